From an optimization exercise on the open Yosys and OpenROAD flow, aimed at small area, a short achievable clock period and few clock cycles per item; shortcuts taken in it are not production practice.
Function was checked by simulation only, so behaviour that the tests miss may differ from the original.
Runs are listed by start time; runs that overlapped did not see each other's results, and the first one shown may already differ from the original design.
The series may have gaps, and a smaller design here may also do less where the tests do not look.
Power is estimated from default activity; no workload was simulated.

<file path="run.sh">
#!/bin/bash
# synth_recipe.tcl (not shown) runs the flow's synth.tcl, then flattens the netlist and writes it again
# the make line also repeats each setting of config.mk as NAME=value (left out here)
make -C /OpenROAD-flow-scripts/flow DESIGN_CONFIG=/design/flow/config.mk WORK_HOME=/design/flow/orfs CLKGATE_MAP_FILE= SYNTH_SCRIPT=/design/flow/synth_recipe.tcl finish
</file>
<file path="config.mk">
export PLATFORM = sky130hd
export DESIGN_NAME = covariance_accumulator
export DESIGN_NICKNAME = covariance_accumulator
export VERILOG_FILES = /design/flow/design.v
export SDC_FILE = /design/flow/constraint.sdc
export NUM_CORES = 4
export LEC_CHECK = 0
export CAP_MARGIN = 20
export CORE_MARGIN = 2
export CORE_UTILIZATION = 40
export SLEW_MARGIN = 20
</file>
<file path="constraint.sdc">
create_clock -name core_clock -period 8.5 [get_ports {clk}]
set_input_delay 1.7000 -clock core_clock [delete_from_list [all_inputs] [get_ports {clk}]]
set_output_delay 1.7000 -clock core_clock [all_outputs]
set_load 0.01 [all_outputs]
</file>
<file path="design.v">
package pca_pkg;
   typedef enum logic [2:0] {
      ST_IDLE,
      ST_ACCUM,
      ST_DRAIN,
      ST_WRITE,
      ST_DONE
   } state_e;
   localparam logic [1:0] COV_XX = 2'd0;
   localparam logic [1:0] COV_XY = 2'd1;
   localparam logic [1:0] COV_YX = 2'd2;
   localparam logic [1:0] COV_YY = 2'd3;
   localparam int COV_DATA_W = 32;
endpackage
module cov_mac
#(
   parameter int DATA_W = 16,
   parameter int LOG2_N = 2
) (
   input  logic                           clk,
   input  logic                           rst,
   input  logic                           clear,
   input  logic                           en,
   input  logic [DATA_W-1:0]              x_in,
   input  logic [DATA_W-1:0]              y_in,
   output logic [2*DATA_W+LOG2_N-1:0]     sxx,
   output logic [2*DATA_W+LOG2_N-1:0]     sxy,
   output logic [2*DATA_W+LOG2_N-1:0]     syy
);
   localparam int PROD_W = 2 * DATA_W;
   localparam int ACC_W  = PROD_W + LOG2_N;
   logic signed [PROD_W-1:0] x_ext, y_ext;
   logic signed [PROD_W-1:0] xx_d, xx_q, xy_d, xy_q, yy_d, yy_q;
   logic                     prod_vld_d, prod_vld_q;
   logic signed [ACC_W-1:0]  sxx_d, sxx_q, sxy_d, sxy_q, syy_d, syy_q;
   assign x_ext = PROD_W'($signed(x_in));
   assign y_ext = PROD_W'($signed(y_in));
   always_comb begin
      xx_d       = xx_q;
      xy_d       = xy_q;
      yy_d       = yy_q;
      prod_vld_d = 1'b0;
      sxx_d      = sxx_q;
      sxy_d      = sxy_q;
      syy_d      = syy_q;
      if (clear) begin
         sxx_d = '0;
         sxy_d = '0;
         syy_d = '0;
      end else begin
         if (en) begin
            xx_d       = x_ext * x_ext;
            xy_d       = x_ext * y_ext;
            yy_d       = y_ext * y_ext;
            prod_vld_d = 1'b1;
         end
         if (prod_vld_q) begin
            sxx_d = sxx_q + ACC_W'(xx_q);
            sxy_d = sxy_q + ACC_W'(xy_q);
            syy_d = syy_q + ACC_W'(yy_q);
         end
      end
   end
   always_ff @(posedge clk or posedge rst) begin
      if (rst) begin
         xx_q       <= '0;
         xy_q       <= '0;
         yy_q       <= '0;
         prod_vld_q <= 1'b0;
         sxx_q      <= '0;
         sxy_q      <= '0;
         syy_q      <= '0;
      end else begin
         xx_q       <= xx_d;
         xy_q       <= xy_d;
         yy_q       <= yy_d;
         prod_vld_q <= prod_vld_d;
         sxx_q      <= sxx_d;
         sxy_q      <= sxy_d;
         syy_q      <= syy_d;
      end
   end
   assign sxx = sxx_q;
   assign sxy = sxy_q;
   assign syy = syy_q;
endmodule
module covariance_accumulator
#(
   parameter int DATA_W = 16,
   parameter int LOG2_N = 2
) (
   input  logic              clk,
   input  logic              rst,
   input  logic              start,
   input  logic              in_valid,
   output logic              in_ready,
   input  logic [DATA_W-1:0] x_in,
   input  logic [DATA_W-1:0] y_in,
   output logic              bram_ena,
   output logic              bram_wea,
   output logic [1:0]        bram_addra,
   output logic [31:0]       bram_dina,
   output logic              busy,
   output logic              done
);
   localparam int                ACC_W   = 2 * DATA_W + LOG2_N;
   localparam int                CNT_W   = LOG2_N + 1;
   localparam logic [CNT_W-1:0]  N_CNT   = CNT_W'(1 << LOG2_N);
   localparam logic [CNT_W-1:0]  N_LAST  = CNT_W'((1 << LOG2_N) - 1);
   localparam logic [2:0]        WR_LAST = 3'd4;
   pca_pkg::state_e                 state_d, state_q;
   logic [CNT_W-1:0]       cnt_d, cnt_q;
   logic [2:0]             wcnt_d, wcnt_q;
   logic                   busy_d, busy_q;
   logic                   done_d, done_q;
   logic                   ena_d, ena_q;
   logic [1:0]             addr_d, addr_q;
   logic [pca_pkg::COV_DATA_W-1:0]  dina_d, dina_q;
   logic                   accept;
   logic                   mac_clear;
   logic [ACC_W-1:0]       sxx, sxy, syy;
   logic signed [ACC_W-1:0] sel;
   assign in_ready = (state_q == pca_pkg::ST_ACCUM) && (cnt_q < N_CNT);
   assign accept   = in_valid && in_ready;
   cov_mac #(
      .DATA_W (DATA_W),
      .LOG2_N (LOG2_N)
   ) u_mac (
      .clk   (clk),
      .rst   (rst),
      .clear (mac_clear),
      .en    (accept),
      .x_in  (x_in),
      .y_in  (y_in),
      .sxx   (sxx),
      .sxy   (sxy),
      .syy   (syy)
   );
   always_comb begin
      state_d   = state_q;
      cnt_d     = cnt_q;
      wcnt_d    = wcnt_q;
      mac_clear = 1'b0;
      unique case (state_q)
         pca_pkg::ST_IDLE: begin
            if (start) begin
               state_d   = pca_pkg::ST_ACCUM;
               cnt_d     = '0;
               mac_clear = 1'b1;
            end
         end
         pca_pkg::ST_ACCUM: begin
            if (accept) begin
               cnt_d = cnt_q + CNT_W'(1);
               if (cnt_q == N_LAST) state_d = pca_pkg::ST_DRAIN;
            end
         end
         pca_pkg::ST_DRAIN: begin
            state_d = pca_pkg::ST_WRITE;
            wcnt_d  = '0;
         end
         pca_pkg::ST_WRITE: begin
            wcnt_d = wcnt_q + 3'd1;
            if (wcnt_q == WR_LAST) state_d = pca_pkg::ST_DONE;
         end
         pca_pkg::ST_DONE: state_d = pca_pkg::ST_IDLE;
         default: state_d = pca_pkg::ST_IDLE;
      endcase
   end
   always_comb begin
      unique case (wcnt_q[1:0])
         pca_pkg::COV_XX:         sel = $signed(sxx) >>> LOG2_N;
         pca_pkg::COV_XY, pca_pkg::COV_YX: sel = $signed(sxy) >>> LOG2_N;
         default:        sel = $signed(syy) >>> LOG2_N;
      endcase
      ena_d  = (state_q == pca_pkg::ST_WRITE) && (wcnt_q < WR_LAST);
      addr_d = ena_d ? wcnt_q[1:0] : 2'd0;
      dina_d = ena_d ? pca_pkg::COV_DATA_W'(sel) : '0;
      busy_d = (state_d != pca_pkg::ST_IDLE);
      done_d = (state_d == pca_pkg::ST_DONE);
   end
   always_ff @(posedge clk or posedge rst) begin
      if (rst) begin
         state_q <= pca_pkg::ST_IDLE;
         cnt_q   <= '0;
         wcnt_q  <= '0;
         busy_q  <= 1'b0;
         done_q  <= 1'b0;
         ena_q   <= 1'b0;
         addr_q  <= '0;
         dina_q  <= '0;
      end else begin
         state_q <= state_d;
         cnt_q   <= cnt_d;
         wcnt_q  <= wcnt_d;
         busy_q  <= busy_d;
         done_q  <= done_d;
         ena_q   <= ena_d;
         addr_q  <= addr_d;
         dina_q  <= dina_d;
      end
   end
   assign bram_ena   = ena_q;
   assign bram_wea   = ena_q;
   assign bram_addra = addr_q;
   assign bram_dina  = dina_q;
   assign busy       = busy_q;
   assign done       = done_q;
endmodule
</file>
==> flow_results.xml, run 1 <==
<?xml version="1.0" encoding="UTF-8"?>
<metrics>
  <group name="global_route">
    <metric name="grt_first_pass_wirelength" unit="mm">176</metric>
    <metric name="groute.usage.overall" unit="">0.207</metric>
    <metric name="antenna_found_initial" unit="">2</metric>
    <metric name="grt_overflow" unit="">0</metric>
    <metric name="grt_start_max_net_pins" unit="">124</metric>
    <metric name="grt_pass1_vias" unit="">32400</metric>
  </group>
  <group name="synthesis">
    <metric name="synth_seq_area_share" unit="">0.146</metric>
    <metric name="yosys.cell_count.top_type" unit="">sky130_fd_sc_hd__inv_1</metric>
    <metric name="yosys-top-cells-area" unit="">sky130_fd_sc_hd__fa_1 35%, sky130_fd_sc_hd__dfrtp_1 15%, sky130_fd_sc_hd__ha_1 11%</metric>
    <metric name="netlist_area" unit="sq um">41600</metric>
    <metric name="number_of_enable_flip_flop_cells_after_synthesis" unit="">0</metric>
    <metric name="post_synth_num_cell_types" unit="">82</metric>
    <metric name="post_synth_most_frequent_cells" unit="">933 x sky130_fd_sc_hd__inv_1, 730 x sky130_fd_sc_hd__fa_1, 507 x sky130_fd_sc_hd__nand2_1</metric>
    <metric name="synth_warnings" unit="">2</metric>
    <metric name="syn-mean-instance-area" unit="sq um">9.07</metric>
    <metric name="asyncSetResetFlopFracSynth" unit="">1.00</metric>
    <metric name="syn_nets" unit="">5714</metric>
    <metric name="yosysTopAreaCell" unit="">sky130_fd_sc_hd__fa_1</metric>
    <metric name="syn_inst" unit="">4580</metric>
    <metric name="top_cell_type_s_share_of_synthesized_area" unit="">0.352</metric>
    <metric name="ys_ff_latch" unit="">243</metric>
    <metric name="postSynth.topFlopCell" unit="">sky130_fd_sc_hd__dfrtp_1</metric>
  </group>
  <group name="detailed_routing">
    <metric name="via_density_per_instance" unit="">5.08</metric>
    <metric name="drc_errors" unit="">0</metric>
    <metric name="via_count" unit="">30600</metric>
    <metric name="post_drt_wl_per_cell" unit="microns">17.6</metric>
    <metric name="dr.pass1.iters" unit="">5</metric>
    <metric name="totalWireLength" unit="mm">106</metric>
    <metric name="drtIter0Drc" unit="">1853</metric>
    <metric name="final_antenna_net_count" unit="">0</metric>
  </group>
  <group name="worst_setup_path">
    <metric name="endpoint_kind" unit="">flip-flop</metric>
    <metric name="worst_setup_path_start_kind" unit="">input port</metric>
    <metric name="crit_arrival" unit="ns">8.46</metric>
    <metric name="critical_path_class" unit="">in2reg</metric>
    <metric name="required_time_of_the_critical_path" unit="ns">9.00</metric>
    <metric name="critical_path_peak_fanout" unit="">20</metric>
  </group>
  <group name="clock_tree">
    <metric name="tritoncts" unit="">done</metric>
    <metric name="ctsLongestPathBuffers" unit="">3</metric>
    <metric name="insertion_delay" unit="ns">0.60</metric>
    <metric name="cts_root_buf" unit="">sky130_fd_sc_hd__clkbuf_16</metric>
    <metric name="cts_max_level" unit="">1</metric>
    <metric name="numCtsBuffers" unit="">31</metric>
    <metric name="clock-sinks" unit="">243</metric>
    <metric name="cts_post_setup_buffers_inserted" unit="">0</metric>
    <metric name="postCtsHoldBufs" unit="">0</metric>
    <metric name="cts_repair_resize_count" unit="">0</metric>
    <metric name="clk_transition_reported_paths" unit="ns">0.06</metric>
  </group>
  <group name="cells_and_area">
    <metric name="final.fill_count" unit="">10100</metric>
    <metric name="antennaDiodeCount" unit="">0</metric>
    <metric name="layout-drive-gt1-share" unit="">0.0479</metric>
    <metric name="synthesis_to_finish_area_growth" unit="%">9.81</metric>
    <metric name="fin_nets" unit="">5760</metric>
  </group>
  <group name="sta">
    <metric name="tightestPinTransition" unit="ns">0.937</metric>
    <metric name="fin_crit_sh" unit="">0.937</metric>
    <metric name="timing.slew.headroom" unit="">0.375</metric>
    <metric name="clock_skew" unit="ns">0.0357</metric>
    <metric name="min_period" unit="ns">7.96</metric>
    <metric name="fmaxAchievable" unit="MHz">126</metric>
    <metric name="hold_ws" unit="ns">0.486</metric>
    <metric name="timing_max_transition_violations_final" unit="">0</metric>
    <metric name="finalSetupViolations" unit="">0</metric>
    <metric name="timing_hold_violations_final" unit="">0</metric>
    <metric name="setup_repair_after_global_routing_missed_its_margin" unit="">false</metric>
  </group>
  <group name="floorplan">
    <metric name="design.core.area" unit="sq um">103000</metric>
    <metric name="floorplan.rows" unit="">118</metric>
    <metric name="total_i_o_pin_count" unit="">75</metric>
    <metric name="starting_density_of_the_core" unit="">0.402</metric>
    <metric name="die-height" unit="microns">326</metric>
    <metric name="fp.dieArea" unit="sq um">106000</metric>
    <metric name="die_w" unit="microns">326</metric>
  </group>
  <group name="flow_run">
    <metric name="max-cap-violations" unit="">0</metric>
  </group>
  <group name="placement">
    <metric name="place_hpwl" unit="mm">85.9</metric>
    <metric name="port_buffer_count" unit="">74</metric>
    <metric name="gp_congestion" unit="">0.859</metric>
  </group>
  <group name="status">
    <metric name="run_status" unit="">timing/DRC/antenna clean</metric>
  </group>
  <group name="hold_path">
    <metric name="worstHoldPathType" unit="">reg2reg</metric>
  </group>
</metrics>
## stage by stage
step / setup slack (ns) / cell area [sq um] / std cells / util / TNS, ns
global route: 0.0892 / 45600 / 6031 / 0.442 / 0
floorplan: 0.127 / 41600 / 4580 / - / 0
detailed placement: -0.0189 / 44600 / 5973 / 0.431 / -0.0286
CTS: 0.599 / 45600 / 6031 / 0.442 / 0
global placement: 0.00421 / 44600 / 5973 / 0.431 / 0
finish: 0.539 / 45600 / 6031 / 0.442 / 0
## kinds of logic (layout without fill, tap and decap cells)
kind of cell               count (synthesis)  in the layout  share of synthesized area
muxes                                     51             51                     0.0123
AOI/OAI and AO/OA                        688            688                      0.108
DFF                                      243            243                      0.146
and+or+nand+nor                         1192           1192                      0.130
buffers and inverters                   1118           1189                      0.101
adders and majority gates               1098           1098                      0.462
xor gates and xnor gates                 190            190                     0.0400
## layout by cell type, fill, tap and decap left out, types with 29 or more instances in the layout
| cell type | instances |
|---|---|
| sky130_fd_sc_hd__clkbuf_16 | 31 |
| sky130_fd_sc_hd__a21o_1 | 78 |
| sky130_fd_sc_hd__a211oi_1 | 29 |
| sky130_fd_sc_hd__nand2_1 | 506 |
| sky130_fd_sc_hd__o21ai_0 | 176 |
| sky130_fd_sc_hd__clkdlybuf4s50_1 | 74 |
| sky130_fd_sc_hd__nor2_1 | 311 |
| sky130_fd_sc_hd__fa_1 | 730 |
| sky130_fd_sc_hd__buf_4 | 92 |
| sky130_fd_sc_hd__nand3_1 | 41 |
| sky130_fd_sc_hd__xnor2_1 | 127 |
| sky130_fd_sc_hd__a22oi_1 | 35 |
| sky130_fd_sc_hd__ha_1 | 367 |
| sky130_fd_sc_hd__xor2_1 | 63 |
| sky130_fd_sc_hd__mux2i_1 | 49 |
| sky130_fd_sc_hd__and2_1 | 166 |
| sky130_fd_sc_hd__nor3_1 | 38 |
| sky130_fd_sc_hd__dfrtp_1 | 242 |
| sky130_fd_sc_hd__inv_1 | 932 |
| sky130_fd_sc_hd__a21oi_1 | 172 |
## layer usage
metal  wire (microns)  track usage  part of all wire
met1            49700        0.293              0.47
met5               28            0           0.00026
met2            49600        0.346              0.47
met3             4640       0.0185             0.044
met4             2360       0.0469             0.022
## worst max-delay path: stages
cell and delay, ns:
sky130_fd_sc_hd__clkdlybuf4s50_1 0.77, sky130_fd_sc_hd__buf_4 0.38, sky130_fd_sc_hd__and2_1 0.21, sky130_fd_sc_hd__inv_1 0.07, sky130_fd_sc_hd__fa_1 0.50, sky130_fd_sc_hd__inv_1 0.06
sky130_fd_sc_hd__fa_1 0.53, sky130_fd_sc_hd__ha_1 0.14, sky130_fd_sc_hd__inv_1 0.05, sky130_fd_sc_hd__fa_1 0.47, sky130_fd_sc_hd__inv_1 0.05, sky130_fd_sc_hd__fa_1 0.56
sky130_fd_sc_hd__fa_1 0.41, sky130_fd_sc_hd__ha_1 0.35, sky130_fd_sc_hd__o21a_1 0.16, sky130_fd_sc_hd__o22a_1 0.16, sky130_fd_sc_hd__a41oi_1 0.23, sky130_fd_sc_hd__o21ai_2 0.30
sky130_fd_sc_hd__a311oi_1 0.16, sky130_fd_sc_hd__nor3_1 0.43, sky130_fd_sc_hd__and2_1 0.22, sky130_fd_sc_hd__o21ai_0 0.08, sky130_fd_sc_hd__a221o_1 0.31, sky130_fd_sc_hd__o21ai_0 0.14
## final timing paths
kind,cells past startpoint,slack (ns),start,endpoint
hold reg to reg,2,0.49,u_mac.yy_q[3]$_DFFE_PP0P_,u_mac.yy_q[3]$_DFFE_PP0P_
max in group asynchronous,3,5.45,rst,u_mac.prod_vld_q$_DFF_PP0_
setup / recovery,24,0.54,x_in[2],u_mac.xx_q[29]$_DFFE_PP0P_
min in group asynchronous,2,1.73,rst,u_mac.sxx_q[11]$_DFFE_PP0P_
hold / removal,2,0.49,u_mac.yy_q[3]$_DFFE_PP0P_,u_mac.yy_q[3]$_DFFE_PP0P_
setup reg to reg,12,4.85,u_mac.sxx_q[0]$_DFFE_PP0P_,u_mac.sxx_q[32]$_DFFE_PP0P_
## final cells by class
class	instances	area (sq um)	share of cell area
Clock buffer	43	901	0.0197
Inverter	941	3540	0.0776
Tap cell	1380	1730	0.0378
Clock inverter	15	173	0.00378
Timing Repair Buffer	190	1910	0.0419
Multi-Input combinational cell	3219	31300	0.686
Sequential cell	243	6080	0.133
## sequential cells by signal (all words and copies together) (netlist names)
register / cells
u_mac.sxx_q: 34
u_mac.sxy_q: 34
u_mac.syy_q: 34
dina_q: 32
u_mac.xy_q: 32
u_mac.xx_q: 31
u_mac.yy_q: 31
cnt_q: 3
state_q: 3
wcnt_q: 3
addr_q: 2
busy_q: 1
done_q: 1
ena_q: 1
u_mac.prod_vld_q: 1
Testbench counts, summed over its fixed seeds: cycles 6,144, windows 512.
Power of run 1 is left out: the tool's default activity adds up to more than one toggle a clock period on the data nets, which glitch-free logic cannot reach.
==> inputs of run 2 (changes only) <==
==> design.v (replaced) <==
package pca_pkg;
   localparam int DATA_W     = 16;
   localparam int ACC_W      = 34;    
   localparam int COV_DATA_W = 32;
endpackage
module cov_sq_acc #(
   parameter int W = 34
) (
   input  logic [15:0]  x,
   input  logic [W-1:0] acc_i,
   output logic [W-1:0] acc_o
);
   logic [14:0] u;
   logic        s;
   assign u = x[14:0];
   assign s = x[15];
   always_comb begin
      logic [W-1:0] t;
      t = acc_i;
      for (int i = 0; i < 15; i++) begin
         t = t + (W'(u[i]) << (2 * i));
         for (int j = i + 1; j < 15; j++)
            t = t + (W'(u[i] & u[j]) << (i + j + 1));
      end
      for (int i = 0; i < 15; i++)
         t = t + (W'(s & ~u[i]) << (16 + i));
      t = t + (W'(s) << 16);
      for (int k = 30; k < W; k++)
         t = t + (W'(s) << k);
      acc_o = t;
   end
endmodule
module cov_mac #(
   parameter int W = 34
) (
   input  logic [15:0]  x,
   input  logic [15:0]  y,
   input  logic [W-1:0] acc_i,
   output logic [W-1:0] acc_o
);
   logic [14:0] a, b;
   logic        sa, sb;
   assign a  = x[14:0];
   assign b  = y[14:0];
   assign sa = x[15];
   assign sb = y[15];
   always_comb begin
      logic [W-1:0] t;
      t = acc_i;
      for (int i = 0; i < 15; i++)
         for (int j = 0; j < 15; j++)
            t = t + (W'(a[i] & b[j]) << (i + j));
      for (int i = 0; i < 15; i++) begin
         t = t + (W'(sa & ~b[i]) << (15 + i));
         t = t + (W'(sb & ~a[i]) << (15 + i));
      end
      t = t + (W'(sa) << 15);
      t = t + (W'(sb) << 15);
      for (int k = 30; k < W; k++)
         t = t + (W'(sa | sb) << k);
      acc_o = t;
   end
endmodule
module covariance_accumulator
#(
   parameter int DATA_W = 16,
   parameter int LOG2_N = 2
) (
   input  logic              clk,
   input  logic              rst,
   input  logic              start,
   input  logic              in_valid,
   output logic              in_ready,
   input  logic [DATA_W-1:0] x_in,
   input  logic [DATA_W-1:0] y_in,
   output logic              bram_ena,
   output logic              bram_wea,
   output logic [1:0]        bram_addra,
   output logic [31:0]       bram_dina,
   output logic              busy,
   output logic              done
);
   localparam int ACC_W = pca_pkg::ACC_W;
   logic       rdy_q;         
   logic       ena_q;         
   logic [1:0] cnt_q;         
   logic [ACC_W-2:0] sxx_q, syy_q;    
   logic [ACC_W-1:0] sxy_q;
   logic [ACC_W-2:0] sxx_d, syy_d;
   logic [ACC_W-1:0] sxy_d;
   logic        accept, first, last_wr;
   logic [15:0] xg, yg;
   assign accept  = in_valid & rdy_q;
   assign first   = rdy_q & (cnt_q == 2'd0);
   assign last_wr = ena_q & (cnt_q == 2'd3);
   assign xg = x_in & {16{accept}};
   assign yg = y_in & {16{accept}};
   cov_sq_acc #(.W(ACC_W - 1)) u_xx (
      .x     (xg),
      .acc_i (sxx_q & {(ACC_W-1){~first}}),
      .acc_o (sxx_d)
   );
   cov_mac #(.W(ACC_W)) u_xy (
      .x     (xg),
      .y     (yg),
      .acc_i (sxy_q & {ACC_W{~first}}),
      .acc_o (sxy_d)
   );
   cov_sq_acc #(.W(ACC_W - 1)) u_yy (
      .x     (yg),
      .acc_i (syy_q & {(ACC_W-1){~first}}),
      .acc_o (syy_d)
   );
   always_ff @(posedge clk) begin
      sxx_q <= sxx_d;
      sxy_q <= sxy_d;
      syy_q <= syy_d;
   end
   always_ff @(posedge clk or posedge rst) begin
      if (rst) begin
         rdy_q <= 1'b0;
         ena_q <= 1'b0;
         cnt_q <= 2'd0;
      end else begin
         if (!busy && start) rdy_q <= 1'b1;
         if (accept || ena_q) cnt_q <= cnt_q + 2'd1;
         if (accept && cnt_q == 2'd3) begin
            rdy_q <= 1'b0;
            ena_q <= 1'b1;
         end
         if (last_wr) ena_q <= 1'b0;
      end
   end
   assign in_ready   = rdy_q;
   assign busy       = rdy_q | (ena_q & ~last_wr);
   assign done       = last_wr;
   assign bram_ena   = ena_q;
   assign bram_wea   = ena_q;
   assign bram_addra = cnt_q;
   always_comb begin
      unique case (cnt_q)
         2'd0:    bram_dina = {1'b0, sxx_q[ACC_W-2:2]};
         2'd3:    bram_dina = {1'b0, syy_q[ACC_W-2:2]};
         default: bram_dina = sxy_q[ACC_W-1:2];
      endcase
   end
endmodule
==> flow_results.xml, run 2 <==
<?xml version="1.0" encoding="UTF-8"?>
<metrics>
  <group name="status">
    <metric name="run_status" unit="">timing/DRC/antenna clean</metric>
  </group>
  <group name="synthesis">
    <metric name="netlist_area" unit="sq um">23600</metric>
    <metric name="postSynth.topFlopCell" unit="">sky130_fd_sc_hd__dfxtp_1</metric>
    <metric name="synth_seq_area_share" unit="">0.0889</metric>
    <metric name="ys_ff_latch" unit="">104</metric>
    <metric name="top_cell_type_s_share_of_synthesized_area" unit="">0.369</metric>
    <metric name="syn_inst" unit="">2597</metric>
    <metric name="post_synth_most_frequent_cells" unit="">436 x sky130_fd_sc_hd__fa_1, 435 x sky130_fd_sc_hd__inv_1, 335 x sky130_fd_sc_hd__nand2_1</metric>
    <metric name="synth_warnings" unit="">3</metric>
    <metric name="syn-mean-instance-area" unit="sq um">9.11</metric>
    <metric name="syn_nets" unit="">3396</metric>
    <metric name="post_synth_num_cell_types" unit="">67</metric>
    <metric name="yosys-top-cells-area" unit="">sky130_fd_sc_hd__fa_1 37%, sky130_fd_sc_hd__ha_1 17%, sky130_fd_sc_hd__dfxtp_1 8.5%</metric>
    <metric name="asyncSetResetFlopFracSynth" unit="">0.0385</metric>
    <metric name="yosys.cell_count.top_type" unit="">sky130_fd_sc_hd__fa_1</metric>
    <metric name="yosysTopAreaCell" unit="">sky130_fd_sc_hd__fa_1</metric>
    <metric name="number_of_enable_flip_flop_cells_after_synthesis" unit="">0</metric>
  </group>
  <group name="clock_tree">
    <metric name="postCtsHoldBufs" unit="">0</metric>
    <metric name="numCtsBuffers" unit="">9</metric>
    <metric name="ctsLongestPathBuffers" unit="">2</metric>
    <metric name="cts_post_setup_buffers_inserted" unit="">0</metric>
    <metric name="cts_root_buf" unit="">sky130_fd_sc_hd__clkbuf_16</metric>
    <metric name="cts_repair_resize_count" unit="">0</metric>
    <metric name="clock-sinks" unit="">104</metric>
    <metric name="tritoncts" unit="">done</metric>
    <metric name="cts_max_level" unit="">3</metric>
    <metric name="clk_transition_reported_paths" unit="ns">0.09</metric>
    <metric name="insertion_delay" unit="ns">0.42</metric>
  </group>
  <group name="sta">
    <metric name="tightestPinTransition" unit="ns">1.08</metric>
    <metric name="finalSetupViolations" unit="">0</metric>
    <metric name="fmaxAchievable" unit="MHz">122</metric>
    <metric name="timing_max_transition_violations_final" unit="">0</metric>
    <metric name="timing.slew.headroom" unit="">0.283</metric>
    <metric name="clock_skew" unit="ns">0.0176</metric>
    <metric name="timing_hold_violations_final" unit="">0</metric>
    <metric name="min_period" unit="ns">8.19</metric>
    <metric name="fin_crit_sh" unit="">0.964</metric>
    <metric name="setup_repair_after_global_routing_missed_its_margin" unit="">false</metric>
    <metric name="hold_ws" unit="ns">0.540</metric>
  </group>
  <group name="cells_and_area">
    <metric name="antennaDiodeCount" unit="">0</metric>
    <metric name="registers.top_by_ff_count" unit="">sxy_q</metric>
    <metric name="final_cell_mix" unit="">436 x sky130_fd_sc_hd__fa_1, 435 x sky130_fd_sc_hd__inv_1, 334 x sky130_fd_sc_hd__nand2_1</metric>
    <metric name="layout.cells.non_filler" unit="">3430</metric>
    <metric name="synthesis_to_finish_area_growth" unit="%">9.87</metric>
    <metric name="layout-drive-gt1-share" unit="">0.0693</metric>
    <metric name="final_core_util" unit="">0.443</metric>
    <metric name="fin_nets" unit="">3451</metric>
    <metric name="area.sequential" unit="sq um">2100</metric>
    <metric name="largest_registers" unit="">sxy_q x34, sxx_q x33, syy_q x33</metric>
    <metric name="layout.cells.most_common" unit="">sky130_fd_sc_hd__fa_1</metric>
    <metric name="largest_register_ff_count" unit="">34</metric>
    <metric name="multi_input_area" unit="sq um">19400</metric>
    <metric name="final.fill_count" unit="">5755</metric>
  </group>
  <group name="worst_setup_path">
    <metric name="worst_path_buffer_plus_inverter_count" unit="">5</metric>
    <metric name="critical_path_depth" unit="">23</metric>
    <metric name="critical_path_class" unit="">in2reg</metric>
    <metric name="critical_path.top_delay_family" unit="">adder cells</metric>
    <metric name="slowest_cell_on_the_critical_path" unit="">sky130_fd_sc_hd__and3_1</metric>
    <metric name="crit_chain" unit="">clkdlybuf4s50_1, and3_1, buf_4, nand2_1, fa_1, fa_1, fa_1, inv_1, fa_1, fa_1, inv_1, fa_1, inv_1, ha_1, a41o_1, a21oi_1, o21ai_0, a21o_1, a31oi_1, nand3_1, a311o_1, a21oi_1, xnor2_1</metric>
    <metric name="cpMostUsedCell" unit="">sky130_fd_sc_hd__fa_1</metric>
    <metric name="worst_setup_path_start_kind" unit="">input port</metric>
    <metric name="timing.reg2reg.worst_path_depth" unit="">22</metric>
    <metric name="critical_path_peak_fanout" unit="">11</metric>
    <metric name="endpoint_kind" unit="">flip-flop</metric>
    <metric name="crit_arrival" unit="ns">8.53</metric>
    <metric name="critPathMaxStageDelay" unit="ns">0.67</metric>
    <metric name="required_time_of_the_critical_path" unit="ns">8.84</metric>
  </group>
  <group name="detailed_routing">
    <metric name="drtIter0Drc" unit="">967</metric>
    <metric name="post_drt_wl_per_cell" unit="microns">18.7</metric>
    <metric name="final_antenna_net_count" unit="">0</metric>
    <metric name="totalWireLength" unit="mm">64.1</metric>
    <metric name="via_count" unit="">17800</metric>
    <metric name="dr.pass1.iters" unit="">5</metric>
    <metric name="drc_errors" unit="">0</metric>
    <metric name="via_density_per_instance" unit="">5.19</metric>
  </group>
  <group name="floorplan">
    <metric name="die_w" unit="microns">247</metric>
    <metric name="floorplan.rows" unit="">89</metric>
    <metric name="fp.dieArea" unit="sq um">61100</metric>
    <metric name="die-height" unit="microns">247</metric>
    <metric name="design.core.area" unit="sq um">58700</metric>
    <metric name="starting_density_of_the_core" unit="">0.403</metric>
    <metric name="total_i_o_pin_count" unit="">75</metric>
  </group>
  <group name="placement">
    <metric name="place_hpwl" unit="mm">53.4</metric>
    <metric name="port_buffer_count" unit="">74</metric>
    <metric name="gp_congestion" unit="">0.902</metric>
    <metric name="numPlacedInstances" unit="">3414</metric>
  </group>
  <group name="global_route">
    <metric name="grt_start_max_net_pins" unit="">65</metric>
    <metric name="antenna_found_initial" unit="">2</metric>
    <metric name="groute.usage.overall" unit="">0.223</metric>
    <metric name="grt_overflow" unit="">0</metric>
    <metric name="grt_pass1_vias" unit="">19100</metric>
    <metric name="grt_first_pass_wirelength" unit="mm">104</metric>
  </group>
  <group name="flow_run">
    <metric name="max-cap-violations" unit="">0</metric>
  </group>
  <group name="hold_path">
    <metric name="worstHoldPathType" unit="">reg2reg</metric>
    <metric name="hold_depth" unit="">1</metric>
  </group>
</metrics>
-- run 2: cell types whose count changed after synthesis, moves of 48 or more --
| cell | previous run | this run |
|---|---|---|
| sky130_fd_sc_hd__xnor2_1 | 127 | 65 |
| sky130_fd_sc_hd__inv_1 | 933 | 435 |
| sky130_fd_sc_hd__fa_1 | 730 | 436 |
| sky130_fd_sc_hd__nand2_1 | 507 | 335 |
| sky130_fd_sc_hd__mux2i_1 | 49 | 1 |
| sky130_fd_sc_hd__a21oi_1 | 172 | 62 |
| sky130_fd_sc_hd__dfrtp_1 | 243 | 4 |
| sky130_fd_sc_hd__dfxtp_1 | 0 | 100 |
| sky130_fd_sc_hd__o21ai_0 | 176 | 53 |
| sky130_fd_sc_hd__and2_1 | 166 | 253 |
| sky130_fd_sc_hd__nor2_1 | 312 | 77 |
-- run 2: worst paths after layout --
check | start | to | slack, ns
max | in_valid | sxy_q[33]$_DFF_P_ | 0.31
min | cnt_q[0]$_DFFE_PP0P_ | cnt_q[0]$_DFFE_PP0P_ | 0.54
max reg2reg | rdy_q$_DFFE_PP0P_ | sxy_q[33]$_DFF_P_ | 1.04
min reg2reg | cnt_q[0]$_DFFE_PP0P_ | cnt_q[0]$_DFFE_PP0P_ | 0.54
max in group asynchronous | rst | rdy_q$_DFFE_PP0P_ | 6.86
min in group asynchronous | rst | cnt_q[1]$_DFFE_PP0P_ | 1.48
-- run 2: routing by layer --
metal | global-route usage | wire (microns)
met3 | 0.0344 | 3620
met1 | 0.298 | 27600
met4 | 0.0730 | 2260
met2 | 0.371 | 30600
met5 | 0 | 0
-- run 2: cell type report --
cell class,count,share of cell area
sequential,104,0.0809
multi-input combinational,1925,0.747
clock inverter,7,0.00347
tap,773,0.0372
timing repair buffer,177,0.0597
inverter,435,0.0628
clock buffer,9,0.00867
-- run 2: logic make-up (layout without fill, tap and decap cells) --
family | after synthesis | in the layout | synth area share
compound gates | 270 | 270 | 0.0783
xor+xnor | 83 | 83 | 0.0307
fa+ha+maj | 763 | 763 | 0.542
buf+inv | 568 | 628 | 0.0904
flops | 104 | 104 | 0.0889
mux | 2 | 2 | 0.000899
simple gates | 807 | 807 | 0.169
-- run 2: metrics by stage --
step                instance area [sq um]  TNS, ns  setup WS (ns)
global placement                    25700        0         0.0256
CTS                                 26000        0          0.358
detailed placement                  25700   -0.122        -0.0559
floorplan                           23600        0          0.588
finish                              26000        0          0.305
global route                        26000        0         0.0126
Testbench counts for the RTL of run 2, summed over its fixed seeds: cycles 4,104, windows 512.
Power of run 2 is left out for the same reason.
==> inputs of run 3 (changes only) <==
==> design.v (replaced) <==
package pca_pkg;
   localparam int DATA_W     = 16;
   localparam int ACC_W      = 34;    
   localparam int COV_DATA_W = 32;
endpackage
module cov_sq_acc (
   input  logic [15:0]  x,
   input  logic [32:0] acc_s,
   input  logic [32:0] acc_c,
   output logic [32:0] sum_s,
   output logic [32:0] sum_c
);
   wire ts0 = (x[0] & x[13]) ^ (x[1] & x[12]);
   wire tc0 = (x[0] & x[13]) & (x[1] & x[12]);
   wire ts1 = (x[0] & x[14]) ^ (x[1] & x[13]);
   wire tc1 = (x[0] & x[14]) & (x[1] & x[13]);
   wire ts2 = (x[1] & x[14]) ^ (x[2] & x[13]) ^ (x[3] & x[12]);
   wire tc2 = ((x[1] & x[14]) & (x[2] & x[13])) | ((x[1] & x[14]) & (x[3] & x[12])) | ((x[2] & x[13]) & (x[3] & x[12]));
   wire ts3 = (x[4] & x[11]) ^ (x[5] & x[10]) ^ (x[6] & x[9]);
   wire tc3 = ((x[4] & x[11]) & (x[5] & x[10])) | ((x[4] & x[11]) & (x[6] & x[9])) | ((x[5] & x[10]) & (x[6] & x[9]));
   wire ts4 = (x[2] & x[14]) ^ (x[3] & x[13]) ^ (x[4] & x[12]);
   wire tc4 = ((x[2] & x[14]) & (x[3] & x[13])) | ((x[2] & x[14]) & (x[4] & x[12])) | ((x[3] & x[13]) & (x[4] & x[12]));
   wire ts5 = (x[3] & x[14]) ^ (x[4] & x[13]) ^ (x[5] & x[12]);
   wire tc5 = ((x[3] & x[14]) & (x[4] & x[13])) | ((x[3] & x[14]) & (x[5] & x[12])) | ((x[4] & x[13]) & (x[5] & x[12]));
   wire ts6 = (x[0] & x[7]) ^ (x[1] & x[6]);
   wire tc6 = (x[0] & x[7]) & (x[1] & x[6]);
   wire ts7 = (x[0] & x[8]) ^ (x[1] & x[7]);
   wire tc7 = (x[0] & x[8]) & (x[1] & x[7]);
   wire ts8 = (x[0] & x[9]) ^ (x[1] & x[8]) ^ (x[2] & x[7]);
   wire tc8 = ((x[0] & x[9]) & (x[1] & x[8])) | ((x[0] & x[9]) & (x[2] & x[7])) | ((x[1] & x[8]) & (x[2] & x[7]));
   wire ts9 = (x[3] & x[6]) ^ (x[4] & x[5]);
   wire tc9 = (x[3] & x[6]) & (x[4] & x[5]);
   wire ts10 = (x[0] & x[10]) ^ (x[1] & x[9]) ^ (x[2] & x[8]);
   wire tc10 = ((x[0] & x[10]) & (x[1] & x[9])) | ((x[0] & x[10]) & (x[2] & x[8])) | ((x[1] & x[9]) & (x[2] & x[8]));
   wire ts11 = (x[3] & x[7]) ^ (x[4] & x[6]);
   wire tc11 = (x[3] & x[7]) & (x[4] & x[6]);
   wire ts12 = (x[0] & x[11]) ^ (x[1] & x[10]) ^ (x[2] & x[9]);
   wire tc12 = ((x[0] & x[11]) & (x[1] & x[10])) | ((x[0] & x[11]) & (x[2] & x[9])) | ((x[1] & x[10]) & (x[2] & x[9]));
   wire ts13 = (x[3] & x[8]) ^ (x[4] & x[7]) ^ (x[5] & x[6]);
   wire tc13 = ((x[3] & x[8]) & (x[4] & x[7])) | ((x[3] & x[8]) & (x[5] & x[6])) | ((x[4] & x[7]) & (x[5] & x[6]));
   wire ts14 = x[6] ^ acc_s[12];
   wire tc14 = x[6] & acc_s[12];
   wire ts15 = (x[0] & x[12]) ^ (x[1] & x[11]) ^ (x[2] & x[10]);
   wire tc15 = ((x[0] & x[12]) & (x[1] & x[11])) | ((x[0] & x[12]) & (x[2] & x[10])) | ((x[1] & x[11]) & (x[2] & x[10]));
   wire ts16 = (x[3] & x[9]) ^ (x[4] & x[8]) ^ (x[5] & x[7]);
   wire tc16 = ((x[3] & x[9]) & (x[4] & x[8])) | ((x[3] & x[9]) & (x[5] & x[7])) | ((x[4] & x[8]) & (x[5] & x[7]));
   wire ts17 = acc_s[13] ^ acc_c[13];
   wire tc17 = acc_s[13] & acc_c[13];
   wire ts18 = (x[2] & x[11]) ^ (x[3] & x[10]) ^ (x[4] & x[9]);
   wire tc18 = ((x[2] & x[11]) & (x[3] & x[10])) | ((x[2] & x[11]) & (x[4] & x[9])) | ((x[3] & x[10]) & (x[4] & x[9]));
   wire ts19 = (x[5] & x[8]) ^ (x[6] & x[7]) ^ x[7];
   wire tc19 = ((x[5] & x[8]) & (x[6] & x[7])) | ((x[5] & x[8]) & x[7]) | ((x[6] & x[7]) & x[7]);
   wire ts20 = acc_s[14] ^ acc_c[14] ^ ts0;
   wire tc20 = (acc_s[14] & acc_c[14]) | (acc_s[14] & ts0) | (acc_c[14] & ts0);
   wire ts21 = (x[2] & x[12]) ^ (x[3] & x[11]) ^ (x[4] & x[10]);
   wire tc21 = ((x[2] & x[12]) & (x[3] & x[11])) | ((x[2] & x[12]) & (x[4] & x[10])) | ((x[3] & x[11]) & (x[4] & x[10]));
   wire ts22 = (x[5] & x[9]) ^ (x[6] & x[8]) ^ acc_s[15];
   wire tc22 = ((x[5] & x[9]) & (x[6] & x[8])) | ((x[5] & x[9]) & acc_s[15]) | ((x[6] & x[8]) & acc_s[15]);
   wire ts23 = acc_c[15] ^ tc0 ^ ts1;
   wire tc23 = (acc_c[15] & tc0) | (acc_c[15] & ts1) | (tc0 & ts1);
   wire ts24 = (x[7] & x[8]) ^ x[8] ^ ~(x[15] & x[0]);
   wire tc24 = ((x[7] & x[8]) & x[8]) | ((x[7] & x[8]) & ~(x[15] & x[0])) | (x[8] & ~(x[15] & x[0]));
   wire ts25 = acc_s[16] ^ acc_c[16] ^ 1'b1;
   wire tc25 = (acc_s[16] & acc_c[16]) | (acc_s[16] & 1'b1) | (acc_c[16] & 1'b1);
   wire ts26 = tc1 ^ ts2 ^ ts3;
   wire tc26 = (tc1 & ts2) | (tc1 & ts3) | (ts2 & ts3);
   wire ts27 = (x[5] & x[11]) ^ (x[6] & x[10]) ^ (x[7] & x[9]);
   wire tc27 = ((x[5] & x[11]) & (x[6] & x[10])) | ((x[5] & x[11]) & (x[7] & x[9])) | ((x[6] & x[10]) & (x[7] & x[9]));
   wire ts28 = ~(x[15] & x[1]) ^ acc_s[17] ^ acc_c[17];
   wire tc28 = (~(x[15] & x[1]) & acc_s[17]) | (~(x[15] & x[1]) & acc_c[17]) | (acc_s[17] & acc_c[17]);
   wire ts29 = tc2 ^ tc3 ^ ts4;
   wire tc29 = (tc2 & tc3) | (tc2 & ts4) | (tc3 & ts4);
   wire ts30 = (x[6] & x[11]) ^ (x[7] & x[10]) ^ (x[8] & x[9]);
   wire tc30 = ((x[6] & x[11]) & (x[7] & x[10])) | ((x[6] & x[11]) & (x[8] & x[9])) | ((x[7] & x[10]) & (x[8] & x[9]));
   wire ts31 = x[9] ^ ~(x[15] & x[2]) ^ acc_s[18];
   wire tc31 = (x[9] & ~(x[15] & x[2])) | (x[9] & acc_s[18]) | (~(x[15] & x[2]) & acc_s[18]);
   wire ts32 = acc_c[18] ^ tc4 ^ ts5;
   wire tc32 = (acc_c[18] & tc4) | (acc_c[18] & ts5) | (tc4 & ts5);
   wire ts33 = (x[4] & x[14]) ^ (x[5] & x[13]) ^ (x[6] & x[12]);
   wire tc33 = ((x[4] & x[14]) & (x[5] & x[13])) | ((x[4] & x[14]) & (x[6] & x[12])) | ((x[5] & x[13]) & (x[6] & x[12]));
   wire ts34 = (x[7] & x[11]) ^ (x[8] & x[10]) ^ ~(x[15] & x[3]);
   wire tc34 = ((x[7] & x[11]) & (x[8] & x[10])) | ((x[7] & x[11]) & ~(x[15] & x[3])) | ((x[8] & x[10]) & ~(x[15] & x[3]));
   wire ts35 = acc_s[19] ^ acc_c[19] ^ tc5;
   wire tc35 = (acc_s[19] & acc_c[19]) | (acc_s[19] & tc5) | (acc_c[19] & tc5);
   wire ts36 = (x[5] & x[14]) ^ (x[6] & x[13]) ^ (x[7] & x[12]);
   wire tc36 = ((x[5] & x[14]) & (x[6] & x[13])) | ((x[5] & x[14]) & (x[7] & x[12])) | ((x[6] & x[13]) & (x[7] & x[12]));
   wire ts37 = (x[8] & x[11]) ^ (x[9] & x[10]) ^ x[10];
   wire tc37 = ((x[8] & x[11]) & (x[9] & x[10])) | ((x[8] & x[11]) & x[10]) | ((x[9] & x[10]) & x[10]);
   wire ts38 = ~(x[15] & x[4]) ^ acc_s[20] ^ acc_c[20];
   wire tc38 = (~(x[15] & x[4]) & acc_s[20]) | (~(x[15] & x[4]) & acc_c[20]) | (acc_s[20] & acc_c[20]);
   wire ts39 = (x[6] & x[14]) ^ (x[7] & x[13]) ^ (x[8] & x[12]);
   wire tc39 = ((x[6] & x[14]) & (x[7] & x[13])) | ((x[6] & x[14]) & (x[8] & x[12])) | ((x[7] & x[13]) & (x[8] & x[12]));
   wire ts40 = (x[9] & x[11]) ^ ~(x[15] & x[5]) ^ acc_s[21];
   wire tc40 = ((x[9] & x[11]) & ~(x[15] & x[5])) | ((x[9] & x[11]) & acc_s[21]) | (~(x[15] & x[5]) & acc_s[21]);
   wire ts41 = (x[7] & x[14]) ^ (x[8] & x[13]) ^ (x[9] & x[12]);
   wire tc41 = ((x[7] & x[14]) & (x[8] & x[13])) | ((x[7] & x[14]) & (x[9] & x[12])) | ((x[8] & x[13]) & (x[9] & x[12]));
   wire ts42 = (x[10] & x[11]) ^ x[11] ^ ~(x[15] & x[6]);
   wire tc42 = ((x[10] & x[11]) & x[11]) | ((x[10] & x[11]) & ~(x[15] & x[6])) | (x[11] & ~(x[15] & x[6]));
   wire ts43 = (x[8] & x[14]) ^ (x[9] & x[13]) ^ (x[10] & x[12]);
   wire tc43 = ((x[8] & x[14]) & (x[9] & x[13])) | ((x[8] & x[14]) & (x[10] & x[12])) | ((x[9] & x[13]) & (x[10] & x[12]));
   wire ts44 = (x[9] & x[14]) ^ (x[10] & x[13]) ^ (x[11] & x[12]);
   wire tc44 = ((x[9] & x[14]) & (x[10] & x[13])) | ((x[9] & x[14]) & (x[11] & x[12])) | ((x[10] & x[13]) & (x[11] & x[12]));
   wire ts45 = (x[0] & x[3]) ^ (x[1] & x[2]);
   wire tc45 = (x[0] & x[3]) & (x[1] & x[2]);
   wire ts46 = (x[0] & x[4]) ^ (x[1] & x[3]);
   wire tc46 = (x[0] & x[4]) & (x[1] & x[3]);
   wire ts47 = (x[0] & x[5]) ^ (x[1] & x[4]) ^ (x[2] & x[3]);
   wire tc47 = ((x[0] & x[5]) & (x[1] & x[4])) | ((x[0] & x[5]) & (x[2] & x[3])) | ((x[1] & x[4]) & (x[2] & x[3]));
   wire ts48 = x[3] ^ acc_s[6];
   wire tc48 = x[3] & acc_s[6];
   wire ts49 = (x[0] & x[6]) ^ (x[1] & x[5]) ^ (x[2] & x[4]);
   wire tc49 = ((x[0] & x[6]) & (x[1] & x[5])) | ((x[0] & x[6]) & (x[2] & x[4])) | ((x[1] & x[5]) & (x[2] & x[4]));
   wire ts50 = acc_s[7] ^ acc_c[7];
   wire tc50 = acc_s[7] & acc_c[7];
   wire ts51 = (x[2] & x[5]) ^ (x[3] & x[4]) ^ x[4];
   wire tc51 = ((x[2] & x[5]) & (x[3] & x[4])) | ((x[2] & x[5]) & x[4]) | ((x[3] & x[4]) & x[4]);
   wire ts52 = acc_s[8] ^ acc_c[8] ^ ts6;
   wire tc52 = (acc_s[8] & acc_c[8]) | (acc_s[8] & ts6) | (acc_c[8] & ts6);
   wire ts53 = (x[2] & x[6]) ^ (x[3] & x[5]) ^ acc_s[9];
   wire tc53 = ((x[2] & x[6]) & (x[3] & x[5])) | ((x[2] & x[6]) & acc_s[9]) | ((x[3] & x[5]) & acc_s[9]);
   wire ts54 = acc_c[9] ^ tc6 ^ ts7;
   wire tc54 = (acc_c[9] & tc6) | (acc_c[9] & ts7) | (tc6 & ts7);
   wire ts55 = x[5] ^ acc_s[10] ^ acc_c[10];
   wire tc55 = (x[5] & acc_s[10]) | (x[5] & acc_c[10]) | (acc_s[10] & acc_c[10]);
   wire ts56 = tc7 ^ ts8 ^ ts9;
   wire tc56 = (tc7 & ts8) | (tc7 & ts9) | (ts8 & ts9);
   wire ts57 = acc_s[11] ^ acc_c[11] ^ tc8;
   wire tc57 = (acc_s[11] & acc_c[11]) | (acc_s[11] & tc8) | (acc_c[11] & tc8);
   wire ts58 = tc9 ^ ts10 ^ ts11;
   wire tc58 = (tc9 & ts10) | (tc9 & ts11) | (ts10 & ts11);
   wire ts59 = acc_c[12] ^ tc10 ^ tc11;
   wire tc59 = (acc_c[12] & tc10) | (acc_c[12] & tc11) | (tc10 & tc11);
   wire ts60 = ts12 ^ ts13 ^ ts14;
   wire tc60 = (ts12 & ts13) | (ts12 & ts14) | (ts13 & ts14);
   wire ts61 = tc12 ^ tc13 ^ tc14;
   wire tc61 = (tc12 & tc13) | (tc12 & tc14) | (tc13 & tc14);
   wire ts62 = ts15 ^ ts16 ^ ts17;
   wire tc62 = (ts15 & ts16) | (ts15 & ts17) | (ts16 & ts17);
   wire ts63 = tc15 ^ tc16 ^ tc17;
   wire tc63 = (tc15 & tc16) | (tc15 & tc17) | (tc16 & tc17);
   wire ts64 = ts18 ^ ts19 ^ ts20;
   wire tc64 = (ts18 & ts19) | (ts18 & ts20) | (ts19 & ts20);
   wire ts65 = tc18 ^ tc19 ^ tc20;
   wire tc65 = (tc18 & tc19) | (tc18 & tc20) | (tc19 & tc20);
   wire ts66 = ts21 ^ ts22 ^ ts23;
   wire tc66 = (ts21 & ts22) | (ts21 & ts23) | (ts22 & ts23);
   wire ts67 = tc21 ^ tc22 ^ tc23;
   wire tc67 = (tc21 & tc22) | (tc21 & tc23) | (tc22 & tc23);
   wire ts68 = ts24 ^ ts25 ^ ts26;
   wire tc68 = (ts24 & ts25) | (ts24 & ts26) | (ts25 & ts26);
   wire ts69 = tc24 ^ tc25 ^ tc26;
   wire tc69 = (tc24 & tc25) | (tc24 & tc26) | (tc25 & tc26);
   wire ts70 = ts27 ^ ts28 ^ ts29;
   wire tc70 = (ts27 & ts28) | (ts27 & ts29) | (ts28 & ts29);
   wire ts71 = tc27 ^ tc28 ^ tc29;
   wire tc71 = (tc27 & tc28) | (tc27 & tc29) | (tc28 & tc29);
   wire ts72 = ts30 ^ ts31 ^ ts32;
   wire tc72 = (ts30 & ts31) | (ts30 & ts32) | (ts31 & ts32);
   wire ts73 = tc30 ^ tc31 ^ tc32;
   wire tc73 = (tc30 & tc31) | (tc30 & tc32) | (tc31 & tc32);
   wire ts74 = ts33 ^ ts34 ^ ts35;
   wire tc74 = (ts33 & ts34) | (ts33 & ts35) | (ts34 & ts35);
   wire ts75 = tc33 ^ tc34 ^ tc35;
   wire tc75 = (tc33 & tc34) | (tc33 & tc35) | (tc34 & tc35);
   wire ts76 = ts36 ^ ts37 ^ ts38;
   wire tc76 = (ts36 & ts37) | (ts36 & ts38) | (ts37 & ts38);
   wire ts77 = acc_c[21] ^ tc36 ^ tc37;
   wire tc77 = (acc_c[21] & tc36) | (acc_c[21] & tc37) | (tc36 & tc37);
   wire ts78 = tc38 ^ ts39 ^ ts40;
   wire tc78 = (tc38 & ts39) | (tc38 & ts40) | (ts39 & ts40);
   wire ts79 = acc_s[22] ^ acc_c[22] ^ tc39;
   wire tc79 = (acc_s[22] & acc_c[22]) | (acc_s[22] & tc39) | (acc_c[22] & tc39);
   wire ts80 = tc40 ^ ts41 ^ ts42;
   wire tc80 = (tc40 & ts41) | (tc40 & ts42) | (ts41 & ts42);
   wire ts81 = ~(x[15] & x[7]) ^ acc_s[23] ^ acc_c[23];
   wire tc81 = (~(x[15] & x[7]) & acc_s[23]) | (~(x[15] & x[7]) & acc_c[23]) | (acc_s[23] & acc_c[23]);
   wire ts82 = tc41 ^ tc42 ^ ts43;
   wire tc82 = (tc41 & tc42) | (tc41 & ts43) | (tc42 & ts43);
   wire ts83 = x[12] ^ ~(x[15] & x[8]) ^ acc_s[24];
   wire tc83 = (x[12] & ~(x[15] & x[8])) | (x[12] & acc_s[24]) | (~(x[15] & x[8]) & acc_s[24]);
   wire ts84 = acc_c[24] ^ tc43 ^ ts44;
   wire tc84 = (acc_c[24] & tc43) | (acc_c[24] & ts44) | (tc43 & ts44);
   wire ts85 = (x[10] & x[14]) ^ (x[11] & x[13]) ^ ~(x[15] & x[9]);
   wire tc85 = ((x[10] & x[14]) & (x[11] & x[13])) | ((x[10] & x[14]) & ~(x[15] & x[9])) | ((x[11] & x[13]) & ~(x[15] & x[9]));
   wire ts86 = acc_s[25] ^ acc_c[25] ^ tc44;
   wire tc86 = (acc_s[25] & acc_c[25]) | (acc_s[25] & tc44) | (acc_c[25] & tc44);
   wire ts87 = (x[11] & x[14]) ^ (x[12] & x[13]) ^ x[13];
   wire tc87 = ((x[11] & x[14]) & (x[12] & x[13])) | ((x[11] & x[14]) & x[13]) | ((x[12] & x[13]) & x[13]);
   wire ts88 = ~(x[15] & x[10]) ^ acc_s[26] ^ acc_c[26];
   wire tc88 = (~(x[15] & x[10]) & acc_s[26]) | (~(x[15] & x[10]) & acc_c[26]) | (acc_s[26] & acc_c[26]);
   wire ts89 = (x[12] & x[14]) ^ ~(x[15] & x[11]) ^ acc_s[27];
   wire tc89 = ((x[12] & x[14]) & ~(x[15] & x[11])) | ((x[12] & x[14]) & acc_s[27]) | (~(x[15] & x[11]) & acc_s[27]);
   wire ts90 = (x[13] & x[14]) ^ x[14] ^ ~(x[15] & x[12]);
   wire tc90 = ((x[13] & x[14]) & x[14]) | ((x[13] & x[14]) & ~(x[15] & x[12])) | (x[14] & ~(x[15] & x[12]));
   wire ts91 = (x[0] & x[1]) ^ x[1];
   wire tc91 = (x[0] & x[1]) & x[1];
   wire ts92 = (x[0] & x[2]) ^ acc_s[3];
   wire tc92 = (x[0] & x[2]) & acc_s[3];
   wire ts93 = x[2] ^ acc_s[4] ^ acc_c[4];
   wire tc93 = (x[2] & acc_s[4]) | (x[2] & acc_c[4]) | (acc_s[4] & acc_c[4]);
   wire ts94 = acc_s[5] ^ acc_c[5] ^ tc45;
   wire tc94 = (acc_s[5] & acc_c[5]) | (acc_s[5] & tc45) | (acc_c[5] & tc45);
   wire ts95 = acc_c[6] ^ tc46 ^ ts47;
   wire tc95 = (acc_c[6] & tc46) | (acc_c[6] & ts47) | (tc46 & ts47);
   wire ts96 = tc47 ^ tc48 ^ ts49;
   wire tc96 = (tc47 & tc48) | (tc47 & ts49) | (tc48 & ts49);
   wire ts97 = tc49 ^ tc50 ^ ts51;
   wire tc97 = (tc49 & tc50) | (tc49 & ts51) | (tc50 & ts51);
   wire ts98 = tc51 ^ tc52 ^ ts53;
   wire tc98 = (tc51 & tc52) | (tc51 & ts53) | (tc52 & ts53);
   wire ts99 = tc53 ^ tc54 ^ ts55;
   wire tc99 = (tc53 & tc54) | (tc53 & ts55) | (tc54 & ts55);
   wire ts100 = tc55 ^ tc56 ^ ts57;
   wire tc100 = (tc55 & tc56) | (tc55 & ts57) | (tc56 & ts57);
   wire ts101 = tc57 ^ tc58 ^ ts59;
   wire tc101 = (tc57 & tc58) | (tc57 & ts59) | (tc58 & ts59);
   wire ts102 = tc59 ^ tc60 ^ ts61;
   wire tc102 = (tc59 & tc60) | (tc59 & ts61) | (tc60 & ts61);
   wire ts103 = tc61 ^ tc62 ^ ts63;
   wire tc103 = (tc61 & tc62) | (tc61 & ts63) | (tc62 & ts63);
   wire ts104 = tc63 ^ tc64 ^ ts65;
   wire tc104 = (tc63 & tc64) | (tc63 & ts65) | (tc64 & ts65);
   wire ts105 = tc65 ^ tc66 ^ ts67;
   wire tc105 = (tc65 & tc66) | (tc65 & ts67) | (tc66 & ts67);
   wire ts106 = tc67 ^ tc68 ^ ts69;
   wire tc106 = (tc67 & tc68) | (tc67 & ts69) | (tc68 & ts69);
   wire ts107 = tc69 ^ tc70 ^ ts71;
   wire tc107 = (tc69 & tc70) | (tc69 & ts71) | (tc70 & ts71);
   wire ts108 = tc71 ^ tc72 ^ ts73;
   wire tc108 = (tc71 & tc72) | (tc71 & ts73) | (tc72 & ts73);
   wire ts109 = tc73 ^ tc74 ^ ts75;
   wire tc109 = (tc73 & tc74) | (tc73 & ts75) | (tc74 & ts75);
   wire ts110 = tc75 ^ tc76 ^ ts77;
   wire tc110 = (tc75 & tc76) | (tc75 & ts77) | (tc76 & ts77);
   wire ts111 = tc77 ^ tc78 ^ ts79;
   wire tc111 = (tc77 & tc78) | (tc77 & ts79) | (tc78 & ts79);
   wire ts112 = tc79 ^ tc80 ^ ts81;
   wire tc112 = (tc79 & tc80) | (tc79 & ts81) | (tc80 & ts81);
   wire ts113 = tc81 ^ tc82 ^ ts83;
   wire tc113 = (tc81 & tc82) | (tc81 & ts83) | (tc82 & ts83);
   wire ts114 = tc83 ^ tc84 ^ ts85;
   wire tc114 = (tc83 & tc84) | (tc83 & ts85) | (tc84 & ts85);
   wire ts115 = tc85 ^ tc86 ^ ts87;
   wire tc115 = (tc85 & tc86) | (tc85 & ts87) | (tc86 & ts87);
   wire ts116 = acc_c[27] ^ tc87 ^ tc88;
   wire tc116 = (acc_c[27] & tc87) | (acc_c[27] & tc88) | (tc87 & tc88);
   wire ts117 = acc_s[28] ^ acc_c[28] ^ tc89;
   wire tc117 = (acc_s[28] & acc_c[28]) | (acc_s[28] & tc89) | (acc_c[28] & tc89);
   wire ts118 = ~(x[15] & x[13]) ^ acc_s[29] ^ acc_c[29];
   wire tc118 = (~(x[15] & x[13]) & acc_s[29]) | (~(x[15] & x[13]) & acc_c[29]) | (acc_s[29] & acc_c[29]);
   wire ts119 = ~(x[15] & x[14]) ^ x[15] ^ acc_s[30];
   wire tc119 = (~(x[15] & x[14]) & x[15]) | (~(x[15] & x[14]) & acc_s[30]) | (x[15] & acc_s[30]);
   wire ts120 = acc_s[31] ^ acc_c[31];
   wire tc120 = acc_s[31] & acc_c[31];
   wire ts121 = acc_s[32] ^ acc_c[32];
   wire tc121 = acc_s[32] & acc_c[32];
   wire ts122 = x[0] ^ acc_s[0];
   wire tc122 = x[0] & acc_s[0];
   wire ts123 = acc_s[1] ^ acc_c[1];
   wire tc123 = acc_s[1] & acc_c[1];
   wire ts124 = acc_s[2] ^ acc_c[2] ^ ts91;
   wire tc124 = (acc_s[2] & acc_c[2]) | (acc_s[2] & ts91) | (acc_c[2] & ts91);
   wire ts125 = acc_c[3] ^ tc91 ^ ts92;
   wire tc125 = (acc_c[3] & tc91) | (acc_c[3] & ts92) | (tc91 & ts92);
   wire ts126 = ts45 ^ tc92 ^ ts93;
   wire tc126 = (ts45 & tc92) | (ts45 & ts93) | (tc92 & ts93);
   wire ts127 = ts46 ^ tc93 ^ ts94;
   wire tc127 = (ts46 & tc93) | (ts46 & ts94) | (tc93 & ts94);
   wire ts128 = ts48 ^ tc94 ^ ts95;
   wire tc128 = (ts48 & tc94) | (ts48 & ts95) | (tc94 & ts95);
   wire ts129 = ts50 ^ tc95 ^ ts96;
   wire tc129 = (ts50 & tc95) | (ts50 & ts96) | (tc95 & ts96);
   wire ts130 = ts52 ^ tc96 ^ ts97;
   wire tc130 = (ts52 & tc96) | (ts52 & ts97) | (tc96 & ts97);
   wire ts131 = ts54 ^ tc97 ^ ts98;
   wire tc131 = (ts54 & tc97) | (ts54 & ts98) | (tc97 & ts98);
   wire ts132 = ts56 ^ tc98 ^ ts99;
   wire tc132 = (ts56 & tc98) | (ts56 & ts99) | (tc98 & ts99);
   wire ts133 = ts58 ^ tc99 ^ ts100;
   wire tc133 = (ts58 & tc99) | (ts58 & ts100) | (tc99 & ts100);
   wire ts134 = ts60 ^ tc100 ^ ts101;
   wire tc134 = (ts60 & tc100) | (ts60 & ts101) | (tc100 & ts101);
   wire ts135 = ts62 ^ tc101 ^ ts102;
   wire tc135 = (ts62 & tc101) | (ts62 & ts102) | (tc101 & ts102);
   wire ts136 = ts64 ^ tc102 ^ ts103;
   wire tc136 = (ts64 & tc102) | (ts64 & ts103) | (tc102 & ts103);
   wire ts137 = ts66 ^ tc103 ^ ts104;
   wire tc137 = (ts66 & tc103) | (ts66 & ts104) | (tc103 & ts104);
   wire ts138 = ts68 ^ tc104 ^ ts105;
   wire tc138 = (ts68 & tc104) | (ts68 & ts105) | (tc104 & ts105);
   wire ts139 = ts70 ^ tc105 ^ ts106;
   wire tc139 = (ts70 & tc105) | (ts70 & ts106) | (tc105 & ts106);
   wire ts140 = ts72 ^ tc106 ^ ts107;
   wire tc140 = (ts72 & tc106) | (ts72 & ts107) | (tc106 & ts107);
   wire ts141 = ts74 ^ tc107 ^ ts108;
   wire tc141 = (ts74 & tc107) | (ts74 & ts108) | (tc107 & ts108);
   wire ts142 = ts76 ^ tc108 ^ ts109;
   wire tc142 = (ts76 & tc108) | (ts76 & ts109) | (tc108 & ts109);
   wire ts143 = ts78 ^ tc109 ^ ts110;
   wire tc143 = (ts78 & tc109) | (ts78 & ts110) | (tc109 & ts110);
   wire ts144 = ts80 ^ tc110 ^ ts111;
   wire tc144 = (ts80 & tc110) | (ts80 & ts111) | (tc110 & ts111);
   wire ts145 = ts82 ^ tc111 ^ ts112;
   wire tc145 = (ts82 & tc111) | (ts82 & ts112) | (tc111 & ts112);
   wire ts146 = ts84 ^ tc112 ^ ts113;
   wire tc146 = (ts84 & tc112) | (ts84 & ts113) | (tc112 & ts113);
   wire ts147 = ts86 ^ tc113 ^ ts114;
   wire tc147 = (ts86 & tc113) | (ts86 & ts114) | (tc113 & ts114);
   wire ts148 = ts88 ^ tc114 ^ ts115;
   wire tc148 = (ts88 & tc114) | (ts88 & ts115) | (tc114 & ts115);
   wire ts149 = ts89 ^ tc115 ^ ts116;
   wire tc149 = (ts89 & tc115) | (ts89 & ts116) | (tc115 & ts116);
   wire ts150 = ts90 ^ tc116 ^ ts117;
   wire tc150 = (ts90 & tc116) | (ts90 & ts117) | (tc116 & ts117);
   wire ts151 = tc90 ^ tc117 ^ ts118;
   wire tc151 = (tc90 & tc117) | (tc90 & ts118) | (tc117 & ts118);
   wire ts152 = acc_c[30] ^ tc118 ^ ts119;
   wire tc152 = (acc_c[30] & tc118) | (acc_c[30] & ts119) | (tc118 & ts119);
   wire ts153 = 1'b1 ^ tc119 ^ ts120;
   wire tc153 = (1'b1 & tc119) | (1'b1 & ts120) | (tc119 & ts120);
   wire ts154 = 1'b1 ^ tc120 ^ ts121;
   wire tc154 = (1'b1 & tc120) | (1'b1 & ts121) | (tc120 & ts121);
   assign sum_s = {tc153, tc152, tc151, tc150, tc149, tc148, tc147, tc146, tc145, tc144, tc143, tc142, tc141, tc140, tc139, tc138, tc137, tc136, tc135, tc134, tc133, tc132, tc131, tc130, tc129, tc128, tc127, tc126, tc125, tc124, tc123, tc122, acc_c[0]};
   assign sum_c = {ts154, ts153, ts152, ts151, ts150, ts149, ts148, ts147, ts146, ts145, ts144, ts143, ts142, ts141, ts140, ts139, ts138, ts137, ts136, ts135, ts134, ts133, ts132, ts131, ts130, ts129, ts128, ts127, ts126, ts125, ts124, ts123, ts122};
endmodule
module cov_mac (
   input  logic [15:0]  x,
   input  logic [7:0]   one,
   input  logic [7:0]   two,
   input  logic [7:0]   neg,
   input  logic [33:0] acc_s,
   input  logic [33:0] acc_c,
   output logic [33:0] sum_s,
   output logic [33:0] sum_c
);
   wire ts0 = (((one[0] & x[12]) | (two[0] & x[11])) ^ neg[0]) ^ (((one[1] & x[10]) | (two[1] & x[9])) ^ neg[1]);
   wire tc0 = (((one[0] & x[12]) | (two[0] & x[11])) ^ neg[0]) & (((one[1] & x[10]) | (two[1] & x[9])) ^ neg[1]);
   wire ts1 = (((one[0] & x[13]) | (two[0] & x[12])) ^ neg[0]) ^ (((one[1] & x[11]) | (two[1] & x[10])) ^ neg[1]);
   wire tc1 = (((one[0] & x[13]) | (two[0] & x[12])) ^ neg[0]) & (((one[1] & x[11]) | (two[1] & x[10])) ^ neg[1]);
   wire ts2 = (((one[0] & x[14]) | (two[0] & x[13])) ^ neg[0]) ^ (((one[1] & x[12]) | (two[1] & x[11])) ^ neg[1]) ^ (((one[2] & x[10]) | (two[2] & x[9])) ^ neg[2]);
   wire tc2 = ((((one[0] & x[14]) | (two[0] & x[13])) ^ neg[0]) & (((one[1] & x[12]) | (two[1] & x[11])) ^ neg[1])) | ((((one[0] & x[14]) | (two[0] & x[13])) ^ neg[0]) & (((one[2] & x[10]) | (two[2] & x[9])) ^ neg[2])) | ((((one[1] & x[12]) | (two[1] & x[11])) ^ neg[1]) & (((one[2] & x[10]) | (two[2] & x[9])) ^ neg[2]));
   wire ts3 = (((one[3] & x[8]) | (two[3] & x[7])) ^ neg[3]) ^ (((one[4] & x[6]) | (two[4] & x[5])) ^ neg[4]);
   wire tc3 = (((one[3] & x[8]) | (two[3] & x[7])) ^ neg[3]) & (((one[4] & x[6]) | (two[4] & x[5])) ^ neg[4]);
   wire ts4 = (((one[0] & x[15]) | (two[0] & x[14])) ^ neg[0]) ^ (((one[1] & x[13]) | (two[1] & x[12])) ^ neg[1]) ^ (((one[2] & x[11]) | (two[2] & x[10])) ^ neg[2]);
   wire tc4 = ((((one[0] & x[15]) | (two[0] & x[14])) ^ neg[0]) & (((one[1] & x[13]) | (two[1] & x[12])) ^ neg[1])) | ((((one[0] & x[15]) | (two[0] & x[14])) ^ neg[0]) & (((one[2] & x[11]) | (two[2] & x[10])) ^ neg[2])) | ((((one[1] & x[13]) | (two[1] & x[12])) ^ neg[1]) & (((one[2] & x[11]) | (two[2] & x[10])) ^ neg[2]));
   wire ts5 = (((one[3] & x[9]) | (two[3] & x[8])) ^ neg[3]) ^ (((one[4] & x[7]) | (two[4] & x[6])) ^ neg[4]);
   wire tc5 = (((one[3] & x[9]) | (two[3] & x[8])) ^ neg[3]) & (((one[4] & x[7]) | (two[4] & x[6])) ^ neg[4]);
   wire ts6 = ~(((one[0] & x[15]) | (two[0] & x[15])) ^ neg[0]) ^ (((one[1] & x[14]) | (two[1] & x[13])) ^ neg[1]) ^ (((one[2] & x[12]) | (two[2] & x[11])) ^ neg[2]);
   wire tc6 = (~(((one[0] & x[15]) | (two[0] & x[15])) ^ neg[0]) & (((one[1] & x[14]) | (two[1] & x[13])) ^ neg[1])) | (~(((one[0] & x[15]) | (two[0] & x[15])) ^ neg[0]) & (((one[2] & x[12]) | (two[2] & x[11])) ^ neg[2])) | ((((one[1] & x[14]) | (two[1] & x[13])) ^ neg[1]) & (((one[2] & x[12]) | (two[2] & x[11])) ^ neg[2]));
   wire ts7 = (((one[3] & x[10]) | (two[3] & x[9])) ^ neg[3]) ^ (((one[4] & x[8]) | (two[4] & x[7])) ^ neg[4]) ^ (((one[5] & x[6]) | (two[5] & x[5])) ^ neg[5]);
   wire tc7 = ((((one[3] & x[10]) | (two[3] & x[9])) ^ neg[3]) & (((one[4] & x[8]) | (two[4] & x[7])) ^ neg[4])) | ((((one[3] & x[10]) | (two[3] & x[9])) ^ neg[3]) & (((one[5] & x[6]) | (two[5] & x[5])) ^ neg[5])) | ((((one[4] & x[8]) | (two[4] & x[7])) ^ neg[4]) & (((one[5] & x[6]) | (two[5] & x[5])) ^ neg[5]));
   wire ts8 = (((one[1] & x[15]) | (two[1] & x[14])) ^ neg[1]) ^ (((one[2] & x[13]) | (two[2] & x[12])) ^ neg[2]) ^ (((one[3] & x[11]) | (two[3] & x[10])) ^ neg[3]);
   wire tc8 = ((((one[1] & x[15]) | (two[1] & x[14])) ^ neg[1]) & (((one[2] & x[13]) | (two[2] & x[12])) ^ neg[2])) | ((((one[1] & x[15]) | (two[1] & x[14])) ^ neg[1]) & (((one[3] & x[11]) | (two[3] & x[10])) ^ neg[3])) | ((((one[2] & x[13]) | (two[2] & x[12])) ^ neg[2]) & (((one[3] & x[11]) | (two[3] & x[10])) ^ neg[3]));
   wire ts9 = (((one[4] & x[9]) | (two[4] & x[8])) ^ neg[4]) ^ (((one[5] & x[7]) | (two[5] & x[6])) ^ neg[5]);
   wire tc9 = (((one[4] & x[9]) | (two[4] & x[8])) ^ neg[4]) & (((one[5] & x[7]) | (two[5] & x[6])) ^ neg[5]);
   wire ts10 = ~(((one[1] & x[15]) | (two[1] & x[15])) ^ neg[1]) ^ (((one[2] & x[14]) | (two[2] & x[13])) ^ neg[2]) ^ (((one[3] & x[12]) | (two[3] & x[11])) ^ neg[3]);
   wire tc10 = (~(((one[1] & x[15]) | (two[1] & x[15])) ^ neg[1]) & (((one[2] & x[14]) | (two[2] & x[13])) ^ neg[2])) | (~(((one[1] & x[15]) | (two[1] & x[15])) ^ neg[1]) & (((one[3] & x[12]) | (two[3] & x[11])) ^ neg[3])) | ((((one[2] & x[14]) | (two[2] & x[13])) ^ neg[2]) & (((one[3] & x[12]) | (two[3] & x[11])) ^ neg[3]));
   wire ts11 = (((one[2] & x[15]) | (two[2] & x[14])) ^ neg[2]) ^ (((one[3] & x[13]) | (two[3] & x[12])) ^ neg[3]);
   wire tc11 = (((one[2] & x[15]) | (two[2] & x[14])) ^ neg[2]) & (((one[3] & x[13]) | (two[3] & x[12])) ^ neg[3]);
   wire ts12 = (((one[0] & x[6]) | (two[0] & x[5])) ^ neg[0]) ^ (((one[1] & x[4]) | (two[1] & x[3])) ^ neg[1]);
   wire tc12 = (((one[0] & x[6]) | (two[0] & x[5])) ^ neg[0]) & (((one[1] & x[4]) | (two[1] & x[3])) ^ neg[1]);
   wire ts13 = (((one[0] & x[7]) | (two[0] & x[6])) ^ neg[0]) ^ (((one[1] & x[5]) | (two[1] & x[4])) ^ neg[1]);
   wire tc13 = (((one[0] & x[7]) | (two[0] & x[6])) ^ neg[0]) & (((one[1] & x[5]) | (two[1] & x[4])) ^ neg[1]);
   wire ts14 = (((one[0] & x[8]) | (two[0] & x[7])) ^ neg[0]) ^ (((one[1] & x[6]) | (two[1] & x[5])) ^ neg[1]) ^ (((one[2] & x[4]) | (two[2] & x[3])) ^ neg[2]);
   wire tc14 = ((((one[0] & x[8]) | (two[0] & x[7])) ^ neg[0]) & (((one[1] & x[6]) | (two[1] & x[5])) ^ neg[1])) | ((((one[0] & x[8]) | (two[0] & x[7])) ^ neg[0]) & (((one[2] & x[4]) | (two[2] & x[3])) ^ neg[2])) | ((((one[1] & x[6]) | (two[1] & x[5])) ^ neg[1]) & (((one[2] & x[4]) | (two[2] & x[3])) ^ neg[2]));
   wire ts15 = (((one[3] & x[2]) | (two[3] & x[1])) ^ neg[3]) ^ ((one[4] & x[0]) ^ neg[4]);
   wire tc15 = (((one[3] & x[2]) | (two[3] & x[1])) ^ neg[3]) & ((one[4] & x[0]) ^ neg[4]);
   wire ts16 = (((one[0] & x[9]) | (two[0] & x[8])) ^ neg[0]) ^ (((one[1] & x[7]) | (two[1] & x[6])) ^ neg[1]) ^ (((one[2] & x[5]) | (two[2] & x[4])) ^ neg[2]);
   wire tc16 = ((((one[0] & x[9]) | (two[0] & x[8])) ^ neg[0]) & (((one[1] & x[7]) | (two[1] & x[6])) ^ neg[1])) | ((((one[0] & x[9]) | (two[0] & x[8])) ^ neg[0]) & (((one[2] & x[5]) | (two[2] & x[4])) ^ neg[2])) | ((((one[1] & x[7]) | (two[1] & x[6])) ^ neg[1]) & (((one[2] & x[5]) | (two[2] & x[4])) ^ neg[2]));
   wire ts17 = (((one[3] & x[3]) | (two[3] & x[2])) ^ neg[3]) ^ (((one[4] & x[1]) | (two[4] & x[0])) ^ neg[4]);
   wire tc17 = (((one[3] & x[3]) | (two[3] & x[2])) ^ neg[3]) & (((one[4] & x[1]) | (two[4] & x[0])) ^ neg[4]);
   wire ts18 = (((one[0] & x[10]) | (two[0] & x[9])) ^ neg[0]) ^ (((one[1] & x[8]) | (two[1] & x[7])) ^ neg[1]) ^ (((one[2] & x[6]) | (two[2] & x[5])) ^ neg[2]);
   wire tc18 = ((((one[0] & x[10]) | (two[0] & x[9])) ^ neg[0]) & (((one[1] & x[8]) | (two[1] & x[7])) ^ neg[1])) | ((((one[0] & x[10]) | (two[0] & x[9])) ^ neg[0]) & (((one[2] & x[6]) | (two[2] & x[5])) ^ neg[2])) | ((((one[1] & x[8]) | (two[1] & x[7])) ^ neg[1]) & (((one[2] & x[6]) | (two[2] & x[5])) ^ neg[2]));
   wire ts19 = (((one[3] & x[4]) | (two[3] & x[3])) ^ neg[3]) ^ (((one[4] & x[2]) | (two[4] & x[1])) ^ neg[4]) ^ ((one[5] & x[0]) ^ neg[5]);
   wire tc19 = ((((one[3] & x[4]) | (two[3] & x[3])) ^ neg[3]) & (((one[4] & x[2]) | (two[4] & x[1])) ^ neg[4])) | ((((one[3] & x[4]) | (two[3] & x[3])) ^ neg[3]) & ((one[5] & x[0]) ^ neg[5])) | ((((one[4] & x[2]) | (two[4] & x[1])) ^ neg[4]) & ((one[5] & x[0]) ^ neg[5]));
   wire ts20 = neg[5] ^ acc_s[10];
   wire tc20 = neg[5] & acc_s[10];
   wire ts21 = (((one[0] & x[11]) | (two[0] & x[10])) ^ neg[0]) ^ (((one[1] & x[9]) | (two[1] & x[8])) ^ neg[1]) ^ (((one[2] & x[7]) | (two[2] & x[6])) ^ neg[2]);
   wire tc21 = ((((one[0] & x[11]) | (two[0] & x[10])) ^ neg[0]) & (((one[1] & x[9]) | (two[1] & x[8])) ^ neg[1])) | ((((one[0] & x[11]) | (two[0] & x[10])) ^ neg[0]) & (((one[2] & x[7]) | (two[2] & x[6])) ^ neg[2])) | ((((one[1] & x[9]) | (two[1] & x[8])) ^ neg[1]) & (((one[2] & x[7]) | (two[2] & x[6])) ^ neg[2]));
   wire ts22 = (((one[3] & x[5]) | (two[3] & x[4])) ^ neg[3]) ^ (((one[4] & x[3]) | (two[4] & x[2])) ^ neg[4]) ^ (((one[5] & x[1]) | (two[5] & x[0])) ^ neg[5]);
   wire tc22 = ((((one[3] & x[5]) | (two[3] & x[4])) ^ neg[3]) & (((one[4] & x[3]) | (two[4] & x[2])) ^ neg[4])) | ((((one[3] & x[5]) | (two[3] & x[4])) ^ neg[3]) & (((one[5] & x[1]) | (two[5] & x[0])) ^ neg[5])) | ((((one[4] & x[3]) | (two[4] & x[2])) ^ neg[4]) & (((one[5] & x[1]) | (two[5] & x[0])) ^ neg[5]));
   wire ts23 = acc_s[11] ^ acc_c[11];
   wire tc23 = acc_s[11] & acc_c[11];
   wire ts24 = (((one[2] & x[8]) | (two[2] & x[7])) ^ neg[2]) ^ (((one[3] & x[6]) | (two[3] & x[5])) ^ neg[3]) ^ (((one[4] & x[4]) | (two[4] & x[3])) ^ neg[4]);
   wire tc24 = ((((one[2] & x[8]) | (two[2] & x[7])) ^ neg[2]) & (((one[3] & x[6]) | (two[3] & x[5])) ^ neg[3])) | ((((one[2] & x[8]) | (two[2] & x[7])) ^ neg[2]) & (((one[4] & x[4]) | (two[4] & x[3])) ^ neg[4])) | ((((one[3] & x[6]) | (two[3] & x[5])) ^ neg[3]) & (((one[4] & x[4]) | (two[4] & x[3])) ^ neg[4]));
   wire ts25 = (((one[5] & x[2]) | (two[5] & x[1])) ^ neg[5]) ^ ((one[6] & x[0]) ^ neg[6]) ^ neg[6];
   wire tc25 = ((((one[5] & x[2]) | (two[5] & x[1])) ^ neg[5]) & ((one[6] & x[0]) ^ neg[6])) | ((((one[5] & x[2]) | (two[5] & x[1])) ^ neg[5]) & neg[6]) | (((one[6] & x[0]) ^ neg[6]) & neg[6]);
   wire ts26 = acc_s[12] ^ acc_c[12] ^ ts0;
   wire tc26 = (acc_s[12] & acc_c[12]) | (acc_s[12] & ts0) | (acc_c[12] & ts0);
   wire ts27 = (((one[2] & x[9]) | (two[2] & x[8])) ^ neg[2]) ^ (((one[3] & x[7]) | (two[3] & x[6])) ^ neg[3]) ^ (((one[4] & x[5]) | (two[4] & x[4])) ^ neg[4]);
   wire tc27 = ((((one[2] & x[9]) | (two[2] & x[8])) ^ neg[2]) & (((one[3] & x[7]) | (two[3] & x[6])) ^ neg[3])) | ((((one[2] & x[9]) | (two[2] & x[8])) ^ neg[2]) & (((one[4] & x[5]) | (two[4] & x[4])) ^ neg[4])) | ((((one[3] & x[7]) | (two[3] & x[6])) ^ neg[3]) & (((one[4] & x[5]) | (two[4] & x[4])) ^ neg[4]));
   wire ts28 = (((one[5] & x[3]) | (two[5] & x[2])) ^ neg[5]) ^ (((one[6] & x[1]) | (two[6] & x[0])) ^ neg[6]) ^ acc_s[13];
   wire tc28 = ((((one[5] & x[3]) | (two[5] & x[2])) ^ neg[5]) & (((one[6] & x[1]) | (two[6] & x[0])) ^ neg[6])) | ((((one[5] & x[3]) | (two[5] & x[2])) ^ neg[5]) & acc_s[13]) | ((((one[6] & x[1]) | (two[6] & x[0])) ^ neg[6]) & acc_s[13]);
   wire ts29 = acc_c[13] ^ tc0 ^ ts1;
   wire tc29 = (acc_c[13] & tc0) | (acc_c[13] & ts1) | (tc0 & ts1);
   wire ts30 = (((one[5] & x[4]) | (two[5] & x[3])) ^ neg[5]) ^ (((one[6] & x[2]) | (two[6] & x[1])) ^ neg[6]) ^ ((one[7] & x[0]) ^ neg[7]);
   wire tc30 = ((((one[5] & x[4]) | (two[5] & x[3])) ^ neg[5]) & (((one[6] & x[2]) | (two[6] & x[1])) ^ neg[6])) | ((((one[5] & x[4]) | (two[5] & x[3])) ^ neg[5]) & ((one[7] & x[0]) ^ neg[7])) | ((((one[6] & x[2]) | (two[6] & x[1])) ^ neg[6]) & ((one[7] & x[0]) ^ neg[7]));
   wire ts31 = neg[7] ^ acc_s[14] ^ acc_c[14];
   wire tc31 = (neg[7] & acc_s[14]) | (neg[7] & acc_c[14]) | (acc_s[14] & acc_c[14]);
   wire ts32 = tc1 ^ ts2 ^ ts3;
   wire tc32 = (tc1 & ts2) | (tc1 & ts3) | (ts2 & ts3);
   wire ts33 = (((one[5] & x[5]) | (two[5] & x[4])) ^ neg[5]) ^ (((one[6] & x[3]) | (two[6] & x[2])) ^ neg[6]) ^ (((one[7] & x[1]) | (two[7] & x[0])) ^ neg[7]);
   wire tc33 = ((((one[5] & x[5]) | (two[5] & x[4])) ^ neg[5]) & (((one[6] & x[3]) | (two[6] & x[2])) ^ neg[6])) | ((((one[5] & x[5]) | (two[5] & x[4])) ^ neg[5]) & (((one[7] & x[1]) | (two[7] & x[0])) ^ neg[7])) | ((((one[6] & x[3]) | (two[6] & x[2])) ^ neg[6]) & (((one[7] & x[1]) | (two[7] & x[0])) ^ neg[7]));
   wire ts34 = acc_s[15] ^ acc_c[15] ^ tc2;
   wire tc34 = (acc_s[15] & acc_c[15]) | (acc_s[15] & tc2) | (acc_c[15] & tc2);
   wire ts35 = tc3 ^ ts4 ^ ts5;
   wire tc35 = (tc3 & ts4) | (tc3 & ts5) | (ts4 & ts5);
   wire ts36 = (((one[6] & x[4]) | (two[6] & x[3])) ^ neg[6]) ^ (((one[7] & x[2]) | (two[7] & x[1])) ^ neg[7]) ^ acc_s[16];
   wire tc36 = ((((one[6] & x[4]) | (two[6] & x[3])) ^ neg[6]) & (((one[7] & x[2]) | (two[7] & x[1])) ^ neg[7])) | ((((one[6] & x[4]) | (two[6] & x[3])) ^ neg[6]) & acc_s[16]) | ((((one[7] & x[2]) | (two[7] & x[1])) ^ neg[7]) & acc_s[16]);
   wire ts37 = acc_c[16] ^ 1'b1 ^ tc4;
   wire tc37 = (acc_c[16] & 1'b1) | (acc_c[16] & tc4) | (1'b1 & tc4);
   wire ts38 = tc5 ^ ts6 ^ ts7;
   wire tc38 = (tc5 & ts6) | (tc5 & ts7) | (ts6 & ts7);
   wire ts39 = (((one[6] & x[5]) | (two[6] & x[4])) ^ neg[6]) ^ (((one[7] & x[3]) | (two[7] & x[2])) ^ neg[7]) ^ acc_s[17];
   wire tc39 = ((((one[6] & x[5]) | (two[6] & x[4])) ^ neg[6]) & (((one[7] & x[3]) | (two[7] & x[2])) ^ neg[7])) | ((((one[6] & x[5]) | (two[6] & x[4])) ^ neg[6]) & acc_s[17]) | ((((one[7] & x[3]) | (two[7] & x[2])) ^ neg[7]) & acc_s[17]);
   wire ts40 = acc_c[17] ^ 1'b1 ^ tc6;
   wire tc40 = (acc_c[17] & 1'b1) | (acc_c[17] & tc6) | (1'b1 & tc6);
   wire ts41 = tc7 ^ ts8 ^ ts9;
   wire tc41 = (tc7 & ts8) | (tc7 & ts9) | (ts8 & ts9);
   wire ts42 = (((one[4] & x[10]) | (two[4] & x[9])) ^ neg[4]) ^ (((one[5] & x[8]) | (two[5] & x[7])) ^ neg[5]) ^ (((one[6] & x[6]) | (two[6] & x[5])) ^ neg[6]);
   wire tc42 = ((((one[4] & x[10]) | (two[4] & x[9])) ^ neg[4]) & (((one[5] & x[8]) | (two[5] & x[7])) ^ neg[5])) | ((((one[4] & x[10]) | (two[4] & x[9])) ^ neg[4]) & (((one[6] & x[6]) | (two[6] & x[5])) ^ neg[6])) | ((((one[5] & x[8]) | (two[5] & x[7])) ^ neg[5]) & (((one[6] & x[6]) | (two[6] & x[5])) ^ neg[6]));
   wire ts43 = (((one[7] & x[4]) | (two[7] & x[3])) ^ neg[7]) ^ acc_s[18] ^ acc_c[18];
   wire tc43 = ((((one[7] & x[4]) | (two[7] & x[3])) ^ neg[7]) & acc_s[18]) | ((((one[7] & x[4]) | (two[7] & x[3])) ^ neg[7]) & acc_c[18]) | (acc_s[18] & acc_c[18]);
   wire ts44 = tc8 ^ tc9 ^ ts10;
   wire tc44 = (tc8 & tc9) | (tc8 & ts10) | (tc9 & ts10);
   wire ts45 = (((one[4] & x[11]) | (two[4] & x[10])) ^ neg[4]) ^ (((one[5] & x[9]) | (two[5] & x[8])) ^ neg[5]) ^ (((one[6] & x[7]) | (two[6] & x[6])) ^ neg[6]);
   wire tc45 = ((((one[4] & x[11]) | (two[4] & x[10])) ^ neg[4]) & (((one[5] & x[9]) | (two[5] & x[8])) ^ neg[5])) | ((((one[4] & x[11]) | (two[4] & x[10])) ^ neg[4]) & (((one[6] & x[7]) | (two[6] & x[6])) ^ neg[6])) | ((((one[5] & x[9]) | (two[5] & x[8])) ^ neg[5]) & (((one[6] & x[7]) | (two[6] & x[6])) ^ neg[6]));
   wire ts46 = (((one[7] & x[5]) | (two[7] & x[4])) ^ neg[7]) ^ acc_s[19] ^ acc_c[19];
   wire tc46 = ((((one[7] & x[5]) | (two[7] & x[4])) ^ neg[7]) & acc_s[19]) | ((((one[7] & x[5]) | (two[7] & x[4])) ^ neg[7]) & acc_c[19]) | (acc_s[19] & acc_c[19]);
   wire ts47 = 1'b1 ^ tc10 ^ ts11;
   wire tc47 = (1'b1 & tc10) | (1'b1 & ts11) | (tc10 & ts11);
   wire ts48 = ~(((one[2] & x[15]) | (two[2] & x[15])) ^ neg[2]) ^ (((one[3] & x[14]) | (two[3] & x[13])) ^ neg[3]) ^ (((one[4] & x[12]) | (two[4] & x[11])) ^ neg[4]);
   wire tc48 = (~(((one[2] & x[15]) | (two[2] & x[15])) ^ neg[2]) & (((one[3] & x[14]) | (two[3] & x[13])) ^ neg[3])) | (~(((one[2] & x[15]) | (two[2] & x[15])) ^ neg[2]) & (((one[4] & x[12]) | (two[4] & x[11])) ^ neg[4])) | ((((one[3] & x[14]) | (two[3] & x[13])) ^ neg[3]) & (((one[4] & x[12]) | (two[4] & x[11])) ^ neg[4]));
   wire ts49 = (((one[5] & x[10]) | (two[5] & x[9])) ^ neg[5]) ^ (((one[6] & x[8]) | (two[6] & x[7])) ^ neg[6]) ^ (((one[7] & x[6]) | (two[7] & x[5])) ^ neg[7]);
   wire tc49 = ((((one[5] & x[10]) | (two[5] & x[9])) ^ neg[5]) & (((one[6] & x[8]) | (two[6] & x[7])) ^ neg[6])) | ((((one[5] & x[10]) | (two[5] & x[9])) ^ neg[5]) & (((one[7] & x[6]) | (two[7] & x[5])) ^ neg[7])) | ((((one[6] & x[8]) | (two[6] & x[7])) ^ neg[6]) & (((one[7] & x[6]) | (two[7] & x[5])) ^ neg[7]));
   wire ts50 = acc_s[20] ^ acc_c[20] ^ tc11;
   wire tc50 = (acc_s[20] & acc_c[20]) | (acc_s[20] & tc11) | (acc_c[20] & tc11);
   wire ts51 = (((one[3] & x[15]) | (two[3] & x[14])) ^ neg[3]) ^ (((one[4] & x[13]) | (two[4] & x[12])) ^ neg[4]) ^ (((one[5] & x[11]) | (two[5] & x[10])) ^ neg[5]);
   wire tc51 = ((((one[3] & x[15]) | (two[3] & x[14])) ^ neg[3]) & (((one[4] & x[13]) | (two[4] & x[12])) ^ neg[4])) | ((((one[3] & x[15]) | (two[3] & x[14])) ^ neg[3]) & (((one[5] & x[11]) | (two[5] & x[10])) ^ neg[5])) | ((((one[4] & x[13]) | (two[4] & x[12])) ^ neg[4]) & (((one[5] & x[11]) | (two[5] & x[10])) ^ neg[5]));
   wire ts52 = (((one[6] & x[9]) | (two[6] & x[8])) ^ neg[6]) ^ (((one[7] & x[7]) | (two[7] & x[6])) ^ neg[7]) ^ acc_s[21];
   wire tc52 = ((((one[6] & x[9]) | (two[6] & x[8])) ^ neg[6]) & (((one[7] & x[7]) | (two[7] & x[6])) ^ neg[7])) | ((((one[6] & x[9]) | (two[6] & x[8])) ^ neg[6]) & acc_s[21]) | ((((one[7] & x[7]) | (two[7] & x[6])) ^ neg[7]) & acc_s[21]);
   wire ts53 = acc_c[21] ^ 1'b1;
   wire tc53 = acc_c[21] & 1'b1;
   wire ts54 = ~(((one[3] & x[15]) | (two[3] & x[15])) ^ neg[3]) ^ (((one[4] & x[14]) | (two[4] & x[13])) ^ neg[4]) ^ (((one[5] & x[12]) | (two[5] & x[11])) ^ neg[5]);
   wire tc54 = (~(((one[3] & x[15]) | (two[3] & x[15])) ^ neg[3]) & (((one[4] & x[14]) | (two[4] & x[13])) ^ neg[4])) | (~(((one[3] & x[15]) | (two[3] & x[15])) ^ neg[3]) & (((one[5] & x[12]) | (two[5] & x[11])) ^ neg[5])) | ((((one[4] & x[14]) | (two[4] & x[13])) ^ neg[4]) & (((one[5] & x[12]) | (two[5] & x[11])) ^ neg[5]));
   wire ts55 = (((one[6] & x[10]) | (two[6] & x[9])) ^ neg[6]) ^ (((one[7] & x[8]) | (two[7] & x[7])) ^ neg[7]) ^ acc_s[22];
   wire tc55 = ((((one[6] & x[10]) | (two[6] & x[9])) ^ neg[6]) & (((one[7] & x[8]) | (two[7] & x[7])) ^ neg[7])) | ((((one[6] & x[10]) | (two[6] & x[9])) ^ neg[6]) & acc_s[22]) | ((((one[7] & x[8]) | (two[7] & x[7])) ^ neg[7]) & acc_s[22]);
   wire ts56 = (((one[4] & x[15]) | (two[4] & x[14])) ^ neg[4]) ^ (((one[5] & x[13]) | (two[5] & x[12])) ^ neg[5]) ^ (((one[6] & x[11]) | (two[6] & x[10])) ^ neg[6]);
   wire tc56 = ((((one[4] & x[15]) | (two[4] & x[14])) ^ neg[4]) & (((one[5] & x[13]) | (two[5] & x[12])) ^ neg[5])) | ((((one[4] & x[15]) | (two[4] & x[14])) ^ neg[4]) & (((one[6] & x[11]) | (two[6] & x[10])) ^ neg[6])) | ((((one[5] & x[13]) | (two[5] & x[12])) ^ neg[5]) & (((one[6] & x[11]) | (two[6] & x[10])) ^ neg[6]));
   wire ts57 = (((one[7] & x[9]) | (two[7] & x[8])) ^ neg[7]) ^ acc_s[23];
   wire tc57 = (((one[7] & x[9]) | (two[7] & x[8])) ^ neg[7]) & acc_s[23];
   wire ts58 = ~(((one[4] & x[15]) | (two[4] & x[15])) ^ neg[4]) ^ (((one[5] & x[14]) | (two[5] & x[13])) ^ neg[5]) ^ (((one[6] & x[12]) | (two[6] & x[11])) ^ neg[6]);
   wire tc58 = (~(((one[4] & x[15]) | (two[4] & x[15])) ^ neg[4]) & (((one[5] & x[14]) | (two[5] & x[13])) ^ neg[5])) | (~(((one[4] & x[15]) | (two[4] & x[15])) ^ neg[4]) & (((one[6] & x[12]) | (two[6] & x[11])) ^ neg[6])) | ((((one[5] & x[14]) | (two[5] & x[13])) ^ neg[5]) & (((one[6] & x[12]) | (two[6] & x[11])) ^ neg[6]));
   wire ts59 = (((one[5] & x[15]) | (two[5] & x[14])) ^ neg[5]) ^ (((one[6] & x[13]) | (two[6] & x[12])) ^ neg[6]);
   wire tc59 = (((one[5] & x[15]) | (two[5] & x[14])) ^ neg[5]) & (((one[6] & x[13]) | (two[6] & x[12])) ^ neg[6]);
   wire ts60 = (((one[0] & x[2]) | (two[0] & x[1])) ^ neg[0]) ^ ((one[1] & x[0]) ^ neg[1]);
   wire tc60 = (((one[0] & x[2]) | (two[0] & x[1])) ^ neg[0]) & ((one[1] & x[0]) ^ neg[1]);
   wire ts61 = (((one[0] & x[3]) | (two[0] & x[2])) ^ neg[0]) ^ (((one[1] & x[1]) | (two[1] & x[0])) ^ neg[1]);
   wire tc61 = (((one[0] & x[3]) | (two[0] & x[2])) ^ neg[0]) & (((one[1] & x[1]) | (two[1] & x[0])) ^ neg[1]);
   wire ts62 = (((one[0] & x[4]) | (two[0] & x[3])) ^ neg[0]) ^ (((one[1] & x[2]) | (two[1] & x[1])) ^ neg[1]) ^ ((one[2] & x[0]) ^ neg[2]);
   wire tc62 = ((((one[0] & x[4]) | (two[0] & x[3])) ^ neg[0]) & (((one[1] & x[2]) | (two[1] & x[1])) ^ neg[1])) | ((((one[0] & x[4]) | (two[0] & x[3])) ^ neg[0]) & ((one[2] & x[0]) ^ neg[2])) | ((((one[1] & x[2]) | (two[1] & x[1])) ^ neg[1]) & ((one[2] & x[0]) ^ neg[2]));
   wire ts63 = neg[2] ^ acc_s[4];
   wire tc63 = neg[2] & acc_s[4];
   wire ts64 = (((one[0] & x[5]) | (two[0] & x[4])) ^ neg[0]) ^ (((one[1] & x[3]) | (two[1] & x[2])) ^ neg[1]) ^ (((one[2] & x[1]) | (two[2] & x[0])) ^ neg[2]);
   wire tc64 = ((((one[0] & x[5]) | (two[0] & x[4])) ^ neg[0]) & (((one[1] & x[3]) | (two[1] & x[2])) ^ neg[1])) | ((((one[0] & x[5]) | (two[0] & x[4])) ^ neg[0]) & (((one[2] & x[1]) | (two[2] & x[0])) ^ neg[2])) | ((((one[1] & x[3]) | (two[1] & x[2])) ^ neg[1]) & (((one[2] & x[1]) | (two[2] & x[0])) ^ neg[2]));
   wire ts65 = acc_s[5] ^ acc_c[5];
   wire tc65 = acc_s[5] & acc_c[5];
   wire ts66 = (((one[2] & x[2]) | (two[2] & x[1])) ^ neg[2]) ^ ((one[3] & x[0]) ^ neg[3]) ^ neg[3];
   wire tc66 = ((((one[2] & x[2]) | (two[2] & x[1])) ^ neg[2]) & ((one[3] & x[0]) ^ neg[3])) | ((((one[2] & x[2]) | (two[2] & x[1])) ^ neg[2]) & neg[3]) | (((one[3] & x[0]) ^ neg[3]) & neg[3]);
   wire ts67 = acc_s[6] ^ acc_c[6] ^ ts12;
   wire tc67 = (acc_s[6] & acc_c[6]) | (acc_s[6] & ts12) | (acc_c[6] & ts12);
   wire ts68 = (((one[2] & x[3]) | (two[2] & x[2])) ^ neg[2]) ^ (((one[3] & x[1]) | (two[3] & x[0])) ^ neg[3]) ^ acc_s[7];
   wire tc68 = ((((one[2] & x[3]) | (two[2] & x[2])) ^ neg[2]) & (((one[3] & x[1]) | (two[3] & x[0])) ^ neg[3])) | ((((one[2] & x[3]) | (two[2] & x[2])) ^ neg[2]) & acc_s[7]) | ((((one[3] & x[1]) | (two[3] & x[0])) ^ neg[3]) & acc_s[7]);
   wire ts69 = acc_c[7] ^ tc12 ^ ts13;
   wire tc69 = (acc_c[7] & tc12) | (acc_c[7] & ts13) | (tc12 & ts13);
   wire ts70 = neg[4] ^ acc_s[8] ^ acc_c[8];
   wire tc70 = (neg[4] & acc_s[8]) | (neg[4] & acc_c[8]) | (acc_s[8] & acc_c[8]);
   wire ts71 = tc13 ^ ts14 ^ ts15;
   wire tc71 = (tc13 & ts14) | (tc13 & ts15) | (ts14 & ts15);
   wire ts72 = acc_s[9] ^ acc_c[9] ^ tc14;
   wire tc72 = (acc_s[9] & acc_c[9]) | (acc_s[9] & tc14) | (acc_c[9] & tc14);
   wire ts73 = tc15 ^ ts16 ^ ts17;
   wire tc73 = (tc15 & ts16) | (tc15 & ts17) | (ts16 & ts17);
   wire ts74 = acc_c[10] ^ tc16 ^ tc17;
   wire tc74 = (acc_c[10] & tc16) | (acc_c[10] & tc17) | (tc16 & tc17);
   wire ts75 = ts18 ^ ts19 ^ ts20;
   wire tc75 = (ts18 & ts19) | (ts18 & ts20) | (ts19 & ts20);
   wire ts76 = tc18 ^ tc19 ^ tc20;
   wire tc76 = (tc18 & tc19) | (tc18 & tc20) | (tc19 & tc20);
   wire ts77 = ts21 ^ ts22 ^ ts23;
   wire tc77 = (ts21 & ts22) | (ts21 & ts23) | (ts22 & ts23);
   wire ts78 = tc21 ^ tc22 ^ tc23;
   wire tc78 = (tc21 & tc22) | (tc21 & tc23) | (tc22 & tc23);
   wire ts79 = ts24 ^ ts25 ^ ts26;
   wire tc79 = (ts24 & ts25) | (ts24 & ts26) | (ts25 & ts26);
   wire ts80 = tc24 ^ tc25 ^ tc26;
   wire tc80 = (tc24 & tc25) | (tc24 & tc26) | (tc25 & tc26);
   wire ts81 = ts27 ^ ts28 ^ ts29;
   wire tc81 = (ts27 & ts28) | (ts27 & ts29) | (ts28 & ts29);
   wire ts82 = tc27 ^ tc28 ^ tc29;
   wire tc82 = (tc27 & tc28) | (tc27 & tc29) | (tc28 & tc29);
   wire ts83 = ts30 ^ ts31 ^ ts32;
   wire tc83 = (ts30 & ts31) | (ts30 & ts32) | (ts31 & ts32);
   wire ts84 = tc30 ^ tc31 ^ tc32;
   wire tc84 = (tc30 & tc31) | (tc30 & tc32) | (tc31 & tc32);
   wire ts85 = ts33 ^ ts34 ^ ts35;
   wire tc85 = (ts33 & ts34) | (ts33 & ts35) | (ts34 & ts35);
   wire ts86 = tc33 ^ tc34 ^ tc35;
   wire tc86 = (tc33 & tc34) | (tc33 & tc35) | (tc34 & tc35);
   wire ts87 = ts36 ^ ts37 ^ ts38;
   wire tc87 = (ts36 & ts37) | (ts36 & ts38) | (ts37 & ts38);
   wire ts88 = tc36 ^ tc37 ^ tc38;
   wire tc88 = (tc36 & tc37) | (tc36 & tc38) | (tc37 & tc38);
   wire ts89 = ts39 ^ ts40 ^ ts41;
   wire tc89 = (ts39 & ts40) | (ts39 & ts41) | (ts40 & ts41);
   wire ts90 = tc39 ^ tc40 ^ tc41;
   wire tc90 = (tc39 & tc40) | (tc39 & tc41) | (tc40 & tc41);
   wire ts91 = ts42 ^ ts43 ^ ts44;
   wire tc91 = (ts42 & ts43) | (ts42 & ts44) | (ts43 & ts44);
   wire ts92 = tc42 ^ tc43 ^ tc44;
   wire tc92 = (tc42 & tc43) | (tc42 & tc44) | (tc43 & tc44);
   wire ts93 = ts45 ^ ts46 ^ ts47;
   wire tc93 = (ts45 & ts46) | (ts45 & ts47) | (ts46 & ts47);
   wire ts94 = tc45 ^ tc46 ^ tc47;
   wire tc94 = (tc45 & tc46) | (tc45 & tc47) | (tc46 & tc47);
   wire ts95 = ts48 ^ ts49 ^ ts50;
   wire tc95 = (ts48 & ts49) | (ts48 & ts50) | (ts49 & ts50);
   wire ts96 = tc48 ^ tc49 ^ tc50;
   wire tc96 = (tc48 & tc49) | (tc48 & tc50) | (tc49 & tc50);
   wire ts97 = ts51 ^ ts52 ^ ts53;
   wire tc97 = (ts51 & ts52) | (ts51 & ts53) | (ts52 & ts53);
   wire ts98 = acc_c[22] ^ tc51 ^ tc52;
   wire tc98 = (acc_c[22] & tc51) | (acc_c[22] & tc52) | (tc51 & tc52);
   wire ts99 = tc53 ^ ts54 ^ ts55;
   wire tc99 = (tc53 & ts54) | (tc53 & ts55) | (ts54 & ts55);
   wire ts100 = acc_c[23] ^ 1'b1 ^ tc54;
   wire tc100 = (acc_c[23] & 1'b1) | (acc_c[23] & tc54) | (1'b1 & tc54);
   wire ts101 = tc55 ^ ts56 ^ ts57;
   wire tc101 = (tc55 & ts56) | (tc55 & ts57) | (ts56 & ts57);
   wire ts102 = (((one[7] & x[10]) | (two[7] & x[9])) ^ neg[7]) ^ acc_s[24] ^ acc_c[24];
   wire tc102 = ((((one[7] & x[10]) | (two[7] & x[9])) ^ neg[7]) & acc_s[24]) | ((((one[7] & x[10]) | (two[7] & x[9])) ^ neg[7]) & acc_c[24]) | (acc_s[24] & acc_c[24]);
   wire ts103 = tc56 ^ tc57 ^ ts58;
   wire tc103 = (tc56 & tc57) | (tc56 & ts58) | (tc57 & ts58);
   wire ts104 = (((one[7] & x[11]) | (two[7] & x[10])) ^ neg[7]) ^ acc_s[25] ^ acc_c[25];
   wire tc104 = ((((one[7] & x[11]) | (two[7] & x[10])) ^ neg[7]) & acc_s[25]) | ((((one[7] & x[11]) | (two[7] & x[10])) ^ neg[7]) & acc_c[25]) | (acc_s[25] & acc_c[25]);
   wire ts105 = 1'b1 ^ tc58 ^ ts59;
   wire tc105 = (1'b1 & tc58) | (1'b1 & ts59) | (tc58 & ts59);
   wire ts106 = ~(((one[5] & x[15]) | (two[5] & x[15])) ^ neg[5]) ^ (((one[6] & x[14]) | (two[6] & x[13])) ^ neg[6]) ^ (((one[7] & x[12]) | (two[7] & x[11])) ^ neg[7]);
   wire tc106 = (~(((one[5] & x[15]) | (two[5] & x[15])) ^ neg[5]) & (((one[6] & x[14]) | (two[6] & x[13])) ^ neg[6])) | (~(((one[5] & x[15]) | (two[5] & x[15])) ^ neg[5]) & (((one[7] & x[12]) | (two[7] & x[11])) ^ neg[7])) | ((((one[6] & x[14]) | (two[6] & x[13])) ^ neg[6]) & (((one[7] & x[12]) | (two[7] & x[11])) ^ neg[7]));
   wire ts107 = acc_s[26] ^ acc_c[26] ^ tc59;
   wire tc107 = (acc_s[26] & acc_c[26]) | (acc_s[26] & tc59) | (acc_c[26] & tc59);
   wire ts108 = (((one[6] & x[15]) | (two[6] & x[14])) ^ neg[6]) ^ (((one[7] & x[13]) | (two[7] & x[12])) ^ neg[7]) ^ acc_s[27];
   wire tc108 = ((((one[6] & x[15]) | (two[6] & x[14])) ^ neg[6]) & (((one[7] & x[13]) | (two[7] & x[12])) ^ neg[7])) | ((((one[6] & x[15]) | (two[6] & x[14])) ^ neg[6]) & acc_s[27]) | ((((one[7] & x[13]) | (two[7] & x[12])) ^ neg[7]) & acc_s[27]);
   wire ts109 = acc_c[27] ^ 1'b1;
   wire tc109 = acc_c[27] & 1'b1;
   wire ts110 = ~(((one[6] & x[15]) | (two[6] & x[15])) ^ neg[6]) ^ (((one[7] & x[14]) | (two[7] & x[13])) ^ neg[7]) ^ acc_s[28];
   wire tc110 = (~(((one[6] & x[15]) | (two[6] & x[15])) ^ neg[6]) & (((one[7] & x[14]) | (two[7] & x[13])) ^ neg[7])) | (~(((one[6] & x[15]) | (two[6] & x[15])) ^ neg[6]) & acc_s[28]) | ((((one[7] & x[14]) | (two[7] & x[13])) ^ neg[7]) & acc_s[28]);
   wire ts111 = (((one[7] & x[15]) | (two[7] & x[14])) ^ neg[7]) ^ acc_s[29];
   wire tc111 = (((one[7] & x[15]) | (two[7] & x[14])) ^ neg[7]) & acc_s[29];
   wire ts112 = ((one[0] & x[0]) ^ neg[0]) ^ neg[0];
   wire tc112 = ((one[0] & x[0]) ^ neg[0]) & neg[0];
   wire ts113 = (((one[0] & x[1]) | (two[0] & x[0])) ^ neg[0]) ^ acc_s[1];
   wire tc113 = (((one[0] & x[1]) | (two[0] & x[0])) ^ neg[0]) & acc_s[1];
   wire ts114 = neg[1] ^ acc_s[2] ^ acc_c[2];
   wire tc114 = (neg[1] & acc_s[2]) | (neg[1] & acc_c[2]) | (acc_s[2] & acc_c[2]);
   wire ts115 = acc_s[3] ^ acc_c[3] ^ tc60;
   wire tc115 = (acc_s[3] & acc_c[3]) | (acc_s[3] & tc60) | (acc_c[3] & tc60);
   wire ts116 = acc_c[4] ^ tc61 ^ ts62;
   wire tc116 = (acc_c[4] & tc61) | (acc_c[4] & ts62) | (tc61 & ts62);
   wire ts117 = tc62 ^ tc63 ^ ts64;
   wire tc117 = (tc62 & tc63) | (tc62 & ts64) | (tc63 & ts64);
   wire ts118 = tc64 ^ tc65 ^ ts66;
   wire tc118 = (tc64 & tc65) | (tc64 & ts66) | (tc65 & ts66);
   wire ts119 = tc66 ^ tc67 ^ ts68;
   wire tc119 = (tc66 & tc67) | (tc66 & ts68) | (tc67 & ts68);
   wire ts120 = tc68 ^ tc69 ^ ts70;
   wire tc120 = (tc68 & tc69) | (tc68 & ts70) | (tc69 & ts70);
   wire ts121 = tc70 ^ tc71 ^ ts72;
   wire tc121 = (tc70 & tc71) | (tc70 & ts72) | (tc71 & ts72);
   wire ts122 = tc72 ^ tc73 ^ ts74;
   wire tc122 = (tc72 & tc73) | (tc72 & ts74) | (tc73 & ts74);
   wire ts123 = tc74 ^ tc75 ^ ts76;
   wire tc123 = (tc74 & tc75) | (tc74 & ts76) | (tc75 & ts76);
   wire ts124 = tc76 ^ tc77 ^ ts78;
   wire tc124 = (tc76 & tc77) | (tc76 & ts78) | (tc77 & ts78);
   wire ts125 = tc78 ^ tc79 ^ ts80;
   wire tc125 = (tc78 & tc79) | (tc78 & ts80) | (tc79 & ts80);
   wire ts126 = tc80 ^ tc81 ^ ts82;
   wire tc126 = (tc80 & tc81) | (tc80 & ts82) | (tc81 & ts82);
   wire ts127 = tc82 ^ tc83 ^ ts84;
   wire tc127 = (tc82 & tc83) | (tc82 & ts84) | (tc83 & ts84);
   wire ts128 = tc84 ^ tc85 ^ ts86;
   wire tc128 = (tc84 & tc85) | (tc84 & ts86) | (tc85 & ts86);
   wire ts129 = tc86 ^ tc87 ^ ts88;
   wire tc129 = (tc86 & tc87) | (tc86 & ts88) | (tc87 & ts88);
   wire ts130 = tc88 ^ tc89 ^ ts90;
   wire tc130 = (tc88 & tc89) | (tc88 & ts90) | (tc89 & ts90);
   wire ts131 = tc90 ^ tc91 ^ ts92;
   wire tc131 = (tc90 & tc91) | (tc90 & ts92) | (tc91 & ts92);
   wire ts132 = tc92 ^ tc93 ^ ts94;
   wire tc132 = (tc92 & tc93) | (tc92 & ts94) | (tc93 & ts94);
   wire ts133 = tc94 ^ tc95 ^ ts96;
   wire tc133 = (tc94 & tc95) | (tc94 & ts96) | (tc95 & ts96);
   wire ts134 = tc96 ^ tc97 ^ ts98;
   wire tc134 = (tc96 & tc97) | (tc96 & ts98) | (tc97 & ts98);
   wire ts135 = tc98 ^ tc99 ^ ts100;
   wire tc135 = (tc98 & tc99) | (tc98 & ts100) | (tc99 & ts100);
   wire ts136 = tc100 ^ tc101 ^ ts102;
   wire tc136 = (tc100 & tc101) | (tc100 & ts102) | (tc101 & ts102);
   wire ts137 = tc102 ^ tc103 ^ ts104;
   wire tc137 = (tc102 & tc103) | (tc102 & ts104) | (tc103 & ts104);
   wire ts138 = tc104 ^ tc105 ^ ts106;
   wire tc138 = (tc104 & tc105) | (tc104 & ts106) | (tc105 & ts106);
   wire ts139 = tc106 ^ tc107 ^ ts108;
   wire tc139 = (tc106 & tc107) | (tc106 & ts108) | (tc107 & ts108);
   wire ts140 = acc_c[28] ^ tc108 ^ tc109;
   wire tc140 = (acc_c[28] & tc108) | (acc_c[28] & tc109) | (tc108 & tc109);
   wire ts141 = acc_c[29] ^ 1'b1 ^ tc110;
   wire tc141 = (acc_c[29] & 1'b1) | (acc_c[29] & tc110) | (1'b1 & tc110);
   wire ts142 = ~(((one[7] & x[15]) | (two[7] & x[15])) ^ neg[7]) ^ acc_s[30] ^ acc_c[30];
   wire tc142 = (~(((one[7] & x[15]) | (two[7] & x[15])) ^ neg[7]) & acc_s[30]) | (~(((one[7] & x[15]) | (two[7] & x[15])) ^ neg[7]) & acc_c[30]) | (acc_s[30] & acc_c[30]);
   wire ts143 = acc_s[31] ^ acc_c[31];
   wire tc143 = acc_s[31] & acc_c[31];
   wire ts144 = acc_s[32] ^ acc_c[32];
   wire tc144 = acc_s[32] & acc_c[32];
   wire ts145 = acc_s[33] ^ acc_c[33];
   wire tc145 = acc_s[33] & acc_c[33];
   wire ts146 = acc_s[0] ^ acc_c[0];
   wire tc146 = acc_s[0] & acc_c[0];
   wire ts147 = acc_c[1] ^ tc112 ^ ts113;
   wire tc147 = (acc_c[1] & tc112) | (acc_c[1] & ts113) | (tc112 & ts113);
   wire ts148 = ts60 ^ tc113 ^ ts114;
   wire tc148 = (ts60 & tc113) | (ts60 & ts114) | (tc113 & ts114);
   wire ts149 = ts61 ^ tc114 ^ ts115;
   wire tc149 = (ts61 & tc114) | (ts61 & ts115) | (tc114 & ts115);
   wire ts150 = ts63 ^ tc115 ^ ts116;
   wire tc150 = (ts63 & tc115) | (ts63 & ts116) | (tc115 & ts116);
   wire ts151 = ts65 ^ tc116 ^ ts117;
   wire tc151 = (ts65 & tc116) | (ts65 & ts117) | (tc116 & ts117);
   wire ts152 = ts67 ^ tc117 ^ ts118;
   wire tc152 = (ts67 & tc117) | (ts67 & ts118) | (tc117 & ts118);
   wire ts153 = ts69 ^ tc118 ^ ts119;
   wire tc153 = (ts69 & tc118) | (ts69 & ts119) | (tc118 & ts119);
   wire ts154 = ts71 ^ tc119 ^ ts120;
   wire tc154 = (ts71 & tc119) | (ts71 & ts120) | (tc119 & ts120);
   wire ts155 = ts73 ^ tc120 ^ ts121;
   wire tc155 = (ts73 & tc120) | (ts73 & ts121) | (tc120 & ts121);
   wire ts156 = ts75 ^ tc121 ^ ts122;
   wire tc156 = (ts75 & tc121) | (ts75 & ts122) | (tc121 & ts122);
   wire ts157 = ts77 ^ tc122 ^ ts123;
   wire tc157 = (ts77 & tc122) | (ts77 & ts123) | (tc122 & ts123);
   wire ts158 = ts79 ^ tc123 ^ ts124;
   wire tc158 = (ts79 & tc123) | (ts79 & ts124) | (tc123 & ts124);
   wire ts159 = ts81 ^ tc124 ^ ts125;
   wire tc159 = (ts81 & tc124) | (ts81 & ts125) | (tc124 & ts125);
   wire ts160 = ts83 ^ tc125 ^ ts126;
   wire tc160 = (ts83 & tc125) | (ts83 & ts126) | (tc125 & ts126);
   wire ts161 = ts85 ^ tc126 ^ ts127;
   wire tc161 = (ts85 & tc126) | (ts85 & ts127) | (tc126 & ts127);
   wire ts162 = ts87 ^ tc127 ^ ts128;
   wire tc162 = (ts87 & tc127) | (ts87 & ts128) | (tc127 & ts128);
   wire ts163 = ts89 ^ tc128 ^ ts129;
   wire tc163 = (ts89 & tc128) | (ts89 & ts129) | (tc128 & ts129);
   wire ts164 = ts91 ^ tc129 ^ ts130;
   wire tc164 = (ts91 & tc129) | (ts91 & ts130) | (tc129 & ts130);
   wire ts165 = ts93 ^ tc130 ^ ts131;
   wire tc165 = (ts93 & tc130) | (ts93 & ts131) | (tc130 & ts131);
   wire ts166 = ts95 ^ tc131 ^ ts132;
   wire tc166 = (ts95 & tc131) | (ts95 & ts132) | (tc131 & ts132);
   wire ts167 = ts97 ^ tc132 ^ ts133;
   wire tc167 = (ts97 & tc132) | (ts97 & ts133) | (tc132 & ts133);
   wire ts168 = ts99 ^ tc133 ^ ts134;
   wire tc168 = (ts99 & tc133) | (ts99 & ts134) | (tc133 & ts134);
   wire ts169 = ts101 ^ tc134 ^ ts135;
   wire tc169 = (ts101 & tc134) | (ts101 & ts135) | (tc134 & ts135);
   wire ts170 = ts103 ^ tc135 ^ ts136;
   wire tc170 = (ts103 & tc135) | (ts103 & ts136) | (tc135 & ts136);
   wire ts171 = ts105 ^ tc136 ^ ts137;
   wire tc171 = (ts105 & tc136) | (ts105 & ts137) | (tc136 & ts137);
   wire ts172 = ts107 ^ tc137 ^ ts138;
   wire tc172 = (ts107 & tc137) | (ts107 & ts138) | (tc137 & ts138);
   wire ts173 = ts109 ^ tc138 ^ ts139;
   wire tc173 = (ts109 & tc138) | (ts109 & ts139) | (tc138 & ts139);
   wire ts174 = ts110 ^ tc139 ^ ts140;
   wire tc174 = (ts110 & tc139) | (ts110 & ts140) | (tc139 & ts140);
   wire ts175 = ts111 ^ tc140 ^ ts141;
   wire tc175 = (ts111 & tc140) | (ts111 & ts141) | (tc140 & ts141);
   wire ts176 = tc111 ^ tc141 ^ ts142;
   wire tc176 = (tc111 & tc141) | (tc111 & ts142) | (tc141 & ts142);
   wire ts177 = 1'b1 ^ tc142 ^ ts143;
   wire tc177 = (1'b1 & tc142) | (1'b1 & ts143) | (tc142 & ts143);
   wire ts178 = 1'b1 ^ tc143 ^ ts144;
   wire tc178 = (1'b1 & tc143) | (1'b1 & ts144) | (tc143 & ts144);
   wire ts179 = 1'b1 ^ tc144 ^ ts145;
   wire tc179 = (1'b1 & tc144) | (1'b1 & ts145) | (tc144 & ts145);
   assign sum_s = {tc178, tc177, tc176, tc175, tc174, tc173, tc172, tc171, tc170, tc169, tc168, tc167, tc166, tc165, tc164, tc163, tc162, tc161, tc160, tc159, tc158, tc157, tc156, tc155, tc154, tc153, tc152, tc151, tc150, tc149, tc148, tc147, tc146, ts112};
   assign sum_c = {ts179, ts178, ts177, ts176, ts175, ts174, ts173, ts172, ts171, ts170, ts169, ts168, ts167, ts166, ts165, ts164, ts163, ts162, ts161, ts160, ts159, ts158, ts157, ts156, ts155, ts154, ts153, ts152, ts151, ts150, ts149, ts148, ts147, ts146};
endmodule
module covariance_accumulator
#(
   parameter int DATA_W = 16,
   parameter int LOG2_N = 2
) (
   input  logic              clk,
   input  logic              rst,
   input  logic              start,
   input  logic              in_valid,
   output logic              in_ready,
   input  logic [DATA_W-1:0] x_in,
   input  logic [DATA_W-1:0] y_in,
   output logic              bram_ena,
   output logic              bram_wea,
   output logic [1:0]        bram_addra,
   output logic [31:0]       bram_dina,
   output logic              busy,
   output logic              done
);
   localparam int ACC_W = pca_pkg::ACC_W;
   localparam int SQ_W  = ACC_W - 1;      
   logic       rdy_q, busy_q, ena_q, done_q;
   logic [1:0] cnt_q;                     
   logic [2:0] ph_q;                      
   logic [1:0] addr_q;
   logic [15:0]     xq, yq;               
   logic [7:0]      one_q, two_q, neg_q;  
   logic            first_q;              
   logic [SQ_W-1:0] xx_s, xx_c, yy_s, yy_c;
   logic [ACC_W-1:0] xy_s, xy_c;
   logic [SQ_W-1:0] xx_s_d, xx_c_d, yy_s_d, yy_c_d;
   logic [ACC_W-1:0] xy_s_d, xy_c_d;
   logic [31:0]     dina_q;
   logic        accept;
   logic [15:0] xg, yg;
   logic [16:0] ye;
   logic [7:0]  one_d, two_d, neg_d;
   assign accept = in_valid & rdy_q;
   assign xg     = x_in & {16{accept}};
   assign yg     = y_in & {16{accept}};
   assign ye     = {yg, 1'b0};
   always_comb begin
      for (int k = 0; k < 8; k++) begin
         one_d[k] = ye[2*k+1] ^ ye[2*k];
         two_d[k] = (ye[2*k+2] & ~ye[2*k+1] & ~ye[2*k]) |
                    (~ye[2*k+2] & ye[2*k+1] & ye[2*k]);
         neg_d[k] = ye[2*k+2];
      end
   end
   always_ff @(posedge clk) begin
      xq      <= xg;
      yq      <= yg;
      one_q   <= one_d;
      two_q   <= two_d;
      neg_q   <= neg_d;
      first_q <= accept & (cnt_q == 2'd0);
   end
   cov_sq_acc u_xx (
      .x     (xq),
      .acc_s (xx_s & {SQ_W{~first_q}}),
      .acc_c (xx_c & {SQ_W{~first_q}}),
      .sum_s (xx_s_d),
      .sum_c (xx_c_d)
   );
   cov_mac u_xy (
      .x     (xq),
      .one   (one_q),
      .two   (two_q),
      .neg   (neg_q),
      .acc_s (xy_s & {ACC_W{~first_q}}),
      .acc_c (xy_c & {ACC_W{~first_q}}),
      .sum_s (xy_s_d),
      .sum_c (xy_c_d)
   );
   cov_sq_acc u_yy (
      .x     (yq),
      .acc_s (yy_s & {SQ_W{~first_q}}),
      .acc_c (yy_c & {SQ_W{~first_q}}),
      .sum_s (yy_s_d),
      .sum_c (yy_c_d)
   );
   logic [ACC_W-1:0] sel_s, sel_c, sel_sum;
   logic             sel_xy;
   always_comb begin
      unique case (ph_q)
         3'd2:    begin sel_s = {1'b0, xx_s}; sel_c = {1'b0, xx_c}; end
         3'd3:    begin sel_s = {1'b0, yy_s}; sel_c = {1'b0, yy_c}; end
         default: begin sel_s = xy_s;         sel_c = xy_c;         end
      endcase
      sel_xy  = (ph_q != 3'd2) && (ph_q != 3'd3);
      sel_sum = sel_s + sel_c;
      sel_sum[ACC_W-1] = sel_sum[ACC_W-1] & sel_xy;
   end
   always_ff @(posedge clk) begin
      xx_s   <= xx_s_d;
      xx_c   <= xx_c_d;
      xy_s   <= xy_s_d;
      xy_c   <= xy_c_d;
      yy_s   <= yy_s_d;
      yy_c   <= yy_c_d;
      dina_q <= sel_sum[ACC_W-1:2];
   end
   always_ff @(posedge clk or posedge rst) begin
      if (rst) begin
         rdy_q  <= 1'b0;
         busy_q <= 1'b0;
         ena_q  <= 1'b0;
         done_q <= 1'b0;
         cnt_q  <= 2'd0;
         ph_q   <= 3'd0;
         addr_q <= 2'd0;
      end else begin
         if (!busy_q && start) begin
            rdy_q  <= 1'b1;
            busy_q <= 1'b1;
         end
         if (accept) begin
            cnt_q <= cnt_q + 2'd1;
            if (cnt_q == 2'd3) begin
               rdy_q <= 1'b0;
               ph_q  <= 3'd1;
            end
         end
         if (ph_q != 3'd0) ph_q <= (ph_q == 3'd6) ? 3'd0 : ph_q + 3'd1;
         done_q <= (ph_q == 3'd5);
         if (ph_q == 3'd5) busy_q <= 1'b0;
         if (ph_q == 3'd2) ena_q <= 1'b1;
         if (ph_q == 3'd6) ena_q <= 1'b0;
         unique case (ph_q)
            3'd2:    addr_q <= 2'd0;
            3'd3:    addr_q <= 2'd3;
            3'd4:    addr_q <= 2'd1;
            3'd5:    addr_q <= 2'd2;
            default: addr_q <= addr_q;
         endcase
      end
   end
   assign in_ready   = rdy_q;
   assign busy       = busy_q;
   assign done       = done_q;
   assign bram_ena   = ena_q;
   assign bram_wea   = ena_q;
   assign bram_addra = addr_q;
   assign bram_dina  = dina_q;
endmodule
==> flow_results.xml, run 3 <==
<?xml version="1.0" encoding="UTF-8"?>
<metrics>
  <group name="status">
    <metric name="run_status" unit="">timing/DRC/antenna clean</metric>
  </group>
  <group name="synthesis">
    <metric name="yosys.cell_count.top_type" unit="">sky130_fd_sc_hd__inv_1</metric>
    <metric name="yosysTopAreaCell" unit="">sky130_fd_sc_hd__fa_1</metric>
    <metric name="syn_nets" unit="">3230</metric>
    <metric name="post_synth_most_frequent_cells" unit="">442 x sky130_fd_sc_hd__inv_1, 394 x sky130_fd_sc_hd__fa_1, 280 x sky130_fd_sc_hd__dfxtp_1</metric>
    <metric name="synth_warnings" unit="">1</metric>
    <metric name="top_cell_type_s_share_of_synthesized_area" unit="">0.308</metric>
    <metric name="post_synth_num_cell_types" unit="">63</metric>
    <metric name="number_of_enable_flip_flop_cells_after_synthesis" unit="">0</metric>
    <metric name="ys_ff_latch" unit="">291</metric>
    <metric name="netlist_area" unit="sq um">25600</metric>
    <metric name="synth_seq_area_share" unit="">0.229</metric>
    <metric name="yosys-top-cells-area" unit="">sky130_fd_sc_hd__fa_1 31%, sky130_fd_sc_hd__dfxtp_1 22%, sky130_fd_sc_hd__inv_1 6.5%</metric>
    <metric name="syn-mean-instance-area" unit="sq um">9.54</metric>
    <metric name="asyncSetResetFlopFracSynth" unit="">0.0378</metric>
    <metric name="syn_inst" unit="">2688</metric>
    <metric name="postSynth.topFlopCell" unit="">sky130_fd_sc_hd__dfxtp_1</metric>
  </group>
  <group name="clock_tree">
    <metric name="ctsLongestPathBuffers" unit="">3</metric>
    <metric name="cts_post_setup_buffers_inserted" unit="">0</metric>
    <metric name="postCtsHoldBufs" unit="">0</metric>
    <metric name="clock-sinks" unit="">291</metric>
    <metric name="cts_repair_resize_count" unit="">0</metric>
    <metric name="insertion_delay" unit="ns">0.56</metric>
    <metric name="cts_root_buf" unit="">sky130_fd_sc_hd__clkbuf_16</metric>
    <metric name="cts_max_level" unit="">2</metric>
    <metric name="tritoncts" unit="">done</metric>
    <metric name="numCtsBuffers" unit="">35</metric>
    <metric name="clk_transition_reported_paths" unit="ns">0.07</metric>
  </group>
  <group name="worst_setup_path">
    <metric name="critPathMaxStageDelay" unit="ns">0.75</metric>
    <metric name="crit_arrival" unit="ns">4.97</metric>
    <metric name="critical_path.top_delay_family" unit="">compound AO/OA/AOI/OAI gates</metric>
    <metric name="critical_path_peak_fanout" unit="">93</metric>
    <metric name="worst_path_buffer_plus_inverter_count" unit="">2</metric>
    <metric name="slowest_cell_on_the_critical_path" unit="">sky130_fd_sc_hd__buf_4</metric>
    <metric name="worst_setup_path_start_kind" unit="">flip-flop</metric>
    <metric name="critical_path_class" unit="">reg2reg</metric>
    <metric name="crit_chain" unit="">inv_1, ha_4, buf_4, nor2_1, a21oi_1, ha_1, nand4_1, o211ai_1, a311oi_1, nand4b_1, a21oi_4, nor2_2, o31ai_2, xnor2_1</metric>
    <metric name="required_time_of_the_critical_path" unit="ns">8.97</metric>
    <metric name="endpoint_kind" unit="">flip-flop</metric>
  </group>
  <group name="global_route">
    <metric name="grt_first_pass_wirelength" unit="mm">109</metric>
    <metric name="grt_pass1_vias" unit="">19500</metric>
    <metric name="use_met1" unit="">0.304</metric>
    <metric name="groute.usage.overall" unit="">0.209</metric>
    <metric name="globalRoute.busiestLayer" unit="">met2</metric>
    <metric name="grt_overflow" unit="">0</metric>
    <metric name="antenna_found_initial" unit="">1</metric>
    <metric name="grt_use_met3" unit="">0.0365</metric>
    <metric name="grt_start_max_net_pins" unit="">94</metric>
    <metric name="global_route_met2_utilization" unit="">0.320</metric>
  </group>
  <group name="power">
    <metric name="combinationalPowerShare" unit="">0.618</metric>
    <metric name="cellLeakagePower" unit="nW">12.2</metric>
    <metric name="vdd_drop_max" unit="mV">0.179</metric>
    <metric name="p_clk_frac" unit="">0.148</metric>
    <metric name="pwr-share-seq" unit="">0.235</metric>
    <metric name="power.internal" unit="mW">5.76</metric>
    <metric name="p_per_area" unit="nW/um^2">382</metric>
    <metric name="total_net_switching_power" unit="mW">5.03</metric>
    <metric name="p_sw_frac" unit="">0.466</metric>
  </group>
  <group name="hold_path">
    <metric name="worstHoldPathType" unit="">reg2reg</metric>
  </group>
  <group name="cells_and_area">
    <metric name="fin_nets" unit="">3191</metric>
    <metric name="layout-drive-gt1-share" unit="">0.0452</metric>
    <metric name="antennaDiodeCount" unit="">0</metric>
    <metric name="layout.cells.non_filler" unit="">3521</metric>
    <metric name="synthesis_to_finish_area_growth" unit="%">10.1</metric>
    <metric name="largest_registers" unit="">xy_c x34, xy_s x34</metric>
    <metric name="final_cell_mix" unit="">442 x sky130_fd_sc_hd__inv_1, 394 x sky130_fd_sc_hd__fa_1, 278 x sky130_fd_sc_hd__dfxtp_1</metric>
    <metric name="layout.cells.most_common" unit="">sky130_fd_sc_hd__inv_1</metric>
  </group>
  <group name="floorplan">
    <metric name="design.core.area" unit="sq um">63200</metric>
    <metric name="die_w" unit="microns">257</metric>
    <metric name="fp.dieArea" unit="sq um">66100</metric>
    <metric name="starting_density_of_the_core" unit="">0.406</metric>
    <metric name="die-height" unit="microns">257</metric>
    <metric name="floorplan.rows" unit="">92</metric>
    <metric name="total_i_o_pin_count" unit="">75</metric>
  </group>
  <group name="detailed_routing">
    <metric name="dr.pass1.iters" unit="">5</metric>
    <metric name="via_count" unit="">18100</metric>
    <metric name="drtIter0Drc" unit="">1440</metric>
    <metric name="final_antenna_net_count" unit="">0</metric>
    <metric name="totalWireLength" unit="mm">67.6</metric>
    <metric name="via_density_per_instance" unit="">5.14</metric>
    <metric name="drc_errors" unit="">0</metric>
    <metric name="post_drt_wl_per_cell" unit="microns">19.2</metric>
  </group>
  <group name="sta">
    <metric name="finalSetupViolations" unit="">0</metric>
    <metric name="tightestPinTransition" unit="ns">0.916</metric>
    <metric name="setup_repair_after_global_routing_missed_its_margin" unit="">false</metric>
    <metric name="fmaxAchievable" unit="MHz">222</metric>
    <metric name="timing_max_transition_violations_final" unit="">0</metric>
    <metric name="clock_skew" unit="ns">0.0229</metric>
    <metric name="timing.slew.headroom" unit="">0.390</metric>
    <metric name="fin_crit_sh" unit="">0.529</metric>
    <metric name="min_period" unit="ns">4.50</metric>
    <metric name="sum_of_negative_setup_slack" unit="ns">0</metric>
    <metric name="timing_hold_violations_final" unit="">0</metric>
  </group>
  <group name="placement">
    <metric name="port_buffer_count" unit="">74</metric>
    <metric name="place_hpwl" unit="mm">47.9</metric>
    <metric name="numPlacedInstances" unit="">3458</metric>
    <metric name="gp_congestion" unit="">0.964</metric>
  </group>
  <group name="flow_run">
    <metric name="max-cap-violations" unit="">0</metric>
  </group>
</metrics>
-- run 3: cell count changes in the layout (fill, tap and decap cells not counted), sizes merged, moves of 89 or more --
cell and delta:
nand2b +93, a22oi +152, nand2 -225, dfxtp +180, nor2b +108, ha -215
and2 -89
-- run 3: per-layer routing --
layer  routed length, microns  part of all wire
met1                    31800              0.47
met2                    29500              0.44
met3                     4820             0.071
met4                     1450             0.021
met5                        0                 0
-- run 3: kinds of logic after synthesis --
group	count (synthesis)	synth area share
muxes	5	0.00200
AOI/OAI and AO/OA	384	0.102
and+or+nand+nor	680	0.144
xor gates and xnor gates	195	0.0666
adders and majority gates	506	0.362
buffers and inverters	627	0.0935
DFF	291	0.229
-- run 3: stage by stage --
step	utilization	area [sq um]	hold slack (ns)	setup slack [ns]	total power, mW
after floorplan	-	25600	0.430	4.83	7.28
after global placement	0.427	27000	0.465	4.24	8.90
after detailed placement	0.427	27000	0.461	4.06	9.19
after CTS	0.446	28200	0.470	4.03	10.8
after global routing	0.446	28200	0.490	3.76	11.9
final	0.446	28200	0.466	4.00	10.8
-- run 3: power by group through the flow --
stage	combinational, mW	sequential, mW	clock, mW
CTS	6.69	2.52	1.63
detailed placement	6.66	2.54	0
global route	7.65	2.58	1.68
finish	6.66	2.53	1.59
floorplan	4.96	2.31	0
global placement	6.36	2.54	0
-- run 3: final timing paths --
kind / from / endpoint / slack [ns] / cells past startpoint
max reg2reg: ph_q[2]$_DFFE_PP0P_ / dina_q[29]$_DFF_P_ / 4.00 / 14
min: xx_c[0]$_DFF_P_ / xx_s[0]$_DFF_P_ / 0.47 / 1
min in group asynchronous: rst / ena_q$_DFFE_PP0P_ / 1.44 / 2
max: ph_q[2]$_DFFE_PP0P_ / dina_q[29]$_DFF_P_ / 4.00 / 14
max in group asynchronous: rst / cnt_q[1]$_DFFE_PP0P_ / 6.75 / 2
min reg2reg: xx_c[0]$_DFF_P_ / xx_s[0]$_DFF_P_ / 0.47 / 1
-- run 3: final cells by class --
cell class	instances	area (sq um)
Fill cell	5876	35000
Multi-Input combinational cell	1770	17400
Sequential cell	291	5890
Inverter	442	1660
Clock buffer	54	1120
Tap cell	846	1060
Timing Repair Buffer	109	1000
Clock inverter	9	110
Testbench counts for the RTL of run 3, summed over its fixed seeds: cycles 5,128, windows 512.
==> inputs of run 4 (changes only) <==
--- a/design.v
+++ b/design.v
@@ -730,4 +730,5 @@
    logic [ACC_W-1:0] xy_s_d, xy_c_d;
    logic [31:0]     dina_q;
+   logic            sxx_q, syy_q;         
    logic        accept;
    logic [15:0] xg, yg;
@@ -781,10 +782,9 @@
    logic             sel_xy;
    always_comb begin
-      unique case (ph_q)
-         3'd2:    begin sel_s = {1'b0, xx_s}; sel_c = {1'b0, xx_c}; end
-         3'd3:    begin sel_s = {1'b0, yy_s}; sel_c = {1'b0, yy_c}; end
-         default: begin sel_s = xy_s;         sel_c = xy_c;         end
-      endcase
-      sel_xy  = (ph_q != 3'd2) && (ph_q != 3'd3);
+      sel_xy  = ~sxx_q & ~syy_q;
+      sel_s   = ({1'b0, xx_s} & {ACC_W{sxx_q}}) | ({1'b0, yy_s} & {ACC_W{syy_q}}) |
+                (xy_s & {ACC_W{sel_xy}});
+      sel_c   = ({1'b0, xx_c} & {ACC_W{sxx_q}}) | ({1'b0, yy_c} & {ACC_W{syy_q}}) |
+                (xy_c & {ACC_W{sel_xy}});
       sel_sum = sel_s + sel_c;
       sel_sum[ACC_W-1] = sel_sum[ACC_W-1] & sel_xy;
@@ -798,4 +798,6 @@
       yy_c   <= yy_c_d;
       dina_q <= sel_sum[ACC_W-1:2];
+      sxx_q  <= (ph_q == 3'd1);
+      syy_q  <= (ph_q == 3'd2);
    end
    always_ff @(posedge clk or posedge rst) begin
==> flow_results.xml, run 4 <==
<?xml version="1.0" encoding="UTF-8"?>
<metrics>
  <group name="power">
    <metric name="p_per_area" unit="nW/um^2">358</metric>
    <metric name="p_sw_frac" unit="">0.458</metric>
    <metric name="pwr-share-seq" unit="">0.247</metric>
    <metric name="vdd_drop_max" unit="mV">0.183</metric>
    <metric name="cellLeakagePower" unit="nW">12.4</metric>
    <metric name="power.total" unit="mW">10.0</metric>
    <metric name="combinationalPowerShare" unit="">0.596</metric>
    <metric name="power.internal" unit="mW">5.43</metric>
    <metric name="p_clk_frac" unit="">0.158</metric>
    <metric name="total_net_switching_power" unit="mW">4.59</metric>
  </group>
  <group name="sta">
    <metric name="timing.slew.headroom" unit="">0.361</metric>
    <metric name="tightestPinTransition" unit="ns">0.957</metric>
    <metric name="timing_max_transition_violations_final" unit="">0</metric>
    <metric name="timing_hold_violations_final" unit="">0</metric>
    <metric name="sum_of_negative_setup_slack" unit="ns">0</metric>
    <metric name="clock_skew" unit="ns">0.0338</metric>
    <metric name="fin_crit_sh" unit="">0.472</metric>
    <metric name="fmaxAchievable" unit="MHz">249</metric>
    <metric name="min_period" unit="ns">4.01</metric>
    <metric name="finalSetupViolations" unit="">0</metric>
    <metric name="setup_repair_after_global_routing_missed_its_margin" unit="">false</metric>
    <metric name="hold_ws" unit="ns">0.473</metric>
  </group>
  <group name="clock_tree">
    <metric name="cts_root_buf" unit="">sky130_fd_sc_hd__clkbuf_16</metric>
    <metric name="cts_repair_resize_count" unit="">0</metric>
    <metric name="tritoncts" unit="">done</metric>
    <metric name="ctsLongestPathBuffers" unit="">3</metric>
    <metric name="insertion_delay" unit="ns">0.57</metric>
    <metric name="cts_post_setup_buffers_inserted" unit="">0</metric>
    <metric name="clock-sinks" unit="">293</metric>
    <metric name="clk_transition_reported_paths" unit="ns">0.06</metric>
    <metric name="numCtsBuffers" unit="">36</metric>
    <metric name="postCtsHoldBufs" unit="">0</metric>
    <metric name="cts_max_level" unit="">2</metric>
  </group>
  <group name="synthesis">
    <metric name="syn-mean-instance-area" unit="sq um">9.55</metric>
    <metric name="post_synth_num_cell_types" unit="">53</metric>
    <metric name="syn_nets" unit="">3199</metric>
    <metric name="postSynth.topFlopCell" unit="">sky130_fd_sc_hd__dfxtp_1</metric>
    <metric name="yosysTopAreaCell" unit="">sky130_fd_sc_hd__fa_1</metric>
    <metric name="syn_inst" unit="">2658</metric>
    <metric name="yosys.cell_count.top_type" unit="">sky130_fd_sc_hd__inv_1</metric>
    <metric name="synth_seq_area_share" unit="">0.233</metric>
    <metric name="top_cell_type_s_share_of_synthesized_area" unit="">0.311</metric>
    <metric name="yosys-top-cells-area" unit="">sky130_fd_sc_hd__fa_1 31%, sky130_fd_sc_hd__dfxtp_1 22%, sky130_fd_sc_hd__inv_1 6.2%</metric>
    <metric name="post_synth_most_frequent_cells" unit="">416 x sky130_fd_sc_hd__inv_1, 394 x sky130_fd_sc_hd__fa_1, 282 x sky130_fd_sc_hd__dfxtp_1</metric>
    <metric name="synth_warnings" unit="">1</metric>
    <metric name="number_of_enable_flip_flop_cells_after_synthesis" unit="">0</metric>
    <metric name="netlist_area" unit="sq um">25400</metric>
    <metric name="ys_ff_latch" unit="">293</metric>
    <metric name="asyncSetResetFlopFracSynth" unit="">0.0375</metric>
  </group>
  <group name="worst_setup_path">
    <metric name="worst_setup_path_start_kind" unit="">flip-flop</metric>
    <metric name="crit_arrival" unit="ns">4.44</metric>
    <metric name="reg2reg_slack" unit="ns">4.49</metric>
    <metric name="endpoint_kind" unit="">flip-flop</metric>
    <metric name="critical_path_class" unit="">reg2reg</metric>
    <metric name="timing.reg2reg.worst_path_depth" unit="">13</metric>
    <metric name="critical_path_peak_fanout" unit="">70</metric>
    <metric name="required_time_of_the_critical_path" unit="ns">8.93</metric>
  </group>
  <group name="floorplan">
    <metric name="design.core.area" unit="sq um">63000</metric>
    <metric name="floorplan.rows" unit="">92</metric>
    <metric name="total_i_o_pin_count" unit="">75</metric>
    <metric name="die-height" unit="microns">256</metric>
    <metric name="die_w" unit="microns">256</metric>
    <metric name="fp.dieArea" unit="sq um">65500</metric>
    <metric name="starting_density_of_the_core" unit="">0.403</metric>
  </group>
  <group name="global_route">
    <metric name="grt_first_pass_wirelength" unit="mm">107</metric>
    <metric name="groute.usage.overall" unit="">0.205</metric>
    <metric name="grt_start_max_net_pins" unit="">84</metric>
    <metric name="grt_overflow" unit="">0</metric>
    <metric name="antenna_found_initial" unit="">1</metric>
    <metric name="grt_pass1_vias" unit="">19100</metric>
  </group>
  <group name="placement">
    <metric name="gp_congestion" unit="">0.863</metric>
    <metric name="place_hpwl" unit="mm">47.4</metric>
    <metric name="port_buffer_count" unit="">74</metric>
  </group>
  <group name="detailed_routing">
    <metric name="drc_errors" unit="">0</metric>
    <metric name="via_density_per_instance" unit="">5.01</metric>
    <metric name="totalWireLength" unit="mm">65.2</metric>
    <metric name="final_antenna_net_count" unit="">0</metric>
    <metric name="via_count" unit="">17500</metric>
    <metric name="dr.pass1.iters" unit="">5</metric>
    <metric name="post_drt_wl_per_cell" unit="microns">18.6</metric>
    <metric name="drtIter0Drc" unit="">981</metric>
  </group>
  <group name="hold_path">
    <metric name="hold_depth" unit="">1</metric>
    <metric name="worstHoldPathType" unit="">reg2reg</metric>
  </group>
  <group name="cells_and_area">
    <metric name="final_cell_mix" unit="">416 x sky130_fd_sc_hd__inv_1, 394 x sky130_fd_sc_hd__fa_1, 277 x sky130_fd_sc_hd__dfxtp_1</metric>
    <metric name="area.sequential" unit="sq um">5930</metric>
    <metric name="synthesis_to_finish_area_growth" unit="%">10.2</metric>
    <metric name="final.fill_count" unit="">6001</metric>
    <metric name="multi_input_area" unit="sq um">17200</metric>
    <metric name="layout.cells.most_common" unit="">sky130_fd_sc_hd__inv_1</metric>
    <metric name="fin_nets" unit="">3171</metric>
    <metric name="antennaDiodeCount" unit="">0</metric>
    <metric name="largest_registers" unit="">xy_c x34, xy_s x34</metric>
    <metric name="layout-drive-gt1-share" unit="">0.0411</metric>
  </group>
  <group name="status">
    <metric name="run_status" unit="">timing/DRC/antenna clean</metric>
  </group>
  <group name="flow_run">
    <metric name="max-cap-violations" unit="">0</metric>
  </group>
</metrics>
[run 4: changes by cell type in the layout (fill, tap and decap cells not counted), sizes merged, moves of 8 or more]
cell | previous run | this run
xnor2 | 141 | 128
nand2 | 110 | 245
inv | 443 | 419
a21oi | 107 | 31
xor2 | 54 | 63
nor2 | 119 | 57
nor2b | 113 | 121
clkbuf | 54 | 46
[run 4: path summary, 6_finish.rpt]
check                                startpoint              endpoint
worst max-delay path              syy_q$_DFF_P_    dina_q[31]$_DFF_P_
worst min-delay path            xx_c[0]$_DFF_P_       xx_s[0]$_DFF_P_
worst max register to register    syy_q$_DFF_P_    dina_q[31]$_DFF_P_
worst min register to register  xx_c[0]$_DFF_P_       xx_s[0]$_DFF_P_
max in group asynchronous                   rst  cnt_q[1]$_DFFE_PP0P_
min in group asynchronous                   rst    busy_q$_DFFE_PP0P_
[run 4: final cells by class]
class                   instances  share of cell area
clock buffers                  46              0.0357
inverters                     417              0.0559
repair buffers                109              0.0359
clock inverters                17             0.00702
well taps                     846              0.0378
multi-input cells            1773               0.616
flip-flops and latches        293               0.212
[run 4: worst max-delay path, stage by stage (launching register included)]
cell,delay (ns)
sky130_fd_sc_hd__dfxtp_2,0.31
sky130_fd_sc_hd__buf_4,0.57
sky130_fd_sc_hd__nor2_4,0.06
sky130_fd_sc_hd__buf_4,0.34
sky130_fd_sc_hd__nand2_1,0.18
sky130_fd_sc_hd__nand2_1,0.07
sky130_fd_sc_hd__ha_1,0.40
sky130_fd_sc_hd__a21oi_1,0.28
sky130_fd_sc_hd__a211oi_1,0.12
sky130_fd_sc_hd__or3_1,0.42
sky130_fd_sc_hd__a32oi_1,0.36
sky130_fd_sc_hd__nand3_1,0.23
sky130_fd_sc_hd__and3_1,0.23
sky130_fd_sc_hd__a311o_1,0.28
[run 4: cell families (layout without fill, tap and decap cells)]
kind of cell / count (synthesis) / count (layout) / synth area share
and+or+nand+nor: 759 / 759 / 0.157
adders and majority gates: 505 / 505 / 0.365
xor gates and xnor gates: 191 / 191 / 0.0659
AOI/OAI and AO/OA: 312 / 312 / 0.0878
DFF: 293 / 293 / 0.233
muxes: 6 / 6 / 0.00246
buffers and inverters: 592 / 589 / 0.0883
[run 4: metrics by stage]
| step | setup slack [ns] | utilization | area (sq um) | std cells |
|---|---|---|---|---|
| final | 4.49 | 0.444 | 28000 | 3501 |
| after detailed placement | 4.48 | 0.425 | 26800 | 3438 |
| after global routing | 4.24 | 0.444 | 28000 | 3501 |
| after CTS | 4.45 | 0.444 | 28000 | 3501 |
| after global placement | 4.31 | 0.425 | 26800 | 3438 |
| after floorplan | 4.58 | - | 25400 | 2658 |
[run 4: per-layer routing]
layer  part of all wire  global-route usage  vias to the layer above
met5                  0                   0                        -
met1               0.48               0.294                     8838
met3              0.061              0.0355                      101
met2               0.44               0.317                      468
li1                   -                   -                     8129
met4              0.026              0.0611                        0
[run 4: power groups by stage]
stage               clock network (mW)  registers (mW)  logic [mW]
floorplan                            0            2.31        4.36
global placement                     0            2.49        5.74
detailed placement                   0            2.48        5.98
CTS                               1.62            2.46        6.03
global route                      1.67            2.53        6.95
finish                            1.58            2.47        5.97
Testbench counts for the RTL of run 4, summed over its fixed seeds: cycles 5,128, windows 512.
==> inputs of run 5 (changes only) <==
--- a/config.mk
+++ b/config.mk
@@ -9,3 +9,4 @@
 export CORE_MARGIN = 2
 export CORE_UTILIZATION = 40
+export SETUP_SLACK_MARGIN = 4.8
 export SLEW_MARGIN = 20
==> flow_results.xml, run 5 <==
<?xml version="1.0" encoding="UTF-8"?>
<metrics>
  <group name="synthesis">
    <metric name="synth_xor_xnor_area_share" unit="">0.0659</metric>
    <metric name="post_synth_most_frequent_cells" unit="">416 x sky130_fd_sc_hd__inv_1, 394 x sky130_fd_sc_hd__fa_1, 282 x sky130_fd_sc_hd__dfxtp_1</metric>
    <metric name="post_synth_num_cell_types" unit="">53</metric>
    <metric name="yosysTopAreaCell" unit="">sky130_fd_sc_hd__fa_1</metric>
    <metric name="postSynth.topFlopCell" unit="">sky130_fd_sc_hd__dfxtp_1</metric>
    <metric name="synth-adder-area-share" unit="">0.365</metric>
    <metric name="asyncSetResetFlopFracSynth" unit="">0.0375</metric>
    <metric name="yosys-top-cells-area" unit="">sky130_fd_sc_hd__fa_1 31%, sky130_fd_sc_hd__dfxtp_1 22%, sky130_fd_sc_hd__inv_1 6.2%</metric>
    <metric name="synth_warnings" unit="">1</metric>
    <metric name="synth_comb_area_leader" unit="">adder cells</metric>
    <metric name="top_cell_type_s_share_of_synthesized_area" unit="">0.311</metric>
    <metric name="netlist_area" unit="sq um">25400</metric>
    <metric name="post_synth_and_or_nand_nor_area_fraction" unit="">0.157</metric>
    <metric name="syn-mean-instance-area" unit="sq um">9.55</metric>
    <metric name="number_of_enable_flip_flop_cells_after_synthesis" unit="">0</metric>
    <metric name="post_synth_mux_area_share" unit="">0.00246</metric>
    <metric name="synth_seq_area_share" unit="">0.233</metric>
    <metric name="syn_inst" unit="">2658</metric>
    <metric name="synth-compound-area-share" unit="">0.0878</metric>
    <metric name="syn_nets" unit="">3199</metric>
    <metric name="yosys.cell_count.top_type" unit="">sky130_fd_sc_hd__inv_1</metric>
    <metric name="ys_ff_latch" unit="">293</metric>
  </group>
  <group name="cells_and_area">
    <metric name="final.fill_count" unit="">5992</metric>
    <metric name="final_cell_mix" unit="">416 x sky130_fd_sc_hd__inv_1, 394 x sky130_fd_sc_hd__fa_1, 266 x sky130_fd_sc_hd__dfxtp_1</metric>
    <metric name="layout.cells.non_filler" unit="">3503</metric>
    <metric name="fin_nets" unit="">3171</metric>
    <metric name="synthesis_to_finish_area_growth" unit="%">10.7</metric>
    <metric name="layout-drive-gt1-share" unit="">0.0444</metric>
    <metric name="layout.cells.most_common" unit="">sky130_fd_sc_hd__inv_1</metric>
    <metric name="largest_registers" unit="">xy_c x34, xy_s x34</metric>
  </group>
  <group name="sta">
    <metric name="hold_ws" unit="ns">0.478</metric>
    <metric name="timing_hold_violations_final" unit="">0</metric>
    <metric name="fmaxAchievable" unit="MHz">278</metric>
    <metric name="timing_max_transition_violations_final" unit="">0</metric>
    <metric name="timing.slew.headroom" unit="">0.404</metric>
    <metric name="clock_skew" unit="ns">0.0349</metric>
    <metric name="fin_crit_sh" unit="">0.424</metric>
    <metric name="setup_repair_after_global_routing_missed_its_margin" unit="">false</metric>
    <metric name="sum_of_negative_setup_slack" unit="ns">0</metric>
    <metric name="min_period" unit="ns">3.60</metric>
    <metric name="post-route-worst-setup-slack" unit="ns">4.90</metric>
    <metric name="finalSetupViolations" unit="">0</metric>
    <metric name="tightestPinTransition" unit="ns">0.893</metric>
  </group>
  <group name="detailed_routing">
    <metric name="post_drt_wl_per_cell" unit="microns">18.8</metric>
    <metric name="drc_errors" unit="">0</metric>
    <metric name="final_antenna_net_count" unit="">0</metric>
    <metric name="totalWireLength" unit="mm">65.8</metric>
    <metric name="drtIter0Drc" unit="">1041</metric>
    <metric name="via_density_per_instance" unit="">5.06</metric>
    <metric name="dr.pass1.iters" unit="">5</metric>
    <metric name="via_count" unit="">17700</metric>
  </group>
  <group name="power">
    <metric name="p_per_area" unit="nW/um^2">358</metric>
    <metric name="pwr-share-seq" unit="">0.248</metric>
    <metric name="power.total" unit="mW">10.1</metric>
    <metric name="combinationalPowerShare" unit="">0.598</metric>
    <metric name="p_clk_frac" unit="">0.154</metric>
    <metric name="cellLeakagePower" unit="nW">12.4</metric>
    <metric name="power.internal" unit="mW">5.45</metric>
    <metric name="p_sw_frac" unit="">0.459</metric>
    <metric name="total_net_switching_power" unit="mW">4.62</metric>
    <metric name="vdd_drop_max" unit="mV">0.157</metric>
  </group>
  <group name="global_route">
    <metric name="grt_start_max_net_pins" unit="">88</metric>
    <metric name="antenna_found_initial" unit="">3</metric>
    <metric name="use_met1" unit="">0.298</metric>
    <metric name="global_route_met2_utilization" unit="">0.320</metric>
    <metric name="grt_first_pass_wirelength" unit="mm">107</metric>
    <metric name="grt_overflow" unit="">0</metric>
    <metric name="grt_pass1_vias" unit="">19300</metric>
    <metric name="groute.usage.overall" unit="">0.206</metric>
    <metric name="globalRoute.busiestLayer" unit="">met2</metric>
    <metric name="grt_use_met3" unit="">0.0329</metric>
  </group>
  <group name="clock_tree">
    <metric name="tritoncts" unit="">done</metric>
    <metric name="postCtsHoldBufs" unit="">0</metric>
    <metric name="clock-sinks" unit="">293</metric>
    <metric name="cts_max_level" unit="">2</metric>
    <metric name="cts_root_buf" unit="">sky130_fd_sc_hd__clkbuf_16</metric>
    <metric name="cts_post_setup_buffers_inserted" unit="">0</metric>
    <metric name="ctsLongestPathBuffers" unit="">3</metric>
    <metric name="numCtsBuffers" unit="">37</metric>
    <metric name="insertion_delay" unit="ns">0.57</metric>
    <metric name="cts_repair_resize_count" unit="">13</metric>
    <metric name="clk_transition_reported_paths" unit="ns">0.06</metric>
  </group>
  <group name="flow_run">
    <metric name="max-cap-violations" unit="">0</metric>
  </group>
  <group name="placement">
    <metric name="place_hpwl" unit="mm">47.6</metric>
    <metric name="numPlacedInstances" unit="">3437</metric>
    <metric name="place_worst_setup_slack" unit="ns">4.25</metric>
    <metric name="port_buffer_count" unit="">74</metric>
    <metric name="gp_congestion" unit="">0.886</metric>
  </group>
  <group name="worst_setup_path">
    <metric name="critical_path_class" unit="">reg2reg</metric>
    <metric name="required_time_of_the_critical_path" unit="ns">8.94</metric>
    <metric name="worst_setup_path_start_kind" unit="">flip-flop</metric>
    <metric name="timing.reg2reg.worst_path_depth" unit="">7</metric>
    <metric name="critical_path_peak_fanout" unit="">17</metric>
    <metric name="crit_arrival" unit="ns">4.04</metric>
    <metric name="endpoint_kind" unit="">flip-flop</metric>
  </group>
  <group name="floorplan">
    <metric name="floorplan.rows" unit="">92</metric>
    <metric name="design.core.area" unit="sq um">63000</metric>
    <metric name="fp.dieArea" unit="sq um">65500</metric>
    <metric name="starting_density_of_the_core" unit="">0.403</metric>
    <metric name="die-height" unit="microns">256</metric>
    <metric name="die_w" unit="microns">256</metric>
    <metric name="total_i_o_pin_count" unit="">75</metric>
  </group>
  <group name="hold_path">
    <metric name="worstHoldPathType" unit="">reg2reg</metric>
    <metric name="hold_depth" unit="">2</metric>
  </group>
  <group name="status">
    <metric name="run_status" unit="">timing/DRC/antenna clean</metric>
  </group>
</metrics>
[run 5: routing by layer]
metal,vias up,routed length (microns)
li1,8147,-
met3,110,4310
met1,8939,30900
met4,2,1600
met5,-,8
met2,524,29000
[run 5: critical path, stage by stage (launching register included)]
cell                      delay [ns]
sky130_fd_sc_hd__dfxtp_1        0.82
sky130_fd_sc_hd__nand2_1        0.18
sky130_fd_sc_hd__fa_1           0.64
sky130_fd_sc_hd__fa_1           0.45
sky130_fd_sc_hd__fa_1           0.40
sky130_fd_sc_hd__fa_1           0.52
sky130_fd_sc_hd__inv_1          0.05
sky130_fd_sc_hd__fa_1           0.42
[run 5: worst paths after layout]
path | from | endpoint | slack [ns]
worst max-delay path | yq[4]$_DFF_P_ | yy_c[17]$_DFF_P_ | 4.90
worst min-delay path | addr_q[0]$_DFFE_PP0P_ | addr_q[0]$_DFFE_PP0P_ | 0.48
max in group asynchronous | rst | cnt_q[1]$_DFFE_PP0P_ | 6.76
worst min register to register | addr_q[0]$_DFFE_PP0P_ | addr_q[0]$_DFFE_PP0P_ | 0.48
worst max register to register | yq[4]$_DFF_P_ | yy_c[17]$_DFF_P_ | 4.90
min in group asynchronous | rst | busy_q$_DFFE_PP0P_ | 1.44
[run 5: kinds of logic after synthesis]
group	count (synthesis)
DFF	293
AOI/OAI and AO/OA	312
adders and majority gates	505
buffers and inverters	592
and+or+nand+nor	759
xor gates and xnor gates	191
muxes	6
[run 5: area by class of cell]
type,count,area (sq um),share of cell area
multi-input combinational,1773,17300,0.614
sequential,293,5950,0.211
inverter,417,1570,0.0557
timing repair buffer,108,1100,0.0392
clock buffer,53,1070,0.0380
tap,846,1060,0.0377
clock inverter,12,111,0.00396
antenna,1,2.50,0.0000890
[run 5: metrics by stage]
| stage | utilization | area (sq um) |
|---|---|---|
| floorplan | - | 25400 |
| global route | 0.446 | 28100 |
| global placement | 0.425 | 26800 |
| detailed placement | 0.425 | 26800 |
| CTS | 0.445 | 28000 |
| finish | 0.447 | 28100 |
[run 5: power by group through the flow]
stage                     combinational, mW  sequential, mW  clock [mW]
after detailed placement               5.98            2.49           0
after floorplan                        4.36            2.31           0
after global placement                 5.73            2.49           0
final                                  6.02            2.49        1.55
after global routing                   6.97            2.54        1.63
after CTS                              6.05            2.47        1.59
==> inputs of run 6 (changes only) <==
--- a/config.mk
+++ b/config.mk
@@ -9,4 +9,4 @@
 export CORE_MARGIN = 2
 export CORE_UTILIZATION = 40
-export SETUP_SLACK_MARGIN = 4.8
+export SETUP_SLACK_MARGIN = 5
 export SLEW_MARGIN = 20
==> flow_results.xml, run 6 <==
<?xml version="1.0" encoding="UTF-8"?>
<metrics>
  <group name="status">
    <metric name="run_status" unit="">timing/DRC/antenna clean</metric>
  </group>
  <group name="placement">
    <metric name="place_hpwl" unit="mm">47.6</metric>
    <metric name="port_buffer_count" unit="">74</metric>
    <metric name="place_worst_setup_slack" unit="ns">4.29</metric>
    <metric name="gp_congestion" unit="">0.902</metric>
    <metric name="numPlacedInstances" unit="">3440</metric>
  </group>
  <group name="sta">
    <metric name="setup_repair_after_global_routing_missed_its_margin" unit="">true</metric>
    <metric name="fmaxAchievable" unit="MHz">290</metric>
    <metric name="timing_max_transition_violations_final" unit="">0</metric>
    <metric name="timing.slew.headroom" unit="">0.481</metric>
    <metric name="min_period" unit="ns">3.45</metric>
    <metric name="finalSetupViolations" unit="">0</metric>
    <metric name="post-route-worst-setup-slack" unit="ns">5.05</metric>
    <metric name="timing_hold_violations_final" unit="">0</metric>
    <metric name="tightestPinTransition" unit="ns">0.777</metric>
    <metric name="fin_crit_sh" unit="">0.406</metric>
    <metric name="sum_of_negative_setup_slack" unit="ns">0</metric>
    <metric name="clock_skew" unit="ns">0.0239</metric>
  </group>
  <group name="detailed_routing">
    <metric name="totalWireLength" unit="mm">68.1</metric>
    <metric name="via_count" unit="">17900</metric>
    <metric name="post_drt_wl_per_cell" unit="microns">19.4</metric>
    <metric name="drc_errors" unit="">0</metric>
    <metric name="via_density_per_instance" unit="">5.10</metric>
    <metric name="drtIter0Drc" unit="">1096</metric>
    <metric name="final_antenna_net_count" unit="">0</metric>
    <metric name="dr.pass1.iters" unit="">5</metric>
  </group>
  <group name="floorplan">
    <metric name="starting_density_of_the_core" unit="">0.403</metric>
    <metric name="die_w" unit="microns">256</metric>
    <metric name="total_i_o_pin_count" unit="">75</metric>
    <metric name="design.core.area" unit="sq um">63000</metric>
    <metric name="floorplan.rows" unit="">92</metric>
    <metric name="die-height" unit="microns">256</metric>
    <metric name="fp.dieArea" unit="sq um">65500</metric>
  </group>
  <group name="cells_and_area">
    <metric name="layout.cells.most_common" unit="">sky130_fd_sc_hd__inv_1</metric>
    <metric name="antennaDiodeCount" unit="">0</metric>
    <metric name="final_cell_mix" unit="">416 x sky130_fd_sc_hd__inv_1, 388 x sky130_fd_sc_hd__fa_1, 255 x sky130_fd_sc_hd__dfxtp_1</metric>
    <metric name="largest_registers" unit="">xy_c x34, xy_s x34</metric>
    <metric name="fin_nets" unit="">3189</metric>
    <metric name="layout-drive-gt1-share" unit="">0.0636</metric>
    <metric name="layout.cells.non_filler" unit="">3518</metric>
    <metric name="synthesis_to_finish_area_growth" unit="%">13.1</metric>
    <metric name="final_core_util" unit="">0.456</metric>
  </group>
  <group name="clock_tree">
    <metric name="cts_root_buf" unit="">sky130_fd_sc_hd__clkbuf_16</metric>
    <metric name="clock-sinks" unit="">293</metric>
    <metric name="cts_max_level" unit="">2</metric>
    <metric name="ctsLongestPathBuffers" unit="">3</metric>
    <metric name="clk_transition_reported_paths" unit="ns">0.06</metric>
    <metric name="tritoncts" unit="">done</metric>
    <metric name="numCtsBuffers" unit="">37</metric>
    <metric name="postCtsHoldBufs" unit="">0</metric>
    <metric name="insertion_delay" unit="ns">0.55</metric>
  </group>
  <group name="global_route">
    <metric name="groute.usage.overall" unit="">0.204</metric>
    <metric name="grt_start_max_net_pins" unit="">85</metric>
    <metric name="antenna_found_initial" unit="">0</metric>
    <metric name="grt_overflow" unit="">0</metric>
    <metric name="grt_first_pass_wirelength" unit="mm">106</metric>
    <metric name="grt_pass1_vias" unit="">19000</metric>
  </group>
  <group name="synthesis">
    <metric name="syn_inst" unit="">2658</metric>
    <metric name="syn_nets" unit="">3199</metric>
    <metric name="number_of_enable_flip_flop_cells_after_synthesis" unit="">0</metric>
    <metric name="syn-mean-instance-area" unit="sq um">9.55</metric>
    <metric name="netlist_area" unit="sq um">25400</metric>
    <metric name="yosysTopAreaCell" unit="">sky130_fd_sc_hd__fa_1</metric>
    <metric name="postSynth.topFlopCell" unit="">sky130_fd_sc_hd__dfxtp_1</metric>
    <metric name="yosys.cell_count.top_type" unit="">sky130_fd_sc_hd__inv_1</metric>
    <metric name="asyncSetResetFlopFracSynth" unit="">0.0375</metric>
    <metric name="ys_ff_latch" unit="">293</metric>
    <metric name="synth_warnings" unit="">1</metric>
    <metric name="post_synth_most_frequent_cells" unit="">416 x sky130_fd_sc_hd__inv_1, 394 x sky130_fd_sc_hd__fa_1, 282 x sky130_fd_sc_hd__dfxtp_1</metric>
    <metric name="synth_seq_area_share" unit="">0.233</metric>
    <metric name="yosys-top-cells-area" unit="">sky130_fd_sc_hd__fa_1 31%, sky130_fd_sc_hd__dfxtp_1 22%, sky130_fd_sc_hd__inv_1 6.2%</metric>
    <metric name="top_cell_type_s_share_of_synthesized_area" unit="">0.311</metric>
    <metric name="post_synth_num_cell_types" unit="">53</metric>
  </group>
  <group name="hold_path">
    <metric name="worstHoldPathType" unit="">reg2reg</metric>
  </group>
  <group name="worst_setup_path">
    <metric name="endpoint_kind" unit="">flip-flop</metric>
    <metric name="critical_path_peak_fanout" unit="">15</metric>
    <metric name="crit_arrival" unit="ns">3.86</metric>
    <metric name="critical_path_class" unit="">reg2reg</metric>
    <metric name="worst_setup_path_start_kind" unit="">flip-flop</metric>
    <metric name="required_time_of_the_critical_path" unit="ns">8.91</metric>
  </group>
  <group name="power">
    <metric name="p_per_area" unit="nW/um^2">356</metric>
    <metric name="cellLeakagePower" unit="nW">12.6</metric>
    <metric name="power.total" unit="mW">10.2</metric>
    <metric name="vdd_drop_max" unit="mV">0.161</metric>
  </group>
  <group name="flow_run">
    <metric name="max-cap-violations" unit="">0</metric>
  </group>
</metrics>
==> run 6: path summary, 6_finish.rpt <==
kind | startpoint | end | slack [ns] | cells past startpoint
worst max-delay path | neg_q[4]$_DFF_P_ | xy_c[17]$_DFF_P_ | 5.05 | 9
worst min-delay path | xx_c[0]$_DFF_P_ | xx_s[0]$_DFF_P_ | 0.47 | 1
worst max register to register | neg_q[4]$_DFF_P_ | xy_c[17]$_DFF_P_ | 5.05 | 9
worst min register to register | xx_c[0]$_DFF_P_ | xx_s[0]$_DFF_P_ | 0.47 | 1
max in group asynchronous | rst | ph_q[2]$_DFFE_PP0P_ | 6.76 | 2
min in group asynchronous | rst | busy_q$_DFFE_PP0P_ | 1.44 | 2
==> run 6: layer usage <==
layer,share of wire,vias up,track usage
li1,-,8197,-
met1,0.45,9078,0.292
met2,0.45,580,0.315
met3,0.076,86,0.0409
met4,0.022,0,0.0567
met5,0,-,0
==> run 6: layout make-up <==
class	count	area [sq um]
clock inverter	12	105
timing repair buffer	126	1560
fill	5889	34300
inverter	417	1570
clock buffer	51	1060
multi-input combinational	1773	17400
tap	846	1060
sequential	293	5990
==> run 6: metrics by stage <==
stage	hold slack [ns]	cell area (sq um)
2_1_floorplan	0.439	25400
4_1_cts	0.472	28100
6_report	0.471	28700
5_1_grt	0.483	28700
3_5_place_dp	0.463	26800
3_3_place_gp	0.452	26800
==> run 6: cell families after synthesis <==
group           after synthesis  synth area share
fa+ha+maj                   505             0.365
buf+inv                     592            0.0883
xor+xnor                    191            0.0659
mux                           6           0.00246
flops                       293             0.233
simple gates                759             0.157
compound gates              312            0.0878
==> run 6: worst max-delay path: stages, from the launching register on <==
cell and delay, ns:
sky130_fd_sc_hd__dfxtp_4 0.42, sky130_fd_sc_hd__buf_12 0.20, sky130_fd_sc_hd__inv_4 0.14, sky130_fd_sc_hd__xnor2_2 0.17, sky130_fd_sc_hd__fa_1 0.55, sky130_fd_sc_hd__fa_1 0.45
sky130_fd_sc_hd__fa_2 0.37, sky130_fd_sc_hd__fa_1 0.51, sky130_fd_sc_hd__inv_1 0.05, sky130_fd_sc_hd__fa_1 0.41
==> run 6: power by group <==
group          internal, mW  switching (mW)  total, mW
registers              2.06           0.455       2.51
clock network         0.902           0.631       1.53
logic                  2.58            3.59       6.16
total                  5.53            4.67       10.2
==> run 6: repair_timing <==
item	CTS	global route
cloned	0	10
pin swaps	0	10
setup endpoints to repair	74	41
setup buffers	1	4
gates resized for setup	48	81
==> inputs of run 7 (changes only) <==
--- a/config.mk
+++ b/config.mk
@@ -8,5 +8,5 @@
 export CAP_MARGIN = 20
 export CORE_MARGIN = 2
-export CORE_UTILIZATION = 40
+export CORE_UTILIZATION = 60
 export SETUP_SLACK_MARGIN = 5
 export SLEW_MARGIN = 20
==> flow_results.xml, run 7 <==
<?xml version="1.0" encoding="UTF-8"?>
<metrics>
  <group name="status">
    <metric name="run_status" unit="">timing/DRC/antenna clean</metric>
  </group>
  <group name="synthesis">
    <metric name="yosys-top-cells-area" unit="">sky130_fd_sc_hd__fa_1 31%, sky130_fd_sc_hd__dfxtp_1 22%, sky130_fd_sc_hd__inv_1 6.2%</metric>
    <metric name="syn_inst" unit="">2658</metric>
    <metric name="synth_warnings" unit="">1</metric>
    <metric name="syn_nets" unit="">3199</metric>
    <metric name="post_synth_most_frequent_cells" unit="">416 x sky130_fd_sc_hd__inv_1, 394 x sky130_fd_sc_hd__fa_1, 282 x sky130_fd_sc_hd__dfxtp_1</metric>
    <metric name="syn-mean-instance-area" unit="sq um">9.55</metric>
    <metric name="synth_seq_area_share" unit="">0.233</metric>
    <metric name="ys_ff_latch" unit="">293</metric>
    <metric name="netlist_area" unit="sq um">25400</metric>
    <metric name="asyncSetResetFlopFracSynth" unit="">0.0375</metric>
    <metric name="top_cell_type_s_share_of_synthesized_area" unit="">0.311</metric>
    <metric name="yosys.cell_count.top_type" unit="">sky130_fd_sc_hd__inv_1</metric>
    <metric name="post_synth_num_cell_types" unit="">53</metric>
    <metric name="yosysTopAreaCell" unit="">sky130_fd_sc_hd__fa_1</metric>
    <metric name="number_of_enable_flip_flop_cells_after_synthesis" unit="">0</metric>
    <metric name="postSynth.topFlopCell" unit="">sky130_fd_sc_hd__dfxtp_1</metric>
  </group>
  <group name="clock_tree">
    <metric name="cts_max_level" unit="">2</metric>
    <metric name="ctsLongestPathBuffers" unit="">3</metric>
    <metric name="postCtsHoldBufs" unit="">0</metric>
    <metric name="cts_root_buf" unit="">sky130_fd_sc_hd__clkbuf_16</metric>
    <metric name="tritoncts" unit="">done</metric>
    <metric name="insertion_delay" unit="ns">0.56</metric>
    <metric name="clock-sinks" unit="">293</metric>
    <metric name="clk_transition_reported_paths" unit="ns">0.06</metric>
    <metric name="numCtsBuffers" unit="">36</metric>
  </group>
  <group name="cells_and_area">
    <metric name="final_core_util" unit="">0.678</metric>
    <metric name="multi_input_area" unit="sq um">17400</metric>
    <metric name="final_cell_mix" unit="">416 x sky130_fd_sc_hd__inv_1, 386 x sky130_fd_sc_hd__fa_1, 252 x sky130_fd_sc_hd__dfxtp_1</metric>
    <metric name="area.sequential" unit="sq um">6010</metric>
    <metric name="layout-drive-gt1-share" unit="">0.0644</metric>
    <metric name="antennaDiodeCount" unit="">0</metric>
    <metric name="largest_registers" unit="">xy_c x34, xy_s x34</metric>
    <metric name="fin_nets" unit="">3191</metric>
    <metric name="final.fill_count" unit="">3352</metric>
    <metric name="layout.cells.most_common" unit="">sky130_fd_sc_hd__inv_1</metric>
    <metric name="final_area" unit="sq um">28400</metric>
    <metric name="synthesis_to_finish_area_growth" unit="%">11.7</metric>
  </group>
  <group name="worst_setup_path">
    <metric name="worst_setup_path_start_kind" unit="">flip-flop</metric>
    <metric name="endpoint_kind" unit="">flip-flop</metric>
    <metric name="critical_path_class" unit="">reg2reg</metric>
    <metric name="required_time_of_the_critical_path" unit="ns">8.94</metric>
    <metric name="crit_arrival" unit="ns">3.87</metric>
    <metric name="critical_path_peak_fanout" unit="">28</metric>
    <metric name="reg2reg_slack" unit="ns">5.06</metric>
  </group>
  <group name="detailed_routing">
    <metric name="via_density_per_instance" unit="">5.72</metric>
    <metric name="post_drt_wl_per_cell" unit="microns">21.4</metric>
    <metric name="drtIter0Drc" unit="">1827</metric>
    <metric name="totalWireLength" unit="mm">68.7</metric>
    <metric name="via_count" unit="">18400</metric>
    <metric name="final_antenna_net_count" unit="">0</metric>
    <metric name="dr.pass1.iters" unit="">6</metric>
    <metric name="drc_errors" unit="">0</metric>
  </group>
  <group name="floorplan">
    <metric name="fp.dieArea" unit="sq um">44000</metric>
    <metric name="die-height" unit="microns">210</metric>
    <metric name="floorplan.rows" unit="">75</metric>
    <metric name="die_w" unit="microns">210</metric>
    <metric name="total_i_o_pin_count" unit="">75</metric>
    <metric name="design.core.area" unit="sq um">41900</metric>
    <metric name="starting_density_of_the_core" unit="">0.607</metric>
  </group>
  <group name="global_route">
    <metric name="grt_overflow" unit="">0</metric>
    <metric name="grt_start_max_net_pins" unit="">102</metric>
    <metric name="grt_first_pass_wirelength" unit="mm">107</metric>
    <metric name="antenna_found_initial" unit="">1</metric>
    <metric name="grt_pass1_vias" unit="">19100</metric>
    <metric name="groute.usage.overall" unit="">0.317</metric>
  </group>
  <group name="sta">
    <metric name="fmaxAchievable" unit="MHz">291</metric>
    <metric name="finalSetupViolations" unit="">0</metric>
    <metric name="sum_of_negative_setup_slack" unit="ns">0</metric>
    <metric name="timing_max_transition_violations_final" unit="">0</metric>
    <metric name="timing_hold_violations_final" unit="">0</metric>
    <metric name="post-route-worst-setup-slack" unit="ns">5.06</metric>
    <metric name="fin_crit_sh" unit="">0.405</metric>
    <metric name="min_period" unit="ns">3.44</metric>
    <metric name="timing.slew.headroom" unit="">0.446</metric>
    <metric name="clock_skew" unit="ns">0.0164</metric>
    <metric name="hold_ws" unit="ns">0.478</metric>
    <metric name="tightestPinTransition" unit="ns">0.830</metric>
    <metric name="setup_repair_after_global_routing_missed_its_margin" unit="">true</metric>
  </group>
  <group name="power">
    <metric name="cellLeakagePower" unit="nW">12.6</metric>
    <metric name="p_per_area" unit="nW/um^2">364</metric>
    <metric name="vdd_drop_max" unit="mV">0.233</metric>
  </group>
  <group name="placement">
    <metric name="gp_congestion" unit="">0.882</metric>
    <metric name="place_worst_setup_slack" unit="ns">4.30</metric>
    <metric name="port_buffer_count" unit="">74</metric>
    <metric name="place_hpwl" unit="mm">46.9</metric>
    <metric name="place_area" unit="sq um">26400</metric>
  </group>
  <group name="flow_run">
    <metric name="max-cap-violations" unit="">0</metric>
  </group>
  <group name="hold_path">
    <metric name="worstHoldPathType" unit="">reg2reg</metric>
  </group>
</metrics>
[run 7: worst paths after layout]
check	start	endpoint	cells after the start
setup / recovery	syy_q$_DFF_P_	dina_q[31]$_DFF_P_	12
hold reg to reg	xx_c[0]$_DFF_P_	xx_s[0]$_DFF_P_	1
setup reg to reg	syy_q$_DFF_P_	dina_q[31]$_DFF_P_	12
min in group asynchronous	rst	rdy_q$_DFF_PP0_	2
max in group asynchronous	rst	ph_q[1]$_DFFE_PP0P_	2
hold / removal	xx_c[0]$_DFF_P_	xx_s[0]$_DFF_P_	1
[run 7: kinds of logic after synthesis]
group                    share of synthesized area
multiplexers                               0.00246
adder cells (fa/ha/maj)                      0.365
buffers and inverters                       0.0883
flip-flops                                   0.233
XOR/XNOR                                    0.0659
AO/OA/AOI/OAI                               0.0878
AND/OR/NAND/NOR                              0.157
[run 7: metal layers]
| metal | part of all wire | GRT usage | wire (microns) | vias up |
|---|---|---|---|---|
| li1 | - | - | - | 8176 |
| met1 | 0.46 | 0.469 | 31400 | 9308 |
| met2 | 0.42 | 0.466 | 29100 | 772 |
| met3 | 0.098 | 0.0820 | 6730 | 97 |
| met4 | 0.021 | 0.0831 | 1460 | 0 |
| met5 | 0 | 0 | 0 | - |
[run 7: what timing repair did]
action	4_1_cts	5_1_grt
gates cloned	0	10
gates resized for setup	56	81
endpoints found under the setup margin	69	47
setup buffers	2	8
pin swaps	1	5
[run 7: cell type report]
type                    instances  share of cell area
flip-flops and latches        293               0.212
well taps                     539              0.0238
repair buffers                129              0.0560
multi-input cells            1773               0.612
clock inverters                 7             0.00397
clock buffers                  53              0.0372
inverters                     417              0.0553
[run 7: through the flow]
stage,power [mW],cells
4_1_cts,10.2,3193
6_report,10.3,3211
5_1_grt,11.4,3211
3_3_place_gp,8.24,3131
3_5_place_dp,8.51,3131
2_1_floorplan,6.67,2658
[run 7: critical path, stage by stage, from the launching register on]
cell	delay, ns
sky130_fd_sc_hd__dfxtp_4	0.44
sky130_fd_sc_hd__nor2_4	0.28
sky130_fd_sc_hd__buf_12	0.23
sky130_fd_sc_hd__nand2_1	0.08
sky130_fd_sc_hd__nand2_1	0.07
sky130_fd_sc_hd__ha_1	0.27
sky130_fd_sc_hd__a21oi_1	0.17
sky130_fd_sc_hd__o21ai_0	0.20
sky130_fd_sc_hd__a221oi_2	0.60
sky130_fd_sc_hd__or3_1	0.29
sky130_fd_sc_hd__nand3_1	0.18
sky130_fd_sc_hd__and3_1	0.22
sky130_fd_sc_hd__a311o_1	0.27
[run 7: where the power goes]
group          leakage (nW)  total, mW  internal (mW)  switching [mW]
Combinational          9.55       6.19           2.59            3.60
Clock                 0.571       1.57          0.946           0.622
Sequential             2.50       2.56           2.06           0.501
Total                  12.6       10.3           5.59            4.73
==> inputs of run 8 (changes only) <==
--- a/config.mk
+++ b/config.mk
@@ -8,5 +8,6 @@
 export CAP_MARGIN = 20
 export CORE_MARGIN = 2
-export CORE_UTILIZATION = 60
+export CORE_UTILIZATION = 40
+export CTS_BUF_LIST = sky130_fd_sc_hd__clkbuf_4 sky130_fd_sc_hd__clkbuf_8
 export SETUP_SLACK_MARGIN = 5
 export SLEW_MARGIN = 20
==> flow_results.xml, run 8 <==
<?xml version="1.0" encoding="UTF-8"?>
<metrics>
  <group name="synthesis">
    <metric name="postSynth.topFlopCell" unit="">sky130_fd_sc_hd__dfxtp_1</metric>
    <metric name="yosysTopAreaCell" unit="">sky130_fd_sc_hd__fa_1</metric>
    <metric name="ys_ff_latch" unit="">293</metric>
    <metric name="synth_warnings" unit="">1</metric>
    <metric name="asyncSetResetFlopFracSynth" unit="">0.0375</metric>
    <metric name="post_synth_num_cell_types" unit="">53</metric>
    <metric name="syn-mean-instance-area" unit="sq um">9.55</metric>
    <metric name="syn_inst" unit="">2658</metric>
    <metric name="synth-compound-area-share" unit="">0.0878</metric>
    <metric name="top_cell_type_s_share_of_synthesized_area" unit="">0.311</metric>
    <metric name="yosys.cell_count.top_type" unit="">sky130_fd_sc_hd__inv_1</metric>
    <metric name="number_of_enable_flip_flop_cells_after_synthesis" unit="">0</metric>
    <metric name="post_synth_mux_area_share" unit="">0.00246</metric>
    <metric name="post_synth_and_or_nand_nor_area_fraction" unit="">0.157</metric>
    <metric name="synth_xor_xnor_area_share" unit="">0.0659</metric>
    <metric name="synth-adder-area-share" unit="">0.365</metric>
    <metric name="synth_seq_area_share" unit="">0.233</metric>
    <metric name="yosys-top-cells-area" unit="">sky130_fd_sc_hd__fa_1 31%, sky130_fd_sc_hd__dfxtp_1 22%, sky130_fd_sc_hd__inv_1 6.2%</metric>
    <metric name="netlist_area" unit="sq um">25400</metric>
    <metric name="synth_comb_area_leader" unit="">adder cells</metric>
    <metric name="syn_nets" unit="">3199</metric>
    <metric name="post_synth_most_frequent_cells" unit="">416 x sky130_fd_sc_hd__inv_1, 394 x sky130_fd_sc_hd__fa_1, 282 x sky130_fd_sc_hd__dfxtp_1</metric>
  </group>
  <group name="power">
    <metric name="vdd_drop_max" unit="mV">0.159</metric>
    <metric name="cellLeakagePower" unit="nW">12.7</metric>
    <metric name="power.total" unit="mW">10.2</metric>
    <metric name="p_per_area" unit="nW/um^2">354</metric>
  </group>
  <group name="clock_tree">
    <metric name="numCtsBuffers" unit="">53</metric>
    <metric name="clock-sinks" unit="">293</metric>
    <metric name="cts_root_buf" unit="">sky130_fd_sc_hd__clkbuf_8</metric>
    <metric name="insertion_delay" unit="ns">0.67</metric>
    <metric name="postCtsHoldBufs" unit="">0</metric>
    <metric name="clk_transition_reported_paths" unit="ns">0.06</metric>
    <metric name="ctsLongestPathBuffers" unit="">3</metric>
    <metric name="tritoncts" unit="">done</metric>
    <metric name="cts_max_level" unit="">2</metric>
  </group>
  <group name="detailed_routing">
    <metric name="via_density_per_instance" unit="">5.04</metric>
    <metric name="drc_errors" unit="">0</metric>
    <metric name="final_antenna_net_count" unit="">0</metric>
    <metric name="drtIter0Drc" unit="">1009</metric>
    <metric name="dr.pass1.iters" unit="">6</metric>
    <metric name="via_count" unit="">17900</metric>
    <metric name="totalWireLength" unit="mm">68.5</metric>
    <metric name="post_drt_wl_per_cell" unit="microns">19.3</metric>
  </group>
  <group name="cells_and_area">
    <metric name="synthesis_to_finish_area_growth" unit="%">13.6</metric>
    <metric name="layout-drive-gt1-share" unit="">0.0790</metric>
    <metric name="final_core_util" unit="">0.458</metric>
    <metric name="final_cell_mix" unit="">416 x sky130_fd_sc_hd__inv_1, 389 x sky130_fd_sc_hd__fa_1, 253 x sky130_fd_sc_hd__dfxtp_1</metric>
    <metric name="layout.cells.non_filler" unit="">3556</metric>
    <metric name="layout.cells.most_common" unit="">sky130_fd_sc_hd__inv_1</metric>
    <metric name="largest_registers" unit="">xy_c x34, xy_s x34</metric>
    <metric name="fin_nets" unit="">3210</metric>
  </group>
  <group name="worst_setup_path">
    <metric name="endpoint_kind" unit="">flip-flop</metric>
    <metric name="cp-startpoint" unit="">xq[14]$_DFF_P_</metric>
    <metric name="crit_chain" unit="">buf_12, a22oi_2, xnor2_2, fa_1, inv_1, fa_1, fa_1, fa_1, inv_1, fa_1</metric>
    <metric name="critPathMaxStageDelay" unit="ns">0.55</metric>
    <metric name="cpMostUsedCell" unit="">sky130_fd_sc_hd__fa_1</metric>
    <metric name="worst_setup_path_start_kind" unit="">flip-flop</metric>
    <metric name="critical_path_class" unit="">reg2reg</metric>
    <metric name="regToRegStartpoint" unit="">xq[14]$_DFF_P_</metric>
    <metric name="required_time_of_the_critical_path" unit="ns">9.01</metric>
    <metric name="reg2reg_slack" unit="ns">5.08</metric>
    <metric name="slowest_cell_on_the_critical_path" unit="">sky130_fd_sc_hd__fa_1</metric>
    <metric name="critical_path_peak_fanout" unit="">16</metric>
    <metric name="crit_path_end" unit="">xy_c[19]$_DFF_P_</metric>
    <metric name="worstReg2RegEnd" unit="">xy_c[19]$_DFF_P_</metric>
    <metric name="crit_arrival" unit="ns">3.94</metric>
    <metric name="timing.reg2reg.worst_path_depth" unit="">10</metric>
  </group>
  <group name="placement">
    <metric name="gp_congestion" unit="">0.902</metric>
    <metric name="port_buffer_count" unit="">74</metric>
    <metric name="place_hpwl" unit="mm">47.6</metric>
    <metric name="numPlacedInstances" unit="">3440</metric>
  </group>
  <group name="global_route">
    <metric name="antenna_found_initial" unit="">1</metric>
    <metric name="grt_first_pass_wirelength" unit="mm">107</metric>
    <metric name="grt_overflow" unit="">0</metric>
    <metric name="globalRoute.busiestLayer" unit="">met2</metric>
    <metric name="grt_use_met3" unit="">0.0455</metric>
    <metric name="grt_start_max_net_pins" unit="">85</metric>
    <metric name="grt_pass1_vias" unit="">19100</metric>
    <metric name="use_met1" unit="">0.294</metric>
    <metric name="groute.usage.overall" unit="">0.207</metric>
    <metric name="global_route_met2_utilization" unit="">0.315</metric>
  </group>
  <group name="floorplan">
    <metric name="die_w" unit="microns">256</metric>
    <metric name="fp.dieArea" unit="sq um">65500</metric>
    <metric name="floorplan.rows" unit="">92</metric>
    <metric name="die-height" unit="microns">256</metric>
    <metric name="starting_density_of_the_core" unit="">0.403</metric>
    <metric name="total_i_o_pin_count" unit="">75</metric>
    <metric name="design.core.area" unit="sq um">63000</metric>
  </group>
  <group name="sta">
    <metric name="hold_ws" unit="ns">0.475</metric>
    <metric name="finalSetupViolations" unit="">0</metric>
    <metric name="timing_hold_violations_final" unit="">0</metric>
    <metric name="timing.slew.headroom" unit="">0.436</metric>
    <metric name="tightestPinTransition" unit="ns">0.844</metric>
    <metric name="min_period" unit="ns">3.42</metric>
    <metric name="fmaxAchievable" unit="MHz">292</metric>
    <metric name="timing_max_transition_violations_final" unit="">0</metric>
    <metric name="clock_skew" unit="ns">0.0399</metric>
    <metric name="fin_crit_sh" unit="">0.403</metric>
    <metric name="sum_of_negative_setup_slack" unit="ns">0</metric>
    <metric name="setup_repair_after_global_routing_missed_its_margin" unit="">true</metric>
  </group>
  <group name="hold_path">
    <metric name="worstHoldPathType" unit="">reg2reg</metric>
    <metric name="min_from" unit="">xx_c[0]$_DFF_P_</metric>
  </group>
  <group name="flow_run">
    <metric name="max-cap-violations" unit="">0</metric>
  </group>
  <group name="status">
    <metric name="run_status" unit="">timing/DRC/antenna clean</metric>
  </group>
</metrics>
[run 8: area by class of cell]
cell class | instances | area [sq um]
fillers | 5894 | 34100
multi-input cells | 1773 | 17400
flip-flops and latches | 293 | 6000
repair buffers | 131 | 1660
inverters | 417 | 1570
clock buffers | 82 | 1070
well taps | 846 | 1060
clock inverters | 13 | 143
diodes | 1 | 2.50
[run 8: power breakdown]
part	total [mW]	switching, mW	internal (mW)
registers	2.51	0.454	2.06
clock network	1.51	0.646	0.863
logic	6.18	3.59	2.59
total	10.2	4.69	5.51
[run 8: metrics by stage]
stage	area, sq um	setup slack, ns
finish	28800	5.08
global route	28800	4.92
CTS	28300	5.00
detailed placement	26800	4.29
global placement	26800	4.36
floorplan	25400	4.98
[run 8: logic make-up (layout without fill, tap and decap cells)]
group / Yosys count / count (layout)
other cells: 0 / 1
compound gates: 312 / 312
xor+xnor: 191 / 191
buf+inv: 592 / 643
simple gates: 759 / 759
mux: 6 / 6
fa+ha+maj: 505 / 505
flops: 293 / 293
[run 8: worst min path at each step]
stage               slack [ns]  cells after the start              end
global placement          0.45                      1  xx_s[0]$_DFF_P_
floorplan                 0.44                      1  yy_s[0]$_DFF_P_
global route              0.48                      1  xx_s[0]$_DFF_P_
CTS                       0.47                      1  xx_s[0]$_DFF_P_
detailed placement        0.46                      1  xx_s[0]$_DFF_P_
finish                    0.48                      1  xx_s[0]$_DFF_P_
[run 8: what timing repair did]
item | CTS | global route
pin swaps | 0 | 10
gates cloned | 1 | 10
endpoints found under the setup margin | 75 | 47
resized for setup | 49 | 92
setup buffers | 5 | 4
[run 8: layer usage]
| metal | part of all wire | routed length (microns) |
|---|---|---|
| met5 | 0 | 0 |
| met4 | 0.024 | 1670 |
| met3 | 0.078 | 5360 |
| met2 | 0.44 | 30500 |
| met1 | 0.45 | 31100 |
[run 8: critical path: cells and delay by family, from the launching register on]
family          cells  cell delay (ns)
compound gates      1             0.22
xor+xnor            1             0.11
buf+inv             3             0.26
fa+ha+maj           5             2.34
flops               1             0.37
==> inputs of run 9 (changes only) <==
==> flow/run.sh (new file) <==
#!/bin/bash
set -euo pipefail
bash standard.sh SETUP_SLACK_MARGIN=6.0 finish > flow_make.log 2>&1
==> standard.sh (new file) <==
#!/bin/bash
# synth_recipe.tcl (not shown) runs the flow's synth.tcl, then flattens the netlist and writes it again
# the make line also repeats each setting of config.mk as NAME=value (left out here)
make -C /OpenROAD-flow-scripts/flow DESIGN_CONFIG=/design/flow/config.mk WORK_HOME=/design/flow/orfs CLKGATE_MAP_FILE= SYNTH_SCRIPT=/design/flow/synth_recipe.tcl "${@:-finish}"
--- a/config.mk
+++ b/config.mk
@@ -9,5 +9,4 @@
 export CORE_MARGIN = 2
 export CORE_UTILIZATION = 40
-export CTS_BUF_LIST = sky130_fd_sc_hd__clkbuf_4 sky130_fd_sc_hd__clkbuf_8
 export SETUP_SLACK_MARGIN = 5
 export SLEW_MARGIN = 20
removed: run.sh
==> flow_results.xml, run 9 <==
<?xml version="1.0" encoding="UTF-8"?>
<metrics>
  <group name="worst_setup_path">
    <metric name="worst_path_buffer_plus_inverter_count" unit="">2</metric>
    <metric name="worst_setup_path_start_kind" unit="">flip-flop</metric>
    <metric name="critical_path.top_delay_family" unit="">adder cells</metric>
    <metric name="endpoint_kind" unit="">flip-flop</metric>
    <metric name="regToRegStartpoint" unit="">xq[11]$_DFF_P_</metric>
    <metric name="required_time_of_the_critical_path" unit="ns">8.95</metric>
    <metric name="cpMostUsedCell" unit="">sky130_fd_sc_hd__fa_2</metric>
    <metric name="worstReg2RegEnd" unit="">xy_c[15]$_DFF_P_</metric>
    <metric name="crit_chain" unit="">buf_12, a22oi_2, xor2_1, fa_1, fa_2, fa_2, fa_1, inv_1, fa_2</metric>
    <metric name="reg2reg_slack" unit="ns">5.11</metric>
    <metric name="slowest_cell_on_the_critical_path" unit="">sky130_fd_sc_hd__fa_2</metric>
    <metric name="critical_path_class" unit="">reg2reg</metric>
    <metric name="critPathMaxStageDelay" unit="ns">0.54</metric>
    <metric name="crit_arrival" unit="ns">3.84</metric>
    <metric name="timing.reg2reg.worst_path_depth" unit="">9</metric>
    <metric name="critical_path_peak_fanout" unit="">8</metric>
  </group>
  <group name="detailed_routing">
    <metric name="via_count" unit="">20000</metric>
    <metric name="drtIter0Drc" unit="">1710</metric>
    <metric name="drc_errors" unit="">0</metric>
    <metric name="totalWireLength" unit="mm">85.8</metric>
    <metric name="post_drt_wl_per_cell" unit="microns">22.5</metric>
    <metric name="dr.pass1.iters" unit="">6</metric>
    <metric name="final_antenna_net_count" unit="">0</metric>
    <metric name="via_density_per_instance" unit="">5.26</metric>
  </group>
  <group name="floorplan">
    <metric name="design.core.area" unit="sq um">63000</metric>
    <metric name="floorplan.rows" unit="">92</metric>
    <metric name="die_w" unit="microns">256</metric>
    <metric name="total_i_o_pin_count" unit="">75</metric>
    <metric name="starting_density_of_the_core" unit="">0.403</metric>
    <metric name="fp.dieArea" unit="sq um">65500</metric>
    <metric name="die-height" unit="microns">256</metric>
  </group>
  <group name="synthesis">
    <metric name="post_synth_most_frequent_cells" unit="">416 x sky130_fd_sc_hd__inv_1, 394 x sky130_fd_sc_hd__fa_1, 282 x sky130_fd_sc_hd__dfxtp_1</metric>
    <metric name="ys_ff_latch" unit="">293</metric>
    <metric name="syn_inst" unit="">2658</metric>
    <metric name="syn_nets" unit="">3199</metric>
    <metric name="postSynth.topFlopCell" unit="">sky130_fd_sc_hd__dfxtp_1</metric>
    <metric name="top_cell_type_s_share_of_synthesized_area" unit="">0.311</metric>
    <metric name="syn-mean-instance-area" unit="sq um">9.55</metric>
    <metric name="post_synth_num_cell_types" unit="">53</metric>
    <metric name="synth_seq_area_share" unit="">0.233</metric>
    <metric name="number_of_enable_flip_flop_cells_after_synthesis" unit="">0</metric>
    <metric name="yosysTopAreaCell" unit="">sky130_fd_sc_hd__fa_1</metric>
    <metric name="asyncSetResetFlopFracSynth" unit="">0.0375</metric>
    <metric name="synth_warnings" unit="">1</metric>
    <metric name="yosys.cell_count.top_type" unit="">sky130_fd_sc_hd__inv_1</metric>
    <metric name="netlist_area" unit="sq um">25400</metric>
    <metric name="yosys-top-cells-area" unit="">sky130_fd_sc_hd__fa_1 31%, sky130_fd_sc_hd__dfxtp_1 22%, sky130_fd_sc_hd__inv_1 6.2%</metric>
  </group>
  <group name="global_route">
    <metric name="grt_pass1_vias" unit="">21200</metric>
    <metric name="antenna_found_initial" unit="">5</metric>
    <metric name="groute.usage.overall" unit="">0.261</metric>
    <metric name="grt_overflow" unit="">0</metric>
    <metric name="grt_start_max_net_pins" unit="">49</metric>
    <metric name="grt_first_pass_wirelength" unit="mm">130</metric>
  </group>
  <group name="hold_path">
    <metric name="min_to" unit="">xx_s[0]$_DFF_P_</metric>
    <metric name="hold_depth" unit="">1</metric>
    <metric name="worstHoldPathType" unit="">reg2reg</metric>
    <metric name="min_from" unit="">xx_c[0]$_DFF_P_</metric>
  </group>
  <group name="power">
    <metric name="power.total" unit="mW">12.9</metric>
    <metric name="power.internal" unit="mW">7.15</metric>
    <metric name="p_per_area" unit="nW/um^2">368</metric>
    <metric name="cellLeakagePower" unit="nW">14.9</metric>
    <metric name="p_clk_frac" unit="">0.124</metric>
    <metric name="total_net_switching_power" unit="mW">5.79</metric>
    <metric name="pwr-share-seq" unit="">0.199</metric>
    <metric name="p_sw_frac" unit="">0.447</metric>
    <metric name="vdd_drop_max" unit="mV">0.176</metric>
    <metric name="combinationalPowerShare" unit="">0.677</metric>
  </group>
  <group name="placement">
    <metric name="place_area" unit="sq um">27600</metric>
    <metric name="gp_congestion" unit="">0.844</metric>
    <metric name="place_hpwl" unit="mm">50.4</metric>
    <metric name="place_worst_setup_slack" unit="ns">4.64</metric>
    <metric name="port_buffer_count" unit="">74</metric>
    <metric name="numPlacedInstances" unit="">3436</metric>
  </group>
  <group name="sta">
    <metric name="setup_repair_after_global_routing_missed_its_margin" unit="">true</metric>
    <metric name="min_period" unit="ns">3.39</metric>
    <metric name="sum_of_negative_setup_slack" unit="ns">0</metric>
    <metric name="timing_hold_violations_final" unit="">0</metric>
    <metric name="fmaxAchievable" unit="MHz">295</metric>
    <metric name="post-route-worst-setup-slack" unit="ns">5.11</metric>
    <metric name="fin_crit_sh" unit="">0.399</metric>
    <metric name="timing_max_transition_violations_final" unit="">0</metric>
    <metric name="clock_skew" unit="ns">0.0318</metric>
    <metric name="finalSetupViolations" unit="">0</metric>
    <metric name="tightestPinTransition" unit="ns">0.528</metric>
    <metric name="timing.slew.headroom" unit="">0.648</metric>
    <metric name="hold_ws" unit="ns">0.464</metric>
  </group>
  <group name="clock_tree">
    <metric name="clock-sinks" unit="">293</metric>
    <metric name="numCtsBuffers" unit="">36</metric>
    <metric name="ctsLongestPathBuffers" unit="">3</metric>
    <metric name="tritoncts" unit="">done</metric>
    <metric name="cts_max_level" unit="">2</metric>
    <metric name="clk_transition_reported_paths" unit="ns">0.06</metric>
    <metric name="postCtsHoldBufs" unit="">0</metric>
    <metric name="insertion_delay" unit="ns">0.57</metric>
    <metric name="cts_root_buf" unit="">sky130_fd_sc_hd__clkbuf_16</metric>
  </group>
  <group name="cells_and_area">
    <metric name="final_core_util" unit="">0.559</metric>
    <metric name="layout-drive-gt1-share" unit="">0.423</metric>
    <metric name="final_area" unit="sq um">35200</metric>
    <metric name="layout.cells.non_filler" unit="">3814</metric>
    <metric name="final_cell_mix" unit="">287 x sky130_fd_sc_hd__inv_1, 230 x sky130_fd_sc_hd__fa_2, 214 x sky130_fd_sc_hd__dfxtp_1</metric>
    <metric name="fin_nets" unit="">3481</metric>
    <metric name="largest_registers" unit="">xy_c x34, xy_s x34</metric>
    <metric name="synthesis_to_finish_area_growth" unit="%">38.5</metric>
    <metric name="layout.cells.most_common" unit="">sky130_fd_sc_hd__inv_1</metric>
  </group>
  <group name="flow_run">
    <metric name="max-cap-violations" unit="">0</metric>
  </group>
  <group name="status">
    <metric name="run_status" unit="">timing/DRC/antenna clean</metric>
  </group>
</metrics>
## run 9: cell counts after synthesis
No cell type changed its count.
## run 9: cell type report
| class | instances | area (sq um) |
|---|---|---|
| multi-input cells | 1773 | 20000 |
| well taps | 846 | 1060 |
| repair buffers | 419 | 5240 |
| inverters | 417 | 1570 |
| clock inverters | 16 | 185 |
| fillers | 5147 | 27800 |
| diodes | 3 | 7.51 |
| flip-flops and latches | 293 | 6100 |
| clock buffers | 47 | 1020 |
## run 9: metal layers
| layer | vias up | routed length (microns) | track usage |
|---|---|---|---|
| met5 | - | 17 | 0 |
| met4 | 2 | 3300 | 0.0988 |
| met3 | 192 | 7370 | 0.0499 |
| met2 | 839 | 39200 | 0.411 |
| met1 | 10200 | 35900 | 0.356 |
| li1 | 8792 | - | - |
## run 9: cell families (layout without fill, tap and decap cells)
logic type / after synthesis / in the layout / synth area share
flip-flops: 293 / 293 / 0.233
adder cells (fa/ha/maj): 505 / 505 / 0.365
AO/OA/AOI/OAI: 312 / 312 / 0.0878
XOR/XNOR: 191 / 191 / 0.0659
multiplexers: 6 / 6 / 0.00246
AND/OR/NAND/NOR: 759 / 759 / 0.157
other: 0 / 3 / 0
buffers and inverters: 592 / 899 / 0.0883
## run 9: timing repair
| item | 4_1_cts | 5_1_grt |
|---|---|---|
| pin swaps | 219 | 187 |
| gates cloned | 35 | 2 |
| gates resized for setup | 803 | 260 |
| setup endpoints to repair | 241 | 214 |
| setup buffers | 206 | 69 |
## run 9: worst max path at each step
stage	from	to	slack, ns	cells past startpoint
detailed placement	first_q$_DFF_P_	xx_c[19]$_DFF_P_	4.64	8
global route	xq[11]$_DFF_P_	xy_c[15]$_DFF_P_	5.02	9
finish	xq[11]$_DFF_P_	xy_c[15]$_DFF_P_	5.11	9
floorplan	one_q[1]$_DFF_P_	xy_c[18]$_DFF_P_	5.23	11
global placement	first_q$_DFF_P_	xx_c[19]$_DFF_P_	4.70	8
CTS	xq[14]$_DFF_P_	xy_c[17]$_DFF_P_	5.18	9
## run 9: power groups by stage
stage,sequential [mW],clock [mW],combinational [mW]
2_1_floorplan,2.32,0,4.78
6_report,2.57,1.60,8.76
4_1_cts,2.53,1.63,7.82
3_3_place_gp,2.56,0,5.98
3_5_place_dp,2.56,0,6.23
5_1_grt,2.61,1.69,9.71
==> inputs of run 10 (changes only) <==
==> flow/run.sh (replaced) <==
#!/bin/bash
# The standard layout, except that Yosys's generic synth step skips its quick
# ABC pass (synth -noabc), so the design's own adder trees reach the full
# adder extraction as written. Everything else, including the final ABC
# mapping, the registers and the rest of the flow, is the standard one.
set -euo pipefail
sed '1s/.*/proc synth {args} { yosys synth -nofsm -noshare -noabc {*}$args }/' \
   synth_recipe.tcl > synth_noabc.tcl
grep -q -- '-noabc' synth_noabc.tcl
bash standard.sh SYNTH_SCRIPT="$PWD/synth_noabc.tcl" finish > flow_make.log 2>&1
==> flow_results.xml, run 10 <==
<?xml version="1.0" encoding="UTF-8"?>
<metrics>
  <group name="status">
    <metric name="run_status" unit="">timing/DRC/antenna clean</metric>
  </group>
  <group name="worst_setup_path">
    <metric name="cp-startpoint" unit="">one_q[0]$_DFF_P_</metric>
    <metric name="required_time_of_the_critical_path" unit="ns">8.92</metric>
    <metric name="crit_chain" unit="">buf_12, buf_4, a22oi_1, xnor2_1, ha_1, fa_1, fa_1, fa_1, fa_1</metric>
    <metric name="critical_path_peak_fanout" unit="">7</metric>
    <metric name="regToRegStartpoint" unit="">one_q[0]$_DFF_P_</metric>
    <metric name="worst_setup_path_start_kind" unit="">flip-flop</metric>
    <metric name="critPathMaxStageDelay" unit="ns">0.56</metric>
    <metric name="worst_path_buffer_plus_inverter_count" unit="">2</metric>
    <metric name="critical_path.top_delay_family" unit="">adder cells</metric>
    <metric name="endpoint_kind" unit="">flip-flop</metric>
    <metric name="crit_arrival" unit="ns">3.87</metric>
    <metric name="slowest_cell_on_the_critical_path" unit="">sky130_fd_sc_hd__fa_1</metric>
    <metric name="critical_path_class" unit="">reg2reg</metric>
    <metric name="cpMostUsedCell" unit="">sky130_fd_sc_hd__fa_1</metric>
  </group>
  <group name="floorplan">
    <metric name="fp.dieArea" unit="sq um">63000</metric>
    <metric name="floorplan.rows" unit="">90</metric>
    <metric name="die_w" unit="microns">251</metric>
    <metric name="total_i_o_pin_count" unit="">75</metric>
    <metric name="die-height" unit="microns">251</metric>
    <metric name="design.core.area" unit="sq um">60400</metric>
    <metric name="starting_density_of_the_core" unit="">0.404</metric>
  </group>
  <group name="hold_path">
    <metric name="worstHoldPathType" unit="">reg2reg</metric>
    <metric name="min_from" unit="">xx_c[0]$_DFF_P_</metric>
  </group>
  <group name="synthesis">
    <metric name="syn-mean-instance-area" unit="sq um">10.5</metric>
    <metric name="syn_inst" unit="">2323</metric>
    <metric name="synth_seq_area_share" unit="">0.243</metric>
    <metric name="post_synth_num_cell_types" unit="">57</metric>
    <metric name="ys_ff_latch" unit="">293</metric>
    <metric name="yosys-top-cells-area" unit="">sky130_fd_sc_hd__fa_1 34%, sky130_fd_sc_hd__dfxtp_1 23%, sky130_fd_sc_hd__and2_1 5.8%</metric>
    <metric name="synth_warnings" unit="">1</metric>
    <metric name="yosysTopAreaCell" unit="">sky130_fd_sc_hd__fa_1</metric>
    <metric name="yosys.cell_count.top_type" unit="">sky130_fd_sc_hd__fa_1</metric>
    <metric name="syn_nets" unit="">2883</metric>
    <metric name="netlist_area" unit="sq um">24400</metric>
    <metric name="number_of_enable_flip_flop_cells_after_synthesis" unit="">0</metric>
    <metric name="postSynth.topFlopCell" unit="">sky130_fd_sc_hd__dfxtp_1</metric>
    <metric name="post_synth_most_frequent_cells" unit="">412 x sky130_fd_sc_hd__fa_1, 282 x sky130_fd_sc_hd__dfxtp_1, 227 x sky130_fd_sc_hd__and2_1</metric>
    <metric name="asyncSetResetFlopFracSynth" unit="">0.0375</metric>
    <metric name="top_cell_type_s_share_of_synthesized_area" unit="">0.338</metric>
  </group>
  <group name="sta">
    <metric name="clock_skew" unit="ns">0.0329</metric>
    <metric name="setup_repair_after_global_routing_missed_its_margin" unit="">true</metric>
    <metric name="sum_of_negative_setup_slack" unit="ns">0</metric>
    <metric name="post-route-worst-setup-slack" unit="ns">5.05</metric>
    <metric name="timing.slew.headroom" unit="">0.374</metric>
    <metric name="fmaxAchievable" unit="MHz">290</metric>
    <metric name="timing_max_transition_violations_final" unit="">0</metric>
    <metric name="finalSetupViolations" unit="">0</metric>
    <metric name="timing_hold_violations_final" unit="">0</metric>
    <metric name="fin_crit_sh" unit="">0.406</metric>
    <metric name="min_period" unit="ns">3.45</metric>
    <metric name="tightestPinTransition" unit="ns">0.938</metric>
  </group>
  <group name="cells_and_area">
    <metric name="synthesis_to_finish_area_growth" unit="%">16.4</metric>
    <metric name="largest_registers" unit="">xy_c x34, xy_s x34</metric>
    <metric name="final_area" unit="sq um">28400</metric>
    <metric name="final_core_util" unit="">0.470</metric>
    <metric name="layout-drive-gt1-share" unit="">0.100</metric>
    <metric name="layout.cells.most_common" unit="">sky130_fd_sc_hd__fa_1</metric>
    <metric name="fin_nets" unit="">2945</metric>
    <metric name="final_cell_mix" unit="">402 x sky130_fd_sc_hd__fa_1, 243 x sky130_fd_sc_hd__dfxtp_1, 226 x sky130_fd_sc_hd__and2_1</metric>
  </group>
  <group name="clock_tree">
    <metric name="clock-sinks" unit="">293</metric>
    <metric name="cts_root_buf" unit="">sky130_fd_sc_hd__clkbuf_16</metric>
    <metric name="cts_max_level" unit="">2</metric>
    <metric name="tritoncts" unit="">done</metric>
    <metric name="insertion_delay" unit="ns">0.57</metric>
    <metric name="clk_transition_reported_paths" unit="ns">0.05</metric>
    <metric name="ctsLongestPathBuffers" unit="">3</metric>
    <metric name="numCtsBuffers" unit="">38</metric>
  </group>
  <group name="global_route">
    <metric name="grt_overflow" unit="">0</metric>
    <metric name="grt_first_pass_wirelength" unit="mm">110</metric>
    <metric name="antenna_found_initial" unit="">3</metric>
    <metric name="groute.usage.overall" unit="">0.229</metric>
    <metric name="grt_start_max_net_pins" unit="">85</metric>
    <metric name="grt_pass1_vias" unit="">18400</metric>
  </group>
  <group name="detailed_routing">
    <metric name="drc_errors" unit="">0</metric>
    <metric name="via_density_per_instance" unit="">5.42</metric>
    <metric name="via_count" unit="">17300</metric>
    <metric name="dr.pass1.iters" unit="">5</metric>
    <metric name="final_antenna_net_count" unit="">0</metric>
    <metric name="totalWireLength" unit="mm">73.4</metric>
    <metric name="drtIter0Drc" unit="">1463</metric>
    <metric name="post_drt_wl_per_cell" unit="microns">23.0</metric>
  </group>
  <group name="flow_run">
    <metric name="max-cap-violations" unit="">0</metric>
  </group>
  <group name="placement">
    <metric name="port_buffer_count" unit="">74</metric>
    <metric name="place_hpwl" unit="mm">49.2</metric>
    <metric name="place_area" unit="sq um">25700</metric>
    <metric name="place_worst_setup_slack" unit="ns">4.19</metric>
    <metric name="gp_congestion" unit="">0.898</metric>
  </group>
</metrics>
-- run 10: cell count changes after synthesis, moves of 39 or more --
cell / previous run / this run
sky130_fd_sc_hd__and2_1: 167 / 227
sky130_fd_sc_hd__inv_1: 416 / 120
sky130_fd_sc_hd__nand2_1: 244 / 179
sky130_fd_sc_hd__nand2b_1: 96 / 44
sky130_fd_sc_hd__nor2b_1: 121 / 160
sky130_fd_sc_hd__xor2_1: 63 / 17
-- run 10: cells by family after synthesis --
kind of cell	share of synthesized area
mux	0.000872
buf+inv	0.0444
fa+ha+maj	0.396
simple gates	0.164
flops	0.243
xor+xnor	0.0628
compound gates	0.0899
-- run 10: layout make-up --
cell class              count  area (sq um)
multi-input cells        1745         17500
diodes                      1          2.50
repair buffers            187          2140
clock inverters            14           216
well taps                 782           978
clock buffers              51          1060
flip-flops and latches    293          6050
fillers                  5547         32000
inverters                 120           450
-- run 10: metrics by stage --
stage	hold slack (ns)	std cells
floorplan	0.439	2323
global placement	0.463	3043
detailed placement	0.460	3043
CTS	0.474	3116
global route	0.494	3192
finish	0.473	3193
-- run 10: routing by layer --
layer	routed length, microns	track usage	share of wire
met1	31900	0.317	0.43
met2	31100	0.338	0.42
met3	8920	0.0848	0.12
met4	1450	0.0551	0.020
met5	0	0	0
-- run 10: final timing paths --
| check | to | slack (ns) | cells past startpoint |
|---|---|---|---|
| worst max-delay path | xy_c[13]$_DFF_P_ | 5.05 | 9 |
| worst min-delay path | xx_s[0]$_DFF_P_ | 0.47 | 1 |
| worst max register to register | xy_c[13]$_DFF_P_ | 5.05 | 9 |
| worst min register to register | xx_s[0]$_DFF_P_ | 0.47 | 1 |
| max in group asynchronous | busy_q$_DFFE_PP0P_ | 6.75 | 2 |
| min in group asynchronous | cnt_q[1]$_DFFE_PP0P_ | 1.43 | 2 |
-- run 10: what timing repair did --
item | 4_1_cts | 5_1_grt
endpoints found under the setup margin | 80 | 52
resized for setup | 91 | 59
setup buffers | 4 | 64
hold endpoints to repair | 0 | 0
hold buffers | 0 | 0
cloned | 4 | 12
pin swaps | 3 | 21
Power of run 10 is not shown: the default activity estimate is doubtful for this run.
==> inputs of run 11 (changes only) <==
==> design.v (replaced) <==
package pca_pkg;
   localparam int DATA_W     = 16;
   localparam int ACC_W      = 35;    
   localparam int COV_DATA_W = 32;
endpackage
module cov_sq_acc (
   input  logic [15:0] x,
   input  logic [34:0] acc_s,
   input  logic [34:0] acc_c,
   output logic [34:0] sum_s,
   output logic [34:0] sum_c
);
   wire ts0 = (x[0] & x[13]) ^ (x[1] & x[12]);
   wire tc0 = (x[0] & x[13]) & (x[1] & x[12]);
   wire ts1 = (x[0] & x[14]) ^ (x[1] & x[13]);
   wire tc1 = (x[0] & x[14]) & (x[1] & x[13]);
   wire ts2 = (x[1] & x[14]) ^ (x[2] & x[13]) ^ (x[3] & x[12]);
   wire tc2 = ((x[1] & x[14]) & (x[2] & x[13])) | ((x[1] & x[14]) & (x[3] & x[12])) | ((x[2] & x[13]) & (x[3] & x[12]));
   wire ts3 = (x[4] & x[11]) ^ (x[5] & x[10]) ^ (x[6] & x[9]);
   wire tc3 = ((x[4] & x[11]) & (x[5] & x[10])) | ((x[4] & x[11]) & (x[6] & x[9])) | ((x[5] & x[10]) & (x[6] & x[9]));
   wire ts4 = (x[2] & x[14]) ^ (x[3] & x[13]) ^ (x[4] & x[12]);
   wire tc4 = ((x[2] & x[14]) & (x[3] & x[13])) | ((x[2] & x[14]) & (x[4] & x[12])) | ((x[3] & x[13]) & (x[4] & x[12]));
   wire ts5 = (x[3] & x[14]) ^ (x[4] & x[13]) ^ (x[5] & x[12]);
   wire tc5 = ((x[3] & x[14]) & (x[4] & x[13])) | ((x[3] & x[14]) & (x[5] & x[12])) | ((x[4] & x[13]) & (x[5] & x[12]));
   wire ts6 = (x[0] & x[7]) ^ (x[1] & x[6]);
   wire tc6 = (x[0] & x[7]) & (x[1] & x[6]);
   wire ts7 = (x[0] & x[8]) ^ (x[1] & x[7]);
   wire tc7 = (x[0] & x[8]) & (x[1] & x[7]);
   wire ts8 = (x[0] & x[9]) ^ (x[1] & x[8]) ^ (x[2] & x[7]);
   wire tc8 = ((x[0] & x[9]) & (x[1] & x[8])) | ((x[0] & x[9]) & (x[2] & x[7])) | ((x[1] & x[8]) & (x[2] & x[7]));
   wire ts9 = (x[3] & x[6]) ^ (x[4] & x[5]);
   wire tc9 = (x[3] & x[6]) & (x[4] & x[5]);
   wire ts10 = (x[0] & x[10]) ^ (x[1] & x[9]) ^ (x[2] & x[8]);
   wire tc10 = ((x[0] & x[10]) & (x[1] & x[9])) | ((x[0] & x[10]) & (x[2] & x[8])) | ((x[1] & x[9]) & (x[2] & x[8]));
   wire ts11 = (x[3] & x[7]) ^ (x[4] & x[6]);
   wire tc11 = (x[3] & x[7]) & (x[4] & x[6]);
   wire ts12 = (x[0] & x[11]) ^ (x[1] & x[10]) ^ (x[2] & x[9]);
   wire tc12 = ((x[0] & x[11]) & (x[1] & x[10])) | ((x[0] & x[11]) & (x[2] & x[9])) | ((x[1] & x[10]) & (x[2] & x[9]));
   wire ts13 = (x[3] & x[8]) ^ (x[4] & x[7]) ^ (x[5] & x[6]);
   wire tc13 = ((x[3] & x[8]) & (x[4] & x[7])) | ((x[3] & x[8]) & (x[5] & x[6])) | ((x[4] & x[7]) & (x[5] & x[6]));
   wire ts14 = x[6] ^ acc_s[12];
   wire tc14 = x[6] & acc_s[12];
   wire ts15 = (x[0] & x[12]) ^ (x[1] & x[11]) ^ (x[2] & x[10]);
   wire tc15 = ((x[0] & x[12]) & (x[1] & x[11])) | ((x[0] & x[12]) & (x[2] & x[10])) | ((x[1] & x[11]) & (x[2] & x[10]));
   wire ts16 = (x[3] & x[9]) ^ (x[4] & x[8]) ^ (x[5] & x[7]);
   wire tc16 = ((x[3] & x[9]) & (x[4] & x[8])) | ((x[3] & x[9]) & (x[5] & x[7])) | ((x[4] & x[8]) & (x[5] & x[7]));
   wire ts17 = acc_s[13] ^ acc_c[13];
   wire tc17 = acc_s[13] & acc_c[13];
   wire ts18 = (x[2] & x[11]) ^ (x[3] & x[10]) ^ (x[4] & x[9]);
   wire tc18 = ((x[2] & x[11]) & (x[3] & x[10])) | ((x[2] & x[11]) & (x[4] & x[9])) | ((x[3] & x[10]) & (x[4] & x[9]));
   wire ts19 = (x[5] & x[8]) ^ (x[6] & x[7]) ^ x[7];
   wire tc19 = ((x[5] & x[8]) & (x[6] & x[7])) | ((x[5] & x[8]) & x[7]) | ((x[6] & x[7]) & x[7]);
   wire ts20 = acc_s[14] ^ acc_c[14] ^ ts0;
   wire tc20 = (acc_s[14] & acc_c[14]) | (acc_s[14] & ts0) | (acc_c[14] & ts0);
   wire ts21 = (x[2] & x[12]) ^ (x[3] & x[11]) ^ (x[4] & x[10]);
   wire tc21 = ((x[2] & x[12]) & (x[3] & x[11])) | ((x[2] & x[12]) & (x[4] & x[10])) | ((x[3] & x[11]) & (x[4] & x[10]));
   wire ts22 = (x[5] & x[9]) ^ (x[6] & x[8]) ^ acc_s[15];
   wire tc22 = ((x[5] & x[9]) & (x[6] & x[8])) | ((x[5] & x[9]) & acc_s[15]) | ((x[6] & x[8]) & acc_s[15]);
   wire ts23 = acc_c[15] ^ tc0 ^ ts1;
   wire tc23 = (acc_c[15] & tc0) | (acc_c[15] & ts1) | (tc0 & ts1);
   wire ts24 = (x[7] & x[8]) ^ x[8] ^ ~(x[15] & x[0]);
   wire tc24 = ((x[7] & x[8]) & x[8]) | ((x[7] & x[8]) & ~(x[15] & x[0])) | (x[8] & ~(x[15] & x[0]));
   wire ts25 = acc_s[16] ^ acc_c[16] ^ 1'b1;
   wire tc25 = (acc_s[16] & acc_c[16]) | (acc_s[16] & 1'b1) | (acc_c[16] & 1'b1);
   wire ts26 = tc1 ^ ts2 ^ ts3;
   wire tc26 = (tc1 & ts2) | (tc1 & ts3) | (ts2 & ts3);
   wire ts27 = (x[5] & x[11]) ^ (x[6] & x[10]) ^ (x[7] & x[9]);
   wire tc27 = ((x[5] & x[11]) & (x[6] & x[10])) | ((x[5] & x[11]) & (x[7] & x[9])) | ((x[6] & x[10]) & (x[7] & x[9]));
   wire ts28 = ~(x[15] & x[1]) ^ acc_s[17] ^ acc_c[17];
   wire tc28 = (~(x[15] & x[1]) & acc_s[17]) | (~(x[15] & x[1]) & acc_c[17]) | (acc_s[17] & acc_c[17]);
   wire ts29 = tc2 ^ tc3 ^ ts4;
   wire tc29 = (tc2 & tc3) | (tc2 & ts4) | (tc3 & ts4);
   wire ts30 = (x[6] & x[11]) ^ (x[7] & x[10]) ^ (x[8] & x[9]);
   wire tc30 = ((x[6] & x[11]) & (x[7] & x[10])) | ((x[6] & x[11]) & (x[8] & x[9])) | ((x[7] & x[10]) & (x[8] & x[9]));
   wire ts31 = x[9] ^ ~(x[15] & x[2]) ^ acc_s[18];
   wire tc31 = (x[9] & ~(x[15] & x[2])) | (x[9] & acc_s[18]) | (~(x[15] & x[2]) & acc_s[18]);
   wire ts32 = acc_c[18] ^ tc4 ^ ts5;
   wire tc32 = (acc_c[18] & tc4) | (acc_c[18] & ts5) | (tc4 & ts5);
   wire ts33 = (x[4] & x[14]) ^ (x[5] & x[13]) ^ (x[6] & x[12]);
   wire tc33 = ((x[4] & x[14]) & (x[5] & x[13])) | ((x[4] & x[14]) & (x[6] & x[12])) | ((x[5] & x[13]) & (x[6] & x[12]));
   wire ts34 = (x[7] & x[11]) ^ (x[8] & x[10]) ^ ~(x[15] & x[3]);
   wire tc34 = ((x[7] & x[11]) & (x[8] & x[10])) | ((x[7] & x[11]) & ~(x[15] & x[3])) | ((x[8] & x[10]) & ~(x[15] & x[3]));
   wire ts35 = acc_s[19] ^ acc_c[19] ^ tc5;
   wire tc35 = (acc_s[19] & acc_c[19]) | (acc_s[19] & tc5) | (acc_c[19] & tc5);
   wire ts36 = (x[5] & x[14]) ^ (x[6] & x[13]) ^ (x[7] & x[12]);
   wire tc36 = ((x[5] & x[14]) & (x[6] & x[13])) | ((x[5] & x[14]) & (x[7] & x[12])) | ((x[6] & x[13]) & (x[7] & x[12]));
   wire ts37 = (x[8] & x[11]) ^ (x[9] & x[10]) ^ x[10];
   wire tc37 = ((x[8] & x[11]) & (x[9] & x[10])) | ((x[8] & x[11]) & x[10]) | ((x[9] & x[10]) & x[10]);
   wire ts38 = ~(x[15] & x[4]) ^ acc_s[20] ^ acc_c[20];
   wire tc38 = (~(x[15] & x[4]) & acc_s[20]) | (~(x[15] & x[4]) & acc_c[20]) | (acc_s[20] & acc_c[20]);
   wire ts39 = (x[6] & x[14]) ^ (x[7] & x[13]) ^ (x[8] & x[12]);
   wire tc39 = ((x[6] & x[14]) & (x[7] & x[13])) | ((x[6] & x[14]) & (x[8] & x[12])) | ((x[7] & x[13]) & (x[8] & x[12]));
   wire ts40 = (x[9] & x[11]) ^ ~(x[15] & x[5]) ^ acc_s[21];
   wire tc40 = ((x[9] & x[11]) & ~(x[15] & x[5])) | ((x[9] & x[11]) & acc_s[21]) | (~(x[15] & x[5]) & acc_s[21]);
   wire ts41 = (x[7] & x[14]) ^ (x[8] & x[13]) ^ (x[9] & x[12]);
   wire tc41 = ((x[7] & x[14]) & (x[8] & x[13])) | ((x[7] & x[14]) & (x[9] & x[12])) | ((x[8] & x[13]) & (x[9] & x[12]));
   wire ts42 = (x[10] & x[11]) ^ x[11] ^ ~(x[15] & x[6]);
   wire tc42 = ((x[10] & x[11]) & x[11]) | ((x[10] & x[11]) & ~(x[15] & x[6])) | (x[11] & ~(x[15] & x[6]));
   wire ts43 = (x[8] & x[14]) ^ (x[9] & x[13]) ^ (x[10] & x[12]);
   wire tc43 = ((x[8] & x[14]) & (x[9] & x[13])) | ((x[8] & x[14]) & (x[10] & x[12])) | ((x[9] & x[13]) & (x[10] & x[12]));
   wire ts44 = (x[9] & x[14]) ^ (x[10] & x[13]) ^ (x[11] & x[12]);
   wire tc44 = ((x[9] & x[14]) & (x[10] & x[13])) | ((x[9] & x[14]) & (x[11] & x[12])) | ((x[10] & x[13]) & (x[11] & x[12]));
   wire ts45 = (x[0] & x[3]) ^ (x[1] & x[2]);
   wire tc45 = (x[0] & x[3]) & (x[1] & x[2]);
   wire ts46 = (x[0] & x[4]) ^ (x[1] & x[3]);
   wire tc46 = (x[0] & x[4]) & (x[1] & x[3]);
   wire ts47 = (x[0] & x[5]) ^ (x[1] & x[4]) ^ (x[2] & x[3]);
   wire tc47 = ((x[0] & x[5]) & (x[1] & x[4])) | ((x[0] & x[5]) & (x[2] & x[3])) | ((x[1] & x[4]) & (x[2] & x[3]));
   wire ts48 = x[3] ^ acc_s[6];
   wire tc48 = x[3] & acc_s[6];
   wire ts49 = (x[0] & x[6]) ^ (x[1] & x[5]) ^ (x[2] & x[4]);
   wire tc49 = ((x[0] & x[6]) & (x[1] & x[5])) | ((x[0] & x[6]) & (x[2] & x[4])) | ((x[1] & x[5]) & (x[2] & x[4]));
   wire ts50 = acc_s[7] ^ acc_c[7];
   wire tc50 = acc_s[7] & acc_c[7];
   wire ts51 = (x[2] & x[5]) ^ (x[3] & x[4]) ^ x[4];
   wire tc51 = ((x[2] & x[5]) & (x[3] & x[4])) | ((x[2] & x[5]) & x[4]) | ((x[3] & x[4]) & x[4]);
   wire ts52 = acc_s[8] ^ acc_c[8] ^ ts6;
   wire tc52 = (acc_s[8] & acc_c[8]) | (acc_s[8] & ts6) | (acc_c[8] & ts6);
   wire ts53 = (x[2] & x[6]) ^ (x[3] & x[5]) ^ acc_s[9];
   wire tc53 = ((x[2] & x[6]) & (x[3] & x[5])) | ((x[2] & x[6]) & acc_s[9]) | ((x[3] & x[5]) & acc_s[9]);
   wire ts54 = acc_c[9] ^ tc6 ^ ts7;
   wire tc54 = (acc_c[9] & tc6) | (acc_c[9] & ts7) | (tc6 & ts7);
   wire ts55 = x[5] ^ acc_s[10] ^ acc_c[10];
   wire tc55 = (x[5] & acc_s[10]) | (x[5] & acc_c[10]) | (acc_s[10] & acc_c[10]);
   wire ts56 = tc7 ^ ts8 ^ ts9;
   wire tc56 = (tc7 & ts8) | (tc7 & ts9) | (ts8 & ts9);
   wire ts57 = acc_s[11] ^ acc_c[11] ^ tc8;
   wire tc57 = (acc_s[11] & acc_c[11]) | (acc_s[11] & tc8) | (acc_c[11] & tc8);
   wire ts58 = tc9 ^ ts10 ^ ts11;
   wire tc58 = (tc9 & ts10) | (tc9 & ts11) | (ts10 & ts11);
   wire ts59 = acc_c[12] ^ tc10 ^ tc11;
   wire tc59 = (acc_c[12] & tc10) | (acc_c[12] & tc11) | (tc10 & tc11);
   wire ts60 = ts12 ^ ts13 ^ ts14;
   wire tc60 = (ts12 & ts13) | (ts12 & ts14) | (ts13 & ts14);
   wire ts61 = tc12 ^ tc13 ^ tc14;
   wire tc61 = (tc12 & tc13) | (tc12 & tc14) | (tc13 & tc14);
   wire ts62 = ts15 ^ ts16 ^ ts17;
   wire tc62 = (ts15 & ts16) | (ts15 & ts17) | (ts16 & ts17);
   wire ts63 = tc15 ^ tc16 ^ tc17;
   wire tc63 = (tc15 & tc16) | (tc15 & tc17) | (tc16 & tc17);
   wire ts64 = ts18 ^ ts19 ^ ts20;
   wire tc64 = (ts18 & ts19) | (ts18 & ts20) | (ts19 & ts20);
   wire ts65 = tc18 ^ tc19 ^ tc20;
   wire tc65 = (tc18 & tc19) | (tc18 & tc20) | (tc19 & tc20);
   wire ts66 = ts21 ^ ts22 ^ ts23;
   wire tc66 = (ts21 & ts22) | (ts21 & ts23) | (ts22 & ts23);
   wire ts67 = tc21 ^ tc22 ^ tc23;
   wire tc67 = (tc21 & tc22) | (tc21 & tc23) | (tc22 & tc23);
   wire ts68 = ts24 ^ ts25 ^ ts26;
   wire tc68 = (ts24 & ts25) | (ts24 & ts26) | (ts25 & ts26);
   wire ts69 = tc24 ^ tc25 ^ tc26;
   wire tc69 = (tc24 & tc25) | (tc24 & tc26) | (tc25 & tc26);
   wire ts70 = ts27 ^ ts28 ^ ts29;
   wire tc70 = (ts27 & ts28) | (ts27 & ts29) | (ts28 & ts29);
   wire ts71 = tc27 ^ tc28 ^ tc29;
   wire tc71 = (tc27 & tc28) | (tc27 & tc29) | (tc28 & tc29);
   wire ts72 = ts30 ^ ts31 ^ ts32;
   wire tc72 = (ts30 & ts31) | (ts30 & ts32) | (ts31 & ts32);
   wire ts73 = tc30 ^ tc31 ^ tc32;
   wire tc73 = (tc30 & tc31) | (tc30 & tc32) | (tc31 & tc32);
   wire ts74 = ts33 ^ ts34 ^ ts35;
   wire tc74 = (ts33 & ts34) | (ts33 & ts35) | (ts34 & ts35);
   wire ts75 = tc33 ^ tc34 ^ tc35;
   wire tc75 = (tc33 & tc34) | (tc33 & tc35) | (tc34 & tc35);
   wire ts76 = ts36 ^ ts37 ^ ts38;
   wire tc76 = (ts36 & ts37) | (ts36 & ts38) | (ts37 & ts38);
   wire ts77 = acc_c[21] ^ tc36 ^ tc37;
   wire tc77 = (acc_c[21] & tc36) | (acc_c[21] & tc37) | (tc36 & tc37);
   wire ts78 = tc38 ^ ts39 ^ ts40;
   wire tc78 = (tc38 & ts39) | (tc38 & ts40) | (ts39 & ts40);
   wire ts79 = acc_s[22] ^ acc_c[22] ^ tc39;
   wire tc79 = (acc_s[22] & acc_c[22]) | (acc_s[22] & tc39) | (acc_c[22] & tc39);
   wire ts80 = tc40 ^ ts41 ^ ts42;
   wire tc80 = (tc40 & ts41) | (tc40 & ts42) | (ts41 & ts42);
   wire ts81 = ~(x[15] & x[7]) ^ acc_s[23] ^ acc_c[23];
   wire tc81 = (~(x[15] & x[7]) & acc_s[23]) | (~(x[15] & x[7]) & acc_c[23]) | (acc_s[23] & acc_c[23]);
   wire ts82 = tc41 ^ tc42 ^ ts43;
   wire tc82 = (tc41 & tc42) | (tc41 & ts43) | (tc42 & ts43);
   wire ts83 = x[12] ^ ~(x[15] & x[8]) ^ acc_s[24];
   wire tc83 = (x[12] & ~(x[15] & x[8])) | (x[12] & acc_s[24]) | (~(x[15] & x[8]) & acc_s[24]);
   wire ts84 = acc_c[24] ^ tc43 ^ ts44;
   wire tc84 = (acc_c[24] & tc43) | (acc_c[24] & ts44) | (tc43 & ts44);
   wire ts85 = (x[10] & x[14]) ^ (x[11] & x[13]) ^ ~(x[15] & x[9]);
   wire tc85 = ((x[10] & x[14]) & (x[11] & x[13])) | ((x[10] & x[14]) & ~(x[15] & x[9])) | ((x[11] & x[13]) & ~(x[15] & x[9]));
   wire ts86 = acc_s[25] ^ acc_c[25] ^ tc44;
   wire tc86 = (acc_s[25] & acc_c[25]) | (acc_s[25] & tc44) | (acc_c[25] & tc44);
   wire ts87 = (x[11] & x[14]) ^ (x[12] & x[13]) ^ x[13];
   wire tc87 = ((x[11] & x[14]) & (x[12] & x[13])) | ((x[11] & x[14]) & x[13]) | ((x[12] & x[13]) & x[13]);
   wire ts88 = ~(x[15] & x[10]) ^ acc_s[26] ^ acc_c[26];
   wire tc88 = (~(x[15] & x[10]) & acc_s[26]) | (~(x[15] & x[10]) & acc_c[26]) | (acc_s[26] & acc_c[26]);
   wire ts89 = (x[12] & x[14]) ^ ~(x[15] & x[11]) ^ acc_s[27];
   wire tc89 = ((x[12] & x[14]) & ~(x[15] & x[11])) | ((x[12] & x[14]) & acc_s[27]) | (~(x[15] & x[11]) & acc_s[27]);
   wire ts90 = (x[13] & x[14]) ^ x[14] ^ ~(x[15] & x[12]);
   wire tc90 = ((x[13] & x[14]) & x[14]) | ((x[13] & x[14]) & ~(x[15] & x[12])) | (x[14] & ~(x[15] & x[12]));
   wire ts91 = (x[0] & x[1]) ^ x[1];
   wire tc91 = (x[0] & x[1]) & x[1];
   wire ts92 = (x[0] & x[2]) ^ acc_s[3];
   wire tc92 = (x[0] & x[2]) & acc_s[3];
   wire ts93 = x[2] ^ acc_s[4] ^ acc_c[4];
   wire tc93 = (x[2] & acc_s[4]) | (x[2] & acc_c[4]) | (acc_s[4] & acc_c[4]);
   wire ts94 = acc_s[5] ^ acc_c[5] ^ tc45;
   wire tc94 = (acc_s[5] & acc_c[5]) | (acc_s[5] & tc45) | (acc_c[5] & tc45);
   wire ts95 = acc_c[6] ^ tc46 ^ ts47;
   wire tc95 = (acc_c[6] & tc46) | (acc_c[6] & ts47) | (tc46 & ts47);
   wire ts96 = tc47 ^ tc48 ^ ts49;
   wire tc96 = (tc47 & tc48) | (tc47 & ts49) | (tc48 & ts49);
   wire ts97 = tc49 ^ tc50 ^ ts51;
   wire tc97 = (tc49 & tc50) | (tc49 & ts51) | (tc50 & ts51);
   wire ts98 = tc51 ^ tc52 ^ ts53;
   wire tc98 = (tc51 & tc52) | (tc51 & ts53) | (tc52 & ts53);
   wire ts99 = tc53 ^ tc54 ^ ts55;
   wire tc99 = (tc53 & tc54) | (tc53 & ts55) | (tc54 & ts55);
   wire ts100 = tc55 ^ tc56 ^ ts57;
   wire tc100 = (tc55 & tc56) | (tc55 & ts57) | (tc56 & ts57);
   wire ts101 = tc57 ^ tc58 ^ ts59;
   wire tc101 = (tc57 & tc58) | (tc57 & ts59) | (tc58 & ts59);
   wire ts102 = tc59 ^ tc60 ^ ts61;
   wire tc102 = (tc59 & tc60) | (tc59 & ts61) | (tc60 & ts61);
   wire ts103 = tc61 ^ tc62 ^ ts63;
   wire tc103 = (tc61 & tc62) | (tc61 & ts63) | (tc62 & ts63);
   wire ts104 = tc63 ^ tc64 ^ ts65;
   wire tc104 = (tc63 & tc64) | (tc63 & ts65) | (tc64 & ts65);
   wire ts105 = tc65 ^ tc66 ^ ts67;
   wire tc105 = (tc65 & tc66) | (tc65 & ts67) | (tc66 & ts67);
   wire ts106 = tc67 ^ tc68 ^ ts69;
   wire tc106 = (tc67 & tc68) | (tc67 & ts69) | (tc68 & ts69);
   wire ts107 = tc69 ^ tc70 ^ ts71;
   wire tc107 = (tc69 & tc70) | (tc69 & ts71) | (tc70 & ts71);
   wire ts108 = tc71 ^ tc72 ^ ts73;
   wire tc108 = (tc71 & tc72) | (tc71 & ts73) | (tc72 & ts73);
   wire ts109 = tc73 ^ tc74 ^ ts75;
   wire tc109 = (tc73 & tc74) | (tc73 & ts75) | (tc74 & ts75);
   wire ts110 = tc75 ^ tc76 ^ ts77;
   wire tc110 = (tc75 & tc76) | (tc75 & ts77) | (tc76 & ts77);
   wire ts111 = tc77 ^ tc78 ^ ts79;
   wire tc111 = (tc77 & tc78) | (tc77 & ts79) | (tc78 & ts79);
   wire ts112 = tc79 ^ tc80 ^ ts81;
   wire tc112 = (tc79 & tc80) | (tc79 & ts81) | (tc80 & ts81);
   wire ts113 = tc81 ^ tc82 ^ ts83;
   wire tc113 = (tc81 & tc82) | (tc81 & ts83) | (tc82 & ts83);
   wire ts114 = tc83 ^ tc84 ^ ts85;
   wire tc114 = (tc83 & tc84) | (tc83 & ts85) | (tc84 & ts85);
   wire ts115 = tc85 ^ tc86 ^ ts87;
   wire tc115 = (tc85 & tc86) | (tc85 & ts87) | (tc86 & ts87);
   wire ts116 = acc_c[27] ^ tc87 ^ tc88;
   wire tc116 = (acc_c[27] & tc87) | (acc_c[27] & tc88) | (tc87 & tc88);
   wire ts117 = acc_s[28] ^ acc_c[28] ^ tc89;
   wire tc117 = (acc_s[28] & acc_c[28]) | (acc_s[28] & tc89) | (acc_c[28] & tc89);
   wire ts118 = ~(x[15] & x[13]) ^ acc_s[29] ^ acc_c[29];
   wire tc118 = (~(x[15] & x[13]) & acc_s[29]) | (~(x[15] & x[13]) & acc_c[29]) | (acc_s[29] & acc_c[29]);
   wire ts119 = ~(x[15] & x[14]) ^ x[15] ^ acc_s[30];
   wire tc119 = (~(x[15] & x[14]) & x[15]) | (~(x[15] & x[14]) & acc_s[30]) | (x[15] & acc_s[30]);
   wire ts120 = acc_s[31] ^ acc_c[31];
   wire tc120 = acc_s[31] & acc_c[31];
   wire ts121 = acc_s[32] ^ acc_c[32];
   wire tc121 = acc_s[32] & acc_c[32];
   wire ts122 = acc_s[33] ^ acc_c[33];
   wire tc122 = acc_s[33] & acc_c[33];
   wire ts123 = acc_s[34] ^ acc_c[34];
   wire tc123 = acc_s[34] & acc_c[34];
   wire ts124 = x[0] ^ acc_s[0];
   wire tc124 = x[0] & acc_s[0];
   wire ts125 = acc_s[1] ^ acc_c[1];
   wire tc125 = acc_s[1] & acc_c[1];
   wire ts126 = acc_s[2] ^ acc_c[2] ^ ts91;
   wire tc126 = (acc_s[2] & acc_c[2]) | (acc_s[2] & ts91) | (acc_c[2] & ts91);
   wire ts127 = acc_c[3] ^ tc91 ^ ts92;
   wire tc127 = (acc_c[3] & tc91) | (acc_c[3] & ts92) | (tc91 & ts92);
   wire ts128 = ts45 ^ tc92 ^ ts93;
   wire tc128 = (ts45 & tc92) | (ts45 & ts93) | (tc92 & ts93);
   wire ts129 = ts46 ^ tc93 ^ ts94;
   wire tc129 = (ts46 & tc93) | (ts46 & ts94) | (tc93 & ts94);
   wire ts130 = ts48 ^ tc94 ^ ts95;
   wire tc130 = (ts48 & tc94) | (ts48 & ts95) | (tc94 & ts95);
   wire ts131 = ts50 ^ tc95 ^ ts96;
   wire tc131 = (ts50 & tc95) | (ts50 & ts96) | (tc95 & ts96);
   wire ts132 = ts52 ^ tc96 ^ ts97;
   wire tc132 = (ts52 & tc96) | (ts52 & ts97) | (tc96 & ts97);
   wire ts133 = ts54 ^ tc97 ^ ts98;
   wire tc133 = (ts54 & tc97) | (ts54 & ts98) | (tc97 & ts98);
   wire ts134 = ts56 ^ tc98 ^ ts99;
   wire tc134 = (ts56 & tc98) | (ts56 & ts99) | (tc98 & ts99);
   wire ts135 = ts58 ^ tc99 ^ ts100;
   wire tc135 = (ts58 & tc99) | (ts58 & ts100) | (tc99 & ts100);
   wire ts136 = ts60 ^ tc100 ^ ts101;
   wire tc136 = (ts60 & tc100) | (ts60 & ts101) | (tc100 & ts101);
   wire ts137 = ts62 ^ tc101 ^ ts102;
   wire tc137 = (ts62 & tc101) | (ts62 & ts102) | (tc101 & ts102);
   wire ts138 = ts64 ^ tc102 ^ ts103;
   wire tc138 = (ts64 & tc102) | (ts64 & ts103) | (tc102 & ts103);
   wire ts139 = ts66 ^ tc103 ^ ts104;
   wire tc139 = (ts66 & tc103) | (ts66 & ts104) | (tc103 & ts104);
   wire ts140 = ts68 ^ tc104 ^ ts105;
   wire tc140 = (ts68 & tc104) | (ts68 & ts105) | (tc104 & ts105);
   wire ts141 = ts70 ^ tc105 ^ ts106;
   wire tc141 = (ts70 & tc105) | (ts70 & ts106) | (tc105 & ts106);
   wire ts142 = ts72 ^ tc106 ^ ts107;
   wire tc142 = (ts72 & tc106) | (ts72 & ts107) | (tc106 & ts107);
   wire ts143 = ts74 ^ tc107 ^ ts108;
   wire tc143 = (ts74 & tc107) | (ts74 & ts108) | (tc107 & ts108);
   wire ts144 = ts76 ^ tc108 ^ ts109;
   wire tc144 = (ts76 & tc108) | (ts76 & ts109) | (tc108 & ts109);
   wire ts145 = ts78 ^ tc109 ^ ts110;
   wire tc145 = (ts78 & tc109) | (ts78 & ts110) | (tc109 & ts110);
   wire ts146 = ts80 ^ tc110 ^ ts111;
   wire tc146 = (ts80 & tc110) | (ts80 & ts111) | (tc110 & ts111);
   wire ts147 = ts82 ^ tc111 ^ ts112;
   wire tc147 = (ts82 & tc111) | (ts82 & ts112) | (tc111 & ts112);
   wire ts148 = ts84 ^ tc112 ^ ts113;
   wire tc148 = (ts84 & tc112) | (ts84 & ts113) | (tc112 & ts113);
   wire ts149 = ts86 ^ tc113 ^ ts114;
   wire tc149 = (ts86 & tc113) | (ts86 & ts114) | (tc113 & ts114);
   wire ts150 = ts88 ^ tc114 ^ ts115;
   wire tc150 = (ts88 & tc114) | (ts88 & ts115) | (tc114 & ts115);
   wire ts151 = ts89 ^ tc115 ^ ts116;
   wire tc151 = (ts89 & tc115) | (ts89 & ts116) | (tc115 & ts116);
   wire ts152 = ts90 ^ tc116 ^ ts117;
   wire tc152 = (ts90 & tc116) | (ts90 & ts117) | (tc116 & ts117);
   wire ts153 = tc90 ^ tc117 ^ ts118;
   wire tc153 = (tc90 & tc117) | (tc90 & ts118) | (tc117 & ts118);
   wire ts154 = acc_c[30] ^ tc118 ^ ts119;
   wire tc154 = (acc_c[30] & tc118) | (acc_c[30] & ts119) | (tc118 & ts119);
   wire ts155 = 1'b1 ^ tc119 ^ ts120;
   wire tc155 = (1'b1 & tc119) | (1'b1 & ts120) | (tc119 & ts120);
   wire ts156 = 1'b1 ^ tc120 ^ ts121;
   wire tc156 = (1'b1 & tc120) | (1'b1 & ts121) | (tc120 & ts121);
   wire ts157 = 1'b1 ^ tc121 ^ ts122;
   wire tc157 = (1'b1 & tc121) | (1'b1 & ts122) | (tc121 & ts122);
   wire ts158 = 1'b1 ^ tc122 ^ ts123;
   wire tc158 = (1'b1 & tc122) | (1'b1 & ts123) | (tc122 & ts123);
   assign sum_s = {tc157, tc156, tc155, tc154, tc153, tc152, tc151, tc150, tc149, tc148, tc147, tc146, tc145, tc144, tc143, tc142, tc141, tc140, tc139, tc138, tc137, tc136, tc135, tc134, tc133, tc132, tc131, tc130, tc129, tc128, tc127, tc126, tc125, tc124, acc_c[0]};
   assign sum_c = {ts158, ts157, ts156, ts155, ts154, ts153, ts152, ts151, ts150, ts149, ts148, ts147, ts146, ts145, ts144, ts143, ts142, ts141, ts140, ts139, ts138, ts137, ts136, ts135, ts134, ts133, ts132, ts131, ts130, ts129, ts128, ts127, ts126, ts125, ts124};
endmodule
module cov_sq17_acc (
   input  logic [16:0] x,
   input  logic g,
   input  logic [34:0] m0,
   input  logic [34:0] m1,
   input  logic [34:0] m2,
   input  logic [34:0] m3,
   input  logic [34:0] acc_s,
   input  logic [34:0] acc_c,
   output logic [34:0] sum_s,
   output logic [34:0] sum_c
);
   wire ts0 = ((x[0] & x[13]) | (~m0[14] & g)) ^ ((x[1] & x[12]) | (~m1[14] & g));
   wire tc0 = ((x[0] & x[13]) | (~m0[14] & g)) & ((x[1] & x[12]) | (~m1[14] & g));
   wire ts1 = ((x[0] & x[14]) | (~m0[15] & g)) ^ ((x[1] & x[13]) | (~m1[15] & g));
   wire tc1 = ((x[0] & x[14]) | (~m0[15] & g)) & ((x[1] & x[13]) | (~m1[15] & g));
   wire ts2 = ((x[0] & x[15]) | (~m0[16] & g)) ^ ((x[1] & x[14]) | (~m1[16] & g)) ^ ((x[2] & x[13]) | (~m2[16] & g));
   wire tc2 = (((x[0] & x[15]) | (~m0[16] & g)) & ((x[1] & x[14]) | (~m1[16] & g))) | (((x[0] & x[15]) | (~m0[16] & g)) & ((x[2] & x[13]) | (~m2[16] & g))) | (((x[1] & x[14]) | (~m1[16] & g)) & ((x[2] & x[13]) | (~m2[16] & g)));
   wire ts3 = ((x[3] & x[12]) | (~m3[16] & g)) ^ (x[4] & x[11]);
   wire tc3 = ((x[3] & x[12]) | (~m3[16] & g)) & (x[4] & x[11]);
   wire ts4 = ~(x[16] & x[0]) ^ ((x[1] & x[15]) | (~m0[17] & g)) ^ ((x[2] & x[14]) | (~m1[17] & g));
   wire tc4 = (~(x[16] & x[0]) & ((x[1] & x[15]) | (~m0[17] & g))) | (~(x[16] & x[0]) & ((x[2] & x[14]) | (~m1[17] & g))) | (((x[1] & x[15]) | (~m0[17] & g)) & ((x[2] & x[14]) | (~m1[17] & g)));
   wire ts5 = ((x[3] & x[13]) | (~m2[17] & g)) ^ ((x[4] & x[12]) | (~m3[17] & g)) ^ (x[5] & x[11]);
   wire tc5 = (((x[3] & x[13]) | (~m2[17] & g)) & ((x[4] & x[12]) | (~m3[17] & g))) | (((x[3] & x[13]) | (~m2[17] & g)) & (x[5] & x[11])) | (((x[4] & x[12]) | (~m3[17] & g)) & (x[5] & x[11]));
   wire ts6 = ~(x[16] & x[1]) ^ ((x[2] & x[15]) | (~m0[18] & g)) ^ ((x[3] & x[14]) | (~m1[18] & g));
   wire tc6 = (~(x[16] & x[1]) & ((x[2] & x[15]) | (~m0[18] & g))) | (~(x[16] & x[1]) & ((x[3] & x[14]) | (~m1[18] & g))) | (((x[2] & x[15]) | (~m0[18] & g)) & ((x[3] & x[14]) | (~m1[18] & g)));
   wire ts7 = ((x[4] & x[13]) | (~m2[18] & g)) ^ ((x[5] & x[12]) | (~m3[18] & g)) ^ (x[6] & x[11]);
   wire tc7 = (((x[4] & x[13]) | (~m2[18] & g)) & ((x[5] & x[12]) | (~m3[18] & g))) | (((x[4] & x[13]) | (~m2[18] & g)) & (x[6] & x[11])) | (((x[5] & x[12]) | (~m3[18] & g)) & (x[6] & x[11]));
   wire ts8 = ~(x[16] & x[2]) ^ ((x[3] & x[15]) | (~m0[19] & g)) ^ ((x[4] & x[14]) | (~m1[19] & g));
   wire tc8 = (~(x[16] & x[2]) & ((x[3] & x[15]) | (~m0[19] & g))) | (~(x[16] & x[2]) & ((x[4] & x[14]) | (~m1[19] & g))) | (((x[3] & x[15]) | (~m0[19] & g)) & ((x[4] & x[14]) | (~m1[19] & g)));
   wire ts9 = ~(x[16] & x[3]) ^ ((x[4] & x[15]) | (~m0[20] & g)) ^ ((x[5] & x[14]) | (~m1[20] & g));
   wire tc9 = (~(x[16] & x[3]) & ((x[4] & x[15]) | (~m0[20] & g))) | (~(x[16] & x[3]) & ((x[5] & x[14]) | (~m1[20] & g))) | (((x[4] & x[15]) | (~m0[20] & g)) & ((x[5] & x[14]) | (~m1[20] & g)));
   wire ts10 = ((x[0] & x[1]) | (~m0[2] & g)) ^ (x[1] | (~m1[2] & g));
   wire tc10 = ((x[0] & x[1]) | (~m0[2] & g)) & (x[1] | (~m1[2] & g));
   wire ts11 = ((x[0] & x[2]) | (~m0[3] & g)) ^ (~m1[3] & g);
   wire tc11 = ((x[0] & x[2]) | (~m0[3] & g)) & (~m1[3] & g);
   wire ts12 = ((x[0] & x[3]) | (~m0[4] & g)) ^ ((x[1] & x[2]) | (~m1[4] & g));
   wire tc12 = ((x[0] & x[3]) | (~m0[4] & g)) & ((x[1] & x[2]) | (~m1[4] & g));
   wire ts13 = ((x[0] & x[4]) | (~m0[5] & g)) ^ ((x[1] & x[3]) | (~m1[5] & g));
   wire tc13 = ((x[0] & x[4]) | (~m0[5] & g)) & ((x[1] & x[3]) | (~m1[5] & g));
   wire ts14 = ((x[0] & x[5]) | (~m0[6] & g)) ^ ((x[1] & x[4]) | (~m1[6] & g));
   wire tc14 = ((x[0] & x[5]) | (~m0[6] & g)) & ((x[1] & x[4]) | (~m1[6] & g));
   wire ts15 = ((x[0] & x[6]) | (~m0[7] & g)) ^ ((x[1] & x[5]) | (~m1[7] & g));
   wire tc15 = ((x[0] & x[6]) | (~m0[7] & g)) & ((x[1] & x[5]) | (~m1[7] & g));
   wire ts16 = ((x[0] & x[7]) | (~m0[8] & g)) ^ ((x[1] & x[6]) | (~m1[8] & g)) ^ ((x[2] & x[5]) | (~m2[8] & g));
   wire tc16 = (((x[0] & x[7]) | (~m0[8] & g)) & ((x[1] & x[6]) | (~m1[8] & g))) | (((x[0] & x[7]) | (~m0[8] & g)) & ((x[2] & x[5]) | (~m2[8] & g))) | (((x[1] & x[6]) | (~m1[8] & g)) & ((x[2] & x[5]) | (~m2[8] & g)));
   wire ts17 = ((x[0] & x[8]) | (~m0[9] & g)) ^ ((x[1] & x[7]) | (~m1[9] & g));
   wire tc17 = ((x[0] & x[8]) | (~m0[9] & g)) & ((x[1] & x[7]) | (~m1[9] & g));
   wire ts18 = ((x[0] & x[9]) | (~m0[10] & g)) ^ ((x[1] & x[8]) | (~m1[10] & g)) ^ ((x[2] & x[7]) | (~m2[10] & g));
   wire tc18 = (((x[0] & x[9]) | (~m0[10] & g)) & ((x[1] & x[8]) | (~m1[10] & g))) | (((x[0] & x[9]) | (~m0[10] & g)) & ((x[2] & x[7]) | (~m2[10] & g))) | (((x[1] & x[8]) | (~m1[10] & g)) & ((x[2] & x[7]) | (~m2[10] & g)));
   wire ts19 = ((x[3] & x[6]) | (~m3[10] & g)) ^ (x[4] & x[5]);
   wire tc19 = ((x[3] & x[6]) | (~m3[10] & g)) & (x[4] & x[5]);
   wire ts20 = ((x[0] & x[10]) | (~m0[11] & g)) ^ ((x[1] & x[9]) | (~m1[11] & g)) ^ ((x[2] & x[8]) | (~m2[11] & g));
   wire tc20 = (((x[0] & x[10]) | (~m0[11] & g)) & ((x[1] & x[9]) | (~m1[11] & g))) | (((x[0] & x[10]) | (~m0[11] & g)) & ((x[2] & x[8]) | (~m2[11] & g))) | (((x[1] & x[9]) | (~m1[11] & g)) & ((x[2] & x[8]) | (~m2[11] & g)));
   wire ts21 = ((x[3] & x[7]) | (~m3[11] & g)) ^ (x[4] & x[6]);
   wire tc21 = ((x[3] & x[7]) | (~m3[11] & g)) & (x[4] & x[6]);
   wire ts22 = ((x[0] & x[11]) | (~m0[12] & g)) ^ ((x[1] & x[10]) | (~m1[12] & g)) ^ ((x[2] & x[9]) | (~m2[12] & g));
   wire tc22 = (((x[0] & x[11]) | (~m0[12] & g)) & ((x[1] & x[10]) | (~m1[12] & g))) | (((x[0] & x[11]) | (~m0[12] & g)) & ((x[2] & x[9]) | (~m2[12] & g))) | (((x[1] & x[10]) | (~m1[12] & g)) & ((x[2] & x[9]) | (~m2[12] & g)));
   wire ts23 = ((x[3] & x[8]) | (~m3[12] & g)) ^ (x[4] & x[7]) ^ (x[5] & x[6]);
   wire tc23 = (((x[3] & x[8]) | (~m3[12] & g)) & (x[4] & x[7])) | (((x[3] & x[8]) | (~m3[12] & g)) & (x[5] & x[6])) | ((x[4] & x[7]) & (x[5] & x[6]));
   wire ts24 = x[6] ^ acc_s[12];
   wire tc24 = x[6] & acc_s[12];
   wire ts25 = ((x[0] & x[12]) | (~m0[13] & g)) ^ ((x[1] & x[11]) | (~m1[13] & g)) ^ ((x[2] & x[10]) | (~m2[13] & g));
   wire tc25 = (((x[0] & x[12]) | (~m0[13] & g)) & ((x[1] & x[11]) | (~m1[13] & g))) | (((x[0] & x[12]) | (~m0[13] & g)) & ((x[2] & x[10]) | (~m2[13] & g))) | (((x[1] & x[11]) | (~m1[13] & g)) & ((x[2] & x[10]) | (~m2[13] & g)));
   wire ts26 = ((x[3] & x[9]) | (~m3[13] & g)) ^ (x[4] & x[8]) ^ (x[5] & x[7]);
   wire tc26 = (((x[3] & x[9]) | (~m3[13] & g)) & (x[4] & x[8])) | (((x[3] & x[9]) | (~m3[13] & g)) & (x[5] & x[7])) | ((x[4] & x[8]) & (x[5] & x[7]));
   wire ts27 = acc_s[13] ^ acc_c[13];
   wire tc27 = acc_s[13] & acc_c[13];
   wire ts28 = ((x[2] & x[11]) | (~m2[14] & g)) ^ ((x[3] & x[10]) | (~m3[14] & g)) ^ (x[4] & x[9]);
   wire tc28 = (((x[2] & x[11]) | (~m2[14] & g)) & ((x[3] & x[10]) | (~m3[14] & g))) | (((x[2] & x[11]) | (~m2[14] & g)) & (x[4] & x[9])) | (((x[3] & x[10]) | (~m3[14] & g)) & (x[4] & x[9]));
   wire ts29 = (x[5] & x[8]) ^ (x[6] & x[7]) ^ x[7];
   wire tc29 = ((x[5] & x[8]) & (x[6] & x[7])) | ((x[5] & x[8]) & x[7]) | ((x[6] & x[7]) & x[7]);
   wire ts30 = acc_s[14] ^ acc_c[14] ^ ts0;
   wire tc30 = (acc_s[14] & acc_c[14]) | (acc_s[14] & ts0) | (acc_c[14] & ts0);
   wire ts31 = ((x[2] & x[12]) | (~m2[15] & g)) ^ ((x[3] & x[11]) | (~m3[15] & g)) ^ (x[4] & x[10]);
   wire tc31 = (((x[2] & x[12]) | (~m2[15] & g)) & ((x[3] & x[11]) | (~m3[15] & g))) | (((x[2] & x[12]) | (~m2[15] & g)) & (x[4] & x[10])) | (((x[3] & x[11]) | (~m3[15] & g)) & (x[4] & x[10]));
   wire ts32 = (x[5] & x[9]) ^ (x[6] & x[8]) ^ acc_s[15];
   wire tc32 = ((x[5] & x[9]) & (x[6] & x[8])) | ((x[5] & x[9]) & acc_s[15]) | ((x[6] & x[8]) & acc_s[15]);
   wire ts33 = acc_c[15] ^ tc0 ^ ts1;
   wire tc33 = (acc_c[15] & tc0) | (acc_c[15] & ts1) | (tc0 & ts1);
   wire ts34 = (x[5] & x[10]) ^ (x[6] & x[9]) ^ (x[7] & x[8]);
   wire tc34 = ((x[5] & x[10]) & (x[6] & x[9])) | ((x[5] & x[10]) & (x[7] & x[8])) | ((x[6] & x[9]) & (x[7] & x[8]));
   wire ts35 = x[8] ^ acc_s[16] ^ acc_c[16];
   wire tc35 = (x[8] & acc_s[16]) | (x[8] & acc_c[16]) | (acc_s[16] & acc_c[16]);
   wire ts36 = tc1 ^ ts2 ^ ts3;
   wire tc36 = (tc1 & ts2) | (tc1 & ts3) | (ts2 & ts3);
   wire ts37 = (x[6] & x[10]) ^ (x[7] & x[9]) ^ acc_s[17];
   wire tc37 = ((x[6] & x[10]) & (x[7] & x[9])) | ((x[6] & x[10]) & acc_s[17]) | ((x[7] & x[9]) & acc_s[17]);
   wire ts38 = acc_c[17] ^ 1'b1 ^ tc2;
   wire tc38 = (acc_c[17] & 1'b1) | (acc_c[17] & tc2) | (1'b1 & tc2);
   wire ts39 = tc3 ^ ts4 ^ ts5;
   wire tc39 = (tc3 & ts4) | (tc3 & ts5) | (ts4 & ts5);
   wire ts40 = (x[7] & x[10]) ^ (x[8] & x[9]) ^ x[9];
   wire tc40 = ((x[7] & x[10]) & (x[8] & x[9])) | ((x[7] & x[10]) & x[9]) | ((x[8] & x[9]) & x[9]);
   wire ts41 = acc_s[18] ^ acc_c[18] ^ tc4;
   wire tc41 = (acc_s[18] & acc_c[18]) | (acc_s[18] & tc4) | (acc_c[18] & tc4);
   wire ts42 = tc5 ^ ts6 ^ ts7;
   wire tc42 = (tc5 & ts6) | (tc5 & ts7) | (ts6 & ts7);
   wire ts43 = ((x[5] & x[13]) | (~m2[19] & g)) ^ ((x[6] & x[12]) | (~m3[19] & g)) ^ (x[7] & x[11]);
   wire tc43 = (((x[5] & x[13]) | (~m2[19] & g)) & ((x[6] & x[12]) | (~m3[19] & g))) | (((x[5] & x[13]) | (~m2[19] & g)) & (x[7] & x[11])) | (((x[6] & x[12]) | (~m3[19] & g)) & (x[7] & x[11]));
   wire ts44 = (x[8] & x[10]) ^ acc_s[19] ^ acc_c[19];
   wire tc44 = ((x[8] & x[10]) & acc_s[19]) | ((x[8] & x[10]) & acc_c[19]) | (acc_s[19] & acc_c[19]);
   wire ts45 = tc6 ^ tc7 ^ ts8;
   wire tc45 = (tc6 & tc7) | (tc6 & ts8) | (tc7 & ts8);
   wire ts46 = ((x[6] & x[13]) | (~m2[20] & g)) ^ ((x[7] & x[12]) | (~m3[20] & g)) ^ (x[8] & x[11]);
   wire tc46 = (((x[6] & x[13]) | (~m2[20] & g)) & ((x[7] & x[12]) | (~m3[20] & g))) | (((x[6] & x[13]) | (~m2[20] & g)) & (x[8] & x[11])) | (((x[7] & x[12]) | (~m3[20] & g)) & (x[8] & x[11]));
   wire ts47 = (x[9] & x[10]) ^ x[10] ^ acc_s[20];
   wire tc47 = ((x[9] & x[10]) & x[10]) | ((x[9] & x[10]) & acc_s[20]) | (x[10] & acc_s[20]);
   wire ts48 = acc_c[20] ^ tc8 ^ ts9;
   wire tc48 = (acc_c[20] & tc8) | (acc_c[20] & ts9) | (tc8 & ts9);
   wire ts49 = ~(x[16] & x[4]) ^ ((x[5] & x[15]) | (~m0[21] & g)) ^ ((x[6] & x[14]) | (~m1[21] & g));
   wire tc49 = (~(x[16] & x[4]) & ((x[5] & x[15]) | (~m0[21] & g))) | (~(x[16] & x[4]) & ((x[6] & x[14]) | (~m1[21] & g))) | (((x[5] & x[15]) | (~m0[21] & g)) & ((x[6] & x[14]) | (~m1[21] & g)));
   wire ts50 = ((x[7] & x[13]) | (~m2[21] & g)) ^ ((x[8] & x[12]) | (~m3[21] & g)) ^ (x[9] & x[11]);
   wire tc50 = (((x[7] & x[13]) | (~m2[21] & g)) & ((x[8] & x[12]) | (~m3[21] & g))) | (((x[7] & x[13]) | (~m2[21] & g)) & (x[9] & x[11])) | (((x[8] & x[12]) | (~m3[21] & g)) & (x[9] & x[11]));
   wire ts51 = acc_s[21] ^ acc_c[21] ^ tc9;
   wire tc51 = (acc_s[21] & acc_c[21]) | (acc_s[21] & tc9) | (acc_c[21] & tc9);
   wire ts52 = ~(x[16] & x[5]) ^ ((x[6] & x[15]) | (~m0[22] & g)) ^ ((x[7] & x[14]) | (~m1[22] & g));
   wire tc52 = (~(x[16] & x[5]) & ((x[6] & x[15]) | (~m0[22] & g))) | (~(x[16] & x[5]) & ((x[7] & x[14]) | (~m1[22] & g))) | (((x[6] & x[15]) | (~m0[22] & g)) & ((x[7] & x[14]) | (~m1[22] & g)));
   wire ts53 = ((x[8] & x[13]) | (~m2[22] & g)) ^ ((x[9] & x[12]) | (~m3[22] & g)) ^ (x[10] & x[11]);
   wire tc53 = (((x[8] & x[13]) | (~m2[22] & g)) & ((x[9] & x[12]) | (~m3[22] & g))) | (((x[8] & x[13]) | (~m2[22] & g)) & (x[10] & x[11])) | (((x[9] & x[12]) | (~m3[22] & g)) & (x[10] & x[11]));
   wire ts54 = x[11] ^ acc_s[22] ^ acc_c[22];
   wire tc54 = (x[11] & acc_s[22]) | (x[11] & acc_c[22]) | (acc_s[22] & acc_c[22]);
   wire ts55 = ~(x[16] & x[6]) ^ ((x[7] & x[15]) | (~m0[23] & g)) ^ ((x[8] & x[14]) | (~m1[23] & g));
   wire tc55 = (~(x[16] & x[6]) & ((x[7] & x[15]) | (~m0[23] & g))) | (~(x[16] & x[6]) & ((x[8] & x[14]) | (~m1[23] & g))) | (((x[7] & x[15]) | (~m0[23] & g)) & ((x[8] & x[14]) | (~m1[23] & g)));
   wire ts56 = ((x[9] & x[13]) | (~m2[23] & g)) ^ ((x[10] & x[12]) | (~m3[23] & g)) ^ acc_s[23];
   wire tc56 = (((x[9] & x[13]) | (~m2[23] & g)) & ((x[10] & x[12]) | (~m3[23] & g))) | (((x[9] & x[13]) | (~m2[23] & g)) & acc_s[23]) | (((x[10] & x[12]) | (~m3[23] & g)) & acc_s[23]);
   wire ts57 = ~(x[16] & x[7]) ^ ((x[8] & x[15]) | (~m0[24] & g)) ^ ((x[9] & x[14]) | (~m1[24] & g));
   wire tc57 = (~(x[16] & x[7]) & ((x[8] & x[15]) | (~m0[24] & g))) | (~(x[16] & x[7]) & ((x[9] & x[14]) | (~m1[24] & g))) | (((x[8] & x[15]) | (~m0[24] & g)) & ((x[9] & x[14]) | (~m1[24] & g)));
   wire ts58 = ((x[10] & x[13]) | (~m2[24] & g)) ^ ((x[11] & x[12]) | (~m3[24] & g)) ^ x[12];
   wire tc58 = (((x[10] & x[13]) | (~m2[24] & g)) & ((x[11] & x[12]) | (~m3[24] & g))) | (((x[10] & x[13]) | (~m2[24] & g)) & x[12]) | (((x[11] & x[12]) | (~m3[24] & g)) & x[12]);
   wire ts59 = ~(x[16] & x[8]) ^ ((x[9] & x[15]) | (~m0[25] & g)) ^ ((x[10] & x[14]) | (~m1[25] & g));
   wire tc59 = (~(x[16] & x[8]) & ((x[9] & x[15]) | (~m0[25] & g))) | (~(x[16] & x[8]) & ((x[10] & x[14]) | (~m1[25] & g))) | (((x[9] & x[15]) | (~m0[25] & g)) & ((x[10] & x[14]) | (~m1[25] & g)));
   wire ts60 = ((x[11] & x[13]) | (~m2[25] & g)) ^ (~m3[25] & g);
   wire tc60 = ((x[11] & x[13]) | (~m2[25] & g)) & (~m3[25] & g);
   wire ts61 = ~(x[16] & x[9]) ^ ((x[10] & x[15]) | (~m0[26] & g)) ^ ((x[11] & x[14]) | (~m1[26] & g));
   wire tc61 = (~(x[16] & x[9]) & ((x[10] & x[15]) | (~m0[26] & g))) | (~(x[16] & x[9]) & ((x[11] & x[14]) | (~m1[26] & g))) | (((x[10] & x[15]) | (~m0[26] & g)) & ((x[11] & x[14]) | (~m1[26] & g)));
   wire ts62 = ((x[12] & x[13]) | (~m2[26] & g)) ^ (x[13] | (~m3[26] & g));
   wire tc62 = ((x[12] & x[13]) | (~m2[26] & g)) & (x[13] | (~m3[26] & g));
   wire ts63 = ~(x[16] & x[10]) ^ ((x[11] & x[15]) | (~m0[27] & g)) ^ ((x[12] & x[14]) | (~m1[27] & g));
   wire tc63 = (~(x[16] & x[10]) & ((x[11] & x[15]) | (~m0[27] & g))) | (~(x[16] & x[10]) & ((x[12] & x[14]) | (~m1[27] & g))) | (((x[11] & x[15]) | (~m0[27] & g)) & ((x[12] & x[14]) | (~m1[27] & g)));
   wire ts64 = (~m2[27] & g) ^ (~m3[27] & g);
   wire tc64 = (~m2[27] & g) & (~m3[27] & g);
   wire ts65 = ~(x[16] & x[11]) ^ ((x[12] & x[15]) | (~m0[28] & g)) ^ ((x[13] & x[14]) | (~m1[28] & g));
   wire tc65 = (~(x[16] & x[11]) & ((x[12] & x[15]) | (~m0[28] & g))) | (~(x[16] & x[11]) & ((x[13] & x[14]) | (~m1[28] & g))) | (((x[12] & x[15]) | (~m0[28] & g)) & ((x[13] & x[14]) | (~m1[28] & g)));
   wire ts66 = (x[14] | (~m2[28] & g)) ^ (~m3[28] & g);
   wire tc66 = (x[14] | (~m2[28] & g)) & (~m3[28] & g);
   wire ts67 = ~(x[16] & x[12]) ^ ((x[13] & x[15]) | (~m0[29] & g)) ^ (~m1[29] & g);
   wire tc67 = (~(x[16] & x[12]) & ((x[13] & x[15]) | (~m0[29] & g))) | (~(x[16] & x[12]) & (~m1[29] & g)) | (((x[13] & x[15]) | (~m0[29] & g)) & (~m1[29] & g));
   wire ts68 = (~m2[29] & g) ^ (~m3[29] & g);
   wire tc68 = (~m2[29] & g) & (~m3[29] & g);
   wire ts69 = ~(x[16] & x[13]) ^ ((x[14] & x[15]) | (~m0[30] & g)) ^ (x[15] | (~m1[30] & g));
   wire tc69 = (~(x[16] & x[13]) & ((x[14] & x[15]) | (~m0[30] & g))) | (~(x[16] & x[13]) & (x[15] | (~m1[30] & g))) | (((x[14] & x[15]) | (~m0[30] & g)) & (x[15] | (~m1[30] & g)));
   wire ts70 = (~m2[30] & g) ^ (~m3[30] & g);
   wire tc70 = (~m2[30] & g) & (~m3[30] & g);
   wire ts71 = ~(x[16] & x[14]) ^ (~m0[31] & g) ^ (~m1[31] & g);
   wire tc71 = (~(x[16] & x[14]) & (~m0[31] & g)) | (~(x[16] & x[14]) & (~m1[31] & g)) | ((~m0[31] & g) & (~m1[31] & g));
   wire ts72 = (~m2[31] & g) ^ (~m3[31] & g);
   wire tc72 = (~m2[31] & g) & (~m3[31] & g);
   wire ts73 = ~(x[16] & x[15]) ^ (x[16] | (~m0[32] & g)) ^ (~m1[32] & g);
   wire tc73 = (~(x[16] & x[15]) & (x[16] | (~m0[32] & g))) | (~(x[16] & x[15]) & (~m1[32] & g)) | ((x[16] | (~m0[32] & g)) & (~m1[32] & g));
   wire ts74 = (~m2[32] & g) ^ (~m3[32] & g);
   wire tc74 = (~m2[32] & g) & (~m3[32] & g);
   wire ts75 = (~m0[33] & g) ^ (~m1[33] & g) ^ (~m2[33] & g);
   wire tc75 = ((~m0[33] & g) & (~m1[33] & g)) | ((~m0[33] & g) & (~m2[33] & g)) | ((~m1[33] & g) & (~m2[33] & g));
   wire ts76 = (~m3[33] & g) ^ acc_s[33];
   wire tc76 = (~m3[33] & g) & acc_s[33];
   wire ts77 = (~m0[34] & g) ^ (~m1[34] & g) ^ (~m2[34] & g);
   wire tc77 = ((~m0[34] & g) & (~m1[34] & g)) | ((~m0[34] & g) & (~m2[34] & g)) | ((~m1[34] & g) & (~m2[34] & g));
   wire ts78 = (~m3[34] & g) ^ acc_s[34];
   wire tc78 = (~m3[34] & g) & acc_s[34];
   wire ts79 = (x[0] | (~m0[0] & g)) ^ (~m1[0] & g) ^ (~m2[0] & g);
   wire tc79 = ((x[0] | (~m0[0] & g)) & (~m1[0] & g)) | ((x[0] | (~m0[0] & g)) & (~m2[0] & g)) | ((~m1[0] & g) & (~m2[0] & g));
   wire ts80 = (~m0[1] & g) ^ (~m1[1] & g) ^ (~m2[1] & g);
   wire tc80 = ((~m0[1] & g) & (~m1[1] & g)) | ((~m0[1] & g) & (~m2[1] & g)) | ((~m1[1] & g) & (~m2[1] & g));
   wire ts81 = (~m3[1] & g) ^ acc_s[1];
   wire tc81 = (~m3[1] & g) & acc_s[1];
   wire ts82 = (~m2[2] & g) ^ (~m3[2] & g) ^ g;
   wire tc82 = ((~m2[2] & g) & (~m3[2] & g)) | ((~m2[2] & g) & g) | ((~m3[2] & g) & g);
   wire ts83 = acc_s[2] ^ acc_c[2] ^ ts10;
   wire tc83 = (acc_s[2] & acc_c[2]) | (acc_s[2] & ts10) | (acc_c[2] & ts10);
   wire ts84 = (~m2[3] & g) ^ (~m3[3] & g) ^ acc_s[3];
   wire tc84 = ((~m2[3] & g) & (~m3[3] & g)) | ((~m2[3] & g) & acc_s[3]) | ((~m3[3] & g) & acc_s[3]);
   wire ts85 = acc_c[3] ^ tc10 ^ ts11;
   wire tc85 = (acc_c[3] & tc10) | (acc_c[3] & ts11) | (tc10 & ts11);
   wire ts86 = (x[2] | (~m2[4] & g)) ^ (~m3[4] & g) ^ acc_s[4];
   wire tc86 = ((x[2] | (~m2[4] & g)) & (~m3[4] & g)) | ((x[2] | (~m2[4] & g)) & acc_s[4]) | ((~m3[4] & g) & acc_s[4]);
   wire ts87 = acc_c[4] ^ tc11 ^ ts12;
   wire tc87 = (acc_c[4] & tc11) | (acc_c[4] & ts12) | (tc11 & ts12);
   wire ts88 = (~m2[5] & g) ^ (~m3[5] & g) ^ acc_s[5];
   wire tc88 = ((~m2[5] & g) & (~m3[5] & g)) | ((~m2[5] & g) & acc_s[5]) | ((~m3[5] & g) & acc_s[5]);
   wire ts89 = acc_c[5] ^ tc12 ^ ts13;
   wire tc89 = (acc_c[5] & tc12) | (acc_c[5] & ts13) | (tc12 & ts13);
   wire ts90 = ((x[2] & x[3]) | (~m2[6] & g)) ^ (x[3] | (~m3[6] & g)) ^ acc_s[6];
   wire tc90 = (((x[2] & x[3]) | (~m2[6] & g)) & (x[3] | (~m3[6] & g))) | (((x[2] & x[3]) | (~m2[6] & g)) & acc_s[6]) | ((x[3] | (~m3[6] & g)) & acc_s[6]);
   wire ts91 = acc_c[6] ^ tc13 ^ ts14;
   wire tc91 = (acc_c[6] & tc13) | (acc_c[6] & ts14) | (tc13 & ts14);
   wire ts92 = ((x[2] & x[4]) | (~m2[7] & g)) ^ (~m3[7] & g) ^ acc_s[7];
   wire tc92 = (((x[2] & x[4]) | (~m2[7] & g)) & (~m3[7] & g)) | (((x[2] & x[4]) | (~m2[7] & g)) & acc_s[7]) | ((~m3[7] & g) & acc_s[7]);
   wire ts93 = acc_c[7] ^ tc14 ^ ts15;
   wire tc93 = (acc_c[7] & tc14) | (acc_c[7] & ts15) | (tc14 & ts15);
   wire ts94 = ((x[3] & x[4]) | (~m3[8] & g)) ^ x[4] ^ acc_s[8];
   wire tc94 = (((x[3] & x[4]) | (~m3[8] & g)) & x[4]) | (((x[3] & x[4]) | (~m3[8] & g)) & acc_s[8]) | (x[4] & acc_s[8]);
   wire ts95 = acc_c[8] ^ tc15 ^ ts16;
   wire tc95 = (acc_c[8] & tc15) | (acc_c[8] & ts16) | (tc15 & ts16);
   wire ts96 = ((x[2] & x[6]) | (~m2[9] & g)) ^ ((x[3] & x[5]) | (~m3[9] & g)) ^ acc_s[9];
   wire tc96 = (((x[2] & x[6]) | (~m2[9] & g)) & ((x[3] & x[5]) | (~m3[9] & g))) | (((x[2] & x[6]) | (~m2[9] & g)) & acc_s[9]) | (((x[3] & x[5]) | (~m3[9] & g)) & acc_s[9]);
   wire ts97 = acc_c[9] ^ tc16 ^ ts17;
   wire tc97 = (acc_c[9] & tc16) | (acc_c[9] & ts17) | (tc16 & ts17);
   wire ts98 = x[5] ^ acc_s[10] ^ acc_c[10];
   wire tc98 = (x[5] & acc_s[10]) | (x[5] & acc_c[10]) | (acc_s[10] & acc_c[10]);
   wire ts99 = tc17 ^ ts18 ^ ts19;
   wire tc99 = (tc17 & ts18) | (tc17 & ts19) | (ts18 & ts19);
   wire ts100 = acc_s[11] ^ acc_c[11] ^ tc18;
   wire tc100 = (acc_s[11] & acc_c[11]) | (acc_s[11] & tc18) | (acc_c[11] & tc18);
   wire ts101 = tc19 ^ ts20 ^ ts21;
   wire tc101 = (tc19 & ts20) | (tc19 & ts21) | (ts20 & ts21);
   wire ts102 = acc_c[12] ^ tc20 ^ tc21;
   wire tc102 = (acc_c[12] & tc20) | (acc_c[12] & tc21) | (tc20 & tc21);
   wire ts103 = ts22 ^ ts23 ^ ts24;
   wire tc103 = (ts22 & ts23) | (ts22 & ts24) | (ts23 & ts24);
   wire ts104 = tc22 ^ tc23 ^ tc24;
   wire tc104 = (tc22 & tc23) | (tc22 & tc24) | (tc23 & tc24);
   wire ts105 = ts25 ^ ts26 ^ ts27;
   wire tc105 = (ts25 & ts26) | (ts25 & ts27) | (ts26 & ts27);
   wire ts106 = tc25 ^ tc26 ^ tc27;
   wire tc106 = (tc25 & tc26) | (tc25 & tc27) | (tc26 & tc27);
   wire ts107 = ts28 ^ ts29 ^ ts30;
   wire tc107 = (ts28 & ts29) | (ts28 & ts30) | (ts29 & ts30);
   wire ts108 = tc28 ^ tc29 ^ tc30;
   wire tc108 = (tc28 & tc29) | (tc28 & tc30) | (tc29 & tc30);
   wire ts109 = ts31 ^ ts32 ^ ts33;
   wire tc109 = (ts31 & ts32) | (ts31 & ts33) | (ts32 & ts33);
   wire ts110 = tc31 ^ tc32 ^ tc33;
   wire tc110 = (tc31 & tc32) | (tc31 & tc33) | (tc32 & tc33);
   wire ts111 = ts34 ^ ts35 ^ ts36;
   wire tc111 = (ts34 & ts35) | (ts34 & ts36) | (ts35 & ts36);
   wire ts112 = tc34 ^ tc35 ^ tc36;
   wire tc112 = (tc34 & tc35) | (tc34 & tc36) | (tc35 & tc36);
   wire ts113 = ts37 ^ ts38 ^ ts39;
   wire tc113 = (ts37 & ts38) | (ts37 & ts39) | (ts38 & ts39);
   wire ts114 = tc37 ^ tc38 ^ tc39;
   wire tc114 = (tc37 & tc38) | (tc37 & tc39) | (tc38 & tc39);
   wire ts115 = ts40 ^ ts41 ^ ts42;
   wire tc115 = (ts40 & ts41) | (ts40 & ts42) | (ts41 & ts42);
   wire ts116 = tc40 ^ tc41 ^ tc42;
   wire tc116 = (tc40 & tc41) | (tc40 & tc42) | (tc41 & tc42);
   wire ts117 = ts43 ^ ts44 ^ ts45;
   wire tc117 = (ts43 & ts44) | (ts43 & ts45) | (ts44 & ts45);
   wire ts118 = tc43 ^ tc44 ^ tc45;
   wire tc118 = (tc43 & tc44) | (tc43 & tc45) | (tc44 & tc45);
   wire ts119 = ts46 ^ ts47 ^ ts48;
   wire tc119 = (ts46 & ts47) | (ts46 & ts48) | (ts47 & ts48);
   wire ts120 = tc46 ^ tc47 ^ tc48;
   wire tc120 = (tc46 & tc47) | (tc46 & tc48) | (tc47 & tc48);
   wire ts121 = ts49 ^ ts50 ^ ts51;
   wire tc121 = (ts49 & ts50) | (ts49 & ts51) | (ts50 & ts51);
   wire ts122 = tc49 ^ tc50 ^ tc51;
   wire tc122 = (tc49 & tc50) | (tc49 & tc51) | (tc50 & tc51);
   wire ts123 = ts52 ^ ts53 ^ ts54;
   wire tc123 = (ts52 & ts53) | (ts52 & ts54) | (ts53 & ts54);
   wire ts124 = acc_c[23] ^ tc52 ^ tc53;
   wire tc124 = (acc_c[23] & tc52) | (acc_c[23] & tc53) | (tc52 & tc53);
   wire ts125 = tc54 ^ ts55 ^ ts56;
   wire tc125 = (tc54 & ts55) | (tc54 & ts56) | (ts55 & ts56);
   wire ts126 = acc_s[24] ^ acc_c[24] ^ tc55;
   wire tc126 = (acc_s[24] & acc_c[24]) | (acc_s[24] & tc55) | (acc_c[24] & tc55);
   wire ts127 = tc56 ^ ts57 ^ ts58;
   wire tc127 = (tc56 & ts57) | (tc56 & ts58) | (ts57 & ts58);
   wire ts128 = acc_s[25] ^ acc_c[25] ^ tc57;
   wire tc128 = (acc_s[25] & acc_c[25]) | (acc_s[25] & tc57) | (acc_c[25] & tc57);
   wire ts129 = tc58 ^ ts59 ^ ts60;
   wire tc129 = (tc58 & ts59) | (tc58 & ts60) | (ts59 & ts60);
   wire ts130 = acc_s[26] ^ acc_c[26] ^ tc59;
   wire tc130 = (acc_s[26] & acc_c[26]) | (acc_s[26] & tc59) | (acc_c[26] & tc59);
   wire ts131 = tc60 ^ ts61 ^ ts62;
   wire tc131 = (tc60 & ts61) | (tc60 & ts62) | (ts61 & ts62);
   wire ts132 = acc_s[27] ^ acc_c[27] ^ tc61;
   wire tc132 = (acc_s[27] & acc_c[27]) | (acc_s[27] & tc61) | (acc_c[27] & tc61);
   wire ts133 = tc62 ^ ts63 ^ ts64;
   wire tc133 = (tc62 & ts63) | (tc62 & ts64) | (ts63 & ts64);
   wire ts134 = acc_s[28] ^ acc_c[28] ^ tc63;
   wire tc134 = (acc_s[28] & acc_c[28]) | (acc_s[28] & tc63) | (acc_c[28] & tc63);
   wire ts135 = tc64 ^ ts65 ^ ts66;
   wire tc135 = (tc64 & ts65) | (tc64 & ts66) | (ts65 & ts66);
   wire ts136 = acc_s[29] ^ acc_c[29] ^ tc65;
   wire tc136 = (acc_s[29] & acc_c[29]) | (acc_s[29] & tc65) | (acc_c[29] & tc65);
   wire ts137 = tc66 ^ ts67 ^ ts68;
   wire tc137 = (tc66 & ts67) | (tc66 & ts68) | (ts67 & ts68);
   wire ts138 = acc_s[30] ^ acc_c[30] ^ tc67;
   wire tc138 = (acc_s[30] & acc_c[30]) | (acc_s[30] & tc67) | (acc_c[30] & tc67);
   wire ts139 = tc68 ^ ts69 ^ ts70;
   wire tc139 = (tc68 & ts69) | (tc68 & ts70) | (ts69 & ts70);
   wire ts140 = acc_s[31] ^ acc_c[31] ^ tc69;
   wire tc140 = (acc_s[31] & acc_c[31]) | (acc_s[31] & tc69) | (acc_c[31] & tc69);
   wire ts141 = tc70 ^ ts71 ^ ts72;
   wire tc141 = (tc70 & ts71) | (tc70 & ts72) | (ts71 & ts72);
   wire ts142 = acc_s[32] ^ acc_c[32] ^ tc71;
   wire tc142 = (acc_s[32] & acc_c[32]) | (acc_s[32] & tc71) | (acc_c[32] & tc71);
   wire ts143 = tc72 ^ ts73 ^ ts74;
   wire tc143 = (tc72 & ts73) | (tc72 & ts74) | (ts73 & ts74);
   wire ts144 = acc_c[33] ^ 1'b1 ^ tc73;
   wire tc144 = (acc_c[33] & 1'b1) | (acc_c[33] & tc73) | (1'b1 & tc73);
   wire ts145 = tc74 ^ ts75 ^ ts76;
   wire tc145 = (tc74 & ts75) | (tc74 & ts76) | (ts75 & ts76);
   wire ts146 = acc_c[34] ^ 1'b1 ^ tc75;
   wire tc146 = (acc_c[34] & 1'b1) | (acc_c[34] & tc75) | (1'b1 & tc75);
   wire ts147 = tc76 ^ ts77 ^ ts78;
   wire tc147 = (tc76 & ts77) | (tc76 & ts78) | (ts77 & ts78);
   wire ts148 = (~m3[0] & g) ^ acc_s[0];
   wire tc148 = (~m3[0] & g) & acc_s[0];
   wire ts149 = acc_c[1] ^ tc79 ^ ts80;
   wire tc149 = (acc_c[1] & tc79) | (acc_c[1] & ts80) | (tc79 & ts80);
   wire ts150 = tc80 ^ tc81 ^ ts82;
   wire tc150 = (tc80 & tc81) | (tc80 & ts82) | (tc81 & ts82);
   wire ts151 = tc82 ^ tc83 ^ ts84;
   wire tc151 = (tc82 & tc83) | (tc82 & ts84) | (tc83 & ts84);
   wire ts152 = tc84 ^ tc85 ^ ts86;
   wire tc152 = (tc84 & tc85) | (tc84 & ts86) | (tc85 & ts86);
   wire ts153 = tc86 ^ tc87 ^ ts88;
   wire tc153 = (tc86 & tc87) | (tc86 & ts88) | (tc87 & ts88);
   wire ts154 = tc88 ^ tc89 ^ ts90;
   wire tc154 = (tc88 & tc89) | (tc88 & ts90) | (tc89 & ts90);
   wire ts155 = tc90 ^ tc91 ^ ts92;
   wire tc155 = (tc90 & tc91) | (tc90 & ts92) | (tc91 & ts92);
   wire ts156 = tc92 ^ tc93 ^ ts94;
   wire tc156 = (tc92 & tc93) | (tc92 & ts94) | (tc93 & ts94);
   wire ts157 = tc94 ^ tc95 ^ ts96;
   wire tc157 = (tc94 & tc95) | (tc94 & ts96) | (tc95 & ts96);
   wire ts158 = tc96 ^ tc97 ^ ts98;
   wire tc158 = (tc96 & tc97) | (tc96 & ts98) | (tc97 & ts98);
   wire ts159 = tc98 ^ tc99 ^ ts100;
   wire tc159 = (tc98 & tc99) | (tc98 & ts100) | (tc99 & ts100);
   wire ts160 = tc100 ^ tc101 ^ ts102;
   wire tc160 = (tc100 & tc101) | (tc100 & ts102) | (tc101 & ts102);
   wire ts161 = tc102 ^ tc103 ^ ts104;
   wire tc161 = (tc102 & tc103) | (tc102 & ts104) | (tc103 & ts104);
   wire ts162 = tc104 ^ tc105 ^ ts106;
   wire tc162 = (tc104 & tc105) | (tc104 & ts106) | (tc105 & ts106);
   wire ts163 = tc106 ^ tc107 ^ ts108;
   wire tc163 = (tc106 & tc107) | (tc106 & ts108) | (tc107 & ts108);
   wire ts164 = tc108 ^ tc109 ^ ts110;
   wire tc164 = (tc108 & tc109) | (tc108 & ts110) | (tc109 & ts110);
   wire ts165 = tc110 ^ tc111 ^ ts112;
   wire tc165 = (tc110 & tc111) | (tc110 & ts112) | (tc111 & ts112);
   wire ts166 = tc112 ^ tc113 ^ ts114;
   wire tc166 = (tc112 & tc113) | (tc112 & ts114) | (tc113 & ts114);
   wire ts167 = tc114 ^ tc115 ^ ts116;
   wire tc167 = (tc114 & tc115) | (tc114 & ts116) | (tc115 & ts116);
   wire ts168 = tc116 ^ tc117 ^ ts118;
   wire tc168 = (tc116 & tc117) | (tc116 & ts118) | (tc117 & ts118);
   wire ts169 = tc118 ^ tc119 ^ ts120;
   wire tc169 = (tc118 & tc119) | (tc118 & ts120) | (tc119 & ts120);
   wire ts170 = tc120 ^ tc121 ^ ts122;
   wire tc170 = (tc120 & tc121) | (tc120 & ts122) | (tc121 & ts122);
   wire ts171 = tc122 ^ tc123 ^ ts124;
   wire tc171 = (tc122 & tc123) | (tc122 & ts124) | (tc123 & ts124);
   wire ts172 = tc124 ^ tc125 ^ ts126;
   wire tc172 = (tc124 & tc125) | (tc124 & ts126) | (tc125 & ts126);
   wire ts173 = tc126 ^ tc127 ^ ts128;
   wire tc173 = (tc126 & tc127) | (tc126 & ts128) | (tc127 & ts128);
   wire ts174 = tc128 ^ tc129 ^ ts130;
   wire tc174 = (tc128 & tc129) | (tc128 & ts130) | (tc129 & ts130);
   wire ts175 = tc130 ^ tc131 ^ ts132;
   wire tc175 = (tc130 & tc131) | (tc130 & ts132) | (tc131 & ts132);
   wire ts176 = tc132 ^ tc133 ^ ts134;
   wire tc176 = (tc132 & tc133) | (tc132 & ts134) | (tc133 & ts134);
   wire ts177 = tc134 ^ tc135 ^ ts136;
   wire tc177 = (tc134 & tc135) | (tc134 & ts136) | (tc135 & ts136);
   wire ts178 = tc136 ^ tc137 ^ ts138;
   wire tc178 = (tc136 & tc137) | (tc136 & ts138) | (tc137 & ts138);
   wire ts179 = tc138 ^ tc139 ^ ts140;
   wire tc179 = (tc138 & tc139) | (tc138 & ts140) | (tc139 & ts140);
   wire ts180 = tc140 ^ tc141 ^ ts142;
   wire tc180 = (tc140 & tc141) | (tc140 & ts142) | (tc141 & ts142);
   wire ts181 = tc142 ^ tc143 ^ ts144;
   wire tc181 = (tc142 & tc143) | (tc142 & ts144) | (tc143 & ts144);
   wire ts182 = tc144 ^ tc145 ^ ts146;
   wire tc182 = (tc144 & tc145) | (tc144 & ts146) | (tc145 & ts146);
   wire ts183 = acc_c[0] ^ ts79;
   wire tc183 = acc_c[0] & ts79;
   wire ts184 = ts81 ^ tc148 ^ ts149;
   wire tc184 = (ts81 & tc148) | (ts81 & ts149) | (tc148 & ts149);
   wire ts185 = ts83 ^ tc149 ^ ts150;
   wire tc185 = (ts83 & tc149) | (ts83 & ts150) | (tc149 & ts150);
   wire ts186 = ts85 ^ tc150 ^ ts151;
   wire tc186 = (ts85 & tc150) | (ts85 & ts151) | (tc150 & ts151);
   wire ts187 = ts87 ^ tc151 ^ ts152;
   wire tc187 = (ts87 & tc151) | (ts87 & ts152) | (tc151 & ts152);
   wire ts188 = ts89 ^ tc152 ^ ts153;
   wire tc188 = (ts89 & tc152) | (ts89 & ts153) | (tc152 & ts153);
   wire ts189 = ts91 ^ tc153 ^ ts154;
   wire tc189 = (ts91 & tc153) | (ts91 & ts154) | (tc153 & ts154);
   wire ts190 = ts93 ^ tc154 ^ ts155;
   wire tc190 = (ts93 & tc154) | (ts93 & ts155) | (tc154 & ts155);
   wire ts191 = ts95 ^ tc155 ^ ts156;
   wire tc191 = (ts95 & tc155) | (ts95 & ts156) | (tc155 & ts156);
   wire ts192 = ts97 ^ tc156 ^ ts157;
   wire tc192 = (ts97 & tc156) | (ts97 & ts157) | (tc156 & ts157);
   wire ts193 = ts99 ^ tc157 ^ ts158;
   wire tc193 = (ts99 & tc157) | (ts99 & ts158) | (tc157 & ts158);
   wire ts194 = ts101 ^ tc158 ^ ts159;
   wire tc194 = (ts101 & tc158) | (ts101 & ts159) | (tc158 & ts159);
   wire ts195 = ts103 ^ tc159 ^ ts160;
   wire tc195 = (ts103 & tc159) | (ts103 & ts160) | (tc159 & ts160);
   wire ts196 = ts105 ^ tc160 ^ ts161;
   wire tc196 = (ts105 & tc160) | (ts105 & ts161) | (tc160 & ts161);
   wire ts197 = ts107 ^ tc161 ^ ts162;
   wire tc197 = (ts107 & tc161) | (ts107 & ts162) | (tc161 & ts162);
   wire ts198 = ts109 ^ tc162 ^ ts163;
   wire tc198 = (ts109 & tc162) | (ts109 & ts163) | (tc162 & ts163);
   wire ts199 = ts111 ^ tc163 ^ ts164;
   wire tc199 = (ts111 & tc163) | (ts111 & ts164) | (tc163 & ts164);
   wire ts200 = ts113 ^ tc164 ^ ts165;
   wire tc200 = (ts113 & tc164) | (ts113 & ts165) | (tc164 & ts165);
   wire ts201 = ts115 ^ tc165 ^ ts166;
   wire tc201 = (ts115 & tc165) | (ts115 & ts166) | (tc165 & ts166);
   wire ts202 = ts117 ^ tc166 ^ ts167;
   wire tc202 = (ts117 & tc166) | (ts117 & ts167) | (tc166 & ts167);
   wire ts203 = ts119 ^ tc167 ^ ts168;
   wire tc203 = (ts119 & tc167) | (ts119 & ts168) | (tc167 & ts168);
   wire ts204 = ts121 ^ tc168 ^ ts169;
   wire tc204 = (ts121 & tc168) | (ts121 & ts169) | (tc168 & ts169);
   wire ts205 = ts123 ^ tc169 ^ ts170;
   wire tc205 = (ts123 & tc169) | (ts123 & ts170) | (tc169 & ts170);
   wire ts206 = ts125 ^ tc170 ^ ts171;
   wire tc206 = (ts125 & tc170) | (ts125 & ts171) | (tc170 & ts171);
   wire ts207 = ts127 ^ tc171 ^ ts172;
   wire tc207 = (ts127 & tc171) | (ts127 & ts172) | (tc171 & ts172);
   wire ts208 = ts129 ^ tc172 ^ ts173;
   wire tc208 = (ts129 & tc172) | (ts129 & ts173) | (tc172 & ts173);
   wire ts209 = ts131 ^ tc173 ^ ts174;
   wire tc209 = (ts131 & tc173) | (ts131 & ts174) | (tc173 & ts174);
   wire ts210 = ts133 ^ tc174 ^ ts175;
   wire tc210 = (ts133 & tc174) | (ts133 & ts175) | (tc174 & ts175);
   wire ts211 = ts135 ^ tc175 ^ ts176;
   wire tc211 = (ts135 & tc175) | (ts135 & ts176) | (tc175 & ts176);
   wire ts212 = ts137 ^ tc176 ^ ts177;
   wire tc212 = (ts137 & tc176) | (ts137 & ts177) | (tc176 & ts177);
   wire ts213 = ts139 ^ tc177 ^ ts178;
   wire tc213 = (ts139 & tc177) | (ts139 & ts178) | (tc177 & ts178);
   wire ts214 = ts141 ^ tc178 ^ ts179;
   wire tc214 = (ts141 & tc178) | (ts141 & ts179) | (tc178 & ts179);
   wire ts215 = ts143 ^ tc179 ^ ts180;
   wire tc215 = (ts143 & tc179) | (ts143 & ts180) | (tc179 & ts180);
   wire ts216 = ts145 ^ tc180 ^ ts181;
   wire tc216 = (ts145 & tc180) | (ts145 & ts181) | (tc180 & ts181);
   wire ts217 = ts147 ^ tc181 ^ ts182;
   wire tc217 = (ts147 & tc181) | (ts147 & ts182) | (tc181 & ts182);
   assign sum_s = {tc216, tc215, tc214, tc213, tc212, tc211, tc210, tc209, tc208, tc207, tc206, tc205, tc204, tc203, tc202, tc201, tc200, tc199, tc198, tc197, tc196, tc195, tc194, tc193, tc192, tc191, tc190, tc189, tc188, tc187, tc186, tc185, tc184, tc183, ts148};
   assign sum_c = {ts217, ts216, ts215, ts214, ts213, ts212, ts211, ts210, ts209, ts208, ts207, ts206, ts205, ts204, ts203, ts202, ts201, ts200, ts199, ts198, ts197, ts196, ts195, ts194, ts193, ts192, ts191, ts190, ts189, ts188, ts187, ts186, ts185, ts184, ts183};
endmodule
module covariance_accumulator
#(
   parameter int DATA_W = 16,
   parameter int LOG2_N = 2
) (
   input  logic              clk,
   input  logic              rst,
   input  logic              start,
   input  logic              in_valid,
   output logic              in_ready,
   input  logic [DATA_W-1:0] x_in,
   input  logic [DATA_W-1:0] y_in,
   output logic              bram_ena,
   output logic              bram_wea,
   output logic [1:0]        bram_addra,
   output logic [31:0]       bram_dina,
   output logic              busy,
   output logic              done
);
   localparam int W = pca_pkg::ACC_W;
   logic       rdy_q, busy_q, ena_q, done_q;
   logic [1:0] cnt_q;                     
   logic [2:0] ph_q;                      
   logic [1:0] addr_q;
   logic [15:0]  xq, yq;                  
   logic [16:0]  sq;                      
   logic         first_q;                 
   logic         sxx_q, syy_q;            
   logic [W-1:0] a_s, a_c, b_s, b_c, c_s, c_c;
   logic [W-1:0] a_s_d, a_c_d, b_s_d, b_c_d, c_s_d, c_c_d;
   logic [31:0]  dina_q;
   logic         accept;
   logic [15:0]  xg, yg;
   assign accept = in_valid & rdy_q;
   assign xg     = x_in & {16{accept}};
   assign yg     = y_in & {16{accept}};
   always_ff @(posedge clk) begin
      xq      <= xg;
      yq      <= yg;
      sq      <= {xg[15], xg} + {yg[15], yg};
      first_q <= accept & (cnt_q == 2'd0);
   end
   cov_sq_acc u_xx (
      .x     (xq),
      .acc_s (a_s & {W{~first_q}}),
      .acc_c (a_c & {W{~first_q}}),
      .sum_s (a_s_d),
      .sum_c (a_c_d)
   );
   cov_sq_acc u_yy (
      .x     (yq),
      .acc_s (b_s & {W{~first_q}}),
      .acc_c (b_c & {W{~first_q}}),
      .sum_s (b_s_d),
      .sum_c (b_c_d)
   );
   cov_sq17_acc u_ss (
      .x     (sq),
      .g     (sxx_q),
      .m0    (a_s),
      .m1    (a_c),
      .m2    (b_s),
      .m3    (b_c),
      .acc_s (c_s & {W{~first_q}}),
      .acc_c (c_c & {W{~first_q}}),
      .sum_s (c_s_d),
      .sum_c (c_c_d)
   );
   logic [W-1:0] sel_s, sel_c, sel_sum;
   logic         sel_xy;
   always_comb begin
      sel_xy  = ~sxx_q & ~syy_q;
      sel_s   = ({a_s[W-2:0], 1'b0} & {W{sxx_q}}) | ({b_s[W-2:0], 1'b0} & {W{syy_q}}) |
                (c_s & {W{sel_xy}});
      sel_c   = ({a_c[W-2:0], 1'b0} & {W{sxx_q}}) | ({b_c[W-2:0], 1'b0} & {W{syy_q}}) |
                (c_c & {W{sel_xy}});
      sel_sum = sel_s + sel_c;
   end
   always_ff @(posedge clk) begin
      a_s    <= a_s_d;
      a_c    <= a_c_d;
      b_s    <= b_s_d;
      b_c    <= b_c_d;
      c_s    <= c_s_d;
      c_c    <= c_c_d;
      dina_q <= sel_sum[W-1:3];
      sxx_q  <= (ph_q == 3'd1);
      syy_q  <= (ph_q == 3'd2);
   end
   always_ff @(posedge clk or posedge rst) begin
      if (rst) begin
         rdy_q  <= 1'b0;
         busy_q <= 1'b0;
         ena_q  <= 1'b0;
         done_q <= 1'b0;
         cnt_q  <= 2'd0;
         ph_q   <= 3'd0;
         addr_q <= 2'd0;
      end else begin
         if (!busy_q && start) begin
            rdy_q  <= 1'b1;
            busy_q <= 1'b1;
         end
         if (accept) begin
            cnt_q <= cnt_q + 2'd1;
            if (cnt_q == 2'd3) begin
               rdy_q <= 1'b0;
               ph_q  <= 3'd1;
            end
         end
         if (ph_q != 3'd0) ph_q <= (ph_q == 3'd6) ? 3'd0 : ph_q + 3'd1;
         done_q <= (ph_q == 3'd5);
         if (ph_q == 3'd5) busy_q <= 1'b0;
         if (ph_q == 3'd2) ena_q <= 1'b1;
         if (ph_q == 3'd6) ena_q <= 1'b0;
         unique case (ph_q)
            3'd2:    addr_q <= 2'd0;
            3'd3:    addr_q <= 2'd3;
            3'd4:    addr_q <= 2'd1;
            3'd5:    addr_q <= 2'd2;
            default: addr_q <= addr_q;
         endcase
      end
   end
   assign in_ready   = rdy_q;
   assign busy       = busy_q;
   assign done       = done_q;
   assign bram_ena   = ena_q;
   assign bram_wea   = ena_q;
   assign bram_addra = addr_q;
   assign bram_dina  = dina_q;
endmodule
==> run.sh (new file) <==
#!/bin/bash
# synth_recipe.tcl (not shown) runs the flow's synth.tcl, then flattens the netlist and writes it again
# the make line also repeats each setting of config.mk as NAME=value (left out here)
make -C /OpenROAD-flow-scripts/flow DESIGN_CONFIG=/design/flow/config.mk WORK_HOME=/design/flow/orfs CLKGATE_MAP_FILE= SYNTH_SCRIPT=/design/flow/synth_recipe.tcl finish
removed: flow/run.sh
removed: standard.sh
==> flow_results.xml, run 11 <==
<?xml version="1.0" encoding="UTF-8"?>
<metrics>
  <group name="status">
    <metric name="run_status" unit="">timing/DRC/antenna clean</metric>
  </group>
  <group name="global_route">
    <metric name="groute.usage.overall" unit="">0.214</metric>
    <metric name="grt_start_max_net_pins" unit="">89</metric>
    <metric name="grt_overflow" unit="">0</metric>
    <metric name="grt_pass1_vias" unit="">20500</metric>
    <metric name="grt_first_pass_wirelength" unit="mm">113</metric>
    <metric name="antenna_found_initial" unit="">0</metric>
  </group>
  <group name="cells_and_area">
    <metric name="synthesis_to_finish_area_growth" unit="%">12.8</metric>
    <metric name="antennaDiodeCount" unit="">0</metric>
    <metric name="final_cell_mix" unit="">471 x sky130_fd_sc_hd__inv_1, 429 x sky130_fd_sc_hd__fa_1, 302 x sky130_fd_sc_hd__nand2_1</metric>
    <metric name="fin_nets" unit="">3395</metric>
    <metric name="layout-drive-gt1-share" unit="">0.0645</metric>
    <metric name="final.fill_count" unit="">6134</metric>
    <metric name="layout.cells.most_common" unit="">sky130_fd_sc_hd__inv_1</metric>
    <metric name="final_area" unit="sq um">29700</metric>
  </group>
  <group name="synthesis">
    <metric name="syn_inst" unit="">2778</metric>
    <metric name="yosysTopAreaCell" unit="">sky130_fd_sc_hd__fa_1</metric>
    <metric name="top_cell_type_s_share_of_synthesized_area" unit="">0.328</metric>
    <metric name="yosys.cell_count.top_type" unit="">sky130_fd_sc_hd__inv_1</metric>
    <metric name="postSynth.topFlopCell" unit="">sky130_fd_sc_hd__dfxtp_1</metric>
    <metric name="synth_warnings" unit="">1</metric>
    <metric name="ys_ff_latch" unit="">305</metric>
    <metric name="post_synth_num_cell_types" unit="">68</metric>
    <metric name="syn-mean-instance-area" unit="sq um">9.49</metric>
    <metric name="netlist_area" unit="sq um">26400</metric>
    <metric name="synth_seq_area_share" unit="">0.234</metric>
    <metric name="yosys-top-cells-area" unit="">sky130_fd_sc_hd__fa_1 33%, sky130_fd_sc_hd__dfxtp_1 22%, sky130_fd_sc_hd__inv_1 6.7%</metric>
    <metric name="number_of_enable_flip_flop_cells_after_synthesis" unit="">0</metric>
    <metric name="syn_nets" unit="">3382</metric>
    <metric name="post_synth_most_frequent_cells" unit="">472 x sky130_fd_sc_hd__inv_1, 432 x sky130_fd_sc_hd__fa_1, 302 x sky130_fd_sc_hd__nand2_1</metric>
    <metric name="asyncSetResetFlopFracSynth" unit="">0.0361</metric>
  </group>
  <group name="clock_tree">
    <metric name="cts_root_buf" unit="">sky130_fd_sc_hd__clkbuf_16</metric>
    <metric name="insertion_delay" unit="ns">0.58</metric>
    <metric name="clock-sinks" unit="">305</metric>
    <metric name="ctsLongestPathBuffers" unit="">3</metric>
    <metric name="tritoncts" unit="">done</metric>
    <metric name="clk_transition_reported_paths" unit="ns">0.06</metric>
    <metric name="cts_max_level" unit="">2</metric>
    <metric name="numCtsBuffers" unit="">39</metric>
    <metric name="postCtsHoldBufs" unit="">0</metric>
  </group>
  <group name="worst_setup_path">
    <metric name="crit_arrival" unit="ns">3.93</metric>
    <metric name="critical_path_peak_fanout" unit="">5</metric>
    <metric name="endpoint_kind" unit="">flip-flop</metric>
    <metric name="critical_path_class" unit="">in2reg</metric>
    <metric name="worst_setup_path_start_kind" unit="">input port</metric>
    <metric name="required_time_of_the_critical_path" unit="ns">8.95</metric>
  </group>
  <group name="detailed_routing">
    <metric name="totalWireLength" unit="mm">69.8</metric>
    <metric name="drtIter0Drc" unit="">1202</metric>
    <metric name="via_density_per_instance" unit="">5.09</metric>
    <metric name="wl_met3" unit="mm">4.37</metric>
    <metric name="route.met2.wl" unit="mm">32.0</metric>
    <metric name="routed_length_on_met1" unit="mm">31.6</metric>
    <metric name="final_antenna_net_count" unit="">0</metric>
    <metric name="drc_errors" unit="">0</metric>
    <metric name="via_count" unit="">18700</metric>
    <metric name="post_drt_wl_per_cell" unit="microns">18.9</metric>
    <metric name="dr.pass1.iters" unit="">6</metric>
    <metric name="top_layer_used" unit="">met4</metric>
  </group>
  <group name="sta">
    <metric name="fmaxAchievable" unit="MHz">287</metric>
    <metric name="fin_crit_sh" unit="">0.410</metric>
    <metric name="timing.slew.headroom" unit="">0.271</metric>
    <metric name="min_period" unit="ns">3.48</metric>
    <metric name="clock_skew" unit="ns">0.0364</metric>
    <metric name="finalSetupViolations" unit="">0</metric>
    <metric name="sum_of_negative_setup_slack" unit="ns">0</metric>
    <metric name="timing_hold_violations_final" unit="">0</metric>
    <metric name="setup_repair_after_global_routing_missed_its_margin" unit="">true</metric>
    <metric name="tightestPinTransition" unit="ns">1.09</metric>
    <metric name="timing_max_transition_violations_final" unit="">0</metric>
  </group>
  <group name="flow_run">
    <metric name="max-cap-violations" unit="">0</metric>
  </group>
  <group name="placement">
    <metric name="gp_congestion" unit="">0.888</metric>
    <metric name="place_area" unit="sq um">27800</metric>
    <metric name="port_buffer_count" unit="">74</metric>
    <metric name="place_hpwl" unit="mm">52.4</metric>
  </group>
  <group name="floorplan">
    <metric name="floorplan.rows" unit="">94</metric>
    <metric name="fp.dieArea" unit="sq um">67900</metric>
    <metric name="design.core.area" unit="sq um">65500</metric>
    <metric name="starting_density_of_the_core" unit="">0.402</metric>
    <metric name="die_w" unit="microns">261</metric>
    <metric name="die-height" unit="microns">261</metric>
    <metric name="total_i_o_pin_count" unit="">75</metric>
  </group>
  <group name="hold_path">
    <metric name="worstHoldPathType" unit="">reg2reg</metric>
  </group>
</metrics>
[run 11: path summary, 6_finish.rpt]
| kind | startpoint | to | slack (ns) | depth (start not counted) |
|---|---|---|---|---|
| worst min register to register | a_c[0]$_DFF_P_ | a_s[0]$_DFF_P_ | 0.48 | 1 |
| worst max-delay path | x_in[7] | sq[14]$_DFF_P_ | 5.02 | 8 |
| min in group asynchronous | rst | busy_q$_DFFE_PP0P_ | 1.41 | 2 |
| worst min-delay path | a_c[0]$_DFF_P_ | a_s[0]$_DFF_P_ | 0.48 | 1 |
| worst max register to register | sxx_q$_DFF_P_ | c_c[18]$_DFF_P_ | 5.09 | 12 |
| max in group asynchronous | rst | rdy_q$_DFF_PP0_ | 6.74 | 2 |
[run 11: kinds of logic (layout without fill, tap and decap cells)]
logic type               count (synthesis)  count (layout)  synth area share
AND/OR/NAND/NOR                        885             886             0.173
buffers and inverters                  608             651            0.0874
adder cells (fa/ha/maj)                568             568             0.393
AO/OA/AOI/OAI                          331             331            0.0856
flip-flops                             305             305             0.234
XOR/XNOR                                80              80            0.0266
multiplexers                             1               1          0.000380
[run 11: routing by layer]
| metal | vias up | track usage |
|---|---|---|
| li1 | 8561 | - |
| met4 | 0 | 0.0675 |
| met5 | - | 0 |
| met2 | 592 | 0.345 |
| met3 | 128 | 0.0321 |
| met1 | 9464 | 0.298 |
[run 11: area by class of cell]
cell class | instances | area (sq um) | area share
sequential | 305 | 6220 | 0.209
tap | 864 | 1080 | 0.0364
clock inverter | 18 | 270 | 0.00910
timing repair buffer | 104 | 1130 | 0.0381
inverter | 473 | 1790 | 0.0603
multi-input combinational | 1866 | 18100 | 0.608
clock buffer | 54 | 1130 | 0.0382
timing repair inverter | 2 | 17.5 | 0.000590
[run 11: worst max-delay path, cell delays in order]
cell                              delay [ns]
sky130_fd_sc_hd__clkdlybuf4s50_1        0.45
sky130_fd_sc_hd__and3_1                 0.24
sky130_fd_sc_hd__ha_1                   0.27
sky130_fd_sc_hd__or4_1                  0.56
sky130_fd_sc_hd__a311oi_2               0.25
sky130_fd_sc_hd__o21a_2                 0.22
sky130_fd_sc_hd__nor4_2                 0.06
sky130_fd_sc_hd__nand4b_1               0.18
[run 11: timing repair]
item,in CTS,in global routing
setup buffers,6,7
cloned,4,1
pin swaps,1,7
endpoints found under the setup margin,114,52
resized for setup,51,51
[run 11: metrics by stage]
step / util / setup WS, ns / hold slack, ns / std cells
after floorplan: - / 4.85 / 0.452 / 2778
after global placement: 0.425 / 3.67 / 0.473 / 3596
after detailed placement: 0.425 / 3.55 / 0.478 / 3596
after CTS: 0.450 / 4.92 / 0.482 / 3678
after global routing: 0.454 / 4.96 / 0.497 / 3686
final: 0.454 / 5.02 / 0.479 / 3686
Testbench counts for the RTL of run 11, summed over its fixed seeds: cycles 5,128, windows 512.
Power of run 11 is not shown: the default activity estimate is doubtful for this run.
==> inputs of run 12 (changes only) <==
==> flow/run.sh (new file) <==
#!/bin/bash
set -euo pipefail
bash standard.sh SETUP_SLACK_MARGIN=5.4 finish > flow_make.log 2>&1
==> standard.sh (new file) <==
#!/bin/bash
# synth_recipe.tcl (not shown) runs the flow's synth.tcl, then flattens the netlist and writes it again
# the make line also repeats each setting of config.mk as NAME=value (left out here)
make -C /OpenROAD-flow-scripts/flow DESIGN_CONFIG=/design/flow/config.mk WORK_HOME=/design/flow/orfs CLKGATE_MAP_FILE= SYNTH_SCRIPT=/design/flow/synth_recipe.tcl "${@:-finish}"
removed: run.sh
==> flow_results.xml, run 12 <==
<?xml version="1.0" encoding="UTF-8"?>
<metrics>
  <group name="sta">
    <metric name="setup_repair_after_global_routing_missed_its_margin" unit="">true</metric>
    <metric name="fin_crit_sh" unit="">0.394</metric>
    <metric name="timing_max_transition_violations_final" unit="">0</metric>
    <metric name="clock_skew" unit="ns">0.0236</metric>
    <metric name="timing_hold_violations_final" unit="">0</metric>
    <metric name="finalSetupViolations" unit="">0</metric>
    <metric name="min_period" unit="ns">3.35</metric>
    <metric name="timing.slew.headroom" unit="">0.557</metric>
    <metric name="sum_of_negative_setup_slack" unit="ns">0</metric>
    <metric name="tightestPinTransition" unit="ns">0.665</metric>
    <metric name="fmaxAchievable" unit="MHz">299</metric>
  </group>
  <group name="worst_setup_path">
    <metric name="worst_setup_path_start_kind" unit="">flip-flop</metric>
    <metric name="regToRegStartpoint" unit="">sxx_q$_DFF_P_</metric>
    <metric name="worstReg2RegEnd" unit="">c_c[25]$_DFF_P_</metric>
    <metric name="reg2reg_slack" unit="ns">5.15</metric>
    <metric name="crit_arrival" unit="ns">3.85</metric>
    <metric name="critical_path_class" unit="">reg2reg</metric>
    <metric name="endpoint_kind" unit="">flip-flop</metric>
    <metric name="critical_path_peak_fanout" unit="">5</metric>
    <metric name="required_time_of_the_critical_path" unit="ns">9.00</metric>
    <metric name="timing.reg2reg.worst_path_depth" unit="">11</metric>
  </group>
  <group name="detailed_routing">
    <metric name="via_count" unit="">19700</metric>
    <metric name="drtIter0Drc" unit="">1430</metric>
    <metric name="via_density_per_instance" unit="">5.16</metric>
    <metric name="dr.pass1.iters" unit="">6</metric>
    <metric name="final_antenna_net_count" unit="">0</metric>
    <metric name="totalWireLength" unit="mm">77.6</metric>
    <metric name="post_drt_wl_per_cell" unit="microns">20.3</metric>
    <metric name="drc_errors" unit="">0</metric>
  </group>
  <group name="global_route">
    <metric name="antenna_found_initial" unit="">0</metric>
    <metric name="grt_first_pass_wirelength" unit="mm">118</metric>
    <metric name="grt_start_max_net_pins" unit="">89</metric>
    <metric name="grt_overflow" unit="">0</metric>
    <metric name="groute.usage.overall" unit="">0.224</metric>
    <metric name="grt_pass1_vias" unit="">21200</metric>
  </group>
  <group name="synthesis">
    <metric name="syn-mean-instance-area" unit="sq um">9.49</metric>
    <metric name="syn_nets" unit="">3382</metric>
    <metric name="ys_ff_latch" unit="">305</metric>
    <metric name="syn_inst" unit="">2778</metric>
    <metric name="synth_warnings" unit="">1</metric>
    <metric name="yosys.cell_count.top_type" unit="">sky130_fd_sc_hd__inv_1</metric>
    <metric name="asyncSetResetFlopFracSynth" unit="">0.0361</metric>
    <metric name="yosys-top-cells-area" unit="">sky130_fd_sc_hd__fa_1 33%, sky130_fd_sc_hd__dfxtp_1 22%, sky130_fd_sc_hd__inv_1 6.7%</metric>
    <metric name="top_cell_type_s_share_of_synthesized_area" unit="">0.328</metric>
    <metric name="post_synth_most_frequent_cells" unit="">472 x sky130_fd_sc_hd__inv_1, 432 x sky130_fd_sc_hd__fa_1, 302 x sky130_fd_sc_hd__nand2_1</metric>
    <metric name="postSynth.topFlopCell" unit="">sky130_fd_sc_hd__dfxtp_1</metric>
    <metric name="netlist_area" unit="sq um">26400</metric>
    <metric name="number_of_enable_flip_flop_cells_after_synthesis" unit="">0</metric>
    <metric name="synth_seq_area_share" unit="">0.234</metric>
    <metric name="post_synth_num_cell_types" unit="">68</metric>
    <metric name="yosysTopAreaCell" unit="">sky130_fd_sc_hd__fa_1</metric>
  </group>
  <group name="hold_path">
    <metric name="hold_depth" unit="">2</metric>
    <metric name="min_from" unit="">addr_q[0]$_DFFE_PP0P_</metric>
    <metric name="worstHoldPathType" unit="">reg2reg</metric>
    <metric name="min_to" unit="">addr_q[0]$_DFFE_PP0P_</metric>
  </group>
  <group name="cells_and_area">
    <metric name="layout.cells.non_filler" unit="">3815</metric>
    <metric name="final.fill_count" unit="">5848</metric>
    <metric name="final_cell_mix" unit="">452 x sky130_fd_sc_hd__inv_1, 347 x sky130_fd_sc_hd__fa_1, 271 x sky130_fd_sc_hd__nand2_1</metric>
    <metric name="final_area" unit="sq um">32600</metric>
    <metric name="layout-drive-gt1-share" unit="">0.207</metric>
    <metric name="fin_nets" unit="">3526</metric>
    <metric name="synthesis_to_finish_area_growth" unit="%">23.9</metric>
    <metric name="layout.cells.most_common" unit="">sky130_fd_sc_hd__inv_1</metric>
    <metric name="final_core_util" unit="">0.498</metric>
  </group>
  <group name="floorplan">
    <metric name="design.core.area" unit="sq um">65500</metric>
    <metric name="fp.dieArea" unit="sq um">67900</metric>
    <metric name="floorplan.rows" unit="">94</metric>
    <metric name="die-height" unit="microns">261</metric>
    <metric name="die_w" unit="microns">261</metric>
    <metric name="starting_density_of_the_core" unit="">0.402</metric>
    <metric name="total_i_o_pin_count" unit="">75</metric>
  </group>
  <group name="clock_tree">
    <metric name="tritoncts" unit="">done</metric>
    <metric name="cts_max_level" unit="">2</metric>
    <metric name="insertion_delay" unit="ns">0.56</metric>
    <metric name="clk_transition_reported_paths" unit="ns">0.06</metric>
    <metric name="numCtsBuffers" unit="">39</metric>
    <metric name="ctsLongestPathBuffers" unit="">3</metric>
    <metric name="cts_root_buf" unit="">sky130_fd_sc_hd__clkbuf_16</metric>
    <metric name="clock-sinks" unit="">305</metric>
  </group>
  <group name="placement">
    <metric name="place_hpwl" unit="mm">52.0</metric>
    <metric name="place_area" unit="sq um">27900</metric>
    <metric name="gp_congestion" unit="">0.836</metric>
    <metric name="port_buffer_count" unit="">74</metric>
    <metric name="numPlacedInstances" unit="">3594</metric>
  </group>
  <group name="flow_run">
    <metric name="max-cap-violations" unit="">0</metric>
  </group>
  <group name="status">
    <metric name="run_status" unit="">timing/DRC/antenna clean</metric>
  </group>
</metrics>
[run 12: cell counts after synthesis]
No cell type changed its count.
[run 12: routing by layer]
| metal | up-vias | track usage | part of all wire |
|---|---|---|---|
| met4 | 0 | 0.0738 | 0.035 |
| met3 | 184 | 0.0406 | 0.066 |
| met1 | 9948 | 0.301 | 0.43 |
| li1 | 8819 | - | - |
| met5 | - | 0 | 0 |
| met2 | 722 | 0.365 | 0.47 |
[run 12: critical path, stage by stage, from the launching register on]
cell and delay (ns):
sky130_fd_sc_hd__dfxtp_4 0.46, sky130_fd_sc_hd__buf_6 0.14, sky130_fd_sc_hd__buf_12 0.12, sky130_fd_sc_hd__buf_16 0.18, sky130_fd_sc_hd__clkinv_16 0.08, sky130_fd_sc_hd__buf_12 0.15
sky130_fd_sc_hd__a2bb2oi_2 0.16, sky130_fd_sc_hd__fa_1 0.44, sky130_fd_sc_hd__fa_2 0.43, sky130_fd_sc_hd__fa_2 0.55, sky130_fd_sc_hd__inv_2 0.04, sky130_fd_sc_hd__fa_2 0.50
[run 12: layout make-up]
type	instances	area (sq um)	share of cell area
Timing Repair inverter	5	131	0.00402
Multi-Input combinational cell	1865	19500	0.597
Inverter	473	1790	0.0549
Timing Repair Buffer	233	2500	0.0767
Clock buffer	52	1110	0.0339
Antenna cell	1	2.50	0.0000767
Clock inverter	17	226	0.00694
Tap cell	864	1080	0.0331
Sequential cell	305	6310	0.193
[run 12: how the worst max path moves through the flow]
| stage | end | start | slack, ns |
|---|---|---|---|
| floorplan | sq[15]$_DFF_P_ | in_valid | 4.85 |
| CTS | c_c[21]$_DFF_P_ | sxx_q$_DFF_P_ | 5.21 |
| finish | c_c[25]$_DFF_P_ | sxx_q$_DFF_P_ | 5.15 |
| global route | c_c[19]$_DFF_P_ | sq[15]$_DFF_P_ | 5.08 |
| detailed placement | sq[15]$_DFF_P_ | in_valid | 3.59 |
| global placement | sq[15]$_DFF_P_ | in_valid | 3.63 |
[run 12: through the flow]
step                      worst slack (ns)  hold slack [ns]
final                                 5.15            0.489
after global routing                  5.08            0.497
after CTS                             5.21            0.489
after detailed placement              3.59            0.481
after global placement                3.63            0.474
after floorplan                       4.85            0.452
[run 12: cells by family (layout without fill, tap and decap cells)]
family | after synthesis | count (layout) | synth area share
simple gates | 885 | 885 | 0.173
buf+inv | 608 | 780 | 0.0874
fa+ha+maj | 568 | 568 | 0.393
compound gates | 331 | 331 | 0.0856
flops | 305 | 305 | 0.234
xor+xnor | 80 | 80 | 0.0266
mux | 1 | 1 | 0.000380
other cells | 0 | 1 | 0
[run 12: timing repair]
item / 4_1_cts / 5_1_grt
resized for setup: 277 / 305
pin swaps: 49 / 116
endpoints found under the setup margin: 204 / 101
setup buffers: 46 / 88
gates cloned: 8 / 9
hold buffers: 0 / 0
Power of run 12 is not shown: the default activity estimate is doubtful for this run.
==> inputs of run 13 (changes only) <==
==> design.v: back to that of run 4 <==
==> run.sh (new file) <==
#!/bin/bash
# synth_recipe.tcl (not shown) runs the flow's synth.tcl, then flattens the netlist and writes it again
# the make line also repeats each setting of config.mk as NAME=value (left out here)
make -C /OpenROAD-flow-scripts/flow DESIGN_CONFIG=/design/flow/config.mk WORK_HOME=/design/flow/orfs CLKGATE_MAP_FILE= SYNTH_SCRIPT=/design/flow/synth_recipe.tcl finish
--- a/config.mk
+++ b/config.mk
@@ -9,4 +9,6 @@
 export CORE_MARGIN = 2
 export CORE_UTILIZATION = 40
+export CTS_CLUSTER_DIAMETER = 50
+export CTS_CLUSTER_SIZE = 20
 export SETUP_SLACK_MARGIN = 5
 export SLEW_MARGIN = 20
removed: flow/run.sh
removed: standard.sh
==> flow_results.xml, run 13 <==
<?xml version="1.0" encoding="UTF-8"?>
<metrics>
  <group name="sta">
    <metric name="min_period" unit="ns">3.42</metric>
    <metric name="fmaxAchievable" unit="MHz">292</metric>
    <metric name="sum_of_negative_setup_slack" unit="ns">0</metric>
    <metric name="hold_ws" unit="ns">0.472</metric>
    <metric name="fin_crit_sh" unit="">0.403</metric>
    <metric name="timing_max_transition_violations_final" unit="">0</metric>
    <metric name="timing.slew.headroom" unit="">0.477</metric>
    <metric name="clock_skew" unit="ns">0.0312</metric>
    <metric name="setup_repair_after_global_routing_missed_its_margin" unit="">true</metric>
    <metric name="timing_hold_violations_final" unit="">0</metric>
    <metric name="post-route-worst-setup-slack" unit="ns">5.08</metric>
    <metric name="finalSetupViolations" unit="">0</metric>
    <metric name="tightestPinTransition" unit="ns">0.784</metric>
  </group>
  <group name="cells_and_area">
    <metric name="synthesis_to_finish_area_growth" unit="%">13.3</metric>
    <metric name="final.fill_count" unit="">5869</metric>
    <metric name="final_cell_mix" unit="">416 x sky130_fd_sc_hd__inv_1, 389 x sky130_fd_sc_hd__fa_1, 256 x sky130_fd_sc_hd__dfxtp_1</metric>
    <metric name="layout.cells.most_common" unit="">sky130_fd_sc_hd__inv_1</metric>
    <metric name="antennaDiodeCount" unit="">0</metric>
    <metric name="layout-drive-gt1-share" unit="">0.0658</metric>
    <metric name="layout.cells.non_filler" unit="">3519</metric>
    <metric name="fin_nets" unit="">3186</metric>
    <metric name="largest_registers" unit="">xy_c x34, xy_s x34</metric>
  </group>
  <group name="status">
    <metric name="run_status" unit="">timing/DRC/antenna clean</metric>
  </group>
  <group name="synthesis">
    <metric name="postSynth.topFlopCell" unit="">sky130_fd_sc_hd__dfxtp_1</metric>
    <metric name="yosys-top-cells-area" unit="">sky130_fd_sc_hd__fa_1 31%, sky130_fd_sc_hd__dfxtp_1 22%, sky130_fd_sc_hd__inv_1 6.2%</metric>
    <metric name="ys_ff_latch" unit="">293</metric>
    <metric name="netlist_area" unit="sq um">25400</metric>
    <metric name="syn_inst" unit="">2658</metric>
    <metric name="post_synth_num_cell_types" unit="">53</metric>
    <metric name="yosys.cell_count.top_type" unit="">sky130_fd_sc_hd__inv_1</metric>
    <metric name="asyncSetResetFlopFracSynth" unit="">0.0375</metric>
    <metric name="synth_seq_area_share" unit="">0.233</metric>
    <metric name="syn-mean-instance-area" unit="sq um">9.55</metric>
    <metric name="number_of_enable_flip_flop_cells_after_synthesis" unit="">0</metric>
    <metric name="synth_warnings" unit="">1</metric>
    <metric name="yosysTopAreaCell" unit="">sky130_fd_sc_hd__fa_1</metric>
    <metric name="top_cell_type_s_share_of_synthesized_area" unit="">0.311</metric>
    <metric name="syn_nets" unit="">3199</metric>
    <metric name="post_synth_most_frequent_cells" unit="">416 x sky130_fd_sc_hd__inv_1, 394 x sky130_fd_sc_hd__fa_1, 282 x sky130_fd_sc_hd__dfxtp_1</metric>
  </group>
  <group name="global_route">
    <metric name="grt_start_max_net_pins" unit="">85</metric>
    <metric name="grt_overflow" unit="">0</metric>
    <metric name="groute.usage.overall" unit="">0.204</metric>
    <metric name="antenna_found_initial" unit="">0</metric>
    <metric name="grt_pass1_vias" unit="">19000</metric>
    <metric name="grt_first_pass_wirelength" unit="mm">106</metric>
  </group>
  <group name="worst_setup_path">
    <metric name="critical_path_class" unit="">reg2reg</metric>
    <metric name="worst_setup_path_start_kind" unit="">flip-flop</metric>
    <metric name="crit_arrival" unit="ns">3.87</metric>
    <metric name="worstReg2RegEnd" unit="">xy_c[17]$_DFF_P_</metric>
    <metric name="critical_path.top_delay_family" unit="">adder cells</metric>
    <metric name="reg2reg_slack" unit="ns">5.08</metric>
    <metric name="slowest_cell_on_the_critical_path" unit="">sky130_fd_sc_hd__fa_1</metric>
    <metric name="required_time_of_the_critical_path" unit="ns">8.95</metric>
    <metric name="critical_path_peak_fanout" unit="">15</metric>
    <metric name="critPathMaxStageDelay" unit="ns">0.54</metric>
    <metric name="cpMostUsedCell" unit="">sky130_fd_sc_hd__fa_1</metric>
    <metric name="endpoint_kind" unit="">flip-flop</metric>
    <metric name="timing.reg2reg.worst_path_depth" unit="">9</metric>
    <metric name="regToRegStartpoint" unit="">neg_q[4]$_DFF_P_</metric>
    <metric name="crit_chain" unit="">buf_12, inv_4, xnor2_2, fa_1, fa_1, fa_2, fa_1, inv_1, fa_1</metric>
    <metric name="worst_path_buffer_plus_inverter_count" unit="">3</metric>
  </group>
  <group name="detailed_routing">
    <metric name="drc_errors" unit="">0</metric>
    <metric name="drtIter0Drc" unit="">1108</metric>
    <metric name="via_count" unit="">17900</metric>
    <metric name="via_density_per_instance" unit="">5.07</metric>
    <metric name="post_drt_wl_per_cell" unit="microns">19.2</metric>
    <metric name="final_antenna_net_count" unit="">0</metric>
    <metric name="dr.pass1.iters" unit="">5</metric>
    <metric name="totalWireLength" unit="mm">67.4</metric>
  </group>
  <group name="power">
    <metric name="cellLeakagePower" unit="nW">12.6</metric>
    <metric name="p_clk_frac" unit="">0.156</metric>
    <metric name="p_per_area" unit="nW/um^2">357</metric>
    <metric name="pwr-share-seq" unit="">0.244</metric>
    <metric name="p_sw_frac" unit="">0.461</metric>
    <metric name="combinationalPowerShare" unit="">0.600</metric>
    <metric name="vdd_drop_max" unit="mV">0.146</metric>
    <metric name="total_net_switching_power" unit="mW">4.74</metric>
    <metric name="power.internal" unit="mW">5.53</metric>
  </group>
  <group name="clock_tree">
    <metric name="insertion_delay" unit="ns">0.57</metric>
    <metric name="tritoncts" unit="">done</metric>
    <metric name="cts_root_buf" unit="">sky130_fd_sc_hd__clkbuf_16</metric>
    <metric name="clock-sinks" unit="">293</metric>
    <metric name="clk_transition_reported_paths" unit="ns">0.07</metric>
    <metric name="cts_max_level" unit="">2</metric>
    <metric name="numCtsBuffers" unit="">36</metric>
    <metric name="ctsLongestPathBuffers" unit="">3</metric>
  </group>
  <group name="floorplan">
    <metric name="fp.dieArea" unit="sq um">65500</metric>
    <metric name="starting_density_of_the_core" unit="">0.403</metric>
    <metric name="die_w" unit="microns">256</metric>
    <metric name="die-height" unit="microns">256</metric>
    <metric name="design.core.area" unit="sq um">63000</metric>
    <metric name="total_i_o_pin_count" unit="">75</metric>
    <metric name="floorplan.rows" unit="">92</metric>
  </group>
  <group name="placement">
    <metric name="numPlacedInstances" unit="">3440</metric>
    <metric name="place_hpwl" unit="mm">47.6</metric>
    <metric name="place_worst_setup_slack" unit="ns">4.29</metric>
    <metric name="port_buffer_count" unit="">74</metric>
    <metric name="gp_congestion" unit="">0.902</metric>
  </group>
  <group name="flow_run">
    <metric name="max-cap-violations" unit="">0</metric>
  </group>
  <group name="hold_path">
    <metric name="min_from" unit="">xx_c[0]$_DFF_P_</metric>
    <metric name="worstHoldPathType" unit="">reg2reg</metric>
    <metric name="min_to" unit="">xx_s[0]$_DFF_P_</metric>
    <metric name="hold_depth" unit="">1</metric>
  </group>
</metrics>
==> run 13: changes by cell type in the layout (fill, tap and decap cells not counted), sizes merged, moves of 27 or more <==
cell           delta
buf             -112
a22oi           +103
xnor2            +73
clkdlybuf4s50    +58
nand2            -57
o21ai            -47
dlygate4sd2      -46
inv              -45
fa               -38
xor2             +38
a2bb2oi          -32
nor2             -32
a21oi            -27
==> run 13: cell type report <==
class / instances / area (sq um) / area share
repair buffers: 124 / 1530 / 0.0532
inverters: 417 / 1570 / 0.0545
flip-flops and latches: 293 / 5980 / 0.208
clock inverters: 27 / 310 / 0.0108
well taps: 846 / 1060 / 0.0368
multi-input cells: 1773 / 17400 / 0.604
clock buffers: 39 / 932 / 0.0324
==> run 13: worst max-delay path by stage <==
stage / endpoint / slack [ns] / depth (start not counted) / from
final: xy_c[17]$_DFF_P_ / 5.08 / 9 / neg_q[4]$_DFF_P_
after global routing: xy_c[15]$_DFF_P_ / 4.98 / 9 / xq[12]$_DFF_P_
after CTS: xy_c[17]$_DFF_P_ / 4.97 / 9 / xq[5]$_DFF_P_
after detailed placement: xy_c[17]$_DFF_P_ / 4.29 / 8 / xq[15]$_DFF_P_
after global placement: xy_c[18]$_DFF_P_ / 4.36 / 9 / xq[15]$_DFF_P_
after floorplan: xy_c[18]$_DFF_P_ / 4.98 / 11 / one_q[1]$_DFF_P_
==> run 13: through the flow <==
step	cell area [sq um]	power, mW	utilization
floorplan	25400	6.67	-
global placement	26800	8.23	0.426
detailed placement	26800	8.44	0.426
CTS	28200	10.2	0.448
global route	28800	11.3	0.457
finish	28800	10.3	0.457
==> run 13: kinds of logic (layout without fill, tap and decap cells) <==
logic type      after synthesis  after routing  synth area share
flops                       293            293             0.233
compound gates              312            312            0.0878
simple gates                759            759             0.157
xor+xnor                    191            191            0.0659
mux                           6              6           0.00246
buf+inv                     592            607            0.0883
fa+ha+maj                   505            505             0.365
==> run 13: per-layer routing <==
layer / up-vias / routed length, microns / GRT usage
li1: 8190 / - / -
met4: 0 / 1400 / 0.0572
met3: 94 / 5200 / 0.0428
met2: 552 / 30200 / 0.314
met1: 9014 / 30600 / 0.290
met5: - / 0 / 0
==> run 13: power by group through the flow <==
stage,Clock [mW],Sequential (mW),Combinational [mW]
2_1_floorplan,0,2.31,4.36
3_3_place_gp,0,2.49,5.74
3_5_place_dp,0,2.49,5.95
4_1_cts,1.64,2.47,6.05
5_1_grt,1.70,2.56,7.10
6_report,1.60,2.51,6.15
==> run 13: repair_timing <==
item                       CTS  global route
cloned                       0             8
hold buffers                 0             0
setup buffers                1             4
gates resized for setup     46            85
pin swaps                    0             7
setup endpoints to repair   75            45
==> run 13: worst reg2reg max path, stage by stage, from the launching register on <==
cell and delay, ns:
sky130_fd_sc_hd__dfxtp_4 0.42, sky130_fd_sc_hd__buf_12 0.20, sky130_fd_sc_hd__inv_4 0.16, sky130_fd_sc_hd__xnor2_2 0.17
sky130_fd_sc_hd__fa_1 0.54, sky130_fd_sc_hd__fa_1 0.45, sky130_fd_sc_hd__fa_2 0.37, sky130_fd_sc_hd__fa_1 0.51
sky130_fd_sc_hd__inv_1 0.05, sky130_fd_sc_hd__fa_1 0.41
Testbench counts for the RTL of run 13, summed over its fixed seeds: cycles 5,128, windows 512.
==> inputs of run 14 (changes only) <==
==> flow/run.sh (new file) <==
#!/bin/bash
# The standard layout, except that synthesis leaves the adder trees to ABC
# instead of mapping them onto full-adder cells (ADDER_MAP_FILE empty), and
# timing repair aims at a tighter period than the design's clock. The clock,
# constraints, registers and the rest of the flow are the standard ones.
set -euo pipefail
bash standard.sh ADDER_MAP_FILE= SETUP_SLACK_MARGIN=5.5 finish > flow_make.log 2>&1
==> standard.sh (new file) <==
#!/bin/bash
# synth_recipe.tcl (not shown) runs the flow's synth.tcl, then flattens the netlist and writes it again
# the make line also repeats each setting of config.mk as NAME=value (left out here)
make -C /OpenROAD-flow-scripts/flow DESIGN_CONFIG=/design/flow/config.mk WORK_HOME=/design/flow/orfs CLKGATE_MAP_FILE= SYNTH_SCRIPT=/design/flow/synth_recipe.tcl "${@:-finish}"
--- a/config.mk
+++ b/config.mk
@@ -9,6 +9,4 @@
 export CORE_MARGIN = 2
 export CORE_UTILIZATION = 40
-export CTS_CLUSTER_DIAMETER = 50
-export CTS_CLUSTER_SIZE = 20
 export SETUP_SLACK_MARGIN = 5
 export SLEW_MARGIN = 20
removed: run.sh
==> flow_results.xml, run 14 <==
<?xml version="1.0" encoding="UTF-8"?>
<metrics>
  <group name="cells_and_area">
    <metric name="final_cell_mix" unit="">759 x sky130_fd_sc_hd__xnor2_1, 503 x sky130_fd_sc_hd__nand2_1, 241 x sky130_fd_sc_hd__dfxtp_1</metric>
    <metric name="final_core_util" unit="">0.473</metric>
    <metric name="synthesis_to_finish_area_growth" unit="%">17.2</metric>
    <metric name="antennaDiodeCount" unit="">0</metric>
    <metric name="layout.cells.non_filler" unit="">4395</metric>
    <metric name="final_area" unit="sq um">31800</metric>
    <metric name="layout-drive-gt1-share" unit="">0.106</metric>
    <metric name="fin_nets" unit="">3527</metric>
    <metric name="layout.cells.most_common" unit="">sky130_fd_sc_hd__xnor2_1</metric>
    <metric name="largest_registers" unit="">xy_c x34, xy_s x34</metric>
    <metric name="final.fill_count" unit="">6612</metric>
  </group>
  <group name="placement">
    <metric name="port_buffer_count" unit="">74</metric>
    <metric name="numPlacedInstances" unit="">4227</metric>
    <metric name="gp_congestion" unit="">0.859</metric>
    <metric name="place_area" unit="sq um">28400</metric>
    <metric name="place_hpwl" unit="mm">54.2</metric>
  </group>
  <group name="floorplan">
    <metric name="die-height" unit="microns">265</metric>
    <metric name="design.core.area" unit="sq um">67300</metric>
    <metric name="starting_density_of_the_core" unit="">0.404</metric>
    <metric name="die_w" unit="microns">265</metric>
    <metric name="floorplan.rows" unit="">95</metric>
    <metric name="fp.dieArea" unit="sq um">70000</metric>
    <metric name="total_i_o_pin_count" unit="">75</metric>
  </group>
  <group name="sta">
    <metric name="fmaxAchievable" unit="MHz">328</metric>
    <metric name="sum_of_negative_setup_slack" unit="ns">0</metric>
    <metric name="clock_skew" unit="ns">0.0207</metric>
    <metric name="setup_repair_after_global_routing_missed_its_margin" unit="">true</metric>
    <metric name="timing_max_transition_violations_final" unit="">0</metric>
    <metric name="hold_ws" unit="ns">0.465</metric>
    <metric name="tightestPinTransition" unit="ns">0.697</metric>
    <metric name="fin_crit_sh" unit="">0.359</metric>
    <metric name="min_period" unit="ns">3.05</metric>
    <metric name="timing_hold_violations_final" unit="">0</metric>
    <metric name="finalSetupViolations" unit="">0</metric>
    <metric name="timing.slew.headroom" unit="">0.535</metric>
  </group>
  <group name="clock_tree">
    <metric name="cts_root_buf" unit="">sky130_fd_sc_hd__clkbuf_16</metric>
    <metric name="clock-sinks" unit="">293</metric>
    <metric name="tritoncts" unit="">done</metric>
    <metric name="postCtsHoldBufs" unit="">0</metric>
    <metric name="insertion_delay" unit="ns">0.58</metric>
    <metric name="numCtsBuffers" unit="">41</metric>
    <metric name="clk_transition_reported_paths" unit="ns">0.06</metric>
    <metric name="cts_max_level" unit="">2</metric>
    <metric name="ctsLongestPathBuffers" unit="">3</metric>
  </group>
  <group name="synthesis">
    <metric name="yosys-top-cells-area" unit="">sky130_fd_sc_hd__xnor2_1 25%, sky130_fd_sc_hd__dfxtp_1 21%, sky130_fd_sc_hd__maj3_1 9.0%</metric>
    <metric name="synth_seq_area_share" unit="">0.218</metric>
    <metric name="syn-mean-instance-area" unit="sq um">7.89</metric>
    <metric name="syn_inst" unit="">3446</metric>
    <metric name="postSynth.topFlopCell" unit="">sky130_fd_sc_hd__dfxtp_1</metric>
    <metric name="post_synth_most_frequent_cells" unit="">778 x sky130_fd_sc_hd__xnor2_1, 503 x sky130_fd_sc_hd__nand2_1, 282 x sky130_fd_sc_hd__dfxtp_1</metric>
    <metric name="synth_warnings" unit="">1</metric>
    <metric name="yosysTopAreaCell" unit="">sky130_fd_sc_hd__xnor2_1</metric>
    <metric name="netlist_area" unit="sq um">27200</metric>
    <metric name="ys_ff_latch" unit="">293</metric>
    <metric name="post_synth_num_cell_types" unit="">78</metric>
    <metric name="syn_nets" unit="">3482</metric>
    <metric name="number_of_enable_flip_flop_cells_after_synthesis" unit="">0</metric>
    <metric name="asyncSetResetFlopFracSynth" unit="">0.0375</metric>
    <metric name="yosys.cell_count.top_type" unit="">sky130_fd_sc_hd__xnor2_1</metric>
    <metric name="top_cell_type_s_share_of_synthesized_area" unit="">0.251</metric>
  </group>
  <group name="global_route">
    <metric name="antenna_found_initial" unit="">0</metric>
    <metric name="grt_pass1_vias" unit="">22800</metric>
    <metric name="grt_first_pass_wirelength" unit="mm">131</metric>
    <metric name="grt_start_max_net_pins" unit="">49</metric>
    <metric name="grt_overflow" unit="">0</metric>
    <metric name="groute.usage.overall" unit="">0.237</metric>
  </group>
  <group name="detailed_routing">
    <metric name="totalWireLength" unit="mm">88.2</metric>
    <metric name="post_drt_wl_per_cell" unit="microns">20.1</metric>
    <metric name="dr.pass1.iters" unit="">6</metric>
    <metric name="drtIter0Drc" unit="">1986</metric>
    <metric name="drc_errors" unit="">0</metric>
    <metric name="via_density_per_instance" unit="">5.46</metric>
    <metric name="via_count" unit="">24000</metric>
    <metric name="final_antenna_net_count" unit="">0</metric>
  </group>
  <group name="worst_setup_path">
    <metric name="required_time_of_the_critical_path" unit="ns">8.96</metric>
    <metric name="worst_setup_path_start_kind" unit="">flip-flop</metric>
    <metric name="endpoint_kind" unit="">flip-flop</metric>
    <metric name="crit_arrival" unit="ns">3.51</metric>
    <metric name="critical_path_class" unit="">reg2reg</metric>
    <metric name="critical_path_peak_fanout" unit="">5</metric>
  </group>
  <group name="power">
    <metric name="p_clk_frac" unit="">0.135</metric>
    <metric name="total_net_switching_power" unit="mW">6.27</metric>
    <metric name="cellLeakagePower" unit="nW">11.1</metric>
    <metric name="combinationalPowerShare" unit="">0.663</metric>
    <metric name="vdd_drop_max" unit="mV">0.185</metric>
    <metric name="p_per_area" unit="nW/um^2">434</metric>
    <metric name="p_sw_frac" unit="">0.454</metric>
    <metric name="power.internal" unit="mW">7.53</metric>
    <metric name="pwr-share-seq" unit="">0.203</metric>
  </group>
  <group name="flow_run">
    <metric name="max-cap-violations" unit="">0</metric>
  </group>
  <group name="hold_path">
    <metric name="worstHoldPathType" unit="">reg2reg</metric>
  </group>
  <group name="status">
    <metric name="run_status" unit="">timing/DRC/antenna clean</metric>
  </group>
</metrics>
==> run 14: cell count changes after synthesis, moves of 180 or more <==
cell	previous run	this run
sky130_fd_sc_hd__fa_1	394	0
sky130_fd_sc_hd__inv_1	416	59
sky130_fd_sc_hd__maj3_1	0	244
sky130_fd_sc_hd__nand2_1	244	503
sky130_fd_sc_hd__nor2_1	57	237
sky130_fd_sc_hd__xnor2_1	128	778
==> run 14: power by group through the flow <==
stage	clock [mW]	sequential (mW)	combinational, mW
CTS	1.89	2.77	8.75
global route	1.94	2.84	10.0
floorplan	0	2.44	6.99
finish	1.86	2.80	9.15
detailed placement	0	2.77	8.26
global placement	0	2.78	8.14
==> run 14: timing repair <==
item,CTS,global route
endpoints found under the setup margin,152,62
pin swaps,24,30
setup buffers,33,40
gates cloned,9,12
resized for setup,158,125
==> run 14: path summary, 6_finish.rpt <==
kind / cells after the start / slack [ns] / start / end
hold reg to reg: 1 / 0.47 / yy_c[0]$_DFF_P_ / yy_s[0]$_DFF_P_
min in group asynchronous: 2 / 1.43 / rst / addr_q[1]$_DFFE_PP0P_
hold / removal: 1 / 0.47 / yy_c[0]$_DFF_P_ / yy_s[0]$_DFF_P_
max in group asynchronous: 2 / 6.77 / rst / cnt_q[1]$_DFFE_PP0P_
setup / recovery: 15 / 5.45 / syy_q$_DFF_P_ / dina_q[25]$_DFF_P_
setup reg to reg: 15 / 5.45 / syy_q$_DFF_P_ / dina_q[25]$_DFF_P_
==> run 14: per-stage QoR <==
stage / total power [mW] / setup slack, ns
floorplan: 9.43 / 5.76
global placement: 10.9 / 4.48
detailed placement: 11.0 / 4.40
CTS: 13.4 / 5.46
global route: 14.8 / 5.35
finish: 13.8 / 5.45
==> run 14: logic make-up (layout without fill, tap and decap cells) <==
logic type,count (synthesis),in the layout,synth area share
mux,4,4,0.00152
simple gates,988,988,0.160
xor+xnor,1020,1020,0.333
compound gates,622,622,0.150
buf+inv,267,343,0.0447
fa+ha+maj,252,252,0.0932
flops,293,293,0.218
==> run 14: metal layers <==
metal,share of wire,track usage,vias up
li1,-,-,11600
met1,0.45,0.331,11400
met2,0.45,0.382,874
met3,0.074,0.0310,150
met4,0.027,0.0643,0
met5,0,0,-
==> run 14: layout make-up <==
class,count,area [sq um],share of cell area
timing repair buffer,209,2540,0.0799
clock inverter,27,349,0.0110
inverter,60,246,0.00774
multi-input combinational,2886,20500,0.643
clock buffer,47,1090,0.0342
sequential,293,6040,0.190
tap,873,1090,0.0343
==> run 14: critical path, cell delays in order, from the launching register on <==
cell and delay [ns]:
sky130_fd_sc_hd__dfxtp_4 0.36, sky130_fd_sc_hd__buf_12 0.14, sky130_fd_sc_hd__nor2_4 0.16, sky130_fd_sc_hd__buf_6 0.12
sky130_fd_sc_hd__buf_12 0.12, sky130_fd_sc_hd__a21oi_4 0.05, sky130_fd_sc_hd__maj3_2 0.35, sky130_fd_sc_hd__a2111oi_4 0.35
sky130_fd_sc_hd__o21ai_2 0.15, sky130_fd_sc_hd__and2_4 0.16, sky130_fd_sc_hd__o211ai_4 0.27, sky130_fd_sc_hd__a21oi_4 0.13
sky130_fd_sc_hd__buf_4 0.16, sky130_fd_sc_hd__o21ai_4 0.16, sky130_fd_sc_hd__a21oi_2 0.08, sky130_fd_sc_hd__xor2_1 0.13
==> inputs of run 15 (changes only) <==
--- a/flow/run.sh
+++ b/flow/run.sh
@@ -5,3 +5,3 @@
 # constraints, registers and the rest of the flow are the standard ones.
 set -euo pipefail
-bash standard.sh ADDER_MAP_FILE= SETUP_SLACK_MARGIN=5.5 finish > flow_make.log 2>&1
+bash standard.sh ADDER_MAP_FILE= SETUP_SLACK_MARGIN=5.0 finish > flow_make.log 2>&1
==> flow_results.xml, run 15 <==
<?xml version="1.0" encoding="UTF-8"?>
<metrics>
  <group name="synthesis">
    <metric name="synth_seq_area_share" unit="">0.218</metric>
    <metric name="ys_ff_latch" unit="">293</metric>
    <metric name="postSynth.topFlopCell" unit="">sky130_fd_sc_hd__dfxtp_1</metric>
    <metric name="yosysTopAreaCell" unit="">sky130_fd_sc_hd__xnor2_1</metric>
    <metric name="number_of_enable_flip_flop_cells_after_synthesis" unit="">0</metric>
    <metric name="yosys-top-cells-area" unit="">sky130_fd_sc_hd__xnor2_1 25%, sky130_fd_sc_hd__dfxtp_1 21%, sky130_fd_sc_hd__maj3_1 9.0%</metric>
    <metric name="syn_inst" unit="">3446</metric>
    <metric name="asyncSetResetFlopFracSynth" unit="">0.0375</metric>
    <metric name="synth_warnings" unit="">1</metric>
    <metric name="post_synth_most_frequent_cells" unit="">778 x sky130_fd_sc_hd__xnor2_1, 503 x sky130_fd_sc_hd__nand2_1, 282 x sky130_fd_sc_hd__dfxtp_1</metric>
    <metric name="syn-mean-instance-area" unit="sq um">7.89</metric>
    <metric name="top_cell_type_s_share_of_synthesized_area" unit="">0.251</metric>
    <metric name="post_synth_num_cell_types" unit="">78</metric>
    <metric name="yosys.cell_count.top_type" unit="">sky130_fd_sc_hd__xnor2_1</metric>
    <metric name="netlist_area" unit="sq um">27200</metric>
    <metric name="syn_nets" unit="">3482</metric>
  </group>
  <group name="floorplan">
    <metric name="design.core.area" unit="sq um">67300</metric>
    <metric name="fp.dieArea" unit="sq um">70000</metric>
    <metric name="starting_density_of_the_core" unit="">0.404</metric>
    <metric name="die-height" unit="microns">265</metric>
    <metric name="floorplan.rows" unit="">95</metric>
    <metric name="total_i_o_pin_count" unit="">75</metric>
    <metric name="die_w" unit="microns">265</metric>
  </group>
  <group name="status">
    <metric name="run_status" unit="">timing/DRC/antenna clean</metric>
  </group>
  <group name="cells_and_area">
    <metric name="fin_nets" unit="">3435</metric>
    <metric name="layout.cells.most_common" unit="">sky130_fd_sc_hd__xnor2_1</metric>
    <metric name="layout-drive-gt1-share" unit="">0.0571</metric>
    <metric name="largest_registers" unit="">xy_c x34, xy_s x34</metric>
    <metric name="final_cell_mix" unit="">777 x sky130_fd_sc_hd__xnor2_1, 503 x sky130_fd_sc_hd__nand2_1, 264 x sky130_fd_sc_hd__dfxtp_1</metric>
    <metric name="antennaDiodeCount" unit="">0</metric>
    <metric name="synthesis_to_finish_area_growth" unit="%">10.1</metric>
  </group>
  <group name="detailed_routing">
    <metric name="drc_errors" unit="">0</metric>
    <metric name="final_antenna_net_count" unit="">0</metric>
    <metric name="dr.pass1.iters" unit="">8</metric>
    <metric name="totalWireLength" unit="mm">80.1</metric>
    <metric name="post_drt_wl_per_cell" unit="microns">18.6</metric>
    <metric name="via_count" unit="">23100</metric>
    <metric name="via_density_per_instance" unit="">5.38</metric>
    <metric name="drtIter0Drc" unit="">1644</metric>
  </group>
  <group name="worst_setup_path">
    <metric name="worst_path_buffer_plus_inverter_count" unit="">0</metric>
    <metric name="endpoint_kind" unit="">flip-flop</metric>
    <metric name="slowest_cell_on_the_critical_path" unit="">sky130_fd_sc_hd__dfxtp_1</metric>
    <metric name="required_time_of_the_critical_path" unit="ns">8.99</metric>
    <metric name="critical_path_class" unit="">reg2reg</metric>
    <metric name="crit_arrival" unit="ns">3.85</metric>
    <metric name="cpMostUsedCell" unit="">sky130_fd_sc_hd__xnor2_1</metric>
    <metric name="critical_path.top_delay_family" unit="">XOR/XNOR gates</metric>
    <metric name="critical_path_peak_fanout" unit="">16</metric>
    <metric name="worst_setup_path_start_kind" unit="">flip-flop</metric>
    <metric name="critPathMaxStageDelay" unit="ns">0.90</metric>
    <metric name="crit_chain" unit="">a22oi_1, xnor2_1, maj3_1, xor2_1, xnor2_1, nor2_1, o21ai_1, xnor2_1, xor2_1, xor2_1, xnor2_1</metric>
  </group>
  <group name="sta">
    <metric name="finalSetupViolations" unit="">0</metric>
    <metric name="timing_hold_violations_final" unit="">0</metric>
    <metric name="min_period" unit="ns">3.36</metric>
    <metric name="hold_ws" unit="ns">0.464</metric>
    <metric name="sum_of_negative_setup_slack" unit="ns">0</metric>
    <metric name="timing_max_transition_violations_final" unit="">0</metric>
    <metric name="tightestPinTransition" unit="ns">1.07</metric>
    <metric name="fin_crit_sh" unit="">0.395</metric>
    <metric name="timing.slew.headroom" unit="">0.283</metric>
    <metric name="setup_repair_after_global_routing_missed_its_margin" unit="">false</metric>
    <metric name="fmaxAchievable" unit="MHz">297</metric>
    <metric name="clock_skew" unit="ns">0.0192</metric>
  </group>
  <group name="placement">
    <metric name="place_hpwl" unit="mm">54.2</metric>
    <metric name="gp_congestion" unit="">0.859</metric>
    <metric name="port_buffer_count" unit="">74</metric>
  </group>
  <group name="global_route">
    <metric name="grt_first_pass_wirelength" unit="mm">126</metric>
    <metric name="grt_pass1_vias" unit="">22300</metric>
    <metric name="antenna_found_initial" unit="">0</metric>
    <metric name="grt_start_max_net_pins" unit="">75</metric>
    <metric name="grt_overflow" unit="">0</metric>
    <metric name="groute.usage.overall" unit="">0.225</metric>
  </group>
  <group name="clock_tree">
    <metric name="ctsLongestPathBuffers" unit="">3</metric>
    <metric name="clock-sinks" unit="">293</metric>
    <metric name="postCtsHoldBufs" unit="">0</metric>
    <metric name="numCtsBuffers" unit="">41</metric>
    <metric name="tritoncts" unit="">done</metric>
    <metric name="cts_max_level" unit="">2</metric>
    <metric name="clk_transition_reported_paths" unit="ns">0.06</metric>
    <metric name="insertion_delay" unit="ns">0.58</metric>
    <metric name="cts_root_buf" unit="">sky130_fd_sc_hd__clkbuf_16</metric>
  </group>
  <group name="power">
    <metric name="cellLeakagePower" unit="nW">10.2</metric>
    <metric name="p_per_area" unit="nW/um^2">434</metric>
    <metric name="vdd_drop_max" unit="mV">0.207</metric>
  </group>
  <group name="flow_run">
    <metric name="max-cap-violations" unit="">0</metric>
  </group>
  <group name="hold_path">
    <metric name="worstHoldPathType" unit="">reg2reg</metric>
  </group>
</metrics>
## run 15: cell count changes in the layout (fill, tap and decap cells not counted), moves of 7 or more
cell and delta:
sky130_fd_sc_hd__xnor2_2 -17, sky130_fd_sc_hd__dlygate4sd2_1 -36, sky130_fd_sc_hd__dfxtp_1 +23, sky130_fd_sc_hd__a21oi_4 -9, sky130_fd_sc_hd__dfxtp_4 -25, sky130_fd_sc_hd__buf_6 -7
sky130_fd_sc_hd__clkbuf_16 -11, sky130_fd_sc_hd__clkdlybuf4s50_1 +40, sky130_fd_sc_hd__a21oi_1 +14, sky130_fd_sc_hd__buf_12 -23, sky130_fd_sc_hd__buf_4 -34, sky130_fd_sc_hd__buf_8 -7
sky130_fd_sc_hd__xnor2_1 +18
## run 15: timing repair
action                     CTS  global route
resized for setup            9            15
pin swaps                    0             1
setup endpoints to repair   27            34
setup buffers                0             1
cloned                       0             1
## run 15: cell type report
cell class / count / area [sq um]
clock buffers: 47 / 1090
clock inverters: 27 / 349
fillers: 6782 / 37400
inverters: 60 / 229
multi-input cells: 2886 / 20100
flip-flops and latches: 293 / 5950
well taps: 873 / 1090
repair buffers: 117 / 1130
## run 15: path summary, 6_finish.rpt
check                                 startpoint                    end  slack, ns  cells after the start
worst max-delay path            two_q[3]$_DFF_P_       xy_c[18]$_DFF_P_       5.14                     11
worst min-delay path             xx_c[0]$_DFF_P_        xx_s[0]$_DFF_P_       0.46                      1
worst max register to register  two_q[3]$_DFF_P_       xy_c[18]$_DFF_P_       5.14                     11
worst min register to register   xx_c[0]$_DFF_P_        xx_s[0]$_DFF_P_       0.46                      1
max in group asynchronous                    rst   cnt_q[1]$_DFFE_PP0P_       6.78                      2
min in group asynchronous                    rst  addr_q[1]$_DFFE_PP0P_       1.43                      2
## run 15: stage by stage
stage                     instance area [sq um]  power, mW   util  setup slack (ns)  instances
after floorplan                           27200       9.43      -              5.76       3446
after global placement                    28400       10.9  0.421              4.48       4227
after detailed placement                  28400       11.0  0.421              4.40       4227
after CTS                                 29800       13.0  0.443              5.01       4301
after global routing                      29900       14.0  0.445              5.00       4303
final                                     29900       13.0  0.445              5.14       4303
## run 15: cells by family after synthesis
logic type	Yosys count	synth area share
AO/OA/AOI/OAI	622	0.150
XOR/XNOR	1020	0.333
adder cells (fa/ha/maj)	252	0.0932
buffers and inverters	267	0.0447
flip-flops	293	0.218
multiplexers	4	0.00152
AND/OR/NAND/NOR	988	0.160
## run 15: per-layer routing
layer / share of wire / routed length, microns / vias up / global-route usage
met5: 0 / 0 / - / 0
met4: 0.022 / 1740 / 0 / 0.0560
met3: 0.071 / 5690 / 122 / 0.0279
met2: 0.44 / 35600 / 722 / 0.362
met1: 0.46 / 37100 / 10900 / 0.319
li1: - / - / 11400 / -
## run 15: power by group
| part | internal, mW | leakage, nW | switching (mW) |
|---|---|---|---|
| clock | 1.14 | 0.707 | 0.712 |
| combinational | 3.89 | 6.96 | 4.49 |
| sequential | 2.07 | 2.49 | 0.694 |
| total | 7.10 | 10.2 | 5.89 |
## run 15: worst register-to-register path: stages, from the launching register on
cell,delay (ns)
sky130_fd_sc_hd__dfxtp_1,0.90
sky130_fd_sc_hd__a22oi_1,0.19
sky130_fd_sc_hd__xnor2_1,0.22
sky130_fd_sc_hd__maj3_1,0.42
sky130_fd_sc_hd__xor2_1,0.18
sky130_fd_sc_hd__xnor2_1,0.33
sky130_fd_sc_hd__nor2_1,0.09
sky130_fd_sc_hd__o21ai_1,0.20
sky130_fd_sc_hd__xnor2_1,0.16
sky130_fd_sc_hd__xor2_1,0.27
sky130_fd_sc_hd__xor2_1,0.20
sky130_fd_sc_hd__xnor2_1,0.14
==> inputs of run 16 (changes only) <==
--- a/design.v
+++ b/design.v
@@ -730,5 +730,5 @@
    logic [ACC_W-1:0] xy_s_d, xy_c_d;
    logic [31:0]     dina_q;
-   logic            sxx_q, syy_q;         
+   logic            sxx_q, syy_q, sxy_q;  
    logic        accept;
    logic [15:0] xg, yg;
@@ -780,13 +780,11 @@
    );
    logic [ACC_W-1:0] sel_s, sel_c, sel_sum;
-   logic             sel_xy;
    always_comb begin
-      sel_xy  = ~sxx_q & ~syy_q;
       sel_s   = ({1'b0, xx_s} & {ACC_W{sxx_q}}) | ({1'b0, yy_s} & {ACC_W{syy_q}}) |
-                (xy_s & {ACC_W{sel_xy}});
+                (xy_s & {ACC_W{sxy_q}});
       sel_c   = ({1'b0, xx_c} & {ACC_W{sxx_q}}) | ({1'b0, yy_c} & {ACC_W{syy_q}}) |
-                (xy_c & {ACC_W{sel_xy}});
+                (xy_c & {ACC_W{sxy_q}});
       sel_sum = sel_s + sel_c;
-      sel_sum[ACC_W-1] = sel_sum[ACC_W-1] & sel_xy;
+      sel_sum[ACC_W-1] = sel_sum[ACC_W-1] & sxy_q;
    end
    always_ff @(posedge clk) begin
@@ -800,4 +798,5 @@
       sxx_q  <= (ph_q == 3'd1);
       syy_q  <= (ph_q == 3'd2);
+      sxy_q  <= (ph_q == 3'd3) || (ph_q == 3'd4);
    end
    always_ff @(posedge clk or posedge rst) begin
--- a/flow/run.sh
+++ b/flow/run.sh
@@ -5,3 +5,3 @@
 # constraints, registers and the rest of the flow are the standard ones.
 set -euo pipefail
-bash standard.sh ADDER_MAP_FILE= SETUP_SLACK_MARGIN=5.0 finish > flow_make.log 2>&1
+bash standard.sh ADDER_MAP_FILE= SETUP_SLACK_MARGIN=5.5 finish > flow_make.log 2>&1
==> flow_results.xml, run 16 <==
<?xml version="1.0" encoding="UTF-8"?>
<metrics>
  <group name="cells_and_area">
    <metric name="layout-drive-gt1-share" unit="">0.119</metric>
    <metric name="final_cell_mix" unit="">753 x sky130_fd_sc_hd__xnor2_1, 492 x sky130_fd_sc_hd__nand2_1, 240 x sky130_fd_sc_hd__maj3_1</metric>
    <metric name="layout.cells.non_filler" unit="">4353</metric>
    <metric name="layout.cells.most_common" unit="">sky130_fd_sc_hd__xnor2_1</metric>
    <metric name="final_core_util" unit="">0.485</metric>
    <metric name="final_area" unit="sq um">31800</metric>
    <metric name="antennaDiodeCount" unit="">0</metric>
    <metric name="fin_nets" unit="">3497</metric>
    <metric name="final.fill_count" unit="">6247</metric>
    <metric name="synthesis_to_finish_area_growth" unit="%">20.2</metric>
    <metric name="largest_registers" unit="">xy_c x34, xy_s x34</metric>
  </group>
  <group name="synthesis">
    <metric name="asyncSetResetFlopFracSynth" unit="">0.0374</metric>
    <metric name="netlist_area" unit="sq um">26500</metric>
    <metric name="syn-mean-instance-area" unit="sq um">7.91</metric>
    <metric name="yosys.cell_count.top_type" unit="">sky130_fd_sc_hd__xnor2_1</metric>
    <metric name="syn_inst" unit="">3344</metric>
    <metric name="postSynth.topFlopCell" unit="">sky130_fd_sc_hd__dfxtp_1</metric>
    <metric name="syn_nets" unit="">3380</metric>
    <metric name="synth_warnings" unit="">1</metric>
    <metric name="yosys-top-cells-area" unit="">sky130_fd_sc_hd__xnor2_1 25%, sky130_fd_sc_hd__dfxtp_1 21%, sky130_fd_sc_hd__maj3_1 9.5%</metric>
    <metric name="post_synth_num_cell_types" unit="">64</metric>
    <metric name="yosysTopAreaCell" unit="">sky130_fd_sc_hd__xnor2_1</metric>
    <metric name="top_cell_type_s_share_of_synthesized_area" unit="">0.255</metric>
    <metric name="post_synth_most_frequent_cells" unit="">769 x sky130_fd_sc_hd__xnor2_1, 492 x sky130_fd_sc_hd__nand2_1, 283 x sky130_fd_sc_hd__dfxtp_1</metric>
    <metric name="synth_seq_area_share" unit="">0.225</metric>
    <metric name="ys_ff_latch" unit="">294</metric>
    <metric name="number_of_enable_flip_flop_cells_after_synthesis" unit="">0</metric>
  </group>
  <group name="worst_setup_path">
    <metric name="critical_path.top_delay_family" unit="">compound AO/OA/AOI/OAI gates</metric>
    <metric name="timing.reg2reg.worst_path_depth" unit="">14</metric>
    <metric name="cpMostUsedCell" unit="">sky130_fd_sc_hd__o221ai_4</metric>
    <metric name="crit_chain" unit="">buf_12, buf_4, buf_16, a222oi_1, a211o_1, o221ai_4, a2bb2oi_4, o221ai_4, a21oi_4, a31oi_4, o311ai_4, o2bb2ai_4, a41oi_2, mux2i_1</metric>
    <metric name="regToRegStartpoint" unit="">syy_q$_DFF_P_</metric>
    <metric name="worstReg2RegEnd" unit="">dina_q[31]$_DFF_P_</metric>
    <metric name="critical_path_depth" unit="">14</metric>
    <metric name="reg2reg_slack" unit="ns">5.08</metric>
    <metric name="crit_arrival" unit="ns">3.92</metric>
    <metric name="worst_setup_path_start_kind" unit="">flip-flop</metric>
    <metric name="critical_path_peak_fanout" unit="">8</metric>
    <metric name="critical_path_class" unit="">reg2reg</metric>
    <metric name="critPathMaxStageDelay" unit="ns">0.48</metric>
    <metric name="slowest_cell_on_the_critical_path" unit="">sky130_fd_sc_hd__a222oi_1</metric>
    <metric name="required_time_of_the_critical_path" unit="ns">9.00</metric>
    <metric name="endpoint_kind" unit="">flip-flop</metric>
    <metric name="worst_path_buffer_plus_inverter_count" unit="">3</metric>
  </group>
  <group name="sta">
    <metric name="sum_of_negative_setup_slack" unit="ns">0</metric>
    <metric name="post-route-worst-setup-slack" unit="ns">5.08</metric>
    <metric name="fmaxAchievable" unit="MHz">292</metric>
    <metric name="timing_hold_violations_final" unit="">0</metric>
    <metric name="fin_crit_sh" unit="">0.403</metric>
    <metric name="tightestPinTransition" unit="ns">0.931</metric>
    <metric name="hold_ws" unit="ns">0.476</metric>
    <metric name="min_period" unit="ns">3.42</metric>
    <metric name="timing.slew.headroom" unit="">0.379</metric>
    <metric name="clock_skew" unit="ns">0.0228</metric>
    <metric name="finalSetupViolations" unit="">0</metric>
    <metric name="timing_max_transition_violations_final" unit="">0</metric>
    <metric name="setup_repair_after_global_routing_missed_its_margin" unit="">true</metric>
  </group>
  <group name="global_route">
    <metric name="groute.usage.overall" unit="">0.229</metric>
    <metric name="antenna_found_initial" unit="">1</metric>
    <metric name="grt_pass1_vias" unit="">21800</metric>
    <metric name="grt_overflow" unit="">0</metric>
    <metric name="grt_first_pass_wirelength" unit="mm">123</metric>
    <metric name="grt_start_max_net_pins" unit="">69</metric>
  </group>
  <group name="clock_tree">
    <metric name="numCtsBuffers" unit="">37</metric>
    <metric name="cts_root_buf" unit="">sky130_fd_sc_hd__clkbuf_16</metric>
    <metric name="cts_max_level" unit="">2</metric>
    <metric name="clk_transition_reported_paths" unit="ns">0.06</metric>
    <metric name="ctsLongestPathBuffers" unit="">3</metric>
    <metric name="insertion_delay" unit="ns">0.57</metric>
    <metric name="postCtsHoldBufs" unit="">0</metric>
    <metric name="tritoncts" unit="">done</metric>
    <metric name="clock-sinks" unit="">294</metric>
  </group>
  <group name="detailed_routing">
    <metric name="via_count" unit="">23500</metric>
    <metric name="totalWireLength" unit="mm">82.8</metric>
    <metric name="dr.pass1.iters" unit="">10</metric>
    <metric name="drc_errors" unit="">0</metric>
    <metric name="drtIter0Drc" unit="">2286</metric>
    <metric name="post_drt_wl_per_cell" unit="microns">19.0</metric>
    <metric name="via_density_per_instance" unit="">5.40</metric>
    <metric name="final_antenna_net_count" unit="">0</metric>
  </group>
  <group name="placement">
    <metric name="place_worst_setup_slack" unit="ns">4.26</metric>
    <metric name="numPlacedInstances" unit="">4113</metric>
    <metric name="place_area" unit="sq um">27800</metric>
    <metric name="gp_congestion" unit="">0.861</metric>
    <metric name="port_buffer_count" unit="">74</metric>
    <metric name="place_hpwl" unit="mm">51.4</metric>
  </group>
  <group name="status">
    <metric name="run_status" unit="">timing/DRC/antenna clean</metric>
  </group>
  <group name="power">
    <metric name="vdd_drop_max" unit="mV">0.145</metric>
    <metric name="p_per_area" unit="nW/um^2">398</metric>
    <metric name="cellLeakagePower" unit="nW">11.1</metric>
    <metric name="power.total" unit="mW">12.7</metric>
  </group>
  <group name="hold_path">
    <metric name="min_to" unit="">xx_s[0]$_DFF_P_</metric>
    <metric name="hold_depth" unit="">1</metric>
    <metric name="min_from" unit="">xx_c[0]$_DFF_P_</metric>
    <metric name="worstHoldPathType" unit="">reg2reg</metric>
  </group>
  <group name="floorplan">
    <metric name="starting_density_of_the_core" unit="">0.403</metric>
    <metric name="design.core.area" unit="sq um">65600</metric>
    <metric name="total_i_o_pin_count" unit="">75</metric>
    <metric name="die-height" unit="microns">261</metric>
    <metric name="die_w" unit="microns">261</metric>
    <metric name="fp.dieArea" unit="sq um">68200</metric>
    <metric name="floorplan.rows" unit="">94</metric>
  </group>
  <group name="flow_run">
    <metric name="max-cap-violations" unit="">0</metric>
  </group>
</metrics>
run 16: cell count changes in the layout (fill, tap and decap cells not counted), sizes merged, moves of 9 or more:
cell / delta
buf: +153
a222oi: +66
a22o: -66
a21oi: -64
clkdlybuf4s50: -39
dlygate4sd2: +34
nor2: -22
clkbuf: +12
nand2: -12
xnor2: -9
run 16: how the worst max path moves through the flow:
stage	start	to	slack [ns]
floorplan	sxx_q$_DFF_P_	dina_q[31]$_DFF_P_	5.34
global placement	sxx_q$_DFF_P_	dina_q[31]$_DFF_P_	4.32
detailed placement	sxx_q$_DFF_P_	dina_q[31]$_DFF_P_	4.26
CTS	syy_q$_DFF_P_	dina_q[28]$_DFF_P_	5.19
global route	syy_q$_DFF_P_	dina_q[28]$_DFF_P_	4.95
finish	syy_q$_DFF_P_	dina_q[31]$_DFF_P_	5.08
run 16: layout make-up:
type / instances / area [sq um] / share of cell area
repair buffers: 284 / 3110 / 0.0979
multi-input cells: 2783 / 20000 / 0.629
well taps: 864 / 1080 / 0.0340
inverters: 61 / 246 / 0.00775
clock buffers: 50 / 1080 / 0.0341
flip-flops and latches: 294 / 6060 / 0.191
clock inverters: 17 / 225 / 0.00708
run 16: kinds of logic (layout without fill, tap and decap cells):
family          after synthesis  count (layout)  share of synthesized area
fa+ha+maj                   255             255                     0.0966
buf+inv                     267             412                     0.0389
simple gates                946             946                      0.156
flops                       294             294                      0.225
mux                           4               4                    0.00156
xor+xnor                   1018            1018                      0.341
compound gates              560             560                      0.141
run 16: routing by layer:
metal / wire length (microns) / up-vias / global-route usage
met5: 0 / - / 0
met3: 6130 / 153 / 0.0329
li1: - / 11500 / -
met2: 35400 / 801 / 0.353
met1: 39200 / 11100 / 0.330
met4: 2100 / 0 / 0.0680
run 16: repair_timing:
action,CTS,global route
pin swaps,67,50
setup buffers,107,49
gates cloned,8,9
resized for setup,173,132
endpoints found under the setup margin,156,71
run 16: where the power goes:
part,internal [mW],switching [mW],leakage [nW],total (mW)
Sequential,2.05,0.708,2.51,2.76
Combinational,4.04,4.15,7.93,8.19
Clock,1.05,0.671,0.657,1.72
Testbench counts for the RTL of run 16, summed over its fixed seeds: cycles 5,128, windows 512.
==> inputs of run 17 (changes only) <==
--- a/config.mk
+++ b/config.mk
@@ -6,4 +6,5 @@
 export NUM_CORES = 4
 export LEC_CHECK = 0
+export ABC_AREA = 1
 export CAP_MARGIN = 20
 export CORE_MARGIN = 2
==> flow_results.xml, run 17 <==
<?xml version="1.0" encoding="UTF-8"?>
<metrics>
  <group name="sta">
    <metric name="timing.slew.headroom" unit="">0.328</metric>
    <metric name="setup_repair_after_global_routing_missed_its_margin" unit="">false</metric>
    <metric name="fin_crit_sh" unit="">0.347</metric>
    <metric name="post-route-worst-setup-slack" unit="ns">5.55</metric>
    <metric name="min_period" unit="ns">2.95</metric>
    <metric name="finalSetupViolations" unit="">0</metric>
    <metric name="timing_max_transition_violations_final" unit="">0</metric>
    <metric name="tightestPinTransition" unit="ns">1.01</metric>
    <metric name="sum_of_negative_setup_slack" unit="ns">0</metric>
    <metric name="fmaxAchievable" unit="MHz">339</metric>
    <metric name="clock_skew" unit="ns">0.0290</metric>
    <metric name="timing_hold_violations_final" unit="">0</metric>
  </group>
  <group name="synthesis">
    <metric name="netlist_area" unit="sq um">30200</metric>
    <metric name="synth-adder-area-share" unit="">0.000664</metric>
    <metric name="synth_warnings" unit="">1</metric>
    <metric name="number_of_enable_flip_flop_cells_after_synthesis" unit="">0</metric>
    <metric name="synth_comb_area_leader" unit="">simple AND/OR/NAND/NOR gates</metric>
    <metric name="synth-compound-area-share" unit="">0.0879</metric>
    <metric name="asyncSetResetFlopFracSynth" unit="">0.0374</metric>
    <metric name="yosysTopAreaCell" unit="">sky130_fd_sc_hd__nand2_1</metric>
    <metric name="yosys-top-cells-area" unit="">sky130_fd_sc_hd__nand2_1 31%, sky130_fd_sc_hd__dfxtp_1 19%, sky130_fd_sc_hd__xor2_1 9.1%</metric>
    <metric name="synth_seq_area_share" unit="">0.197</metric>
    <metric name="post_synth_and_or_nand_nor_area_fraction" unit="">0.478</metric>
    <metric name="synth_xor_xnor_area_share" unit="">0.124</metric>
    <metric name="syn_nets" unit="">5554</metric>
    <metric name="ys_ff_latch" unit="">294</metric>
    <metric name="postSynth.topFlopCell" unit="">sky130_fd_sc_hd__dfxtp_1</metric>
    <metric name="post_synth_num_cell_types" unit="">54</metric>
    <metric name="syn_inst" unit="">5518</metric>
    <metric name="yosys.cell_count.top_type" unit="">sky130_fd_sc_hd__nand2_1</metric>
    <metric name="top_cell_type_s_share_of_synthesized_area" unit="">0.312</metric>
    <metric name="post_synth_mux_area_share" unit="">0</metric>
    <metric name="post_synth_most_frequent_cells" unit="">2504 x sky130_fd_sc_hd__nand2_1, 595 x sky130_fd_sc_hd__inv_1, 486 x sky130_fd_sc_hd__nand3_1</metric>
    <metric name="syn-mean-instance-area" unit="sq um">5.46</metric>
  </group>
  <group name="worst_setup_path">
    <metric name="critPathMaxStageDelay" unit="ns">0.39</metric>
    <metric name="critical_path_peak_fanout" unit="">3</metric>
    <metric name="timing.reg2reg.worst_path_depth" unit="">10</metric>
    <metric name="worst_path_buffer_plus_inverter_count" unit="">1</metric>
    <metric name="critical_path.top_delay_family" unit="">flip-flops</metric>
    <metric name="required_time_of_the_critical_path" unit="ns">6.80</metric>
    <metric name="slowest_cell_on_the_critical_path" unit="">sky130_fd_sc_hd__dfrtp_1</metric>
    <metric name="crit_chain" unit="">dlygate4sd2_1</metric>
    <metric name="crit_arrival" unit="ns">1.25</metric>
    <metric name="endpoint_kind" unit="">output port</metric>
    <metric name="worst_setup_path_start_kind" unit="">flip-flop</metric>
    <metric name="critical_path_class" unit="">reg2out</metric>
    <metric name="reg2reg_slack" unit="ns">5.66</metric>
    <metric name="critical_path_depth" unit="">1</metric>
  </group>
  <group name="global_route">
    <metric name="grt_overflow" unit="">0</metric>
    <metric name="grt_pass1_vias" unit="">30000</metric>
    <metric name="antenna_found_initial" unit="">1</metric>
    <metric name="groute.usage.overall" unit="">0.264</metric>
    <metric name="grt_first_pass_wirelength" unit="mm">162</metric>
    <metric name="grt_start_max_net_pins" unit="">91</metric>
  </group>
  <group name="detailed_routing">
    <metric name="via_density_per_instance" unit="">5.11</metric>
    <metric name="post_drt_wl_per_cell" unit="microns">16.1</metric>
    <metric name="dr.pass1.iters" unit="">6</metric>
    <metric name="totalWireLength" unit="mm">105</metric>
    <metric name="final_antenna_net_count" unit="">0</metric>
    <metric name="drtIter0Drc" unit="">2455</metric>
    <metric name="via_count" unit="">33300</metric>
    <metric name="drc_errors" unit="">0</metric>
  </group>
  <group name="power">
    <metric name="vdd_drop_max" unit="mV">0.149</metric>
    <metric name="total_net_switching_power" unit="mW">6.27</metric>
    <metric name="pwr-share-seq" unit="">0.213</metric>
    <metric name="p_per_area" unit="nW/um^2">366</metric>
    <metric name="power.total" unit="mW">12.1</metric>
    <metric name="p_sw_frac" unit="">0.520</metric>
    <metric name="cellLeakagePower" unit="nW">18.3</metric>
    <metric name="p_clk_frac" unit="">0.149</metric>
    <metric name="combinationalPowerShare" unit="">0.638</metric>
    <metric name="power.internal" unit="mW">5.79</metric>
  </group>
  <group name="floorplan">
    <metric name="floorplan.rows" unit="">100</metric>
    <metric name="die_w" unit="microns">279</metric>
    <metric name="fp.dieArea" unit="sq um">77600</metric>
    <metric name="design.core.area" unit="sq um">74600</metric>
    <metric name="starting_density_of_the_core" unit="">0.404</metric>
    <metric name="total_i_o_pin_count" unit="">75</metric>
    <metric name="die-height" unit="microns">279</metric>
  </group>
  <group name="clock_tree">
    <metric name="ctsLongestPathBuffers" unit="">3</metric>
    <metric name="tritoncts" unit="">done</metric>
    <metric name="clk_transition_reported_paths" unit="ns">0.06</metric>
    <metric name="numCtsBuffers" unit="">39</metric>
    <metric name="cts_root_buf" unit="">sky130_fd_sc_hd__clkbuf_16</metric>
    <metric name="cts_max_level" unit="">2</metric>
    <metric name="postCtsHoldBufs" unit="">0</metric>
    <metric name="insertion_delay" unit="ns">0.60</metric>
    <metric name="clock-sinks" unit="">294</metric>
  </group>
  <group name="hold_path">
    <metric name="worstHoldPathType" unit="">reg2reg</metric>
    <metric name="hold_depth" unit="">2</metric>
  </group>
  <group name="cells_and_area">
    <metric name="layout.cells.most_common" unit="">sky130_fd_sc_hd__nand2_1</metric>
    <metric name="synthesis_to_finish_area_growth" unit="%">9.13</metric>
    <metric name="antennaDiodeCount" unit="">0</metric>
    <metric name="fin_nets" unit="">5545</metric>
    <metric name="largest_registers" unit="">xy_c x34, xy_s x34</metric>
    <metric name="final_cell_mix" unit="">2504 x sky130_fd_sc_hd__nand2_1, 593 x sky130_fd_sc_hd__inv_1, 486 x sky130_fd_sc_hd__nand3_1</metric>
    <metric name="layout-drive-gt1-share" unit="">0.0397</metric>
  </group>
  <group name="flow_run">
    <metric name="max-cap-violations" unit="">0</metric>
  </group>
  <group name="status">
    <metric name="run_status" unit="">timing/DRC/antenna clean</metric>
  </group>
  <group name="placement">
    <metric name="place_worst_setup_slack" unit="ns">4.80</metric>
    <metric name="place_hpwl" unit="mm">76.0</metric>
    <metric name="port_buffer_count" unit="">74</metric>
    <metric name="gp_congestion" unit="">0.922</metric>
  </group>
</metrics>
## run 17: cell count changes in the layout (fill, tap and decap cells not counted), sizes merged, moves of 138 or more
cell,previous run,this run
nor2,218,356
maj3,255,2
nand3,14,487
buf,195,42
nand2,492,2509
inv,62,624
xnor2,769,110
## run 17: cells by family after synthesis
logic type | count (synthesis)
compound gates | 466
simple gates | 3537
flops | 294
fa+ha+maj | 2
buf+inv | 795
xor+xnor | 424
## run 17: worst paths after layout
path,startpoint,endpoint
worst max register to register,two_q[0]$_DFF_P_,xy_c[7]$_DFF_P_
min in group asynchronous,rst,ph_q[1]$_DFFE_PP0P_
worst min-delay path,yy_c[0]$_DFF_P_,yy_s[0]$_DFF_P_
max in group asynchronous,rst,rdy_q$_DFF_PP0_
worst max-delay path,ena_q$_DFFE_PP0P_,bram_ena
worst min register to register,yy_c[0]$_DFF_P_,yy_s[0]$_DFF_P_
## run 17: final cells by class
type | count | area (sq um)
Clock buffer | 48 | 1050
Inverter | 626 | 2380
Sequential cell | 294 | 5970
Timing Repair Buffer | 119 | 1140
Multi-Input combinational cell | 4429 | 20800
Tap cell | 969 | 1210
Fill cell | 8166 | 41700
Clock inverter | 24 | 317
## run 17: what timing repair did
| item | CTS | global route |
|---|---|---|
| gates resized for setup | 48 | 38 |
| setup buffers | 0 | 5 |
| endpoints found under the hold margin | 0 | 0 |
| setup endpoints to repair | 139 | 94 |
| gates cloned | 0 | 1 |
## run 17: tightest hold or removal path, delay by kind of cell (launching register included)
family                 cells  cell delay (ns)
buffers and inverters      1             0.04
AND/OR/NAND/NOR            1             0.03
flip-flops                 1             0.31
## run 17: per-layer routing
layer / share of wire / global-route usage / vias to the layer above / wire [microns]
met5: 0 / 0 / - / 0
met4: 0.033 / 0.0892 / 0 / 3460
met3: 0.078 / 0.0349 / 184 / 8210
met2: 0.44 / 0.435 / 1154 / 45700
met1: 0.45 / 0.356 / 14800 / 47500
li1: - / - / 17100 / -
## run 17: power groups by stage
stage | combinational [mW] | clock (mW) | sequential (mW)
CTS | 7.58 | 1.84 | 2.54
global placement | 7.48 | 0 | 2.57
floorplan | 6.01 | 0 | 2.36
global route | 8.78 | 1.88 | 2.61
finish | 7.70 | 1.79 | 2.56
detailed placement | 7.59 | 0 | 2.57
## run 17: metrics by stage
step | area [sq um] | utilization | hold WS (ns) | instances
CTS | 32700 | 0.439 | 0.419 | 6503
global placement | 31400 | 0.421 | 0.407 | 6431
detailed placement | 31400 | 0.421 | 0.411 | 6431
finish | 32900 | 0.441 | 0.417 | 6509
global route | 32900 | 0.441 | 0.440 | 6509
floorplan | 30200 | - | 0.403 | 5518
==> inputs of run 18 (changes only) <==
--- a/design.v
+++ b/design.v
@@ -6,8 +6,8 @@
 module cov_sq_acc (
    input  logic [15:0]  x,
-   input  logic [32:0] acc_s,
-   input  logic [32:0] acc_c,
-   output logic [32:0] sum_s,
-   output logic [32:0] sum_c
+   input  logic [33:0] acc_s,
+   input  logic [33:0] acc_c,
+   output logic [33:0] sum_s,
+   output logic [33:0] sum_c
 );
    wire ts0 = (x[0] & x[13]) ^ (x[1] & x[12]);
@@ -255,72 +255,76 @@
    wire ts121 = acc_s[32] ^ acc_c[32];
    wire tc121 = acc_s[32] & acc_c[32];
-   wire ts122 = x[0] ^ acc_s[0];
-   wire tc122 = x[0] & acc_s[0];
-   wire ts123 = acc_s[1] ^ acc_c[1];
-   wire tc123 = acc_s[1] & acc_c[1];
-   wire ts124 = acc_s[2] ^ acc_c[2] ^ ts91;
-   wire tc124 = (acc_s[2] & acc_c[2]) | (acc_s[2] & ts91) | (acc_c[2] & ts91);
-   wire ts125 = acc_c[3] ^ tc91 ^ ts92;
-   wire tc125 = (acc_c[3] & tc91) | (acc_c[3] & ts92) | (tc91 & ts92);
-   wire ts126 = ts45 ^ tc92 ^ ts93;
-   wire tc126 = (ts45 & tc92) | (ts45 & ts93) | (tc92 & ts93);
-   wire ts127 = ts46 ^ tc93 ^ ts94;
-   wire tc127 = (ts46 & tc93) | (ts46 & ts94) | (tc93 & ts94);
-   wire ts128 = ts48 ^ tc94 ^ ts95;
-   wire tc128 = (ts48 & tc94) | (ts48 & ts95) | (tc94 & ts95);
-   wire ts129 = ts50 ^ tc95 ^ ts96;
-   wire tc129 = (ts50 & tc95) | (ts50 & ts96) | (tc95 & ts96);
-   wire ts130 = ts52 ^ tc96 ^ ts97;
-   wire tc130 = (ts52 & tc96) | (ts52 & ts97) | (tc96 & ts97);
-   wire ts131 = ts54 ^ tc97 ^ ts98;
-   wire tc131 = (ts54 & tc97) | (ts54 & ts98) | (tc97 & ts98);
-   wire ts132 = ts56 ^ tc98 ^ ts99;
-   wire tc132 = (ts56 & tc98) | (ts56 & ts99) | (tc98 & ts99);
-   wire ts133 = ts58 ^ tc99 ^ ts100;
-   wire tc133 = (ts58 & tc99) | (ts58 & ts100) | (tc99 & ts100);
-   wire ts134 = ts60 ^ tc100 ^ ts101;
-   wire tc134 = (ts60 & tc100) | (ts60 & ts101) | (tc100 & ts101);
-   wire ts135 = ts62 ^ tc101 ^ ts102;
-   wire tc135 = (ts62 & tc101) | (ts62 & ts102) | (tc101 & ts102);
-   wire ts136 = ts64 ^ tc102 ^ ts103;
-   wire tc136 = (ts64 & tc102) | (ts64 & ts103) | (tc102 & ts103);
-   wire ts137 = ts66 ^ tc103 ^ ts104;
-   wire tc137 = (ts66 & tc103) | (ts66 & ts104) | (tc103 & ts104);
-   wire ts138 = ts68 ^ tc104 ^ ts105;
-   wire tc138 = (ts68 & tc104) | (ts68 & ts105) | (tc104 & ts105);
-   wire ts139 = ts70 ^ tc105 ^ ts106;
-   wire tc139 = (ts70 & tc105) | (ts70 & ts106) | (tc105 & ts106);
-   wire ts140 = ts72 ^ tc106 ^ ts107;
-   wire tc140 = (ts72 & tc106) | (ts72 & ts107) | (tc106 & ts107);
-   wire ts141 = ts74 ^ tc107 ^ ts108;
-   wire tc141 = (ts74 & tc107) | (ts74 & ts108) | (tc107 & ts108);
-   wire ts142 = ts76 ^ tc108 ^ ts109;
-   wire tc142 = (ts76 & tc108) | (ts76 & ts109) | (tc108 & ts109);
-   wire ts143 = ts78 ^ tc109 ^ ts110;
-   wire tc143 = (ts78 & tc109) | (ts78 & ts110) | (tc109 & ts110);
-   wire ts144 = ts80 ^ tc110 ^ ts111;
-   wire tc144 = (ts80 & tc110) | (ts80 & ts111) | (tc110 & ts111);
-   wire ts145 = ts82 ^ tc111 ^ ts112;
-   wire tc145 = (ts82 & tc111) | (ts82 & ts112) | (tc111 & ts112);
-   wire ts146 = ts84 ^ tc112 ^ ts113;
-   wire tc146 = (ts84 & tc112) | (ts84 & ts113) | (tc112 & ts113);
-   wire ts147 = ts86 ^ tc113 ^ ts114;
-   wire tc147 = (ts86 & tc113) | (ts86 & ts114) | (tc113 & ts114);
-   wire ts148 = ts88 ^ tc114 ^ ts115;
-   wire tc148 = (ts88 & tc114) | (ts88 & ts115) | (tc114 & ts115);
-   wire ts149 = ts89 ^ tc115 ^ ts116;
-   wire tc149 = (ts89 & tc115) | (ts89 & ts116) | (tc115 & ts116);
-   wire ts150 = ts90 ^ tc116 ^ ts117;
-   wire tc150 = (ts90 & tc116) | (ts90 & ts117) | (tc116 & ts117);
-   wire ts151 = tc90 ^ tc117 ^ ts118;
-   wire tc151 = (tc90 & tc117) | (tc90 & ts118) | (tc117 & ts118);
-   wire ts152 = acc_c[30] ^ tc118 ^ ts119;
-   wire tc152 = (acc_c[30] & tc118) | (acc_c[30] & ts119) | (tc118 & ts119);
-   wire ts153 = 1'b1 ^ tc119 ^ ts120;
-   wire tc153 = (1'b1 & tc119) | (1'b1 & ts120) | (tc119 & ts120);
-   wire ts154 = 1'b1 ^ tc120 ^ ts121;
-   wire tc154 = (1'b1 & tc120) | (1'b1 & ts121) | (tc120 & ts121);
-   assign sum_s = {tc153, tc152, tc151, tc150, tc149, tc148, tc147, tc146, tc145, tc144, tc143, tc142, tc141, tc140, tc139, tc138, tc137, tc136, tc135, tc134, tc133, tc132, tc131, tc130, tc129, tc128, tc127, tc126, tc125, tc124, tc123, tc122, acc_c[0]};
-   assign sum_c = {ts154, ts153, ts152, ts151, ts150, ts149, ts148, ts147, ts146, ts145, ts144, ts143, ts142, ts141, ts140, ts139, ts138, ts137, ts136, ts135, ts134, ts133, ts132, ts131, ts130, ts129, ts128, ts127, ts126, ts125, ts124, ts123, ts122};
+   wire ts122 = acc_s[33] ^ acc_c[33];
+   wire tc122 = acc_s[33] & acc_c[33];
+   wire ts123 = x[0] ^ acc_s[0];
+   wire tc123 = x[0] & acc_s[0];
+   wire ts124 = acc_s[1] ^ acc_c[1];
+   wire tc124 = acc_s[1] & acc_c[1];
+   wire ts125 = acc_s[2] ^ acc_c[2] ^ ts91;
+   wire tc125 = (acc_s[2] & acc_c[2]) | (acc_s[2] & ts91) | (acc_c[2] & ts91);
+   wire ts126 = acc_c[3] ^ tc91 ^ ts92;
+   wire tc126 = (acc_c[3] & tc91) | (acc_c[3] & ts92) | (tc91 & ts92);
+   wire ts127 = ts45 ^ tc92 ^ ts93;
+   wire tc127 = (ts45 & tc92) | (ts45 & ts93) | (tc92 & ts93);
+   wire ts128 = ts46 ^ tc93 ^ ts94;
+   wire tc128 = (ts46 & tc93) | (ts46 & ts94) | (tc93 & ts94);
+   wire ts129 = ts48 ^ tc94 ^ ts95;
+   wire tc129 = (ts48 & tc94) | (ts48 & ts95) | (tc94 & ts95);
+   wire ts130 = ts50 ^ tc95 ^ ts96;
+   wire tc130 = (ts50 & tc95) | (ts50 & ts96) | (tc95 & ts96);
+   wire ts131 = ts52 ^ tc96 ^ ts97;
+   wire tc131 = (ts52 & tc96) | (ts52 & ts97) | (tc96 & ts97);
+   wire ts132 = ts54 ^ tc97 ^ ts98;
+   wire tc132 = (ts54 & tc97) | (ts54 & ts98) | (tc97 & ts98);
+   wire ts133 = ts56 ^ tc98 ^ ts99;
+   wire tc133 = (ts56 & tc98) | (ts56 & ts99) | (tc98 & ts99);
+   wire ts134 = ts58 ^ tc99 ^ ts100;
+   wire tc134 = (ts58 & tc99) | (ts58 & ts100) | (tc99 & ts100);
+   wire ts135 = ts60 ^ tc100 ^ ts101;
+   wire tc135 = (ts60 & tc100) | (ts60 & ts101) | (tc100 & ts101);
+   wire ts136 = ts62 ^ tc101 ^ ts102;
+   wire tc136 = (ts62 & tc101) | (ts62 & ts102) | (tc101 & ts102);
+   wire ts137 = ts64 ^ tc102 ^ ts103;
+   wire tc137 = (ts64 & tc102) | (ts64 & ts103) | (tc102 & ts103);
+   wire ts138 = ts66 ^ tc103 ^ ts104;
+   wire tc138 = (ts66 & tc103) | (ts66 & ts104) | (tc103 & ts104);
+   wire ts139 = ts68 ^ tc104 ^ ts105;
+   wire tc139 = (ts68 & tc104) | (ts68 & ts105) | (tc104 & ts105);
+   wire ts140 = ts70 ^ tc105 ^ ts106;
+   wire tc140 = (ts70 & tc105) | (ts70 & ts106) | (tc105 & ts106);
+   wire ts141 = ts72 ^ tc106 ^ ts107;
+   wire tc141 = (ts72 & tc106) | (ts72 & ts107) | (tc106 & ts107);
+   wire ts142 = ts74 ^ tc107 ^ ts108;
+   wire tc142 = (ts74 & tc107) | (ts74 & ts108) | (tc107 & ts108);
+   wire ts143 = ts76 ^ tc108 ^ ts109;
+   wire tc143 = (ts76 & tc108) | (ts76 & ts109) | (tc108 & ts109);
+   wire ts144 = ts78 ^ tc109 ^ ts110;
+   wire tc144 = (ts78 & tc109) | (ts78 & ts110) | (tc109 & ts110);
+   wire ts145 = ts80 ^ tc110 ^ ts111;
+   wire tc145 = (ts80 & tc110) | (ts80 & ts111) | (tc110 & ts111);
+   wire ts146 = ts82 ^ tc111 ^ ts112;
+   wire tc146 = (ts82 & tc111) | (ts82 & ts112) | (tc111 & ts112);
+   wire ts147 = ts84 ^ tc112 ^ ts113;
+   wire tc147 = (ts84 & tc112) | (ts84 & ts113) | (tc112 & ts113);
+   wire ts148 = ts86 ^ tc113 ^ ts114;
+   wire tc148 = (ts86 & tc113) | (ts86 & ts114) | (tc113 & ts114);
+   wire ts149 = ts88 ^ tc114 ^ ts115;
+   wire tc149 = (ts88 & tc114) | (ts88 & ts115) | (tc114 & ts115);
+   wire ts150 = ts89 ^ tc115 ^ ts116;
+   wire tc150 = (ts89 & tc115) | (ts89 & ts116) | (tc115 & ts116);
+   wire ts151 = ts90 ^ tc116 ^ ts117;
+   wire tc151 = (ts90 & tc116) | (ts90 & ts117) | (tc116 & ts117);
+   wire ts152 = tc90 ^ tc117 ^ ts118;
+   wire tc152 = (tc90 & tc117) | (tc90 & ts118) | (tc117 & ts118);
+   wire ts153 = acc_c[30] ^ tc118 ^ ts119;
+   wire tc153 = (acc_c[30] & tc118) | (acc_c[30] & ts119) | (tc118 & ts119);
+   wire ts154 = 1'b1 ^ tc119 ^ ts120;
+   wire tc154 = (1'b1 & tc119) | (1'b1 & ts120) | (tc119 & ts120);
+   wire ts155 = 1'b1 ^ tc120 ^ ts121;
+   wire tc155 = (1'b1 & tc120) | (1'b1 & ts121) | (tc120 & ts121);
+   wire ts156 = 1'b1 ^ tc121 ^ ts122;
+   wire tc156 = (1'b1 & tc121) | (1'b1 & ts122) | (tc121 & ts122);
+   assign sum_s = {tc155, tc154, tc153, tc152, tc151, tc150, tc149, tc148, tc147, tc146, tc145, tc144, tc143, tc142, tc141, tc140, tc139, tc138, tc137, tc136, tc135, tc134, tc133, tc132, tc131, tc130, tc129, tc128, tc127, tc126, tc125, tc124, tc123, acc_c[0]};
+   assign sum_c = {ts156, ts155, ts154, ts153, ts152, ts151, ts150, ts149, ts148, ts147, ts146, ts145, ts144, ts143, ts142, ts141, ts140, ts139, ts138, ts137, ts136, ts135, ts134, ts133, ts132, ts131, ts130, ts129, ts128, ts127, ts126, ts125, ts124, ts123};
 endmodule
 module cov_mac (
@@ -717,5 +721,5 @@
 );
    localparam int ACC_W = pca_pkg::ACC_W;
-   localparam int SQ_W  = ACC_W - 1;      
+   localparam int SQ_W  = ACC_W;          
    logic       rdy_q, busy_q, ena_q, done_q;
    logic [1:0] cnt_q;                     
@@ -730,5 +734,6 @@
    logic [ACC_W-1:0] xy_s_d, xy_c_d;
    logic [31:0]     dina_q;
-   logic            sxx_q, syy_q, sxy_q;  
+   logic [3:0]      sxx_q, syy_q, sxy_q;
+   logic [3:0]      sxx_d, syy_d, sxy_d;
    logic        accept;
    logic [15:0] xg, yg;
@@ -781,10 +786,25 @@
    logic [ACC_W-1:0] sel_s, sel_c, sel_sum;
    always_comb begin
-      sel_s   = ({1'b0, xx_s} & {ACC_W{sxx_q}}) | ({1'b0, yy_s} & {ACC_W{syy_q}}) |
-                (xy_s & {ACC_W{sxy_q}});
-      sel_c   = ({1'b0, xx_c} & {ACC_W{sxx_q}}) | ({1'b0, yy_c} & {ACC_W{syy_q}}) |
-                (xy_c & {ACC_W{sxy_q}});
+      for (int i = 0; i < ACC_W; i++) begin
+         sel_s[i] = (xx_s[i] & sxx_q[i*4/ACC_W]) | (yy_s[i] & syy_q[i*4/ACC_W]) |
+                    (xy_s[i] & sxy_q[i*4/ACC_W]);
+         sel_c[i] = (xx_c[i] & sxx_q[i*4/ACC_W]) | (yy_c[i] & syy_q[i*4/ACC_W]) |
+                    (xy_c[i] & sxy_q[i*4/ACC_W]);
+      end
       sel_sum = sel_s + sel_c;
-      sel_sum[ACC_W-1] = sel_sum[ACC_W-1] & sxy_q;
+   end
+   always_comb begin
+      sxx_d[0] = (ph_q == 3'd1);
+      sxx_d[1] = (ph_q == 3'd1) | (ph_q == 3'd7);
+      sxx_d[2] = (ph_q == 3'd1) & ~rdy_q;
+      sxx_d[3] = (ph_q == 3'd1) & ~ena_q;
+      syy_d[0] = (ph_q == 3'd2);
+      syy_d[1] = (ph_q == 3'd2) | (ph_q == 3'd7);
+      syy_d[2] = (ph_q == 3'd2) & ~rdy_q;
+      syy_d[3] = (ph_q == 3'd2) & ~ena_q;
+      sxy_d[0] = (ph_q == 3'd3) | (ph_q == 3'd4);
+      sxy_d[1] = (ph_q == 3'd3) | (ph_q == 3'd4) | (ph_q == 3'd7);
+      sxy_d[2] = ((ph_q == 3'd3) & ~rdy_q) | (ph_q == 3'd4);
+      sxy_d[3] = (ph_q == 3'd3) | ((ph_q == 3'd4) & ~rdy_q);
    end
    always_ff @(posedge clk) begin
@@ -796,7 +816,7 @@
       yy_c   <= yy_c_d;
       dina_q <= sel_sum[ACC_W-1:2];
-      sxx_q  <= (ph_q == 3'd1);
-      syy_q  <= (ph_q == 3'd2);
-      sxy_q  <= (ph_q == 3'd3) || (ph_q == 3'd4);
+      sxx_q  <= sxx_d;
+      syy_q  <= syy_d;
+      sxy_q  <= sxy_d;
    end
    always_ff @(posedge clk or posedge rst) begin
--- a/config.mk
+++ b/config.mk
@@ -6,5 +6,4 @@
 export NUM_CORES = 4
 export LEC_CHECK = 0
-export ABC_AREA = 1
 export CAP_MARGIN = 20
 export CORE_MARGIN = 2
==> flow_results.xml, run 18 <==
<?xml version="1.0" encoding="UTF-8"?>
<metrics>
  <group name="sta">
    <metric name="timing_hold_violations_final" unit="">0</metric>
    <metric name="hold_ws" unit="ns">0.461</metric>
    <metric name="post-route-worst-setup-slack" unit="ns">5.35</metric>
    <metric name="fmaxAchievable" unit="MHz">317</metric>
    <metric name="finalSetupViolations" unit="">0</metric>
    <metric name="tightestPinTransition" unit="ns">1.03</metric>
    <metric name="timing.slew.headroom" unit="">0.312</metric>
    <metric name="min_period" unit="ns">3.15</metric>
    <metric name="sum_of_negative_setup_slack" unit="ns">0</metric>
    <metric name="setup_repair_after_global_routing_missed_its_margin" unit="">true</metric>
    <metric name="fin_crit_sh" unit="">0.371</metric>
    <metric name="clock_skew" unit="ns">0.0239</metric>
    <metric name="timing_max_transition_violations_final" unit="">0</metric>
  </group>
  <group name="power">
    <metric name="combinationalPowerShare" unit="">0.625</metric>
    <metric name="p_clk_frac" unit="">0.141</metric>
    <metric name="cellLeakagePower" unit="nW">11.1</metric>
    <metric name="p_sw_frac" unit="">0.441</metric>
    <metric name="pwr-share-seq" unit="">0.235</metric>
    <metric name="power.internal" unit="mW">7.02</metric>
    <metric name="total_net_switching_power" unit="mW">5.55</metric>
    <metric name="vdd_drop_max" unit="mV">0.158</metric>
    <metric name="p_per_area" unit="nW/um^2">394</metric>
  </group>
  <group name="status">
    <metric name="run_status" unit="">timing/DRC/antenna clean</metric>
  </group>
  <group name="clock_tree">
    <metric name="numCtsBuffers" unit="">40</metric>
    <metric name="cts_max_level" unit="">2</metric>
    <metric name="postCtsHoldBufs" unit="">0</metric>
    <metric name="insertion_delay" unit="ns">0.58</metric>
    <metric name="cts_root_buf" unit="">sky130_fd_sc_hd__clkbuf_16</metric>
    <metric name="clock-sinks" unit="">307</metric>
    <metric name="ctsLongestPathBuffers" unit="">3</metric>
    <metric name="clk_transition_reported_paths" unit="ns">0.06</metric>
    <metric name="tritoncts" unit="">done</metric>
  </group>
  <group name="detailed_routing">
    <metric name="drtIter0Drc" unit="">2286</metric>
    <metric name="drc_errors" unit="">0</metric>
    <metric name="totalWireLength" unit="mm">82.7</metric>
    <metric name="dr.pass1.iters" unit="">8</metric>
    <metric name="via_density_per_instance" unit="">5.38</metric>
    <metric name="via_count" unit="">23700</metric>
    <metric name="final_antenna_net_count" unit="">0</metric>
    <metric name="post_drt_wl_per_cell" unit="microns">18.8</metric>
  </group>
  <group name="global_route">
    <metric name="grt_pass1_vias" unit="">21500</metric>
    <metric name="antenna_found_initial" unit="">3</metric>
    <metric name="grt_overflow" unit="">0</metric>
    <metric name="grt_first_pass_wirelength" unit="mm">122</metric>
    <metric name="groute.usage.overall" unit="">0.218</metric>
    <metric name="grt_start_max_net_pins" unit="">55</metric>
  </group>
  <group name="synthesis">
    <metric name="yosys.cell_count.top_type" unit="">sky130_fd_sc_hd__xnor2_1</metric>
    <metric name="netlist_area" unit="sq um">27100</metric>
    <metric name="synth_warnings" unit="">1</metric>
    <metric name="yosys-top-cells-area" unit="">sky130_fd_sc_hd__xnor2_1 25%, sky130_fd_sc_hd__dfxtp_1 22%, sky130_fd_sc_hd__maj3_1 9.4%</metric>
    <metric name="post_synth_most_frequent_cells" unit="">772 x sky130_fd_sc_hd__xnor2_1, 510 x sky130_fd_sc_hd__nand2_1, 296 x sky130_fd_sc_hd__dfxtp_1</metric>
    <metric name="post_synth_num_cell_types" unit="">73</metric>
    <metric name="syn_nets" unit="">3442</metric>
    <metric name="yosysTopAreaCell" unit="">sky130_fd_sc_hd__xnor2_1</metric>
    <metric name="top_cell_type_s_share_of_synthesized_area" unit="">0.250</metric>
    <metric name="syn-mean-instance-area" unit="sq um">7.95</metric>
    <metric name="asyncSetResetFlopFracSynth" unit="">0.0358</metric>
    <metric name="number_of_enable_flip_flop_cells_after_synthesis" unit="">0</metric>
    <metric name="syn_inst" unit="">3406</metric>
    <metric name="ys_ff_latch" unit="">307</metric>
    <metric name="postSynth.topFlopCell" unit="">sky130_fd_sc_hd__dfxtp_1</metric>
    <metric name="synth_seq_area_share" unit="">0.229</metric>
  </group>
  <group name="hold_path">
    <metric name="worstHoldPathType" unit="">reg2reg</metric>
  </group>
  <group name="cells_and_area">
    <metric name="layout-drive-gt1-share" unit="">0.106</metric>
    <metric name="layout.cells.most_common" unit="">sky130_fd_sc_hd__xnor2_1</metric>
    <metric name="final.fill_count" unit="">6352</metric>
    <metric name="fin_nets" unit="">3529</metric>
    <metric name="final_cell_mix" unit="">761 x sky130_fd_sc_hd__xnor2_1, 510 x sky130_fd_sc_hd__nand2_1, 251 x sky130_fd_sc_hd__maj3_1</metric>
    <metric name="antennaDiodeCount" unit="">0</metric>
    <metric name="synthesis_to_finish_area_growth" unit="%">17.8</metric>
  </group>
  <group name="worst_setup_path">
    <metric name="critical_path_peak_fanout" unit="">7</metric>
    <metric name="required_time_of_the_critical_path" unit="ns">8.98</metric>
    <metric name="critPathMaxStageDelay" unit="ns">0.43</metric>
    <metric name="slowest_cell_on_the_critical_path" unit="">sky130_fd_sc_hd__a2111oi_4</metric>
    <metric name="critical_path_class" unit="">reg2reg</metric>
    <metric name="worst_path_buffer_plus_inverter_count" unit="">3</metric>
    <metric name="crit_chain" unit="">buf_6, a222oi_1, buf_4, buf_6, a211oi_4, a2111oi_4, o31ai_4, o2111ai_4, nand2_4, a21oi_4, a211oi_4, or2_4, o311ai_2</metric>
    <metric name="endpoint_kind" unit="">flip-flop</metric>
    <metric name="crit_arrival" unit="ns">3.63</metric>
    <metric name="worst_setup_path_start_kind" unit="">flip-flop</metric>
    <metric name="critical_path.top_delay_family" unit="">compound AO/OA/AOI/OAI gates</metric>
  </group>
  <group name="floorplan">
    <metric name="design.core.area" unit="sq um">67200</metric>
    <metric name="floorplan.rows" unit="">95</metric>
    <metric name="fp.dieArea" unit="sq um">69800</metric>
    <metric name="total_i_o_pin_count" unit="">75</metric>
    <metric name="die_w" unit="microns">264</metric>
    <metric name="die-height" unit="microns">264</metric>
    <metric name="starting_density_of_the_core" unit="">0.403</metric>
  </group>
  <group name="placement">
    <metric name="place_worst_setup_slack" unit="ns">4.54</metric>
    <metric name="gp_congestion" unit="">0.882</metric>
    <metric name="port_buffer_count" unit="">74</metric>
    <metric name="place_hpwl" unit="mm">53.7</metric>
  </group>
  <group name="flow_run">
    <metric name="max-cap-violations" unit="">0</metric>
  </group>
</metrics>
## run 18: changes by cell type after synthesis, moves of 122 or more
cell | previous run | this run
sky130_fd_sc_hd__inv_1 | 595 | 64
sky130_fd_sc_hd__nand3_1 | 486 | 19
sky130_fd_sc_hd__nand2_1 | 2504 | 510
sky130_fd_sc_hd__clkbuf_1 | 8 | 143
sky130_fd_sc_hd__nor2_1 | 345 | 223
sky130_fd_sc_hd__maj3_1 | 2 | 255
sky130_fd_sc_hd__xnor2_1 | 109 | 772
## run 18: final timing paths
kind	startpoint	to	cells past startpoint	slack [ns]
worst min register to register	xx_c[0]$_DFF_P_	xx_s[0]$_DFF_P_	1	0.46
min in group asynchronous	rst	ph_q[2]$_DFFE_PP0P_	2	1.43
worst max register to register	sxx_q[0]$_DFF_P_	dina_q[28]$_DFF_P_	13	5.35
max in group asynchronous	rst	ena_q$_DFFE_PP0P_	2	6.70
worst max-delay path	sxx_q[0]$_DFF_P_	dina_q[28]$_DFF_P_	13	5.35
worst min-delay path	xx_c[0]$_DFF_P_	xx_s[0]$_DFF_P_	1	0.46
## run 18: metal layers
| layer | vias to the layer above | GRT usage | part of all wire |
|---|---|---|---|
| met1 | 11100 | 0.326 | 0.49 |
| met3 | 100 | 0.0313 | 0.075 |
| met5 | - | 0 | 0.00016 |
| met2 | 754 | 0.325 | 0.42 |
| met4 | 2 | 0.0585 | 0.020 |
| li1 | 11700 | - | - |
## run 18: kinds of logic (layout without fill, tap and decap cells)
logic type | Yosys count | after routing | synth area share
XOR/XNOR | 1026 | 1026 | 0.336
AND/OR/NAND/NOR | 977 | 977 | 0.157
AO/OA/AOI/OAI | 557 | 557 | 0.140
flip-flops | 307 | 307 | 0.229
buffers and inverters | 276 | 392 | 0.0406
adder cells (fa/ha/maj) | 258 | 258 | 0.0955
multiplexers | 5 | 5 | 0.00189
## run 18: power groups by stage
stage / logic [mW] / registers [mW] / clock network, mW
after floorplan: 6.15 / 2.49 / 0
after global placement: 7.08 / 2.90 / 0
after detailed placement: 7.21 / 2.91 / 0
after CTS: 7.50 / 2.89 / 1.81
after global routing: 8.60 / 3.00 / 1.86
final: 7.85 / 2.95 / 1.77
## run 18: what timing repair did
| action | in CTS | in global routing |
|---|---|---|
| setup buffers | 73 | 59 |
| gates resized for setup | 159 | 125 |
| setup endpoints to repair | 169 | 54 |
| endpoints found under the hold margin | 0 | 0 |
| cloned | 1 | 15 |
| pin swaps | 44 | 46 |
## run 18: worst reg2reg max path, cell delays in order, from the launching register on
cell                        delay, ns
sky130_fd_sc_hd__dfxtp_4         0.37
sky130_fd_sc_hd__buf_6           0.13
sky130_fd_sc_hd__a222oi_1        0.42
sky130_fd_sc_hd__buf_4           0.19
sky130_fd_sc_hd__buf_6           0.09
sky130_fd_sc_hd__a211oi_4        0.04
sky130_fd_sc_hd__a2111oi_4       0.43
sky130_fd_sc_hd__o31ai_4         0.15
sky130_fd_sc_hd__o2111ai_4       0.29
sky130_fd_sc_hd__nand2_4         0.12
sky130_fd_sc_hd__a21oi_4         0.22
sky130_fd_sc_hd__a211oi_4        0.07
sky130_fd_sc_hd__or2_4           0.34
sky130_fd_sc_hd__o311ai_2        0.21
## run 18: cell type report
type | instances | area (sq um) | area share
clock inverter | 17 | 223 | 0.00698
tap | 873 | 1090 | 0.0342
inverter | 66 | 267 | 0.00835
multi-input combinational | 2823 | 20200 | 0.632
clock buffer | 54 | 1130 | 0.0356
timing repair buffer | 255 | 2680 | 0.0841
sequential | 307 | 6350 | 0.199
## run 18: metrics by stage
step	instances	area, sq um	util	power, mW
floorplan	3406	27100	-	8.64
global placement	4176	28300	0.422	9.98
detailed placement	4176	28300	0.422	10.1
CTS	4321	30600	0.456	12.2
global route	4395	31900	0.475	13.5
finish	4395	31900	0.475	12.6
Testbench counts for the RTL of run 18, summed over its fixed seeds: cycles 5,128, windows 512.
==> inputs of run 19 (changes only) <==
--- a/config.mk
+++ b/config.mk
@@ -6,4 +6,5 @@
 export NUM_CORES = 4
 export LEC_CHECK = 0
+export ABC_AREA = 1
 export CAP_MARGIN = 20
 export CORE_MARGIN = 2
==> flow_results.xml, run 19 <==
<?xml version="1.0" encoding="UTF-8"?>
<metrics>
  <group name="clock_tree">
    <metric name="clk_transition_reported_paths" unit="ns">0.06</metric>
    <metric name="insertion_delay" unit="ns">0.60</metric>
    <metric name="cts_root_buf" unit="">sky130_fd_sc_hd__clkbuf_16</metric>
    <metric name="clock-sinks" unit="">307</metric>
    <metric name="tritoncts" unit="">done</metric>
    <metric name="ctsLongestPathBuffers" unit="">3</metric>
    <metric name="numCtsBuffers" unit="">41</metric>
    <metric name="cts_max_level" unit="">2</metric>
    <metric name="postCtsHoldBufs" unit="">0</metric>
  </group>
  <group name="placement">
    <metric name="port_buffer_count" unit="">74</metric>
    <metric name="place_area" unit="sq um">31600</metric>
    <metric name="gp_congestion" unit="">0.918</metric>
    <metric name="place_hpwl" unit="mm">78.4</metric>
  </group>
  <group name="global_route">
    <metric name="grt_use_met3" unit="">0.0339</metric>
    <metric name="globalRoute.busiestLayer" unit="">met2</metric>
    <metric name="use_met1" unit="">0.373</metric>
    <metric name="groute.usage.overall" unit="">0.267</metric>
    <metric name="global_route_met2_utilization" unit="">0.422</metric>
    <metric name="grt_overflow" unit="">0</metric>
    <metric name="grt_first_pass_wirelength" unit="mm">164</metric>
    <metric name="antenna_found_initial" unit="">1</metric>
    <metric name="grt_pass1_vias" unit="">29800</metric>
    <metric name="grt_start_max_net_pins" unit="">80</metric>
  </group>
  <group name="synthesis">
    <metric name="syn_inst" unit="">5538</metric>
    <metric name="synth_seq_area_share" unit="">0.204</metric>
    <metric name="netlist_area" unit="sq um">30400</metric>
    <metric name="yosys-top-cells-area" unit="">sky130_fd_sc_hd__nand2_1 31%, sky130_fd_sc_hd__dfxtp_1 19%, sky130_fd_sc_hd__xor2_1 8.9%</metric>
    <metric name="number_of_enable_flip_flop_cells_after_synthesis" unit="">0</metric>
    <metric name="yosysTopAreaCell" unit="">sky130_fd_sc_hd__nand2_1</metric>
    <metric name="top_cell_type_s_share_of_synthesized_area" unit="">0.310</metric>
    <metric name="yosys.cell_count.top_type" unit="">sky130_fd_sc_hd__nand2_1</metric>
    <metric name="post_synth_most_frequent_cells" unit="">2508 x sky130_fd_sc_hd__nand2_1, 598 x sky130_fd_sc_hd__inv_1, 481 x sky130_fd_sc_hd__nand3_1</metric>
    <metric name="post_synth_num_cell_types" unit="">49</metric>
    <metric name="syn-mean-instance-area" unit="sq um">5.49</metric>
    <metric name="postSynth.topFlopCell" unit="">sky130_fd_sc_hd__dfxtp_1</metric>
    <metric name="asyncSetResetFlopFracSynth" unit="">0.0358</metric>
    <metric name="ys_ff_latch" unit="">307</metric>
    <metric name="synth_warnings" unit="">1</metric>
    <metric name="syn_nets" unit="">5574</metric>
  </group>
  <group name="detailed_routing">
    <metric name="drtIter0Drc" unit="">2804</metric>
    <metric name="post_drt_wl_per_cell" unit="microns">16.1</metric>
    <metric name="drc_errors" unit="">0</metric>
    <metric name="final_antenna_net_count" unit="">0</metric>
    <metric name="dr.pass1.iters" unit="">8</metric>
    <metric name="via_density_per_instance" unit="">5.09</metric>
    <metric name="totalWireLength" unit="mm">106</metric>
    <metric name="via_count" unit="">33300</metric>
  </group>
  <group name="floorplan">
    <metric name="fp.dieArea" unit="sq um">78200</metric>
    <metric name="die_w" unit="microns">280</metric>
    <metric name="total_i_o_pin_count" unit="">75</metric>
    <metric name="floorplan.rows" unit="">101</metric>
    <metric name="die-height" unit="microns">280</metric>
    <metric name="starting_density_of_the_core" unit="">0.402</metric>
    <metric name="design.core.area" unit="sq um">75600</metric>
  </group>
  <group name="flow_run">
    <metric name="max-cap-violations" unit="">0</metric>
  </group>
  <group name="cells_and_area">
    <metric name="layout.cells.most_common" unit="">sky130_fd_sc_hd__nand2_1</metric>
    <metric name="fin_nets" unit="">5568</metric>
    <metric name="final_area" unit="sq um">33300</metric>
    <metric name="layout-drive-gt1-share" unit="">0.0422</metric>
    <metric name="final_cell_mix" unit="">2507 x sky130_fd_sc_hd__nand2_1, 590 x sky130_fd_sc_hd__inv_1, 481 x sky130_fd_sc_hd__nand3_1</metric>
    <metric name="synthesis_to_finish_area_growth" unit="%">9.44</metric>
    <metric name="final_core_util" unit="">0.440</metric>
  </group>
  <group name="worst_setup_path">
    <metric name="critPathMaxStageDelay" unit="ns">0.38</metric>
    <metric name="required_time_of_the_critical_path" unit="ns">6.80</metric>
    <metric name="critical_path.top_delay_family" unit="">flip-flops</metric>
    <metric name="critical_path_peak_fanout" unit="">3</metric>
    <metric name="worst_setup_path_start_kind" unit="">flip-flop</metric>
    <metric name="critical_path_class" unit="">reg2out</metric>
    <metric name="crit_arrival" unit="ns">1.26</metric>
    <metric name="worst_path_buffer_plus_inverter_count" unit="">1</metric>
    <metric name="reg2reg_slack" unit="ns">5.69</metric>
    <metric name="slowest_cell_on_the_critical_path" unit="">sky130_fd_sc_hd__dfrtp_1</metric>
    <metric name="crit_chain" unit="">dlygate4sd2_1</metric>
    <metric name="endpoint_kind" unit="">output port</metric>
  </group>
  <group name="sta">
    <metric name="timing_max_transition_violations_final" unit="">0</metric>
    <metric name="min_period" unit="ns">2.96</metric>
    <metric name="sum_of_negative_setup_slack" unit="ns">0</metric>
    <metric name="finalSetupViolations" unit="">0</metric>
    <metric name="clock_skew" unit="ns">0.0185</metric>
    <metric name="fmaxAchievable" unit="MHz">338</metric>
    <metric name="timing.slew.headroom" unit="">0.283</metric>
    <metric name="timing_hold_violations_final" unit="">0</metric>
    <metric name="setup_repair_after_global_routing_missed_its_margin" unit="">true</metric>
    <metric name="tightestPinTransition" unit="ns">1.07</metric>
    <metric name="fin_crit_sh" unit="">0.348</metric>
  </group>
  <group name="power">
    <metric name="vdd_drop_max" unit="mV">0.176</metric>
    <metric name="power.total" unit="mW">12.1</metric>
    <metric name="cellLeakagePower" unit="nW">18.3</metric>
    <metric name="p_per_area" unit="nW/um^2">364</metric>
  </group>
  <group name="status">
    <metric name="run_status" unit="">timing/DRC/antenna clean</metric>
  </group>
  <group name="hold_path">
    <metric name="worstHoldPathType" unit="">reg2reg</metric>
  </group>
</metrics>
## run 19: cell count changes after synthesis, sizes merged, moves of 126 or more
cell	change
nand3	+463
nor2	+126
clkbuf	-133
maj3	-258
nand2	+1999
xnor2	-647
inv	+553
## run 19: path summary, 6_finish.rpt
check | end | from | cells past startpoint
worst max-delay path | busy | busy_q$_DFFE_PP0P_ | 1
worst min-delay path | first_q$_DFF_P_ | cnt_q[0]$_DFFE_PP0P_ | 1
worst max register to register | xx_c[20]$_DFF_P_ | xq[7]$_DFF_P_ | 14
worst min register to register | first_q$_DFF_P_ | cnt_q[0]$_DFFE_PP0P_ | 1
max in group asynchronous | ena_q$_DFFE_PP0P_ | rst | 2
min in group asynchronous | done_q$_DFF_PP0_ | rst | 2
## run 19: through the flow
| step | std cells | setup slack, ns | hold slack, ns |
|---|---|---|---|
| final | 6544 | 5.54 | 0.423 |
| after global routing | 6543 | 5.38 | 0.437 |
| after CTS | 6530 | 5.27 | 0.427 |
| after detailed placement | 6451 | 5.22 | 0.420 |
| after global placement | 6451 | 5.18 | 0.410 |
| after floorplan | 5538 | 5.87 | 0.403 |
## run 19: metal layers
metal  wire (microns)  up-vias
met5                0        -
met4             3620        0
met3             8030      210
met2            44800     1120
met1            49200    14800
li1                 -    17200
## run 19: kinds of logic (layout without fill, tap and decap cells)
family / count (synthesis) / after routing / synth area share
AO/OA/AOI/OAI: 460 / 460 / 0.0830
XOR/XNOR: 434 / 434 / 0.126
buffers and inverters: 795 / 822 / 0.112
flip-flops: 307 / 307 / 0.204
other: 0 / 1 / 0
AND/OR/NAND/NOR: 3542 / 3542 / 0.475
## run 19: cell type report
class                      count  area (sq um)
antenna                        1          2.50
clock inverter                18           289
tap                          978          1220
multi-input combinational   4436         20800
clock buffer                  58          1200
timing repair buffer         127          1170
inverter                     619          2370
fill                        8173         42300
sequential                   307          6230
## run 19: worst reg2reg max path: stages, from the launching register on
cell                         delay [ns]
sky130_fd_sc_hd__dfxtp_1           0.30
sky130_fd_sc_hd__buf_4             0.46
sky130_fd_sc_hd__clkinvlp_4        0.27
sky130_fd_sc_hd__buf_4             0.21
sky130_fd_sc_hd__o21ai_1           0.22
sky130_fd_sc_hd__o21ai_0           0.15
sky130_fd_sc_hd__xor2_1            0.17
sky130_fd_sc_hd__or2_1             0.25
sky130_fd_sc_hd__nand2_1           0.07
sky130_fd_sc_hd__nand2_1           0.07
sky130_fd_sc_hd__nand2_1           0.06
sky130_fd_sc_hd__nand2_1           0.06
sky130_fd_sc_hd__or2_1             0.25
sky130_fd_sc_hd__nand3b_1          0.09
sky130_fd_sc_hd__nand2_1           0.06
## run 19: timing repair
item,in CTS,in global routing
resized for setup,48,49
endpoints found under the setup margin,62,78
setup buffers,3,13
## run 19: report_power, final
| part | switching, mW | total, mW | internal [mW] | leakage [nW] |
|---|---|---|---|---|
| logic | 4.72 | 7.34 | 2.62 | 14.9 |
| registers | 0.711 | 2.84 | 2.13 | 2.60 |
| clock network | 0.741 | 1.92 | 1.18 | 0.721 |
| total | 6.17 | 12.1 | 5.93 | 18.3 |
==> inputs of run 20 (changes only) <==
==> run.sh (new file) <==
#!/bin/bash
# synth_recipe.tcl (not shown) runs the flow's synth.tcl, then flattens the netlist and writes it again
# the make line also repeats each setting of config.mk as NAME=value (left out here)
make -C /OpenROAD-flow-scripts/flow DESIGN_CONFIG=/design/flow/config.mk WORK_HOME=/design/flow/orfs CLKGATE_MAP_FILE= SYNTH_SCRIPT=/design/flow/synth_recipe.tcl finish
removed: flow/run.sh
removed: standard.sh
==> flow_results.xml, run 20 <==
<?xml version="1.0" encoding="UTF-8"?>
<metrics>
  <group name="synthesis">
    <metric name="number_of_enable_flip_flop_cells_after_synthesis" unit="">0</metric>
    <metric name="syn_inst" unit="">3230</metric>
    <metric name="netlist_area" unit="sq um">26400</metric>
    <metric name="synth_seq_area_share" unit="">0.235</metric>
    <metric name="syn-mean-instance-area" unit="sq um">8.17</metric>
    <metric name="postSynth.topFlopCell" unit="">sky130_fd_sc_hd__dfxtp_1</metric>
    <metric name="synth_warnings" unit="">1</metric>
    <metric name="ys_ff_latch" unit="">307</metric>
    <metric name="post_synth_most_frequent_cells" unit="">815 x sky130_fd_sc_hd__inv_1, 659 x sky130_fd_sc_hd__nand2_1, 394 x sky130_fd_sc_hd__fa_1</metric>
    <metric name="top_cell_type_s_share_of_synthesized_area" unit="">0.299</metric>
    <metric name="post_synth_num_cell_types" unit="">45</metric>
    <metric name="yosysTopAreaCell" unit="">sky130_fd_sc_hd__fa_1</metric>
    <metric name="yosys.cell_count.top_type" unit="">sky130_fd_sc_hd__inv_1</metric>
    <metric name="syn_nets" unit="">3776</metric>
    <metric name="asyncSetResetFlopFracSynth" unit="">0.0358</metric>
    <metric name="yosys-top-cells-area" unit="">sky130_fd_sc_hd__fa_1 30%, sky130_fd_sc_hd__dfxtp_1 22%, sky130_fd_sc_hd__inv_1 12%</metric>
  </group>
  <group name="placement">
    <metric name="place_worst_setup_slack" unit="ns">4.12</metric>
    <metric name="port_buffer_count" unit="">74</metric>
    <metric name="numPlacedInstances" unit="">4044</metric>
    <metric name="gp_congestion" unit="">0.909</metric>
    <metric name="place_hpwl" unit="mm">58.3</metric>
  </group>
  <group name="cells_and_area">
    <metric name="layout.cells.most_common" unit="">sky130_fd_sc_hd__inv_1</metric>
    <metric name="synthesis_to_finish_area_growth" unit="%">15.3</metric>
    <metric name="layout.cells.non_filler" unit="">4187</metric>
    <metric name="layout-drive-gt1-share" unit="">0.0915</metric>
    <metric name="multi_input_area" unit="sq um">16700</metric>
    <metric name="final_cell_mix" unit="">793 x sky130_fd_sc_hd__inv_1, 658 x sky130_fd_sc_hd__nand2_1, 377 x sky130_fd_sc_hd__fa_1</metric>
    <metric name="final.fill_count" unit="">6310</metric>
    <metric name="area.sequential" unit="sq um">6260</metric>
    <metric name="fin_nets" unit="">3837</metric>
  </group>
  <group name="worst_setup_path">
    <metric name="required_time_of_the_critical_path" unit="ns">8.95</metric>
    <metric name="critical_path_peak_fanout" unit="">6</metric>
    <metric name="worst_path_buffer_plus_inverter_count" unit="">5</metric>
    <metric name="critPathMaxStageDelay" unit="ns">0.51</metric>
    <metric name="critical_path_class" unit="">reg2reg</metric>
    <metric name="endpoint_kind" unit="">flip-flop</metric>
    <metric name="crit_chain" unit="">buf_12, clkinvlp_4, buf_4, o22ai_1, xor2_1, ha_1, inv_1, fa_2, fa_2, fa_1, inv_1, fa_1</metric>
    <metric name="reg2reg_slack" unit="ns">5.04</metric>
    <metric name="timing.reg2reg.worst_path_depth" unit="">12</metric>
    <metric name="crit_arrival" unit="ns">3.91</metric>
    <metric name="worstReg2RegEnd" unit="">xy_c[15]$_DFF_P_</metric>
    <metric name="slowest_cell_on_the_critical_path" unit="">sky130_fd_sc_hd__fa_1</metric>
    <metric name="regToRegStartpoint" unit="">xq[5]$_DFF_P_</metric>
    <metric name="worst_setup_path_start_kind" unit="">flip-flop</metric>
    <metric name="critical_path.top_delay_family" unit="">adder cells</metric>
  </group>
  <group name="sta">
    <metric name="timing_max_transition_violations_final" unit="">0</metric>
    <metric name="fin_crit_sh" unit="">0.407</metric>
    <metric name="fmaxAchievable" unit="MHz">289</metric>
    <metric name="finalSetupViolations" unit="">0</metric>
    <metric name="post-route-worst-setup-slack" unit="ns">5.04</metric>
    <metric name="tightestPinTransition" unit="ns">1.02</metric>
    <metric name="min_period" unit="ns">3.46</metric>
    <metric name="clock_skew" unit="ns">0.0252</metric>
    <metric name="timing.slew.headroom" unit="">0.319</metric>
    <metric name="setup_repair_after_global_routing_missed_its_margin" unit="">true</metric>
    <metric name="timing_hold_violations_final" unit="">0</metric>
    <metric name="sum_of_negative_setup_slack" unit="ns">0</metric>
  </group>
  <group name="clock_tree">
    <metric name="insertion_delay" unit="ns">0.57</metric>
    <metric name="tritoncts" unit="">done</metric>
    <metric name="cts_max_level" unit="">2</metric>
    <metric name="cts_root_buf" unit="">sky130_fd_sc_hd__clkbuf_16</metric>
    <metric name="clk_transition_reported_paths" unit="ns">0.06</metric>
    <metric name="ctsLongestPathBuffers" unit="">3</metric>
    <metric name="clock-sinks" unit="">307</metric>
    <metric name="numCtsBuffers" unit="">39</metric>
  </group>
  <group name="hold_path">
    <metric name="worstHoldPathType" unit="">reg2reg</metric>
    <metric name="min_to" unit="">yy_s[0]$_DFF_P_</metric>
    <metric name="min_from" unit="">yy_c[0]$_DFF_P_</metric>
    <metric name="hold_depth" unit="">2</metric>
  </group>
  <group name="flow_run">
    <metric name="max-cap-violations" unit="">0</metric>
  </group>
  <group name="detailed_routing">
    <metric name="drc_errors" unit="">0</metric>
    <metric name="totalWireLength" unit="mm">78.0</metric>
    <metric name="via_density_per_instance" unit="">4.85</metric>
    <metric name="post_drt_wl_per_cell" unit="microns">18.6</metric>
    <metric name="final_antenna_net_count" unit="">0</metric>
    <metric name="dr.pass1.iters" unit="">6</metric>
    <metric name="via_count" unit="">20300</metric>
    <metric name="drtIter0Drc" unit="">1589</metric>
  </group>
  <group name="global_route">
    <metric name="grt_overflow" unit="">0</metric>
    <metric name="groute.usage.overall" unit="">0.238</metric>
    <metric name="grt_start_max_net_pins" unit="">69</metric>
    <metric name="grt_pass1_vias" unit="">21100</metric>
    <metric name="antenna_found_initial" unit="">0</metric>
    <metric name="grt_first_pass_wirelength" unit="mm">123</metric>
  </group>
  <group name="power">
    <metric name="power.total" unit="mW">11.2</metric>
    <metric name="cellLeakagePower" unit="nW">15.6</metric>
    <metric name="p_per_area" unit="nW/um^2">367</metric>
    <metric name="vdd_drop_max" unit="mV">0.138</metric>
  </group>
  <group name="status">
    <metric name="run_status" unit="">timing/DRC/antenna clean</metric>
  </group>
  <group name="floorplan">
    <metric name="die-height" unit="microns">261</metric>
    <metric name="starting_density_of_the_core" unit="">0.403</metric>
    <metric name="floorplan.rows" unit="">94</metric>
    <metric name="total_i_o_pin_count" unit="">75</metric>
    <metric name="fp.dieArea" unit="sq um">68000</metric>
    <metric name="die_w" unit="microns">261</metric>
    <metric name="design.core.area" unit="sq um">65500</metric>
  </group>
</metrics>
==> run 20: per-layer routing <==
layer  routed length [microns]  up-vias  share of wire  global-route usage
li1                          -     9543              -                   -
met1                     34200     9829           0.44               0.326
met2                     34100      765           0.44               0.371
met3                      6130      172          0.079              0.0449
met4                      3560        0          0.046              0.0984
met5                         0        -              0                   0
==> run 20: per-stage QoR <==
step / hold slack (ns) / area, sq um / util
after floorplan: 0.403 / 26400 / -
after global placement: 0.412 / 27800 / 0.424
after detailed placement: 0.416 / 27800 / 0.424
after CTS: 0.432 / 30100 / 0.459
after global routing: 0.457 / 30400 / 0.464
final: 0.434 / 30400 / 0.464
==> run 20: logic make-up after synthesis <==
kind of cell | Yosys count | share of synthesized area
AND/OR/NAND/NOR | 1002 | 0.152
buffers and inverters | 981 | 0.142
adder cells (fa/ha/maj) | 510 | 0.354
flip-flops | 307 | 0.235
AO/OA/AOI/OAI | 250 | 0.0570
XOR/XNOR | 177 | 0.0590
multiplexers | 3 | 0.00128
==> run 20: repair_timing <==
item | 4_1_cts | 5_1_grt
cloned | 2 | 1
setup endpoints to repair | 77 | 36
hold buffers | 0 | 0
pin swaps | 2 | 19
gates resized for setup | 98 | 63
setup buffers | 56 | 11
==> run 20: layout make-up <==
class | instances | share of cell area
diodes | 1 | 0.0000822
clock inverters | 20 | 0.0102
well taps | 864 | 0.0355
inverters | 832 | 0.108
repair buffers | 169 | 0.0570
clock buffers | 52 | 0.0361
multi-input cells | 1942 | 0.547
flip-flops and latches | 307 | 0.206
==> run 20: worst max path at each step <==
stage / startpoint / to / slack, ns / depth (start not counted)
global route: one_q[1]$_DFF_P_ / xy_c[18]$_DFF_P_ / 4.90 / 10
floorplan: xq[12]$_DFF_P_ / xy_c[16]$_DFF_P_ / 5.01 / 11
CTS: one_q[5]$_DFF_P_ / xy_c[17]$_DFF_P_ / 4.98 / 9
detailed placement: one_q[0]$_DFF_P_ / xy_c[15]$_DFF_P_ / 4.12 / 9
finish: xq[5]$_DFF_P_ / xy_c[15]$_DFF_P_ / 5.04 / 12
global placement: one_q[0]$_DFF_P_ / xy_c[16]$_DFF_P_ / 4.20 / 9
==> run 20: worst register-to-register path, cell delays in order (launching register included) <==
cell                         delay (ns)
sky130_fd_sc_hd__dfxtp_1           0.36
sky130_fd_sc_hd__buf_12            0.13
sky130_fd_sc_hd__clkinvlp_4        0.14
sky130_fd_sc_hd__buf_4             0.20
sky130_fd_sc_hd__o22ai_1           0.20
sky130_fd_sc_hd__xor2_1            0.18
sky130_fd_sc_hd__ha_1              0.25
sky130_fd_sc_hd__inv_1             0.10
sky130_fd_sc_hd__fa_2              0.45
sky130_fd_sc_hd__fa_2              0.36
sky130_fd_sc_hd__fa_1              0.51
sky130_fd_sc_hd__inv_1             0.05
sky130_fd_sc_hd__fa_1              0.42
==> run 20: where the power goes <==
group          switching (mW)  leakage (nW)  internal, mW  total [mW]
combinational            3.98          12.3          2.60        6.58
sequential              0.534          2.61          2.21        2.75
clock                   0.705         0.676          1.13        1.83
total                    5.22          15.6          5.94        11.2
==> inputs of run 21 (changes only) <==
==> flow/run.sh (new file) <==
#!/bin/bash
# The standard layout, except that:
#  - synthesis leaves the adder trees to ABC instead of mapping them onto
#    full-adder cells (ADDER_MAP_FILE empty), and Yosys's generic synth step
#    skips its quick ABC pass (synth -noabc), so the final ABC mapping starts
#    from the design's own XOR/majority trees;
#  - timing repair aims at a tighter period than the design's clock.
# The clock, constraints, registers and the rest of the flow are the standard ones.
set -euo pipefail
sed '1s/.*/proc synth {args} { yosys synth -nofsm -noshare -noabc {*}$args }/' \
   synth_recipe.tcl > synth_noabc.tcl
grep -q -- '-noabc' synth_noabc.tcl
bash standard.sh SYNTH_SCRIPT="$PWD/synth_noabc.tcl" ADDER_MAP_FILE= SETUP_SLACK_MARGIN=5.5 finish > flow_make.log 2>&1
==> standard.sh (new file) <==
#!/bin/bash
# synth_recipe.tcl (not shown) runs the flow's synth.tcl, then flattens the netlist and writes it again
# the make line also repeats each setting of config.mk as NAME=value (left out here)
make -C /OpenROAD-flow-scripts/flow DESIGN_CONFIG=/design/flow/config.mk WORK_HOME=/design/flow/orfs CLKGATE_MAP_FILE= SYNTH_SCRIPT=/design/flow/synth_recipe.tcl "${@:-finish}"
removed: run.sh
==> flow_results.xml, run 21 <==
<?xml version="1.0" encoding="UTF-8"?>
<metrics>
  <group name="placement">
    <metric name="place_hpwl" unit="mm">78.6</metric>
    <metric name="place_area" unit="sq um">32000</metric>
    <metric name="port_buffer_count" unit="">74</metric>
    <metric name="numPlacedInstances" unit="">6481</metric>
    <metric name="gp_congestion" unit="">0.897</metric>
  </group>
  <group name="worst_setup_path">
    <metric name="worstReg2RegEnd" unit="">yy_c[18]$_DFF_P_</metric>
    <metric name="reg2reg_slack" unit="ns">5.66</metric>
    <metric name="critical_path_depth" unit="">1</metric>
    <metric name="crit_arrival" unit="ns">1.25</metric>
    <metric name="required_time_of_the_critical_path" unit="ns">6.80</metric>
    <metric name="regToRegStartpoint" unit="">neg_q[3]$_DFF_P_</metric>
    <metric name="critical_path_peak_fanout" unit="">2</metric>
    <metric name="timing.reg2reg.worst_path_depth" unit="">12</metric>
    <metric name="worst_path_buffer_plus_inverter_count" unit="">1</metric>
    <metric name="critical_path.top_delay_family" unit="">flip-flops</metric>
    <metric name="slowest_cell_on_the_critical_path" unit="">sky130_fd_sc_hd__dfrtp_1</metric>
    <metric name="endpoint_kind" unit="">output port</metric>
    <metric name="critPathMaxStageDelay" unit="ns">0.37</metric>
    <metric name="critical_path_class" unit="">reg2out</metric>
    <metric name="crit_chain" unit="">dlygate4sd2_1</metric>
    <metric name="worst_setup_path_start_kind" unit="">flip-flop</metric>
  </group>
  <group name="sta">
    <metric name="finalSetupViolations" unit="">0</metric>
    <metric name="fin_crit_sh" unit="">0.347</metric>
    <metric name="timing_hold_violations_final" unit="">0</metric>
    <metric name="sum_of_negative_setup_slack" unit="ns">0</metric>
    <metric name="fmaxAchievable" unit="MHz">339</metric>
    <metric name="timing_max_transition_violations_final" unit="">0</metric>
    <metric name="timing.slew.headroom" unit="">0.431</metric>
    <metric name="tightestPinTransition" unit="ns">0.852</metric>
    <metric name="min_period" unit="ns">2.95</metric>
    <metric name="setup_repair_after_global_routing_missed_its_margin" unit="">true</metric>
    <metric name="clock_skew" unit="ns">0.0284</metric>
  </group>
  <group name="synthesis">
    <metric name="post_synth_most_frequent_cells" unit="">2343 x sky130_fd_sc_hd__nand2_1, 664 x sky130_fd_sc_hd__inv_1, 445 x sky130_fd_sc_hd__nand3_1</metric>
    <metric name="postSynth.topFlopCell" unit="">sky130_fd_sc_hd__dfxtp_1</metric>
    <metric name="syn_inst" unit="">5515</metric>
    <metric name="yosysTopAreaCell" unit="">sky130_fd_sc_hd__nand2_1</metric>
    <metric name="synth_warnings" unit="">1</metric>
    <metric name="yosys-top-cells-area" unit="">sky130_fd_sc_hd__nand2_1 29%, sky130_fd_sc_hd__dfxtp_1 19%, sky130_fd_sc_hd__xor2_1 11%</metric>
    <metric name="post_synth_num_cell_types" unit="">52</metric>
    <metric name="yosys.cell_count.top_type" unit="">sky130_fd_sc_hd__nand2_1</metric>
    <metric name="syn_nets" unit="">5551</metric>
    <metric name="number_of_enable_flip_flop_cells_after_synthesis" unit="">0</metric>
    <metric name="netlist_area" unit="sq um">30800</metric>
    <metric name="top_cell_type_s_share_of_synthesized_area" unit="">0.285</metric>
    <metric name="synth_seq_area_share" unit="">0.201</metric>
    <metric name="ys_ff_latch" unit="">307</metric>
    <metric name="syn-mean-instance-area" unit="sq um">5.59</metric>
    <metric name="asyncSetResetFlopFracSynth" unit="">0.0358</metric>
  </group>
  <group name="power">
    <metric name="vdd_drop_max" unit="mV">0.213</metric>
    <metric name="total_net_switching_power" unit="mW">6.05</metric>
    <metric name="combinationalPowerShare" unit="">0.609</metric>
    <metric name="cellLeakagePower" unit="nW">18.2</metric>
    <metric name="p_per_area" unit="nW/um^2">348</metric>
    <metric name="pwr-share-seq" unit="">0.236</metric>
    <metric name="power.internal" unit="mW">5.71</metric>
    <metric name="p_clk_frac" unit="">0.155</metric>
    <metric name="power.total" unit="mW">11.8</metric>
    <metric name="p_sw_frac" unit="">0.515</metric>
  </group>
  <group name="clock_tree">
    <metric name="clock-sinks" unit="">307</metric>
    <metric name="cts_root_buf" unit="">sky130_fd_sc_hd__clkbuf_16</metric>
    <metric name="numCtsBuffers" unit="">40</metric>
    <metric name="ctsLongestPathBuffers" unit="">3</metric>
    <metric name="cts_max_level" unit="">2</metric>
    <metric name="tritoncts" unit="">done</metric>
    <metric name="insertion_delay" unit="ns">0.61</metric>
    <metric name="clk_transition_reported_paths" unit="ns">0.06</metric>
    <metric name="postCtsHoldBufs" unit="">0</metric>
  </group>
  <group name="global_route">
    <metric name="grt_pass1_vias" unit="">30100</metric>
    <metric name="antenna_found_initial" unit="">5</metric>
    <metric name="grt_first_pass_wirelength" unit="mm">165</metric>
    <metric name="groute.usage.overall" unit="">0.265</metric>
    <metric name="grt_overflow" unit="">0</metric>
    <metric name="grt_start_max_net_pins" unit="">107</metric>
  </group>
  <group name="detailed_routing">
    <metric name="via_count" unit="">33200</metric>
    <metric name="final_antenna_net_count" unit="">0</metric>
    <metric name="totalWireLength" unit="mm">105</metric>
    <metric name="via_density_per_instance" unit="">5.04</metric>
    <metric name="drc_errors" unit="">0</metric>
    <metric name="post_drt_wl_per_cell" unit="microns">16.0</metric>
    <metric name="drtIter0Drc" unit="">2966</metric>
    <metric name="dr.pass1.iters" unit="">5</metric>
  </group>
  <group name="floorplan">
    <metric name="fp.dieArea" unit="sq um">79300</metric>
    <metric name="total_i_o_pin_count" unit="">75</metric>
    <metric name="die-height" unit="microns">282</metric>
    <metric name="floorplan.rows" unit="">101</metric>
    <metric name="starting_density_of_the_core" unit="">0.405</metric>
    <metric name="design.core.area" unit="sq um">76200</metric>
    <metric name="die_w" unit="microns">282</metric>
  </group>
  <group name="cells_and_area">
    <metric name="layout.cells.most_common" unit="">sky130_fd_sc_hd__nand2_1</metric>
    <metric name="layout.cells.non_filler" unit="">6581</metric>
    <metric name="final_cell_mix" unit="">2343 x sky130_fd_sc_hd__nand2_1, 655 x sky130_fd_sc_hd__inv_1, 445 x sky130_fd_sc_hd__nand3_1</metric>
    <metric name="multi_input_area" unit="sq um">21000</metric>
    <metric name="layout-drive-gt1-share" unit="">0.0477</metric>
    <metric name="antennaDiodeCount" unit="">0</metric>
    <metric name="area.sequential" unit="sq um">6230</metric>
    <metric name="synthesis_to_finish_area_growth" unit="%">9.53</metric>
    <metric name="final_core_util" unit="">0.443</metric>
    <metric name="fin_nets" unit="">5557</metric>
    <metric name="final.fill_count" unit="">8226</metric>
    <metric name="final_area" unit="sq um">33800</metric>
  </group>
  <group name="status">
    <metric name="run_status" unit="">timing/DRC/antenna clean</metric>
  </group>
  <group name="hold_path">
    <metric name="min_from" unit="">xx_c[0]$_DFF_P_</metric>
    <metric name="worstHoldPathType" unit="">reg2reg</metric>
    <metric name="min_to" unit="">xx_s[0]$_DFF_P_</metric>
    <metric name="hold_depth" unit="">2</metric>
  </group>
  <group name="flow_run">
    <metric name="max-cap-violations" unit="">0</metric>
  </group>
</metrics>
[run 21: changes by cell type after synthesis, sizes merged, moves of 83 or more]
cell / change
a21oi: +100
buf: +105
clkbuf: -83
fa: -394
ha: -116
inv: -133
nand2: +1668
nand3: +361
nor2: +174
o21ai: +168
xnor2: +114
xor2: +214
[run 21: worst max path at each step]
| stage | startpoint | to | slack (ns) |
|---|---|---|---|
| 6_report | addr_q[1]$_DFFE_PP0P_ | bram_addra[1] | 5.55 |
| 5_1_grt | neg_q[6]$_DFF_P_ | xy_c[15]$_DFF_P_ | 5.40 |
| 4_1_cts | rdy_q$_DFF_PP0_ | in_ready | 5.28 |
| 3_5_place_dp | first_q$_DFF_P_ | yy_s[21]$_DFF_P_ | 5.04 |
| 3_3_place_gp | first_q$_DFF_P_ | yy_s[21]$_DFF_P_ | 5.01 |
| 2_1_floorplan | in_valid | one_q[0]$_DFF_P_ | 5.88 |
[run 21: tightest hold or removal path: stages (launching register included)]
cell,delay [ns]
sky130_fd_sc_hd__dfxtp_1,0.30
sky130_fd_sc_hd__inv_1,0.05
sky130_fd_sc_hd__nor2_1,0.03
[run 21: final cells by class]
class | count | share of cell area
Clock buffer | 50 | 0.0319
Tap cell | 1030 | 0.0381
Multi-Input combinational cell | 4342 | 0.620
Inverter | 695 | 0.0793
Clock inverter | 22 | 0.00915
Sequential cell | 307 | 0.184
Timing Repair Buffer | 135 | 0.0366
[run 21: repair_timing]
action | CTS | global route
gates resized for setup | 51 | 64
setup buffers | 2 | 26
setup endpoints to repair | 145 | 99
pin swaps | 0 | 0
endpoints found under the hold margin | 0 | 0
gates cloned | 0 | 0
[run 21: routing by layer]
metal	share of wire	vias to the layer above	global-route usage
li1	-	17000	-
met1	0.46	14800	0.368
met2	0.42	1125	0.417
met3	0.084	238	0.0400
met4	0.034	4	0.0915
met5	0.00060	-	0
[run 21: cell families (layout without fill, tap and decap cells)]
| group | Yosys count | after routing | synth area share |
|---|---|---|---|
| XOR/XNOR | 505 | 505 | 0.146 |
| adder cells (fa/ha/maj) | 23 | 23 | 0.00746 |
| AND/OR/NAND/NOR | 3331 | 3331 | 0.437 |
| flip-flops | 307 | 307 | 0.201 |
| buffers and inverters | 866 | 902 | 0.120 |
| AO/OA/AOI/OAI | 483 | 483 | 0.0884 |
[run 21: power groups by stage]
stage	Sequential (mW)	Combinational, mW	Clock, mW
finish	2.78	7.16	1.82
global placement	2.79	6.94	0
detailed placement	2.78	7.05	0
global route	2.83	8.17	1.90
CTS	2.74	7.06	1.86
floorplan	2.41	5.68	0
[run 21: per-stage QoR]
stage | setup WS (ns) | hold slack [ns]
global route | 5.40 | 0.446
finish | 5.55 | 0.427
detailed placement | 5.04 | 0.419
global placement | 5.01 | 0.417
CTS | 5.28 | 0.430
floorplan | 5.88 | 0.403
==> inputs of run 22 (changes only) <==
==> design.v: back to that of run 16 <==
==> flow/run.sh (replaced) <==
#!/bin/bash
# The standard layout, except that synthesis leaves the adder trees to ABC
# instead of mapping them onto full-adder cells (ADDER_MAP_FILE empty), and
# timing repair aims at a tighter period than the design's clock. The clock,
# constraints, registers and the rest of the flow are the standard ones.
set -euo pipefail
bash standard.sh ADDER_MAP_FILE= SETUP_SLACK_MARGIN=5.65 finish > flow_make.log 2>&1
==> flow_results.xml, run 22 <==
<?xml version="1.0" encoding="UTF-8"?>
<metrics>
  <group name="synthesis">
    <metric name="syn-mean-instance-area" unit="sq um">5.46</metric>
    <metric name="netlist_area" unit="sq um">30200</metric>
    <metric name="synth_comb_area_leader" unit="">simple AND/OR/NAND/NOR gates</metric>
    <metric name="yosysTopAreaCell" unit="">sky130_fd_sc_hd__nand2_1</metric>
    <metric name="syn_nets" unit="">5554</metric>
    <metric name="yosys.cell_count.top_type" unit="">sky130_fd_sc_hd__nand2_1</metric>
    <metric name="syn_inst" unit="">5518</metric>
    <metric name="post_synth_most_frequent_cells" unit="">2504 x sky130_fd_sc_hd__nand2_1, 595 x sky130_fd_sc_hd__inv_1, 486 x sky130_fd_sc_hd__nand3_1</metric>
    <metric name="yosys-top-cells-area" unit="">sky130_fd_sc_hd__nand2_1 31%, sky130_fd_sc_hd__dfxtp_1 19%, sky130_fd_sc_hd__xor2_1 9.1%</metric>
    <metric name="asyncSetResetFlopFracSynth" unit="">0.0374</metric>
    <metric name="number_of_enable_flip_flop_cells_after_synthesis" unit="">0</metric>
    <metric name="synth_warnings" unit="">1</metric>
    <metric name="ys_ff_latch" unit="">294</metric>
    <metric name="synth_seq_area_share" unit="">0.197</metric>
    <metric name="top_cell_type_s_share_of_synthesized_area" unit="">0.312</metric>
    <metric name="synth-adder-area-share" unit="">0.000664</metric>
    <metric name="synth-compound-area-share" unit="">0.0879</metric>
    <metric name="postSynth.topFlopCell" unit="">sky130_fd_sc_hd__dfxtp_1</metric>
    <metric name="post_synth_num_cell_types" unit="">54</metric>
    <metric name="post_synth_and_or_nand_nor_area_fraction" unit="">0.478</metric>
    <metric name="synth_xor_xnor_area_share" unit="">0.124</metric>
    <metric name="post_synth_mux_area_share" unit="">0</metric>
  </group>
  <group name="global_route">
    <metric name="grt_pass1_vias" unit="">30100</metric>
    <metric name="use_met1" unit="">0.356</metric>
    <metric name="grt_start_max_net_pins" unit="">91</metric>
    <metric name="grt_first_pass_wirelength" unit="mm">162</metric>
    <metric name="groute.usage.overall" unit="">0.265</metric>
    <metric name="grt_use_met3" unit="">0.0361</metric>
    <metric name="grt_overflow" unit="">0</metric>
    <metric name="globalRoute.busiestLayer" unit="">met2</metric>
    <metric name="global_route_met2_utilization" unit="">0.435</metric>
    <metric name="antenna_found_initial" unit="">0</metric>
  </group>
  <group name="power">
    <metric name="p_per_area" unit="nW/um^2">366</metric>
    <metric name="vdd_drop_max" unit="mV">0.149</metric>
    <metric name="cellLeakagePower" unit="nW">18.3</metric>
  </group>
  <group name="cells_and_area">
    <metric name="layout.cells.non_filler" unit="">6526</metric>
    <metric name="layout.cells.most_common" unit="">sky130_fd_sc_hd__nand2_1</metric>
    <metric name="area.sequential" unit="sq um">5980</metric>
    <metric name="antennaDiodeCount" unit="">0</metric>
    <metric name="final_core_util" unit="">0.446</metric>
    <metric name="final.fill_count" unit="">8136</metric>
    <metric name="largest_registers" unit="">xy_c x34, xy_s x34</metric>
    <metric name="layout-drive-gt1-share" unit="">0.0524</metric>
    <metric name="fin_nets" unit="">5562</metric>
    <metric name="final_cell_mix" unit="">2504 x sky130_fd_sc_hd__nand2_1, 589 x sky130_fd_sc_hd__inv_1, 485 x sky130_fd_sc_hd__nand3_1</metric>
    <metric name="synthesis_to_finish_area_growth" unit="%">10.2</metric>
    <metric name="multi_input_area" unit="sq um">20900</metric>
  </group>
  <group name="worst_setup_path">
    <metric name="worst_setup_path_start_kind" unit="">flip-flop</metric>
    <metric name="critical_path.top_delay_family" unit="">flip-flops</metric>
    <metric name="cp-startpoint" unit="">dina_q[24]$_DFF_P_</metric>
    <metric name="critPathMaxStageDelay" unit="ns">0.31</metric>
    <metric name="endpoint_kind" unit="">output port</metric>
    <metric name="critical_path_class" unit="">reg2out</metric>
    <metric name="worst_path_buffer_plus_inverter_count" unit="">1</metric>
    <metric name="crit_arrival" unit="ns">1.11</metric>
    <metric name="slowest_cell_on_the_critical_path" unit="">sky130_fd_sc_hd__dfxtp_1</metric>
    <metric name="critical_path_peak_fanout" unit="">1</metric>
    <metric name="regToRegStartpoint" unit="">sxy_q$_DFF_P_</metric>
    <metric name="required_time_of_the_critical_path" unit="ns">6.80</metric>
    <metric name="crit_chain" unit="">clkdlybuf4s15_1</metric>
  </group>
  <group name="placement">
    <metric name="port_buffer_count" unit="">74</metric>
    <metric name="place_hpwl" unit="mm">76.0</metric>
    <metric name="numPlacedInstances" unit="">6431</metric>
    <metric name="gp_congestion" unit="">0.922</metric>
  </group>
  <group name="detailed_routing">
    <metric name="drtIter0Drc" unit="">2603</metric>
    <metric name="via_density_per_instance" unit="">5.12</metric>
    <metric name="via_count" unit="">33400</metric>
    <metric name="final_antenna_net_count" unit="">0</metric>
    <metric name="totalWireLength" unit="mm">107</metric>
    <metric name="dr.pass1.iters" unit="">8</metric>
    <metric name="post_drt_wl_per_cell" unit="microns">16.4</metric>
    <metric name="drc_errors" unit="">0</metric>
  </group>
  <group name="hold_path">
    <metric name="worstHoldPathType" unit="">reg2reg</metric>
    <metric name="min_from" unit="">yy_c[0]$_DFF_P_</metric>
  </group>
  <group name="sta">
    <metric name="timing_hold_violations_final" unit="">0</metric>
    <metric name="setup_repair_after_global_routing_missed_its_margin" unit="">true</metric>
    <metric name="timing.slew.headroom" unit="">0.592</metric>
    <metric name="tightestPinTransition" unit="ns">0.607</metric>
    <metric name="min_period" unit="ns">2.81</metric>
    <metric name="fin_crit_sh" unit="">0.331</metric>
    <metric name="clock_skew" unit="ns">0.0320</metric>
    <metric name="finalSetupViolations" unit="">0</metric>
    <metric name="timing_max_transition_violations_final" unit="">0</metric>
    <metric name="sum_of_negative_setup_slack" unit="ns">0</metric>
    <metric name="fmaxAchievable" unit="MHz">355</metric>
  </group>
  <group name="floorplan">
    <metric name="floorplan.rows" unit="">100</metric>
    <metric name="design.core.area" unit="sq um">74600</metric>
    <metric name="die-height" unit="microns">279</metric>
    <metric name="starting_density_of_the_core" unit="">0.404</metric>
    <metric name="fp.dieArea" unit="sq um">77600</metric>
    <metric name="total_i_o_pin_count" unit="">75</metric>
    <metric name="die_w" unit="microns">279</metric>
  </group>
  <group name="clock_tree">
    <metric name="clock-sinks" unit="">294</metric>
    <metric name="clk_transition_reported_paths" unit="ns">0.06</metric>
    <metric name="ctsLongestPathBuffers" unit="">3</metric>
    <metric name="insertion_delay" unit="ns">0.61</metric>
    <metric name="cts_max_level" unit="">2</metric>
    <metric name="numCtsBuffers" unit="">39</metric>
    <metric name="tritoncts" unit="">done</metric>
    <metric name="cts_root_buf" unit="">sky130_fd_sc_hd__clkbuf_16</metric>
  </group>
  <group name="status">
    <metric name="run_status" unit="">timing/DRC/antenna clean</metric>
  </group>
  <group name="flow_run">
    <metric name="max-cap-violations" unit="">0</metric>
  </group>
</metrics>
## run 22: cell count changes after synthesis, moves of 10 or more
cell | before | now
sky130_fd_sc_hd__o21ai_0 | 181 | 151
sky130_fd_sc_hd__nand3_1 | 445 | 486
sky130_fd_sc_hd__o22ai_1 | 61 | 41
sky130_fd_sc_hd__dfxtp_1 | 296 | 283
sky130_fd_sc_hd__maj3_1 | 23 | 2
sky130_fd_sc_hd__nand2_1 | 2343 | 2504
sky130_fd_sc_hd__a21o_1 | 4 | 23
sky130_fd_sc_hd__nor2_1 | 380 | 345
sky130_fd_sc_hd__nand3b_1 | 17 | 28
sky130_fd_sc_hd__or2_1 | 21 | 40
sky130_fd_sc_hd__nand4_1 | 41 | 55
sky130_fd_sc_hd__inv_1 | 664 | 595
sky130_fd_sc_hd__xnor2_1 | 119 | 109
sky130_fd_sc_hd__xor2_1 | 374 | 312
## run 22: worst reg2reg max path: stages (launching register included)
cell and delay (ns):
sky130_fd_sc_hd__dfxtp_4 0.47, sky130_fd_sc_hd__buf_16 0.26, sky130_fd_sc_hd__nand2_1 0.24, sky130_fd_sc_hd__nand3_1 0.24
sky130_fd_sc_hd__nor2_1 0.11, sky130_fd_sc_hd__nor2_1 0.18, sky130_fd_sc_hd__inv_1 0.11, sky130_fd_sc_hd__nor2_1 0.21
sky130_fd_sc_hd__nand2_1 0.14, sky130_fd_sc_hd__o21ai_0 0.30, sky130_fd_sc_hd__a21oi_1 0.17, sky130_fd_sc_hd__nand3_1 0.12
sky130_fd_sc_hd__nand2_1 0.07
## run 22: power by group
part	switching [mW]	internal (mW)
clock	0.747	1.05
sequential	0.521	2.05
combinational	5.04	2.75
## run 22: kinds of logic (layout without fill, tap and decap cells)
kind of cell	count (synthesis)	in the layout
XOR/XNOR	424	424
adder cells (fa/ha/maj)	2	2
AO/OA/AOI/OAI	466	466
AND/OR/NAND/NOR	3537	3537
flip-flops	294	294
buffers and inverters	795	834
## run 22: final cells by class
type                            count  share of cell area
Sequential cell                   294               0.180
Timing Repair inverter              1            0.000339
Inverter                          626              0.0728
Timing Repair Buffer              135              0.0419
Tap cell                          969              0.0365
Clock inverter                     24             0.00952
Multi-Input combinational cell   4429               0.627
Clock buffer                       48              0.0316
## run 22: path summary, 6_finish.rpt
check	endpoint	slack, ns	depth (start not counted)
worst max-delay path	bram_dina[24]	5.69	1
min in group asynchronous	ph_q[1]$_DFFE_PP0P_	1.42	2
worst min register to register	yy_s[0]$_DFF_P_	0.42	2
worst min-delay path	yy_s[0]$_DFF_P_	0.42	2
max in group asynchronous	rdy_q$_DFF_PP0_	6.78	2
worst max register to register	dina_q[28]$_DFF_P_	5.77	12
## run 22: layer usage
layer	up-vias	share of wire	wire length, microns
li1	17200	-	-
met1	14900	0.45	48000
met3	205	0.082	8740
met2	1113	0.44	46500
met5	-	0	0
met4	0	0.034	3630
## run 22: timing repair
action | in CTS | in global routing
cloned | 0 | 4
setup buffers | 5 | 14
endpoints found under the hold margin | 0 | 0
gates resized for setup | 144 | 89
endpoints found under the setup margin | 161 | 105
hold buffers | 0 | 0
## run 22: per-stage QoR
step,total power [mW],cell area [sq um],worst slack (ns),hold WS [ns]
after floorplan,8.37,30200,5.77,0.403
after global placement,10.1,31400,4.84,0.407
after detailed placement,10.2,31400,4.80,0.411
after CTS,12.0,32800,5.65,0.419
after global routing,13.4,33200,5.65,0.440
final,12.2,33200,5.69,0.419
Testbench counts for the RTL of run 22, summed over its fixed seeds: cycles 5,128, windows 512.
==> inputs of run 23 (changes only) <==
--- a/flow/run.sh
+++ b/flow/run.sh
@@ -5,3 +5,3 @@
 # constraints, registers and the rest of the flow are the standard ones.
 set -euo pipefail
-bash standard.sh ADDER_MAP_FILE= SETUP_SLACK_MARGIN=5.65 finish > flow_make.log 2>&1
+bash standard.sh ADDER_MAP_FILE= SETUP_SLACK_MARGIN=5.5 finish > flow_make.log 2>&1
--- a/config.mk
+++ b/config.mk
@@ -9,5 +9,5 @@
 export CAP_MARGIN = 20
 export CORE_MARGIN = 2
-export CORE_UTILIZATION = 40
+export CORE_UTILIZATION = 55
 export SETUP_SLACK_MARGIN = 5
 export SLEW_MARGIN = 20
==> flow_results.xml, run 23 <==
<?xml version="1.0" encoding="UTF-8"?>
<metrics>
  <group name="status">
    <metric name="run_status" unit="">timing/DRC/antenna clean</metric>
  </group>
  <group name="sta">
    <metric name="min_period" unit="ns">2.96</metric>
    <metric name="timing.slew.headroom" unit="">0.322</metric>
    <metric name="setup_repair_after_global_routing_missed_its_margin" unit="">true</metric>
    <metric name="post-route-worst-setup-slack" unit="ns">5.54</metric>
    <metric name="timing_hold_violations_final" unit="">0</metric>
    <metric name="fin_crit_sh" unit="">0.348</metric>
    <metric name="timing_max_transition_violations_final" unit="">0</metric>
    <metric name="tightestPinTransition" unit="ns">1.02</metric>
    <metric name="fmaxAchievable" unit="MHz">338</metric>
    <metric name="finalSetupViolations" unit="">0</metric>
    <metric name="sum_of_negative_setup_slack" unit="ns">0</metric>
    <metric name="clock_skew" unit="ns">0.0262</metric>
  </group>
  <group name="power">
    <metric name="p_per_area" unit="nW/um^2">369</metric>
    <metric name="cellLeakagePower" unit="nW">18.3</metric>
    <metric name="vdd_drop_max" unit="mV">0.215</metric>
  </group>
  <group name="worst_setup_path">
    <metric name="critical_path_peak_fanout" unit="">3</metric>
    <metric name="critPathMaxStageDelay" unit="ns">0.39</metric>
    <metric name="worst_path_buffer_plus_inverter_count" unit="">1</metric>
    <metric name="endpoint_kind" unit="">output port</metric>
    <metric name="cp-startpoint" unit="">busy_q$_DFFE_PP0P_</metric>
    <metric name="worst_setup_path_start_kind" unit="">flip-flop</metric>
    <metric name="critical_path_class" unit="">reg2out</metric>
    <metric name="crit_path_end" unit="">busy</metric>
    <metric name="regToRegStartpoint" unit="">xq[15]$_DFF_P_</metric>
    <metric name="critical_path.top_delay_family" unit="">flip-flops</metric>
    <metric name="timing.reg2reg.worst_path_depth" unit="">15</metric>
    <metric name="required_time_of_the_critical_path" unit="ns">6.80</metric>
    <metric name="crit_arrival" unit="ns">1.26</metric>
    <metric name="worstReg2RegEnd" unit="">xy_c[23]$_DFF_P_</metric>
    <metric name="slowest_cell_on_the_critical_path" unit="">sky130_fd_sc_hd__dfrtp_1</metric>
    <metric name="critical_path_depth" unit="">1</metric>
    <metric name="reg2reg_slack" unit="ns">5.62</metric>
    <metric name="crit_chain" unit="">dlygate4sd2_1</metric>
  </group>
  <group name="synthesis">
    <metric name="postSynth.topFlopCell" unit="">sky130_fd_sc_hd__dfxtp_1</metric>
    <metric name="yosys.cell_count.top_type" unit="">sky130_fd_sc_hd__nand2_1</metric>
    <metric name="synth_warnings" unit="">1</metric>
    <metric name="post_synth_most_frequent_cells" unit="">2504 x sky130_fd_sc_hd__nand2_1, 595 x sky130_fd_sc_hd__inv_1, 486 x sky130_fd_sc_hd__nand3_1</metric>
    <metric name="post_synth_num_cell_types" unit="">54</metric>
    <metric name="syn_nets" unit="">5554</metric>
    <metric name="syn-mean-instance-area" unit="sq um">5.46</metric>
    <metric name="yosys-top-cells-area" unit="">sky130_fd_sc_hd__nand2_1 31%, sky130_fd_sc_hd__dfxtp_1 19%, sky130_fd_sc_hd__xor2_1 9.1%</metric>
    <metric name="synth_seq_area_share" unit="">0.197</metric>
    <metric name="syn_inst" unit="">5518</metric>
    <metric name="yosysTopAreaCell" unit="">sky130_fd_sc_hd__nand2_1</metric>
    <metric name="asyncSetResetFlopFracSynth" unit="">0.0374</metric>
    <metric name="top_cell_type_s_share_of_synthesized_area" unit="">0.312</metric>
    <metric name="ys_ff_latch" unit="">294</metric>
    <metric name="netlist_area" unit="sq um">30200</metric>
    <metric name="number_of_enable_flip_flop_cells_after_synthesis" unit="">0</metric>
  </group>
  <group name="placement">
    <metric name="place_area" unit="sq um">31000</metric>
    <metric name="port_buffer_count" unit="">74</metric>
    <metric name="gp_congestion" unit="">0.965</metric>
    <metric name="place_hpwl" unit="mm">74.2</metric>
    <metric name="place_worst_setup_slack" unit="ns">4.67</metric>
  </group>
  <group name="floorplan">
    <metric name="starting_density_of_the_core" unit="">0.558</metric>
    <metric name="design.core.area" unit="sq um">54000</metric>
    <metric name="die_w" unit="microns">238</metric>
    <metric name="total_i_o_pin_count" unit="">75</metric>
    <metric name="fp.dieArea" unit="sq um">56700</metric>
    <metric name="die-height" unit="microns">238</metric>
    <metric name="floorplan.rows" unit="">85</metric>
  </group>
  <group name="detailed_routing">
    <metric name="via_density_per_instance" unit="">5.41</metric>
    <metric name="totalWireLength" unit="mm">104</metric>
    <metric name="dr.pass1.iters" unit="">9</metric>
    <metric name="final_antenna_net_count" unit="">0</metric>
    <metric name="via_count" unit="">33800</metric>
    <metric name="drtIter0Drc" unit="">3038</metric>
    <metric name="drc_errors" unit="">0</metric>
    <metric name="post_drt_wl_per_cell" unit="microns">16.6</metric>
  </group>
  <group name="clock_tree">
    <metric name="ctsLongestPathBuffers" unit="">3</metric>
    <metric name="numCtsBuffers" unit="">39</metric>
    <metric name="cts_root_buf" unit="">sky130_fd_sc_hd__clkbuf_16</metric>
    <metric name="cts_max_level" unit="">2</metric>
    <metric name="clock-sinks" unit="">294</metric>
    <metric name="insertion_delay" unit="ns">0.60</metric>
    <metric name="tritoncts" unit="">done</metric>
    <metric name="clk_transition_reported_paths" unit="ns">0.06</metric>
  </group>
  <group name="global_route">
    <metric name="use_met1" unit="">0.467</metric>
    <metric name="grt_first_pass_wirelength" unit="mm">161</metric>
    <metric name="grt_use_met3" unit="">0.0619</metric>
    <metric name="global_route_met2_utilization" unit="">0.588</metric>
    <metric name="globalRoute.busiestLayer" unit="">met2</metric>
    <metric name="grt_overflow" unit="">0</metric>
    <metric name="groute.usage.overall" unit="">0.359</metric>
    <metric name="antenna_found_initial" unit="">3</metric>
    <metric name="grt_start_max_net_pins" unit="">89</metric>
    <metric name="grt_pass1_vias" unit="">30100</metric>
  </group>
  <group name="cells_and_area">
    <metric name="fin_nets" unit="">5552</metric>
    <metric name="final_core_util" unit="">0.604</metric>
    <metric name="synthesis_to_finish_area_growth" unit="%">8.15</metric>
    <metric name="final.fill_count" unit="">5554</metric>
    <metric name="final_area" unit="sq um">32600</metric>
    <metric name="layout.cells.most_common" unit="">sky130_fd_sc_hd__nand2_1</metric>
    <metric name="largest_registers" unit="">xy_c x34, xy_s x34</metric>
    <metric name="layout-drive-gt1-share" unit="">0.0413</metric>
    <metric name="final_cell_mix" unit="">2504 x sky130_fd_sc_hd__nand2_1, 590 x sky130_fd_sc_hd__inv_1, 486 x sky130_fd_sc_hd__nand3_1</metric>
  </group>
  <group name="hold_path">
    <metric name="worstHoldPathType" unit="">reg2reg</metric>
  </group>
  <group name="flow_run">
    <metric name="max-cap-violations" unit="">0</metric>
  </group>
</metrics>
## run 23: logic make-up after synthesis
| group | share of synthesized area |
|---|---|
| AOI/OAI and AO/OA | 0.0879 |
| xor gates and xnor gates | 0.124 |
| adders and majority gates | 0.000664 |
| buffers and inverters | 0.112 |
| DFF | 0.197 |
| and+or+nand+nor | 0.478 |
## run 23: cell type report
| type | count | area (sq um) | area share |
|---|---|---|---|
| inverter | 626 | 2390 | 0.0733 |
| antenna | 2 | 5.00 | 0.000153 |
| sequential | 294 | 5970 | 0.183 |
| tap | 696 | 871 | 0.0267 |
| multi-input combinational | 4429 | 20800 | 0.639 |
| timing repair buffer | 126 | 1190 | 0.0366 |
| clock inverter | 17 | 228 | 0.00698 |
| clock buffer | 54 | 1130 | 0.0347 |
## run 23: repair_timing
action	CTS	global route
cloned	0	1
setup buffers	0	11
hold buffers	0	0
setup endpoints to repair	134	98
gates resized for setup	48	35
pin swaps	0	0
## run 23: stage by stage
stage	hold slack (ns)	total power [mW]	instances
floorplan	0.403	8.37	5518
global placement	0.411	10.0	6159
detailed placement	0.414	10.1	6159
CTS	0.426	11.9	6230
global route	0.439	13.2	6242
finish	0.424	12.0	6244
## run 23: worst min-delay path by stage
stage,to,depth (start not counted),from
after CTS,yy_s[0]$_DFF_P_,2,yy_c[0]$_DFF_P_
after detailed placement,xx_s[0]$_DFF_P_,2,xx_c[0]$_DFF_P_
after global placement,yy_s[0]$_DFF_P_,2,yy_c[0]$_DFF_P_
after global routing,yy_s[0]$_DFF_P_,2,yy_c[0]$_DFF_P_
after floorplan,xx_s[0]$_DFF_P_,2,xx_c[0]$_DFF_P_
final,yy_s[0]$_DFF_P_,2,yy_c[0]$_DFF_P_
## run 23: routing by layer
layer / up-vias / wire, microns
met5: - / 13
met4: 2 / 4330
met3: 253 / 10400
met2: 1446 / 45100
met1: 14900 / 43800
li1: 17200 / -
## run 23: power breakdown
part / switching [mW] / internal, mW
clock: 0.714 / 1.06
combinational: 5.03 / 2.70
sequential: 0.495 / 2.05
==> inputs of run 24 (changes only) <==
--- a/flow/run.sh
+++ b/flow/run.sh
@@ -5,3 +5,3 @@
 # constraints, registers and the rest of the flow are the standard ones.
 set -euo pipefail
-bash standard.sh ADDER_MAP_FILE= SETUP_SLACK_MARGIN=5.5 finish > flow_make.log 2>&1
+bash standard.sh ADDER_MAP_FILE= SETUP_SLACK_MARGIN=5.8 finish > flow_make.log 2>&1
--- a/config.mk
+++ b/config.mk
@@ -9,5 +9,5 @@
 export CAP_MARGIN = 20
 export CORE_MARGIN = 2
-export CORE_UTILIZATION = 55
+export CORE_UTILIZATION = 40
 export SETUP_SLACK_MARGIN = 5
 export SLEW_MARGIN = 20
==> flow_results.xml, run 24 <==
<?xml version="1.0" encoding="UTF-8"?>
<metrics>
  <group name="status">
    <metric name="run_status" unit="">timing/DRC/antenna clean</metric>
  </group>
  <group name="hold_path">
    <metric name="min_from" unit="">xx_c[0]$_DFF_P_</metric>
    <metric name="min_to" unit="">xx_s[0]$_DFF_P_</metric>
    <metric name="worstHoldPathType" unit="">reg2reg</metric>
    <metric name="hold_depth" unit="">2</metric>
  </group>
  <group name="cells_and_area">
    <metric name="layout-drive-gt1-share" unit="">0.0629</metric>
    <metric name="antennaDiodeCount" unit="">0</metric>
    <metric name="layout.cells.non_filler" unit="">6548</metric>
    <metric name="final_cell_mix" unit="">2503 x sky130_fd_sc_hd__nand2_1, 586 x sky130_fd_sc_hd__inv_1, 483 x sky130_fd_sc_hd__nand3_1</metric>
    <metric name="synthesis_to_finish_area_growth" unit="%">12.1</metric>
    <metric name="final_area" unit="sq um">33800</metric>
    <metric name="largest_registers" unit="">xy_c x34, xy_s x34</metric>
    <metric name="layout.cells.most_common" unit="">sky130_fd_sc_hd__nand2_1</metric>
    <metric name="final.fill_count" unit="">8010</metric>
    <metric name="fin_nets" unit="">5584</metric>
  </group>
  <group name="sta">
    <metric name="setup_repair_after_global_routing_missed_its_margin" unit="">true</metric>
    <metric name="timing.slew.headroom" unit="">0.586</metric>
    <metric name="tightestPinTransition" unit="ns">0.616</metric>
    <metric name="fin_crit_sh" unit="">0.328</metric>
    <metric name="min_period" unit="ns">2.79</metric>
    <metric name="timing_max_transition_violations_final" unit="">0</metric>
    <metric name="clock_skew" unit="ns">0.0395</metric>
    <metric name="timing_hold_violations_final" unit="">0</metric>
    <metric name="fmaxAchievable" unit="MHz">358</metric>
    <metric name="sum_of_negative_setup_slack" unit="ns">0</metric>
    <metric name="finalSetupViolations" unit="">0</metric>
  </group>
  <group name="synthesis">
    <metric name="yosys-top-cells-area" unit="">sky130_fd_sc_hd__nand2_1 31%, sky130_fd_sc_hd__dfxtp_1 19%, sky130_fd_sc_hd__xor2_1 9.1%</metric>
    <metric name="number_of_enable_flip_flop_cells_after_synthesis" unit="">0</metric>
    <metric name="syn-mean-instance-area" unit="sq um">5.46</metric>
    <metric name="yosysTopAreaCell" unit="">sky130_fd_sc_hd__nand2_1</metric>
    <metric name="netlist_area" unit="sq um">30200</metric>
    <metric name="yosys.cell_count.top_type" unit="">sky130_fd_sc_hd__nand2_1</metric>
    <metric name="top_cell_type_s_share_of_synthesized_area" unit="">0.312</metric>
    <metric name="asyncSetResetFlopFracSynth" unit="">0.0374</metric>
    <metric name="syn_nets" unit="">5554</metric>
    <metric name="synth_warnings" unit="">1</metric>
    <metric name="synth_seq_area_share" unit="">0.197</metric>
    <metric name="syn_inst" unit="">5518</metric>
    <metric name="post_synth_most_frequent_cells" unit="">2504 x sky130_fd_sc_hd__nand2_1, 595 x sky130_fd_sc_hd__inv_1, 486 x sky130_fd_sc_hd__nand3_1</metric>
    <metric name="postSynth.topFlopCell" unit="">sky130_fd_sc_hd__dfxtp_1</metric>
    <metric name="ys_ff_latch" unit="">294</metric>
    <metric name="post_synth_num_cell_types" unit="">54</metric>
  </group>
  <group name="floorplan">
    <metric name="design.core.area" unit="sq um">74600</metric>
    <metric name="die-height" unit="microns">279</metric>
    <metric name="floorplan.rows" unit="">100</metric>
    <metric name="fp.dieArea" unit="sq um">77600</metric>
    <metric name="starting_density_of_the_core" unit="">0.404</metric>
    <metric name="die_w" unit="microns">279</metric>
    <metric name="total_i_o_pin_count" unit="">75</metric>
  </group>
  <group name="worst_setup_path">
    <metric name="critical_path_peak_fanout" unit="">2</metric>
    <metric name="slowest_cell_on_the_critical_path" unit="">sky130_fd_sc_hd__dfrtp_1</metric>
    <metric name="worstReg2RegEnd" unit="">dina_q[24]$_DFF_P_</metric>
    <metric name="worst_setup_path_start_kind" unit="">flip-flop</metric>
    <metric name="critPathMaxStageDelay" unit="ns">0.38</metric>
    <metric name="worst_path_buffer_plus_inverter_count" unit="">1</metric>
    <metric name="regToRegStartpoint" unit="">sxy_q$_DFF_P_</metric>
    <metric name="crit_arrival" unit="ns">1.09</metric>
    <metric name="crit_chain" unit="">buf_2</metric>
    <metric name="timing.reg2reg.worst_path_depth" unit="">14</metric>
    <metric name="required_time_of_the_critical_path" unit="ns">6.80</metric>
    <metric name="critical_path.top_delay_family" unit="">flip-flops</metric>
    <metric name="critical_path_class" unit="">reg2out</metric>
    <metric name="reg2reg_slack" unit="ns">5.93</metric>
    <metric name="endpoint_kind" unit="">output port</metric>
  </group>
  <group name="clock_tree">
    <metric name="cts_root_buf" unit="">sky130_fd_sc_hd__clkbuf_16</metric>
    <metric name="clock-sinks" unit="">294</metric>
    <metric name="insertion_delay" unit="ns">0.60</metric>
    <metric name="cts_max_level" unit="">2</metric>
    <metric name="clk_transition_reported_paths" unit="ns">0.06</metric>
    <metric name="postCtsHoldBufs" unit="">0</metric>
    <metric name="numCtsBuffers" unit="">40</metric>
    <metric name="ctsLongestPathBuffers" unit="">3</metric>
    <metric name="tritoncts" unit="">done</metric>
  </group>
  <group name="global_route">
    <metric name="antenna_found_initial" unit="">0</metric>
    <metric name="grt_start_max_net_pins" unit="">91</metric>
    <metric name="groute.usage.overall" unit="">0.264</metric>
    <metric name="grt_first_pass_wirelength" unit="mm">162</metric>
    <metric name="grt_pass1_vias" unit="">30100</metric>
    <metric name="grt_overflow" unit="">0</metric>
  </group>
  <group name="detailed_routing">
    <metric name="via_density_per_instance" unit="">5.13</metric>
    <metric name="drtIter0Drc" unit="">3031</metric>
    <metric name="drc_errors" unit="">0</metric>
    <metric name="via_count" unit="">33600</metric>
    <metric name="post_drt_wl_per_cell" unit="microns">16.5</metric>
    <metric name="final_antenna_net_count" unit="">0</metric>
    <metric name="totalWireLength" unit="mm">108</metric>
    <metric name="dr.pass1.iters" unit="">6</metric>
  </group>
  <group name="power">
    <metric name="p_per_area" unit="nW/um^2">366</metric>
    <metric name="cellLeakagePower" unit="nW">18.6</metric>
    <metric name="vdd_drop_max" unit="mV">0.169</metric>
  </group>
  <group name="placement">
    <metric name="numPlacedInstances" unit="">6433</metric>
    <metric name="place_area" unit="sq um">31400</metric>
    <metric name="gp_congestion" unit="">0.913</metric>
    <metric name="place_hpwl" unit="mm">76.0</metric>
    <metric name="port_buffer_count" unit="">74</metric>
  </group>
  <group name="flow_run">
    <metric name="max-cap-violations" unit="">0</metric>
  </group>
</metrics>
run 24: cell counts after synthesis:
Identical to the previous run, type by type.
run 24: how the worst max path moves through the flow:
stage	to	slack [ns]	startpoint	cells after the start
floorplan	one_q[7]$_DFF_P_	5.86	in_valid	6
finish	busy	5.71	busy_q$_DFFE_PP0P_	1
detailed placement	yy_c[17]$_DFF_P_	4.80	first_q$_DFF_P_	15
global route	busy	5.67	busy_q$_DFFE_PP0P_	1
global placement	yy_c[17]$_DFF_P_	4.82	first_q$_DFF_P_	15
CTS	busy	5.68	busy_q$_DFFE_PP0P_	1
run 24: timing repair:
action                                  in CTS  in global routing
resized for setup                          204                154
endpoints found under the setup margin     186                167
setup buffers                               12                 20
pin swaps                                    0                  1
cloned                                       0                 10
endpoints found under the hold margin        0                  0
run 24: report_power, final:
part	switching (mW)	internal [mW]
clock network	0.704	1.13
registers	0.517	2.06
logic	5.13	2.83
total	6.35	6.02
run 24: logic make-up (layout without fill, tap and decap cells):
logic type / after synthesis / count (layout) / share of synthesized area
buffers and inverters: 795 / 856 / 0.112
AND/OR/NAND/NOR: 3537 / 3537 / 0.478
XOR/XNOR: 424 / 424 / 0.124
flip-flops: 294 / 294 / 0.197
adder cells (fa/ha/maj): 2 / 2 / 0.000664
AO/OA/AOI/OAI: 466 / 466 / 0.0879
run 24: area by class of cell:
type | instances | area (sq um) | area share
multi-input combinational | 4429 | 21000 | 0.620
sequential | 294 | 6000 | 0.178
inverter | 626 | 2440 | 0.0721
timing repair buffer | 156 | 1770 | 0.0522
tap | 969 | 1210 | 0.0359
clock buffer | 60 | 1170 | 0.0345
clock inverter | 13 | 250 | 0.00740
timing repair inverter | 1 | 11.3 | 0.000333
run 24: through the flow:
step / util / power (mW) / setup slack, ns / hold slack [ns]
after floorplan: - / 8.37 / 5.86 / 0.403
after global placement: 0.421 / 10.1 / 4.82 / 0.408
after detailed placement: 0.421 / 10.2 / 4.80 / 0.411
after CTS: 0.441 / 12.1 / 5.68 / 0.421
after global routing: 0.453 / 13.5 / 5.67 / 0.436
final: 0.453 / 12.4 / 5.71 / 0.420
run 24: layer usage:
metal,part of all wire,GRT usage,up-vias
met3,0.075,0.0321,215
met1,0.45,0.354,15000
met2,0.43,0.431,1131
li1,-,-,17200
met4,0.037,0.101,0
met5,0,0,-
==> inputs of run 25 (changes only) <==
--- a/flow/run.sh
+++ b/flow/run.sh
@@ -5,3 +5,3 @@
 # constraints, registers and the rest of the flow are the standard ones.
 set -euo pipefail
-bash standard.sh ADDER_MAP_FILE= SETUP_SLACK_MARGIN=5.8 finish > flow_make.log 2>&1
+bash standard.sh ADDER_MAP_FILE= SETUP_SLACK_MARGIN=5.65 finish > flow_make.log 2>&1
--- a/config.mk
+++ b/config.mk
@@ -12,2 +12,3 @@
 export SETUP_SLACK_MARGIN = 5
 export SLEW_MARGIN = 20
+export TNS_END_PERCENT = 0
==> flow_results.xml, run 25 <==
<?xml version="1.0" encoding="UTF-8"?>
<metrics>
  <group name="global_route">
    <metric name="grt_start_max_net_pins" unit="">91</metric>
    <metric name="groute.usage.overall" unit="">0.265</metric>
    <metric name="grt_first_pass_wirelength" unit="mm">162</metric>
    <metric name="grt_pass1_vias" unit="">30000</metric>
    <metric name="grt_overflow" unit="">0</metric>
    <metric name="antenna_found_initial" unit="">1</metric>
  </group>
  <group name="clock_tree">
    <metric name="clock-sinks" unit="">294</metric>
    <metric name="clk_transition_reported_paths" unit="ns">0.06</metric>
    <metric name="numCtsBuffers" unit="">39</metric>
    <metric name="cts_root_buf" unit="">sky130_fd_sc_hd__clkbuf_16</metric>
    <metric name="tritoncts" unit="">done</metric>
    <metric name="insertion_delay" unit="ns">0.60</metric>
    <metric name="postCtsHoldBufs" unit="">0</metric>
    <metric name="cts_max_level" unit="">2</metric>
    <metric name="ctsLongestPathBuffers" unit="">3</metric>
  </group>
  <group name="sta">
    <metric name="fin_crit_sh" unit="">0.364</metric>
    <metric name="timing_hold_violations_final" unit="">0</metric>
    <metric name="sum_of_negative_setup_slack" unit="ns">0</metric>
    <metric name="timing_max_transition_violations_final" unit="">0</metric>
    <metric name="setup_repair_after_global_routing_missed_its_margin" unit="">true</metric>
    <metric name="timing.slew.headroom" unit="">0.312</metric>
    <metric name="min_period" unit="ns">3.10</metric>
    <metric name="finalSetupViolations" unit="">0</metric>
    <metric name="clock_skew" unit="ns">0.0322</metric>
    <metric name="hold_ws" unit="ns">0.418</metric>
    <metric name="tightestPinTransition" unit="ns">1.03</metric>
    <metric name="fmaxAchievable" unit="MHz">323</metric>
  </group>
  <group name="synthesis">
    <metric name="yosysTopAreaCell" unit="">sky130_fd_sc_hd__nand2_1</metric>
    <metric name="number_of_enable_flip_flop_cells_after_synthesis" unit="">0</metric>
    <metric name="asyncSetResetFlopFracSynth" unit="">0.0374</metric>
    <metric name="post_synth_most_frequent_cells" unit="">2504 x sky130_fd_sc_hd__nand2_1, 595 x sky130_fd_sc_hd__inv_1, 486 x sky130_fd_sc_hd__nand3_1</metric>
    <metric name="netlist_area" unit="sq um">30200</metric>
    <metric name="synth_warnings" unit="">1</metric>
    <metric name="post_synth_num_cell_types" unit="">54</metric>
    <metric name="ys_ff_latch" unit="">294</metric>
    <metric name="syn_inst" unit="">5518</metric>
    <metric name="syn_nets" unit="">5554</metric>
    <metric name="yosys.cell_count.top_type" unit="">sky130_fd_sc_hd__nand2_1</metric>
    <metric name="postSynth.topFlopCell" unit="">sky130_fd_sc_hd__dfxtp_1</metric>
    <metric name="top_cell_type_s_share_of_synthesized_area" unit="">0.312</metric>
    <metric name="syn-mean-instance-area" unit="sq um">5.46</metric>
    <metric name="yosys-top-cells-area" unit="">sky130_fd_sc_hd__nand2_1 31%, sky130_fd_sc_hd__dfxtp_1 19%, sky130_fd_sc_hd__xor2_1 9.1%</metric>
    <metric name="synth_seq_area_share" unit="">0.197</metric>
  </group>
  <group name="cells_and_area">
    <metric name="fin_nets" unit="">5540</metric>
    <metric name="largest_registers" unit="">xy_c x34, xy_s x34</metric>
    <metric name="synthesis_to_finish_area_growth" unit="%">8.79</metric>
    <metric name="antennaDiodeCount" unit="">0</metric>
    <metric name="final_cell_mix" unit="">2504 x sky130_fd_sc_hd__nand2_1, 594 x sky130_fd_sc_hd__inv_1, 486 x sky130_fd_sc_hd__nand3_1</metric>
    <metric name="layout.cells.non_filler" unit="">6504</metric>
    <metric name="final.fill_count" unit="">8167</metric>
    <metric name="layout-drive-gt1-share" unit="">0.0379</metric>
    <metric name="layout.cells.most_common" unit="">sky130_fd_sc_hd__nand2_1</metric>
    <metric name="final_area" unit="sq um">32800</metric>
  </group>
  <group name="worst_setup_path">
    <metric name="crit_arrival" unit="ns">1.40</metric>
    <metric name="worst_setup_path_start_kind" unit="">flip-flop</metric>
    <metric name="required_time_of_the_critical_path" unit="ns">6.80</metric>
    <metric name="critical_path_class" unit="">reg2out</metric>
    <metric name="slowest_cell_on_the_critical_path" unit="">sky130_fd_sc_hd__clkdlybuf4s50_1</metric>
    <metric name="crit_chain" unit="">clkdlybuf4s50_1</metric>
    <metric name="critPathMaxStageDelay" unit="ns">0.52</metric>
    <metric name="critical_path_peak_fanout" unit="">1</metric>
    <metric name="worst_path_buffer_plus_inverter_count" unit="">1</metric>
    <metric name="endpoint_kind" unit="">output port</metric>
    <metric name="critical_path.top_delay_family" unit="">buffers and inverters</metric>
  </group>
  <group name="detailed_routing">
    <metric name="final_antenna_net_count" unit="">0</metric>
    <metric name="route.met2.wl" unit="mm">45.8</metric>
    <metric name="totalWireLength" unit="mm">105</metric>
    <metric name="wl_met3" unit="mm">7.93</metric>
    <metric name="post_drt_wl_per_cell" unit="microns">16.1</metric>
    <metric name="routed_length_on_met1" unit="mm">47.6</metric>
    <metric name="via_count" unit="">33200</metric>
    <metric name="dr.pass1.iters" unit="">6</metric>
    <metric name="top_layer_used" unit="">met4</metric>
    <metric name="drc_errors" unit="">0</metric>
    <metric name="drtIter0Drc" unit="">2653</metric>
    <metric name="via_density_per_instance" unit="">5.10</metric>
  </group>
  <group name="power">
    <metric name="p_per_area" unit="nW/um^2">367</metric>
    <metric name="vdd_drop_max" unit="mV">0.150</metric>
    <metric name="cellLeakagePower" unit="nW">18.2</metric>
    <metric name="power.total" unit="mW">12.0</metric>
  </group>
  <group name="hold_path">
    <metric name="worstHoldPathType" unit="">reg2reg</metric>
  </group>
  <group name="floorplan">
    <metric name="starting_density_of_the_core" unit="">0.404</metric>
    <metric name="design.core.area" unit="sq um">74600</metric>
    <metric name="die-height" unit="microns">279</metric>
    <metric name="floorplan.rows" unit="">100</metric>
    <metric name="fp.dieArea" unit="sq um">77600</metric>
    <metric name="die_w" unit="microns">279</metric>
    <metric name="total_i_o_pin_count" unit="">75</metric>
  </group>
  <group name="placement">
    <metric name="numPlacedInstances" unit="">6431</metric>
    <metric name="port_buffer_count" unit="">74</metric>
    <metric name="place_hpwl" unit="mm">76.0</metric>
    <metric name="place_area" unit="sq um">31400</metric>
    <metric name="gp_congestion" unit="">0.922</metric>
  </group>
  <group name="flow_run">
    <metric name="max-cap-violations" unit="">0</metric>
  </group>
  <group name="status">
    <metric name="run_status" unit="">timing/DRC/antenna clean</metric>
  </group>
</metrics>
## run 25: changes by cell type in the layout (fill, tap and decap cells not counted), moves of 6 or more
cell	change
sky130_fd_sc_hd__dfxtp_1	+24
sky130_fd_sc_hd__clkbuf_16	-11
sky130_fd_sc_hd__nor2_2	-15
sky130_fd_sc_hd__nor2_1	+16
sky130_fd_sc_hd__clkbuf_1	-6
sky130_fd_sc_hd__buf_2	-27
sky130_fd_sc_hd__dfxtp_2	-21
sky130_fd_sc_hd__buf_4	-6
sky130_fd_sc_hd__buf_12	-16
sky130_fd_sc_hd__dlygate4sd2_1	+37
sky130_fd_sc_hd__inv_1	+8
sky130_fd_sc_hd__buf_8	-6
sky130_fd_sc_hd__clkbuf_8	-9
sky130_fd_sc_hd__buf_6	-11
## run 25: layout make-up
type,count,area (sq um),area share
inverters,626,2370,0.0724
flip-flops and latches,294,5960,0.182
repair buffers,114,1060,0.0325
clock inverters,24,317,0.00965
multi-input cells,4429,20800,0.635
well taps,969,1210,0.0370
clock buffers,48,1050,0.0320
## run 25: worst paths after layout
check	from	depth (start not counted)	slack, ns	end
hold reg to reg	yy_c[0]$_DFF_P_	2	0.42	yy_s[0]$_DFF_P_
max in group asynchronous	rst	2	6.78	rdy_q$_DFF_PP0_
setup / recovery	dina_q[25]$_DFF_P_	1	5.40	bram_dina[25]
min in group asynchronous	rst	2	1.42	ph_q[1]$_DFFE_PP0P_
hold / removal	yy_c[0]$_DFF_P_	2	0.42	yy_s[0]$_DFF_P_
setup reg to reg	neg_q[6]$_DFF_P_	12	5.62	yy_c[21]$_DFF_P_
## run 25: power by group
part | internal [mW] | switching (mW) | total, mW
Sequential | 2.05 | 0.515 | 2.56
Clock | 1.05 | 0.744 | 1.79
Combinational | 2.68 | 4.99 | 7.67
Total | 5.77 | 6.25 | 12.0
## run 25: cell families (layout without fill, tap and decap cells)
group | count (synthesis) | in the layout | share of synthesized area
flip-flops | 294 | 294 | 0.197
AO/OA/AOI/OAI | 466 | 466 | 0.0879
AND/OR/NAND/NOR | 3537 | 3537 | 0.478
XOR/XNOR | 424 | 424 | 0.124
adder cells (fa/ha/maj) | 2 | 2 | 0.000664
buffers and inverters | 795 | 812 | 0.112
## run 25: repair_timing
| item | in CTS | in global routing |
|---|---|---|
| setup endpoints to repair | 161 | 171 |
| setup buffers | 0 | 1 |
| gates resized for setup | 43 | 23 |
## run 25: through the flow
stage / utilization / setup slack (ns)
after floorplan: - / 5.77
after global placement: 0.421 / 4.84
after detailed placement: 0.421 / 4.80
after CTS: 0.439 / 5.36
after global routing: 0.440 / 5.38
final: 0.440 / 5.40
## run 25: per-layer routing
layer | GRT usage | up-vias
li1 | - | 17100
met1 | 0.356 | 14800
met2 | 0.435 | 1108
met3 | 0.0349 | 184
met4 | 0.0892 | 0
met5 | 0 | -
==> inputs of run 26 (changes only) <==
--- a/config.mk
+++ b/config.mk
@@ -7,8 +7,7 @@
 export LEC_CHECK = 0
 export ABC_AREA = 1
-export CAP_MARGIN = 20
+export CAP_MARGIN = 5
 export CORE_MARGIN = 2
 export CORE_UTILIZATION = 40
 export SETUP_SLACK_MARGIN = 5
-export SLEW_MARGIN = 20
-export TNS_END_PERCENT = 0
+export SLEW_MARGIN = 5
==> flow_results.xml, run 26 <==
<?xml version="1.0" encoding="UTF-8"?>
<metrics>
  <group name="detailed_routing">
    <metric name="dr.pass1.iters" unit="">8</metric>
    <metric name="drtIter0Drc" unit="">2603</metric>
    <metric name="via_count" unit="">33400</metric>
    <metric name="via_density_per_instance" unit="">5.12</metric>
    <metric name="drc_errors" unit="">0</metric>
    <metric name="final_antenna_net_count" unit="">0</metric>
    <metric name="totalWireLength" unit="mm">107</metric>
    <metric name="post_drt_wl_per_cell" unit="microns">16.4</metric>
  </group>
  <group name="worst_setup_path">
    <metric name="endpoint_kind" unit="">output port</metric>
    <metric name="critical_path.top_delay_family" unit="">flip-flops</metric>
    <metric name="cp-startpoint" unit="">dina_q[24]$_DFF_P_</metric>
    <metric name="required_time_of_the_critical_path" unit="ns">6.80</metric>
    <metric name="critPathMaxStageDelay" unit="ns">0.31</metric>
    <metric name="crit_chain" unit="">clkdlybuf4s15_1</metric>
    <metric name="timing.reg2reg.worst_path_depth" unit="">12</metric>
    <metric name="worst_setup_path_start_kind" unit="">flip-flop</metric>
    <metric name="crit_arrival" unit="ns">1.11</metric>
    <metric name="critical_path_peak_fanout" unit="">1</metric>
    <metric name="critical_path_depth" unit="">1</metric>
    <metric name="critical_path_class" unit="">reg2out</metric>
    <metric name="regToRegStartpoint" unit="">sxy_q$_DFF_P_</metric>
    <metric name="slowest_cell_on_the_critical_path" unit="">sky130_fd_sc_hd__dfxtp_1</metric>
    <metric name="worst_path_buffer_plus_inverter_count" unit="">1</metric>
  </group>
  <group name="hold_path">
    <metric name="worstHoldPathType" unit="">reg2reg</metric>
    <metric name="hold_depth" unit="">2</metric>
    <metric name="min_from" unit="">yy_c[0]$_DFF_P_</metric>
  </group>
  <group name="floorplan">
    <metric name="starting_density_of_the_core" unit="">0.404</metric>
    <metric name="die-height" unit="microns">279</metric>
    <metric name="fp.dieArea" unit="sq um">77600</metric>
    <metric name="total_i_o_pin_count" unit="">75</metric>
    <metric name="floorplan.rows" unit="">100</metric>
    <metric name="design.core.area" unit="sq um">74600</metric>
    <metric name="die_w" unit="microns">279</metric>
  </group>
  <group name="sta">
    <metric name="setup_repair_after_global_routing_missed_its_margin" unit="">true</metric>
    <metric name="fin_crit_sh" unit="">0.331</metric>
    <metric name="finalSetupViolations" unit="">0</metric>
    <metric name="fmaxAchievable" unit="MHz">355</metric>
    <metric name="min_period" unit="ns">2.81</metric>
    <metric name="tightestPinTransition" unit="ns">0.607</metric>
    <metric name="timing_max_transition_violations_final" unit="">0</metric>
    <metric name="timing_hold_violations_final" unit="">0</metric>
    <metric name="hold_ws" unit="ns">0.419</metric>
    <metric name="sum_of_negative_setup_slack" unit="ns">0</metric>
    <metric name="timing.slew.headroom" unit="">0.592</metric>
    <metric name="clock_skew" unit="ns">0.0320</metric>
  </group>
  <group name="placement">
    <metric name="port_buffer_count" unit="">74</metric>
    <metric name="place_hpwl" unit="mm">76.0</metric>
    <metric name="numPlacedInstances" unit="">6431</metric>
    <metric name="gp_congestion" unit="">0.922</metric>
  </group>
  <group name="flow_run">
    <metric name="max-cap-violations" unit="">0</metric>
  </group>
  <group name="synthesis">
    <metric name="yosys-top-cells-area" unit="">sky130_fd_sc_hd__nand2_1 31%, sky130_fd_sc_hd__dfxtp_1 19%, sky130_fd_sc_hd__xor2_1 9.1%</metric>
    <metric name="syn_inst" unit="">5518</metric>
    <metric name="syn-mean-instance-area" unit="sq um">5.46</metric>
    <metric name="netlist_area" unit="sq um">30200</metric>
    <metric name="syn_nets" unit="">5554</metric>
    <metric name="synth_seq_area_share" unit="">0.197</metric>
    <metric name="top_cell_type_s_share_of_synthesized_area" unit="">0.312</metric>
    <metric name="synth_warnings" unit="">1</metric>
    <metric name="number_of_enable_flip_flop_cells_after_synthesis" unit="">0</metric>
    <metric name="postSynth.topFlopCell" unit="">sky130_fd_sc_hd__dfxtp_1</metric>
    <metric name="yosysTopAreaCell" unit="">sky130_fd_sc_hd__nand2_1</metric>
    <metric name="yosys.cell_count.top_type" unit="">sky130_fd_sc_hd__nand2_1</metric>
    <metric name="ys_ff_latch" unit="">294</metric>
    <metric name="post_synth_num_cell_types" unit="">54</metric>
    <metric name="post_synth_most_frequent_cells" unit="">2504 x sky130_fd_sc_hd__nand2_1, 595 x sky130_fd_sc_hd__inv_1, 486 x sky130_fd_sc_hd__nand3_1</metric>
    <metric name="asyncSetResetFlopFracSynth" unit="">0.0374</metric>
  </group>
  <group name="global_route">
    <metric name="grt_pass1_vias" unit="">30100</metric>
    <metric name="antenna_found_initial" unit="">0</metric>
    <metric name="grt_overflow" unit="">0</metric>
    <metric name="groute.usage.overall" unit="">0.265</metric>
    <metric name="grt_first_pass_wirelength" unit="mm">162</metric>
    <metric name="grt_start_max_net_pins" unit="">91</metric>
  </group>
  <group name="power">
    <metric name="cellLeakagePower" unit="nW">18.3</metric>
    <metric name="p_per_area" unit="nW/um^2">366</metric>
    <metric name="vdd_drop_max" unit="mV">0.149</metric>
    <metric name="power.total" unit="mW">12.2</metric>
  </group>
  <group name="cells_and_area">
    <metric name="multi_input_area" unit="sq um">20900</metric>
    <metric name="layout.cells.non_filler" unit="">6526</metric>
    <metric name="layout.cells.most_common" unit="">sky130_fd_sc_hd__nand2_1</metric>
    <metric name="final.fill_count" unit="">8136</metric>
    <metric name="synthesis_to_finish_area_growth" unit="%">10.2</metric>
    <metric name="layout-drive-gt1-share" unit="">0.0524</metric>
    <metric name="final_cell_mix" unit="">2504 x sky130_fd_sc_hd__nand2_1, 589 x sky130_fd_sc_hd__inv_1, 485 x sky130_fd_sc_hd__nand3_1</metric>
    <metric name="largest_registers" unit="">xy_c x34, xy_s x34</metric>
    <metric name="area.sequential" unit="sq um">5980</metric>
    <metric name="antennaDiodeCount" unit="">0</metric>
    <metric name="fin_nets" unit="">5562</metric>
  </group>
  <group name="clock_tree">
    <metric name="clock-sinks" unit="">294</metric>
    <metric name="clk_transition_reported_paths" unit="ns">0.06</metric>
    <metric name="cts_max_level" unit="">2</metric>
    <metric name="tritoncts" unit="">done</metric>
    <metric name="numCtsBuffers" unit="">39</metric>
    <metric name="ctsLongestPathBuffers" unit="">3</metric>
    <metric name="insertion_delay" unit="ns">0.61</metric>
    <metric name="postCtsHoldBufs" unit="">0</metric>
    <metric name="cts_root_buf" unit="">sky130_fd_sc_hd__clkbuf_16</metric>
  </group>
  <group name="status">
    <metric name="run_status" unit="">timing/DRC/antenna clean</metric>
  </group>
</metrics>
## run 26: cell count changes in the layout (fill, tap and decap cells not counted), moves of 7 or more
cell                              previous run  this run
sky130_fd_sc_hd__buf_2                       0        17
sky130_fd_sc_hd__clkdlybuf4s15_2             0        12
sky130_fd_sc_hd__clkinvlp_4                 10        17
sky130_fd_sc_hd__dfxtp_1                   273       261
sky130_fd_sc_hd__dfxtp_2                     6        16
sky130_fd_sc_hd__dlygate4sd2_1              37         0
## run 26: final timing paths
kind	slack [ns]	to
setup / recovery	5.69	bram_dina[24]
hold / removal	0.42	yy_s[0]$_DFF_P_
setup reg to reg	5.77	dina_q[28]$_DFF_P_
hold reg to reg	0.42	yy_s[0]$_DFF_P_
max in group asynchronous	6.78	rdy_q$_DFF_PP0_
min in group asynchronous	1.42	ph_q[1]$_DFFE_PP0P_
## run 26: kinds of logic after synthesis
logic type / Yosys count / synth area share
AND/OR/NAND/NOR: 3537 / 0.478
buffers and inverters: 795 / 0.112
AO/OA/AOI/OAI: 466 / 0.0879
XOR/XNOR: 424 / 0.124
flip-flops: 294 / 0.197
adder cells (fa/ha/maj): 2 / 0.000664
## run 26: power breakdown
| part | leakage, nW | internal, mW | switching (mW) |
|---|---|---|---|
| Sequential | 2.50 | 2.05 | 0.521 |
| Combinational | 15.2 | 2.75 | 5.04 |
| Clock | 0.640 | 1.05 | 0.747 |
## run 26: cell type report
type	instances	share of cell area
timing repair buffer	135	0.0419
sequential	294	0.180
timing repair inverter	1	0.000339
tap	969	0.0365
multi-input combinational	4429	0.627
clock inverter	24	0.00952
clock buffer	48	0.0316
inverter	626	0.0728
## run 26: per-stage QoR
step	cell area, sq um	setup WS, ns	util
2_1_floorplan	30200	5.77	-
3_3_place_gp	31400	4.84	0.421
3_5_place_dp	31400	4.80	0.421
4_1_cts	32800	5.65	0.440
5_1_grt	33200	5.65	0.446
6_report	33200	5.69	0.446
## run 26: routing by layer
metal | track usage | share of wire
met1 | 0.356 | 0.45
met2 | 0.435 | 0.44
met3 | 0.0361 | 0.082
met4 | 0.0884 | 0.034
met5 | 0 | 0
## run 26: timing repair
action / in CTS / in global routing
resized for setup: 144 / 89
pin swaps: 0 / 0
gates cloned: 0 / 4
setup endpoints to repair: 161 / 105
setup buffers: 5 / 14
## run 26: worst min-delay path, cell delays in order, from the launching register on
cell and delay, ns:
sky130_fd_sc_hd__dfxtp_1 0.31, sky130_fd_sc_hd__inv_1 0.04, sky130_fd_sc_hd__nor2_1 0.03
==> inputs of run 27 (changes only) <==
--- a/config.mk
+++ b/config.mk
@@ -6,8 +6,7 @@
 export NUM_CORES = 4
 export LEC_CHECK = 0
-export ABC_AREA = 1
-export CAP_MARGIN = 5
+export CAP_MARGIN = 20
 export CORE_MARGIN = 2
 export CORE_UTILIZATION = 40
 export SETUP_SLACK_MARGIN = 5
-export SLEW_MARGIN = 5
+export SLEW_MARGIN = 20
==> flow_results.xml, run 27 <==
<?xml version="1.0" encoding="UTF-8"?>
<metrics>
  <group name="floorplan">
    <metric name="die-height" unit="microns">261</metric>
    <metric name="fp.dieArea" unit="sq um">68200</metric>
    <metric name="starting_density_of_the_core" unit="">0.403</metric>
    <metric name="design.core.area" unit="sq um">65600</metric>
    <metric name="total_i_o_pin_count" unit="">75</metric>
    <metric name="floorplan.rows" unit="">94</metric>
    <metric name="die_w" unit="microns">261</metric>
  </group>
  <group name="placement">
    <metric name="gp_congestion" unit="">0.853</metric>
    <metric name="place_area" unit="sq um">27800</metric>
    <metric name="numPlacedInstances" unit="">4114</metric>
    <metric name="place_hpwl" unit="mm">51.0</metric>
    <metric name="port_buffer_count" unit="">74</metric>
    <metric name="place_worst_setup_slack" unit="ns">4.26</metric>
  </group>
  <group name="synthesis">
    <metric name="yosys.cell_count.top_type" unit="">sky130_fd_sc_hd__xnor2_1</metric>
    <metric name="post_synth_most_frequent_cells" unit="">769 x sky130_fd_sc_hd__xnor2_1, 492 x sky130_fd_sc_hd__nand2_1, 283 x sky130_fd_sc_hd__dfxtp_1</metric>
    <metric name="ys_ff_latch" unit="">294</metric>
    <metric name="asyncSetResetFlopFracSynth" unit="">0.0374</metric>
    <metric name="top_cell_type_s_share_of_synthesized_area" unit="">0.255</metric>
    <metric name="syn-mean-instance-area" unit="sq um">7.91</metric>
    <metric name="netlist_area" unit="sq um">26500</metric>
    <metric name="postSynth.topFlopCell" unit="">sky130_fd_sc_hd__dfxtp_1</metric>
    <metric name="synth_warnings" unit="">1</metric>
    <metric name="yosys-top-cells-area" unit="">sky130_fd_sc_hd__xnor2_1 25%, sky130_fd_sc_hd__dfxtp_1 21%, sky130_fd_sc_hd__maj3_1 9.5%</metric>
    <metric name="synth_seq_area_share" unit="">0.225</metric>
    <metric name="post_synth_num_cell_types" unit="">64</metric>
    <metric name="syn_nets" unit="">3380</metric>
    <metric name="yosysTopAreaCell" unit="">sky130_fd_sc_hd__xnor2_1</metric>
    <metric name="syn_inst" unit="">3344</metric>
    <metric name="number_of_enable_flip_flop_cells_after_synthesis" unit="">0</metric>
  </group>
  <group name="cells_and_area">
    <metric name="layout-drive-gt1-share" unit="">0.168</metric>
    <metric name="largest_registers" unit="">xy_c x34, xy_s x34</metric>
    <metric name="area.sequential" unit="sq um">6100</metric>
    <metric name="layout.cells.non_filler" unit="">4380</metric>
    <metric name="fin_nets" unit="">3528</metric>
    <metric name="antennaDiodeCount" unit="">0</metric>
    <metric name="final_cell_mix" unit="">719 x sky130_fd_sc_hd__xnor2_1, 489 x sky130_fd_sc_hd__nand2_1, 230 x sky130_fd_sc_hd__xor2_1</metric>
    <metric name="layout.cells.most_common" unit="">sky130_fd_sc_hd__xnor2_1</metric>
    <metric name="synthesis_to_finish_area_growth" unit="%">24.0</metric>
    <metric name="final_area" unit="sq um">32800</metric>
    <metric name="final.fill_count" unit="">6105</metric>
    <metric name="final_core_util" unit="">0.500</metric>
    <metric name="multi_input_area" unit="sq um">20500</metric>
  </group>
  <group name="sta">
    <metric name="clock_skew" unit="ns">0.0328</metric>
    <metric name="finalSetupViolations" unit="">0</metric>
    <metric name="timing_max_transition_violations_final" unit="">0</metric>
    <metric name="timing.slew.headroom" unit="">0.463</metric>
    <metric name="fmaxAchievable" unit="MHz">292</metric>
    <metric name="min_period" unit="ns">3.42</metric>
    <metric name="timing_hold_violations_final" unit="">0</metric>
    <metric name="setup_repair_after_global_routing_missed_its_margin" unit="">true</metric>
    <metric name="fin_crit_sh" unit="">0.403</metric>
    <metric name="post-route-worst-setup-slack" unit="ns">5.08</metric>
    <metric name="tightestPinTransition" unit="ns">0.805</metric>
    <metric name="hold_ws" unit="ns">0.468</metric>
    <metric name="sum_of_negative_setup_slack" unit="ns">0</metric>
  </group>
  <group name="power">
    <metric name="power.internal" unit="mW">7.25</metric>
    <metric name="vdd_drop_max" unit="mV">0.153</metric>
    <metric name="combinationalPowerShare" unit="">0.657</metric>
    <metric name="power.total" unit="mW">12.9</metric>
    <metric name="pwr-share-seq" unit="">0.214</metric>
    <metric name="p_clk_frac" unit="">0.129</metric>
    <metric name="total_net_switching_power" unit="mW">5.62</metric>
    <metric name="p_per_area" unit="nW/um^2">392</metric>
    <metric name="p_sw_frac" unit="">0.437</metric>
    <metric name="cellLeakagePower" unit="nW">11.6</metric>
  </group>
  <group name="worst_setup_path">
    <metric name="worst_setup_path_start_kind" unit="">flip-flop</metric>
    <metric name="critical_path_peak_fanout" unit="">17</metric>
    <metric name="reg2reg_slack" unit="ns">5.08</metric>
    <metric name="crit_arrival" unit="ns">3.90</metric>
    <metric name="required_time_of_the_critical_path" unit="ns">8.98</metric>
    <metric name="endpoint_kind" unit="">flip-flop</metric>
    <metric name="critical_path_class" unit="">reg2reg</metric>
  </group>
  <group name="global_route">
    <metric name="grt_start_max_net_pins" unit="">69</metric>
    <metric name="grt_pass1_vias" unit="">22000</metric>
    <metric name="groute.usage.overall" unit="">0.235</metric>
    <metric name="grt_overflow" unit="">0</metric>
    <metric name="antenna_found_initial" unit="">2</metric>
    <metric name="grt_first_pass_wirelength" unit="mm">126</metric>
  </group>
  <group name="status">
    <metric name="run_status" unit="">timing/DRC/antenna clean</metric>
  </group>
  <group name="detailed_routing">
    <metric name="via_count" unit="">24100</metric>
    <metric name="dr.pass1.iters" unit="">9</metric>
    <metric name="post_drt_wl_per_cell" unit="microns">19.8</metric>
    <metric name="drc_errors" unit="">0</metric>
    <metric name="via_density_per_instance" unit="">5.51</metric>
    <metric name="totalWireLength" unit="mm">86.8</metric>
    <metric name="final_antenna_net_count" unit="">0</metric>
    <metric name="drtIter0Drc" unit="">2441</metric>
  </group>
  <group name="clock_tree">
    <metric name="clock-sinks" unit="">294</metric>
    <metric name="clk_transition_reported_paths" unit="ns">0.07</metric>
    <metric name="postCtsHoldBufs" unit="">0</metric>
    <metric name="ctsLongestPathBuffers" unit="">3</metric>
    <metric name="tritoncts" unit="">done</metric>
    <metric name="insertion_delay" unit="ns">0.58</metric>
    <metric name="cts_root_buf" unit="">sky130_fd_sc_hd__clkbuf_16</metric>
    <metric name="numCtsBuffers" unit="">36</metric>
    <metric name="cts_max_level" unit="">2</metric>
  </group>
  <group name="hold_path">
    <metric name="worstHoldPathType" unit="">reg2reg</metric>
  </group>
  <group name="flow_run">
    <metric name="max-cap-violations" unit="">0</metric>
  </group>
</metrics>
-- run 27: cells by family (layout without fill, tap and decap cells) --
logic type / count (synthesis) / count (layout) / share of synthesized area
AOI/OAI and AO/OA: 560 / 560 / 0.141
muxes: 4 / 4 / 0.00156
DFF: 294 / 294 / 0.225
xor gates and xnor gates: 1018 / 1018 / 0.341
adders and majority gates: 255 / 255 / 0.0966
buffers and inverters: 267 / 439 / 0.0389
and+or+nand+nor: 946 / 946 / 0.156
-- run 27: power by group through the flow --
stage                     clock network [mW]  registers, mW  logic, mW
final                                   1.66           2.75       8.46
after detailed placement                   0           2.73       7.10
after CTS                               1.69           2.72       7.83
after global routing                    1.73           2.79       9.22
after floorplan                            0           2.40       6.03
after global placement                     0           2.74       6.99
-- run 27: worst paths after layout --
check                                     end  cells past startpoint       startpoint
max in group asynchronous     rdy_q$_DFF_PP0_                      2              rst
max reg2reg                dina_q[31]$_DFF_P_                     13    syy_q$_DFF_P_
min reg2reg                   xx_s[0]$_DFF_P_                      1  xx_c[0]$_DFF_P_
min in group asynchronous    done_q$_DFF_PP0_                      2              rst
min                           xx_s[0]$_DFF_P_                      1  xx_c[0]$_DFF_P_
max                        dina_q[31]$_DFF_P_                     13    syy_q$_DFF_P_
-- run 27: layout make-up --
cell class	count	area share
inverters	61	0.00755
flip-flops and latches	294	0.186
well taps	864	0.0330
repair buffers	316	0.111
clock buffers	45	0.0313
clock inverters	17	0.00736
multi-input cells	2783	0.624
-- run 27: worst max-delay path, cell delays in order, from the launching register on --
cell	delay [ns]
sky130_fd_sc_hd__dfxtp_4	0.39
sky130_fd_sc_hd__buf_6	0.15
sky130_fd_sc_hd__buf_16	0.15
sky130_fd_sc_hd__a222oi_1	0.55
sky130_fd_sc_hd__nor2_1	0.20
sky130_fd_sc_hd__nand4_1	0.19
sky130_fd_sc_hd__o2111ai_2	0.16
sky130_fd_sc_hd__nor4bb_4	0.19
sky130_fd_sc_hd__a21oi_4	0.25
sky130_fd_sc_hd__a31oi_4	0.15
sky130_fd_sc_hd__o311ai_4	0.34
sky130_fd_sc_hd__o2bb2ai_4	0.13
sky130_fd_sc_hd__a41oi_1	0.22
sky130_fd_sc_hd__mux2i_1	0.23
-- run 27: what timing repair did --
item	in CTS	in global routing
cloned	19	12
gates resized for setup	342	188
setup buffers	122	51
setup endpoints to repair	184	103
pin swaps	63	68
-- run 27: per-layer routing --
layer,up-vias,wire length [microns],global-route usage
li1,11600,-,-
met1,11300,38900,0.338
met2,1033,36900,0.368
met3,216,7690,0.0262
met4,2,3240,0.0729
met5,-,12,0
==> inputs of run 28 (changes only) <==
--- a/design.v
+++ b/design.v
@@ -723,5 +723,4 @@
    logic [1:0] addr_q;
    logic [15:0]     xq, yq;               
-   logic [7:0]      one_q, two_q, neg_q;  
    logic            first_q;              
    logic [SQ_W-1:0] xx_s, xx_c, yy_s, yy_c;
@@ -734,9 +733,9 @@
    logic [15:0] xg, yg;
    logic [16:0] ye;
-   logic [7:0]  one_d, two_d, neg_d;
+   logic [7:0]  one_d, two_d, neg_d;      
    assign accept = in_valid & rdy_q;
    assign xg     = x_in & {16{accept}};
    assign yg     = y_in & {16{accept}};
-   assign ye     = {yg, 1'b0};
+   assign ye     = {yq, 1'b0};
    always_comb begin
       for (int k = 0; k < 8; k++) begin
@@ -750,7 +749,4 @@
       xq      <= xg;
       yq      <= yg;
-      one_q   <= one_d;
-      two_q   <= two_d;
-      neg_q   <= neg_d;
       first_q <= accept & (cnt_q == 2'd0);
    end
@@ -764,7 +760,7 @@
    cov_mac u_xy (
       .x     (xq),
-      .one   (one_q),
-      .two   (two_q),
-      .neg   (neg_q),
+      .one   (one_d),
+      .two   (two_d),
+      .neg   (neg_d),
       .acc_s (xy_s & {ACC_W{~first_q}}),
       .acc_c (xy_c & {ACC_W{~first_q}}),
--- a/config.mk
+++ b/config.mk
@@ -6,4 +6,5 @@
 export NUM_CORES = 4
 export LEC_CHECK = 0
+export ABC_AREA = 1
 export CAP_MARGIN = 20
 export CORE_MARGIN = 2
==> flow_results.xml, run 28 <==
<?xml version="1.0" encoding="UTF-8"?>
<metrics>
  <group name="status">
    <metric name="run_status" unit="">timing/DRC/antenna clean</metric>
  </group>
  <group name="cells_and_area">
    <metric name="layout.cells.most_common" unit="">sky130_fd_sc_hd__nand2_1</metric>
    <metric name="final.fill_count" unit="">7552</metric>
    <metric name="layout-drive-gt1-share" unit="">0.113</metric>
    <metric name="layout.cells.non_filler" unit="">6445</metric>
    <metric name="final_cell_mix" unit="">2039 x sky130_fd_sc_hd__nand2_1, 672 x sky130_fd_sc_hd__inv_1, 382 x sky130_fd_sc_hd__nor2_1</metric>
    <metric name="synthesis_to_finish_area_growth" unit="%">20.9</metric>
    <metric name="largest_registers" unit="">xy_c x34, xy_s x34</metric>
    <metric name="antennaDiodeCount" unit="">0</metric>
    <metric name="fin_nets" unit="">5494</metric>
  </group>
  <group name="placement">
    <metric name="port_buffer_count" unit="">74</metric>
    <metric name="place_hpwl" unit="mm">78.8</metric>
    <metric name="gp_congestion" unit="">0.970</metric>
    <metric name="numPlacedInstances" unit="">6223</metric>
  </group>
  <group name="synthesis">
    <metric name="ys_ff_latch" unit="">279</metric>
    <metric name="netlist_area" unit="sq um">29300</metric>
    <metric name="syn_inst" unit="">5313</metric>
    <metric name="number_of_enable_flip_flop_cells_after_synthesis" unit="">0</metric>
    <metric name="post_synth_num_cell_types" unit="">51</metric>
    <metric name="postSynth.topFlopCell" unit="">sky130_fd_sc_hd__dfxtp_1</metric>
    <metric name="post_synth_most_frequent_cells" unit="">2100 x sky130_fd_sc_hd__nand2_1, 693 x sky130_fd_sc_hd__inv_1, 407 x sky130_fd_sc_hd__nand3_1</metric>
    <metric name="yosys.cell_count.top_type" unit="">sky130_fd_sc_hd__nand2_1</metric>
    <metric name="syn_nets" unit="">5349</metric>
    <metric name="yosysTopAreaCell" unit="">sky130_fd_sc_hd__nand2_1</metric>
    <metric name="asyncSetResetFlopFracSynth" unit="">0.0394</metric>
    <metric name="synth_warnings" unit="">1</metric>
    <metric name="top_cell_type_s_share_of_synthesized_area" unit="">0.269</metric>
    <metric name="syn-mean-instance-area" unit="sq um">5.51</metric>
    <metric name="yosys-top-cells-area" unit="">sky130_fd_sc_hd__nand2_1 27%, sky130_fd_sc_hd__dfxtp_1 18%, sky130_fd_sc_hd__xor2_1 11%</metric>
    <metric name="synth_seq_area_share" unit="">0.193</metric>
  </group>
  <group name="worst_setup_path">
    <metric name="critical_path_peak_fanout" unit="">1</metric>
    <metric name="slowest_cell_on_the_critical_path" unit="">sky130_fd_sc_hd__dfxtp_1</metric>
    <metric name="crit_chain" unit="">clkdlybuf4s15_1</metric>
    <metric name="critPathMaxStageDelay" unit="ns">0.30</metric>
    <metric name="worst_path_buffer_plus_inverter_count" unit="">1</metric>
    <metric name="critical_path_class" unit="">reg2out</metric>
    <metric name="reg2reg_slack" unit="ns">5.71</metric>
    <metric name="endpoint_kind" unit="">output port</metric>
    <metric name="critical_path.top_delay_family" unit="">flip-flops</metric>
    <metric name="worst_setup_path_start_kind" unit="">flip-flop</metric>
    <metric name="required_time_of_the_critical_path" unit="ns">6.80</metric>
    <metric name="crit_arrival" unit="ns">1.11</metric>
  </group>
  <group name="clock_tree">
    <metric name="clk_transition_reported_paths" unit="ns">0.06</metric>
    <metric name="cts_max_level" unit="">2</metric>
    <metric name="clock-sinks" unit="">279</metric>
    <metric name="numCtsBuffers" unit="">39</metric>
    <metric name="ctsLongestPathBuffers" unit="">3</metric>
    <metric name="tritoncts" unit="">done</metric>
    <metric name="cts_root_buf" unit="">sky130_fd_sc_hd__clkbuf_16</metric>
    <metric name="insertion_delay" unit="ns">0.59</metric>
  </group>
  <group name="power">
    <metric name="p_per_area" unit="nW/um^2">361</metric>
    <metric name="cellLeakagePower" unit="nW">18.6</metric>
    <metric name="vdd_drop_max" unit="mV">0.209</metric>
  </group>
  <group name="global_route">
    <metric name="grt_start_max_net_pins" unit="">73</metric>
    <metric name="grt_overflow" unit="">0</metric>
    <metric name="grt_pass1_vias" unit="">29600</metric>
    <metric name="grt_first_pass_wirelength" unit="mm">166</metric>
    <metric name="antenna_found_initial" unit="">1</metric>
    <metric name="groute.usage.overall" unit="">0.283</metric>
  </group>
  <group name="sta">
    <metric name="min_period" unit="ns">2.81</metric>
    <metric name="setup_repair_after_global_routing_missed_its_margin" unit="">true</metric>
    <metric name="tightestPinTransition" unit="ns">0.655</metric>
    <metric name="timing.slew.headroom" unit="">0.558</metric>
    <metric name="hold_ws" unit="ns">0.425</metric>
    <metric name="clock_skew" unit="ns">0.0274</metric>
    <metric name="fmaxAchievable" unit="MHz">356</metric>
    <metric name="fin_crit_sh" unit="">0.331</metric>
    <metric name="timing_hold_violations_final" unit="">0</metric>
    <metric name="timing_max_transition_violations_final" unit="">0</metric>
    <metric name="finalSetupViolations" unit="">0</metric>
    <metric name="sum_of_negative_setup_slack" unit="ns">0</metric>
  </group>
  <group name="floorplan">
    <metric name="floorplan.rows" unit="">99</metric>
    <metric name="die_w" unit="microns">274</metric>
    <metric name="fp.dieArea" unit="sq um">75300</metric>
    <metric name="design.core.area" unit="sq um">72700</metric>
    <metric name="total_i_o_pin_count" unit="">75</metric>
    <metric name="die-height" unit="microns">274</metric>
    <metric name="starting_density_of_the_core" unit="">0.402</metric>
  </group>
  <group name="detailed_routing">
    <metric name="dr.pass1.iters" unit="">6</metric>
    <metric name="via_density_per_instance" unit="">5.19</metric>
    <metric name="final_antenna_net_count" unit="">0</metric>
    <metric name="totalWireLength" unit="mm">113</metric>
    <metric name="via_count" unit="">33500</metric>
    <metric name="drtIter0Drc" unit="">3312</metric>
    <metric name="post_drt_wl_per_cell" unit="microns">17.5</metric>
    <metric name="drc_errors" unit="">0</metric>
  </group>
  <group name="hold_path">
    <metric name="worstHoldPathType" unit="">reg2reg</metric>
  </group>
  <group name="flow_run">
    <metric name="max-cap-violations" unit="">0</metric>
  </group>
</metrics>
## run 28: stage by stage
| step | power [mW] | utilization | instance area [sq um] | worst slack, ns |
|---|---|---|---|---|
| detailed placement | 10.1 | 0.422 | 30700 | 4.56 |
| CTS | 12.1 | 0.455 | 33100 | 5.60 |
| global route | 13.9 | 0.487 | 35400 | 5.55 |
| finish | 12.8 | 0.487 | 35400 | 5.69 |
| floorplan | 8.24 | - | 29300 | 6.13 |
| global placement | 10.0 | 0.422 | 30700 | 4.62 |
## run 28: kinds of logic after synthesis
kind of cell,after synthesis,synth area share
simple gates,3108,0.434
buf+inv,876,0.121
compound gates,578,0.111
flops,279,0.193
xor+xnor,472,0.142
## run 28: timing repair
item,CTS,global route
gates cloned,7,11
endpoints found under the setup margin,197,119
hold buffers,0,0
pin swaps,5,59
setup buffers,36,99
gates resized for setup,267,322
## run 28: routing by layer
metal / share of wire / track usage
met4: 0.056 / 0.128
met2: 0.41 / 0.439
met1: 0.43 / 0.383
met3: 0.10 / 0.0462
met5: 0.0014 / 0
## run 28: cell type report
cell class,count,area [sq um],area share
multi-input cells,4158,21400,0.604
well taps,959,1200,0.0339
clock buffers,48,1030,0.0291
repair inverters,3,30.0,0.000849
inverters,714,2930,0.0828
flip-flops and latches,279,5700,0.161
clock inverters,21,282,0.00796
repair buffers,263,2850,0.0806
## run 28: final timing paths
path,from,endpoint,depth (start not counted)
setup / recovery,dina_q[10]$_DFF_P_,bram_dina[10],1
hold / removal,yy_c[0]$_DFF_P_,yy_s[0]$_DFF_P_,2
setup reg to reg,yq[13]$_DFF_P_,xy_c[28]$_DFF_P_,17
hold reg to reg,yy_c[0]$_DFF_P_,yy_s[0]$_DFF_P_,2
max in group asynchronous,rst,cnt_q[0]$_DFFE_PP0P_,2
min in group asynchronous,rst,busy_q$_DFFE_PP0P_,2
## run 28: worst min-delay path, stage by stage (launching register included)
cell and delay, ns:
sky130_fd_sc_hd__dfxtp_1 0.31, sky130_fd_sc_hd__inv_1 0.05, sky130_fd_sc_hd__nor2_1 0.03
## run 28: power breakdown
part	leakage, nW	internal, mW	switching [mW]
Combinational	15.5	3.15	5.47
Clock	0.646	1.02	0.710
Sequential	2.38	1.97	0.442
Testbench counts for the RTL of run 28, summed over its fixed seeds: cycles 5,128, windows 512.
==> inputs of run 29 (changes only) <==
--- a/design.v
+++ b/design.v
@@ -723,4 +723,5 @@
    logic [1:0] addr_q;
    logic [15:0]     xq, yq;               
+   logic [7:0]      one_q, two_q, neg_q;  
    logic            first_q;              
    logic [SQ_W-1:0] xx_s, xx_c, yy_s, yy_c;
@@ -733,9 +734,9 @@
    logic [15:0] xg, yg;
    logic [16:0] ye;
-   logic [7:0]  one_d, two_d, neg_d;      
+   logic [7:0]  one_d, two_d, neg_d;
    assign accept = in_valid & rdy_q;
    assign xg     = x_in & {16{accept}};
    assign yg     = y_in & {16{accept}};
-   assign ye     = {yq, 1'b0};
+   assign ye     = {yg, 1'b0};
    always_comb begin
       for (int k = 0; k < 8; k++) begin
@@ -749,4 +750,7 @@
       xq      <= xg;
       yq      <= yg;
+      one_q   <= one_d;
+      two_q   <= two_d;
+      neg_q   <= neg_d;
       first_q <= accept & (cnt_q == 2'd0);
    end
@@ -760,7 +764,7 @@
    cov_mac u_xy (
       .x     (xq),
-      .one   (one_d),
-      .two   (two_d),
-      .neg   (neg_d),
+      .one   (one_q),
+      .two   (two_q),
+      .neg   (neg_q),
       .acc_s (xy_s & {ACC_W{~first_q}}),
       .acc_c (xy_c & {ACC_W{~first_q}}),
--- a/config.mk
+++ b/config.mk
@@ -9,5 +9,5 @@
 export CAP_MARGIN = 20
 export CORE_MARGIN = 2
-export CORE_UTILIZATION = 40
+export CORE_UTILIZATION = 50
 export SETUP_SLACK_MARGIN = 5
 export SLEW_MARGIN = 20
==> flow_results.xml, run 29 <==
<?xml version="1.0" encoding="UTF-8"?>
<metrics>
  <group name="synthesis">
    <metric name="asyncSetResetFlopFracSynth" unit="">0.0374</metric>
    <metric name="synth_comb_area_leader" unit="">simple AND/OR/NAND/NOR gates</metric>
    <metric name="synth-adder-area-share" unit="">0.000664</metric>
    <metric name="yosysTopAreaCell" unit="">sky130_fd_sc_hd__nand2_1</metric>
    <metric name="post_synth_mux_area_share" unit="">0</metric>
    <metric name="yosys-top-cells-area" unit="">sky130_fd_sc_hd__nand2_1 31%, sky130_fd_sc_hd__dfxtp_1 19%, sky130_fd_sc_hd__xor2_1 9.1%</metric>
    <metric name="post_synth_and_or_nand_nor_area_fraction" unit="">0.478</metric>
    <metric name="ys_ff_latch" unit="">294</metric>
    <metric name="synth_xor_xnor_area_share" unit="">0.124</metric>
    <metric name="post_synth_num_cell_types" unit="">54</metric>
    <metric name="yosys.cell_count.top_type" unit="">sky130_fd_sc_hd__nand2_1</metric>
    <metric name="synth_seq_area_share" unit="">0.197</metric>
    <metric name="syn_nets" unit="">5554</metric>
    <metric name="syn-mean-instance-area" unit="sq um">5.46</metric>
    <metric name="synth_warnings" unit="">1</metric>
    <metric name="post_synth_most_frequent_cells" unit="">2504 x sky130_fd_sc_hd__nand2_1, 595 x sky130_fd_sc_hd__inv_1, 486 x sky130_fd_sc_hd__nand3_1</metric>
    <metric name="synth-compound-area-share" unit="">0.0879</metric>
    <metric name="top_cell_type_s_share_of_synthesized_area" unit="">0.312</metric>
    <metric name="syn_inst" unit="">5518</metric>
    <metric name="netlist_area" unit="sq um">30200</metric>
    <metric name="postSynth.topFlopCell" unit="">sky130_fd_sc_hd__dfxtp_1</metric>
    <metric name="number_of_enable_flip_flop_cells_after_synthesis" unit="">0</metric>
  </group>
  <group name="worst_setup_path">
    <metric name="critical_path_peak_fanout" unit="">1</metric>
    <metric name="critical_path.top_delay_family" unit="">flip-flops</metric>
    <metric name="endpoint_kind" unit="">output port</metric>
    <metric name="critical_path_class" unit="">reg2out</metric>
    <metric name="required_time_of_the_critical_path" unit="ns">6.80</metric>
    <metric name="slowest_cell_on_the_critical_path" unit="">sky130_fd_sc_hd__dfxtp_1</metric>
    <metric name="reg2reg_slack" unit="ns">5.77</metric>
    <metric name="crit_arrival" unit="ns">1.12</metric>
    <metric name="timing.reg2reg.worst_path_depth" unit="">12</metric>
    <metric name="regToRegStartpoint" unit="">neg_q[6]$_DFF_P_</metric>
    <metric name="worst_path_buffer_plus_inverter_count" unit="">1</metric>
    <metric name="worst_setup_path_start_kind" unit="">flip-flop</metric>
    <metric name="crit_chain" unit="">clkdlybuf4s15_1</metric>
    <metric name="critPathMaxStageDelay" unit="ns">0.30</metric>
    <metric name="worstReg2RegEnd" unit="">yy_c[21]$_DFF_P_</metric>
  </group>
  <group name="detailed_routing">
    <metric name="final_antenna_net_count" unit="">0</metric>
    <metric name="totalWireLength" unit="mm">108</metric>
    <metric name="dr.pass1.iters" unit="">8</metric>
    <metric name="via_density_per_instance" unit="">5.26</metric>
    <metric name="via_count" unit="">33400</metric>
    <metric name="drtIter0Drc" unit="">2726</metric>
    <metric name="drc_errors" unit="">0</metric>
    <metric name="post_drt_wl_per_cell" unit="microns">17.0</metric>
  </group>
  <group name="cells_and_area">
    <metric name="final_cell_mix" unit="">2504 x sky130_fd_sc_hd__nand2_1, 587 x sky130_fd_sc_hd__inv_1, 486 x sky130_fd_sc_hd__nand3_1</metric>
    <metric name="layout.cells.non_filler" unit="">6350</metric>
    <metric name="largest_registers" unit="">xy_c x34, xy_s x34</metric>
    <metric name="layout-drive-gt1-share" unit="">0.0551</metric>
    <metric name="layout.cells.most_common" unit="">sky130_fd_sc_hd__nand2_1</metric>
    <metric name="fin_nets" unit="">5572</metric>
    <metric name="final_area" unit="sq um">33100</metric>
    <metric name="antennaDiodeCount" unit="">0</metric>
    <metric name="synthesis_to_finish_area_growth" unit="%">9.86</metric>
  </group>
  <group name="clock_tree">
    <metric name="ctsLongestPathBuffers" unit="">3</metric>
    <metric name="clk_transition_reported_paths" unit="ns">0.06</metric>
    <metric name="cts_root_buf" unit="">sky130_fd_sc_hd__clkbuf_16</metric>
    <metric name="clock-sinks" unit="">294</metric>
    <metric name="postCtsHoldBufs" unit="">0</metric>
    <metric name="insertion_delay" unit="ns">0.60</metric>
    <metric name="tritoncts" unit="">done</metric>
    <metric name="cts_max_level" unit="">2</metric>
    <metric name="numCtsBuffers" unit="">40</metric>
  </group>
  <group name="sta">
    <metric name="sum_of_negative_setup_slack" unit="ns">0</metric>
    <metric name="timing.slew.headroom" unit="">0.549</metric>
    <metric name="timing_hold_violations_final" unit="">0</metric>
    <metric name="post-route-worst-setup-slack" unit="ns">5.68</metric>
    <metric name="finalSetupViolations" unit="">0</metric>
    <metric name="fin_crit_sh" unit="">0.332</metric>
    <metric name="timing_max_transition_violations_final" unit="">0</metric>
    <metric name="tightestPinTransition" unit="ns">0.671</metric>
    <metric name="setup_repair_after_global_routing_missed_its_margin" unit="">false</metric>
    <metric name="min_period" unit="ns">2.82</metric>
    <metric name="fmaxAchievable" unit="MHz">355</metric>
    <metric name="clock_skew" unit="ns">0.0234</metric>
  </group>
  <group name="floorplan">
    <metric name="die-height" unit="microns">250</metric>
    <metric name="starting_density_of_the_core" unit="">0.502</metric>
    <metric name="die_w" unit="microns">250</metric>
    <metric name="floorplan.rows" unit="">90</metric>
    <metric name="total_i_o_pin_count" unit="">75</metric>
    <metric name="fp.dieArea" unit="sq um">62300</metric>
    <metric name="design.core.area" unit="sq um">60000</metric>
  </group>
  <group name="hold_path">
    <metric name="min_from" unit="">yy_c[0]$_DFF_P_</metric>
    <metric name="worstHoldPathType" unit="">reg2reg</metric>
    <metric name="min_to" unit="">yy_s[0]$_DFF_P_</metric>
    <metric name="hold_depth" unit="">2</metric>
  </group>
  <group name="flow_run">
    <metric name="max-cap-violations" unit="">0</metric>
  </group>
  <group name="power">
    <metric name="p_per_area" unit="nW/um^2">370</metric>
    <metric name="vdd_drop_max" unit="mV">0.228</metric>
    <metric name="cellLeakagePower" unit="nW">18.4</metric>
  </group>
  <group name="global_route">
    <metric name="grt_first_pass_wirelength" unit="mm">165</metric>
    <metric name="grt_start_max_net_pins" unit="">97</metric>
    <metric name="antenna_found_initial" unit="">2</metric>
    <metric name="groute.usage.overall" unit="">0.338</metric>
    <metric name="grt_overflow" unit="">0</metric>
    <metric name="grt_pass1_vias" unit="">30000</metric>
  </group>
  <group name="status">
    <metric name="run_status" unit="">timing/DRC/antenna clean</metric>
  </group>
  <group name="placement">
    <metric name="gp_congestion" unit="">0.958</metric>
    <metric name="numPlacedInstances" unit="">6249</metric>
    <metric name="place_area" unit="sq um">31200</metric>
    <metric name="place_worst_setup_slack" unit="ns">4.98</metric>
    <metric name="place_hpwl" unit="mm">77.6</metric>
    <metric name="port_buffer_count" unit="">74</metric>
  </group>
</metrics>
## run 29: cell types whose count changed after synthesis, sizes merged, moves of 16 or more
cell    previous run  this run
nand2           2119      2509
inv              713       622
nand3            408       487
xor2             372       314
o21ai            252       199
o22ai             96        43
nor2             403       356
a21oi            187       143
nand4             27        55
buf              136       159
clkbuf            26        10
## run 29: routing by layer
layer | vias to the layer above | wire length (microns) | GRT usage
met2 | 1180 | 47500 | 0.554
met1 | 14800 | 47400 | 0.452
met5 | - | 27 | 0
met3 | 205 | 9340 | 0.0512
li1 | 17200 | - | -
met4 | 4 | 3720 | 0.114
## run 29: kinds of logic (layout without fill, tap and decap cells)
| family | Yosys count | count (layout) |
|---|---|---|
| adder cells (fa/ha/maj) | 2 | 2 |
| AND/OR/NAND/NOR | 3537 | 3537 |
| buffers and inverters | 795 | 845 |
| flip-flops | 294 | 294 |
| AO/OA/AOI/OAI | 466 | 466 |
| XOR/XNOR | 424 | 424 |
## run 29: metrics by stage
step                total power [mW]  hold WS (ns)  utilization
floorplan                       8.37         0.403            -
global placement                10.1         0.407        0.519
detailed placement              10.2         0.416        0.519
CTS                             12.1         0.422        0.546
global route                    13.4         0.451        0.552
finish                          12.3         0.418        0.552
## run 29: area by class of cell
| cell class | count | area [sq um] |
|---|---|---|
| clock buffers | 49 | 1100 |
| clock inverters | 25 | 335 |
| fillers | 6302 | 26900 |
| inverters | 626 | 2440 |
| multi-input cells | 4429 | 20900 |
| flip-flops and latches | 294 | 5980 |
| well taps | 782 | 978 |
| repair buffers | 144 | 1420 |
| repair inverters | 1 | 11.3 |
## run 29: what timing repair did
item	CTS	global route
setup buffers	6	18
setup endpoints to repair	204	127
hold endpoints to repair	0	0
cloned	0	3
pin swaps	0	0
resized for setup	132	100
## run 29: worst register-to-register path, cell delays in order, from the launching register on
cell,delay (ns)
sky130_fd_sc_hd__dfxtp_1,0.30
sky130_fd_sc_hd__buf_4,0.44
sky130_fd_sc_hd__inv_4,0.29
sky130_fd_sc_hd__o21ai_1,0.38
sky130_fd_sc_hd__nand2_1,0.12
sky130_fd_sc_hd__xor2_1,0.16
sky130_fd_sc_hd__or2_1,0.22
sky130_fd_sc_hd__nand2_1,0.08
sky130_fd_sc_hd__nand2_1,0.05
sky130_fd_sc_hd__nand3_1,0.13
sky130_fd_sc_hd__nand2_1,0.09
sky130_fd_sc_hd__xnor2_1,0.24
sky130_fd_sc_hd__xnor2_1,0.16
## run 29: worst max-delay path by stage
stage / startpoint / end / depth (start not counted)
after floorplan: in_valid / one_q[7]$_DFF_P_ / 6
after global placement: first_q$_DFF_P_ / yy_c[16]$_DFF_P_ / 15
after detailed placement: first_q$_DFF_P_ / yy_c[16]$_DFF_P_ / 15
after CTS: ena_q$_DFFE_PP0P_ / bram_ena / 1
after global routing: xq[0]$_DFF_P_ / xy_c[13]$_DFF_P_ / 16
final: dina_q[0]$_DFF_P_ / bram_dina[0] / 1
## run 29: power by group
group / total (mW) / internal (mW) / switching (mW)
clock: 1.85 / 1.12 / 0.736
combinational: 7.85 / 2.76 / 5.09
sequential: 2.55 / 2.05 / 0.502
Testbench counts for the RTL of run 29, summed over its fixed seeds: cycles 5,128, windows 512.

==> afterwards: timing with drivers on the ports <==
The results above use ideal ports. As a check the final layouts listed here were re-extracted and re-timed, cells and wires unchanged. Step 1, drivers: a clkbuf_16 drives clk and a buf_2 each remaining input, both assumed. Step 2 adds t to the input delays and takes it off the output delays; t is the mean of the earliest and latest rising clock arrival at the registers after step 1. Input paths then give back, and output paths get back, about the clock's delay inside the block. Slacks: ideal ports / drivers / drivers and shift; pairs: ideal ports / drivers.
run	shift t [ns]	setup WS [ns]	latest minus earliest clock arrival (ns)	cell pins on the clock port's net
run 1	0.651	0.539 / 0.580 / -0.070	0.037 / 0.037	1
run 2	0.465	0.305 / 0.335 / -0.130	0.018 / 0.017	1
run 3	0.607	4.000 / 4.000 / 4.000	0.023 / 0.023	1
run 4	0.609	4.489 / 4.489 / 4.489	0.034 / 0.035	1
run 5	0.605	4.900 / 4.900 / 4.900	0.037 / 0.037	1
run 6	0.600	5.052 / 5.052 / 5.021	0.024 / 0.024	1
run 7	0.611	5.061 / 5.061 / 5.039	0.017 / 0.017	1
run 8	0.705	5.075 / 5.075 / 5.029	0.042 / 0.042	1
run 9	0.622	5.107 / 5.107 / 5.107	0.036 / 0.036	1
run 10	0.615	5.052 / 5.030 / 4.885	0.034 / 0.034	1
run 11	0.629	5.019 / 5.037 / 4.428	0.037 / 0.037	1
run 12	0.611	5.155 / 5.084 / 4.473	0.025 / 0.024	1
run 13	0.614	5.077 / 5.077 / 5.023	0.032 / 0.032	1
run 14	0.635	5.449 / 5.449 / 5.449	0.022 / 0.021	1
run 15	0.632	5.139 / 5.139 / 4.716	0.020 / 0.020	1
run 16	0.622	5.077 / 5.077 / 5.077	0.025 / 0.024	1
run 17	0.651	5.548 / 5.484 / 5.199	0.029 / 0.030	1
run 18	0.625	5.350 / 5.350 / 5.344	0.025 / 0.025	1
run 19	0.659	5.539 / 5.471 / 5.169	0.018 / 0.019	1
run 20	0.618	5.041 / 5.018 / 4.802	0.026 / 0.026	1
run 21	0.663	5.554 / 5.486 / 5.110	0.028 / 0.029	1
run 22	0.653	5.686 / 5.622 / 5.280	0.032 / 0.032	1
run 23	0.653	5.540 / 5.476 / 5.251	0.026 / 0.027	1
run 24	0.643	5.708 / 5.644 / 5.293	0.040 / 0.040	1
run 25	0.649	5.404 / 5.340 / 5.201	0.032 / 0.033	1
run 26	0.653	5.686 / 5.622 / 5.280	0.032 / 0.032	1
run 27	0.618	5.077 / 5.077 / 5.077	0.033 / 0.034	1
run 28	0.649	5.690 / 5.621 / 5.353	0.027 / 0.027	1
run 29	0.652	5.680 / 5.613 / 5.287	0.024 / 0.024	1
With both steps, setup timing fails in run 1 and run 2, where it was met with ideal ports. The setup slack of run 12, which loses most, moves by -0.071 ns with the drivers and by -0.682 ns with both steps.
